From an optimization exercise on the open Yosys and OpenROAD flow, aimed at a short achievable clock period and few clock cycles per item; shortcuts taken in it are not production practice. Where RTL was checked, it was by simulation tests only, not by an equivalence proof against the original. The runs stand in the order in which they began. Some may have run side by side, so a run need not build on the results above it, and the first need not be the original design. The series may have gaps, and a smaller design here may also do less where the tests do not look. No functional check of the RTL was part of run 1. Power is estimated from default activity; no workload was simulated.

## config.mk

```make
export PLATFORM = sky130hd
export DESIGN_NAME = exec_stage
export DESIGN_NICKNAME = exec_stage
export VERILOG_FILES = /design/flow/design.v
export SDC_FILE = /design/flow/constraint.sdc
export NUM_CORES = 4
export LEC_CHECK = 0
export CAP_MARGIN = 20
export CORE_MARGIN = 2
export CORE_UTILIZATION = 40
export SLEW_MARGIN = 20
```

## constraint.sdc

```tcl
create_clock -name core_clock -period 11.0 [get_ports {clk}]
set_input_delay 2.2000 -clock core_clock [delete_from_list [all_inputs] [get_ports {clk}]]
set_output_delay 2.2000 -clock core_clock [all_outputs]
set_load 0.01 [all_outputs]
```

## run.sh

```bash
#!/bin/bash
# synth_recipe.tcl (not shown) runs the flow's synth.tcl, then flattens the netlist and writes it again
# the make line also repeats each setting of config.mk as NAME=value (left out here)
make -C /OpenROAD-flow-scripts/flow DESIGN_CONFIG=/design/flow/config.mk WORK_HOME=/design/flow/orfs CLKGATE_MAP_FILE= SYNTH_SCRIPT=/design/flow/synth_recipe.tcl finish
```

## design.v

```verilog
package arm_pkg;
    typedef enum logic [3:0] {
        OP_AND  = 4'h0,
        OP_EOR  = 4'h1,
        OP_SUB  = 4'h2,
        OP_RSB  = 4'h3,
        OP_ADD  = 4'h4,
        OP_ADC  = 4'h5,
        OP_SBC  = 4'h6,
        OP_ORR  = 4'h7,
        OP_MOV  = 4'h8,
        OP_MVN  = 4'h9,
        OP_BIC  = 4'hA,
        OP_CMP  = 4'hB,
        OP_CMN  = 4'hC,
        OP_TST  = 4'hD,
        OP_MUL  = 4'hE,
        OP_UDIV = 4'hF
    } opcode_e;
    localparam int NZCV_N = 3;
    localparam int NZCV_Z = 2;
    localparam int NZCV_C = 1;
    localparam int NZCV_V = 0;
    typedef enum logic {
        ST_IDLE = 1'b0,
        ST_DIV  = 1'b1
    } state_e;
endpackage
module arm_mul (
    input  logic        clk,
    input  logic [31:0] a,
    input  logic [31:0] b,
    output logic [31:0] p
);
    localparam int LAT = 3;
    logic pp_0_0;
    logic pp_0_1;
    logic pp_0_2;
    logic pp_0_3;
    logic pp_0_4;
    logic pp_0_5;
    logic pp_0_6;
    logic pp_0_7;
    logic pp_0_8;
    logic pp_0_9;
    logic pp_0_10;
    logic pp_0_11;
    logic pp_0_12;
    logic pp_0_13;
    logic pp_0_14;
    logic pp_0_15;
    logic pp_0_16;
    logic pp_0_17;
    logic pp_0_18;
    logic pp_0_19;
    logic pp_0_20;
    logic pp_0_21;
    logic pp_0_22;
    logic pp_0_23;
    logic pp_0_24;
    logic pp_0_25;
    logic pp_0_26;
    logic pp_0_27;
    logic pp_0_28;
    logic pp_0_29;
    logic pp_0_30;
    logic pp_0_31;
    logic pp_1_0;
    logic pp_1_1;
    logic pp_1_2;
    logic pp_1_3;
    logic pp_1_4;
    logic pp_1_5;
    logic pp_1_6;
    logic pp_1_7;
    logic pp_1_8;
    logic pp_1_9;
    logic pp_1_10;
    logic pp_1_11;
    logic pp_1_12;
    logic pp_1_13;
    logic pp_1_14;
    logic pp_1_15;
    logic pp_1_16;
    logic pp_1_17;
    logic pp_1_18;
    logic pp_1_19;
    logic pp_1_20;
    logic pp_1_21;
    logic pp_1_22;
    logic pp_1_23;
    logic pp_1_24;
    logic pp_1_25;
    logic pp_1_26;
    logic pp_1_27;
    logic pp_1_28;
    logic pp_1_29;
    logic pp_1_30;
    logic pp_2_0;
    logic pp_2_1;
    logic pp_2_2;
    logic pp_2_3;
    logic pp_2_4;
    logic pp_2_5;
    logic pp_2_6;
    logic pp_2_7;
    logic pp_2_8;
    logic pp_2_9;
    logic pp_2_10;
    logic pp_2_11;
    logic pp_2_12;
    logic pp_2_13;
    logic pp_2_14;
    logic pp_2_15;
    logic pp_2_16;
    logic pp_2_17;
    logic pp_2_18;
    logic pp_2_19;
    logic pp_2_20;
    logic pp_2_21;
    logic pp_2_22;
    logic pp_2_23;
    logic pp_2_24;
    logic pp_2_25;
    logic pp_2_26;
    logic pp_2_27;
    logic pp_2_28;
    logic pp_2_29;
    logic pp_3_0;
    logic pp_3_1;
    logic pp_3_2;
    logic pp_3_3;
    logic pp_3_4;
    logic pp_3_5;
    logic pp_3_6;
    logic pp_3_7;
    logic pp_3_8;
    logic pp_3_9;
    logic pp_3_10;
    logic pp_3_11;
    logic pp_3_12;
    logic pp_3_13;
    logic pp_3_14;
    logic pp_3_15;
    logic pp_3_16;
    logic pp_3_17;
    logic pp_3_18;
    logic pp_3_19;
    logic pp_3_20;
    logic pp_3_21;
    logic pp_3_22;
    logic pp_3_23;
    logic pp_3_24;
    logic pp_3_25;
    logic pp_3_26;
    logic pp_3_27;
    logic pp_3_28;
    logic pp_4_0;
    logic pp_4_1;
    logic pp_4_2;
    logic pp_4_3;
    logic pp_4_4;
    logic pp_4_5;
    logic pp_4_6;
    logic pp_4_7;
    logic pp_4_8;
    logic pp_4_9;
    logic pp_4_10;
    logic pp_4_11;
    logic pp_4_12;
    logic pp_4_13;
    logic pp_4_14;
    logic pp_4_15;
    logic pp_4_16;
    logic pp_4_17;
    logic pp_4_18;
    logic pp_4_19;
    logic pp_4_20;
    logic pp_4_21;
    logic pp_4_22;
    logic pp_4_23;
    logic pp_4_24;
    logic pp_4_25;
    logic pp_4_26;
    logic pp_4_27;
    logic pp_5_0;
    logic pp_5_1;
    logic pp_5_2;
    logic pp_5_3;
    logic pp_5_4;
    logic pp_5_5;
    logic pp_5_6;
    logic pp_5_7;
    logic pp_5_8;
    logic pp_5_9;
    logic pp_5_10;
    logic pp_5_11;
    logic pp_5_12;
    logic pp_5_13;
    logic pp_5_14;
    logic pp_5_15;
    logic pp_5_16;
    logic pp_5_17;
    logic pp_5_18;
    logic pp_5_19;
    logic pp_5_20;
    logic pp_5_21;
    logic pp_5_22;
    logic pp_5_23;
    logic pp_5_24;
    logic pp_5_25;
    logic pp_5_26;
    logic pp_6_0;
    logic pp_6_1;
    logic pp_6_2;
    logic pp_6_3;
    logic pp_6_4;
    logic pp_6_5;
    logic pp_6_6;
    logic pp_6_7;
    logic pp_6_8;
    logic pp_6_9;
    logic pp_6_10;
    logic pp_6_11;
    logic pp_6_12;
    logic pp_6_13;
    logic pp_6_14;
    logic pp_6_15;
    logic pp_6_16;
    logic pp_6_17;
    logic pp_6_18;
    logic pp_6_19;
    logic pp_6_20;
    logic pp_6_21;
    logic pp_6_22;
    logic pp_6_23;
    logic pp_6_24;
    logic pp_6_25;
    logic pp_7_0;
    logic pp_7_1;
    logic pp_7_2;
    logic pp_7_3;
    logic pp_7_4;
    logic pp_7_5;
    logic pp_7_6;
    logic pp_7_7;
    logic pp_7_8;
    logic pp_7_9;
    logic pp_7_10;
    logic pp_7_11;
    logic pp_7_12;
    logic pp_7_13;
    logic pp_7_14;
    logic pp_7_15;
    logic pp_7_16;
    logic pp_7_17;
    logic pp_7_18;
    logic pp_7_19;
    logic pp_7_20;
    logic pp_7_21;
    logic pp_7_22;
    logic pp_7_23;
    logic pp_7_24;
    logic pp_8_0;
    logic pp_8_1;
    logic pp_8_2;
    logic pp_8_3;
    logic pp_8_4;
    logic pp_8_5;
    logic pp_8_6;
    logic pp_8_7;
    logic pp_8_8;
    logic pp_8_9;
    logic pp_8_10;
    logic pp_8_11;
    logic pp_8_12;
    logic pp_8_13;
    logic pp_8_14;
    logic pp_8_15;
    logic pp_8_16;
    logic pp_8_17;
    logic pp_8_18;
    logic pp_8_19;
    logic pp_8_20;
    logic pp_8_21;
    logic pp_8_22;
    logic pp_8_23;
    logic pp_9_0;
    logic pp_9_1;
    logic pp_9_2;
    logic pp_9_3;
    logic pp_9_4;
    logic pp_9_5;
    logic pp_9_6;
    logic pp_9_7;
    logic pp_9_8;
    logic pp_9_9;
    logic pp_9_10;
    logic pp_9_11;
    logic pp_9_12;
    logic pp_9_13;
    logic pp_9_14;
    logic pp_9_15;
    logic pp_9_16;
    logic pp_9_17;
    logic pp_9_18;
    logic pp_9_19;
    logic pp_9_20;
    logic pp_9_21;
    logic pp_9_22;
    logic pp_10_0;
    logic pp_10_1;
    logic pp_10_2;
    logic pp_10_3;
    logic pp_10_4;
    logic pp_10_5;
    logic pp_10_6;
    logic pp_10_7;
    logic pp_10_8;
    logic pp_10_9;
    logic pp_10_10;
    logic pp_10_11;
    logic pp_10_12;
    logic pp_10_13;
    logic pp_10_14;
    logic pp_10_15;
    logic pp_10_16;
    logic pp_10_17;
    logic pp_10_18;
    logic pp_10_19;
    logic pp_10_20;
    logic pp_10_21;
    logic pp_11_0;
    logic pp_11_1;
    logic pp_11_2;
    logic pp_11_3;
    logic pp_11_4;
    logic pp_11_5;
    logic pp_11_6;
    logic pp_11_7;
    logic pp_11_8;
    logic pp_11_9;
    logic pp_11_10;
    logic pp_11_11;
    logic pp_11_12;
    logic pp_11_13;
    logic pp_11_14;
    logic pp_11_15;
    logic pp_11_16;
    logic pp_11_17;
    logic pp_11_18;
    logic pp_11_19;
    logic pp_11_20;
    logic pp_12_0;
    logic pp_12_1;
    logic pp_12_2;
    logic pp_12_3;
    logic pp_12_4;
    logic pp_12_5;
    logic pp_12_6;
    logic pp_12_7;
    logic pp_12_8;
    logic pp_12_9;
    logic pp_12_10;
    logic pp_12_11;
    logic pp_12_12;
    logic pp_12_13;
    logic pp_12_14;
    logic pp_12_15;
    logic pp_12_16;
    logic pp_12_17;
    logic pp_12_18;
    logic pp_12_19;
    logic pp_13_0;
    logic pp_13_1;
    logic pp_13_2;
    logic pp_13_3;
    logic pp_13_4;
    logic pp_13_5;
    logic pp_13_6;
    logic pp_13_7;
    logic pp_13_8;
    logic pp_13_9;
    logic pp_13_10;
    logic pp_13_11;
    logic pp_13_12;
    logic pp_13_13;
    logic pp_13_14;
    logic pp_13_15;
    logic pp_13_16;
    logic pp_13_17;
    logic pp_13_18;
    logic pp_14_0;
    logic pp_14_1;
    logic pp_14_2;
    logic pp_14_3;
    logic pp_14_4;
    logic pp_14_5;
    logic pp_14_6;
    logic pp_14_7;
    logic pp_14_8;
    logic pp_14_9;
    logic pp_14_10;
    logic pp_14_11;
    logic pp_14_12;
    logic pp_14_13;
    logic pp_14_14;
    logic pp_14_15;
    logic pp_14_16;
    logic pp_14_17;
    logic pp_15_0;
    logic pp_15_1;
    logic pp_15_2;
    logic pp_15_3;
    logic pp_15_4;
    logic pp_15_5;
    logic pp_15_6;
    logic pp_15_7;
    logic pp_15_8;
    logic pp_15_9;
    logic pp_15_10;
    logic pp_15_11;
    logic pp_15_12;
    logic pp_15_13;
    logic pp_15_14;
    logic pp_15_15;
    logic pp_15_16;
    logic pp_16_0;
    logic pp_16_1;
    logic pp_16_2;
    logic pp_16_3;
    logic pp_16_4;
    logic pp_16_5;
    logic pp_16_6;
    logic pp_16_7;
    logic pp_16_8;
    logic pp_16_9;
    logic pp_16_10;
    logic pp_16_11;
    logic pp_16_12;
    logic pp_16_13;
    logic pp_16_14;
    logic pp_16_15;
    logic pp_17_0;
    logic pp_17_1;
    logic pp_17_2;
    logic pp_17_3;
    logic pp_17_4;
    logic pp_17_5;
    logic pp_17_6;
    logic pp_17_7;
    logic pp_17_8;
    logic pp_17_9;
    logic pp_17_10;
    logic pp_17_11;
    logic pp_17_12;
    logic pp_17_13;
    logic pp_17_14;
    logic pp_18_0;
    logic pp_18_1;
    logic pp_18_2;
    logic pp_18_3;
    logic pp_18_4;
    logic pp_18_5;
    logic pp_18_6;
    logic pp_18_7;
    logic pp_18_8;
    logic pp_18_9;
    logic pp_18_10;
    logic pp_18_11;
    logic pp_18_12;
    logic pp_18_13;
    logic pp_19_0;
    logic pp_19_1;
    logic pp_19_2;
    logic pp_19_3;
    logic pp_19_4;
    logic pp_19_5;
    logic pp_19_6;
    logic pp_19_7;
    logic pp_19_8;
    logic pp_19_9;
    logic pp_19_10;
    logic pp_19_11;
    logic pp_19_12;
    logic pp_20_0;
    logic pp_20_1;
    logic pp_20_2;
    logic pp_20_3;
    logic pp_20_4;
    logic pp_20_5;
    logic pp_20_6;
    logic pp_20_7;
    logic pp_20_8;
    logic pp_20_9;
    logic pp_20_10;
    logic pp_20_11;
    logic pp_21_0;
    logic pp_21_1;
    logic pp_21_2;
    logic pp_21_3;
    logic pp_21_4;
    logic pp_21_5;
    logic pp_21_6;
    logic pp_21_7;
    logic pp_21_8;
    logic pp_21_9;
    logic pp_21_10;
    logic pp_22_0;
    logic pp_22_1;
    logic pp_22_2;
    logic pp_22_3;
    logic pp_22_4;
    logic pp_22_5;
    logic pp_22_6;
    logic pp_22_7;
    logic pp_22_8;
    logic pp_22_9;
    logic pp_23_0;
    logic pp_23_1;
    logic pp_23_2;
    logic pp_23_3;
    logic pp_23_4;
    logic pp_23_5;
    logic pp_23_6;
    logic pp_23_7;
    logic pp_23_8;
    logic pp_24_0;
    logic pp_24_1;
    logic pp_24_2;
    logic pp_24_3;
    logic pp_24_4;
    logic pp_24_5;
    logic pp_24_6;
    logic pp_24_7;
    logic pp_25_0;
    logic pp_25_1;
    logic pp_25_2;
    logic pp_25_3;
    logic pp_25_4;
    logic pp_25_5;
    logic pp_25_6;
    logic pp_26_0;
    logic pp_26_1;
    logic pp_26_2;
    logic pp_26_3;
    logic pp_26_4;
    logic pp_26_5;
    logic pp_27_0;
    logic pp_27_1;
    logic pp_27_2;
    logic pp_27_3;
    logic pp_27_4;
    logic pp_28_0;
    logic pp_28_1;
    logic pp_28_2;
    logic pp_28_3;
    logic pp_29_0;
    logic pp_29_1;
    logic pp_29_2;
    logic pp_30_0;
    logic pp_30_1;
    logic pp_31_0;
    logic s1;
    logic c2;
    logic s3;
    logic c4;
    logic s5;
    logic c6;
    logic s7;
    logic c8;
    logic s9;
    logic c10;
    logic s11;
    logic c12;
    logic s13;
    logic c14;
    logic s15;
    logic c16;
    logic s17;
    logic c18;
    logic s19;
    logic c20;
    logic s21;
    logic c22;
    logic s23;
    logic c24;
    logic s25;
    logic c26;
    logic s27;
    logic c28;
    logic s29;
    logic c30;
    logic s31;
    logic c32;
    logic s33;
    logic c34;
    logic s35;
    logic c36;
    logic s37;
    logic c38;
    logic s39;
    logic c40;
    logic s41;
    logic c42;
    logic s43;
    logic c44;
    logic s45;
    logic c46;
    logic s47;
    logic c48;
    logic s49;
    logic c50;
    logic s51;
    logic c52;
    logic s53;
    logic c54;
    logic s55;
    logic c56;
    logic s57;
    logic c58;
    logic s59;
    logic c60;
    logic s61;
    logic c62;
    logic s63;
    logic c64;
    logic s65;
    logic c66;
    logic s67;
    logic c68;
    logic s69;
    logic c70;
    logic s71;
    logic c72;
    logic s73;
    logic c74;
    logic s75;
    logic c76;
    logic s77;
    logic c78;
    logic s79;
    logic c80;
    logic s81;
    logic c82;
    logic s83;
    logic c84;
    logic s85;
    logic c86;
    logic s87;
    logic c88;
    logic s89;
    logic c90;
    logic s91;
    logic c92;
    logic s93;
    logic c94;
    logic s95;
    logic c96;
    logic s97;
    logic c98;
    logic s99;
    logic c100;
    logic s101;
    logic c102;
    logic s103;
    logic c104;
    logic s105;
    logic c106;
    logic s107;
    logic c108;
    logic s109;
    logic c110;
    logic s111;
    logic c112;
    logic s113;
    logic c114;
    logic s115;
    logic c116;
    logic s117;
    logic c118;
    logic s119;
    logic c120;
    logic s121;
    logic c122;
    logic s123;
    logic c124;
    logic s125;
    logic c126;
    logic s127;
    logic c128;
    logic s129;
    logic c130;
    logic s131;
    logic c132;
    logic s133;
    logic c134;
    logic s135;
    logic c136;
    logic s137;
    logic c138;
    logic s139;
    logic c140;
    logic s141;
    logic c142;
    logic s143;
    logic c144;
    logic s145;
    logic c146;
    logic s147;
    logic c148;
    logic s149;
    logic c150;
    logic s151;
    logic c152;
    logic s153;
    logic c154;
    logic s155;
    logic c156;
    logic s157;
    logic c158;
    logic s159;
    logic c160;
    logic s161;
    logic c162;
    logic s163;
    logic c164;
    logic s165;
    logic c166;
    logic s167;
    logic c168;
    logic s169;
    logic c170;
    logic s171;
    logic c172;
    logic s173;
    logic c174;
    logic s175;
    logic c176;
    logic s177;
    logic c178;
    logic s179;
    logic c180;
    logic s181;
    logic c182;
    logic s183;
    logic c184;
    logic s185;
    logic c186;
    logic s187;
    logic c188;
    logic s189;
    logic c190;
    logic s191;
    logic c192;
    logic s193;
    logic c194;
    logic s195;
    logic c196;
    logic s197;
    logic c198;
    logic s199;
    logic c200;
    logic s201;
    logic c202;
    logic s203;
    logic c204;
    logic s205;
    logic c206;
    logic s207;
    logic c208;
    logic s209;
    logic c210;
    logic s211;
    logic c212;
    logic s213;
    logic c214;
    logic s215;
    logic c216;
    logic s217;
    logic c218;
    logic s219;
    logic c220;
    logic s221;
    logic c222;
    logic s223;
    logic c224;
    logic s225;
    logic c226;
    logic s227;
    logic c228;
    logic s229;
    logic c230;
    logic s231;
    logic c232;
    logic s233;
    logic c234;
    logic s235;
    logic c236;
    logic s237;
    logic c238;
    logic s239;
    logic c240;
    logic s241;
    logic c242;
    logic s243;
    logic c244;
    logic s245;
    logic c246;
    logic s247;
    logic c248;
    logic s249;
    logic c250;
    logic s251;
    logic c252;
    logic s253;
    logic c254;
    logic s255;
    logic c256;
    logic s257;
    logic c258;
    logic s259;
    logic c260;
    logic s261;
    logic c262;
    logic s263;
    logic c264;
    logic s265;
    logic c266;
    logic s267;
    logic c268;
    logic s269;
    logic c270;
    logic s271;
    logic c272;
    logic s273;
    logic c274;
    logic s275;
    logic c276;
    logic s277;
    logic c278;
    logic s279;
    logic c280;
    logic s281;
    logic c282;
    logic s283;
    logic c284;
    logic s285;
    logic c286;
    logic s287;
    logic c288;
    logic s289;
    logic c290;
    logic s291;
    logic c292;
    logic s293;
    logic c294;
    logic s295;
    logic c296;
    logic s297;
    logic c298;
    logic s299;
    logic c300;
    logic s301;
    logic c302;
    logic s303;
    logic c304;
    logic s305;
    logic c306;
    logic s307;
    logic c308;
    logic s309;
    logic c310;
    logic s311;
    logic c312;
    logic s313;
    logic c314;
    logic s315;
    logic c316;
    logic s317;
    logic c318;
    logic s319;
    logic c320;
    logic s321;
    logic c322;
    logic s323;
    logic c324;
    logic s325;
    logic c326;
    logic s327;
    logic c328;
    logic s329;
    logic s330;
    logic s331;
    logic s332;
    logic s333;
    logic s334;
    logic s335;
    logic s336;
    logic s337;
    logic s338;
    logic s339;
    logic s340;
    logic c341;
    logic s342;
    logic c343;
    logic s344;
    logic c345;
    logic s346;
    logic c347;
    logic s348;
    logic c349;
    logic s350;
    logic c351;
    logic s352;
    logic c353;
    logic s354;
    logic c355;
    logic s356;
    logic c357;
    logic s358;
    logic c359;
    logic s360;
    logic c361;
    logic s362;
    logic c363;
    logic s364;
    logic c365;
    logic s366;
    logic c367;
    logic s368;
    logic c369;
    logic s370;
    logic c371;
    logic s372;
    logic c373;
    logic s374;
    logic c375;
    logic s376;
    logic c377;
    logic s378;
    logic c379;
    logic s380;
    logic c381;
    logic s382;
    logic c383;
    logic s384;
    logic c385;
    logic s386;
    logic c387;
    logic s388;
    logic c389;
    logic s390;
    logic c391;
    logic s392;
    logic c393;
    logic s394;
    logic c395;
    logic s396;
    logic c397;
    logic s398;
    logic c399;
    logic s400;
    logic c401;
    logic s402;
    logic c403;
    logic s404;
    logic c405;
    logic s406;
    logic c407;
    logic s408;
    logic c409;
    logic s410;
    logic c411;
    logic s412;
    logic c413;
    logic s414;
    logic c415;
    logic s416;
    logic c417;
    logic s418;
    logic c419;
    logic s420;
    logic c421;
    logic s422;
    logic c423;
    logic s424;
    logic c425;
    logic s426;
    logic c427;
    logic s428;
    logic c429;
    logic s430;
    logic c431;
    logic s432;
    logic c433;
    logic s434;
    logic c435;
    logic s436;
    logic c437;
    logic s438;
    logic c439;
    logic s440;
    logic c441;
    logic s442;
    logic c443;
    logic s444;
    logic c445;
    logic s446;
    logic c447;
    logic s448;
    logic c449;
    logic s450;
    logic c451;
    logic s452;
    logic c453;
    logic s454;
    logic c455;
    logic s456;
    logic c457;
    logic s458;
    logic c459;
    logic s460;
    logic c461;
    logic s462;
    logic c463;
    logic s464;
    logic c465;
    logic s466;
    logic c467;
    logic s468;
    logic c469;
    logic s470;
    logic c471;
    logic s472;
    logic c473;
    logic s474;
    logic c475;
    logic s476;
    logic c477;
    logic s478;
    logic c479;
    logic s480;
    logic c481;
    logic s482;
    logic c483;
    logic s484;
    logic c485;
    logic s486;
    logic c487;
    logic s488;
    logic c489;
    logic s490;
    logic c491;
    logic s492;
    logic c493;
    logic s494;
    logic c495;
    logic s496;
    logic c497;
    logic s498;
    logic c499;
    logic s500;
    logic c501;
    logic s502;
    logic c503;
    logic s504;
    logic c505;
    logic s506;
    logic c507;
    logic s508;
    logic c509;
    logic s510;
    logic c511;
    logic s512;
    logic c513;
    logic s514;
    logic c515;
    logic s516;
    logic c517;
    logic s518;
    logic c519;
    logic s520;
    logic c521;
    logic s522;
    logic c523;
    logic s524;
    logic c525;
    logic s526;
    logic c527;
    logic s528;
    logic c529;
    logic s530;
    logic c531;
    logic s532;
    logic c533;
    logic s534;
    logic c535;
    logic s536;
    logic c537;
    logic s538;
    logic c539;
    logic s540;
    logic c541;
    logic s542;
    logic c543;
    logic s544;
    logic c545;
    logic s546;
    logic c547;
    logic s548;
    logic c549;
    logic s550;
    logic c551;
    logic s552;
    logic c553;
    logic s554;
    logic c555;
    logic s556;
    logic c557;
    logic s558;
    logic s559;
    logic s560;
    logic s561;
    logic s562;
    logic s563;
    logic s564;
    logic s565;
    logic c566;
    logic s567;
    logic c568;
    logic s569;
    logic c570;
    logic s571;
    logic c572;
    logic s573;
    logic c574;
    logic s575;
    logic c576;
    logic s577;
    logic c578;
    logic s579;
    logic c580;
    logic s581;
    logic c582;
    logic s583;
    logic c584;
    logic s585;
    logic c586;
    logic s587;
    logic c588;
    logic s589;
    logic c590;
    logic s591;
    logic c592;
    logic s593;
    logic c594;
    logic s595;
    logic c596;
    logic s597;
    logic c598;
    logic s599;
    logic c600;
    logic s601;
    logic c602;
    logic s603;
    logic c604;
    logic s605;
    logic c606;
    logic s607;
    logic c608;
    logic s609;
    logic c610;
    logic s611;
    logic c612;
    logic s613;
    logic c614;
    logic s615;
    logic c616;
    logic s617;
    logic c618;
    logic s619;
    logic c620;
    logic s621;
    logic c622;
    logic s623;
    logic c624;
    logic s625;
    logic c626;
    logic s627;
    logic c628;
    logic s629;
    logic c630;
    logic s631;
    logic c632;
    logic s633;
    logic c634;
    logic s635;
    logic c636;
    logic s637;
    logic c638;
    logic s639;
    logic c640;
    logic s641;
    logic c642;
    logic s643;
    logic c644;
    logic s645;
    logic c646;
    logic s647;
    logic c648;
    logic s649;
    logic c650;
    logic s651;
    logic c652;
    logic s653;
    logic c654;
    logic s655;
    logic c656;
    logic s657;
    logic c658;
    logic s659;
    logic c660;
    logic s661;
    logic c662;
    logic s663;
    logic c664;
    logic s665;
    logic c666;
    logic s667;
    logic c668;
    logic s669;
    logic c670;
    logic s671;
    logic c672;
    logic s673;
    logic c674;
    logic s675;
    logic c676;
    logic s677;
    logic c678;
    logic s679;
    logic c680;
    logic s681;
    logic c682;
    logic s683;
    logic c684;
    logic s685;
    logic c686;
    logic s687;
    logic c688;
    logic s689;
    logic c690;
    logic s691;
    logic c692;
    logic s693;
    logic c694;
    logic s695;
    logic c696;
    logic s697;
    logic c698;
    logic s699;
    logic c700;
    logic s701;
    logic c702;
    logic s703;
    logic c704;
    logic s705;
    logic c706;
    logic s707;
    logic c708;
    logic s709;
    logic s710;
    logic s711;
    logic s712;
    logic s713;
    logic r1_0_0;
    logic r1_1_0;
    logic r1_1_1;
    logic r1_2_0;
    logic r1_3_0;
    logic r1_4_0;
    logic r1_4_1;
    logic r1_5_0;
    logic r1_6_0;
    logic r1_6_1;
    logic r1_7_0;
    logic r1_7_1;
    logic r1_7_2;
    logic r1_8_0;
    logic r1_8_1;
    logic r1_8_2;
    logic r1_9_0;
    logic r1_9_1;
    logic r1_9_2;
    logic r1_10_0;
    logic r1_10_1;
    logic r1_10_2;
    logic r1_10_3;
    logic r1_11_0;
    logic r1_11_1;
    logic r1_11_2;
    logic r1_11_3;
    logic r1_12_0;
    logic r1_12_1;
    logic r1_12_2;
    logic r1_12_3;
    logic r1_13_0;
    logic r1_13_1;
    logic r1_13_2;
    logic r1_13_3;
    logic r1_14_0;
    logic r1_14_1;
    logic r1_14_2;
    logic r1_14_3;
    logic r1_14_4;
    logic r1_15_0;
    logic r1_15_1;
    logic r1_15_2;
    logic r1_15_3;
    logic r1_15_4;
    logic r1_16_0;
    logic r1_16_1;
    logic r1_16_2;
    logic r1_16_3;
    logic r1_16_4;
    logic r1_17_0;
    logic r1_17_1;
    logic r1_17_2;
    logic r1_17_3;
    logic r1_17_4;
    logic r1_17_5;
    logic r1_18_0;
    logic r1_18_1;
    logic r1_18_2;
    logic r1_18_3;
    logic r1_18_4;
    logic r1_18_5;
    logic r1_19_0;
    logic r1_19_1;
    logic r1_19_2;
    logic r1_19_3;
    logic r1_19_4;
    logic r1_19_5;
    logic r1_20_0;
    logic r1_20_1;
    logic r1_20_2;
    logic r1_20_3;
    logic r1_20_4;
    logic r1_20_5;
    logic r1_21_0;
    logic r1_21_1;
    logic r1_21_2;
    logic r1_21_3;
    logic r1_21_4;
    logic r1_21_5;
    logic r1_21_6;
    logic r1_22_0;
    logic r1_22_1;
    logic r1_22_2;
    logic r1_22_3;
    logic r1_22_4;
    logic r1_22_5;
    logic r1_22_6;
    logic r1_23_0;
    logic r1_23_1;
    logic r1_23_2;
    logic r1_23_3;
    logic r1_23_4;
    logic r1_23_5;
    logic r1_23_6;
    logic r1_24_0;
    logic r1_24_1;
    logic r1_24_2;
    logic r1_24_3;
    logic r1_24_4;
    logic r1_24_5;
    logic r1_24_6;
    logic r1_24_7;
    logic r1_25_0;
    logic r1_25_1;
    logic r1_25_2;
    logic r1_25_3;
    logic r1_25_4;
    logic r1_25_5;
    logic r1_25_6;
    logic r1_25_7;
    logic r1_26_0;
    logic r1_26_1;
    logic r1_26_2;
    logic r1_26_3;
    logic r1_26_4;
    logic r1_26_5;
    logic r1_26_6;
    logic r1_26_7;
    logic r1_27_0;
    logic r1_27_1;
    logic r1_27_2;
    logic r1_27_3;
    logic r1_27_4;
    logic r1_27_5;
    logic r1_27_6;
    logic r1_27_7;
    logic r1_27_8;
    logic r1_28_0;
    logic r1_28_1;
    logic r1_28_2;
    logic r1_28_3;
    logic r1_28_4;
    logic r1_28_5;
    logic r1_28_6;
    logic r1_28_7;
    logic r1_28_8;
    logic r1_29_0;
    logic r1_29_1;
    logic r1_29_2;
    logic r1_29_3;
    logic r1_29_4;
    logic r1_29_5;
    logic r1_29_6;
    logic r1_29_7;
    logic r1_29_8;
    logic r1_30_0;
    logic r1_30_1;
    logic r1_30_2;
    logic r1_30_3;
    logic r1_30_4;
    logic r1_30_5;
    logic r1_30_6;
    logic r1_30_7;
    logic r1_30_8;
    logic r1_31_0;
    logic r1_31_1;
    logic r1_31_2;
    logic r1_31_3;
    logic r1_31_4;
    logic r1_31_5;
    logic r1_31_6;
    logic r1_31_7;
    logic r1_31_8;
    logic r1_31_9;
    logic s714;
    logic c715;
    logic s716;
    logic c717;
    logic s718;
    logic c719;
    logic s720;
    logic c721;
    logic s722;
    logic c723;
    logic s724;
    logic c725;
    logic s726;
    logic c727;
    logic s728;
    logic c729;
    logic s730;
    logic c731;
    logic s732;
    logic c733;
    logic s734;
    logic c735;
    logic s736;
    logic c737;
    logic s738;
    logic c739;
    logic s740;
    logic c741;
    logic s742;
    logic c743;
    logic s744;
    logic c745;
    logic s746;
    logic c747;
    logic s748;
    logic c749;
    logic s750;
    logic c751;
    logic s752;
    logic c753;
    logic s754;
    logic c755;
    logic s756;
    logic c757;
    logic s758;
    logic c759;
    logic s760;
    logic c761;
    logic s762;
    logic c763;
    logic s764;
    logic c765;
    logic s766;
    logic c767;
    logic s768;
    logic c769;
    logic s770;
    logic c771;
    logic s772;
    logic c773;
    logic s774;
    logic c775;
    logic s776;
    logic c777;
    logic s778;
    logic c779;
    logic s780;
    logic c781;
    logic s782;
    logic c783;
    logic s784;
    logic c785;
    logic s786;
    logic c787;
    logic s788;
    logic c789;
    logic s790;
    logic c791;
    logic s792;
    logic c793;
    logic s794;
    logic c795;
    logic s796;
    logic c797;
    logic s798;
    logic c799;
    logic s800;
    logic c801;
    logic s802;
    logic c803;
    logic s804;
    logic c805;
    logic s806;
    logic c807;
    logic s808;
    logic c809;
    logic s810;
    logic s811;
    logic s812;
    logic s813;
    logic c814;
    logic s815;
    logic c816;
    logic s817;
    logic c818;
    logic s819;
    logic c820;
    logic s821;
    logic c822;
    logic s823;
    logic c824;
    logic s825;
    logic c826;
    logic s827;
    logic c828;
    logic s829;
    logic c830;
    logic s831;
    logic c832;
    logic s833;
    logic c834;
    logic s835;
    logic c836;
    logic s837;
    logic c838;
    logic s839;
    logic c840;
    logic s841;
    logic c842;
    logic s843;
    logic c844;
    logic s845;
    logic c846;
    logic s847;
    logic c848;
    logic s849;
    logic c850;
    logic s851;
    logic c852;
    logic s853;
    logic c854;
    logic s855;
    logic c856;
    logic s857;
    logic c858;
    logic s859;
    logic c860;
    logic s861;
    logic c862;
    logic s863;
    logic c864;
    logic s865;
    logic c866;
    logic s867;
    logic c868;
    logic s869;
    logic c870;
    logic s871;
    logic c872;
    logic s873;
    logic c874;
    logic s875;
    logic s876;
    logic s877;
    logic c878;
    logic s879;
    logic c880;
    logic s881;
    logic c882;
    logic s883;
    logic c884;
    logic s885;
    logic c886;
    logic s887;
    logic c888;
    logic s889;
    logic c890;
    logic s891;
    logic c892;
    logic s893;
    logic c894;
    logic s895;
    logic c896;
    logic s897;
    logic c898;
    logic s899;
    logic c900;
    logic s901;
    logic c902;
    logic s903;
    logic c904;
    logic s905;
    logic c906;
    logic s907;
    logic c908;
    logic s909;
    logic s910;
    logic r2_0_0;
    logic r2_1_0;
    logic r2_1_1;
    logic r2_2_0;
    logic r2_3_0;
    logic r2_4_0;
    logic r2_4_1;
    logic r2_5_0;
    logic r2_6_0;
    logic r2_6_1;
    logic r2_7_0;
    logic r2_8_0;
    logic r2_8_1;
    logic r2_9_0;
    logic r2_9_1;
    logic r2_10_0;
    logic r2_11_0;
    logic r2_11_1;
    logic r2_12_0;
    logic r2_12_1;
    logic r2_13_0;
    logic r2_13_1;
    logic r2_14_0;
    logic r2_14_1;
    logic r2_15_0;
    logic r2_16_0;
    logic r2_16_1;
    logic r2_17_0;
    logic r2_17_1;
    logic r2_18_0;
    logic r2_18_1;
    logic r2_19_0;
    logic r2_19_1;
    logic r2_20_0;
    logic r2_20_1;
    logic r2_21_0;
    logic r2_21_1;
    logic r2_22_0;
    logic r2_22_1;
    logic r2_22_2;
    logic r2_23_0;
    logic r2_23_1;
    logic r2_23_2;
    logic r2_24_0;
    logic r2_24_1;
    logic r2_24_2;
    logic r2_25_0;
    logic r2_25_1;
    logic r2_25_2;
    logic r2_26_0;
    logic r2_26_1;
    logic r2_26_2;
    logic r2_27_0;
    logic r2_27_1;
    logic r2_27_2;
    logic r2_28_0;
    logic r2_28_1;
    logic r2_28_2;
    logic r2_29_0;
    logic r2_29_1;
    logic r2_29_2;
    logic r2_30_0;
    logic r2_30_1;
    logic r2_30_2;
    logic r2_31_0;
    logic r2_31_1;
    logic r2_31_2;
    logic s911;
    logic c912;
    logic s913;
    logic c914;
    logic s915;
    logic c916;
    logic s917;
    logic c918;
    logic s919;
    logic c920;
    logic s921;
    logic c922;
    logic s923;
    logic c924;
    logic s925;
    logic c926;
    logic s927;
    logic c928;
    logic s929;
    logic r3_0_0;
    logic r3_1_0;
    logic r3_1_1;
    logic r3_2_0;
    logic r3_3_0;
    logic r3_4_0;
    logic r3_4_1;
    logic r3_5_0;
    logic r3_6_0;
    logic r3_6_1;
    logic r3_7_0;
    logic r3_8_0;
    logic r3_8_1;
    logic r3_9_0;
    logic r3_9_1;
    logic r3_10_0;
    logic r3_11_0;
    logic r3_11_1;
    logic r3_12_0;
    logic r3_12_1;
    logic r3_13_0;
    logic r3_13_1;
    logic r3_14_0;
    logic r3_14_1;
    logic r3_15_0;
    logic r3_16_0;
    logic r3_16_1;
    logic r3_17_0;
    logic r3_17_1;
    logic r3_18_0;
    logic r3_18_1;
    logic r3_19_0;
    logic r3_19_1;
    logic r3_20_0;
    logic r3_20_1;
    logic r3_21_0;
    logic r3_21_1;
    logic r3_22_0;
    logic r3_23_0;
    logic r3_23_1;
    logic r3_24_0;
    logic r3_24_1;
    logic r3_25_0;
    logic r3_25_1;
    logic r3_26_0;
    logic r3_26_1;
    logic r3_27_0;
    logic r3_27_1;
    logic r3_28_0;
    logic r3_28_1;
    logic r3_29_0;
    logic r3_29_1;
    logic r3_30_0;
    logic r3_30_1;
    logic r3_31_0;
    logic r3_31_1;
    logic [31:0] x, y;
    assign pp_0_0 = a[0] & b[0];
    assign pp_0_1 = a[1] & b[0];
    assign pp_0_2 = a[2] & b[0];
    assign pp_0_3 = a[3] & b[0];
    assign pp_0_4 = a[4] & b[0];
    assign pp_0_5 = a[5] & b[0];
    assign pp_0_6 = a[6] & b[0];
    assign pp_0_7 = a[7] & b[0];
    assign pp_0_8 = a[8] & b[0];
    assign pp_0_9 = a[9] & b[0];
    assign pp_0_10 = a[10] & b[0];
    assign pp_0_11 = a[11] & b[0];
    assign pp_0_12 = a[12] & b[0];
    assign pp_0_13 = a[13] & b[0];
    assign pp_0_14 = a[14] & b[0];
    assign pp_0_15 = a[15] & b[0];
    assign pp_0_16 = a[16] & b[0];
    assign pp_0_17 = a[17] & b[0];
    assign pp_0_18 = a[18] & b[0];
    assign pp_0_19 = a[19] & b[0];
    assign pp_0_20 = a[20] & b[0];
    assign pp_0_21 = a[21] & b[0];
    assign pp_0_22 = a[22] & b[0];
    assign pp_0_23 = a[23] & b[0];
    assign pp_0_24 = a[24] & b[0];
    assign pp_0_25 = a[25] & b[0];
    assign pp_0_26 = a[26] & b[0];
    assign pp_0_27 = a[27] & b[0];
    assign pp_0_28 = a[28] & b[0];
    assign pp_0_29 = a[29] & b[0];
    assign pp_0_30 = a[30] & b[0];
    assign pp_0_31 = a[31] & b[0];
    assign pp_1_0 = a[0] & b[1];
    assign pp_1_1 = a[1] & b[1];
    assign pp_1_2 = a[2] & b[1];
    assign pp_1_3 = a[3] & b[1];
    assign pp_1_4 = a[4] & b[1];
    assign pp_1_5 = a[5] & b[1];
    assign pp_1_6 = a[6] & b[1];
    assign pp_1_7 = a[7] & b[1];
    assign pp_1_8 = a[8] & b[1];
    assign pp_1_9 = a[9] & b[1];
    assign pp_1_10 = a[10] & b[1];
    assign pp_1_11 = a[11] & b[1];
    assign pp_1_12 = a[12] & b[1];
    assign pp_1_13 = a[13] & b[1];
    assign pp_1_14 = a[14] & b[1];
    assign pp_1_15 = a[15] & b[1];
    assign pp_1_16 = a[16] & b[1];
    assign pp_1_17 = a[17] & b[1];
    assign pp_1_18 = a[18] & b[1];
    assign pp_1_19 = a[19] & b[1];
    assign pp_1_20 = a[20] & b[1];
    assign pp_1_21 = a[21] & b[1];
    assign pp_1_22 = a[22] & b[1];
    assign pp_1_23 = a[23] & b[1];
    assign pp_1_24 = a[24] & b[1];
    assign pp_1_25 = a[25] & b[1];
    assign pp_1_26 = a[26] & b[1];
    assign pp_1_27 = a[27] & b[1];
    assign pp_1_28 = a[28] & b[1];
    assign pp_1_29 = a[29] & b[1];
    assign pp_1_30 = a[30] & b[1];
    assign pp_2_0 = a[0] & b[2];
    assign pp_2_1 = a[1] & b[2];
    assign pp_2_2 = a[2] & b[2];
    assign pp_2_3 = a[3] & b[2];
    assign pp_2_4 = a[4] & b[2];
    assign pp_2_5 = a[5] & b[2];
    assign pp_2_6 = a[6] & b[2];
    assign pp_2_7 = a[7] & b[2];
    assign pp_2_8 = a[8] & b[2];
    assign pp_2_9 = a[9] & b[2];
    assign pp_2_10 = a[10] & b[2];
    assign pp_2_11 = a[11] & b[2];
    assign pp_2_12 = a[12] & b[2];
    assign pp_2_13 = a[13] & b[2];
    assign pp_2_14 = a[14] & b[2];
    assign pp_2_15 = a[15] & b[2];
    assign pp_2_16 = a[16] & b[2];
    assign pp_2_17 = a[17] & b[2];
    assign pp_2_18 = a[18] & b[2];
    assign pp_2_19 = a[19] & b[2];
    assign pp_2_20 = a[20] & b[2];
    assign pp_2_21 = a[21] & b[2];
    assign pp_2_22 = a[22] & b[2];
    assign pp_2_23 = a[23] & b[2];
    assign pp_2_24 = a[24] & b[2];
    assign pp_2_25 = a[25] & b[2];
    assign pp_2_26 = a[26] & b[2];
    assign pp_2_27 = a[27] & b[2];
    assign pp_2_28 = a[28] & b[2];
    assign pp_2_29 = a[29] & b[2];
    assign pp_3_0 = a[0] & b[3];
    assign pp_3_1 = a[1] & b[3];
    assign pp_3_2 = a[2] & b[3];
    assign pp_3_3 = a[3] & b[3];
    assign pp_3_4 = a[4] & b[3];
    assign pp_3_5 = a[5] & b[3];
    assign pp_3_6 = a[6] & b[3];
    assign pp_3_7 = a[7] & b[3];
    assign pp_3_8 = a[8] & b[3];
    assign pp_3_9 = a[9] & b[3];
    assign pp_3_10 = a[10] & b[3];
    assign pp_3_11 = a[11] & b[3];
    assign pp_3_12 = a[12] & b[3];
    assign pp_3_13 = a[13] & b[3];
    assign pp_3_14 = a[14] & b[3];
    assign pp_3_15 = a[15] & b[3];
    assign pp_3_16 = a[16] & b[3];
    assign pp_3_17 = a[17] & b[3];
    assign pp_3_18 = a[18] & b[3];
    assign pp_3_19 = a[19] & b[3];
    assign pp_3_20 = a[20] & b[3];
    assign pp_3_21 = a[21] & b[3];
    assign pp_3_22 = a[22] & b[3];
    assign pp_3_23 = a[23] & b[3];
    assign pp_3_24 = a[24] & b[3];
    assign pp_3_25 = a[25] & b[3];
    assign pp_3_26 = a[26] & b[3];
    assign pp_3_27 = a[27] & b[3];
    assign pp_3_28 = a[28] & b[3];
    assign pp_4_0 = a[0] & b[4];
    assign pp_4_1 = a[1] & b[4];
    assign pp_4_2 = a[2] & b[4];
    assign pp_4_3 = a[3] & b[4];
    assign pp_4_4 = a[4] & b[4];
    assign pp_4_5 = a[5] & b[4];
    assign pp_4_6 = a[6] & b[4];
    assign pp_4_7 = a[7] & b[4];
    assign pp_4_8 = a[8] & b[4];
    assign pp_4_9 = a[9] & b[4];
    assign pp_4_10 = a[10] & b[4];
    assign pp_4_11 = a[11] & b[4];
    assign pp_4_12 = a[12] & b[4];
    assign pp_4_13 = a[13] & b[4];
    assign pp_4_14 = a[14] & b[4];
    assign pp_4_15 = a[15] & b[4];
    assign pp_4_16 = a[16] & b[4];
    assign pp_4_17 = a[17] & b[4];
    assign pp_4_18 = a[18] & b[4];
    assign pp_4_19 = a[19] & b[4];
    assign pp_4_20 = a[20] & b[4];
    assign pp_4_21 = a[21] & b[4];
    assign pp_4_22 = a[22] & b[4];
    assign pp_4_23 = a[23] & b[4];
    assign pp_4_24 = a[24] & b[4];
    assign pp_4_25 = a[25] & b[4];
    assign pp_4_26 = a[26] & b[4];
    assign pp_4_27 = a[27] & b[4];
    assign pp_5_0 = a[0] & b[5];
    assign pp_5_1 = a[1] & b[5];
    assign pp_5_2 = a[2] & b[5];
    assign pp_5_3 = a[3] & b[5];
    assign pp_5_4 = a[4] & b[5];
    assign pp_5_5 = a[5] & b[5];
    assign pp_5_6 = a[6] & b[5];
    assign pp_5_7 = a[7] & b[5];
    assign pp_5_8 = a[8] & b[5];
    assign pp_5_9 = a[9] & b[5];
    assign pp_5_10 = a[10] & b[5];
    assign pp_5_11 = a[11] & b[5];
    assign pp_5_12 = a[12] & b[5];
    assign pp_5_13 = a[13] & b[5];
    assign pp_5_14 = a[14] & b[5];
    assign pp_5_15 = a[15] & b[5];
    assign pp_5_16 = a[16] & b[5];
    assign pp_5_17 = a[17] & b[5];
    assign pp_5_18 = a[18] & b[5];
    assign pp_5_19 = a[19] & b[5];
    assign pp_5_20 = a[20] & b[5];
    assign pp_5_21 = a[21] & b[5];
    assign pp_5_22 = a[22] & b[5];
    assign pp_5_23 = a[23] & b[5];
    assign pp_5_24 = a[24] & b[5];
    assign pp_5_25 = a[25] & b[5];
    assign pp_5_26 = a[26] & b[5];
    assign pp_6_0 = a[0] & b[6];
    assign pp_6_1 = a[1] & b[6];
    assign pp_6_2 = a[2] & b[6];
    assign pp_6_3 = a[3] & b[6];
    assign pp_6_4 = a[4] & b[6];
    assign pp_6_5 = a[5] & b[6];
    assign pp_6_6 = a[6] & b[6];
    assign pp_6_7 = a[7] & b[6];
    assign pp_6_8 = a[8] & b[6];
    assign pp_6_9 = a[9] & b[6];
    assign pp_6_10 = a[10] & b[6];
    assign pp_6_11 = a[11] & b[6];
    assign pp_6_12 = a[12] & b[6];
    assign pp_6_13 = a[13] & b[6];
    assign pp_6_14 = a[14] & b[6];
    assign pp_6_15 = a[15] & b[6];
    assign pp_6_16 = a[16] & b[6];
    assign pp_6_17 = a[17] & b[6];
    assign pp_6_18 = a[18] & b[6];
    assign pp_6_19 = a[19] & b[6];
    assign pp_6_20 = a[20] & b[6];
    assign pp_6_21 = a[21] & b[6];
    assign pp_6_22 = a[22] & b[6];
    assign pp_6_23 = a[23] & b[6];
    assign pp_6_24 = a[24] & b[6];
    assign pp_6_25 = a[25] & b[6];
    assign pp_7_0 = a[0] & b[7];
    assign pp_7_1 = a[1] & b[7];
    assign pp_7_2 = a[2] & b[7];
    assign pp_7_3 = a[3] & b[7];
    assign pp_7_4 = a[4] & b[7];
    assign pp_7_5 = a[5] & b[7];
    assign pp_7_6 = a[6] & b[7];
    assign pp_7_7 = a[7] & b[7];
    assign pp_7_8 = a[8] & b[7];
    assign pp_7_9 = a[9] & b[7];
    assign pp_7_10 = a[10] & b[7];
    assign pp_7_11 = a[11] & b[7];
    assign pp_7_12 = a[12] & b[7];
    assign pp_7_13 = a[13] & b[7];
    assign pp_7_14 = a[14] & b[7];
    assign pp_7_15 = a[15] & b[7];
    assign pp_7_16 = a[16] & b[7];
    assign pp_7_17 = a[17] & b[7];
    assign pp_7_18 = a[18] & b[7];
    assign pp_7_19 = a[19] & b[7];
    assign pp_7_20 = a[20] & b[7];
    assign pp_7_21 = a[21] & b[7];
    assign pp_7_22 = a[22] & b[7];
    assign pp_7_23 = a[23] & b[7];
    assign pp_7_24 = a[24] & b[7];
    assign pp_8_0 = a[0] & b[8];
    assign pp_8_1 = a[1] & b[8];
    assign pp_8_2 = a[2] & b[8];
    assign pp_8_3 = a[3] & b[8];
    assign pp_8_4 = a[4] & b[8];
    assign pp_8_5 = a[5] & b[8];
    assign pp_8_6 = a[6] & b[8];
    assign pp_8_7 = a[7] & b[8];
    assign pp_8_8 = a[8] & b[8];
    assign pp_8_9 = a[9] & b[8];
    assign pp_8_10 = a[10] & b[8];
    assign pp_8_11 = a[11] & b[8];
    assign pp_8_12 = a[12] & b[8];
    assign pp_8_13 = a[13] & b[8];
    assign pp_8_14 = a[14] & b[8];
    assign pp_8_15 = a[15] & b[8];
    assign pp_8_16 = a[16] & b[8];
    assign pp_8_17 = a[17] & b[8];
    assign pp_8_18 = a[18] & b[8];
    assign pp_8_19 = a[19] & b[8];
    assign pp_8_20 = a[20] & b[8];
    assign pp_8_21 = a[21] & b[8];
    assign pp_8_22 = a[22] & b[8];
    assign pp_8_23 = a[23] & b[8];
    assign pp_9_0 = a[0] & b[9];
    assign pp_9_1 = a[1] & b[9];
    assign pp_9_2 = a[2] & b[9];
    assign pp_9_3 = a[3] & b[9];
    assign pp_9_4 = a[4] & b[9];
    assign pp_9_5 = a[5] & b[9];
    assign pp_9_6 = a[6] & b[9];
    assign pp_9_7 = a[7] & b[9];
    assign pp_9_8 = a[8] & b[9];
    assign pp_9_9 = a[9] & b[9];
    assign pp_9_10 = a[10] & b[9];
    assign pp_9_11 = a[11] & b[9];
    assign pp_9_12 = a[12] & b[9];
    assign pp_9_13 = a[13] & b[9];
    assign pp_9_14 = a[14] & b[9];
    assign pp_9_15 = a[15] & b[9];
    assign pp_9_16 = a[16] & b[9];
    assign pp_9_17 = a[17] & b[9];
    assign pp_9_18 = a[18] & b[9];
    assign pp_9_19 = a[19] & b[9];
    assign pp_9_20 = a[20] & b[9];
    assign pp_9_21 = a[21] & b[9];
    assign pp_9_22 = a[22] & b[9];
    assign pp_10_0 = a[0] & b[10];
    assign pp_10_1 = a[1] & b[10];
    assign pp_10_2 = a[2] & b[10];
    assign pp_10_3 = a[3] & b[10];
    assign pp_10_4 = a[4] & b[10];
    assign pp_10_5 = a[5] & b[10];
    assign pp_10_6 = a[6] & b[10];
    assign pp_10_7 = a[7] & b[10];
    assign pp_10_8 = a[8] & b[10];
    assign pp_10_9 = a[9] & b[10];
    assign pp_10_10 = a[10] & b[10];
    assign pp_10_11 = a[11] & b[10];
    assign pp_10_12 = a[12] & b[10];
    assign pp_10_13 = a[13] & b[10];
    assign pp_10_14 = a[14] & b[10];
    assign pp_10_15 = a[15] & b[10];
    assign pp_10_16 = a[16] & b[10];
    assign pp_10_17 = a[17] & b[10];
    assign pp_10_18 = a[18] & b[10];
    assign pp_10_19 = a[19] & b[10];
    assign pp_10_20 = a[20] & b[10];
    assign pp_10_21 = a[21] & b[10];
    assign pp_11_0 = a[0] & b[11];
    assign pp_11_1 = a[1] & b[11];
    assign pp_11_2 = a[2] & b[11];
    assign pp_11_3 = a[3] & b[11];
    assign pp_11_4 = a[4] & b[11];
    assign pp_11_5 = a[5] & b[11];
    assign pp_11_6 = a[6] & b[11];
    assign pp_11_7 = a[7] & b[11];
    assign pp_11_8 = a[8] & b[11];
    assign pp_11_9 = a[9] & b[11];
    assign pp_11_10 = a[10] & b[11];
    assign pp_11_11 = a[11] & b[11];
    assign pp_11_12 = a[12] & b[11];
    assign pp_11_13 = a[13] & b[11];
    assign pp_11_14 = a[14] & b[11];
    assign pp_11_15 = a[15] & b[11];
    assign pp_11_16 = a[16] & b[11];
    assign pp_11_17 = a[17] & b[11];
    assign pp_11_18 = a[18] & b[11];
    assign pp_11_19 = a[19] & b[11];
    assign pp_11_20 = a[20] & b[11];
    assign pp_12_0 = a[0] & b[12];
    assign pp_12_1 = a[1] & b[12];
    assign pp_12_2 = a[2] & b[12];
    assign pp_12_3 = a[3] & b[12];
    assign pp_12_4 = a[4] & b[12];
    assign pp_12_5 = a[5] & b[12];
    assign pp_12_6 = a[6] & b[12];
    assign pp_12_7 = a[7] & b[12];
    assign pp_12_8 = a[8] & b[12];
    assign pp_12_9 = a[9] & b[12];
    assign pp_12_10 = a[10] & b[12];
    assign pp_12_11 = a[11] & b[12];
    assign pp_12_12 = a[12] & b[12];
    assign pp_12_13 = a[13] & b[12];
    assign pp_12_14 = a[14] & b[12];
    assign pp_12_15 = a[15] & b[12];
    assign pp_12_16 = a[16] & b[12];
    assign pp_12_17 = a[17] & b[12];
    assign pp_12_18 = a[18] & b[12];
    assign pp_12_19 = a[19] & b[12];
    assign pp_13_0 = a[0] & b[13];
    assign pp_13_1 = a[1] & b[13];
    assign pp_13_2 = a[2] & b[13];
    assign pp_13_3 = a[3] & b[13];
    assign pp_13_4 = a[4] & b[13];
    assign pp_13_5 = a[5] & b[13];
    assign pp_13_6 = a[6] & b[13];
    assign pp_13_7 = a[7] & b[13];
    assign pp_13_8 = a[8] & b[13];
    assign pp_13_9 = a[9] & b[13];
    assign pp_13_10 = a[10] & b[13];
    assign pp_13_11 = a[11] & b[13];
    assign pp_13_12 = a[12] & b[13];
    assign pp_13_13 = a[13] & b[13];
    assign pp_13_14 = a[14] & b[13];
    assign pp_13_15 = a[15] & b[13];
    assign pp_13_16 = a[16] & b[13];
    assign pp_13_17 = a[17] & b[13];
    assign pp_13_18 = a[18] & b[13];
    assign pp_14_0 = a[0] & b[14];
    assign pp_14_1 = a[1] & b[14];
    assign pp_14_2 = a[2] & b[14];
    assign pp_14_3 = a[3] & b[14];
    assign pp_14_4 = a[4] & b[14];
    assign pp_14_5 = a[5] & b[14];
    assign pp_14_6 = a[6] & b[14];
    assign pp_14_7 = a[7] & b[14];
    assign pp_14_8 = a[8] & b[14];
    assign pp_14_9 = a[9] & b[14];
    assign pp_14_10 = a[10] & b[14];
    assign pp_14_11 = a[11] & b[14];
    assign pp_14_12 = a[12] & b[14];
    assign pp_14_13 = a[13] & b[14];
    assign pp_14_14 = a[14] & b[14];
    assign pp_14_15 = a[15] & b[14];
    assign pp_14_16 = a[16] & b[14];
    assign pp_14_17 = a[17] & b[14];
    assign pp_15_0 = a[0] & b[15];
    assign pp_15_1 = a[1] & b[15];
    assign pp_15_2 = a[2] & b[15];
    assign pp_15_3 = a[3] & b[15];
    assign pp_15_4 = a[4] & b[15];
    assign pp_15_5 = a[5] & b[15];
    assign pp_15_6 = a[6] & b[15];
    assign pp_15_7 = a[7] & b[15];
    assign pp_15_8 = a[8] & b[15];
    assign pp_15_9 = a[9] & b[15];
    assign pp_15_10 = a[10] & b[15];
    assign pp_15_11 = a[11] & b[15];
    assign pp_15_12 = a[12] & b[15];
    assign pp_15_13 = a[13] & b[15];
    assign pp_15_14 = a[14] & b[15];
    assign pp_15_15 = a[15] & b[15];
    assign pp_15_16 = a[16] & b[15];
    assign pp_16_0 = a[0] & b[16];
    assign pp_16_1 = a[1] & b[16];
    assign pp_16_2 = a[2] & b[16];
    assign pp_16_3 = a[3] & b[16];
    assign pp_16_4 = a[4] & b[16];
    assign pp_16_5 = a[5] & b[16];
    assign pp_16_6 = a[6] & b[16];
    assign pp_16_7 = a[7] & b[16];
    assign pp_16_8 = a[8] & b[16];
    assign pp_16_9 = a[9] & b[16];
    assign pp_16_10 = a[10] & b[16];
    assign pp_16_11 = a[11] & b[16];
    assign pp_16_12 = a[12] & b[16];
    assign pp_16_13 = a[13] & b[16];
    assign pp_16_14 = a[14] & b[16];
    assign pp_16_15 = a[15] & b[16];
    assign pp_17_0 = a[0] & b[17];
    assign pp_17_1 = a[1] & b[17];
    assign pp_17_2 = a[2] & b[17];
    assign pp_17_3 = a[3] & b[17];
    assign pp_17_4 = a[4] & b[17];
    assign pp_17_5 = a[5] & b[17];
    assign pp_17_6 = a[6] & b[17];
    assign pp_17_7 = a[7] & b[17];
    assign pp_17_8 = a[8] & b[17];
    assign pp_17_9 = a[9] & b[17];
    assign pp_17_10 = a[10] & b[17];
    assign pp_17_11 = a[11] & b[17];
    assign pp_17_12 = a[12] & b[17];
    assign pp_17_13 = a[13] & b[17];
    assign pp_17_14 = a[14] & b[17];
    assign pp_18_0 = a[0] & b[18];
    assign pp_18_1 = a[1] & b[18];
    assign pp_18_2 = a[2] & b[18];
    assign pp_18_3 = a[3] & b[18];
    assign pp_18_4 = a[4] & b[18];
    assign pp_18_5 = a[5] & b[18];
    assign pp_18_6 = a[6] & b[18];
    assign pp_18_7 = a[7] & b[18];
    assign pp_18_8 = a[8] & b[18];
    assign pp_18_9 = a[9] & b[18];
    assign pp_18_10 = a[10] & b[18];
    assign pp_18_11 = a[11] & b[18];
    assign pp_18_12 = a[12] & b[18];
    assign pp_18_13 = a[13] & b[18];
    assign pp_19_0 = a[0] & b[19];
    assign pp_19_1 = a[1] & b[19];
    assign pp_19_2 = a[2] & b[19];
    assign pp_19_3 = a[3] & b[19];
    assign pp_19_4 = a[4] & b[19];
    assign pp_19_5 = a[5] & b[19];
    assign pp_19_6 = a[6] & b[19];
    assign pp_19_7 = a[7] & b[19];
    assign pp_19_8 = a[8] & b[19];
    assign pp_19_9 = a[9] & b[19];
    assign pp_19_10 = a[10] & b[19];
    assign pp_19_11 = a[11] & b[19];
    assign pp_19_12 = a[12] & b[19];
    assign pp_20_0 = a[0] & b[20];
    assign pp_20_1 = a[1] & b[20];
    assign pp_20_2 = a[2] & b[20];
    assign pp_20_3 = a[3] & b[20];
    assign pp_20_4 = a[4] & b[20];
    assign pp_20_5 = a[5] & b[20];
    assign pp_20_6 = a[6] & b[20];
    assign pp_20_7 = a[7] & b[20];
    assign pp_20_8 = a[8] & b[20];
    assign pp_20_9 = a[9] & b[20];
    assign pp_20_10 = a[10] & b[20];
    assign pp_20_11 = a[11] & b[20];
    assign pp_21_0 = a[0] & b[21];
    assign pp_21_1 = a[1] & b[21];
    assign pp_21_2 = a[2] & b[21];
    assign pp_21_3 = a[3] & b[21];
    assign pp_21_4 = a[4] & b[21];
    assign pp_21_5 = a[5] & b[21];
    assign pp_21_6 = a[6] & b[21];
    assign pp_21_7 = a[7] & b[21];
    assign pp_21_8 = a[8] & b[21];
    assign pp_21_9 = a[9] & b[21];
    assign pp_21_10 = a[10] & b[21];
    assign pp_22_0 = a[0] & b[22];
    assign pp_22_1 = a[1] & b[22];
    assign pp_22_2 = a[2] & b[22];
    assign pp_22_3 = a[3] & b[22];
    assign pp_22_4 = a[4] & b[22];
    assign pp_22_5 = a[5] & b[22];
    assign pp_22_6 = a[6] & b[22];
    assign pp_22_7 = a[7] & b[22];
    assign pp_22_8 = a[8] & b[22];
    assign pp_22_9 = a[9] & b[22];
    assign pp_23_0 = a[0] & b[23];
    assign pp_23_1 = a[1] & b[23];
    assign pp_23_2 = a[2] & b[23];
    assign pp_23_3 = a[3] & b[23];
    assign pp_23_4 = a[4] & b[23];
    assign pp_23_5 = a[5] & b[23];
    assign pp_23_6 = a[6] & b[23];
    assign pp_23_7 = a[7] & b[23];
    assign pp_23_8 = a[8] & b[23];
    assign pp_24_0 = a[0] & b[24];
    assign pp_24_1 = a[1] & b[24];
    assign pp_24_2 = a[2] & b[24];
    assign pp_24_3 = a[3] & b[24];
    assign pp_24_4 = a[4] & b[24];
    assign pp_24_5 = a[5] & b[24];
    assign pp_24_6 = a[6] & b[24];
    assign pp_24_7 = a[7] & b[24];
    assign pp_25_0 = a[0] & b[25];
    assign pp_25_1 = a[1] & b[25];
    assign pp_25_2 = a[2] & b[25];
    assign pp_25_3 = a[3] & b[25];
    assign pp_25_4 = a[4] & b[25];
    assign pp_25_5 = a[5] & b[25];
    assign pp_25_6 = a[6] & b[25];
    assign pp_26_0 = a[0] & b[26];
    assign pp_26_1 = a[1] & b[26];
    assign pp_26_2 = a[2] & b[26];
    assign pp_26_3 = a[3] & b[26];
    assign pp_26_4 = a[4] & b[26];
    assign pp_26_5 = a[5] & b[26];
    assign pp_27_0 = a[0] & b[27];
    assign pp_27_1 = a[1] & b[27];
    assign pp_27_2 = a[2] & b[27];
    assign pp_27_3 = a[3] & b[27];
    assign pp_27_4 = a[4] & b[27];
    assign pp_28_0 = a[0] & b[28];
    assign pp_28_1 = a[1] & b[28];
    assign pp_28_2 = a[2] & b[28];
    assign pp_28_3 = a[3] & b[28];
    assign pp_29_0 = a[0] & b[29];
    assign pp_29_1 = a[1] & b[29];
    assign pp_29_2 = a[2] & b[29];
    assign pp_30_0 = a[0] & b[30];
    assign pp_30_1 = a[1] & b[30];
    assign pp_31_0 = a[0] & b[31];
    assign s1 = pp_0_2 ^ pp_1_1 ^ pp_2_0;
    assign c2 = (pp_0_2 & pp_1_1) | (pp_2_0 & (pp_0_2 ^ pp_1_1));
    assign s3 = pp_0_3 ^ pp_1_2 ^ pp_2_1;
    assign c4 = (pp_0_3 & pp_1_2) | (pp_2_1 & (pp_0_3 ^ pp_1_2));
    assign s5 = pp_0_4 ^ pp_1_3 ^ pp_2_2;
    assign c6 = (pp_0_4 & pp_1_3) | (pp_2_2 & (pp_0_4 ^ pp_1_3));
    assign s7 = pp_3_1 ^ pp_4_0;
    assign c8 = pp_3_1 & pp_4_0;
    assign s9 = pp_0_5 ^ pp_1_4 ^ pp_2_3;
    assign c10 = (pp_0_5 & pp_1_4) | (pp_2_3 & (pp_0_5 ^ pp_1_4));
    assign s11 = pp_3_2 ^ pp_4_1 ^ pp_5_0;
    assign c12 = (pp_3_2 & pp_4_1) | (pp_5_0 & (pp_3_2 ^ pp_4_1));
    assign s13 = pp_0_6 ^ pp_1_5 ^ pp_2_4;
    assign c14 = (pp_0_6 & pp_1_5) | (pp_2_4 & (pp_0_6 ^ pp_1_5));
    assign s15 = pp_3_3 ^ pp_4_2 ^ pp_5_1;
    assign c16 = (pp_3_3 & pp_4_2) | (pp_5_1 & (pp_3_3 ^ pp_4_2));
    assign s17 = pp_0_7 ^ pp_1_6 ^ pp_2_5;
    assign c18 = (pp_0_7 & pp_1_6) | (pp_2_5 & (pp_0_7 ^ pp_1_6));
    assign s19 = pp_3_4 ^ pp_4_3 ^ pp_5_2;
    assign c20 = (pp_3_4 & pp_4_3) | (pp_5_2 & (pp_3_4 ^ pp_4_3));
    assign s21 = pp_6_1 ^ pp_7_0;
    assign c22 = pp_6_1 & pp_7_0;
    assign s23 = pp_0_8 ^ pp_1_7 ^ pp_2_6;
    assign c24 = (pp_0_8 & pp_1_7) | (pp_2_6 & (pp_0_8 ^ pp_1_7));
    assign s25 = pp_3_5 ^ pp_4_4 ^ pp_5_3;
    assign c26 = (pp_3_5 & pp_4_4) | (pp_5_3 & (pp_3_5 ^ pp_4_4));
    assign s27 = pp_6_2 ^ pp_7_1 ^ pp_8_0;
    assign c28 = (pp_6_2 & pp_7_1) | (pp_8_0 & (pp_6_2 ^ pp_7_1));
    assign s29 = pp_0_9 ^ pp_1_8 ^ pp_2_7;
    assign c30 = (pp_0_9 & pp_1_8) | (pp_2_7 & (pp_0_9 ^ pp_1_8));
    assign s31 = pp_3_6 ^ pp_4_5 ^ pp_5_4;
    assign c32 = (pp_3_6 & pp_4_5) | (pp_5_4 & (pp_3_6 ^ pp_4_5));
    assign s33 = pp_6_3 ^ pp_7_2 ^ pp_8_1;
    assign c34 = (pp_6_3 & pp_7_2) | (pp_8_1 & (pp_6_3 ^ pp_7_2));
    assign s35 = pp_0_10 ^ pp_1_9 ^ pp_2_8;
    assign c36 = (pp_0_10 & pp_1_9) | (pp_2_8 & (pp_0_10 ^ pp_1_9));
    assign s37 = pp_3_7 ^ pp_4_6 ^ pp_5_5;
    assign c38 = (pp_3_7 & pp_4_6) | (pp_5_5 & (pp_3_7 ^ pp_4_6));
    assign s39 = pp_6_4 ^ pp_7_3 ^ pp_8_2;
    assign c40 = (pp_6_4 & pp_7_3) | (pp_8_2 & (pp_6_4 ^ pp_7_3));
    assign s41 = pp_9_1 ^ pp_10_0;
    assign c42 = pp_9_1 & pp_10_0;
    assign s43 = pp_0_11 ^ pp_1_10 ^ pp_2_9;
    assign c44 = (pp_0_11 & pp_1_10) | (pp_2_9 & (pp_0_11 ^ pp_1_10));
    assign s45 = pp_3_8 ^ pp_4_7 ^ pp_5_6;
    assign c46 = (pp_3_8 & pp_4_7) | (pp_5_6 & (pp_3_8 ^ pp_4_7));
    assign s47 = pp_6_5 ^ pp_7_4 ^ pp_8_3;
    assign c48 = (pp_6_5 & pp_7_4) | (pp_8_3 & (pp_6_5 ^ pp_7_4));
    assign s49 = pp_9_2 ^ pp_10_1 ^ pp_11_0;
    assign c50 = (pp_9_2 & pp_10_1) | (pp_11_0 & (pp_9_2 ^ pp_10_1));
    assign s51 = pp_0_12 ^ pp_1_11 ^ pp_2_10;
    assign c52 = (pp_0_12 & pp_1_11) | (pp_2_10 & (pp_0_12 ^ pp_1_11));
    assign s53 = pp_3_9 ^ pp_4_8 ^ pp_5_7;
    assign c54 = (pp_3_9 & pp_4_8) | (pp_5_7 & (pp_3_9 ^ pp_4_8));
    assign s55 = pp_6_6 ^ pp_7_5 ^ pp_8_4;
    assign c56 = (pp_6_6 & pp_7_5) | (pp_8_4 & (pp_6_6 ^ pp_7_5));
    assign s57 = pp_9_3 ^ pp_10_2 ^ pp_11_1;
    assign c58 = (pp_9_3 & pp_10_2) | (pp_11_1 & (pp_9_3 ^ pp_10_2));
    assign s59 = pp_0_13 ^ pp_1_12 ^ pp_2_11;
    assign c60 = (pp_0_13 & pp_1_12) | (pp_2_11 & (pp_0_13 ^ pp_1_12));
    assign s61 = pp_3_10 ^ pp_4_9 ^ pp_5_8;
    assign c62 = (pp_3_10 & pp_4_9) | (pp_5_8 & (pp_3_10 ^ pp_4_9));
    assign s63 = pp_6_7 ^ pp_7_6 ^ pp_8_5;
    assign c64 = (pp_6_7 & pp_7_6) | (pp_8_5 & (pp_6_7 ^ pp_7_6));
    assign s65 = pp_9_4 ^ pp_10_3 ^ pp_11_2;
    assign c66 = (pp_9_4 & pp_10_3) | (pp_11_2 & (pp_9_4 ^ pp_10_3));
    assign s67 = pp_12_1 ^ pp_13_0;
    assign c68 = pp_12_1 & pp_13_0;
    assign s69 = pp_0_14 ^ pp_1_13 ^ pp_2_12;
    assign c70 = (pp_0_14 & pp_1_13) | (pp_2_12 & (pp_0_14 ^ pp_1_13));
    assign s71 = pp_3_11 ^ pp_4_10 ^ pp_5_9;
    assign c72 = (pp_3_11 & pp_4_10) | (pp_5_9 & (pp_3_11 ^ pp_4_10));
    assign s73 = pp_6_8 ^ pp_7_7 ^ pp_8_6;
    assign c74 = (pp_6_8 & pp_7_7) | (pp_8_6 & (pp_6_8 ^ pp_7_7));
    assign s75 = pp_9_5 ^ pp_10_4 ^ pp_11_3;
    assign c76 = (pp_9_5 & pp_10_4) | (pp_11_3 & (pp_9_5 ^ pp_10_4));
    assign s77 = pp_12_2 ^ pp_13_1 ^ pp_14_0;
    assign c78 = (pp_12_2 & pp_13_1) | (pp_14_0 & (pp_12_2 ^ pp_13_1));
    assign s79 = pp_0_15 ^ pp_1_14 ^ pp_2_13;
    assign c80 = (pp_0_15 & pp_1_14) | (pp_2_13 & (pp_0_15 ^ pp_1_14));
    assign s81 = pp_3_12 ^ pp_4_11 ^ pp_5_10;
    assign c82 = (pp_3_12 & pp_4_11) | (pp_5_10 & (pp_3_12 ^ pp_4_11));
    assign s83 = pp_6_9 ^ pp_7_8 ^ pp_8_7;
    assign c84 = (pp_6_9 & pp_7_8) | (pp_8_7 & (pp_6_9 ^ pp_7_8));
    assign s85 = pp_9_6 ^ pp_10_5 ^ pp_11_4;
    assign c86 = (pp_9_6 & pp_10_5) | (pp_11_4 & (pp_9_6 ^ pp_10_5));
    assign s87 = pp_12_3 ^ pp_13_2 ^ pp_14_1;
    assign c88 = (pp_12_3 & pp_13_2) | (pp_14_1 & (pp_12_3 ^ pp_13_2));
    assign s89 = pp_0_16 ^ pp_1_15 ^ pp_2_14;
    assign c90 = (pp_0_16 & pp_1_15) | (pp_2_14 & (pp_0_16 ^ pp_1_15));
    assign s91 = pp_3_13 ^ pp_4_12 ^ pp_5_11;
    assign c92 = (pp_3_13 & pp_4_12) | (pp_5_11 & (pp_3_13 ^ pp_4_12));
    assign s93 = pp_6_10 ^ pp_7_9 ^ pp_8_8;
    assign c94 = (pp_6_10 & pp_7_9) | (pp_8_8 & (pp_6_10 ^ pp_7_9));
    assign s95 = pp_9_7 ^ pp_10_6 ^ pp_11_5;
    assign c96 = (pp_9_7 & pp_10_6) | (pp_11_5 & (pp_9_7 ^ pp_10_6));
    assign s97 = pp_12_4 ^ pp_13_3 ^ pp_14_2;
    assign c98 = (pp_12_4 & pp_13_3) | (pp_14_2 & (pp_12_4 ^ pp_13_3));
    assign s99 = pp_15_1 ^ pp_16_0;
    assign c100 = pp_15_1 & pp_16_0;
    assign s101 = pp_0_17 ^ pp_1_16 ^ pp_2_15;
    assign c102 = (pp_0_17 & pp_1_16) | (pp_2_15 & (pp_0_17 ^ pp_1_16));
    assign s103 = pp_3_14 ^ pp_4_13 ^ pp_5_12;
    assign c104 = (pp_3_14 & pp_4_13) | (pp_5_12 & (pp_3_14 ^ pp_4_13));
    assign s105 = pp_6_11 ^ pp_7_10 ^ pp_8_9;
    assign c106 = (pp_6_11 & pp_7_10) | (pp_8_9 & (pp_6_11 ^ pp_7_10));
    assign s107 = pp_9_8 ^ pp_10_7 ^ pp_11_6;
    assign c108 = (pp_9_8 & pp_10_7) | (pp_11_6 & (pp_9_8 ^ pp_10_7));
    assign s109 = pp_12_5 ^ pp_13_4 ^ pp_14_3;
    assign c110 = (pp_12_5 & pp_13_4) | (pp_14_3 & (pp_12_5 ^ pp_13_4));
    assign s111 = pp_15_2 ^ pp_16_1 ^ pp_17_0;
    assign c112 = (pp_15_2 & pp_16_1) | (pp_17_0 & (pp_15_2 ^ pp_16_1));
    assign s113 = pp_0_18 ^ pp_1_17 ^ pp_2_16;
    assign c114 = (pp_0_18 & pp_1_17) | (pp_2_16 & (pp_0_18 ^ pp_1_17));
    assign s115 = pp_3_15 ^ pp_4_14 ^ pp_5_13;
    assign c116 = (pp_3_15 & pp_4_14) | (pp_5_13 & (pp_3_15 ^ pp_4_14));
    assign s117 = pp_6_12 ^ pp_7_11 ^ pp_8_10;
    assign c118 = (pp_6_12 & pp_7_11) | (pp_8_10 & (pp_6_12 ^ pp_7_11));
    assign s119 = pp_9_9 ^ pp_10_8 ^ pp_11_7;
    assign c120 = (pp_9_9 & pp_10_8) | (pp_11_7 & (pp_9_9 ^ pp_10_8));
    assign s121 = pp_12_6 ^ pp_13_5 ^ pp_14_4;
    assign c122 = (pp_12_6 & pp_13_5) | (pp_14_4 & (pp_12_6 ^ pp_13_5));
    assign s123 = pp_15_3 ^ pp_16_2 ^ pp_17_1;
    assign c124 = (pp_15_3 & pp_16_2) | (pp_17_1 & (pp_15_3 ^ pp_16_2));
    assign s125 = pp_0_19 ^ pp_1_18 ^ pp_2_17;
    assign c126 = (pp_0_19 & pp_1_18) | (pp_2_17 & (pp_0_19 ^ pp_1_18));
    assign s127 = pp_3_16 ^ pp_4_15 ^ pp_5_14;
    assign c128 = (pp_3_16 & pp_4_15) | (pp_5_14 & (pp_3_16 ^ pp_4_15));
    assign s129 = pp_6_13 ^ pp_7_12 ^ pp_8_11;
    assign c130 = (pp_6_13 & pp_7_12) | (pp_8_11 & (pp_6_13 ^ pp_7_12));
    assign s131 = pp_9_10 ^ pp_10_9 ^ pp_11_8;
    assign c132 = (pp_9_10 & pp_10_9) | (pp_11_8 & (pp_9_10 ^ pp_10_9));
    assign s133 = pp_12_7 ^ pp_13_6 ^ pp_14_5;
    assign c134 = (pp_12_7 & pp_13_6) | (pp_14_5 & (pp_12_7 ^ pp_13_6));
    assign s135 = pp_15_4 ^ pp_16_3 ^ pp_17_2;
    assign c136 = (pp_15_4 & pp_16_3) | (pp_17_2 & (pp_15_4 ^ pp_16_3));
    assign s137 = pp_18_1 ^ pp_19_0;
    assign c138 = pp_18_1 & pp_19_0;
    assign s139 = pp_0_20 ^ pp_1_19 ^ pp_2_18;
    assign c140 = (pp_0_20 & pp_1_19) | (pp_2_18 & (pp_0_20 ^ pp_1_19));
    assign s141 = pp_3_17 ^ pp_4_16 ^ pp_5_15;
    assign c142 = (pp_3_17 & pp_4_16) | (pp_5_15 & (pp_3_17 ^ pp_4_16));
    assign s143 = pp_6_14 ^ pp_7_13 ^ pp_8_12;
    assign c144 = (pp_6_14 & pp_7_13) | (pp_8_12 & (pp_6_14 ^ pp_7_13));
    assign s145 = pp_9_11 ^ pp_10_10 ^ pp_11_9;
    assign c146 = (pp_9_11 & pp_10_10) | (pp_11_9 & (pp_9_11 ^ pp_10_10));
    assign s147 = pp_12_8 ^ pp_13_7 ^ pp_14_6;
    assign c148 = (pp_12_8 & pp_13_7) | (pp_14_6 & (pp_12_8 ^ pp_13_7));
    assign s149 = pp_15_5 ^ pp_16_4 ^ pp_17_3;
    assign c150 = (pp_15_5 & pp_16_4) | (pp_17_3 & (pp_15_5 ^ pp_16_4));
    assign s151 = pp_18_2 ^ pp_19_1 ^ pp_20_0;
    assign c152 = (pp_18_2 & pp_19_1) | (pp_20_0 & (pp_18_2 ^ pp_19_1));
    assign s153 = pp_0_21 ^ pp_1_20 ^ pp_2_19;
    assign c154 = (pp_0_21 & pp_1_20) | (pp_2_19 & (pp_0_21 ^ pp_1_20));
    assign s155 = pp_3_18 ^ pp_4_17 ^ pp_5_16;
    assign c156 = (pp_3_18 & pp_4_17) | (pp_5_16 & (pp_3_18 ^ pp_4_17));
    assign s157 = pp_6_15 ^ pp_7_14 ^ pp_8_13;
    assign c158 = (pp_6_15 & pp_7_14) | (pp_8_13 & (pp_6_15 ^ pp_7_14));
    assign s159 = pp_9_12 ^ pp_10_11 ^ pp_11_10;
    assign c160 = (pp_9_12 & pp_10_11) | (pp_11_10 & (pp_9_12 ^ pp_10_11));
    assign s161 = pp_12_9 ^ pp_13_8 ^ pp_14_7;
    assign c162 = (pp_12_9 & pp_13_8) | (pp_14_7 & (pp_12_9 ^ pp_13_8));
    assign s163 = pp_15_6 ^ pp_16_5 ^ pp_17_4;
    assign c164 = (pp_15_6 & pp_16_5) | (pp_17_4 & (pp_15_6 ^ pp_16_5));
    assign s165 = pp_18_3 ^ pp_19_2 ^ pp_20_1;
    assign c166 = (pp_18_3 & pp_19_2) | (pp_20_1 & (pp_18_3 ^ pp_19_2));
    assign s167 = pp_0_22 ^ pp_1_21 ^ pp_2_20;
    assign c168 = (pp_0_22 & pp_1_21) | (pp_2_20 & (pp_0_22 ^ pp_1_21));
    assign s169 = pp_3_19 ^ pp_4_18 ^ pp_5_17;
    assign c170 = (pp_3_19 & pp_4_18) | (pp_5_17 & (pp_3_19 ^ pp_4_18));
    assign s171 = pp_6_16 ^ pp_7_15 ^ pp_8_14;
    assign c172 = (pp_6_16 & pp_7_15) | (pp_8_14 & (pp_6_16 ^ pp_7_15));
    assign s173 = pp_9_13 ^ pp_10_12 ^ pp_11_11;
    assign c174 = (pp_9_13 & pp_10_12) | (pp_11_11 & (pp_9_13 ^ pp_10_12));
    assign s175 = pp_12_10 ^ pp_13_9 ^ pp_14_8;
    assign c176 = (pp_12_10 & pp_13_9) | (pp_14_8 & (pp_12_10 ^ pp_13_9));
    assign s177 = pp_15_7 ^ pp_16_6 ^ pp_17_5;
    assign c178 = (pp_15_7 & pp_16_6) | (pp_17_5 & (pp_15_7 ^ pp_16_6));
    assign s179 = pp_18_4 ^ pp_19_3 ^ pp_20_2;
    assign c180 = (pp_18_4 & pp_19_3) | (pp_20_2 & (pp_18_4 ^ pp_19_3));
    assign s181 = pp_21_1 ^ pp_22_0;
    assign c182 = pp_21_1 & pp_22_0;
    assign s183 = pp_0_23 ^ pp_1_22 ^ pp_2_21;
    assign c184 = (pp_0_23 & pp_1_22) | (pp_2_21 & (pp_0_23 ^ pp_1_22));
    assign s185 = pp_3_20 ^ pp_4_19 ^ pp_5_18;
    assign c186 = (pp_3_20 & pp_4_19) | (pp_5_18 & (pp_3_20 ^ pp_4_19));
    assign s187 = pp_6_17 ^ pp_7_16 ^ pp_8_15;
    assign c188 = (pp_6_17 & pp_7_16) | (pp_8_15 & (pp_6_17 ^ pp_7_16));
    assign s189 = pp_9_14 ^ pp_10_13 ^ pp_11_12;
    assign c190 = (pp_9_14 & pp_10_13) | (pp_11_12 & (pp_9_14 ^ pp_10_13));
    assign s191 = pp_12_11 ^ pp_13_10 ^ pp_14_9;
    assign c192 = (pp_12_11 & pp_13_10) | (pp_14_9 & (pp_12_11 ^ pp_13_10));
    assign s193 = pp_15_8 ^ pp_16_7 ^ pp_17_6;
    assign c194 = (pp_15_8 & pp_16_7) | (pp_17_6 & (pp_15_8 ^ pp_16_7));
    assign s195 = pp_18_5 ^ pp_19_4 ^ pp_20_3;
    assign c196 = (pp_18_5 & pp_19_4) | (pp_20_3 & (pp_18_5 ^ pp_19_4));
    assign s197 = pp_21_2 ^ pp_22_1 ^ pp_23_0;
    assign c198 = (pp_21_2 & pp_22_1) | (pp_23_0 & (pp_21_2 ^ pp_22_1));
    assign s199 = pp_0_24 ^ pp_1_23 ^ pp_2_22;
    assign c200 = (pp_0_24 & pp_1_23) | (pp_2_22 & (pp_0_24 ^ pp_1_23));
    assign s201 = pp_3_21 ^ pp_4_20 ^ pp_5_19;
    assign c202 = (pp_3_21 & pp_4_20) | (pp_5_19 & (pp_3_21 ^ pp_4_20));
    assign s203 = pp_6_18 ^ pp_7_17 ^ pp_8_16;
    assign c204 = (pp_6_18 & pp_7_17) | (pp_8_16 & (pp_6_18 ^ pp_7_17));
    assign s205 = pp_9_15 ^ pp_10_14 ^ pp_11_13;
    assign c206 = (pp_9_15 & pp_10_14) | (pp_11_13 & (pp_9_15 ^ pp_10_14));
    assign s207 = pp_12_12 ^ pp_13_11 ^ pp_14_10;
    assign c208 = (pp_12_12 & pp_13_11) | (pp_14_10 & (pp_12_12 ^ pp_13_11));
    assign s209 = pp_15_9 ^ pp_16_8 ^ pp_17_7;
    assign c210 = (pp_15_9 & pp_16_8) | (pp_17_7 & (pp_15_9 ^ pp_16_8));
    assign s211 = pp_18_6 ^ pp_19_5 ^ pp_20_4;
    assign c212 = (pp_18_6 & pp_19_5) | (pp_20_4 & (pp_18_6 ^ pp_19_5));
    assign s213 = pp_21_3 ^ pp_22_2 ^ pp_23_1;
    assign c214 = (pp_21_3 & pp_22_2) | (pp_23_1 & (pp_21_3 ^ pp_22_2));
    assign s215 = pp_0_25 ^ pp_1_24 ^ pp_2_23;
    assign c216 = (pp_0_25 & pp_1_24) | (pp_2_23 & (pp_0_25 ^ pp_1_24));
    assign s217 = pp_3_22 ^ pp_4_21 ^ pp_5_20;
    assign c218 = (pp_3_22 & pp_4_21) | (pp_5_20 & (pp_3_22 ^ pp_4_21));
    assign s219 = pp_6_19 ^ pp_7_18 ^ pp_8_17;
    assign c220 = (pp_6_19 & pp_7_18) | (pp_8_17 & (pp_6_19 ^ pp_7_18));
    assign s221 = pp_9_16 ^ pp_10_15 ^ pp_11_14;
    assign c222 = (pp_9_16 & pp_10_15) | (pp_11_14 & (pp_9_16 ^ pp_10_15));
    assign s223 = pp_12_13 ^ pp_13_12 ^ pp_14_11;
    assign c224 = (pp_12_13 & pp_13_12) | (pp_14_11 & (pp_12_13 ^ pp_13_12));
    assign s225 = pp_15_10 ^ pp_16_9 ^ pp_17_8;
    assign c226 = (pp_15_10 & pp_16_9) | (pp_17_8 & (pp_15_10 ^ pp_16_9));
    assign s227 = pp_18_7 ^ pp_19_6 ^ pp_20_5;
    assign c228 = (pp_18_7 & pp_19_6) | (pp_20_5 & (pp_18_7 ^ pp_19_6));
    assign s229 = pp_21_4 ^ pp_22_3 ^ pp_23_2;
    assign c230 = (pp_21_4 & pp_22_3) | (pp_23_2 & (pp_21_4 ^ pp_22_3));
    assign s231 = pp_24_1 ^ pp_25_0;
    assign c232 = pp_24_1 & pp_25_0;
    assign s233 = pp_0_26 ^ pp_1_25 ^ pp_2_24;
    assign c234 = (pp_0_26 & pp_1_25) | (pp_2_24 & (pp_0_26 ^ pp_1_25));
    assign s235 = pp_3_23 ^ pp_4_22 ^ pp_5_21;
    assign c236 = (pp_3_23 & pp_4_22) | (pp_5_21 & (pp_3_23 ^ pp_4_22));
    assign s237 = pp_6_20 ^ pp_7_19 ^ pp_8_18;
    assign c238 = (pp_6_20 & pp_7_19) | (pp_8_18 & (pp_6_20 ^ pp_7_19));
    assign s239 = pp_9_17 ^ pp_10_16 ^ pp_11_15;
    assign c240 = (pp_9_17 & pp_10_16) | (pp_11_15 & (pp_9_17 ^ pp_10_16));
    assign s241 = pp_12_14 ^ pp_13_13 ^ pp_14_12;
    assign c242 = (pp_12_14 & pp_13_13) | (pp_14_12 & (pp_12_14 ^ pp_13_13));
    assign s243 = pp_15_11 ^ pp_16_10 ^ pp_17_9;
    assign c244 = (pp_15_11 & pp_16_10) | (pp_17_9 & (pp_15_11 ^ pp_16_10));
    assign s245 = pp_18_8 ^ pp_19_7 ^ pp_20_6;
    assign c246 = (pp_18_8 & pp_19_7) | (pp_20_6 & (pp_18_8 ^ pp_19_7));
    assign s247 = pp_21_5 ^ pp_22_4 ^ pp_23_3;
    assign c248 = (pp_21_5 & pp_22_4) | (pp_23_3 & (pp_21_5 ^ pp_22_4));
    assign s249 = pp_24_2 ^ pp_25_1 ^ pp_26_0;
    assign c250 = (pp_24_2 & pp_25_1) | (pp_26_0 & (pp_24_2 ^ pp_25_1));
    assign s251 = pp_0_27 ^ pp_1_26 ^ pp_2_25;
    assign c252 = (pp_0_27 & pp_1_26) | (pp_2_25 & (pp_0_27 ^ pp_1_26));
    assign s253 = pp_3_24 ^ pp_4_23 ^ pp_5_22;
    assign c254 = (pp_3_24 & pp_4_23) | (pp_5_22 & (pp_3_24 ^ pp_4_23));
    assign s255 = pp_6_21 ^ pp_7_20 ^ pp_8_19;
    assign c256 = (pp_6_21 & pp_7_20) | (pp_8_19 & (pp_6_21 ^ pp_7_20));
    assign s257 = pp_9_18 ^ pp_10_17 ^ pp_11_16;
    assign c258 = (pp_9_18 & pp_10_17) | (pp_11_16 & (pp_9_18 ^ pp_10_17));
    assign s259 = pp_12_15 ^ pp_13_14 ^ pp_14_13;
    assign c260 = (pp_12_15 & pp_13_14) | (pp_14_13 & (pp_12_15 ^ pp_13_14));
    assign s261 = pp_15_12 ^ pp_16_11 ^ pp_17_10;
    assign c262 = (pp_15_12 & pp_16_11) | (pp_17_10 & (pp_15_12 ^ pp_16_11));
    assign s263 = pp_18_9 ^ pp_19_8 ^ pp_20_7;
    assign c264 = (pp_18_9 & pp_19_8) | (pp_20_7 & (pp_18_9 ^ pp_19_8));
    assign s265 = pp_21_6 ^ pp_22_5 ^ pp_23_4;
    assign c266 = (pp_21_6 & pp_22_5) | (pp_23_4 & (pp_21_6 ^ pp_22_5));
    assign s267 = pp_24_3 ^ pp_25_2 ^ pp_26_1;
    assign c268 = (pp_24_3 & pp_25_2) | (pp_26_1 & (pp_24_3 ^ pp_25_2));
    assign s269 = pp_0_28 ^ pp_1_27 ^ pp_2_26;
    assign c270 = (pp_0_28 & pp_1_27) | (pp_2_26 & (pp_0_28 ^ pp_1_27));
    assign s271 = pp_3_25 ^ pp_4_24 ^ pp_5_23;
    assign c272 = (pp_3_25 & pp_4_24) | (pp_5_23 & (pp_3_25 ^ pp_4_24));
    assign s273 = pp_6_22 ^ pp_7_21 ^ pp_8_20;
    assign c274 = (pp_6_22 & pp_7_21) | (pp_8_20 & (pp_6_22 ^ pp_7_21));
    assign s275 = pp_9_19 ^ pp_10_18 ^ pp_11_17;
    assign c276 = (pp_9_19 & pp_10_18) | (pp_11_17 & (pp_9_19 ^ pp_10_18));
    assign s277 = pp_12_16 ^ pp_13_15 ^ pp_14_14;
    assign c278 = (pp_12_16 & pp_13_15) | (pp_14_14 & (pp_12_16 ^ pp_13_15));
    assign s279 = pp_15_13 ^ pp_16_12 ^ pp_17_11;
    assign c280 = (pp_15_13 & pp_16_12) | (pp_17_11 & (pp_15_13 ^ pp_16_12));
    assign s281 = pp_18_10 ^ pp_19_9 ^ pp_20_8;
    assign c282 = (pp_18_10 & pp_19_9) | (pp_20_8 & (pp_18_10 ^ pp_19_9));
    assign s283 = pp_21_7 ^ pp_22_6 ^ pp_23_5;
    assign c284 = (pp_21_7 & pp_22_6) | (pp_23_5 & (pp_21_7 ^ pp_22_6));
    assign s285 = pp_24_4 ^ pp_25_3 ^ pp_26_2;
    assign c286 = (pp_24_4 & pp_25_3) | (pp_26_2 & (pp_24_4 ^ pp_25_3));
    assign s287 = pp_27_1 ^ pp_28_0;
    assign c288 = pp_27_1 & pp_28_0;
    assign s289 = pp_0_29 ^ pp_1_28 ^ pp_2_27;
    assign c290 = (pp_0_29 & pp_1_28) | (pp_2_27 & (pp_0_29 ^ pp_1_28));
    assign s291 = pp_3_26 ^ pp_4_25 ^ pp_5_24;
    assign c292 = (pp_3_26 & pp_4_25) | (pp_5_24 & (pp_3_26 ^ pp_4_25));
    assign s293 = pp_6_23 ^ pp_7_22 ^ pp_8_21;
    assign c294 = (pp_6_23 & pp_7_22) | (pp_8_21 & (pp_6_23 ^ pp_7_22));
    assign s295 = pp_9_20 ^ pp_10_19 ^ pp_11_18;
    assign c296 = (pp_9_20 & pp_10_19) | (pp_11_18 & (pp_9_20 ^ pp_10_19));
    assign s297 = pp_12_17 ^ pp_13_16 ^ pp_14_15;
    assign c298 = (pp_12_17 & pp_13_16) | (pp_14_15 & (pp_12_17 ^ pp_13_16));
    assign s299 = pp_15_14 ^ pp_16_13 ^ pp_17_12;
    assign c300 = (pp_15_14 & pp_16_13) | (pp_17_12 & (pp_15_14 ^ pp_16_13));
    assign s301 = pp_18_11 ^ pp_19_10 ^ pp_20_9;
    assign c302 = (pp_18_11 & pp_19_10) | (pp_20_9 & (pp_18_11 ^ pp_19_10));
    assign s303 = pp_21_8 ^ pp_22_7 ^ pp_23_6;
    assign c304 = (pp_21_8 & pp_22_7) | (pp_23_6 & (pp_21_8 ^ pp_22_7));
    assign s305 = pp_24_5 ^ pp_25_4 ^ pp_26_3;
    assign c306 = (pp_24_5 & pp_25_4) | (pp_26_3 & (pp_24_5 ^ pp_25_4));
    assign s307 = pp_27_2 ^ pp_28_1 ^ pp_29_0;
    assign c308 = (pp_27_2 & pp_28_1) | (pp_29_0 & (pp_27_2 ^ pp_28_1));
    assign s309 = pp_0_30 ^ pp_1_29 ^ pp_2_28;
    assign c310 = (pp_0_30 & pp_1_29) | (pp_2_28 & (pp_0_30 ^ pp_1_29));
    assign s311 = pp_3_27 ^ pp_4_26 ^ pp_5_25;
    assign c312 = (pp_3_27 & pp_4_26) | (pp_5_25 & (pp_3_27 ^ pp_4_26));
    assign s313 = pp_6_24 ^ pp_7_23 ^ pp_8_22;
    assign c314 = (pp_6_24 & pp_7_23) | (pp_8_22 & (pp_6_24 ^ pp_7_23));
    assign s315 = pp_9_21 ^ pp_10_20 ^ pp_11_19;
    assign c316 = (pp_9_21 & pp_10_20) | (pp_11_19 & (pp_9_21 ^ pp_10_20));
    assign s317 = pp_12_18 ^ pp_13_17 ^ pp_14_16;
    assign c318 = (pp_12_18 & pp_13_17) | (pp_14_16 & (pp_12_18 ^ pp_13_17));
    assign s319 = pp_15_15 ^ pp_16_14 ^ pp_17_13;
    assign c320 = (pp_15_15 & pp_16_14) | (pp_17_13 & (pp_15_15 ^ pp_16_14));
    assign s321 = pp_18_12 ^ pp_19_11 ^ pp_20_10;
    assign c322 = (pp_18_12 & pp_19_11) | (pp_20_10 & (pp_18_12 ^ pp_19_11));
    assign s323 = pp_21_9 ^ pp_22_8 ^ pp_23_7;
    assign c324 = (pp_21_9 & pp_22_8) | (pp_23_7 & (pp_21_9 ^ pp_22_8));
    assign s325 = pp_24_6 ^ pp_25_5 ^ pp_26_4;
    assign c326 = (pp_24_6 & pp_25_5) | (pp_26_4 & (pp_24_6 ^ pp_25_5));
    assign s327 = pp_27_3 ^ pp_28_2 ^ pp_29_1;
    assign c328 = (pp_27_3 & pp_28_2) | (pp_29_1 & (pp_27_3 ^ pp_28_2));
    assign s329 = pp_0_31 ^ pp_1_30 ^ pp_2_29;
    assign s330 = pp_3_28 ^ pp_4_27 ^ pp_5_26;
    assign s331 = pp_6_25 ^ pp_7_24 ^ pp_8_23;
    assign s332 = pp_9_22 ^ pp_10_21 ^ pp_11_20;
    assign s333 = pp_12_19 ^ pp_13_18 ^ pp_14_17;
    assign s334 = pp_15_16 ^ pp_16_15 ^ pp_17_14;
    assign s335 = pp_18_13 ^ pp_19_12 ^ pp_20_11;
    assign s336 = pp_21_10 ^ pp_22_9 ^ pp_23_8;
    assign s337 = pp_24_7 ^ pp_25_6 ^ pp_26_5;
    assign s338 = pp_27_4 ^ pp_28_3 ^ pp_29_2;
    assign s339 = pp_30_1 ^ pp_31_0;
    assign s340 = c2 ^ s3 ^ pp_3_0;
    assign c341 = (c2 & s3) | (pp_3_0 & (c2 ^ s3));
    assign s342 = c4 ^ s5 ^ s7;
    assign c343 = (c4 & s5) | (s7 & (c4 ^ s5));
    assign s344 = c6 ^ c8 ^ s9;
    assign c345 = (c6 & c8) | (s9 & (c6 ^ c8));
    assign s346 = c10 ^ c12 ^ s13;
    assign c347 = (c10 & c12) | (s13 & (c10 ^ c12));
    assign s348 = s15 ^ pp_6_0;
    assign c349 = s15 & pp_6_0;
    assign s350 = c14 ^ c16 ^ s17;
    assign c351 = (c14 & c16) | (s17 & (c14 ^ c16));
    assign s352 = s19 ^ s21;
    assign c353 = s19 & s21;
    assign s354 = c18 ^ c20 ^ c22;
    assign c355 = (c18 & c20) | (c22 & (c18 ^ c20));
    assign s356 = s23 ^ s25 ^ s27;
    assign c357 = (s23 & s25) | (s27 & (s23 ^ s25));
    assign s358 = c24 ^ c26 ^ c28;
    assign c359 = (c24 & c26) | (c28 & (c24 ^ c26));
    assign s360 = s29 ^ s31 ^ s33;
    assign c361 = (s29 & s31) | (s33 & (s29 ^ s31));
    assign s362 = c30 ^ c32 ^ c34;
    assign c363 = (c30 & c32) | (c34 & (c30 ^ c32));
    assign s364 = s35 ^ s37 ^ s39;
    assign c365 = (s35 & s37) | (s39 & (s35 ^ s37));
    assign s366 = c36 ^ c38 ^ c40;
    assign c367 = (c36 & c38) | (c40 & (c36 ^ c38));
    assign s368 = c42 ^ s43 ^ s45;
    assign c369 = (c42 & s43) | (s45 & (c42 ^ s43));
    assign s370 = s47 ^ s49;
    assign c371 = s47 & s49;
    assign s372 = c44 ^ c46 ^ c48;
    assign c373 = (c44 & c46) | (c48 & (c44 ^ c46));
    assign s374 = c50 ^ s51 ^ s53;
    assign c375 = (c50 & s51) | (s53 & (c50 ^ s51));
    assign s376 = s55 ^ s57 ^ pp_12_0;
    assign c377 = (s55 & s57) | (pp_12_0 & (s55 ^ s57));
    assign s378 = c52 ^ c54 ^ c56;
    assign c379 = (c52 & c54) | (c56 & (c52 ^ c54));
    assign s380 = c58 ^ s59 ^ s61;
    assign c381 = (c58 & s59) | (s61 & (c58 ^ s59));
    assign s382 = s63 ^ s65 ^ s67;
    assign c383 = (s63 & s65) | (s67 & (s63 ^ s65));
    assign s384 = c60 ^ c62 ^ c64;
    assign c385 = (c60 & c62) | (c64 & (c60 ^ c62));
    assign s386 = c66 ^ c68 ^ s69;
    assign c387 = (c66 & c68) | (s69 & (c66 ^ c68));
    assign s388 = s71 ^ s73 ^ s75;
    assign c389 = (s71 & s73) | (s75 & (s71 ^ s73));
    assign s390 = c70 ^ c72 ^ c74;
    assign c391 = (c70 & c72) | (c74 & (c70 ^ c72));
    assign s392 = c76 ^ c78 ^ s79;
    assign c393 = (c76 & c78) | (s79 & (c76 ^ c78));
    assign s394 = s81 ^ s83 ^ s85;
    assign c395 = (s81 & s83) | (s85 & (s81 ^ s83));
    assign s396 = s87 ^ pp_15_0;
    assign c397 = s87 & pp_15_0;
    assign s398 = c80 ^ c82 ^ c84;
    assign c399 = (c80 & c82) | (c84 & (c80 ^ c82));
    assign s400 = c86 ^ c88 ^ s89;
    assign c401 = (c86 & c88) | (s89 & (c86 ^ c88));
    assign s402 = s91 ^ s93 ^ s95;
    assign c403 = (s91 & s93) | (s95 & (s91 ^ s93));
    assign s404 = s97 ^ s99;
    assign c405 = s97 & s99;
    assign s406 = c90 ^ c92 ^ c94;
    assign c407 = (c90 & c92) | (c94 & (c90 ^ c92));
    assign s408 = c96 ^ c98 ^ c100;
    assign c409 = (c96 & c98) | (c100 & (c96 ^ c98));
    assign s410 = s101 ^ s103 ^ s105;
    assign c411 = (s101 & s103) | (s105 & (s101 ^ s103));
    assign s412 = s107 ^ s109 ^ s111;
    assign c413 = (s107 & s109) | (s111 & (s107 ^ s109));
    assign s414 = c102 ^ c104 ^ c106;
    assign c415 = (c102 & c104) | (c106 & (c102 ^ c104));
    assign s416 = c108 ^ c110 ^ c112;
    assign c417 = (c108 & c110) | (c112 & (c108 ^ c110));
    assign s418 = s113 ^ s115 ^ s117;
    assign c419 = (s113 & s115) | (s117 & (s113 ^ s115));
    assign s420 = s119 ^ s121 ^ s123;
    assign c421 = (s119 & s121) | (s123 & (s119 ^ s121));
    assign s422 = c114 ^ c116 ^ c118;
    assign c423 = (c114 & c116) | (c118 & (c114 ^ c116));
    assign s424 = c120 ^ c122 ^ c124;
    assign c425 = (c120 & c122) | (c124 & (c120 ^ c122));
    assign s426 = s125 ^ s127 ^ s129;
    assign c427 = (s125 & s127) | (s129 & (s125 ^ s127));
    assign s428 = s131 ^ s133 ^ s135;
    assign c429 = (s131 & s133) | (s135 & (s131 ^ s133));
    assign s430 = c126 ^ c128 ^ c130;
    assign c431 = (c126 & c128) | (c130 & (c126 ^ c128));
    assign s432 = c132 ^ c134 ^ c136;
    assign c433 = (c132 & c134) | (c136 & (c132 ^ c134));
    assign s434 = c138 ^ s139 ^ s141;
    assign c435 = (c138 & s139) | (s141 & (c138 ^ s139));
    assign s436 = s143 ^ s145 ^ s147;
    assign c437 = (s143 & s145) | (s147 & (s143 ^ s145));
    assign s438 = s149 ^ s151;
    assign c439 = s149 & s151;
    assign s440 = c140 ^ c142 ^ c144;
    assign c441 = (c140 & c142) | (c144 & (c140 ^ c142));
    assign s442 = c146 ^ c148 ^ c150;
    assign c443 = (c146 & c148) | (c150 & (c146 ^ c148));
    assign s444 = c152 ^ s153 ^ s155;
    assign c445 = (c152 & s153) | (s155 & (c152 ^ s153));
    assign s446 = s157 ^ s159 ^ s161;
    assign c447 = (s157 & s159) | (s161 & (s157 ^ s159));
    assign s448 = s163 ^ s165 ^ pp_21_0;
    assign c449 = (s163 & s165) | (pp_21_0 & (s163 ^ s165));
    assign s450 = c154 ^ c156 ^ c158;
    assign c451 = (c154 & c156) | (c158 & (c154 ^ c156));
    assign s452 = c160 ^ c162 ^ c164;
    assign c453 = (c160 & c162) | (c164 & (c160 ^ c162));
    assign s454 = c166 ^ s167 ^ s169;
    assign c455 = (c166 & s167) | (s169 & (c166 ^ s167));
    assign s456 = s171 ^ s173 ^ s175;
    assign c457 = (s171 & s173) | (s175 & (s171 ^ s173));
    assign s458 = s177 ^ s179 ^ s181;
    assign c459 = (s177 & s179) | (s181 & (s177 ^ s179));
    assign s460 = c168 ^ c170 ^ c172;
    assign c461 = (c168 & c170) | (c172 & (c168 ^ c170));
    assign s462 = c174 ^ c176 ^ c178;
    assign c463 = (c174 & c176) | (c178 & (c174 ^ c176));
    assign s464 = c180 ^ c182 ^ s183;
    assign c465 = (c180 & c182) | (s183 & (c180 ^ c182));
    assign s466 = s185 ^ s187 ^ s189;
    assign c467 = (s185 & s187) | (s189 & (s185 ^ s187));
    assign s468 = s191 ^ s193 ^ s195;
    assign c469 = (s191 & s193) | (s195 & (s191 ^ s193));
    assign s470 = c184 ^ c186 ^ c188;
    assign c471 = (c184 & c186) | (c188 & (c184 ^ c186));
    assign s472 = c190 ^ c192 ^ c194;
    assign c473 = (c190 & c192) | (c194 & (c190 ^ c192));
    assign s474 = c196 ^ c198 ^ s199;
    assign c475 = (c196 & c198) | (s199 & (c196 ^ c198));
    assign s476 = s201 ^ s203 ^ s205;
    assign c477 = (s201 & s203) | (s205 & (s201 ^ s203));
    assign s478 = s207 ^ s209 ^ s211;
    assign c479 = (s207 & s209) | (s211 & (s207 ^ s209));
    assign s480 = s213 ^ pp_24_0;
    assign c481 = s213 & pp_24_0;
    assign s482 = c200 ^ c202 ^ c204;
    assign c483 = (c200 & c202) | (c204 & (c200 ^ c202));
    assign s484 = c206 ^ c208 ^ c210;
    assign c485 = (c206 & c208) | (c210 & (c206 ^ c208));
    assign s486 = c212 ^ c214 ^ s215;
    assign c487 = (c212 & c214) | (s215 & (c212 ^ c214));
    assign s488 = s217 ^ s219 ^ s221;
    assign c489 = (s217 & s219) | (s221 & (s217 ^ s219));
    assign s490 = s223 ^ s225 ^ s227;
    assign c491 = (s223 & s225) | (s227 & (s223 ^ s225));
    assign s492 = s229 ^ s231;
    assign c493 = s229 & s231;
    assign s494 = c216 ^ c218 ^ c220;
    assign c495 = (c216 & c218) | (c220 & (c216 ^ c218));
    assign s496 = c222 ^ c224 ^ c226;
    assign c497 = (c222 & c224) | (c226 & (c222 ^ c224));
    assign s498 = c228 ^ c230 ^ c232;
    assign c499 = (c228 & c230) | (c232 & (c228 ^ c230));
    assign s500 = s233 ^ s235 ^ s237;
    assign c501 = (s233 & s235) | (s237 & (s233 ^ s235));
    assign s502 = s239 ^ s241 ^ s243;
    assign c503 = (s239 & s241) | (s243 & (s239 ^ s241));
    assign s504 = s245 ^ s247 ^ s249;
    assign c505 = (s245 & s247) | (s249 & (s245 ^ s247));
    assign s506 = c234 ^ c236 ^ c238;
    assign c507 = (c234 & c236) | (c238 & (c234 ^ c236));
    assign s508 = c240 ^ c242 ^ c244;
    assign c509 = (c240 & c242) | (c244 & (c240 ^ c242));
    assign s510 = c246 ^ c248 ^ c250;
    assign c511 = (c246 & c248) | (c250 & (c246 ^ c248));
    assign s512 = s251 ^ s253 ^ s255;
    assign c513 = (s251 & s253) | (s255 & (s251 ^ s253));
    assign s514 = s257 ^ s259 ^ s261;
    assign c515 = (s257 & s259) | (s261 & (s257 ^ s259));
    assign s516 = s263 ^ s265 ^ s267;
    assign c517 = (s263 & s265) | (s267 & (s263 ^ s265));
    assign s518 = c252 ^ c254 ^ c256;
    assign c519 = (c252 & c254) | (c256 & (c252 ^ c254));
    assign s520 = c258 ^ c260 ^ c262;
    assign c521 = (c258 & c260) | (c262 & (c258 ^ c260));
    assign s522 = c264 ^ c266 ^ c268;
    assign c523 = (c264 & c266) | (c268 & (c264 ^ c266));
    assign s524 = s269 ^ s271 ^ s273;
    assign c525 = (s269 & s271) | (s273 & (s269 ^ s271));
    assign s526 = s275 ^ s277 ^ s279;
    assign c527 = (s275 & s277) | (s279 & (s275 ^ s277));
    assign s528 = s281 ^ s283 ^ s285;
    assign c529 = (s281 & s283) | (s285 & (s281 ^ s283));
    assign s530 = c270 ^ c272 ^ c274;
    assign c531 = (c270 & c272) | (c274 & (c270 ^ c272));
    assign s532 = c276 ^ c278 ^ c280;
    assign c533 = (c276 & c278) | (c280 & (c276 ^ c278));
    assign s534 = c282 ^ c284 ^ c286;
    assign c535 = (c282 & c284) | (c286 & (c282 ^ c284));
    assign s536 = c288 ^ s289 ^ s291;
    assign c537 = (c288 & s289) | (s291 & (c288 ^ s289));
    assign s538 = s293 ^ s295 ^ s297;
    assign c539 = (s293 & s295) | (s297 & (s293 ^ s295));
    assign s540 = s299 ^ s301 ^ s303;
    assign c541 = (s299 & s301) | (s303 & (s299 ^ s301));
    assign s542 = s305 ^ s307;
    assign c543 = s305 & s307;
    assign s544 = c290 ^ c292 ^ c294;
    assign c545 = (c290 & c292) | (c294 & (c290 ^ c292));
    assign s546 = c296 ^ c298 ^ c300;
    assign c547 = (c296 & c298) | (c300 & (c296 ^ c298));
    assign s548 = c302 ^ c304 ^ c306;
    assign c549 = (c302 & c304) | (c306 & (c302 ^ c304));
    assign s550 = c308 ^ s309 ^ s311;
    assign c551 = (c308 & s309) | (s311 & (c308 ^ s309));
    assign s552 = s313 ^ s315 ^ s317;
    assign c553 = (s313 & s315) | (s317 & (s313 ^ s315));
    assign s554 = s319 ^ s321 ^ s323;
    assign c555 = (s319 & s321) | (s323 & (s319 ^ s321));
    assign s556 = s325 ^ s327 ^ pp_30_0;
    assign c557 = (s325 & s327) | (pp_30_0 & (s325 ^ s327));
    assign s558 = c310 ^ c312 ^ c314;
    assign s559 = c316 ^ c318 ^ c320;
    assign s560 = c322 ^ c324 ^ c326;
    assign s561 = c328 ^ s329 ^ s330;
    assign s562 = s331 ^ s332 ^ s333;
    assign s563 = s334 ^ s335 ^ s336;
    assign s564 = s337 ^ s338 ^ s339;
    assign s565 = c343 ^ s344 ^ s11;
    assign c566 = (c343 & s344) | (s11 & (c343 ^ s344));
    assign s567 = c345 ^ s346 ^ s348;
    assign c568 = (c345 & s346) | (s348 & (c345 ^ s346));
    assign s569 = c347 ^ c349 ^ s350;
    assign c570 = (c347 & c349) | (s350 & (c347 ^ c349));
    assign s571 = c351 ^ c353 ^ s354;
    assign c572 = (c351 & c353) | (s354 & (c351 ^ c353));
    assign s573 = c355 ^ c357 ^ s358;
    assign c574 = (c355 & c357) | (s358 & (c355 ^ c357));
    assign s575 = s360 ^ pp_9_0;
    assign c576 = s360 & pp_9_0;
    assign s577 = c359 ^ c361 ^ s362;
    assign c578 = (c359 & c361) | (s362 & (c359 ^ c361));
    assign s579 = s364 ^ s41;
    assign c580 = s364 & s41;
    assign s581 = c363 ^ c365 ^ s366;
    assign c582 = (c363 & c365) | (s366 & (c363 ^ c365));
    assign s583 = s368 ^ s370;
    assign c584 = s368 & s370;
    assign s585 = c367 ^ c369 ^ c371;
    assign c586 = (c367 & c369) | (c371 & (c367 ^ c369));
    assign s587 = s372 ^ s374 ^ s376;
    assign c588 = (s372 & s374) | (s376 & (s372 ^ s374));
    assign s589 = c373 ^ c375 ^ c377;
    assign c590 = (c373 & c375) | (c377 & (c373 ^ c375));
    assign s591 = s378 ^ s380 ^ s382;
    assign c592 = (s378 & s380) | (s382 & (s378 ^ s380));
    assign s593 = c379 ^ c381 ^ c383;
    assign c594 = (c379 & c381) | (c383 & (c379 ^ c381));
    assign s595 = s384 ^ s386 ^ s388;
    assign c596 = (s384 & s386) | (s388 & (s384 ^ s386));
    assign s597 = c385 ^ c387 ^ c389;
    assign c598 = (c385 & c387) | (c389 & (c385 ^ c387));
    assign s599 = s390 ^ s392 ^ s394;
    assign c600 = (s390 & s392) | (s394 & (s390 ^ s392));
    assign s601 = c391 ^ c393 ^ c395;
    assign c602 = (c391 & c393) | (c395 & (c391 ^ c393));
    assign s603 = c397 ^ s398 ^ s400;
    assign c604 = (c397 & s398) | (s400 & (c397 ^ s398));
    assign s605 = s402 ^ s404;
    assign c606 = s402 & s404;
    assign s607 = c399 ^ c401 ^ c403;
    assign c608 = (c399 & c401) | (c403 & (c399 ^ c401));
    assign s609 = c405 ^ s406 ^ s408;
    assign c610 = (c405 & s406) | (s408 & (c405 ^ s406));
    assign s611 = s410 ^ s412;
    assign c612 = s410 & s412;
    assign s613 = c407 ^ c409 ^ c411;
    assign c614 = (c407 & c409) | (c411 & (c407 ^ c409));
    assign s615 = c413 ^ s414 ^ s416;
    assign c616 = (c413 & s414) | (s416 & (c413 ^ s414));
    assign s617 = s418 ^ s420 ^ pp_18_0;
    assign c618 = (s418 & s420) | (pp_18_0 & (s418 ^ s420));
    assign s619 = c415 ^ c417 ^ c419;
    assign c620 = (c415 & c417) | (c419 & (c415 ^ c417));
    assign s621 = c421 ^ s422 ^ s424;
    assign c622 = (c421 & s422) | (s424 & (c421 ^ s422));
    assign s623 = s426 ^ s428 ^ s137;
    assign c624 = (s426 & s428) | (s137 & (s426 ^ s428));
    assign s625 = c423 ^ c425 ^ c427;
    assign c626 = (c423 & c425) | (c427 & (c423 ^ c425));
    assign s627 = c429 ^ s430 ^ s432;
    assign c628 = (c429 & s430) | (s432 & (c429 ^ s430));
    assign s629 = s434 ^ s436 ^ s438;
    assign c630 = (s434 & s436) | (s438 & (s434 ^ s436));
    assign s631 = c431 ^ c433 ^ c435;
    assign c632 = (c431 & c433) | (c435 & (c431 ^ c433));
    assign s633 = c437 ^ c439 ^ s440;
    assign c634 = (c437 & c439) | (s440 & (c437 ^ c439));
    assign s635 = s442 ^ s444 ^ s446;
    assign c636 = (s442 & s444) | (s446 & (s442 ^ s444));
    assign s637 = c441 ^ c443 ^ c445;
    assign c638 = (c441 & c443) | (c445 & (c441 ^ c443));
    assign s639 = c447 ^ c449 ^ s450;
    assign c640 = (c447 & c449) | (s450 & (c447 ^ c449));
    assign s641 = s452 ^ s454 ^ s456;
    assign c642 = (s452 & s454) | (s456 & (s452 ^ s454));
    assign s643 = c451 ^ c453 ^ c455;
    assign c644 = (c451 & c453) | (c455 & (c451 ^ c453));
    assign s645 = c457 ^ c459 ^ s460;
    assign c646 = (c457 & c459) | (s460 & (c457 ^ c459));
    assign s647 = s462 ^ s464 ^ s466;
    assign c648 = (s462 & s464) | (s466 & (s462 ^ s464));
    assign s649 = s468 ^ s197;
    assign c650 = s468 & s197;
    assign s651 = c461 ^ c463 ^ c465;
    assign c652 = (c461 & c463) | (c465 & (c461 ^ c463));
    assign s653 = c467 ^ c469 ^ s470;
    assign c654 = (c467 & c469) | (s470 & (c467 ^ c469));
    assign s655 = s472 ^ s474 ^ s476;
    assign c656 = (s472 & s474) | (s476 & (s472 ^ s474));
    assign s657 = s478 ^ s480;
    assign c658 = s478 & s480;
    assign s659 = c471 ^ c473 ^ c475;
    assign c660 = (c471 & c473) | (c475 & (c471 ^ c473));
    assign s661 = c477 ^ c479 ^ c481;
    assign c662 = (c477 & c479) | (c481 & (c477 ^ c479));
    assign s663 = s482 ^ s484 ^ s486;
    assign c664 = (s482 & s484) | (s486 & (s482 ^ s484));
    assign s665 = s488 ^ s490 ^ s492;
    assign c666 = (s488 & s490) | (s492 & (s488 ^ s490));
    assign s667 = c483 ^ c485 ^ c487;
    assign c668 = (c483 & c485) | (c487 & (c483 ^ c485));
    assign s669 = c489 ^ c491 ^ c493;
    assign c670 = (c489 & c491) | (c493 & (c489 ^ c491));
    assign s671 = s494 ^ s496 ^ s498;
    assign c672 = (s494 & s496) | (s498 & (s494 ^ s496));
    assign s673 = s500 ^ s502 ^ s504;
    assign c674 = (s500 & s502) | (s504 & (s500 ^ s502));
    assign s675 = c495 ^ c497 ^ c499;
    assign c676 = (c495 & c497) | (c499 & (c495 ^ c497));
    assign s677 = c501 ^ c503 ^ c505;
    assign c678 = (c501 & c503) | (c505 & (c501 ^ c503));
    assign s679 = s506 ^ s508 ^ s510;
    assign c680 = (s506 & s508) | (s510 & (s506 ^ s508));
    assign s681 = s512 ^ s514 ^ s516;
    assign c682 = (s512 & s514) | (s516 & (s512 ^ s514));
    assign s683 = c507 ^ c509 ^ c511;
    assign c684 = (c507 & c509) | (c511 & (c507 ^ c509));
    assign s685 = c513 ^ c515 ^ c517;
    assign c686 = (c513 & c515) | (c517 & (c513 ^ c515));
    assign s687 = s518 ^ s520 ^ s522;
    assign c688 = (s518 & s520) | (s522 & (s518 ^ s520));
    assign s689 = s524 ^ s526 ^ s528;
    assign c690 = (s524 & s526) | (s528 & (s524 ^ s526));
    assign s691 = c519 ^ c521 ^ c523;
    assign c692 = (c519 & c521) | (c523 & (c519 ^ c521));
    assign s693 = c525 ^ c527 ^ c529;
    assign c694 = (c525 & c527) | (c529 & (c525 ^ c527));
    assign s695 = s530 ^ s532 ^ s534;
    assign c696 = (s530 & s532) | (s534 & (s530 ^ s532));
    assign s697 = s536 ^ s538 ^ s540;
    assign c698 = (s536 & s538) | (s540 & (s536 ^ s538));
    assign s699 = c531 ^ c533 ^ c535;
    assign c700 = (c531 & c533) | (c535 & (c531 ^ c533));
    assign s701 = c537 ^ c539 ^ c541;
    assign c702 = (c537 & c539) | (c541 & (c537 ^ c539));
    assign s703 = c543 ^ s544 ^ s546;
    assign c704 = (c543 & s544) | (s546 & (c543 ^ s544));
    assign s705 = s548 ^ s550 ^ s552;
    assign c706 = (s548 & s550) | (s552 & (s548 ^ s550));
    assign s707 = s554 ^ s556;
    assign c708 = s554 & s556;
    assign s709 = c545 ^ c547 ^ c549;
    assign s710 = c551 ^ c553 ^ c555;
    assign s711 = c557 ^ s558 ^ s559;
    assign s712 = s560 ^ s561 ^ s562;
    assign s713 = s563 ^ s564;
    assign s714 = r1_7_0 ^ r1_7_1 ^ r1_7_2;
    assign c715 = (r1_7_0 & r1_7_1) | (r1_7_2 & (r1_7_0 ^ r1_7_1));
    assign s716 = r1_8_0 ^ r1_8_1 ^ r1_8_2;
    assign c717 = (r1_8_0 & r1_8_1) | (r1_8_2 & (r1_8_0 ^ r1_8_1));
    assign s718 = r1_9_0 ^ r1_9_1 ^ r1_9_2;
    assign c719 = (r1_9_0 & r1_9_1) | (r1_9_2 & (r1_9_0 ^ r1_9_1));
    assign s720 = r1_10_0 ^ r1_10_1 ^ r1_10_2;
    assign c721 = (r1_10_0 & r1_10_1) | (r1_10_2 & (r1_10_0 ^ r1_10_1));
    assign s722 = r1_11_0 ^ r1_11_1 ^ r1_11_2;
    assign c723 = (r1_11_0 & r1_11_1) | (r1_11_2 & (r1_11_0 ^ r1_11_1));
    assign s724 = r1_12_0 ^ r1_12_1 ^ r1_12_2;
    assign c725 = (r1_12_0 & r1_12_1) | (r1_12_2 & (r1_12_0 ^ r1_12_1));
    assign s726 = r1_13_0 ^ r1_13_1 ^ r1_13_2;
    assign c727 = (r1_13_0 & r1_13_1) | (r1_13_2 & (r1_13_0 ^ r1_13_1));
    assign s728 = r1_14_0 ^ r1_14_1 ^ r1_14_2;
    assign c729 = (r1_14_0 & r1_14_1) | (r1_14_2 & (r1_14_0 ^ r1_14_1));
    assign s730 = r1_14_3 ^ r1_14_4;
    assign c731 = r1_14_3 & r1_14_4;
    assign s732 = r1_15_0 ^ r1_15_1 ^ r1_15_2;
    assign c733 = (r1_15_0 & r1_15_1) | (r1_15_2 & (r1_15_0 ^ r1_15_1));
    assign s734 = r1_15_3 ^ r1_15_4;
    assign c735 = r1_15_3 & r1_15_4;
    assign s736 = r1_16_0 ^ r1_16_1 ^ r1_16_2;
    assign c737 = (r1_16_0 & r1_16_1) | (r1_16_2 & (r1_16_0 ^ r1_16_1));
    assign s738 = r1_16_3 ^ r1_16_4;
    assign c739 = r1_16_3 & r1_16_4;
    assign s740 = r1_17_0 ^ r1_17_1 ^ r1_17_2;
    assign c741 = (r1_17_0 & r1_17_1) | (r1_17_2 & (r1_17_0 ^ r1_17_1));
    assign s742 = r1_17_3 ^ r1_17_4 ^ r1_17_5;
    assign c743 = (r1_17_3 & r1_17_4) | (r1_17_5 & (r1_17_3 ^ r1_17_4));
    assign s744 = r1_18_0 ^ r1_18_1 ^ r1_18_2;
    assign c745 = (r1_18_0 & r1_18_1) | (r1_18_2 & (r1_18_0 ^ r1_18_1));
    assign s746 = r1_18_3 ^ r1_18_4 ^ r1_18_5;
    assign c747 = (r1_18_3 & r1_18_4) | (r1_18_5 & (r1_18_3 ^ r1_18_4));
    assign s748 = r1_19_0 ^ r1_19_1 ^ r1_19_2;
    assign c749 = (r1_19_0 & r1_19_1) | (r1_19_2 & (r1_19_0 ^ r1_19_1));
    assign s750 = r1_19_3 ^ r1_19_4 ^ r1_19_5;
    assign c751 = (r1_19_3 & r1_19_4) | (r1_19_5 & (r1_19_3 ^ r1_19_4));
    assign s752 = r1_20_0 ^ r1_20_1 ^ r1_20_2;
    assign c753 = (r1_20_0 & r1_20_1) | (r1_20_2 & (r1_20_0 ^ r1_20_1));
    assign s754 = r1_20_3 ^ r1_20_4 ^ r1_20_5;
    assign c755 = (r1_20_3 & r1_20_4) | (r1_20_5 & (r1_20_3 ^ r1_20_4));
    assign s756 = r1_21_0 ^ r1_21_1 ^ r1_21_2;
    assign c757 = (r1_21_0 & r1_21_1) | (r1_21_2 & (r1_21_0 ^ r1_21_1));
    assign s758 = r1_21_3 ^ r1_21_4 ^ r1_21_5;
    assign c759 = (r1_21_3 & r1_21_4) | (r1_21_5 & (r1_21_3 ^ r1_21_4));
    assign s760 = r1_22_0 ^ r1_22_1 ^ r1_22_2;
    assign c761 = (r1_22_0 & r1_22_1) | (r1_22_2 & (r1_22_0 ^ r1_22_1));
    assign s762 = r1_22_3 ^ r1_22_4 ^ r1_22_5;
    assign c763 = (r1_22_3 & r1_22_4) | (r1_22_5 & (r1_22_3 ^ r1_22_4));
    assign s764 = r1_23_0 ^ r1_23_1 ^ r1_23_2;
    assign c765 = (r1_23_0 & r1_23_1) | (r1_23_2 & (r1_23_0 ^ r1_23_1));
    assign s766 = r1_23_3 ^ r1_23_4 ^ r1_23_5;
    assign c767 = (r1_23_3 & r1_23_4) | (r1_23_5 & (r1_23_3 ^ r1_23_4));
    assign s768 = r1_24_0 ^ r1_24_1 ^ r1_24_2;
    assign c769 = (r1_24_0 & r1_24_1) | (r1_24_2 & (r1_24_0 ^ r1_24_1));
    assign s770 = r1_24_3 ^ r1_24_4 ^ r1_24_5;
    assign c771 = (r1_24_3 & r1_24_4) | (r1_24_5 & (r1_24_3 ^ r1_24_4));
    assign s772 = r1_24_6 ^ r1_24_7;
    assign c773 = r1_24_6 & r1_24_7;
    assign s774 = r1_25_0 ^ r1_25_1 ^ r1_25_2;
    assign c775 = (r1_25_0 & r1_25_1) | (r1_25_2 & (r1_25_0 ^ r1_25_1));
    assign s776 = r1_25_3 ^ r1_25_4 ^ r1_25_5;
    assign c777 = (r1_25_3 & r1_25_4) | (r1_25_5 & (r1_25_3 ^ r1_25_4));
    assign s778 = r1_25_6 ^ r1_25_7;
    assign c779 = r1_25_6 & r1_25_7;
    assign s780 = r1_26_0 ^ r1_26_1 ^ r1_26_2;
    assign c781 = (r1_26_0 & r1_26_1) | (r1_26_2 & (r1_26_0 ^ r1_26_1));
    assign s782 = r1_26_3 ^ r1_26_4 ^ r1_26_5;
    assign c783 = (r1_26_3 & r1_26_4) | (r1_26_5 & (r1_26_3 ^ r1_26_4));
    assign s784 = r1_26_6 ^ r1_26_7;
    assign c785 = r1_26_6 & r1_26_7;
    assign s786 = r1_27_0 ^ r1_27_1 ^ r1_27_2;
    assign c787 = (r1_27_0 & r1_27_1) | (r1_27_2 & (r1_27_0 ^ r1_27_1));
    assign s788 = r1_27_3 ^ r1_27_4 ^ r1_27_5;
    assign c789 = (r1_27_3 & r1_27_4) | (r1_27_5 & (r1_27_3 ^ r1_27_4));
    assign s790 = r1_27_6 ^ r1_27_7 ^ r1_27_8;
    assign c791 = (r1_27_6 & r1_27_7) | (r1_27_8 & (r1_27_6 ^ r1_27_7));
    assign s792 = r1_28_0 ^ r1_28_1 ^ r1_28_2;
    assign c793 = (r1_28_0 & r1_28_1) | (r1_28_2 & (r1_28_0 ^ r1_28_1));
    assign s794 = r1_28_3 ^ r1_28_4 ^ r1_28_5;
    assign c795 = (r1_28_3 & r1_28_4) | (r1_28_5 & (r1_28_3 ^ r1_28_4));
    assign s796 = r1_28_6 ^ r1_28_7 ^ r1_28_8;
    assign c797 = (r1_28_6 & r1_28_7) | (r1_28_8 & (r1_28_6 ^ r1_28_7));
    assign s798 = r1_29_0 ^ r1_29_1 ^ r1_29_2;
    assign c799 = (r1_29_0 & r1_29_1) | (r1_29_2 & (r1_29_0 ^ r1_29_1));
    assign s800 = r1_29_3 ^ r1_29_4 ^ r1_29_5;
    assign c801 = (r1_29_3 & r1_29_4) | (r1_29_5 & (r1_29_3 ^ r1_29_4));
    assign s802 = r1_29_6 ^ r1_29_7 ^ r1_29_8;
    assign c803 = (r1_29_6 & r1_29_7) | (r1_29_8 & (r1_29_6 ^ r1_29_7));
    assign s804 = r1_30_0 ^ r1_30_1 ^ r1_30_2;
    assign c805 = (r1_30_0 & r1_30_1) | (r1_30_2 & (r1_30_0 ^ r1_30_1));
    assign s806 = r1_30_3 ^ r1_30_4 ^ r1_30_5;
    assign c807 = (r1_30_3 & r1_30_4) | (r1_30_5 & (r1_30_3 ^ r1_30_4));
    assign s808 = r1_30_6 ^ r1_30_7 ^ r1_30_8;
    assign c809 = (r1_30_6 & r1_30_7) | (r1_30_8 & (r1_30_6 ^ r1_30_7));
    assign s810 = r1_31_0 ^ r1_31_1 ^ r1_31_2;
    assign s811 = r1_31_3 ^ r1_31_4 ^ r1_31_5;
    assign s812 = r1_31_6 ^ r1_31_7 ^ r1_31_8;
    assign s813 = c719 ^ s720 ^ r1_10_3;
    assign c814 = (c719 & s720) | (r1_10_3 & (c719 ^ s720));
    assign s815 = c721 ^ s722 ^ r1_11_3;
    assign c816 = (c721 & s722) | (r1_11_3 & (c721 ^ s722));
    assign s817 = c723 ^ s724 ^ r1_12_3;
    assign c818 = (c723 & s724) | (r1_12_3 & (c723 ^ s724));
    assign s819 = c725 ^ s726 ^ r1_13_3;
    assign c820 = (c725 & s726) | (r1_13_3 & (c725 ^ s726));
    assign s821 = c727 ^ s728 ^ s730;
    assign c822 = (c727 & s728) | (s730 & (c727 ^ s728));
    assign s823 = c729 ^ c731 ^ s732;
    assign c824 = (c729 & c731) | (s732 & (c729 ^ c731));
    assign s825 = c733 ^ c735 ^ s736;
    assign c826 = (c733 & c735) | (s736 & (c733 ^ c735));
    assign s827 = c737 ^ c739 ^ s740;
    assign c828 = (c737 & c739) | (s740 & (c737 ^ c739));
    assign s829 = c741 ^ c743 ^ s744;
    assign c830 = (c741 & c743) | (s744 & (c741 ^ c743));
    assign s831 = c745 ^ c747 ^ s748;
    assign c832 = (c745 & c747) | (s748 & (c745 ^ c747));
    assign s833 = c749 ^ c751 ^ s752;
    assign c834 = (c749 & c751) | (s752 & (c749 ^ c751));
    assign s835 = c753 ^ c755 ^ s756;
    assign c836 = (c753 & c755) | (s756 & (c753 ^ c755));
    assign s837 = s758 ^ r1_21_6;
    assign c838 = s758 & r1_21_6;
    assign s839 = c757 ^ c759 ^ s760;
    assign c840 = (c757 & c759) | (s760 & (c757 ^ c759));
    assign s841 = s762 ^ r1_22_6;
    assign c842 = s762 & r1_22_6;
    assign s843 = c761 ^ c763 ^ s764;
    assign c844 = (c761 & c763) | (s764 & (c761 ^ c763));
    assign s845 = s766 ^ r1_23_6;
    assign c846 = s766 & r1_23_6;
    assign s847 = c765 ^ c767 ^ s768;
    assign c848 = (c765 & c767) | (s768 & (c765 ^ c767));
    assign s849 = s770 ^ s772;
    assign c850 = s770 & s772;
    assign s851 = c769 ^ c771 ^ c773;
    assign c852 = (c769 & c771) | (c773 & (c769 ^ c771));
    assign s853 = s774 ^ s776 ^ s778;
    assign c854 = (s774 & s776) | (s778 & (s774 ^ s776));
    assign s855 = c775 ^ c777 ^ c779;
    assign c856 = (c775 & c777) | (c779 & (c775 ^ c777));
    assign s857 = s780 ^ s782 ^ s784;
    assign c858 = (s780 & s782) | (s784 & (s780 ^ s782));
    assign s859 = c781 ^ c783 ^ c785;
    assign c860 = (c781 & c783) | (c785 & (c781 ^ c783));
    assign s861 = s786 ^ s788 ^ s790;
    assign c862 = (s786 & s788) | (s790 & (s786 ^ s788));
    assign s863 = c787 ^ c789 ^ c791;
    assign c864 = (c787 & c789) | (c791 & (c787 ^ c789));
    assign s865 = s792 ^ s794 ^ s796;
    assign c866 = (s792 & s794) | (s796 & (s792 ^ s794));
    assign s867 = c793 ^ c795 ^ c797;
    assign c868 = (c793 & c795) | (c797 & (c793 ^ c795));
    assign s869 = s798 ^ s800 ^ s802;
    assign c870 = (s798 & s800) | (s802 & (s798 ^ s800));
    assign s871 = c799 ^ c801 ^ c803;
    assign c872 = (c799 & c801) | (c803 & (c799 ^ c801));
    assign s873 = s804 ^ s806 ^ s808;
    assign c874 = (s804 & s806) | (s808 & (s804 ^ s806));
    assign s875 = c805 ^ c807 ^ c809;
    assign s876 = s810 ^ s811 ^ s812;
    assign s877 = c822 ^ s823 ^ s734;
    assign c878 = (c822 & s823) | (s734 & (c822 ^ s823));
    assign s879 = c824 ^ s825 ^ s738;
    assign c880 = (c824 & s825) | (s738 & (c824 ^ s825));
    assign s881 = c826 ^ s827 ^ s742;
    assign c882 = (c826 & s827) | (s742 & (c826 ^ s827));
    assign s883 = c828 ^ s829 ^ s746;
    assign c884 = (c828 & s829) | (s746 & (c828 ^ s829));
    assign s885 = c830 ^ s831 ^ s750;
    assign c886 = (c830 & s831) | (s750 & (c830 ^ s831));
    assign s887 = c832 ^ s833 ^ s754;
    assign c888 = (c832 & s833) | (s754 & (c832 ^ s833));
    assign s889 = c834 ^ s835 ^ s837;
    assign c890 = (c834 & s835) | (s837 & (c834 ^ s835));
    assign s891 = c836 ^ c838 ^ s839;
    assign c892 = (c836 & c838) | (s839 & (c836 ^ c838));
    assign s893 = c840 ^ c842 ^ s843;
    assign c894 = (c840 & c842) | (s843 & (c840 ^ c842));
    assign s895 = c844 ^ c846 ^ s847;
    assign c896 = (c844 & c846) | (s847 & (c844 ^ c846));
    assign s897 = c848 ^ c850 ^ s851;
    assign c898 = (c848 & c850) | (s851 & (c848 ^ c850));
    assign s899 = c852 ^ c854 ^ s855;
    assign c900 = (c852 & c854) | (s855 & (c852 ^ c854));
    assign s901 = c856 ^ c858 ^ s859;
    assign c902 = (c856 & c858) | (s859 & (c856 ^ c858));
    assign s903 = c860 ^ c862 ^ s863;
    assign c904 = (c860 & c862) | (s863 & (c860 ^ c862));
    assign s905 = c864 ^ c866 ^ s867;
    assign c906 = (c864 & c866) | (s867 & (c864 ^ c866));
    assign s907 = c868 ^ c870 ^ s871;
    assign c908 = (c868 & c870) | (s871 & (c868 ^ c870));
    assign s909 = c872 ^ c874 ^ s875;
    assign s910 = s876 ^ r1_31_9;
    assign s911 = r2_22_0 ^ r2_22_1 ^ r2_22_2;
    assign c912 = (r2_22_0 & r2_22_1) | (r2_22_2 & (r2_22_0 ^ r2_22_1));
    assign s913 = r2_23_0 ^ r2_23_1 ^ r2_23_2;
    assign c914 = (r2_23_0 & r2_23_1) | (r2_23_2 & (r2_23_0 ^ r2_23_1));
    assign s915 = r2_24_0 ^ r2_24_1 ^ r2_24_2;
    assign c916 = (r2_24_0 & r2_24_1) | (r2_24_2 & (r2_24_0 ^ r2_24_1));
    assign s917 = r2_25_0 ^ r2_25_1 ^ r2_25_2;
    assign c918 = (r2_25_0 & r2_25_1) | (r2_25_2 & (r2_25_0 ^ r2_25_1));
    assign s919 = r2_26_0 ^ r2_26_1 ^ r2_26_2;
    assign c920 = (r2_26_0 & r2_26_1) | (r2_26_2 & (r2_26_0 ^ r2_26_1));
    assign s921 = r2_27_0 ^ r2_27_1 ^ r2_27_2;
    assign c922 = (r2_27_0 & r2_27_1) | (r2_27_2 & (r2_27_0 ^ r2_27_1));
    assign s923 = r2_28_0 ^ r2_28_1 ^ r2_28_2;
    assign c924 = (r2_28_0 & r2_28_1) | (r2_28_2 & (r2_28_0 ^ r2_28_1));
    assign s925 = r2_29_0 ^ r2_29_1 ^ r2_29_2;
    assign c926 = (r2_29_0 & r2_29_1) | (r2_29_2 & (r2_29_0 ^ r2_29_1));
    assign s927 = r2_30_0 ^ r2_30_1 ^ r2_30_2;
    assign c928 = (r2_30_0 & r2_30_1) | (r2_30_2 & (r2_30_0 ^ r2_30_1));
    assign s929 = r2_31_0 ^ r2_31_1 ^ r2_31_2;
    always_ff @(posedge clk) begin
        r1_0_0 <= pp_0_0;
        r1_1_0 <= pp_0_1;
        r1_1_1 <= pp_1_0;
        r1_2_0 <= s1;
        r1_3_0 <= s340;
        r1_4_0 <= c341;
        r1_4_1 <= s342;
        r1_5_0 <= s565;
        r1_6_0 <= c566;
        r1_6_1 <= s567;
        r1_7_0 <= c568;
        r1_7_1 <= s569;
        r1_7_2 <= s352;
        r1_8_0 <= c570;
        r1_8_1 <= s571;
        r1_8_2 <= s356;
        r1_9_0 <= c572;
        r1_9_1 <= s573;
        r1_9_2 <= s575;
        r1_10_0 <= c574;
        r1_10_1 <= c576;
        r1_10_2 <= s577;
        r1_10_3 <= s579;
        r1_11_0 <= c578;
        r1_11_1 <= c580;
        r1_11_2 <= s581;
        r1_11_3 <= s583;
        r1_12_0 <= c582;
        r1_12_1 <= c584;
        r1_12_2 <= s585;
        r1_12_3 <= s587;
        r1_13_0 <= c586;
        r1_13_1 <= c588;
        r1_13_2 <= s589;
        r1_13_3 <= s591;
        r1_14_0 <= c590;
        r1_14_1 <= c592;
        r1_14_2 <= s593;
        r1_14_3 <= s595;
        r1_14_4 <= s77;
        r1_15_0 <= c594;
        r1_15_1 <= c596;
        r1_15_2 <= s597;
        r1_15_3 <= s599;
        r1_15_4 <= s396;
        r1_16_0 <= c598;
        r1_16_1 <= c600;
        r1_16_2 <= s601;
        r1_16_3 <= s603;
        r1_16_4 <= s605;
        r1_17_0 <= c602;
        r1_17_1 <= c604;
        r1_17_2 <= c606;
        r1_17_3 <= s607;
        r1_17_4 <= s609;
        r1_17_5 <= s611;
        r1_18_0 <= c608;
        r1_18_1 <= c610;
        r1_18_2 <= c612;
        r1_18_3 <= s613;
        r1_18_4 <= s615;
        r1_18_5 <= s617;
        r1_19_0 <= c614;
        r1_19_1 <= c616;
        r1_19_2 <= c618;
        r1_19_3 <= s619;
        r1_19_4 <= s621;
        r1_19_5 <= s623;
        r1_20_0 <= c620;
        r1_20_1 <= c622;
        r1_20_2 <= c624;
        r1_20_3 <= s625;
        r1_20_4 <= s627;
        r1_20_5 <= s629;
        r1_21_0 <= c626;
        r1_21_1 <= c628;
        r1_21_2 <= c630;
        r1_21_3 <= s631;
        r1_21_4 <= s633;
        r1_21_5 <= s635;
        r1_21_6 <= s448;
        r1_22_0 <= c632;
        r1_22_1 <= c634;
        r1_22_2 <= c636;
        r1_22_3 <= s637;
        r1_22_4 <= s639;
        r1_22_5 <= s641;
        r1_22_6 <= s458;
        r1_23_0 <= c638;
        r1_23_1 <= c640;
        r1_23_2 <= c642;
        r1_23_3 <= s643;
        r1_23_4 <= s645;
        r1_23_5 <= s647;
        r1_23_6 <= s649;
        r1_24_0 <= c644;
        r1_24_1 <= c646;
        r1_24_2 <= c648;
        r1_24_3 <= c650;
        r1_24_4 <= s651;
        r1_24_5 <= s653;
        r1_24_6 <= s655;
        r1_24_7 <= s657;
        r1_25_0 <= c652;
        r1_25_1 <= c654;
        r1_25_2 <= c656;
        r1_25_3 <= c658;
        r1_25_4 <= s659;
        r1_25_5 <= s661;
        r1_25_6 <= s663;
        r1_25_7 <= s665;
        r1_26_0 <= c660;
        r1_26_1 <= c662;
        r1_26_2 <= c664;
        r1_26_3 <= c666;
        r1_26_4 <= s667;
        r1_26_5 <= s669;
        r1_26_6 <= s671;
        r1_26_7 <= s673;
        r1_27_0 <= c668;
        r1_27_1 <= c670;
        r1_27_2 <= c672;
        r1_27_3 <= c674;
        r1_27_4 <= s675;
        r1_27_5 <= s677;
        r1_27_6 <= s679;
        r1_27_7 <= s681;
        r1_27_8 <= pp_27_0;
        r1_28_0 <= c676;
        r1_28_1 <= c678;
        r1_28_2 <= c680;
        r1_28_3 <= c682;
        r1_28_4 <= s683;
        r1_28_5 <= s685;
        r1_28_6 <= s687;
        r1_28_7 <= s689;
        r1_28_8 <= s287;
        r1_29_0 <= c684;
        r1_29_1 <= c686;
        r1_29_2 <= c688;
        r1_29_3 <= c690;
        r1_29_4 <= s691;
        r1_29_5 <= s693;
        r1_29_6 <= s695;
        r1_29_7 <= s697;
        r1_29_8 <= s542;
        r1_30_0 <= c692;
        r1_30_1 <= c694;
        r1_30_2 <= c696;
        r1_30_3 <= c698;
        r1_30_4 <= s699;
        r1_30_5 <= s701;
        r1_30_6 <= s703;
        r1_30_7 <= s705;
        r1_30_8 <= s707;
        r1_31_0 <= c700;
        r1_31_1 <= c702;
        r1_31_2 <= c704;
        r1_31_3 <= c706;
        r1_31_4 <= c708;
        r1_31_5 <= s709;
        r1_31_6 <= s710;
        r1_31_7 <= s711;
        r1_31_8 <= s712;
        r1_31_9 <= s713;
        r2_0_0 <= r1_0_0;
        r2_1_0 <= r1_1_0;
        r2_1_1 <= r1_1_1;
        r2_2_0 <= r1_2_0;
        r2_3_0 <= r1_3_0;
        r2_4_0 <= r1_4_0;
        r2_4_1 <= r1_4_1;
        r2_5_0 <= r1_5_0;
        r2_6_0 <= r1_6_0;
        r2_6_1 <= r1_6_1;
        r2_7_0 <= s714;
        r2_8_0 <= c715;
        r2_8_1 <= s716;
        r2_9_0 <= c717;
        r2_9_1 <= s718;
        r2_10_0 <= s813;
        r2_11_0 <= c814;
        r2_11_1 <= s815;
        r2_12_0 <= c816;
        r2_12_1 <= s817;
        r2_13_0 <= c818;
        r2_13_1 <= s819;
        r2_14_0 <= c820;
        r2_14_1 <= s821;
        r2_15_0 <= s877;
        r2_16_0 <= c878;
        r2_16_1 <= s879;
        r2_17_0 <= c880;
        r2_17_1 <= s881;
        r2_18_0 <= c882;
        r2_18_1 <= s883;
        r2_19_0 <= c884;
        r2_19_1 <= s885;
        r2_20_0 <= c886;
        r2_20_1 <= s887;
        r2_21_0 <= c888;
        r2_21_1 <= s889;
        r2_22_0 <= c890;
        r2_22_1 <= s891;
        r2_22_2 <= s841;
        r2_23_0 <= c892;
        r2_23_1 <= s893;
        r2_23_2 <= s845;
        r2_24_0 <= c894;
        r2_24_1 <= s895;
        r2_24_2 <= s849;
        r2_25_0 <= c896;
        r2_25_1 <= s897;
        r2_25_2 <= s853;
        r2_26_0 <= c898;
        r2_26_1 <= s899;
        r2_26_2 <= s857;
        r2_27_0 <= c900;
        r2_27_1 <= s901;
        r2_27_2 <= s861;
        r2_28_0 <= c902;
        r2_28_1 <= s903;
        r2_28_2 <= s865;
        r2_29_0 <= c904;
        r2_29_1 <= s905;
        r2_29_2 <= s869;
        r2_30_0 <= c906;
        r2_30_1 <= s907;
        r2_30_2 <= s873;
        r2_31_0 <= c908;
        r2_31_1 <= s909;
        r2_31_2 <= s910;
        r3_0_0 <= r2_0_0;
        r3_1_0 <= r2_1_0;
        r3_1_1 <= r2_1_1;
        r3_2_0 <= r2_2_0;
        r3_3_0 <= r2_3_0;
        r3_4_0 <= r2_4_0;
        r3_4_1 <= r2_4_1;
        r3_5_0 <= r2_5_0;
        r3_6_0 <= r2_6_0;
        r3_6_1 <= r2_6_1;
        r3_7_0 <= r2_7_0;
        r3_8_0 <= r2_8_0;
        r3_8_1 <= r2_8_1;
        r3_9_0 <= r2_9_0;
        r3_9_1 <= r2_9_1;
        r3_10_0 <= r2_10_0;
        r3_11_0 <= r2_11_0;
        r3_11_1 <= r2_11_1;
        r3_12_0 <= r2_12_0;
        r3_12_1 <= r2_12_1;
        r3_13_0 <= r2_13_0;
        r3_13_1 <= r2_13_1;
        r3_14_0 <= r2_14_0;
        r3_14_1 <= r2_14_1;
        r3_15_0 <= r2_15_0;
        r3_16_0 <= r2_16_0;
        r3_16_1 <= r2_16_1;
        r3_17_0 <= r2_17_0;
        r3_17_1 <= r2_17_1;
        r3_18_0 <= r2_18_0;
        r3_18_1 <= r2_18_1;
        r3_19_0 <= r2_19_0;
        r3_19_1 <= r2_19_1;
        r3_20_0 <= r2_20_0;
        r3_20_1 <= r2_20_1;
        r3_21_0 <= r2_21_0;
        r3_21_1 <= r2_21_1;
        r3_22_0 <= s911;
        r3_23_0 <= c912;
        r3_23_1 <= s913;
        r3_24_0 <= c914;
        r3_24_1 <= s915;
        r3_25_0 <= c916;
        r3_25_1 <= s917;
        r3_26_0 <= c918;
        r3_26_1 <= s919;
        r3_27_0 <= c920;
        r3_27_1 <= s921;
        r3_28_0 <= c922;
        r3_28_1 <= s923;
        r3_29_0 <= c924;
        r3_29_1 <= s925;
        r3_30_0 <= c926;
        r3_30_1 <= s927;
        r3_31_0 <= c928;
        r3_31_1 <= s929;
    end
    assign x = {r3_31_0, r3_30_0, r3_29_0, r3_28_0, r3_27_0, r3_26_0, r3_25_0, r3_24_0, r3_23_0, r3_22_0, r3_21_0, r3_20_0, r3_19_0, r3_18_0, r3_17_0, r3_16_0, r3_15_0, r3_14_0, r3_13_0, r3_12_0, r3_11_0, r3_10_0, r3_9_0, r3_8_0, r3_7_0, r3_6_0, r3_5_0, r3_4_0, r3_3_0, r3_2_0, r3_1_0, r3_0_0};
    assign y = {r3_31_1, r3_30_1, r3_29_1, r3_28_1, r3_27_1, r3_26_1, r3_25_1, r3_24_1, r3_23_1, 1'b0, r3_21_1, r3_20_1, r3_19_1, r3_18_1, r3_17_1, r3_16_1, 1'b0, r3_14_1, r3_13_1, r3_12_1, r3_11_1, 1'b0, r3_9_1, r3_8_1, 1'b0, r3_6_1, 1'b0, r3_4_1, 1'b0, 1'b0, r3_1_1, 1'b0};
    assign p = x + y;
endmodule
module exec_stage #(
    parameter int W = 32
) (
    input  logic         clk,
    input  logic         rst,
    input  logic         in_valid,
    output logic         in_ready,
    input  logic         flush,
    input  logic [3:0]   opcode,
    input  logic [W-1:0] oprand1,
    input  logic [W-1:0] oprand2,
    input  logic [3:0]   rd_addr,
    input  logic         set_flags,
    input  logic         carry_in,
    input  logic [3:0]   nzcv_in,
    output logic         out_valid,
    output logic [W-1:0] result,
    output logic [3:0]   wb_addr,
    output logic         wb_en,
    output logic [3:0]   nzcv_out,
    output logic         flags_en,
    output logic         undef
);
    localparam int NST   = 33;    
    localparam int MERGE = 5;     
    logic         rdy_q;
    logic         s0_v;
    logic [3:0]   s0_op;
    logic [W-1:0] s0_a;
    logic [W-1:0] s0_b;
    logic [3:0]   s0_rd;
    logic         s0_s;
    logic         s0_cin;
    logic [3:0]   s0_nz;
    assign in_ready = rdy_q;
    always_ff @(posedge clk or negedge rst) begin
        if (!rst) begin
            rdy_q <= 1'b0;
            s0_v  <= 1'b0;
        end else begin
            rdy_q <= 1'b1;
            s0_v  <= in_valid && rdy_q && !flush;
        end
    end
    always_ff @(posedge clk) begin
        s0_op  <= opcode;
        s0_a   <= oprand1;
        s0_b   <= oprand2;
        s0_rd  <= rd_addr;
        s0_s   <= set_flags;
        s0_cin <= carry_in;
        s0_nz  <= nzcv_in;
    end
    arm_pkg::opcode_e op;
    logic [W-1:0] add_x;
    logic [W-1:0] add_y;
    logic         add_cin;
    logic [W:0]   sum;
    logic         add_v;
    logic [W-1:0] alu_res;
    logic         alu_c;
    logic         alu_v;
    logic         flags_req;
    logic         wb_req;
    logic         is_div;
    logic         is_mul;
    assign op = arm_pkg::opcode_e'(s0_op);
    always_comb begin
        add_x   = s0_a;
        add_y   = s0_b;
        add_cin = 1'b0;
        case (op)
            arm_pkg::OP_SUB, arm_pkg::OP_CMP: begin
                add_y   = ~s0_b;
                add_cin = 1'b1;
            end
            arm_pkg::OP_RSB: begin
                add_x   = s0_b;
                add_y   = ~s0_a;
                add_cin = 1'b1;
            end
            arm_pkg::OP_ADC: add_cin = s0_nz[arm_pkg::NZCV_C];
            arm_pkg::OP_SBC: begin
                add_y   = ~s0_b;
                add_cin = s0_nz[arm_pkg::NZCV_C];
            end
            default: ;
        endcase
    end
    assign sum   = {1'b0, add_x} + {1'b0, add_y} + {{W{1'b0}}, add_cin};
    assign add_v = (add_x[W-1] == add_y[W-1]) && (sum[W-1] != add_x[W-1]);
    always_comb begin
        alu_res   = '0;
        alu_c     = s0_cin;
        alu_v     = s0_nz[arm_pkg::NZCV_V];
        flags_req = s0_s;
        wb_req    = 1'b1;
        is_div    = 1'b0;
        is_mul    = 1'b0;
        case (op)
            arm_pkg::OP_AND: alu_res = s0_a & s0_b;
            arm_pkg::OP_EOR: alu_res = s0_a ^ s0_b;
            arm_pkg::OP_ORR: alu_res = s0_a | s0_b;
            arm_pkg::OP_MOV: alu_res = s0_b;
            arm_pkg::OP_MVN: alu_res = ~s0_b;
            arm_pkg::OP_BIC: alu_res = s0_a & ~s0_b;
            arm_pkg::OP_TST: begin
                alu_res   = s0_a & s0_b;
                flags_req = 1'b1;
                wb_req    = 1'b0;
            end
            arm_pkg::OP_SUB, arm_pkg::OP_RSB, arm_pkg::OP_ADD, arm_pkg::OP_ADC, arm_pkg::OP_SBC: begin
                alu_res = sum[W-1:0];
                alu_c   = sum[W];
                alu_v   = add_v;
            end
            arm_pkg::OP_CMP, arm_pkg::OP_CMN: begin
                alu_res   = sum[W-1:0];
                alu_c     = sum[W];
                alu_v     = add_v;
                flags_req = 1'b1;
                wb_req    = 1'b0;
            end
            arm_pkg::OP_MUL: begin
                is_mul = 1'b1;
                alu_c  = s0_nz[arm_pkg::NZCV_C];
            end
            arm_pkg::OP_UDIV: begin
                flags_req = 1'b0;
                is_div    = (s0_b != '0);
            end
            default: ;
        endcase
    end
    logic [W-1:0] mul_p;
    logic [W-1:0] t_res [1:MERGE-1];
    logic         t_mul [1:MERGE-2];
    logic         t_c   [1:MERGE-1];
    logic         t_v   [1:MERGE-1];
    arm_mul u_mul (
        .clk (clk),
        .a   (s0_a),
        .b   (s0_b),
        .p   (mul_p)
    );
    always_ff @(posedge clk) begin
        t_res[1] <= alu_res;
        t_mul[1] <= is_mul;
        t_c[1]   <= alu_c;
        t_v[1]   <= alu_v;
        for (int k = 2; k < MERGE - 1; k++) begin
            t_res[k] <= t_res[k-1];
            t_mul[k] <= t_mul[k-1];
            t_c[k]   <= t_c[k-1];
            t_v[k]   <= t_v[k-1];
        end
        t_res[MERGE-1] <= t_mul[MERGE-2] ? mul_p : t_res[MERGE-2];
        t_c[MERGE-1]   <= t_c[MERGE-2];
        t_v[MERGE-1]   <= t_v[MERGE-2];
    end
    logic         m_v   [1:NST];
    logic         m_div [1:NST];
    logic [3:0]   m_rd  [1:NST];
    logic         m_wb  [1:NST];
    logic         m_fe  [1:NST];
    logic [3:0]   m_nz  [1:NST];    
    logic [W-1:0] m_r   [1:NST];    
    logic [W-1:0] m_q   [1:NST];    
    logic [W-1:0] m_d   [1:NST];    
    always_ff @(posedge clk or negedge rst) begin
        if (!rst) begin
            for (int k = 1; k <= NST; k++) m_v[k] <= 1'b0;
        end else begin
            m_v[1] <= s0_v && !flush;
            for (int k = 2; k <= NST; k++) m_v[k] <= m_v[k-1] && !flush;
        end
    end
    always_ff @(posedge clk) begin
        m_div[1] <= is_div;
        m_rd[1]  <= s0_rd;
        m_wb[1]  <= wb_req;
        m_fe[1]  <= flags_req;
        m_nz[1]  <= s0_nz;
        m_r[1]   <= '0;
        m_q[1]   <= s0_a;
        m_d[1]   <= s0_b;
    end
    for (genvar k = 1; k < NST; k++) begin : g_div
        logic [W:0]   rsh;
        logic [W+1:0] df;
        logic         qb;
        logic [W-1:0] r_nx;
        logic [W-1:0] q_nx;
        logic [3:0]   nz_nx;
        assign rsh  = {m_r[k], m_q[k][W-1]};
        assign df   = {1'b0, rsh} - {2'b0, m_d[k]};
        assign qb   = ~df[W+1];
        assign r_nx = qb ? df[W-1:0] : rsh[W-1:0];
        if (k + 1 == MERGE) begin : g_merge
            logic z;
            assign z     = (t_res[MERGE-1] == '0);
            assign q_nx  = m_div[k] ? {m_q[k][W-2:0], qb} : t_res[MERGE-1];
            assign nz_nx = (m_fe[k] && !m_div[k]) ?
                           {t_res[MERGE-1][W-1], z, t_c[MERGE-1], t_v[MERGE-1]} : m_nz[k];
        end else begin : g_step
            assign q_nx  = m_div[k] ? {m_q[k][W-2:0], qb} : m_q[k];
            assign nz_nx = m_nz[k];
        end
        always_ff @(posedge clk) begin
            m_div[k+1] <= m_div[k];
            m_rd[k+1]  <= m_rd[k];
            m_wb[k+1]  <= m_wb[k];
            m_fe[k+1]  <= m_fe[k];
            m_nz[k+1]  <= nz_nx;
            m_r[k+1]   <= r_nx;
            m_q[k+1]   <= q_nx;
            m_d[k+1]   <= m_d[k];
        end
    end
    always_ff @(posedge clk or negedge rst) begin
        if (!rst) begin
            out_valid <= 1'b0;
            wb_en     <= 1'b0;
            flags_en  <= 1'b0;
            undef     <= 1'b0;
        end else begin
            out_valid <= m_v[NST] && !flush;
            wb_en     <= m_v[NST] && !flush && m_wb[NST];
            flags_en  <= m_v[NST] && !flush && m_fe[NST];
            undef     <= 1'b0;
        end
    end
    always_ff @(posedge clk) begin
        result   <= m_q[NST];
        wb_addr  <= m_rd[NST];
        nzcv_out <= m_nz[NST];
    end
endmodule
```

==> summary.txt, run 1 <==
Die
  – Die span in y: between 600 and 700 um
  – # rows: about 240
  – I/O pins: 127
  – Core area: 0.4309 mm2
  – Die X: 661.9 um
  – Die ar.: 0.4381 mm2
  – Starting density of the core: 0.4018

Worst setup path
  – Arr. time, crit path: 6340 ps
  – Crit start category: flop
  – Worst setup EP type: flop
  – Crit path required time: 11850 ps
  – Critical path peak fanout: 48
  – Critical path type: flop to flop

STA
  – Max Slew Vio Count: 0
  – Clock Skews: 68.57 ps
  – Min cycle time layout: 5490 ps
  – Final setup vio count: 0
  – Hold Vio Cnt, Final: 0
  – Worst-Margin Slew: about 1200 ps
  – Rel. slew slack: 0.2208
  – TNS Setup: 0 ps
  – Max frequency: 182.2 MHz
  – RSZ-0062 raised after global routing: false
  – Final Cycle Share: 0.4991

Power
  – Leak pwr: 0.08688 uW
  – Clock group share of total power: 0.234
  – Max VDD drop: 212.7 uV
  – Int Power: 39210 uW
  – Sw Ratio: 0.3526
  – Pwr/cell area: 310.7 mW/mm2
  – Seq pwr share: 0.362
  – Net Sw Power: 21350 uW
  – Gate power share: 0.404
  – Final Power: about 61000 uW

Detailed routing
  – Vias per inst: 4.987
  – Drt total wl: roughly 400000 um
  – DR iter-0 viols: between 6000 and 7000
  – Final ANT Viol Nets: 0
  – Drt pass-1 iters: 7
  – Routed vias: 115600
  – Routed wire per std cell: approximately 17 um
  – Drt drc: 0

CTS
  – TritonCTS clock tree: done
  – Clock net sink count: 4017
  – # resized after CTS: 0
  – Hold_buf cts: 0
  – Htree depth: 5
  – CTS root buf: clkbuf_16
  – TritonCTS Buffers: around 410
  – Clock buffer depth: 4
  – Clock latency (worst-skew pair): 980 ps
  – Postcts setup bufs: 0
  – Reg clk slew, reported paths: around 60 ps

Global route
  – Initial antenna violation count: 15
  – First-pass GRT wire length: about 630000 um
  – Largest net degree at the start of global routing: 66
  – Vias in the first global route: approximately 120k
  – Overflow after GRT: 0
  – Total track usage: 0.1791

Logic synthesis
  – Ys Warns: 15
  – Primary FF master, synth: dfxtp_1
  – Synth Register Bits: about 4000
  – Mapped Cells: 16950
  – Area contributors post-synth: dfxtp_1 46%, mux2_2 8.7%, ha_1 8.2%, fa_1 5.1%, inv_1 3.6%
  – Post-synth design cell area: 0.1731 mm2
  – Async S/R FF share, synth: 0.009460
  – Post-synth EDFFs: 0
  – Post-synth top area share: 0.4601
  – Yosys top cell by area: dfxtp_1
  – Syn Area/Cell: 10.22 um2
  – Post-synth cell types: between 90 and 100
  – Share of the yosys chip area belonging to registers: 0.4656

Outcome
  – Status: finished clean

Cells and area
  – Filler Cell Count: 40380
  – Commonest non-fill, non-tap cell in the layout: dfxtp_1
  – Non-Filler Instances: 23190
  – Post-layout nets: 18780
  – Area grow syn2layout: 12.58%
  – Register area: 0.08061 mm2
  – Share of cells above drive strength 1: 0.1314
  – Commonest cells after routing, fill and taps aside: 3977 x dfxtp_1, 1642 x inv_1, 1340 x mux2_2, 1252 x nor2_1, 1132 x ha_1
  – Multi-input logic area: 0.08456 mm2

Flow run
  – Max_cap viols: 0

Place
  – Gpl congestion: 0.9077
  – I/O Buffers: 125
  – Placed insts: 22420
  – Post-DP HPWL: 303800 um

Worst hold path
  – Hold crit path type: flop to flop
[registers in the layout, summed over array words and instances (netlist names), 32 cells and up]
name and cells:
m_rd 132, m_r 992, m_wb 33, s0_b 32, m_fe 33, m_div 32, m_d 1024, m_nz 132
m_q 1056, s0_a 32, result 32, m_v 33, t_res 128
[Yosys cell counts (all sizes together) (82+ instances only)]
library cell and number:
nor3 141, o21bai 95, a21oi 1109, nor2 1253
a211oi 106, nand2 956, dfxtp 3979, mux2 1371
o21ai 834, inv 1646, o211ai 82, clkbuf 402
nand3 180, nand2b 151, nor2b 171, fa 445
xnor2 538, ha 1132, a31oi 122, xor2 311
o21a 187, a21o 452, buf 110, o31ai 95
[metrics by stage]
stage | setup slack (ps) | hold slack [ps] | utilization | cell area [um2]
finish | 5510 | 264.7 | 0.4524 | 194900
global placement | 5586 | 309.8 | 0.4196 | 180800
detailed placement | 5565 | 312.1 | 0.4196 | 180800
global route | 5146 | 249.9 | 0.4523 | 194900
CTS | 5561 | 246.3 | 0.4521 | 194800
floorplan | 6454 | 309.6 | - | 173200
[area by class of cell]
class / instances / share of cell area
Sequential cell: 4017 / 0.4136
Tap cell: 5710 / 0.03665
Clock buffer: 580 / 0.06092
Inverter: 1670 / 0.03216
Clock inverter: 159 / 0.01101
Multi-Input combinational cell: 10770 / 0.4338
Antenna cell: 30 / 0.0003851
Timing Repair Buffer: 255 / 0.01148
[critical path, stage by stage (launching register included)]
cell and delay (ps):
dfxtp_1 320, buf_4 440, nand2b_1 210, nand2_1 130
nand3_2 630, o21ai_0 600, ha_1 320, a211oi_1 340
nor2_1 150, o2111ai_1 480, a211oi_1 220, o2111ai_1 300
a31oi_1 220, o21ai_0 390, o21ai_1 200, xnor2_1 180
o31ai_1 220
[worst paths after layout]
path | endpoint | startpoint | depth (start not counted) | slack [ps]
setup / recovery | t_v[1] | s0_op[3] | 16 | 5510
hold / removal | m_rd[2][3] | m_rd[1][3] | 0 | 260
setup reg to reg | t_v[1] | s0_op[3] | 16 | 5510
hold reg to reg | m_rd[2][3] | m_rd[1][3] | 0 | 260
max in group asynchronous | m_v[28] | rst | 1 | 9040
min in group asynchronous | rdy_q | rst | 1 | 1380
[power by group through the flow]
stage	combinational (uW)	clock, uW	sequential (uW)
global placement	24100	0	22300
detailed placement	24300	0	22300
floorplan	19200	0	21100
CTS	24500	14600	22000
global route	27500	15200	22400
finish	24400	14200	21900
[per-layer routing]
| layer | wire length, um | vias to the layer above | global-route usage |
|---|---|---|---|
| met1 | 166700 | 54240 | 0.2122 |
| met5 | 25 | - | 0 |
| met2 | 195900 | 2412 | 0.3203 |
| met4 | 20520 | 6 | 0.08530 |
| li1 | - | 58170 | - |
| met3 | 16690 | 808 | 0.02150 |
[logic make-up (layout without fill, tap and decap cells)]
kind of cell | count (synthesis) | after routing | share of synthesized area
flops | 4017 | 4017 | 0.4656
mux | 1402 | 1402 | 0.09155
buf+inv | 2182 | 2664 | 0.04803
other cells | 2 | 47 | 0.00004338
xor+xnor | 849 | 849 | 0.04295
compound gates | 3603 | 3603 | 0.1319
fa+ha+maj | 1577 | 1577 | 0.1333
simple gates | 3317 | 3317 | 0.08668
==> inputs of run 2 (changes only) <==
--- a/design.v
+++ b/design.v
@@ -26,6 +26,37 @@
         ST_DIV  = 1'b1
     } state_e;
 endpackage
+module arm_ks_add #(
+    parameter int N = 32
+) (
+    input  logic [N-1:0] a,
+    input  logic [N-1:0] b,
+    input  logic         cin,
+    output logic [N-1:0] s,
+    output logic         cout
+);
+    localparam int L = $clog2(N);
+    logic [N-1:0] g [0:L];
+    logic [N-1:0] p [0:L];
+    logic [N-1:0] hp;
+    assign hp   = a ^ b;
+    assign g[0] = (a & b) | {{(N-1){1'b0}}, hp[0] & cin};
+    assign p[0] = hp;
+    for (genvar l = 1; l <= L; l++) begin : g_lvl
+        localparam int D = 1 << (l - 1);
+        for (genvar i = 0; i < N; i++) begin : g_bit
+            if (i >= D) begin : g_op
+                assign g[l][i] = g[l-1][i] | (p[l-1][i] & g[l-1][i-D]);
+                assign p[l][i] = p[l-1][i] & p[l-1][i-D];
+            end else begin : g_pass
+                assign g[l][i] = g[l-1][i];
+                assign p[l][i] = p[l-1][i];
+            end
+        end
+    end
+    assign s    = hp ^ {g[L][N-2:0], cin};
+    assign cout = g[L][N-1];
+endmodule
 module arm_mul (
     input  logic        clk,
     input  logic [31:0] a,
@@ -1125,155 +1156,6 @@
     logic s562;
     logic s563;
     logic s564;
-    logic s565;
-    logic c566;
-    logic s567;
-    logic c568;
-    logic s569;
-    logic c570;
-    logic s571;
-    logic c572;
-    logic s573;
-    logic c574;
-    logic s575;
-    logic c576;
-    logic s577;
-    logic c578;
-    logic s579;
-    logic c580;
-    logic s581;
-    logic c582;
-    logic s583;
-    logic c584;
-    logic s585;
-    logic c586;
-    logic s587;
-    logic c588;
-    logic s589;
-    logic c590;
-    logic s591;
-    logic c592;
-    logic s593;
-    logic c594;
-    logic s595;
-    logic c596;
-    logic s597;
-    logic c598;
-    logic s599;
-    logic c600;
-    logic s601;
-    logic c602;
-    logic s603;
-    logic c604;
-    logic s605;
-    logic c606;
-    logic s607;
-    logic c608;
-    logic s609;
-    logic c610;
-    logic s611;
-    logic c612;
-    logic s613;
-    logic c614;
-    logic s615;
-    logic c616;
-    logic s617;
-    logic c618;
-    logic s619;
-    logic c620;
-    logic s621;
-    logic c622;
-    logic s623;
-    logic c624;
-    logic s625;
-    logic c626;
-    logic s627;
-    logic c628;
-    logic s629;
-    logic c630;
-    logic s631;
-    logic c632;
-    logic s633;
-    logic c634;
-    logic s635;
-    logic c636;
-    logic s637;
-    logic c638;
-    logic s639;
-    logic c640;
-    logic s641;
-    logic c642;
-    logic s643;
-    logic c644;
-    logic s645;
-    logic c646;
-    logic s647;
-    logic c648;
-    logic s649;
-    logic c650;
-    logic s651;
-    logic c652;
-    logic s653;
-    logic c654;
-    logic s655;
-    logic c656;
-    logic s657;
-    logic c658;
-    logic s659;
-    logic c660;
-    logic s661;
-    logic c662;
-    logic s663;
-    logic c664;
-    logic s665;
-    logic c666;
-    logic s667;
-    logic c668;
-    logic s669;
-    logic c670;
-    logic s671;
-    logic c672;
-    logic s673;
-    logic c674;
-    logic s675;
-    logic c676;
-    logic s677;
-    logic c678;
-    logic s679;
-    logic c680;
-    logic s681;
-    logic c682;
-    logic s683;
-    logic c684;
-    logic s685;
-    logic c686;
-    logic s687;
-    logic c688;
-    logic s689;
-    logic c690;
-    logic s691;
-    logic c692;
-    logic s693;
-    logic c694;
-    logic s695;
-    logic c696;
-    logic s697;
-    logic c698;
-    logic s699;
-    logic c700;
-    logic s701;
-    logic c702;
-    logic s703;
-    logic c704;
-    logic s705;
-    logic c706;
-    logic s707;
-    logic c708;
-    logic s709;
-    logic s710;
-    logic s711;
-    logic s712;
-    logic s713;
     logic r1_0_0;
     logic r1_1_0;
     logic r1_1_1;
@@ -1282,72 +1164,103 @@
     logic r1_4_0;
     logic r1_4_1;
     logic r1_5_0;
+    logic r1_5_1;
+    logic r1_5_2;
     logic r1_6_0;
     logic r1_6_1;
+    logic r1_6_2;
     logic r1_7_0;
     logic r1_7_1;
     logic r1_7_2;
+    logic r1_7_3;
     logic r1_8_0;
     logic r1_8_1;
     logic r1_8_2;
+    logic r1_8_3;
     logic r1_9_0;
     logic r1_9_1;
     logic r1_9_2;
+    logic r1_9_3;
+    logic r1_9_4;
     logic r1_10_0;
     logic r1_10_1;
     logic r1_10_2;
     logic r1_10_3;
+    logic r1_10_4;
     logic r1_11_0;
     logic r1_11_1;
     logic r1_11_2;
     logic r1_11_3;
+    logic r1_11_4;
     logic r1_12_0;
     logic r1_12_1;
     logic r1_12_2;
     logic r1_12_3;
+    logic r1_12_4;
+    logic r1_12_5;
     logic r1_13_0;
     logic r1_13_1;
     logic r1_13_2;
     logic r1_13_3;
+    logic r1_13_4;
+    logic r1_13_5;
     logic r1_14_0;
     logic r1_14_1;
     logic r1_14_2;
     logic r1_14_3;
     logic r1_14_4;
+    logic r1_14_5;
+    logic r1_14_6;
     logic r1_15_0;
     logic r1_15_1;
     logic r1_15_2;
     logic r1_15_3;
     logic r1_15_4;
+    logic r1_15_5;
+    logic r1_15_6;
     logic r1_16_0;
     logic r1_16_1;
     logic r1_16_2;
     logic r1_16_3;
     logic r1_16_4;
+    logic r1_16_5;
+    logic r1_16_6;
+    logic r1_16_7;
     logic r1_17_0;
     logic r1_17_1;
     logic r1_17_2;
     logic r1_17_3;
     logic r1_17_4;
     logic r1_17_5;
+    logic r1_17_6;
+    logic r1_17_7;
     logic r1_18_0;
     logic r1_18_1;
     logic r1_18_2;
     logic r1_18_3;
     logic r1_18_4;
     logic r1_18_5;
+    logic r1_18_6;
+    logic r1_18_7;
+    logic r1_18_8;
     logic r1_19_0;
     logic r1_19_1;
     logic r1_19_2;
     logic r1_19_3;
     logic r1_19_4;
     logic r1_19_5;
+    logic r1_19_6;
+    logic r1_19_7;
+    logic r1_19_8;
     logic r1_20_0;
     logic r1_20_1;
     logic r1_20_2;
     logic r1_20_3;
     logic r1_20_4;
     logic r1_20_5;
+    logic r1_20_6;
+    logic r1_20_7;
+    logic r1_20_8;
     logic r1_21_0;
     logic r1_21_1;
     logic r1_21_2;
@@ -1355,6 +1268,9 @@
     logic r1_21_4;
     logic r1_21_5;
     logic r1_21_6;
+    logic r1_21_7;
+    logic r1_21_8;
+    logic r1_21_9;
     logic r1_22_0;
     logic r1_22_1;
     logic r1_22_2;
@@ -1362,6 +1278,9 @@
     logic r1_22_4;
     logic r1_22_5;
     logic r1_22_6;
+    logic r1_22_7;
+    logic r1_22_8;
+    logic r1_22_9;
     logic r1_23_0;
     logic r1_23_1;
     logic r1_23_2;
@@ -1369,6 +1288,10 @@
     logic r1_23_4;
     logic r1_23_5;
     logic r1_23_6;
+    logic r1_23_7;
+    logic r1_23_8;
+    logic r1_23_9;
+    logic r1_23_10;
     logic r1_24_0;
     logic r1_24_1;
     logic r1_24_2;
@@ -1377,6 +1300,9 @@
     logic r1_24_5;
     logic r1_24_6;
     logic r1_24_7;
+    logic r1_24_8;
+    logic r1_24_9;
+    logic r1_24_10;
     logic r1_25_0;
     logic r1_25_1;
     logic r1_25_2;
@@ -1385,6 +1311,10 @@
     logic r1_25_5;
     logic r1_25_6;
     logic r1_25_7;
+    logic r1_25_8;
+    logic r1_25_9;
+    logic r1_25_10;
+    logic r1_25_11;
     logic r1_26_0;
     logic r1_26_1;
     logic r1_26_2;
@@ -1393,6 +1323,10 @@
     logic r1_26_5;
     logic r1_26_6;
     logic r1_26_7;
+    logic r1_26_8;
+    logic r1_26_9;
+    logic r1_26_10;
+    logic r1_26_11;
     logic r1_27_0;
     logic r1_27_1;
     logic r1_27_2;
@@ -1402,6 +1336,10 @@
     logic r1_27_6;
     logic r1_27_7;
     logic r1_27_8;
+    logic r1_27_9;
+    logic r1_27_10;
+    logic r1_27_11;
+    logic r1_27_12;
     logic r1_28_0;
     logic r1_28_1;
     logic r1_28_2;
@@ -1411,6 +1349,10 @@
     logic r1_28_6;
     logic r1_28_7;
     logic r1_28_8;
+    logic r1_28_9;
+    logic r1_28_10;
+    logic r1_28_11;
+    logic r1_28_12;
     logic r1_29_0;
     logic r1_29_1;
     logic r1_29_2;
@@ -1420,6 +1362,10 @@
     logic r1_29_6;
     logic r1_29_7;
     logic r1_29_8;
+    logic r1_29_9;
+    logic r1_29_10;
+    logic r1_29_11;
+    logic r1_29_12;
     logic r1_30_0;
     logic r1_30_1;
     logic r1_30_2;
@@ -1429,6 +1375,11 @@
     logic r1_30_6;
     logic r1_30_7;
     logic r1_30_8;
+    logic r1_30_9;
+    logic r1_30_10;
+    logic r1_30_11;
+    logic r1_30_12;
+    logic r1_30_13;
     logic r1_31_0;
     logic r1_31_1;
     logic r1_31_2;
@@ -1439,6 +1390,159 @@
     logic r1_31_7;
     logic r1_31_8;
     logic r1_31_9;
+    logic r1_31_10;
+    logic r1_31_11;
+    logic r1_31_12;
+    logic r1_31_13;
+    logic s565;
+    logic c566;
+    logic s567;
+    logic c568;
+    logic s569;
+    logic c570;
+    logic s571;
+    logic c572;
+    logic s573;
+    logic c574;
+    logic s575;
+    logic c576;
+    logic s577;
+    logic c578;
+    logic s579;
+    logic c580;
+    logic s581;
+    logic c582;
+    logic s583;
+    logic c584;
+    logic s585;
+    logic c586;
+    logic s587;
+    logic c588;
+    logic s589;
+    logic c590;
+    logic s591;
+    logic c592;
+    logic s593;
+    logic c594;
+    logic s595;
+    logic c596;
+    logic s597;
+    logic c598;
+    logic s599;
+    logic c600;
+    logic s601;
+    logic c602;
+    logic s603;
+    logic c604;
+    logic s605;
+    logic c606;
+    logic s607;
+    logic c608;
+    logic s609;
+    logic c610;
+    logic s611;
+    logic c612;
+    logic s613;
+    logic c614;
+    logic s615;
+    logic c616;
+    logic s617;
+    logic c618;
+    logic s619;
+    logic c620;
+    logic s621;
+    logic c622;
+    logic s623;
+    logic c624;
+    logic s625;
+    logic c626;
+    logic s627;
+    logic c628;
+    logic s629;
+    logic c630;
+    logic s631;
+    logic c632;
+    logic s633;
+    logic c634;
+    logic s635;
+    logic c636;
+    logic s637;
+    logic c638;
+    logic s639;
+    logic c640;
+    logic s641;
+    logic c642;
+    logic s643;
+    logic c644;
+    logic s645;
+    logic c646;
+    logic s647;
+    logic c648;
+    logic s649;
+    logic c650;
+    logic s651;
+    logic c652;
+    logic s653;
+    logic c654;
+    logic s655;
+    logic c656;
+    logic s657;
+    logic c658;
+    logic s659;
+    logic c660;
+    logic s661;
+    logic c662;
+    logic s663;
+    logic c664;
+    logic s665;
+    logic c666;
+    logic s667;
+    logic c668;
+    logic s669;
+    logic c670;
+    logic s671;
+    logic c672;
+    logic s673;
+    logic c674;
+    logic s675;
+    logic c676;
+    logic s677;
+    logic c678;
+    logic s679;
+    logic c680;
+    logic s681;
+    logic c682;
+    logic s683;
+    logic c684;
+    logic s685;
+    logic c686;
+    logic s687;
+    logic c688;
+    logic s689;
+    logic c690;
+    logic s691;
+    logic c692;
+    logic s693;
+    logic c694;
+    logic s695;
+    logic c696;
+    logic s697;
+    logic c698;
+    logic s699;
+    logic c700;
+    logic s701;
+    logic c702;
+    logic s703;
+    logic c704;
+    logic s705;
+    logic c706;
+    logic s707;
+    logic c708;
+    logic s709;
+    logic s710;
+    logic s711;
+    logic s712;
+    logic s713;
     logic s714;
     logic c715;
     logic s716;
@@ -1602,40 +1706,6 @@
     logic c874;
     logic s875;
     logic s876;
-    logic s877;
-    logic c878;
-    logic s879;
-    logic c880;
-    logic s881;
-    logic c882;
-    logic s883;
-    logic c884;
-    logic s885;
-    logic c886;
-    logic s887;
-    logic c888;
-    logic s889;
-    logic c890;
-    logic s891;
-    logic c892;
-    logic s893;
-    logic c894;
-    logic s895;
-    logic c896;
-    logic s897;
-    logic c898;
-    logic s899;
-    logic c900;
-    logic s901;
-    logic c902;
-    logic s903;
-    logic c904;
-    logic s905;
-    logic c906;
-    logic s907;
-    logic c908;
-    logic s909;
-    logic s910;
     logic r2_0_0;
     logic r2_1_0;
     logic r2_1_1;
@@ -1661,48 +1731,101 @@
     logic r2_14_0;
     logic r2_14_1;
     logic r2_15_0;
+    logic r2_15_1;
+    logic r2_15_2;
     logic r2_16_0;
     logic r2_16_1;
+    logic r2_16_2;
     logic r2_17_0;
     logic r2_17_1;
+    logic r2_17_2;
     logic r2_18_0;
     logic r2_18_1;
+    logic r2_18_2;
     logic r2_19_0;
     logic r2_19_1;
+    logic r2_19_2;
     logic r2_20_0;
     logic r2_20_1;
+    logic r2_20_2;
     logic r2_21_0;
     logic r2_21_1;
+    logic r2_21_2;
     logic r2_22_0;
     logic r2_22_1;
     logic r2_22_2;
+    logic r2_22_3;
     logic r2_23_0;
     logic r2_23_1;
     logic r2_23_2;
+    logic r2_23_3;
     logic r2_24_0;
     logic r2_24_1;
     logic r2_24_2;
+    logic r2_24_3;
     logic r2_25_0;
     logic r2_25_1;
     logic r2_25_2;
+    logic r2_25_3;
     logic r2_26_0;
     logic r2_26_1;
     logic r2_26_2;
+    logic r2_26_3;
     logic r2_27_0;
     logic r2_27_1;
     logic r2_27_2;
+    logic r2_27_3;
     logic r2_28_0;
     logic r2_28_1;
     logic r2_28_2;
+    logic r2_28_3;
     logic r2_29_0;
     logic r2_29_1;
     logic r2_29_2;
+    logic r2_29_3;
     logic r2_30_0;
     logic r2_30_1;
     logic r2_30_2;
+    logic r2_30_3;
     logic r2_31_0;
     logic r2_31_1;
     logic r2_31_2;
+    logic r2_31_3;
+    logic r2_31_4;
+    logic s877;
+    logic c878;
+    logic s879;
+    logic c880;
+    logic s881;
+    logic c882;
+    logic s883;
+    logic c884;
+    logic s885;
+    logic c886;
+    logic s887;
+    logic c888;
+    logic s889;
+    logic c890;
+    logic s891;
+    logic c892;
+    logic s893;
+    logic c894;
+    logic s895;
+    logic c896;
+    logic s897;
+    logic c898;
+    logic s899;
+    logic c900;
+    logic s901;
+    logic c902;
+    logic s903;
+    logic c904;
+    logic s905;
+    logic c906;
+    logic s907;
+    logic c908;
+    logic s909;
+    logic s910;
     logic s911;
     logic c912;
     logic s913;
@@ -2871,262 +2994,262 @@
     assign s562 = s331 ^ s332 ^ s333;
     assign s563 = s334 ^ s335 ^ s336;
     assign s564 = s337 ^ s338 ^ s339;
-    assign s565 = c343 ^ s344 ^ s11;
-    assign c566 = (c343 & s344) | (s11 & (c343 ^ s344));
-    assign s567 = c345 ^ s346 ^ s348;
-    assign c568 = (c345 & s346) | (s348 & (c345 ^ s346));
-    assign s569 = c347 ^ c349 ^ s350;
-    assign c570 = (c347 & c349) | (s350 & (c347 ^ c349));
-    assign s571 = c351 ^ c353 ^ s354;
-    assign c572 = (c351 & c353) | (s354 & (c351 ^ c353));
-    assign s573 = c355 ^ c357 ^ s358;
-    assign c574 = (c355 & c357) | (s358 & (c355 ^ c357));
-    assign s575 = s360 ^ pp_9_0;
-    assign c576 = s360 & pp_9_0;
-    assign s577 = c359 ^ c361 ^ s362;
-    assign c578 = (c359 & c361) | (s362 & (c359 ^ c361));
-    assign s579 = s364 ^ s41;
-    assign c580 = s364 & s41;
-    assign s581 = c363 ^ c365 ^ s366;
-    assign c582 = (c363 & c365) | (s366 & (c363 ^ c365));
-    assign s583 = s368 ^ s370;
-    assign c584 = s368 & s370;
-    assign s585 = c367 ^ c369 ^ c371;
-    assign c586 = (c367 & c369) | (c371 & (c367 ^ c369));
-    assign s587 = s372 ^ s374 ^ s376;
-    assign c588 = (s372 & s374) | (s376 & (s372 ^ s374));
-    assign s589 = c373 ^ c375 ^ c377;
-    assign c590 = (c373 & c375) | (c377 & (c373 ^ c375));
-    assign s591 = s378 ^ s380 ^ s382;
-    assign c592 = (s378 & s380) | (s382 & (s378 ^ s380));
-    assign s593 = c379 ^ c381 ^ c383;
-    assign c594 = (c379 & c381) | (c383 & (c379 ^ c381));
-    assign s595 = s384 ^ s386 ^ s388;
-    assign c596 = (s384 & s386) | (s388 & (s384 ^ s386));
-    assign s597 = c385 ^ c387 ^ c389;
-    assign c598 = (c385 & c387) | (c389 & (c385 ^ c387));
-    assign s599 = s390 ^ s392 ^ s394;
-    assign c600 = (s390 & s392) | (s394 & (s390 ^ s392));
-    assign s601 = c391 ^ c393 ^ c395;
-    assign c602 = (c391 & c393) | (c395 & (c391 ^ c393));
-    assign s603 = c397 ^ s398 ^ s400;
-    assign c604 = (c397 & s398) | (s400 & (c397 ^ s398));
-    assign s605 = s402 ^ s404;
-    assign c606 = s402 & s404;
-    assign s607 = c399 ^ c401 ^ c403;
-    assign c608 = (c399 & c401) | (c403 & (c399 ^ c401));
-    assign s609 = c405 ^ s406 ^ s408;
-    assign c610 = (c405 & s406) | (s408 & (c405 ^ s406));
-    assign s611 = s410 ^ s412;
-    assign c612 = s410 & s412;
-    assign s613 = c407 ^ c409 ^ c411;
-    assign c614 = (c407 & c409) | (c411 & (c407 ^ c409));
-    assign s615 = c413 ^ s414 ^ s416;
-    assign c616 = (c413 & s414) | (s416 & (c413 ^ s414));
-    assign s617 = s418 ^ s420 ^ pp_18_0;
-    assign c618 = (s418 & s420) | (pp_18_0 & (s418 ^ s420));
-    assign s619 = c415 ^ c417 ^ c419;
-    assign c620 = (c415 & c417) | (c419 & (c415 ^ c417));
-    assign s621 = c421 ^ s422 ^ s424;
-    assign c622 = (c421 & s422) | (s424 & (c421 ^ s422));
-    assign s623 = s426 ^ s428 ^ s137;
-    assign c624 = (s426 & s428) | (s137 & (s426 ^ s428));
-    assign s625 = c423 ^ c425 ^ c427;
-    assign c626 = (c423 & c425) | (c427 & (c423 ^ c425));
-    assign s627 = c429 ^ s430 ^ s432;
-    assign c628 = (c429 & s430) | (s432 & (c429 ^ s430));
-    assign s629 = s434 ^ s436 ^ s438;
-    assign c630 = (s434 & s436) | (s438 & (s434 ^ s436));
-    assign s631 = c431 ^ c433 ^ c435;
-    assign c632 = (c431 & c433) | (c435 & (c431 ^ c433));
-    assign s633 = c437 ^ c439 ^ s440;
-    assign c634 = (c437 & c439) | (s440 & (c437 ^ c439));
-    assign s635 = s442 ^ s444 ^ s446;
-    assign c636 = (s442 & s444) | (s446 & (s442 ^ s444));
-    assign s637 = c441 ^ c443 ^ c445;
-    assign c638 = (c441 & c443) | (c445 & (c441 ^ c443));
-    assign s639 = c447 ^ c449 ^ s450;
-    assign c640 = (c447 & c449) | (s450 & (c447 ^ c449));
-    assign s641 = s452 ^ s454 ^ s456;
-    assign c642 = (s452 & s454) | (s456 & (s452 ^ s454));
-    assign s643 = c451 ^ c453 ^ c455;
-    assign c644 = (c451 & c453) | (c455 & (c451 ^ c453));
-    assign s645 = c457 ^ c459 ^ s460;
-    assign c646 = (c457 & c459) | (s460 & (c457 ^ c459));
-    assign s647 = s462 ^ s464 ^ s466;
-    assign c648 = (s462 & s464) | (s466 & (s462 ^ s464));
-    assign s649 = s468 ^ s197;
-    assign c650 = s468 & s197;
-    assign s651 = c461 ^ c463 ^ c465;
-    assign c652 = (c461 & c463) | (c465 & (c461 ^ c463));
-    assign s653 = c467 ^ c469 ^ s470;
-    assign c654 = (c467 & c469) | (s470 & (c467 ^ c469));
-    assign s655 = s472 ^ s474 ^ s476;
-    assign c656 = (s472 & s474) | (s476 & (s472 ^ s474));
-    assign s657 = s478 ^ s480;
-    assign c658 = s478 & s480;
-    assign s659 = c471 ^ c473 ^ c475;
-    assign c660 = (c471 & c473) | (c475 & (c471 ^ c473));
-    assign s661 = c477 ^ c479 ^ c481;
-    assign c662 = (c477 & c479) | (c481 & (c477 ^ c479));
-    assign s663 = s482 ^ s484 ^ s486;
-    assign c664 = (s482 & s484) | (s486 & (s482 ^ s484));
-    assign s665 = s488 ^ s490 ^ s492;
-    assign c666 = (s488 & s490) | (s492 & (s488 ^ s490));
-    assign s667 = c483 ^ c485 ^ c487;
-    assign c668 = (c483 & c485) | (c487 & (c483 ^ c485));
-    assign s669 = c489 ^ c491 ^ c493;
-    assign c670 = (c489 & c491) | (c493 & (c489 ^ c491));
-    assign s671 = s494 ^ s496 ^ s498;
-    assign c672 = (s494 & s496) | (s498 & (s494 ^ s496));
-    assign s673 = s500 ^ s502 ^ s504;
-    assign c674 = (s500 & s502) | (s504 & (s500 ^ s502));
-    assign s675 = c495 ^ c497 ^ c499;
-    assign c676 = (c495 & c497) | (c499 & (c495 ^ c497));
-    assign s677 = c501 ^ c503 ^ c505;
-    assign c678 = (c501 & c503) | (c505 & (c501 ^ c503));
-    assign s679 = s506 ^ s508 ^ s510;
-    assign c680 = (s506 & s508) | (s510 & (s506 ^ s508));
-    assign s681 = s512 ^ s514 ^ s516;
-    assign c682 = (s512 & s514) | (s516 & (s512 ^ s514));
-    assign s683 = c507 ^ c509 ^ c511;
-    assign c684 = (c507 & c509) | (c511 & (c507 ^ c509));
-    assign s685 = c513 ^ c515 ^ c517;
-    assign c686 = (c513 & c515) | (c517 & (c513 ^ c515));
-    assign s687 = s518 ^ s520 ^ s522;
-    assign c688 = (s518 & s520) | (s522 & (s518 ^ s520));
-    assign s689 = s524 ^ s526 ^ s528;
-    assign c690 = (s524 & s526) | (s528 & (s524 ^ s526));
-    assign s691 = c519 ^ c521 ^ c523;
-    assign c692 = (c519 & c521) | (c523 & (c519 ^ c521));
-    assign s693 = c525 ^ c527 ^ c529;
-    assign c694 = (c525 & c527) | (c529 & (c525 ^ c527));
-    assign s695 = s530 ^ s532 ^ s534;
-    assign c696 = (s530 & s532) | (s534 & (s530 ^ s532));
-    assign s697 = s536 ^ s538 ^ s540;
-    assign c698 = (s536 & s538) | (s540 & (s536 ^ s538));
-    assign s699 = c531 ^ c533 ^ c535;
-    assign c700 = (c531 & c533) | (c535 & (c531 ^ c533));
-    assign s701 = c537 ^ c539 ^ c541;
-    assign c702 = (c537 & c539) | (c541 & (c537 ^ c539));
-    assign s703 = c543 ^ s544 ^ s546;
-    assign c704 = (c543 & s544) | (s546 & (c543 ^ s544));
-    assign s705 = s548 ^ s550 ^ s552;
-    assign c706 = (s548 & s550) | (s552 & (s548 ^ s550));
-    assign s707 = s554 ^ s556;
-    assign c708 = s554 & s556;
-    assign s709 = c545 ^ c547 ^ c549;
-    assign s710 = c551 ^ c553 ^ c555;
-    assign s711 = c557 ^ s558 ^ s559;
-    assign s712 = s560 ^ s561 ^ s562;
-    assign s713 = s563 ^ s564;
-    assign s714 = r1_7_0 ^ r1_7_1 ^ r1_7_2;
-    assign c715 = (r1_7_0 & r1_7_1) | (r1_7_2 & (r1_7_0 ^ r1_7_1));
-    assign s716 = r1_8_0 ^ r1_8_1 ^ r1_8_2;
-    assign c717 = (r1_8_0 & r1_8_1) | (r1_8_2 & (r1_8_0 ^ r1_8_1));
-    assign s718 = r1_9_0 ^ r1_9_1 ^ r1_9_2;
-    assign c719 = (r1_9_0 & r1_9_1) | (r1_9_2 & (r1_9_0 ^ r1_9_1));
-    assign s720 = r1_10_0 ^ r1_10_1 ^ r1_10_2;
-    assign c721 = (r1_10_0 & r1_10_1) | (r1_10_2 & (r1_10_0 ^ r1_10_1));
-    assign s722 = r1_11_0 ^ r1_11_1 ^ r1_11_2;
-    assign c723 = (r1_11_0 & r1_11_1) | (r1_11_2 & (r1_11_0 ^ r1_11_1));
-    assign s724 = r1_12_0 ^ r1_12_1 ^ r1_12_2;
-    assign c725 = (r1_12_0 & r1_12_1) | (r1_12_2 & (r1_12_0 ^ r1_12_1));
-    assign s726 = r1_13_0 ^ r1_13_1 ^ r1_13_2;
-    assign c727 = (r1_13_0 & r1_13_1) | (r1_13_2 & (r1_13_0 ^ r1_13_1));
-    assign s728 = r1_14_0 ^ r1_14_1 ^ r1_14_2;
-    assign c729 = (r1_14_0 & r1_14_1) | (r1_14_2 & (r1_14_0 ^ r1_14_1));
-    assign s730 = r1_14_3 ^ r1_14_4;
-    assign c731 = r1_14_3 & r1_14_4;
-    assign s732 = r1_15_0 ^ r1_15_1 ^ r1_15_2;
-    assign c733 = (r1_15_0 & r1_15_1) | (r1_15_2 & (r1_15_0 ^ r1_15_1));
-    assign s734 = r1_15_3 ^ r1_15_4;
-    assign c735 = r1_15_3 & r1_15_4;
-    assign s736 = r1_16_0 ^ r1_16_1 ^ r1_16_2;
-    assign c737 = (r1_16_0 & r1_16_1) | (r1_16_2 & (r1_16_0 ^ r1_16_1));
-    assign s738 = r1_16_3 ^ r1_16_4;
-    assign c739 = r1_16_3 & r1_16_4;
-    assign s740 = r1_17_0 ^ r1_17_1 ^ r1_17_2;
-    assign c741 = (r1_17_0 & r1_17_1) | (r1_17_2 & (r1_17_0 ^ r1_17_1));
-    assign s742 = r1_17_3 ^ r1_17_4 ^ r1_17_5;
-    assign c743 = (r1_17_3 & r1_17_4) | (r1_17_5 & (r1_17_3 ^ r1_17_4));
-    assign s744 = r1_18_0 ^ r1_18_1 ^ r1_18_2;
-    assign c745 = (r1_18_0 & r1_18_1) | (r1_18_2 & (r1_18_0 ^ r1_18_1));
-    assign s746 = r1_18_3 ^ r1_18_4 ^ r1_18_5;
-    assign c747 = (r1_18_3 & r1_18_4) | (r1_18_5 & (r1_18_3 ^ r1_18_4));
-    assign s748 = r1_19_0 ^ r1_19_1 ^ r1_19_2;
-    assign c749 = (r1_19_0 & r1_19_1) | (r1_19_2 & (r1_19_0 ^ r1_19_1));
-    assign s750 = r1_19_3 ^ r1_19_4 ^ r1_19_5;
-    assign c751 = (r1_19_3 & r1_19_4) | (r1_19_5 & (r1_19_3 ^ r1_19_4));
-    assign s752 = r1_20_0 ^ r1_20_1 ^ r1_20_2;
-    assign c753 = (r1_20_0 & r1_20_1) | (r1_20_2 & (r1_20_0 ^ r1_20_1));
-    assign s754 = r1_20_3 ^ r1_20_4 ^ r1_20_5;
-    assign c755 = (r1_20_3 & r1_20_4) | (r1_20_5 & (r1_20_3 ^ r1_20_4));
-    assign s756 = r1_21_0 ^ r1_21_1 ^ r1_21_2;
-    assign c757 = (r1_21_0 & r1_21_1) | (r1_21_2 & (r1_21_0 ^ r1_21_1));
-    assign s758 = r1_21_3 ^ r1_21_4 ^ r1_21_5;
-    assign c759 = (r1_21_3 & r1_21_4) | (r1_21_5 & (r1_21_3 ^ r1_21_4));
-    assign s760 = r1_22_0 ^ r1_22_1 ^ r1_22_2;
-    assign c761 = (r1_22_0 & r1_22_1) | (r1_22_2 & (r1_22_0 ^ r1_22_1));
-    assign s762 = r1_22_3 ^ r1_22_4 ^ r1_22_5;
-    assign c763 = (r1_22_3 & r1_22_4) | (r1_22_5 & (r1_22_3 ^ r1_22_4));
-    assign s764 = r1_23_0 ^ r1_23_1 ^ r1_23_2;
-    assign c765 = (r1_23_0 & r1_23_1) | (r1_23_2 & (r1_23_0 ^ r1_23_1));
-    assign s766 = r1_23_3 ^ r1_23_4 ^ r1_23_5;
-    assign c767 = (r1_23_3 & r1_23_4) | (r1_23_5 & (r1_23_3 ^ r1_23_4));
-    assign s768 = r1_24_0 ^ r1_24_1 ^ r1_24_2;
-    assign c769 = (r1_24_0 & r1_24_1) | (r1_24_2 & (r1_24_0 ^ r1_24_1));
-    assign s770 = r1_24_3 ^ r1_24_4 ^ r1_24_5;
-    assign c771 = (r1_24_3 & r1_24_4) | (r1_24_5 & (r1_24_3 ^ r1_24_4));
-    assign s772 = r1_24_6 ^ r1_24_7;
-    assign c773 = r1_24_6 & r1_24_7;
-    assign s774 = r1_25_0 ^ r1_25_1 ^ r1_25_2;
-    assign c775 = (r1_25_0 & r1_25_1) | (r1_25_2 & (r1_25_0 ^ r1_25_1));
-    assign s776 = r1_25_3 ^ r1_25_4 ^ r1_25_5;
-    assign c777 = (r1_25_3 & r1_25_4) | (r1_25_5 & (r1_25_3 ^ r1_25_4));
-    assign s778 = r1_25_6 ^ r1_25_7;
-    assign c779 = r1_25_6 & r1_25_7;
-    assign s780 = r1_26_0 ^ r1_26_1 ^ r1_26_2;
-    assign c781 = (r1_26_0 & r1_26_1) | (r1_26_2 & (r1_26_0 ^ r1_26_1));
-    assign s782 = r1_26_3 ^ r1_26_4 ^ r1_26_5;
-    assign c783 = (r1_26_3 & r1_26_4) | (r1_26_5 & (r1_26_3 ^ r1_26_4));
-    assign s784 = r1_26_6 ^ r1_26_7;
-    assign c785 = r1_26_6 & r1_26_7;
-    assign s786 = r1_27_0 ^ r1_27_1 ^ r1_27_2;
-    assign c787 = (r1_27_0 & r1_27_1) | (r1_27_2 & (r1_27_0 ^ r1_27_1));
-    assign s788 = r1_27_3 ^ r1_27_4 ^ r1_27_5;
-    assign c789 = (r1_27_3 & r1_27_4) | (r1_27_5 & (r1_27_3 ^ r1_27_4));
-    assign s790 = r1_27_6 ^ r1_27_7 ^ r1_27_8;
-    assign c791 = (r1_27_6 & r1_27_7) | (r1_27_8 & (r1_27_6 ^ r1_27_7));
-    assign s792 = r1_28_0 ^ r1_28_1 ^ r1_28_2;
-    assign c793 = (r1_28_0 & r1_28_1) | (r1_28_2 & (r1_28_0 ^ r1_28_1));
-    assign s794 = r1_28_3 ^ r1_28_4 ^ r1_28_5;
-    assign c795 = (r1_28_3 & r1_28_4) | (r1_28_5 & (r1_28_3 ^ r1_28_4));
-    assign s796 = r1_28_6 ^ r1_28_7 ^ r1_28_8;
-    assign c797 = (r1_28_6 & r1_28_7) | (r1_28_8 & (r1_28_6 ^ r1_28_7));
-    assign s798 = r1_29_0 ^ r1_29_1 ^ r1_29_2;
-    assign c799 = (r1_29_0 & r1_29_1) | (r1_29_2 & (r1_29_0 ^ r1_29_1));
-    assign s800 = r1_29_3 ^ r1_29_4 ^ r1_29_5;
-    assign c801 = (r1_29_3 & r1_29_4) | (r1_29_5 & (r1_29_3 ^ r1_29_4));
-    assign s802 = r1_29_6 ^ r1_29_7 ^ r1_29_8;
-    assign c803 = (r1_29_6 & r1_29_7) | (r1_29_8 & (r1_29_6 ^ r1_29_7));
-    assign s804 = r1_30_0 ^ r1_30_1 ^ r1_30_2;
-    assign c805 = (r1_30_0 & r1_30_1) | (r1_30_2 & (r1_30_0 ^ r1_30_1));
-    assign s806 = r1_30_3 ^ r1_30_4 ^ r1_30_5;
-    assign c807 = (r1_30_3 & r1_30_4) | (r1_30_5 & (r1_30_3 ^ r1_30_4));
-    assign s808 = r1_30_6 ^ r1_30_7 ^ r1_30_8;
-    assign c809 = (r1_30_6 & r1_30_7) | (r1_30_8 & (r1_30_6 ^ r1_30_7));
-    assign s810 = r1_31_0 ^ r1_31_1 ^ r1_31_2;
-    assign s811 = r1_31_3 ^ r1_31_4 ^ r1_31_5;
-    assign s812 = r1_31_6 ^ r1_31_7 ^ r1_31_8;
-    assign s813 = c719 ^ s720 ^ r1_10_3;
-    assign c814 = (c719 & s720) | (r1_10_3 & (c719 ^ s720));
-    assign s815 = c721 ^ s722 ^ r1_11_3;
-    assign c816 = (c721 & s722) | (r1_11_3 & (c721 ^ s722));
-    assign s817 = c723 ^ s724 ^ r1_12_3;
-    assign c818 = (c723 & s724) | (r1_12_3 & (c723 ^ s724));
-    assign s819 = c725 ^ s726 ^ r1_13_3;
-    assign c820 = (c725 & s726) | (r1_13_3 & (c725 ^ s726));
+    assign s565 = r1_5_0 ^ r1_5_1 ^ r1_5_2;
+    assign c566 = (r1_5_0 & r1_5_1) | (r1_5_2 & (r1_5_0 ^ r1_5_1));
+    assign s567 = r1_6_0 ^ r1_6_1 ^ r1_6_2;
+    assign c568 = (r1_6_0 & r1_6_1) | (r1_6_2 & (r1_6_0 ^ r1_6_1));
+    assign s569 = r1_7_0 ^ r1_7_1 ^ r1_7_2;
+    assign c570 = (r1_7_0 & r1_7_1) | (r1_7_2 & (r1_7_0 ^ r1_7_1));
+    assign s571 = r1_8_0 ^ r1_8_1 ^ r1_8_2;
+    assign c572 = (r1_8_0 & r1_8_1) | (r1_8_2 & (r1_8_0 ^ r1_8_1));
+    assign s573 = r1_9_0 ^ r1_9_1 ^ r1_9_2;
+    assign c574 = (r1_9_0 & r1_9_1) | (r1_9_2 & (r1_9_0 ^ r1_9_1));
+    assign s575 = r1_9_3 ^ r1_9_4;
+    assign c576 = r1_9_3 & r1_9_4;
+    assign s577 = r1_10_0 ^ r1_10_1 ^ r1_10_2;
+    assign c578 = (r1_10_0 & r1_10_1) | (r1_10_2 & (r1_10_0 ^ r1_10_1));
+    assign s579 = r1_10_3 ^ r1_10_4;
+    assign c580 = r1_10_3 & r1_10_4;
+    assign s581 = r1_11_0 ^ r1_11_1 ^ r1_11_2;
+    assign c582 = (r1_11_0 & r1_11_1) | (r1_11_2 & (r1_11_0 ^ r1_11_1));
+    assign s583 = r1_11_3 ^ r1_11_4;
+    assign c584 = r1_11_3 & r1_11_4;
+    assign s585 = r1_12_0 ^ r1_12_1 ^ r1_12_2;
+    assign c586 = (r1_12_0 & r1_12_1) | (r1_12_2 & (r1_12_0 ^ r1_12_1));
+    assign s587 = r1_12_3 ^ r1_12_4 ^ r1_12_5;
+    assign c588 = (r1_12_3 & r1_12_4) | (r1_12_5 & (r1_12_3 ^ r1_12_4));
+    assign s589 = r1_13_0 ^ r1_13_1 ^ r1_13_2;
+    assign c590 = (r1_13_0 & r1_13_1) | (r1_13_2 & (r1_13_0 ^ r1_13_1));
+    assign s591 = r1_13_3 ^ r1_13_4 ^ r1_13_5;
+    assign c592 = (r1_13_3 & r1_13_4) | (r1_13_5 & (r1_13_3 ^ r1_13_4));
+    assign s593 = r1_14_0 ^ r1_14_1 ^ r1_14_2;
+    assign c594 = (r1_14_0 & r1_14_1) | (r1_14_2 & (r1_14_0 ^ r1_14_1));
+    assign s595 = r1_14_3 ^ r1_14_4 ^ r1_14_5;
+    assign c596 = (r1_14_3 & r1_14_4) | (r1_14_5 & (r1_14_3 ^ r1_14_4));
+    assign s597 = r1_15_0 ^ r1_15_1 ^ r1_15_2;
+    assign c598 = (r1_15_0 & r1_15_1) | (r1_15_2 & (r1_15_0 ^ r1_15_1));
+    assign s599 = r1_15_3 ^ r1_15_4 ^ r1_15_5;
+    assign c600 = (r1_15_3 & r1_15_4) | (r1_15_5 & (r1_15_3 ^ r1_15_4));
+    assign s601 = r1_16_0 ^ r1_16_1 ^ r1_16_2;
+    assign c602 = (r1_16_0 & r1_16_1) | (r1_16_2 & (r1_16_0 ^ r1_16_1));
+    assign s603 = r1_16_3 ^ r1_16_4 ^ r1_16_5;
+    assign c604 = (r1_16_3 & r1_16_4) | (r1_16_5 & (r1_16_3 ^ r1_16_4));
+    assign s605 = r1_16_6 ^ r1_16_7;
+    assign c606 = r1_16_6 & r1_16_7;
+    assign s607 = r1_17_0 ^ r1_17_1 ^ r1_17_2;
+    assign c608 = (r1_17_0 & r1_17_1) | (r1_17_2 & (r1_17_0 ^ r1_17_1));
+    assign s609 = r1_17_3 ^ r1_17_4 ^ r1_17_5;
+    assign c610 = (r1_17_3 & r1_17_4) | (r1_17_5 & (r1_17_3 ^ r1_17_4));
+    assign s611 = r1_17_6 ^ r1_17_7;
+    assign c612 = r1_17_6 & r1_17_7;
+    assign s613 = r1_18_0 ^ r1_18_1 ^ r1_18_2;
+    assign c614 = (r1_18_0 & r1_18_1) | (r1_18_2 & (r1_18_0 ^ r1_18_1));
+    assign s615 = r1_18_3 ^ r1_18_4 ^ r1_18_5;
+    assign c616 = (r1_18_3 & r1_18_4) | (r1_18_5 & (r1_18_3 ^ r1_18_4));
+    assign s617 = r1_18_6 ^ r1_18_7 ^ r1_18_8;
+    assign c618 = (r1_18_6 & r1_18_7) | (r1_18_8 & (r1_18_6 ^ r1_18_7));
+    assign s619 = r1_19_0 ^ r1_19_1 ^ r1_19_2;
+    assign c620 = (r1_19_0 & r1_19_1) | (r1_19_2 & (r1_19_0 ^ r1_19_1));
+    assign s621 = r1_19_3 ^ r1_19_4 ^ r1_19_5;
+    assign c622 = (r1_19_3 & r1_19_4) | (r1_19_5 & (r1_19_3 ^ r1_19_4));
+    assign s623 = r1_19_6 ^ r1_19_7 ^ r1_19_8;
+    assign c624 = (r1_19_6 & r1_19_7) | (r1_19_8 & (r1_19_6 ^ r1_19_7));
+    assign s625 = r1_20_0 ^ r1_20_1 ^ r1_20_2;
+    assign c626 = (r1_20_0 & r1_20_1) | (r1_20_2 & (r1_20_0 ^ r1_20_1));
+    assign s627 = r1_20_3 ^ r1_20_4 ^ r1_20_5;
+    assign c628 = (r1_20_3 & r1_20_4) | (r1_20_5 & (r1_20_3 ^ r1_20_4));
+    assign s629 = r1_20_6 ^ r1_20_7 ^ r1_20_8;
+    assign c630 = (r1_20_6 & r1_20_7) | (r1_20_8 & (r1_20_6 ^ r1_20_7));
+    assign s631 = r1_21_0 ^ r1_21_1 ^ r1_21_2;
+    assign c632 = (r1_21_0 & r1_21_1) | (r1_21_2 & (r1_21_0 ^ r1_21_1));
+    assign s633 = r1_21_3 ^ r1_21_4 ^ r1_21_5;
+    assign c634 = (r1_21_3 & r1_21_4) | (r1_21_5 & (r1_21_3 ^ r1_21_4));
+    assign s635 = r1_21_6 ^ r1_21_7 ^ r1_21_8;
+    assign c636 = (r1_21_6 & r1_21_7) | (r1_21_8 & (r1_21_6 ^ r1_21_7));
+    assign s637 = r1_22_0 ^ r1_22_1 ^ r1_22_2;
+    assign c638 = (r1_22_0 & r1_22_1) | (r1_22_2 & (r1_22_0 ^ r1_22_1));
+    assign s639 = r1_22_3 ^ r1_22_4 ^ r1_22_5;
+    assign c640 = (r1_22_3 & r1_22_4) | (r1_22_5 & (r1_22_3 ^ r1_22_4));
+    assign s641 = r1_22_6 ^ r1_22_7 ^ r1_22_8;
+    assign c642 = (r1_22_6 & r1_22_7) | (r1_22_8 & (r1_22_6 ^ r1_22_7));
+    assign s643 = r1_23_0 ^ r1_23_1 ^ r1_23_2;
+    assign c644 = (r1_23_0 & r1_23_1) | (r1_23_2 & (r1_23_0 ^ r1_23_1));
+    assign s645 = r1_23_3 ^ r1_23_4 ^ r1_23_5;
+    assign c646 = (r1_23_3 & r1_23_4) | (r1_23_5 & (r1_23_3 ^ r1_23_4));
+    assign s647 = r1_23_6 ^ r1_23_7 ^ r1_23_8;
+    assign c648 = (r1_23_6 & r1_23_7) | (r1_23_8 & (r1_23_6 ^ r1_23_7));
+    assign s649 = r1_23_9 ^ r1_23_10;
+    assign c650 = r1_23_9 & r1_23_10;
+    assign s651 = r1_24_0 ^ r1_24_1 ^ r1_24_2;
+    assign c652 = (r1_24_0 & r1_24_1) | (r1_24_2 & (r1_24_0 ^ r1_24_1));
+    assign s653 = r1_24_3 ^ r1_24_4 ^ r1_24_5;
+    assign c654 = (r1_24_3 & r1_24_4) | (r1_24_5 & (r1_24_3 ^ r1_24_4));
+    assign s655 = r1_24_6 ^ r1_24_7 ^ r1_24_8;
+    assign c656 = (r1_24_6 & r1_24_7) | (r1_24_8 & (r1_24_6 ^ r1_24_7));
+    assign s657 = r1_24_9 ^ r1_24_10;
+    assign c658 = r1_24_9 & r1_24_10;
+    assign s659 = r1_25_0 ^ r1_25_1 ^ r1_25_2;
+    assign c660 = (r1_25_0 & r1_25_1) | (r1_25_2 & (r1_25_0 ^ r1_25_1));
+    assign s661 = r1_25_3 ^ r1_25_4 ^ r1_25_5;
+    assign c662 = (r1_25_3 & r1_25_4) | (r1_25_5 & (r1_25_3 ^ r1_25_4));
+    assign s663 = r1_25_6 ^ r1_25_7 ^ r1_25_8;
+    assign c664 = (r1_25_6 & r1_25_7) | (r1_25_8 & (r1_25_6 ^ r1_25_7));
+    assign s665 = r1_25_9 ^ r1_25_10 ^ r1_25_11;
+    assign c666 = (r1_25_9 & r1_25_10) | (r1_25_11 & (r1_25_9 ^ r1_25_10));
+    assign s667 = r1_26_0 ^ r1_26_1 ^ r1_26_2;
+    assign c668 = (r1_26_0 & r1_26_1) | (r1_26_2 & (r1_26_0 ^ r1_26_1));
+    assign s669 = r1_26_3 ^ r1_26_4 ^ r1_26_5;
+    assign c670 = (r1_26_3 & r1_26_4) | (r1_26_5 & (r1_26_3 ^ r1_26_4));
+    assign s671 = r1_26_6 ^ r1_26_7 ^ r1_26_8;
+    assign c672 = (r1_26_6 & r1_26_7) | (r1_26_8 & (r1_26_6 ^ r1_26_7));
+    assign s673 = r1_26_9 ^ r1_26_10 ^ r1_26_11;
+    assign c674 = (r1_26_9 & r1_26_10) | (r1_26_11 & (r1_26_9 ^ r1_26_10));
+    assign s675 = r1_27_0 ^ r1_27_1 ^ r1_27_2;
+    assign c676 = (r1_27_0 & r1_27_1) | (r1_27_2 & (r1_27_0 ^ r1_27_1));
+    assign s677 = r1_27_3 ^ r1_27_4 ^ r1_27_5;
+    assign c678 = (r1_27_3 & r1_27_4) | (r1_27_5 & (r1_27_3 ^ r1_27_4));
+    assign s679 = r1_27_6 ^ r1_27_7 ^ r1_27_8;
+    assign c680 = (r1_27_6 & r1_27_7) | (r1_27_8 & (r1_27_6 ^ r1_27_7));
+    assign s681 = r1_27_9 ^ r1_27_10 ^ r1_27_11;
+    assign c682 = (r1_27_9 & r1_27_10) | (r1_27_11 & (r1_27_9 ^ r1_27_10));
+    assign s683 = r1_28_0 ^ r1_28_1 ^ r1_28_2;
+    assign c684 = (r1_28_0 & r1_28_1) | (r1_28_2 & (r1_28_0 ^ r1_28_1));
+    assign s685 = r1_28_3 ^ r1_28_4 ^ r1_28_5;
+    assign c686 = (r1_28_3 & r1_28_4) | (r1_28_5 & (r1_28_3 ^ r1_28_4));
+    assign s687 = r1_28_6 ^ r1_28_7 ^ r1_28_8;
+    assign c688 = (r1_28_6 & r1_28_7) | (r1_28_8 & (r1_28_6 ^ r1_28_7));
+    assign s689 = r1_28_9 ^ r1_28_10 ^ r1_28_11;
+    assign c690 = (r1_28_9 & r1_28_10) | (r1_28_11 & (r1_28_9 ^ r1_28_10));
+    assign s691 = r1_29_0 ^ r1_29_1 ^ r1_29_2;
+    assign c692 = (r1_29_0 & r1_29_1) | (r1_29_2 & (r1_29_0 ^ r1_29_1));
+    assign s693 = r1_29_3 ^ r1_29_4 ^ r1_29_5;
+    assign c694 = (r1_29_3 & r1_29_4) | (r1_29_5 & (r1_29_3 ^ r1_29_4));
+    assign s695 = r1_29_6 ^ r1_29_7 ^ r1_29_8;
+    assign c696 = (r1_29_6 & r1_29_7) | (r1_29_8 & (r1_29_6 ^ r1_29_7));
+    assign s697 = r1_29_9 ^ r1_29_10 ^ r1_29_11;
+    assign c698 = (r1_29_9 & r1_29_10) | (r1_29_11 & (r1_29_9 ^ r1_29_10));
+    assign s699 = r1_30_0 ^ r1_30_1 ^ r1_30_2;
+    assign c700 = (r1_30_0 & r1_30_1) | (r1_30_2 & (r1_30_0 ^ r1_30_1));
+    assign s701 = r1_30_3 ^ r1_30_4 ^ r1_30_5;
+    assign c702 = (r1_30_3 & r1_30_4) | (r1_30_5 & (r1_30_3 ^ r1_30_4));
+    assign s703 = r1_30_6 ^ r1_30_7 ^ r1_30_8;
+    assign c704 = (r1_30_6 & r1_30_7) | (r1_30_8 & (r1_30_6 ^ r1_30_7));
+    assign s705 = r1_30_9 ^ r1_30_10 ^ r1_30_11;
+    assign c706 = (r1_30_9 & r1_30_10) | (r1_30_11 & (r1_30_9 ^ r1_30_10));
+    assign s707 = r1_30_12 ^ r1_30_13;
+    assign c708 = r1_30_12 & r1_30_13;
+    assign s709 = r1_31_0 ^ r1_31_1 ^ r1_31_2;
+    assign s710 = r1_31_3 ^ r1_31_4 ^ r1_31_5;
+    assign s711 = r1_31_6 ^ r1_31_7 ^ r1_31_8;
+    assign s712 = r1_31_9 ^ r1_31_10 ^ r1_31_11;
+    assign s713 = r1_31_12 ^ r1_31_13;
+    assign s714 = c568 ^ s569 ^ r1_7_3;
+    assign c715 = (c568 & s569) | (r1_7_3 & (c568 ^ s569));
+    assign s716 = c570 ^ s571 ^ r1_8_3;
+    assign c717 = (c570 & s571) | (r1_8_3 & (c570 ^ s571));
+    assign s718 = c572 ^ s573 ^ s575;
+    assign c719 = (c572 & s573) | (s575 & (c572 ^ s573));
+    assign s720 = c574 ^ c576 ^ s577;
+    assign c721 = (c574 & c576) | (s577 & (c574 ^ c576));
+    assign s722 = c578 ^ c580 ^ s581;
+    assign c723 = (c578 & c580) | (s581 & (c578 ^ c580));
+    assign s724 = c582 ^ c584 ^ s585;
+    assign c725 = (c582 & c584) | (s585 & (c582 ^ c584));
+    assign s726 = c586 ^ c588 ^ s589;
+    assign c727 = (c586 & c588) | (s589 & (c586 ^ c588));
+    assign s728 = c590 ^ c592 ^ s593;
+    assign c729 = (c590 & c592) | (s593 & (c590 ^ c592));
+    assign s730 = s595 ^ r1_14_6;
+    assign c731 = s595 & r1_14_6;
+    assign s732 = c594 ^ c596 ^ s597;
+    assign c733 = (c594 & c596) | (s597 & (c594 ^ c596));
+    assign s734 = s599 ^ r1_15_6;
+    assign c735 = s599 & r1_15_6;
+    assign s736 = c598 ^ c600 ^ s601;
+    assign c737 = (c598 & c600) | (s601 & (c598 ^ c600));
+    assign s738 = s603 ^ s605;
+    assign c739 = s603 & s605;
+    assign s740 = c602 ^ c604 ^ c606;
+    assign c741 = (c602 & c604) | (c606 & (c602 ^ c604));
+    assign s742 = s607 ^ s609 ^ s611;
+    assign c743 = (s607 & s609) | (s611 & (s607 ^ s609));
+    assign s744 = c608 ^ c610 ^ c612;
+    assign c745 = (c608 & c610) | (c612 & (c608 ^ c610));
+    assign s746 = s613 ^ s615 ^ s617;
+    assign c747 = (s613 & s615) | (s617 & (s613 ^ s615));
+    assign s748 = c614 ^ c616 ^ c618;
+    assign c749 = (c614 & c616) | (c618 & (c614 ^ c616));
+    assign s750 = s619 ^ s621 ^ s623;
+    assign c751 = (s619 & s621) | (s623 & (s619 ^ s621));
+    assign s752 = c620 ^ c622 ^ c624;
+    assign c753 = (c620 & c622) | (c624 & (c620 ^ c622));
+    assign s754 = s625 ^ s627 ^ s629;
+    assign c755 = (s625 & s627) | (s629 & (s625 ^ s627));
+    assign s756 = c626 ^ c628 ^ c630;
+    assign c757 = (c626 & c628) | (c630 & (c626 ^ c628));
+    assign s758 = s631 ^ s633 ^ s635;
+    assign c759 = (s631 & s633) | (s635 & (s631 ^ s633));
+    assign s760 = c632 ^ c634 ^ c636;
+    assign c761 = (c632 & c634) | (c636 & (c632 ^ c634));
+    assign s762 = s637 ^ s639 ^ s641;
+    assign c763 = (s637 & s639) | (s641 & (s637 ^ s639));
+    assign s764 = c638 ^ c640 ^ c642;
+    assign c765 = (c638 & c640) | (c642 & (c638 ^ c640));
+    assign s766 = s643 ^ s645 ^ s647;
+    assign c767 = (s643 & s645) | (s647 & (s643 ^ s645));
+    assign s768 = c644 ^ c646 ^ c648;
+    assign c769 = (c644 & c646) | (c648 & (c644 ^ c646));
+    assign s770 = c650 ^ s651 ^ s653;
+    assign c771 = (c650 & s651) | (s653 & (c650 ^ s651));
+    assign s772 = s655 ^ s657;
+    assign c773 = s655 & s657;
+    assign s774 = c652 ^ c654 ^ c656;
+    assign c775 = (c652 & c654) | (c656 & (c652 ^ c654));
+    assign s776 = c658 ^ s659 ^ s661;
+    assign c777 = (c658 & s659) | (s661 & (c658 ^ s659));
+    assign s778 = s663 ^ s665;
+    assign c779 = s663 & s665;
+    assign s780 = c660 ^ c662 ^ c664;
+    assign c781 = (c660 & c662) | (c664 & (c660 ^ c662));
+    assign s782 = c666 ^ s667 ^ s669;
+    assign c783 = (c666 & s667) | (s669 & (c666 ^ s667));
+    assign s784 = s671 ^ s673;
+    assign c785 = s671 & s673;
+    assign s786 = c668 ^ c670 ^ c672;
+    assign c787 = (c668 & c670) | (c672 & (c668 ^ c670));
+    assign s788 = c674 ^ s675 ^ s677;
+    assign c789 = (c674 & s675) | (s677 & (c674 ^ s675));
+    assign s790 = s679 ^ s681 ^ r1_27_12;
+    assign c791 = (s679 & s681) | (r1_27_12 & (s679 ^ s681));
+    assign s792 = c676 ^ c678 ^ c680;
+    assign c793 = (c676 & c678) | (c680 & (c676 ^ c678));
+    assign s794 = c682 ^ s683 ^ s685;
+    assign c795 = (c682 & s683) | (s685 & (c682 ^ s683));
+    assign s796 = s687 ^ s689 ^ r1_28_12;
+    assign c797 = (s687 & s689) | (r1_28_12 & (s687 ^ s689));
+    assign s798 = c684 ^ c686 ^ c688;
+    assign c799 = (c684 & c686) | (c688 & (c684 ^ c686));
+    assign s800 = c690 ^ s691 ^ s693;
+    assign c801 = (c690 & s691) | (s693 & (c690 ^ s691));
+    assign s802 = s695 ^ s697 ^ r1_29_12;
+    assign c803 = (s695 & s697) | (r1_29_12 & (s695 ^ s697));
+    assign s804 = c692 ^ c694 ^ c696;
+    assign c805 = (c692 & c694) | (c696 & (c692 ^ c694));
+    assign s806 = c698 ^ s699 ^ s701;
+    assign c807 = (c698 & s699) | (s701 & (c698 ^ s699));
+    assign s808 = s703 ^ s705 ^ s707;
+    assign c809 = (s703 & s705) | (s707 & (s703 ^ s705));
+    assign s810 = c700 ^ c702 ^ c704;
+    assign s811 = c706 ^ c708 ^ s709;
+    assign s812 = s710 ^ s711 ^ s712;
+    assign s813 = c719 ^ s720 ^ s579;
+    assign c814 = (c719 & s720) | (s579 & (c719 ^ s720));
+    assign s815 = c721 ^ s722 ^ s583;
+    assign c816 = (c721 & s722) | (s583 & (c721 ^ s722));
+    assign s817 = c723 ^ s724 ^ s587;
+    assign c818 = (c723 & s724) | (s587 & (c723 ^ s724));
+    assign s819 = c725 ^ s726 ^ s591;
+    assign c820 = (c725 & s726) | (s591 & (c725 ^ s726));
     assign s821 = c727 ^ s728 ^ s730;
     assign c822 = (c727 & s728) | (s730 & (c727 ^ s728));
     assign s823 = c729 ^ c731 ^ s732;
@@ -3143,16 +3266,16 @@
     assign c834 = (c749 & c751) | (s752 & (c749 ^ c751));
     assign s835 = c753 ^ c755 ^ s756;
     assign c836 = (c753 & c755) | (s756 & (c753 ^ c755));
-    assign s837 = s758 ^ r1_21_6;
-    assign c838 = s758 & r1_21_6;
+    assign s837 = s758 ^ r1_21_9;
+    assign c838 = s758 & r1_21_9;
     assign s839 = c757 ^ c759 ^ s760;
     assign c840 = (c757 & c759) | (s760 & (c757 ^ c759));
-    assign s841 = s762 ^ r1_22_6;
-    assign c842 = s762 & r1_22_6;
+    assign s841 = s762 ^ r1_22_9;
+    assign c842 = s762 & r1_22_9;
     assign s843 = c761 ^ c763 ^ s764;
     assign c844 = (c761 & c763) | (s764 & (c761 ^ c763));
-    assign s845 = s766 ^ r1_23_6;
-    assign c846 = s766 & r1_23_6;
+    assign s845 = s766 ^ s649;
+    assign c846 = s766 & s649;
     assign s847 = c765 ^ c767 ^ s768;
     assign c848 = (c765 & c767) | (s768 & (c765 ^ c767));
     assign s849 = s770 ^ s772;
@@ -3183,59 +3306,59 @@
     assign c874 = (s804 & s806) | (s808 & (s804 ^ s806));
     assign s875 = c805 ^ c807 ^ c809;
     assign s876 = s810 ^ s811 ^ s812;
-    assign s877 = c822 ^ s823 ^ s734;
-    assign c878 = (c822 & s823) | (s734 & (c822 ^ s823));
-    assign s879 = c824 ^ s825 ^ s738;
-    assign c880 = (c824 & s825) | (s738 & (c824 ^ s825));
-    assign s881 = c826 ^ s827 ^ s742;
-    assign c882 = (c826 & s827) | (s742 & (c826 ^ s827));
-    assign s883 = c828 ^ s829 ^ s746;
-    assign c884 = (c828 & s829) | (s746 & (c828 ^ s829));
-    assign s885 = c830 ^ s831 ^ s750;
-    assign c886 = (c830 & s831) | (s750 & (c830 ^ s831));
-    assign s887 = c832 ^ s833 ^ s754;
-    assign c888 = (c832 & s833) | (s754 & (c832 ^ s833));
-    assign s889 = c834 ^ s835 ^ s837;
-    assign c890 = (c834 & s835) | (s837 & (c834 ^ s835));
-    assign s891 = c836 ^ c838 ^ s839;
-    assign c892 = (c836 & c838) | (s839 & (c836 ^ c838));
-    assign s893 = c840 ^ c842 ^ s843;
-    assign c894 = (c840 & c842) | (s843 & (c840 ^ c842));
-    assign s895 = c844 ^ c846 ^ s847;
-    assign c896 = (c844 & c846) | (s847 & (c844 ^ c846));
-    assign s897 = c848 ^ c850 ^ s851;
-    assign c898 = (c848 & c850) | (s851 & (c848 ^ c850));
-    assign s899 = c852 ^ c854 ^ s855;
-    assign c900 = (c852 & c854) | (s855 & (c852 ^ c854));
-    assign s901 = c856 ^ c858 ^ s859;
-    assign c902 = (c856 & c858) | (s859 & (c856 ^ c858));
-    assign s903 = c860 ^ c862 ^ s863;
-    assign c904 = (c860 & c862) | (s863 & (c860 ^ c862));
-    assign s905 = c864 ^ c866 ^ s867;
-    assign c906 = (c864 & c866) | (s867 & (c864 ^ c866));
-    assign s907 = c868 ^ c870 ^ s871;
-    assign c908 = (c868 & c870) | (s871 & (c868 ^ c870));
-    assign s909 = c872 ^ c874 ^ s875;
-    assign s910 = s876 ^ r1_31_9;
-    assign s911 = r2_22_0 ^ r2_22_1 ^ r2_22_2;
-    assign c912 = (r2_22_0 & r2_22_1) | (r2_22_2 & (r2_22_0 ^ r2_22_1));
-    assign s913 = r2_23_0 ^ r2_23_1 ^ r2_23_2;
-    assign c914 = (r2_23_0 & r2_23_1) | (r2_23_2 & (r2_23_0 ^ r2_23_1));
-    assign s915 = r2_24_0 ^ r2_24_1 ^ r2_24_2;
-    assign c916 = (r2_24_0 & r2_24_1) | (r2_24_2 & (r2_24_0 ^ r2_24_1));
-    assign s917 = r2_25_0 ^ r2_25_1 ^ r2_25_2;
-    assign c918 = (r2_25_0 & r2_25_1) | (r2_25_2 & (r2_25_0 ^ r2_25_1));
-    assign s919 = r2_26_0 ^ r2_26_1 ^ r2_26_2;
-    assign c920 = (r2_26_0 & r2_26_1) | (r2_26_2 & (r2_26_0 ^ r2_26_1));
-    assign s921 = r2_27_0 ^ r2_27_1 ^ r2_27_2;
-    assign c922 = (r2_27_0 & r2_27_1) | (r2_27_2 & (r2_27_0 ^ r2_27_1));
-    assign s923 = r2_28_0 ^ r2_28_1 ^ r2_28_2;
-    assign c924 = (r2_28_0 & r2_28_1) | (r2_28_2 & (r2_28_0 ^ r2_28_1));
-    assign s925 = r2_29_0 ^ r2_29_1 ^ r2_29_2;
-    assign c926 = (r2_29_0 & r2_29_1) | (r2_29_2 & (r2_29_0 ^ r2_29_1));
-    assign s927 = r2_30_0 ^ r2_30_1 ^ r2_30_2;
-    assign c928 = (r2_30_0 & r2_30_1) | (r2_30_2 & (r2_30_0 ^ r2_30_1));
-    assign s929 = r2_31_0 ^ r2_31_1 ^ r2_31_2;
+    assign s877 = r2_15_0 ^ r2_15_1 ^ r2_15_2;
+    assign c878 = (r2_15_0 & r2_15_1) | (r2_15_2 & (r2_15_0 ^ r2_15_1));
+    assign s879 = r2_16_0 ^ r2_16_1 ^ r2_16_2;
+    assign c880 = (r2_16_0 & r2_16_1) | (r2_16_2 & (r2_16_0 ^ r2_16_1));
+    assign s881 = r2_17_0 ^ r2_17_1 ^ r2_17_2;
+    assign c882 = (r2_17_0 & r2_17_1) | (r2_17_2 & (r2_17_0 ^ r2_17_1));
+    assign s883 = r2_18_0 ^ r2_18_1 ^ r2_18_2;
+    assign c884 = (r2_18_0 & r2_18_1) | (r2_18_2 & (r2_18_0 ^ r2_18_1));
+    assign s885 = r2_19_0 ^ r2_19_1 ^ r2_19_2;
+    assign c886 = (r2_19_0 & r2_19_1) | (r2_19_2 & (r2_19_0 ^ r2_19_1));
+    assign s887 = r2_20_0 ^ r2_20_1 ^ r2_20_2;
+    assign c888 = (r2_20_0 & r2_20_1) | (r2_20_2 & (r2_20_0 ^ r2_20_1));
+    assign s889 = r2_21_0 ^ r2_21_1 ^ r2_21_2;
+    assign c890 = (r2_21_0 & r2_21_1) | (r2_21_2 & (r2_21_0 ^ r2_21_1));
+    assign s891 = r2_22_0 ^ r2_22_1 ^ r2_22_2;
+    assign c892 = (r2_22_0 & r2_22_1) | (r2_22_2 & (r2_22_0 ^ r2_22_1));
+    assign s893 = r2_23_0 ^ r2_23_1 ^ r2_23_2;
+    assign c894 = (r2_23_0 & r2_23_1) | (r2_23_2 & (r2_23_0 ^ r2_23_1));
+    assign s895 = r2_24_0 ^ r2_24_1 ^ r2_24_2;
+    assign c896 = (r2_24_0 & r2_24_1) | (r2_24_2 & (r2_24_0 ^ r2_24_1));
+    assign s897 = r2_25_0 ^ r2_25_1 ^ r2_25_2;
+    assign c898 = (r2_25_0 & r2_25_1) | (r2_25_2 & (r2_25_0 ^ r2_25_1));
+    assign s899 = r2_26_0 ^ r2_26_1 ^ r2_26_2;
+    assign c900 = (r2_26_0 & r2_26_1) | (r2_26_2 & (r2_26_0 ^ r2_26_1));
+    assign s901 = r2_27_0 ^ r2_27_1 ^ r2_27_2;
+    assign c902 = (r2_27_0 & r2_27_1) | (r2_27_2 & (r2_27_0 ^ r2_27_1));
+    assign s903 = r2_28_0 ^ r2_28_1 ^ r2_28_2;
+    assign c904 = (r2_28_0 & r2_28_1) | (r2_28_2 & (r2_28_0 ^ r2_28_1));
+    assign s905 = r2_29_0 ^ r2_29_1 ^ r2_29_2;
+    assign c906 = (r2_29_0 & r2_29_1) | (r2_29_2 & (r2_29_0 ^ r2_29_1));
+    assign s907 = r2_30_0 ^ r2_30_1 ^ r2_30_2;
+    assign c908 = (r2_30_0 & r2_30_1) | (r2_30_2 & (r2_30_0 ^ r2_30_1));
+    assign s909 = r2_31_0 ^ r2_31_1 ^ r2_31_2;
+    assign s910 = r2_31_3 ^ r2_31_4;
+    assign s911 = c890 ^ s891 ^ r2_22_3;
+    assign c912 = (c890 & s891) | (r2_22_3 & (c890 ^ s891));
+    assign s913 = c892 ^ s893 ^ r2_23_3;
+    assign c914 = (c892 & s893) | (r2_23_3 & (c892 ^ s893));
+    assign s915 = c894 ^ s895 ^ r2_24_3;
+    assign c916 = (c894 & s895) | (r2_24_3 & (c894 ^ s895));
+    assign s917 = c896 ^ s897 ^ r2_25_3;
+    assign c918 = (c896 & s897) | (r2_25_3 & (c896 ^ s897));
+    assign s919 = c898 ^ s899 ^ r2_26_3;
+    assign c920 = (c898 & s899) | (r2_26_3 & (c898 ^ s899));
+    assign s921 = c900 ^ s901 ^ r2_27_3;
+    assign c922 = (c900 & s901) | (r2_27_3 & (c900 ^ s901));
+    assign s923 = c902 ^ s903 ^ r2_28_3;
+    assign c924 = (c902 & s903) | (r2_28_3 & (c902 ^ s903));
+    assign s925 = c904 ^ s905 ^ r2_29_3;
+    assign c926 = (c904 & s905) | (r2_29_3 & (c904 ^ s905));
+    assign s927 = c906 ^ s907 ^ r2_30_3;
+    assign c928 = (c906 & s907) | (r2_30_3 & (c906 ^ s907));
+    assign s929 = c908 ^ s909 ^ s910;
     always_ff @(posedge clk) begin
         r1_0_0 <= pp_0_0;
         r1_1_0 <= pp_0_1;
@@ -3244,164 +3367,237 @@
         r1_3_0 <= s340;
         r1_4_0 <= c341;
         r1_4_1 <= s342;
-        r1_5_0 <= s565;
-        r1_6_0 <= c566;
-        r1_6_1 <= s567;
-        r1_7_0 <= c568;
-        r1_7_1 <= s569;
-        r1_7_2 <= s352;
-        r1_8_0 <= c570;
-        r1_8_1 <= s571;
-        r1_8_2 <= s356;
-        r1_9_0 <= c572;
-        r1_9_1 <= s573;
-        r1_9_2 <= s575;
-        r1_10_0 <= c574;
-        r1_10_1 <= c576;
-        r1_10_2 <= s577;
-        r1_10_3 <= s579;
-        r1_11_0 <= c578;
-        r1_11_1 <= c580;
-        r1_11_2 <= s581;
-        r1_11_3 <= s583;
-        r1_12_0 <= c582;
-        r1_12_1 <= c584;
-        r1_12_2 <= s585;
-        r1_12_3 <= s587;
-        r1_13_0 <= c586;
-        r1_13_1 <= c588;
-        r1_13_2 <= s589;
-        r1_13_3 <= s591;
-        r1_14_0 <= c590;
-        r1_14_1 <= c592;
-        r1_14_2 <= s593;
-        r1_14_3 <= s595;
-        r1_14_4 <= s77;
-        r1_15_0 <= c594;
-        r1_15_1 <= c596;
-        r1_15_2 <= s597;
-        r1_15_3 <= s599;
-        r1_15_4 <= s396;
-        r1_16_0 <= c598;
-        r1_16_1 <= c600;
-        r1_16_2 <= s601;
-        r1_16_3 <= s603;
-        r1_16_4 <= s605;
-        r1_17_0 <= c602;
-        r1_17_1 <= c604;
-        r1_17_2 <= c606;
-        r1_17_3 <= s607;
-        r1_17_4 <= s609;
-        r1_17_5 <= s611;
-        r1_18_0 <= c608;
-        r1_18_1 <= c610;
-        r1_18_2 <= c612;
-        r1_18_3 <= s613;
-        r1_18_4 <= s615;
-        r1_18_5 <= s617;
-        r1_19_0 <= c614;
-        r1_19_1 <= c616;
-        r1_19_2 <= c618;
-        r1_19_3 <= s619;
-        r1_19_4 <= s621;
-        r1_19_5 <= s623;
-        r1_20_0 <= c620;
-        r1_20_1 <= c622;
-        r1_20_2 <= c624;
-        r1_20_3 <= s625;
-        r1_20_4 <= s627;
-        r1_20_5 <= s629;
-        r1_21_0 <= c626;
-        r1_21_1 <= c628;
-        r1_21_2 <= c630;
-        r1_21_3 <= s631;
-        r1_21_4 <= s633;
-        r1_21_5 <= s635;
-        r1_21_6 <= s448;
-        r1_22_0 <= c632;
-        r1_22_1 <= c634;
-        r1_22_2 <= c636;
-        r1_22_3 <= s637;
-        r1_22_4 <= s639;
-        r1_22_5 <= s641;
-        r1_22_6 <= s458;
-        r1_23_0 <= c638;
-        r1_23_1 <= c640;
-        r1_23_2 <= c642;
-        r1_23_3 <= s643;
-        r1_23_4 <= s645;
-        r1_23_5 <= s647;
-        r1_23_6 <= s649;
-        r1_24_0 <= c644;
-        r1_24_1 <= c646;
-        r1_24_2 <= c648;
-        r1_24_3 <= c650;
-        r1_24_4 <= s651;
-        r1_24_5 <= s653;
-        r1_24_6 <= s655;
-        r1_24_7 <= s657;
-        r1_25_0 <= c652;
-        r1_25_1 <= c654;
-        r1_25_2 <= c656;
-        r1_25_3 <= c658;
-        r1_25_4 <= s659;
-        r1_25_5 <= s661;
-        r1_25_6 <= s663;
-        r1_25_7 <= s665;
-        r1_26_0 <= c660;
-        r1_26_1 <= c662;
-        r1_26_2 <= c664;
-        r1_26_3 <= c666;
-        r1_26_4 <= s667;
-        r1_26_5 <= s669;
-        r1_26_6 <= s671;
-        r1_26_7 <= s673;
-        r1_27_0 <= c668;
-        r1_27_1 <= c670;
-        r1_27_2 <= c672;
-        r1_27_3 <= c674;
-        r1_27_4 <= s675;
-        r1_27_5 <= s677;
-        r1_27_6 <= s679;
-        r1_27_7 <= s681;
-        r1_27_8 <= pp_27_0;
-        r1_28_0 <= c676;
-        r1_28_1 <= c678;
-        r1_28_2 <= c680;
-        r1_28_3 <= c682;
-        r1_28_4 <= s683;
-        r1_28_5 <= s685;
-        r1_28_6 <= s687;
-        r1_28_7 <= s689;
-        r1_28_8 <= s287;
-        r1_29_0 <= c684;
-        r1_29_1 <= c686;
-        r1_29_2 <= c688;
-        r1_29_3 <= c690;
-        r1_29_4 <= s691;
-        r1_29_5 <= s693;
-        r1_29_6 <= s695;
-        r1_29_7 <= s697;
-        r1_29_8 <= s542;
-        r1_30_0 <= c692;
-        r1_30_1 <= c694;
-        r1_30_2 <= c696;
-        r1_30_3 <= c698;
-        r1_30_4 <= s699;
-        r1_30_5 <= s701;
-        r1_30_6 <= s703;
-        r1_30_7 <= s705;
-        r1_30_8 <= s707;
-        r1_31_0 <= c700;
-        r1_31_1 <= c702;
-        r1_31_2 <= c704;
-        r1_31_3 <= c706;
-        r1_31_4 <= c708;
-        r1_31_5 <= s709;
-        r1_31_6 <= s710;
-        r1_31_7 <= s711;
-        r1_31_8 <= s712;
-        r1_31_9 <= s713;
+        r1_5_0 <= c343;
+        r1_5_1 <= s344;
+        r1_5_2 <= s11;
+        r1_6_0 <= c345;
+        r1_6_1 <= s346;
+        r1_6_2 <= s348;
+        r1_7_0 <= c347;
+        r1_7_1 <= c349;
+        r1_7_2 <= s350;
+        r1_7_3 <= s352;
+        r1_8_0 <= c351;
+        r1_8_1 <= c353;
+        r1_8_2 <= s354;
+        r1_8_3 <= s356;
+        r1_9_0 <= c355;
+        r1_9_1 <= c357;
+        r1_9_2 <= s358;
+        r1_9_3 <= s360;
+        r1_9_4 <= pp_9_0;
+        r1_10_0 <= c359;
+        r1_10_1 <= c361;
+        r1_10_2 <= s362;
+        r1_10_3 <= s364;
+        r1_10_4 <= s41;
+        r1_11_0 <= c363;
+        r1_11_1 <= c365;
+        r1_11_2 <= s366;
+        r1_11_3 <= s368;
+        r1_11_4 <= s370;
+        r1_12_0 <= c367;
+        r1_12_1 <= c369;
+        r1_12_2 <= c371;
+        r1_12_3 <= s372;
+        r1_12_4 <= s374;
+        r1_12_5 <= s376;
+        r1_13_0 <= c373;
+        r1_13_1 <= c375;
+        r1_13_2 <= c377;
+        r1_13_3 <= s378;
+        r1_13_4 <= s380;
+        r1_13_5 <= s382;
+        r1_14_0 <= c379;
+        r1_14_1 <= c381;
+        r1_14_2 <= c383;
+        r1_14_3 <= s384;
+        r1_14_4 <= s386;
+        r1_14_5 <= s388;
+        r1_14_6 <= s77;
+        r1_15_0 <= c385;
+        r1_15_1 <= c387;
+        r1_15_2 <= c389;
+        r1_15_3 <= s390;
+        r1_15_4 <= s392;
+        r1_15_5 <= s394;
+        r1_15_6 <= s396;
+        r1_16_0 <= c391;
+        r1_16_1 <= c393;
+        r1_16_2 <= c395;
+        r1_16_3 <= c397;
+        r1_16_4 <= s398;
+        r1_16_5 <= s400;
+        r1_16_6 <= s402;
+        r1_16_7 <= s404;
+        r1_17_0 <= c399;
+        r1_17_1 <= c401;
+        r1_17_2 <= c403;
+        r1_17_3 <= c405;
+        r1_17_4 <= s406;
+        r1_17_5 <= s408;
+        r1_17_6 <= s410;
+        r1_17_7 <= s412;
+        r1_18_0 <= c407;
+        r1_18_1 <= c409;
+        r1_18_2 <= c411;
+        r1_18_3 <= c413;
+        r1_18_4 <= s414;
+        r1_18_5 <= s416;
+        r1_18_6 <= s418;
+        r1_18_7 <= s420;
+        r1_18_8 <= pp_18_0;
+        r1_19_0 <= c415;
+        r1_19_1 <= c417;
+        r1_19_2 <= c419;
+        r1_19_3 <= c421;
+        r1_19_4 <= s422;
+        r1_19_5 <= s424;
+        r1_19_6 <= s426;
+        r1_19_7 <= s428;
+        r1_19_8 <= s137;
+        r1_20_0 <= c423;
+        r1_20_1 <= c425;
+        r1_20_2 <= c427;
+        r1_20_3 <= c429;
+        r1_20_4 <= s430;
+        r1_20_5 <= s432;
+        r1_20_6 <= s434;
+        r1_20_7 <= s436;
+        r1_20_8 <= s438;
+        r1_21_0 <= c431;
+        r1_21_1 <= c433;
+        r1_21_2 <= c435;
+        r1_21_3 <= c437;
+        r1_21_4 <= c439;
+        r1_21_5 <= s440;
+        r1_21_6 <= s442;
+        r1_21_7 <= s444;
+        r1_21_8 <= s446;
+        r1_21_9 <= s448;
+        r1_22_0 <= c441;
+        r1_22_1 <= c443;
+        r1_22_2 <= c445;
+        r1_22_3 <= c447;
+        r1_22_4 <= c449;
+        r1_22_5 <= s450;
+        r1_22_6 <= s452;
+        r1_22_7 <= s454;
+        r1_22_8 <= s456;
+        r1_22_9 <= s458;
+        r1_23_0 <= c451;
+        r1_23_1 <= c453;
+        r1_23_2 <= c455;
+        r1_23_3 <= c457;
+        r1_23_4 <= c459;
+        r1_23_5 <= s460;
+        r1_23_6 <= s462;
+        r1_23_7 <= s464;
+        r1_23_8 <= s466;
+        r1_23_9 <= s468;
+        r1_23_10 <= s197;
+        r1_24_0 <= c461;
+        r1_24_1 <= c463;
+        r1_24_2 <= c465;
+        r1_24_3 <= c467;
+        r1_24_4 <= c469;
+        r1_24_5 <= s470;
+        r1_24_6 <= s472;
+        r1_24_7 <= s474;
+        r1_24_8 <= s476;
+        r1_24_9 <= s478;
+        r1_24_10 <= s480;
+        r1_25_0 <= c471;
+        r1_25_1 <= c473;
+        r1_25_2 <= c475;
+        r1_25_3 <= c477;
+        r1_25_4 <= c479;
+        r1_25_5 <= c481;
+        r1_25_6 <= s482;
+        r1_25_7 <= s484;
+        r1_25_8 <= s486;
+        r1_25_9 <= s488;
+        r1_25_10 <= s490;
+        r1_25_11 <= s492;
+        r1_26_0 <= c483;
+        r1_26_1 <= c485;
+        r1_26_2 <= c487;
+        r1_26_3 <= c489;
+        r1_26_4 <= c491;
+        r1_26_5 <= c493;
+        r1_26_6 <= s494;
+        r1_26_7 <= s496;
+        r1_26_8 <= s498;
+        r1_26_9 <= s500;
+        r1_26_10 <= s502;
+        r1_26_11 <= s504;
+        r1_27_0 <= c495;
+        r1_27_1 <= c497;
+        r1_27_2 <= c499;
+        r1_27_3 <= c501;
+        r1_27_4 <= c503;
+        r1_27_5 <= c505;
+        r1_27_6 <= s506;
+        r1_27_7 <= s508;
+        r1_27_8 <= s510;
+        r1_27_9 <= s512;
+        r1_27_10 <= s514;
+        r1_27_11 <= s516;
+        r1_27_12 <= pp_27_0;
+        r1_28_0 <= c507;
+        r1_28_1 <= c509;
+        r1_28_2 <= c511;
+        r1_28_3 <= c513;
+        r1_28_4 <= c515;
+        r1_28_5 <= c517;
+        r1_28_6 <= s518;
+        r1_28_7 <= s520;
+        r1_28_8 <= s522;
+        r1_28_9 <= s524;
+        r1_28_10 <= s526;
+        r1_28_11 <= s528;
+        r1_28_12 <= s287;
+        r1_29_0 <= c519;
+        r1_29_1 <= c521;
+        r1_29_2 <= c523;
+        r1_29_3 <= c525;
+        r1_29_4 <= c527;
+        r1_29_5 <= c529;
+        r1_29_6 <= s530;
+        r1_29_7 <= s532;
+        r1_29_8 <= s534;
+        r1_29_9 <= s536;
+        r1_29_10 <= s538;
+        r1_29_11 <= s540;
+        r1_29_12 <= s542;
+        r1_30_0 <= c531;
+        r1_30_1 <= c533;
+        r1_30_2 <= c535;
+        r1_30_3 <= c537;
+        r1_30_4 <= c539;
+        r1_30_5 <= c541;
+        r1_30_6 <= c543;
+        r1_30_7 <= s544;
+        r1_30_8 <= s546;
+        r1_30_9 <= s548;
+        r1_30_10 <= s550;
+        r1_30_11 <= s552;
+        r1_30_12 <= s554;
+        r1_30_13 <= s556;
+        r1_31_0 <= c545;
+        r1_31_1 <= c547;
+        r1_31_2 <= c549;
+        r1_31_3 <= c551;
+        r1_31_4 <= c553;
+        r1_31_5 <= c555;
+        r1_31_6 <= c557;
+        r1_31_7 <= s558;
+        r1_31_8 <= s559;
+        r1_31_9 <= s560;
+        r1_31_10 <= s561;
+        r1_31_11 <= s562;
+        r1_31_12 <= s563;
+        r1_31_13 <= s564;
         r2_0_0 <= r1_0_0;
         r2_1_0 <= r1_1_0;
         r2_1_1 <= r1_1_1;
@@ -3409,9 +3605,9 @@
         r2_3_0 <= r1_3_0;
         r2_4_0 <= r1_4_0;
         r2_4_1 <= r1_4_1;
-        r2_5_0 <= r1_5_0;
-        r2_6_0 <= r1_6_0;
-        r2_6_1 <= r1_6_1;
+        r2_5_0 <= s565;
+        r2_6_0 <= c566;
+        r2_6_1 <= s567;
         r2_7_0 <= s714;
         r2_8_0 <= c715;
         r2_8_1 <= s716;
@@ -3426,49 +3622,68 @@
         r2_13_1 <= s819;
         r2_14_0 <= c820;
         r2_14_1 <= s821;
-        r2_15_0 <= s877;
-        r2_16_0 <= c878;
-        r2_16_1 <= s879;
-        r2_17_0 <= c880;
-        r2_17_1 <= s881;
-        r2_18_0 <= c882;
-        r2_18_1 <= s883;
-        r2_19_0 <= c884;
-        r2_19_1 <= s885;
-        r2_20_0 <= c886;
-        r2_20_1 <= s887;
-        r2_21_0 <= c888;
-        r2_21_1 <= s889;
-        r2_22_0 <= c890;
-        r2_22_1 <= s891;
-        r2_22_2 <= s841;
-        r2_23_0 <= c892;
-        r2_23_1 <= s893;
-        r2_23_2 <= s845;
-        r2_24_0 <= c894;
-        r2_24_1 <= s895;
-        r2_24_2 <= s849;
-        r2_25_0 <= c896;
-        r2_25_1 <= s897;
-        r2_25_2 <= s853;
-        r2_26_0 <= c898;
-        r2_26_1 <= s899;
-        r2_26_2 <= s857;
-        r2_27_0 <= c900;
-        r2_27_1 <= s901;
-        r2_27_2 <= s861;
-        r2_28_0 <= c902;
-        r2_28_1 <= s903;
-        r2_28_2 <= s865;
-        r2_29_0 <= c904;
-        r2_29_1 <= s905;
-        r2_29_2 <= s869;
-        r2_30_0 <= c906;
-        r2_30_1 <= s907;
-        r2_30_2 <= s873;
-        r2_31_0 <= c908;
-        r2_31_1 <= s909;
-        r2_31_2 <= s910;
+        r2_15_0 <= c822;
+        r2_15_1 <= s823;
+        r2_15_2 <= s734;
+        r2_16_0 <= c824;
+        r2_16_1 <= s825;
+        r2_16_2 <= s738;
+        r2_17_0 <= c826;
+        r2_17_1 <= s827;
+        r2_17_2 <= s742;
+        r2_18_0 <= c828;
+        r2_18_1 <= s829;
+        r2_18_2 <= s746;
+        r2_19_0 <= c830;
+        r2_19_1 <= s831;
+        r2_19_2 <= s750;
+        r2_20_0 <= c832;
+        r2_20_1 <= s833;
+        r2_20_2 <= s754;
+        r2_21_0 <= c834;
+        r2_21_1 <= s835;
+        r2_21_2 <= s837;
+        r2_22_0 <= c836;
+        r2_22_1 <= c838;
+        r2_22_2 <= s839;
+        r2_22_3 <= s841;
+        r2_23_0 <= c840;
+        r2_23_1 <= c842;
+        r2_23_2 <= s843;
+        r2_23_3 <= s845;
+        r2_24_0 <= c844;
+        r2_24_1 <= c846;
+        r2_24_2 <= s847;
+        r2_24_3 <= s849;
+        r2_25_0 <= c848;
+        r2_25_1 <= c850;
+        r2_25_2 <= s851;
+        r2_25_3 <= s853;
+        r2_26_0 <= c852;
+        r2_26_1 <= c854;
+        r2_26_2 <= s855;
+        r2_26_3 <= s857;
+        r2_27_0 <= c856;
+        r2_27_1 <= c858;
+        r2_27_2 <= s859;
+        r2_27_3 <= s861;
+        r2_28_0 <= c860;
+        r2_28_1 <= c862;
+        r2_28_2 <= s863;
+        r2_28_3 <= s865;
+        r2_29_0 <= c864;
+        r2_29_1 <= c866;
+        r2_29_2 <= s867;
+        r2_29_3 <= s869;
+        r2_30_0 <= c868;
+        r2_30_1 <= c870;
+        r2_30_2 <= s871;
+        r2_30_3 <= s873;
+        r2_31_0 <= c872;
+        r2_31_1 <= c874;
+        r2_31_2 <= s875;
+        r2_31_3 <= s876;
+        r2_31_4 <= s713;
         r3_0_0 <= r2_0_0;
         r3_1_0 <= r2_1_0;
         r3_1_1 <= r2_1_1;
@@ -3493,19 +3708,19 @@
         r3_13_1 <= r2_13_1;
         r3_14_0 <= r2_14_0;
         r3_14_1 <= r2_14_1;
-        r3_15_0 <= r2_15_0;
-        r3_16_0 <= r2_16_0;
-        r3_16_1 <= r2_16_1;
-        r3_17_0 <= r2_17_0;
-        r3_17_1 <= r2_17_1;
-        r3_18_0 <= r2_18_0;
-        r3_18_1 <= r2_18_1;
-        r3_19_0 <= r2_19_0;
-        r3_19_1 <= r2_19_1;
-        r3_20_0 <= r2_20_0;
-        r3_20_1 <= r2_20_1;
-        r3_21_0 <= r2_21_0;
-        r3_21_1 <= r2_21_1;
+        r3_15_0 <= s877;
+        r3_16_0 <= c878;
+        r3_16_1 <= s879;
+        r3_17_0 <= c880;
+        r3_17_1 <= s881;
+        r3_18_0 <= c882;
+        r3_18_1 <= s883;
+        r3_19_0 <= c884;
+        r3_19_1 <= s885;
+        r3_20_0 <= c886;
+        r3_20_1 <= s887;
+        r3_21_0 <= c888;
+        r3_21_1 <= s889;
         r3_22_0 <= s911;
         r3_23_0 <= c912;
         r3_23_1 <= s913;
@@ -3528,7 +3743,7 @@
     end
     assign x = {r3_31_0, r3_30_0, r3_29_0, r3_28_0, r3_27_0, r3_26_0, r3_25_0, r3_24_0, r3_23_0, r3_22_0, r3_21_0, r3_20_0, r3_19_0, r3_18_0, r3_17_0, r3_16_0, r3_15_0, r3_14_0, r3_13_0, r3_12_0, r3_11_0, r3_10_0, r3_9_0, r3_8_0, r3_7_0, r3_6_0, r3_5_0, r3_4_0, r3_3_0, r3_2_0, r3_1_0, r3_0_0};
     assign y = {r3_31_1, r3_30_1, r3_29_1, r3_28_1, r3_27_1, r3_26_1, r3_25_1, r3_24_1, r3_23_1, 1'b0, r3_21_1, r3_20_1, r3_19_1, r3_18_1, r3_17_1, r3_16_1, 1'b0, r3_14_1, r3_13_1, r3_12_1, r3_11_1, 1'b0, r3_9_1, r3_8_1, 1'b0, r3_6_1, 1'b0, r3_4_1, 1'b0, 1'b0, r3_1_1, 1'b0};
-    assign p = x + y;
+    arm_ks_add #(.N(32)) u_cpa (.a(x), .b(y), .cin(1'b0), .s(p), .cout());
 endmodule
 module exec_stage #(
     parameter int W = 32
@@ -3553,9 +3768,12 @@
     output logic         flags_en,
     output logic         undef
 );
-    localparam int NST   = 33;    
-    localparam int MERGE = 5;     
+    localparam int NST   = 34;    
+    localparam int MERGE = 6;     
+    localparam int NDIV  = 6;     
+    localparam int UW    = $clog2(NDIV);
     logic         rdy_q;
+    logic         rdy_nx;
     logic         s0_v;
     logic [3:0]   s0_op;
     logic [W-1:0] s0_a;
@@ -3567,14 +3785,15 @@
     assign in_ready = rdy_q;
     always_ff @(posedge clk or negedge rst) begin
         if (!rst) begin
-            rdy_q <= 1'b0;
             s0_v  <= 1'b0;
         end else begin
-            rdy_q <= 1'b1;
             s0_v  <= in_valid && rdy_q && !flush;
         end
     end
     always_ff @(posedge clk) begin
+        rdy_q <= rdy_nx;
+    end
+    always_ff @(posedge clk) begin
         s0_op  <= opcode;
         s0_a   <= oprand1;
         s0_b   <= oprand2;
@@ -3587,11 +3806,9 @@
     logic [W-1:0] add_x;
     logic [W-1:0] add_y;
     logic         add_cin;
-    logic [W:0]   sum;
-    logic         add_v;
-    logic [W-1:0] alu_res;
-    logic         alu_c;
-    logic         alu_v;
+    logic [W-1:0] lg_res;
+    logic         use_sum;
+    logic         c_src;
     logic         flags_req;
     logic         wb_req;
     logic         is_div;
@@ -3619,43 +3836,36 @@
             default: ;
         endcase
     end
-    assign sum   = {1'b0, add_x} + {1'b0, add_y} + {{W{1'b0}}, add_cin};
-    assign add_v = (add_x[W-1] == add_y[W-1]) && (sum[W-1] != add_x[W-1]);
     always_comb begin
-        alu_res   = '0;
-        alu_c     = s0_cin;
-        alu_v     = s0_nz[arm_pkg::NZCV_V];
+        lg_res    = '0;
+        use_sum   = 1'b0;
+        c_src     = s0_cin;
         flags_req = s0_s;
         wb_req    = 1'b1;
         is_div    = 1'b0;
         is_mul    = 1'b0;
         case (op)
-            arm_pkg::OP_AND: alu_res = s0_a & s0_b;
-            arm_pkg::OP_EOR: alu_res = s0_a ^ s0_b;
-            arm_pkg::OP_ORR: alu_res = s0_a | s0_b;
-            arm_pkg::OP_MOV: alu_res = s0_b;
-            arm_pkg::OP_MVN: alu_res = ~s0_b;
-            arm_pkg::OP_BIC: alu_res = s0_a & ~s0_b;
+            arm_pkg::OP_AND: lg_res = s0_a & s0_b;
+            arm_pkg::OP_EOR: lg_res = s0_a ^ s0_b;
+            arm_pkg::OP_ORR: lg_res = s0_a | s0_b;
+            arm_pkg::OP_MOV: lg_res = s0_b;
+            arm_pkg::OP_MVN: lg_res = ~s0_b;
+            arm_pkg::OP_BIC: lg_res = s0_a & ~s0_b;
             arm_pkg::OP_TST: begin
-                alu_res   = s0_a & s0_b;
+                lg_res    = s0_a & s0_b;
                 flags_req = 1'b1;
                 wb_req    = 1'b0;
             end
-            arm_pkg::OP_SUB, arm_pkg::OP_RSB, arm_pkg::OP_ADD, arm_pkg::OP_ADC, arm_pkg::OP_SBC: begin
-                alu_res = sum[W-1:0];
-                alu_c   = sum[W];
-                alu_v   = add_v;
-            end
+            arm_pkg::OP_SUB, arm_pkg::OP_RSB, arm_pkg::OP_ADD, arm_pkg::OP_ADC, arm_pkg::OP_SBC:
+                use_sum = 1'b1;
             arm_pkg::OP_CMP, arm_pkg::OP_CMN: begin
-                alu_res   = sum[W-1:0];
-                alu_c     = sum[W];
-                alu_v     = add_v;
+                use_sum   = 1'b1;
                 flags_req = 1'b1;
                 wb_req    = 1'b0;
             end
             arm_pkg::OP_MUL: begin
                 is_mul = 1'b1;
-                alu_c  = s0_nz[arm_pkg::NZCV_C];
+                c_src  = s0_nz[arm_pkg::NZCV_C];
             end
             arm_pkg::OP_UDIV: begin
                 flags_req = 1'b0;
@@ -3664,11 +3874,26 @@
             default: ;
         endcase
     end
+    logic [W-1:0] t1_x, t1_y, t1_lg;
+    logic         t1_cin, t1_sum, t1_c, t1_v, t1_mul;
+    logic [W:0]   t2_sum;
+    logic [W-1:0] t2_lg;
+    logic         t2_xs, t2_ys, t2_use, t2_c, t2_v, t2_mul;
+    logic [W-1:0] t3_res;
+    logic         t3_c, t3_v, t3_mul;
+    logic [W-1:0] t4_res, t4_p;
+    logic         t4_c, t4_v, t4_mul;
+    logic [W-1:0] t5_res;
+    logic         t5_c, t5_v;
     logic [W-1:0] mul_p;
-    logic [W-1:0] t_res [1:MERGE-1];
-    logic         t_mul [1:MERGE-2];
-    logic         t_c   [1:MERGE-1];
-    logic         t_v   [1:MERGE-1];
+    logic [W:0]   alu_sum;
+    arm_ks_add #(.N(W)) u_alu_add (
+        .a    (t1_x),
+        .b    (t1_y),
+        .cin  (t1_cin),
+        .s    (alu_sum[W-1:0]),
+        .cout (alu_sum[W])
+    );
     arm_mul u_mul (
         .clk (clk),
         .a   (s0_a),
@@ -3676,29 +3901,109 @@
         .p   (mul_p)
     );
     always_ff @(posedge clk) begin
-        t_res[1] <= alu_res;
-        t_mul[1] <= is_mul;
-        t_c[1]   <= alu_c;
-        t_v[1]   <= alu_v;
-        for (int k = 2; k < MERGE - 1; k++) begin
-            t_res[k] <= t_res[k-1];
-            t_mul[k] <= t_mul[k-1];
-            t_c[k]   <= t_c[k-1];
-            t_v[k]   <= t_v[k-1];
+        t1_x   <= add_x;
+        t1_y   <= add_y;
+        t1_cin <= add_cin;
+        t1_lg  <= lg_res;
+        t1_sum <= use_sum;
+        t1_c   <= c_src;
+        t1_v   <= s0_nz[arm_pkg::NZCV_V];
+        t1_mul <= is_mul;
+        t2_sum <= alu_sum;
+        t2_xs  <= t1_x[W-1];
+        t2_ys  <= t1_y[W-1];
+        t2_lg  <= t1_lg;
+        t2_use <= t1_sum;
+        t2_c   <= t1_c;
+        t2_v   <= t1_v;
+        t2_mul <= t1_mul;
+        t3_res <= t2_use ? t2_sum[W-1:0] : t2_lg;
+        t3_c   <= t2_use ? t2_sum[W] : t2_c;
+        t3_v   <= t2_use ? ((t2_xs == t2_ys) && (t2_sum[W-1] != t2_xs)) : t2_v;
+        t3_mul <= t2_mul;
+        t4_res <= t3_res;
+        t4_p   <= mul_p;
+        t4_c   <= t3_c;
+        t4_v   <= t3_v;
+        t4_mul <= t3_mul;
+        t5_res <= t4_mul ? t4_p : t4_res;
+        t5_c   <= t4_c;
+        t5_v   <= t4_v;
+    end
+    logic [NDIV-1:0] u_free;
+    logic [NDIV-1:0] u_long;
+    logic [NDIV-1:0] u_go;
+    logic [NDIV-1:0] u_pick;
+    logic [W-1:0]    u_q [NDIV];
+    logic [W-1:0]    d1_a;
+    logic [W-1:0]    d1_b;
+    logic [UW-1:0]   alloc_id;
+    logic            alloc;
+    assign alloc = s0_v && is_div;
+    always_comb begin
+        alloc_id = '0;
+        u_pick   = '0;
+        for (int i = NDIV - 1; i >= 0; i--) begin
+            if (u_free[i]) begin
+                alloc_id = UW'(i);
+                u_pick   = NDIV'(1) << i;
+            end
         end
-        t_res[MERGE-1] <= t_mul[MERGE-2] ? mul_p : t_res[MERGE-2];
-        t_c[MERGE-1]   <= t_c[MERGE-2];
-        t_v[MERGE-1]   <= t_v[MERGE-2];
     end
-    logic         m_v   [1:NST];
-    logic         m_div [1:NST];
-    logic [3:0]   m_rd  [1:NST];
-    logic         m_wb  [1:NST];
-    logic         m_fe  [1:NST];
-    logic [3:0]   m_nz  [1:NST];    
-    logic [W-1:0] m_r   [1:NST];    
-    logic [W-1:0] m_q   [1:NST];    
-    logic [W-1:0] m_d   [1:NST];    
+    always_ff @(posedge clk or negedge rst) begin
+        if (!rst) begin
+            u_go <= '0;
+        end else begin
+            u_go <= (alloc && !flush) ? u_pick : '0;
+        end
+    end
+    always_ff @(posedge clk) begin
+        d1_a <= s0_a;
+        d1_b <= s0_b;
+    end
+    for (genvar i = 0; i < NDIV; i++) begin : g_unit
+        logic u_idle;
+        arm_div_unit #(.W(W)) u_div (
+            .clk      (clk),
+            .rst      (rst),
+            .abort    (flush),
+            .start    (u_go[i]),
+            .dividend (d1_a),
+            .divisor  (d1_b),
+            .idle     (u_idle),
+            .busy_long(u_long[i]),
+            .quotient (u_q[i])
+        );
+        assign u_free[i] = u_idle && !u_go[i];
+    end
+    logic [NDIV:0] n_ge;    
+    logic          acc_div;
+    logic          room3;
+    logic          room2;
+    logic          room1;
+    always_comb begin
+        n_ge    = '0;
+        n_ge[0] = 1'b1;
+        for (int i = 0; i < NDIV; i++) begin
+            for (int j = NDIV; j >= 1; j--) begin
+                n_ge[j] = n_ge[j] || (n_ge[j-1] && (u_long[i] || u_go[i]));
+            end
+        end
+    end
+    assign room3   = !n_ge[NDIV-2];
+    assign room2   = n_ge[NDIV-2] && !n_ge[NDIV-1];
+    assign room1   = n_ge[NDIV-1] && !n_ge[NDIV];
+    assign acc_div = in_valid && rdy_q && (opcode == arm_pkg::OP_UDIV);
+    assign rdy_nx  = flush || room3 || (room2 && !(alloc && acc_div)) ||
+                     (room1 && !alloc && !acc_div);
+    logic          m_v   [1:NST];
+    logic          m_div [1:NST];
+    logic [UW-1:0] m_u   [1:NST];
+    logic [3:0]    m_rd  [1:NST];
+    logic          m_wb  [1:NST];
+    logic          m_fe  [1:NST];
+    logic [3:0]    m_nz  [1:NST];    
+    logic [W-1:0]  m_q   [MERGE:NST];
     always_ff @(posedge clk or negedge rst) begin
         if (!rst) begin
             for (int k = 1; k <= NST; k++) m_v[k] <= 1'b0;
@@ -3707,46 +4012,28 @@
             for (int k = 2; k <= NST; k++) m_v[k] <= m_v[k-1] && !flush;
         end
     end
+    logic z5;
+    assign z5 = (t5_res == '0);
     always_ff @(posedge clk) begin
         m_div[1] <= is_div;
+        m_u[1]   <= alloc_id;
         m_rd[1]  <= s0_rd;
         m_wb[1]  <= wb_req;
         m_fe[1]  <= flags_req;
         m_nz[1]  <= s0_nz;
-        m_r[1]   <= '0;
-        m_q[1]   <= s0_a;
-        m_d[1]   <= s0_b;
-    end
-    for (genvar k = 1; k < NST; k++) begin : g_div
-        logic [W:0]   rsh;
-        logic [W+1:0] df;
-        logic         qb;
-        logic [W-1:0] r_nx;
-        logic [W-1:0] q_nx;
-        logic [3:0]   nz_nx;
-        assign rsh  = {m_r[k], m_q[k][W-1]};
-        assign df   = {1'b0, rsh} - {2'b0, m_d[k]};
-        assign qb   = ~df[W+1];
-        assign r_nx = qb ? df[W-1:0] : rsh[W-1:0];
-        if (k + 1 == MERGE) begin : g_merge
-            logic z;
-            assign z     = (t_res[MERGE-1] == '0);
-            assign q_nx  = m_div[k] ? {m_q[k][W-2:0], qb} : t_res[MERGE-1];
-            assign nz_nx = (m_fe[k] && !m_div[k]) ?
-                           {t_res[MERGE-1][W-1], z, t_c[MERGE-1], t_v[MERGE-1]} : m_nz[k];
-        end else begin : g_step
-            assign q_nx  = m_div[k] ? {m_q[k][W-2:0], qb} : m_q[k];
-            assign nz_nx = m_nz[k];
-        end
-        always_ff @(posedge clk) begin
+        for (int k = 1; k < NST; k++) begin
             m_div[k+1] <= m_div[k];
+            m_u[k+1]   <= m_u[k];
             m_rd[k+1]  <= m_rd[k];
             m_wb[k+1]  <= m_wb[k];
             m_fe[k+1]  <= m_fe[k];
-            m_nz[k+1]  <= nz_nx;
-            m_r[k+1]   <= r_nx;
-            m_q[k+1]   <= q_nx;
-            m_d[k+1]   <= m_d[k];
+            if (k + 1 == MERGE) begin
+                m_q[k+1]  <= t5_res;
+                m_nz[k+1] <= (m_fe[k] && !m_div[k]) ? {t5_res[W-1], z5, t5_c, t5_v} : m_nz[k];
+            end else begin
+                m_nz[k+1] <= m_nz[k];
+            end
+            if (k >= MERGE) m_q[k+1] <= m_q[k];
         end
     end
     always_ff @(posedge clk or negedge rst) begin
@@ -3763,8 +4050,72 @@
         end
     end
     always_ff @(posedge clk) begin
-        result   <= m_q[NST];
+        result   <= m_div[NST] ? u_q[m_u[NST]] : m_q[NST];
         wb_addr  <= m_rd[NST];
         nzcv_out <= m_nz[NST];
     end
 endmodule
+module arm_div_unit #(
+    parameter int W = 32
+) (
+    input  logic         clk,
+    input  logic         rst,
+    input  logic         abort,
+    input  logic         start,
+    input  logic [W-1:0] dividend,
+    input  logic [W-1:0] divisor,
+    output logic         idle,
+    output logic         busy_long,
+    output logic [W-1:0] quotient
+);
+    logic [5:0]   cnt;
+    logic [W:0]   r;        
+    logic [W-1:0] q;        
+    logic [W-1:0] d;
+    logic [W+1:0] x;
+    logic [W+1:0] rp;
+    logic [W+1:0] rm;
+    logic [W:0]   r_nx;
+    logic         qb;
+    assign x = {r, q[W-1]};
+    arm_ks_add #(.N(W + 2)) u_rp (
+        .a    (x),
+        .b    ({2'b0, d}),
+        .cin  (1'b0),
+        .s    (rp),
+        .cout ()
+    );
+    arm_ks_add #(.N(W + 2)) u_rm (
+        .a    (x),
+        .b    ({2'b11, ~d}),
+        .cin  (1'b1),
+        .s    (rm),
+        .cout ()
+    );
+    assign r_nx = r[W] ? rp[W:0] : rm[W:0];
+    assign qb   = ~r_nx[W];
+    assign idle      = (cnt == 6'd0);
+    assign busy_long = (cnt >= 6'd3);
+    assign quotient  = q;
+    always_ff @(posedge clk or negedge rst) begin
+        if (!rst) begin
+            cnt <= '0;
+        end else if (abort) begin
+            cnt <= '0;
+        end else if (start) begin
+            cnt <= 6'(W);
+        end else if (cnt != '0) begin
+            cnt <= cnt - 6'd1;
+        end
+    end
+    always_ff @(posedge clk) begin
+        if (start) begin
+            r <= '0;
+            q <= dividend;
+            d <= divisor;
+        end else begin
+            r <= r_nx;
+            q <= {q[W-2:0], qb};
+        end
+    end
+endmodule
==> flow/run.sh (new file) <==
#!/bin/bash
# Own flow: the standard layout (standard.sh: the standard synthesis,
# floorplan, placement, CTS and routing, unchanged) with a larger setup margin
# for ORFS's timing repair, so that repair_timing keeps improving paths that
# already meet the 11 ns clock, and without gate cloning in that repair.
# The constraints (constraint.sdc) are untouched.
set -euo pipefail
MARGIN=$(cat flow/margin)
bash standard.sh SETUP_SLACK_MARGIN="$MARGIN" SKIP_GATE_CLONING=1 finish > standard_flow.log 2>&1
==> flow/margin (new file) <==
7.8
==> standard.sh (new file) <==
#!/bin/bash
# synth_recipe.tcl (not shown) runs the flow's synth.tcl, then flattens the netlist and writes it again
# the make line also repeats each setting of config.mk as NAME=value (left out here)
make -C /OpenROAD-flow-scripts/flow DESIGN_CONFIG=/design/flow/config.mk WORK_HOME=/design/flow/orfs CLKGATE_MAP_FILE= SYNTH_SCRIPT=/design/flow/synth_recipe.tcl "${@:-finish}"
--- a/config.mk
+++ b/config.mk
@@ -7,5 +7,7 @@
 export LEC_CHECK = 0
 export CAP_MARGIN = 20
 export CORE_MARGIN = 2
-export CORE_UTILIZATION = 40
+export CORE_UTILIZATION = 60
+export CTS_CLUSTER_DIAMETER = 80
+export CTS_CLUSTER_SIZE = 25
 export SLEW_MARGIN = 20
removed: run.sh
==> run 2 against run 1 <==
Compared with the run above:
- via count decreased by 41%
- final cell count down 48%
- total power down 45%
- combinational power shrank 52%
- sequential cell count shrank 1082
- synthesized cell count down 44%
==> summary.txt, run 2 <==
CTS
  – Clock net sink count: 2935 (-27%)
  – CTS root buf: clkbuf_16
  – Reg clk slew, reported paths: 100 ps (+40 ps)
  – Clock latency (worst-skew pair): 850 ps (-130 ps)
  – Clock buffer depth: 3 (-1)
  – TritonCTS clock tree: done
  – Htree depth: 4 (-1)
  – TritonCTS Buffers: 156 (-62%)

Worst setup path
  – Arr. time, crit path: 1370 ps (-4970 ps)
  – Critical path peak fanout: 2 (-96%)
  – Critical path type: flop to output port
  – CP Cell Sequence: buf_6
  – Worst setup EP type: output port
  – Crit path required time: 8800 ps (-3050 ps)
  – R2R Path Start: g_unit[4].u_div.d[0]
  – R2R Setup Slk: 7650 ps (+2140 ps)
  – Crit path buf inv count: 1 (unchanged)
  – Cells on worst reg2reg path: 13 (-3)
  – Largest delay share family, worst path: flip-flops
  – Crit start category: flop
  – CP max stage cell: dfxtp_4
  – Crit-path max cell delay: 410 ps (-220 ps)
  – Worst path depth: 1 (-15)
  – R2R Path End: g_unit[4].u_div.r[26]

Logic synthesis
  – Ys Warns: 26 (+11)
  – Syn Area/Cell: 11.25 um2 (+10%)
  – Primary FF master, synth: dfxtp_1
  – Post-synth design cell area: 0.1072 mm2 (-38%)
  – Post-synth top area share: 0.4975 (+0.03747)
  – Area contributors post-synth: dfxtp_1 50%, fa_1 8.0%, ha_1 6.3%, edfxtp_1 5.4%, nor2_1 3.3%
  – Post-synth EDFFs: 192 (+192)
  – Share of the yosys chip area belonging to registers: 0.5700 (+0.1045)
  – Async S/R FF share, synth: 0.02726 (+0.01780)
  – Mapped Cells: 9527 (-44%)
  – Synth Register Bits: 2935 (-27%)
  – Yosys top cell by area: dfxtp_1
  – Count leader, synth: dfxtp_1
  – Top cells by count, synth: 2663 x dfxtp_1, 955 x nor2_1, 815 x inv_1, 588 x nand2_1, 541 x ha_1
  – Post-synth cell types: 87 (-10%)

STA
  – Rel. slew slack: 0.1379 (-0.08289)
  – TNS Setup: 0 ps (unchanged)
  – Final setup vio count: 0 (unchanged)
  – Max frequency: 280.4 MHz (+54%)
  – Final worst slack: 7434 ps (+1924 ps)
  – Hold Vio Cnt, Final: 0 (unchanged)
  – Clock Skews: 66.81 ps (-1.761 ps)
  – Worst-Margin Slew: 1291 ps (+125.6 ps)
  – RSZ-0062 raised after global routing: true
  – Min cycle time layout: 3566 ps (-1924 ps)
  – Final hold slack: 275.8 ps (+11.10 ps)
  – Max Slew Vio Count: 0 (unchanged)
  – Final Cycle Share: 0.3242 (-0.1749)

Place
  – Setup WS pre-CTS: 6857 ps (+1292 ps)
  – Post-DP HPWL: 189500 um (-38%)
  – DP Area: 0.1107 mm2 (-39%)
  – I/O Buffers: 125 (unchanged)
  – Gpl congestion: 0.9156 (+0.87%)

Global route
  – Largest net degree at the start of global routing: 97 (+47%)
  – Overflow after GRT: 0 (unchanged)
  – First-pass GRT wire length: 414300 um (-34%)
  – Total track usage: 0.3044 (+0.1254)
  – Vias in the first global route: 67230 (-42%)
  – Initial antenna violation count: 35 (+20)

Power
  – Leak pwr: 0.05091 uW (-41%)
  – Net Sw Power: 11680 uW (-45%)
  – Seq pwr share: 0.452 (+0.090)
  – Sw Ratio: 0.3510 (-0.001542)
  – Gate power share: 0.353 (-0.051)
  – Pwr/cell area: 280.8 mW/mm2 (-9.6%)
  – Max VDD drop: 228.0 uV (+7.2%)
  – Int Power: 21580 uW (-45%)
  – Clock group share of total power: 0.196 (-0.038)

Flow run
  – Max_cap viols: 0 (unchanged)

Outcome
  – Status: finished clean

Detailed routing
  – Routed vias: 68080 (-41%)
  – DR iter-0 viols: 5832 (-10%)
  – Vias per inst: 5.632 (+13%)
  – Final ANT Viol Nets: 0 (unchanged)
  – Drt total wl: 279800 um (-30%)
  – Drt pass-1 iters: 8 (+1)
  – Drt drc: 0 (unchanged)
  – Routed wire per std cell: 23.15 um (+34%)

Die
  – Die span in y: 426.6 um (-36%)
  – Die X: 426.6 um (-36%)
  – Die ar.: 0.1820 mm2 (-58%)
  – I/O pins: 127 (unchanged)
  – # rows: 155 (-36%)
  – Starting density of the core: 0.6019 (+0.2000)
  – Core area: 0.1780 mm2 (-59%)

Worst hold path
  – Hold Path End: m_q[22][4]
  – Hold crit path type: flop to flop
  – Hold depth: 0 (unchanged)
  – Hold path start: m_q[21][4]

Cells and area
  – Commonest cells after routing, fill and taps aside: 2618 x dfxtp_1, 945 x nor2_1, 794 x inv_1, 581 x nand2_1, 496 x ha_1
  – Max reg flops: 928 (-12%)
  – Share of cells above drive strength 1: 0.1177 (-0.01371)
  – Commonest non-fill, non-tap cell in the layout: dfxtp_1
  – Cell area after layout: 0.1184 mm2 (-39%)
  – Area grow syn2layout: 10.54%
  – Top Registers: m_q (928), g_unit.u_div.r (198)
  – Post-layout nets: 10670 (-43%)
  – Largest reg by FF count: m_q
[run 2: cell types whose count changed in the layout (fill, tap and decap cells not counted), sizes merged, moves of 192 or more]
| cell | before | now |
|---|---|---|
| dfxtp | 3979 | 2663 |
| mux2 | 1371 | 275 |
| inv | 1656 | 843 |
| a21oi | 1109 | 516 |
| ha | 1132 | 541 |
| o21ai | 834 | 303 |
| clkbuf | 581 | 180 |
| nand2 | 956 | 588 |
| a21o | 452 | 105 |
| xnor2 | 538 | 235 |
| nor2 | 1253 | 955 |
| xor2 | 311 | 55 |
| edfxtp | 0 | 192 |
[run 2: worst max path at each step]
stage,start,end,slack [ps]
after detailed placement,opcode[2],rdy_q,6860
after global placement,opcode[2],rdy_q,6810
after global routing,flags_en,flags_en,7380
after CTS,rdy_q,in_ready,7370
after floorplan,g_unit[1].u_div.d[9],g_unit[1].u_div.r[31],7800
final,rdy_q,in_ready,7430
[run 2: cell families after synthesis]
kind of cell,share of synthesized area
DFF,0.5700
and+or+nand+nor,0.08973
AOI/OAI and AO/OA,0.09971
buffers and inverters,0.04298
adders and majority gates,0.1430
muxes,0.03086
xor gates and xnor gates,0.02370
other,0.00003500
[run 2: area by class of cell]
type	count	area [um2]
sequential	2935	61160
fill	13650	59590
multi-input combinational	5368	43260
clock buffer	180	4106
inverter	832	3133
tap	2355	2947
timing repair buffer	325	2735
clock inverter	61	1018
antenna	32	80.08
[run 2: power groups by stage]
stage | Clock [uW] | Combinational [uW] | Sequential (uW)
after floorplan | 0 | 7820 | 14700
after global placement | 0 | 10600 | 15100
after detailed placement | 0 | 10700 | 15200
after CTS | 6640 | 11100 | 15000
after global routing | 7040 | 12900 | 15300
final | 6510 | 11700 | 15000
[run 2: repair_timing]
item / in CTS / in global routing
setup buffers: 49 / 48
hold buffers: 0 / 0
setup endpoints to repair: 170 / 145
gates resized for setup: 391 / 229
pin swaps: 95 / 138
[run 2: layer usage]
metal | track usage | vias to the layer above | share of wire
met1 | 0.3762 | 33080 | 0.40
met5 | 0 | - | 0.000068
met3 | 0.05712 | 781 | 0.067
li1 | - | 31720 | -
met4 | 0.1865 | 4 | 0.068
met2 | 0.4956 | 2506 | 0.47
[run 2: through the flow]
stage,std cells,util,power (uW)
after floorplan,9527,-,22520
after detailed placement,11720,0.6221,25900
after global placement,11720,0.6219,25700
final,12090,0.6653,33260
after global routing,12070,0.6650,35250
after CTS,12010,0.6569,32810
Testbench counts for the RTL of run 2, summed over its fixed seeds: cycles 16,302, items 16,000.
==> inputs of run 3 (changes only) <==
--- a/design.v
+++ b/design.v
@@ -3768,9 +3768,9 @@
     output logic         flags_en,
     output logic         undef
 );
-    localparam int NST   = 34;    
+    localparam int NST   = 18;    
     localparam int MERGE = 6;     
-    localparam int NDIV  = 6;     
+    localparam int NDIV  = 5;     
     localparam int UW    = $clog2(NDIV);
     logic         rdy_q;
     logic         rdy_nx;
@@ -3957,9 +3957,19 @@
             u_go <= (alloc && !flush) ? u_pick : '0;
         end
     end
+    logic [W+1:0] b3;
+    logic [W+1:0] d1_b3;
+    arm_ks_add #(.N(W + 2)) u_b3 (
+        .a    ({2'b0, s0_b}),
+        .b    ({1'b0, s0_b, 1'b0}),
+        .cin  (1'b0),
+        .s    (b3),
+        .cout ()
+    );
     always_ff @(posedge clk) begin
-        d1_a <= s0_a;
-        d1_b <= s0_b;
+        d1_a  <= s0_a;
+        d1_b  <= s0_b;
+        d1_b3 <= b3;
     end
     for (genvar i = 0; i < NDIV; i++) begin : g_unit
         logic u_idle;
@@ -3970,6 +3980,7 @@
             .start    (u_go[i]),
             .dividend (d1_a),
             .divisor  (d1_b),
+            .divisor3 (d1_b3),
             .idle     (u_idle),
             .busy_long(u_long[i]),
             .quotient (u_q[i])
@@ -4064,38 +4075,65 @@
     input  logic         start,
     input  logic [W-1:0] dividend,
     input  logic [W-1:0] divisor,
+    input  logic [W+1:0] divisor3,
     output logic         idle,
     output logic         busy_long,
     output logic [W-1:0] quotient
 );
-    logic [5:0]   cnt;
-    logic [W:0]   r;        
+    localparam int STEPS = W / 2;
+    logic [4:0]   cnt;
+    logic [W-1:0] r;        
     logic [W-1:0] q;        
     logic [W-1:0] d;
-    logic [W+1:0] x;
-    logic [W+1:0] rp;
-    logic [W+1:0] rm;
-    logic [W:0]   r_nx;
-    logic         qb;
-    assign x = {r, q[W-1]};
-    arm_ks_add #(.N(W + 2)) u_rp (
-        .a    (x),
-        .b    ({2'b0, d}),
-        .cin  (1'b0),
-        .s    (rp),
-        .cout ()
+    logic [W+1:0] d3;       
+    logic [W+1:0] rsh;
+    logic [W+2:0] t1;
+    logic [W+2:0] t2;
+    logic [W+2:0] t3;
+    logic         ge1;
+    logic         ge2;
+    logic         ge3;
+    logic [W-1:0] r_nx;
+    logic [1:0]   qd;
+    assign rsh = {r, q[W-1:W-2]};
+    arm_ks_add #(.N(W + 3)) u_t1 (
+        .a    ({1'b0, rsh}),
+        .b    ({3'b111, ~d}),
+        .cin  (1'b1),
+        .s    (t1),
+        .cout (ge1)
     );
-    arm_ks_add #(.N(W + 2)) u_rm (
-        .a    (x),
-        .b    ({2'b11, ~d}),
+    arm_ks_add #(.N(W + 3)) u_t2 (
+        .a    ({1'b0, rsh}),
+        .b    ({2'b11, ~d, 1'b1}),
         .cin  (1'b1),
-        .s    (rm),
-        .cout ()
+        .s    (t2),
+        .cout (ge2)
     );
-    assign r_nx = r[W] ? rp[W:0] : rm[W:0];
-    assign qb   = ~r_nx[W];
-    assign idle      = (cnt == 6'd0);
-    assign busy_long = (cnt >= 6'd3);
+    arm_ks_add #(.N(W + 3)) u_t3 (
+        .a    ({1'b0, rsh}),
+        .b    ({1'b1, ~d3}),
+        .cin  (1'b1),
+        .s    (t3),
+        .cout (ge3)
+    );
+    always_comb begin
+        if (ge3) begin
+            r_nx = t3[W-1:0];
+            qd   = 2'd3;
+        end else if (ge2) begin
+            r_nx = t2[W-1:0];
+            qd   = 2'd2;
+        end else if (ge1) begin
+            r_nx = t1[W-1:0];
+            qd   = 2'd1;
+        end else begin
+            r_nx = rsh[W-1:0];
+            qd   = 2'd0;
+        end
+    end
+    assign idle      = (cnt == 5'd0);
+    assign busy_long = (cnt >= 5'd3);
     assign quotient  = q;
     always_ff @(posedge clk or negedge rst) begin
         if (!rst) begin
@@ -4103,19 +4141,20 @@
         end else if (abort) begin
             cnt <= '0;
         end else if (start) begin
-            cnt <= 6'(W);
+            cnt <= 5'(STEPS);
         end else if (cnt != '0) begin
-            cnt <= cnt - 6'd1;
+            cnt <= cnt - 5'd1;
         end
     end
     always_ff @(posedge clk) begin
         if (start) begin
-            r <= '0;
-            q <= dividend;
-            d <= divisor;
+            r  <= '0;
+            q  <= dividend;
+            d  <= divisor;
+            d3 <= divisor3;
         end else begin
-            r <= r_nx;
-            q <= {q[W-2:0], qb};
+            r  <= r_nx;
+            q  <= {q[W-3:0], qd};
         end
     end
 endmodule
==> run 3 against run 2 <==
Compared with the run above:
- cell area increased by 2.2%
- sequential share of layout area decreased by 11 points
- largest cell class is now multi-input combinational cells
- fmax decreased by 4.7%
- combinational power increased by 63%
- global-route usage increased by 5.3 points
- clock power decreased by 16%
- non-clock buffer count increased by 311
- sequential cell count decreased by 668
- highest routed layer unchanged
- total power increased by 11%
==> summary.txt, run 3 <==
Worst setup path
  – Crit-path max cell delay: 430 ps (+20 ps)
  – CP Cell Sequence: inv_2 -> ha_4 -> nor2b_4 -> o31a_1 -> nand3_2 -> a31o_4 -> a2111oi_4 -> o21ai_2 -> o21ai_2 -> a31oi_4 -> buf_12 -> buf_8 -> buf_16 -> buf_12 -> buf_12 -> a211oi_4 -> o32ai_1
  – Critical path peak fanout: 7 (+5)
  – Crit path required time: 11710 ps (+2910 ps)
  – Most used cell, CP: buf_12
  – Critical path type: flop to flop
  – CP max stage cell: a2111oi_4
  – Crit start category: flop
  – Arr. time, crit path: 4450 ps (+3080 ps)
  – Worst setup EP type: flop

Cells and area
  – Post-layout nets: 11650 (+9.2%)
  – Share of cells above drive strength 1: 0.1732 (+0.05552)
  – Area grow syn2layout: 16.40%
  – Final core utilization: 0.7038 (+0.03851)
  – Largest reg by FF count: m_q
  – Top Registers: m_q (416), g_unit.u_div.d3 (170)
  – Max reg flops: 416 (-55%)
  – Commonest non-fill, non-tap cell in the layout: dfxtp_1
  – Commonest cells after routing, fill and taps aside: 1813 x dfxtp_1, 832 x nor2_1, 798 x inv_1, 754 x nand2_1, 610 x ha_1

Logic synthesis
  – Xor/xnor share of the synthesized area: 0.04466 (+0.02095)
  – Simple-gate area share of the yosys netlist: 0.09980 (+0.01007)
  – Top cells by count, synth: 1890 x dfxtp_1, 878 x nor2_1, 859 x inv_1, 777 x nand2_1, 694 x a21oi_1
  – Syn Area/Cell: 10.36 um2 (-7.9%)
  – Ys Warns: 29 (+12%)
  – Async S/R FF share, synth: 0.02294 (-0.004319)
  – Post-synth design cell area: 0.1039 mm2 (-3.0%)
  – Synth Register Bits: 2267 (-23%)
  – Count leader, synth: dfxtp_1
  – Mapped Cells: 10040 (+5.3%)
  – Share of the yosys chip area belonging to registers: 0.4704 (-0.09964)
  – Post-synth EDFFs: 325 (+69%)
  – Post-synth cell types: 104 (+20%)
  – Largest family of logic cells by synthesized area: adder cells
  – Primary FF master, synth: dfxtp_1
  – Mux cell area share after synthesis: 0.03214 (+0.001275)
  – Yosys top cell by area: dfxtp_1
  – Area contributors post-synth: dfxtp_1 36%, edfxtp_1 9.4%, ha_1 8.3%, fa_1 8.2%, a21oi_1 3.3%
  – Compound-Gate Fraction of Synth Area: 0.1419 (+0.04221)
  – Adder-cell share of the synthesized area: 0.1656 (+0.02260)
  – Post-synth top area share: 0.3640 (-0.1335)

Detailed routing
  – Met3 WL: 32250 um (+72%)
  – Vias per inst: 6.070 (+7.8%)
  – Routed wire per std cell: 25.35 um (+9.5%)
  – Drt drc: 0 (unchanged)
  – Final ANT Viol Nets: 0 (unchanged)
  – Drt total wl: 326400 um (+17%)
  – WL met2: 143900 um (+9.9%)
  – Drt pass-1 iters: 6 (-2)
  – Routed vias: 78160 (+15%)
  – DR iter-0 viols: 9112 (+56%)
  – Top sig layer: met5
  – M1 WL: 132200 um (+19%)

Power
  – Max VDD drop: 303.2 uV (+33%)
  – Pwr/cell area: 304.5 mW/mm2 (+8.4%)
  – Leak pwr: 0.05241 uW (+2.9%)

Die
  – # rows: 152 (-1.9%)
  – I/O pins: 127 (unchanged)
  – Die span in y: 420.2 um (-1.5%)
  – Starting density of the core: 0.6046 (+0.002767)
  – Die ar.: 0.1766 mm2 (-3.0%)
  – Core area: 0.1719 mm2 (-3.4%)
  – Die X: 420.2 um (-1.5%)

STA
  – Min cycle time layout: 3741 ps (+174.3 ps)
  – Rel. slew slack: 0.1541 (+0.01626)
  – RSZ-0062 raised after global routing: true
  – Worst-Margin Slew: 1267 ps (-24.36 ps)
  – Hold Vio Cnt, Final: 0 (unchanged)
  – Clock Skews: 53.48 ps (-13.33 ps)
  – Final setup vio count: 0 (unchanged)
  – Max Slew Vio Count: 0 (unchanged)
  – Max frequency: 267.3 MHz (-4.7%)
  – TNS Setup: 0 ps (unchanged)
  – Final Cycle Share: 0.3401 (+0.01585)

CTS
  – Clock net sink count: 2267 (-23%)
  – Reg clk slew, reported paths: 90 ps (about the same)
  – Clock latency (worst-skew pair): 860 ps (about the same)
  – TritonCTS clock tree: done
  – TritonCTS Buffers: 132 (-15%)
  – Hold_buf cts: 0 (unchanged)
  – Clock buffer depth: 3 (unchanged)
  – Htree depth: 4 (unchanged)
  – CTS root buf: clkbuf_16

Place
  – Post-DP HPWL: 217900 um (+15%)
  – I/O Buffers: 125 (unchanged)
  – Gpl congestion: 0.9858 (+7.7%)

Global route
  – Vias in the first global route: 74460 (+11%)
  – First-pass GRT wire length: 469100 um (+13%)
  – Overflow after GRT: 0 (unchanged)
  – Largest net degree at the start of global routing: 97 (unchanged)
  – Total track usage: 0.3571 (+0.05270)
  – Initial antenna violation count: 66 (+89%)

Outcome
  – Status: finished clean

Flow run
  – Max_cap viols: 0 (unchanged)

Worst hold path
  – Hold crit path type: flop to flop
run 3: cell types whose count changed in the layout (fill, tap and decap cells not counted), moves of 94 or more:
cell	previous run	this run
edfxtp_1	192	325
ha_1	496	610
nand2_1	581	754
a21oi_1	490	598
xnor2_1	231	325
xor2_1	54	190
nor2_1	945	832
dfxtp_1	2618	1813
buf_4	192	338
a21o_1	105	275
run 3: final cells by class:
type,instances,area [um2]
sequential,2267,49040
fill,12570,50930
tap,2310,2890
inverter,875,3401
antenna,43,107.6
timing repair buffer,636,6570
multi-input combinational,6536,54600
clock buffer,149,3388
clock inverter,60,999.7
run 3: cells by family after synthesis:
kind of cell	Yosys count
and+or+nand+nor	2352
DFF	2267
buffers and inverters	1233
AOI/OAI and AO/OA	2231
adders and majority gates	1120
other	1
xor gates and xnor gates	530
muxes	302
run 3: per-stage QoR:
stage	power, uW	cells	instance area (um2)	setup WS (ps)	hold slack (ps)
floorplan	22360	10040	104000	7777	309.6
global placement	26630	12220	107600	6698	309.7
detailed placement	26890	12220	107600	6565	312.1
CTS	34630	12690	117500	7399	279.6
global route	38760	12850	120900	7153	291.1
finish	36840	12880	121000	7259	294.1
run 3: where the power goes:
part / internal, uW / total [uW] / switching [uW]
clock network: 2440 / 5460 / 3020
logic: 8540 / 19100 / 10600
registers: 10600 / 12200 / 1640
total: 21600 / 36800 / 15300
run 3: timing repair:
item	in CTS	in global routing
gates resized for setup	934	477
setup buffers	260	145
pin swaps	293	309
setup endpoints to repair	262	255
run 3: worst paths after layout:
path / slack [ps] / depth (start not counted) / start / end
min in group asynchronous: 1330 / 1 / rst / m_v[11]
setup / recovery: 7260 / 17 / g_unit[1].u_div.d[1] / g_unit[1].u_div.r[10]
setup reg to reg: 7260 / 17 / g_unit[1].u_div.d[1] / g_unit[1].u_div.r[10]
hold reg to reg: 290 / 0 / u_mul.r2_6_0 / u_mul.r3_6_0
hold / removal: 290 / 0 / u_mul.r2_6_0 / u_mul.r3_6_0
max in group asynchronous: 8860 / 2 / rst / u_go[3]
run 3: layer usage:
metal  vias up  global-route usage
met5         -                   0
met4         8              0.1672
met3       922             0.07338
met2      4177              0.5437
met1     37750              0.4894
li1      35300                   -
run 3: worst max-delay path, delay by kind of cell (launching register included):
kind | cells | cell delay (ps)
compound gates | 8 | 1940
buf+inv | 6 | 720
simple gates | 2 | 300
fa+ha+maj | 1 | 250
flops | 1 | 350
Testbench counts for the RTL of run 3, summed over its fixed seeds: cycles 16,168, items 16,000.
==> inputs of run 4 (changes only) <==
--- a/design.v
+++ b/design.v
@@ -3768,11 +3768,12 @@
     output logic         flags_en,
     output logic         undef
 );
-    localparam int NST   = 18;    
+    localparam int NST   = 34;    
     localparam int MERGE = 6;     
-    localparam int NDIV  = 5;     
+    localparam int NDIV  = 6;     
     localparam int UW    = $clog2(NDIV);
     logic         rdy_q;
+    logic         rdy_i;
     logic         rdy_nx;
     logic         s0_v;
     logic [3:0]   s0_op;
@@ -3786,8 +3787,10 @@
     always_ff @(posedge clk or negedge rst) begin
         if (!rst) begin
             s0_v  <= 1'b0;
+            rdy_i <= 1'b1;
         end else begin
-            s0_v  <= in_valid && rdy_q && !flush;
+            s0_v  <= in_valid && rdy_i && !flush;
+            rdy_i <= rdy_nx;
         end
     end
     always_ff @(posedge clk) begin
@@ -3957,19 +3960,9 @@
             u_go <= (alloc && !flush) ? u_pick : '0;
         end
     end
-    logic [W+1:0] b3;
-    logic [W+1:0] d1_b3;
-    arm_ks_add #(.N(W + 2)) u_b3 (
-        .a    ({2'b0, s0_b}),
-        .b    ({1'b0, s0_b, 1'b0}),
-        .cin  (1'b0),
-        .s    (b3),
-        .cout ()
-    );
     always_ff @(posedge clk) begin
-        d1_a  <= s0_a;
-        d1_b  <= s0_b;
-        d1_b3 <= b3;
+        d1_a <= s0_a;
+        d1_b <= s0_b;
     end
     for (genvar i = 0; i < NDIV; i++) begin : g_unit
         logic u_idle;
@@ -3980,7 +3973,6 @@
             .start    (u_go[i]),
             .dividend (d1_a),
             .divisor  (d1_b),
-            .divisor3 (d1_b3),
             .idle     (u_idle),
             .busy_long(u_long[i]),
             .quotient (u_q[i])
@@ -4004,7 +3996,7 @@
     assign room3   = !n_ge[NDIV-2];
     assign room2   = n_ge[NDIV-2] && !n_ge[NDIV-1];
     assign room1   = n_ge[NDIV-1] && !n_ge[NDIV];
-    assign acc_div = in_valid && rdy_q && (opcode == arm_pkg::OP_UDIV);
+    assign acc_div = in_valid && rdy_i && (opcode == arm_pkg::OP_UDIV);
     assign rdy_nx  = flush || room3 || (room2 && !(alloc && acc_div)) ||
                      (room1 && !alloc && !acc_div);
     logic          m_v   [1:NST];
@@ -4075,65 +4067,38 @@
     input  logic         start,
     input  logic [W-1:0] dividend,
     input  logic [W-1:0] divisor,
-    input  logic [W+1:0] divisor3,
     output logic         idle,
     output logic         busy_long,
     output logic [W-1:0] quotient
 );
-    localparam int STEPS = W / 2;
-    logic [4:0]   cnt;
-    logic [W-1:0] r;        
+    logic [5:0]   cnt;
+    logic [W:0]   r;        
     logic [W-1:0] q;        
     logic [W-1:0] d;
-    logic [W+1:0] d3;       
-    logic [W+1:0] rsh;
-    logic [W+2:0] t1;
-    logic [W+2:0] t2;
-    logic [W+2:0] t3;
-    logic         ge1;
-    logic         ge2;
-    logic         ge3;
-    logic [W-1:0] r_nx;
-    logic [1:0]   qd;
-    assign rsh = {r, q[W-1:W-2]};
-    arm_ks_add #(.N(W + 3)) u_t1 (
-        .a    ({1'b0, rsh}),
-        .b    ({3'b111, ~d}),
-        .cin  (1'b1),
-        .s    (t1),
-        .cout (ge1)
-    );
-    arm_ks_add #(.N(W + 3)) u_t2 (
-        .a    ({1'b0, rsh}),
-        .b    ({2'b11, ~d, 1'b1}),
-        .cin  (1'b1),
-        .s    (t2),
-        .cout (ge2)
+    logic [W+1:0] x;
+    logic [W+1:0] rp;
+    logic [W+1:0] rm;
+    logic [W:0]   r_nx;
+    logic         qb;
+    assign x = {r, q[W-1]};
+    arm_ks_add #(.N(W + 2)) u_rp (
+        .a    (x),
+        .b    ({2'b0, d}),
+        .cin  (1'b0),
+        .s    (rp),
+        .cout ()
     );
-    arm_ks_add #(.N(W + 3)) u_t3 (
-        .a    ({1'b0, rsh}),
-        .b    ({1'b1, ~d3}),
+    arm_ks_add #(.N(W + 2)) u_rm (
+        .a    (x),
+        .b    ({2'b11, ~d}),
         .cin  (1'b1),
-        .s    (t3),
-        .cout (ge3)
+        .s    (rm),
+        .cout ()
     );
-    always_comb begin
-        if (ge3) begin
-            r_nx = t3[W-1:0];
-            qd   = 2'd3;
-        end else if (ge2) begin
-            r_nx = t2[W-1:0];
-            qd   = 2'd2;
-        end else if (ge1) begin
-            r_nx = t1[W-1:0];
-            qd   = 2'd1;
-        end else begin
-            r_nx = rsh[W-1:0];
-            qd   = 2'd0;
-        end
-    end
-    assign idle      = (cnt == 5'd0);
-    assign busy_long = (cnt >= 5'd3);
+    assign r_nx = r[W] ? rp[W:0] : rm[W:0];
+    assign qb   = ~r_nx[W];
+    assign idle      = (cnt == 6'd0);
+    assign busy_long = (cnt >= 6'd3);
     assign quotient  = q;
     always_ff @(posedge clk or negedge rst) begin
         if (!rst) begin
@@ -4141,20 +4106,19 @@
         end else if (abort) begin
             cnt <= '0;
         end else if (start) begin
-            cnt <= 5'(STEPS);
+            cnt <= 6'(W);
         end else if (cnt != '0) begin
-            cnt <= cnt - 5'd1;
+            cnt <= cnt - 6'd1;
         end
     end
     always_ff @(posedge clk) begin
         if (start) begin
-            r  <= '0;
-            q  <= dividend;
-            d  <= divisor;
-            d3 <= divisor3;
+            r <= '0;
+            q <= dividend;
+            d <= divisor;
         end else begin
-            r  <= r_nx;
-            q  <= {q[W-3:0], qd};
+            r <= r_nx;
+            q <= {q[W-2:0], qb};
         end
     end
 endmodule
==> run 4 against run 3 <==
Compared with the run above:
- clock power is 17% higher
- critical endpoint is now wb_en
- still clean
- critical path type is now flop to output port
- sequential power is 23% higher
- area after synthesis is 2.5% higher
==> summary.txt, run 4 <==
Worst setup path
  – Crit start category: flop
  – Crit path buf inv count: 1 (-5)
  – Arr. time, crit path: 1330 ps (-3120 ps)
  – Critical path peak fanout: 1 (-6)
  – CP Cell Sequence: buf_2
  – Crit-path max cell delay: 370 ps (-60 ps)
  – Crit path required time: 8800 ps (-2910 ps)
  – R2R Path Start: g_unit[2].u_div.d[0]
  – Worst setup EP type: output port
  – CP max stage cell: dfrtp_1
  – R2R Path End: g_unit[2].u_div.q[0]
  – R2R Setup Slk: 7650 ps (+390 ps)
  – Cells on worst reg2reg path: 14 (-3)
  – Critical path type: flop to output port
  – Largest delay share family, worst path: flip-flops

Global route
  – Vias in the first global route: 66660 (-10%)
  – Largest net degree at the start of global routing: 97 (unchanged)
  – Overflow after GRT: 0 (unchanged)
  – First-pass GRT wire length: 402700 um (-14%)
  – Total track usage: 0.2965 (-0.06062)
  – Initial antenna violation count: 38 (-42%)

Place
  – Placed insts: 11630 (-4.8%)
  – Post-DP HPWL: 181000 um (-17%)
  – Setup WS pre-CTS: 6443 ps (-122.3 ps)
  – I/O Buffers: 125 (unchanged)
  – Gpl congestion: 0.9182 (-6.9%)

CTS
  – CTS root buf: clkbuf_16
  – Clock net sink count: 2936 (+30%)
  – Clock latency (worst-skew pair): 860 ps (about the same)
  – Reg clk slew, reported paths: 90 ps (about the same)
  – Clock buffer depth: 3 (unchanged)
  – TritonCTS clock tree: done
  – Htree depth: 4 (unchanged)
  – TritonCTS Buffers: 154 (+17%)

STA
  – TNS Setup: 0 ps (unchanged)
  – Hold Vio Cnt, Final: 0 (unchanged)
  – RSZ-0062 raised after global routing: true
  – Max Slew Vio Count: 0 (unchanged)
  – Worst-Margin Slew: 1148 ps (-119.2 ps)
  – Final setup vio count: 0 (unchanged)
  – Final Cycle Share: 0.3211 (-0.01895)
  – Clock Skews: 49.96 ps (-3.522 ps)
  – Max frequency: 283.1 MHz (+5.9%)
  – Rel. slew slack: 0.2337 (+0.07960)
  – Final hold slack: 304.7 ps (+10.59 ps)
  – Final worst slack: 7468 ps (+208.5 ps)
  – Min cycle time layout: 3532 ps (-208.5 ps)

Outcome
  – Status: finished clean

Worst hold path
  – Hold path start: m_q[29][1]
  – Hold depth: 0 (unchanged)
  – Hold Path End: m_q[30][1]
  – Hold crit path type: flop to flop

Logic synthesis
  – Syn Area/Cell: 11.27 um2 (+8.8%)
  – Share of the yosys chip area belonging to registers: 0.5735 (+0.1032)
  – Synth Register Bits: 2936 (+30%)
  – Async S/R FF share, synth: 0.02759 (+0.004651)
  – Area contributors post-synth: dfxtp_1 50%, fa_1 8.0%, ha_1 6.4%, edfxtp_1 5.4%, nor2_1 3.4%
  – Post-synth top area share: 0.5004 (+0.1364)
  – Count leader, synth: dfxtp_1
  – Yosys top cell by area: dfxtp_1
  – Ys Warns: 26 (-10%)
  – Post-synth design cell area: 0.1065 mm2 (+2.5%)
  – Post-synth EDFFs: 192 (-41%)
  – Primary FF master, synth: dfxtp_1
  – Mapped Cells: 9451 (-5.8%)
  – Post-synth cell types: 104 (unchanged)
  – Top cells by count, synth: 2663 x dfxtp_1, 962 x nor2_1, 826 x inv_1, 562 x nand2_1, 555 x a21oi_1

Detailed routing
  – Drt total wl: 271900 um (-17%)
  – Drt drc: 0 (unchanged)
  – Drt pass-1 iters: 6 (unchanged)
  – Routed vias: 67350 (-14%)
  – Routed wire per std cell: 22.64 um (-11%)
  – Final ANT Viol Nets: 0 (unchanged)
  – DR iter-0 viols: 5264 (-42%)
  – Vias per inst: 5.609 (-7.6%)

Cells and area
  – Max reg flops: 928 (+120%)
  – Post-layout nets: 10630 (-8.7%)
  – Largest reg by FF count: m_q
  – Top Registers: m_q (928), g_unit.u_div.r (198)
  – Share of cells above drive strength 1: 0.1258 (-0.04740)
  – Area grow syn2layout: 11.14%
  – Non-Filler Instances: 12010 (-6.7%)
  – Commonest non-fill, non-tap cell in the layout: dfxtp_1
  – Commonest cells after routing, fill and taps aside: 2619 x dfxtp_1, 953 x nor2_1, 801 x inv_1, 557 x nand2_1, 513 x a21oi_1

Die
  – Die span in y: 425.4 um (+1.2%)
  – Die X: 425.4 um (+1.2%)
  – Starting density of the core: 0.6043 (about the same)
  – Die ar.: 0.1810 mm2 (+2.5%)
  – Core area: 0.1763 mm2 (+2.5%)
  – # rows: 154 (+1.3%)
  – I/O pins: 127 (unchanged)

Power
  – Leak pwr: 0.05091 uW (-2.9%)
  – Max VDD drop: 187.6 uV (-38%)
  – Pwr/cell area: 279.7 mW/mm2 (-8.1%)

Flow run
  – Max_cap viols: 0 (unchanged)
run 4: cell types whose count changed after synthesis, moves of 68 or more:
| cell | before | now |
|---|---|---|
| dfxtp_1 | 1890 | 2663 |
| edfxtp_1 | 325 | 192 |
| o21a_1 | 93 | 25 |
| ha_1 | 693 | 541 |
| nand2_1 | 777 | 562 |
| nor2_1 | 878 | 962 |
| xor2_1 | 196 | 73 |
| a21o_1 | 277 | 98 |
| a21oi_1 | 694 | 555 |
| xnor2_1 | 334 | 238 |
run 4: logic make-up after synthesis:
group / after synthesis / share of synthesized area
buffers and inverters: 1236 / 0.04366
AO/OA/AOI/OAI: 1606 / 0.09724
AND/OR/NAND/NOR: 2111 / 0.08662
flip-flops: 2936 / 0.5735
multiplexers: 282 / 0.02956
XOR/XNOR: 311 / 0.02557
other: 1 / 0.00003520
adder cells (fa/ha/maj): 968 / 0.1438
run 4: cell type report:
cell class | count | area [um2]
antenna | 13 | 32.53
clock buffer | 171 | 3990
clock inverter | 56 | 943.4
fill | 13300 | 57900
inverter | 850 | 3201
multi-input combinational | 5279 | 43090
sequential | 2936 | 61190
tap | 2340 | 2928
timing repair buffer | 363 | 3032
run 4: worst max path at each step:
stage	startpoint	end	slack, ps	depth (start not counted)
2_1_floorplan	g_unit[2].u_div.d[0]	g_unit[2].u_div.q[0]	7800	13
3_3_place_gp	opcode[2]	rdy_q	6400	7
3_5_place_dp	opcode[2]	rdy_q	6440	7
4_1_cts	out_valid	out_valid	7400	1
5_1_grt	flags_en	flags_en	7400	1
6_report	wb_en	wb_en	7470	1
run 4: metal layers:
metal	vias up	global-route usage	wire, um
li1	31390	-	-
met1	32840	0.3863	111900
met2	2454	0.4880	128200
met3	670	0.04809	19140
met4	0	0.1323	12670
met5	-	0	0
run 4: per-stage QoR:
stage	instance area, um2	utilization	total power (uW)
finish	118400	0.6716	33120
CTS	116600	0.6613	32510
floorplan	106500	-	22460
global placement	110100	0.6244	25300
global route	118400	0.6714	35120
detailed placement	110100	0.6244	25530
run 4: report_power, final:
group          total [uW]  switching, uW  internal [uW]
Clock                6410           3590           2820
Sequential          15000           1260          13800
Combinational       11700           6680           5020
run 4: timing repair:
item                                    in CTS  in global routing
hold buffers                                 0                  0
pin swaps                                  119                186
hold endpoints to repair                     0                  0
setup buffers                               81                 57
endpoints found under the setup margin     196                151
resized for setup                          440                296
Testbench counts for the RTL of run 4, summed over its fixed seeds: cycles 16,302, items 16,000.
==> inputs of run 5 (changes only) <==
--- a/config.mk
+++ b/config.mk
@@ -7,7 +7,7 @@
 export LEC_CHECK = 0
 export CAP_MARGIN = 20
 export CORE_MARGIN = 2
-export CORE_UTILIZATION = 60
-export CTS_CLUSTER_DIAMETER = 80
-export CTS_CLUSTER_SIZE = 25
+export CORE_UTILIZATION = 70
+export CTS_CLUSTER_DIAMETER = 60
+export CTS_CLUSTER_SIZE = 30
 export SLEW_MARGIN = 20
==> run 5 against run 4 <==
Compared with the run above:
- first-iteration DRC count up 39%
- cell area up 0.26%
- area after synthesis unchanged
- via count up 3.9%
- fmax down 0.96%
- sequential share of layout area down 0.12 points
- clock power up 7.6%
- core utilization up 11 points
- critical path depth unchanged
- register-to-register slack worse by 60 ps
==> summary.txt, run 5 <==
Die
  – Die span in y: 394.1 um (-7.3%)
  – Die X: 394.1 um (-7.3%)
  – I/O pins: 127 (unchanged)
  – Die ar.: 0.1553 mm2 (-14%)
  – # rows: 143 (-7.1%)
  – Starting density of the core: 0.7030 (+0.09873)
  – Core area: 0.1515 mm2 (-14%)

Worst setup path
  – Crit-path max cell delay: 410 ps (+40 ps)
  – Crit start category: flop
  – CP Cell Sequence: buf_6
  – Crit path buf inv count: 1 (unchanged)
  – Worst setup EP type: output port
  – R2R Path Start: g_unit[3].u_div.d[4]
  – CP max stage cell: dfrtp_1
  – Cells on worst reg2reg path: 16 (+2)
  – Critical path peak fanout: 1 (unchanged)
  – R2R Setup Slk: 7590 ps (-60 ps)
  – Crit path required time: 8800 ps (about the same)
  – Arr. time, crit path: 1370 ps (+40 ps)
  – Largest delay share family, worst path: flip-flops
  – Critical path type: flop to output port
  – R2R Path End: g_unit[3].u_div.r[27]
  – Critical Path Source: wb_en

Worst hold path
  – Hold depth: 0 (unchanged)
  – Hold Path End: m_q[25][29]
  – Hold crit path type: flop to flop
  – Hold path start: m_q[24][29]

Detailed routing
  – Drt pass-1 iters: 10 (+4)
  – Routed vias: 70000 (+3.9%)
  – DR iter-0 viols: 7334 (+39%)
  – Vias per inst: 5.979 (+6.6%)
  – Routed wire per std cell: 24.25 um (+7.1%)
  – Drt total wl: 283800 um (+4.4%)
  – Drt drc: 0 (unchanged)
  – Final ANT Viol Nets: 0 (unchanged)

STA
  – Clock Skews: 70.70 ps (+20.74 ps)
  – Rel. slew slack: 0.1712 (-0.06255)
  – Max frequency: 280.4 MHz (-0.96%)
  – Worst-Margin Slew: 1242 ps (+94.02 ps)
  – Hold Vio Cnt, Final: 0 (unchanged)
  – RSZ-0062 raised after global routing: true
  – Final Cycle Share: 0.3242 (+0.003108)
  – Final hold slack: 321.7 ps (+17.02 ps)
  – Max Slew Vio Count: 0 (unchanged)
  – TNS Setup: 0 ps (unchanged)
  – Min cycle time layout: 3566 ps (+34.19 ps)
  – Final setup vio count: 0 (unchanged)

Logic synthesis
  – Post-synth EDFFs: 192 (unchanged)
  – Syn Area/Cell: 11.27 um2 (unchanged)
  – Primary FF master, synth: dfxtp_1
  – Post-synth design cell area: 0.1065 mm2 (unchanged)
  – Top cells by count, synth: 2663 x dfxtp_1, 962 x nor2_1, 826 x inv_1, 562 x nand2_1, 555 x a21oi_1
  – Yosys top cell by area: dfxtp_1
  – Ys Warns: 26 (unchanged)
  – Post-synth cell types: 104 (unchanged)
  – Post-synth top area share: 0.5004 (unchanged)
  – Mapped Cells: 9451 (unchanged)
  – Synth Register Bits: 2936 (unchanged)
  – Count leader, synth: dfxtp_1
  – Async S/R FF share, synth: 0.02759 (unchanged)
  – Area contributors post-synth: dfxtp_1 50%, fa_1 8.0%, ha_1 6.4%, edfxtp_1 5.4%, nor2_1 3.4%
  – Share of the yosys chip area belonging to registers: 0.5735 (unchanged)

Global route
  – First-pass GRT wire length: 422800 um (+5.0%)
  – Initial antenna violation count: 29 (-24%)
  – Overflow after GRT: 0 (unchanged)
  – Total track usage: 0.3588 (+0.06231)
  – Vias in the first global route: 71410 (+7.1%)
  – Largest net degree at the start of global routing: 97 (unchanged)

Place
  – Post-DP HPWL: 181200 um (about the same)
  – Placed insts: 11310 (-2.8%)
  – Gpl congestion: 0.9409 (+2.5%)
  – I/O Buffers: 125 (unchanged)

Cells and area
  – Area grow syn2layout: 11.43%
  – Register area: 0.06121 mm2 (about the same)
  – Largest reg by FF count: m_q
  – Multi-input logic area: 0.04321 mm2 (+0.30%)
  – Commonest non-fill, non-tap cell in the layout: dfxtp_1
  – Non-Filler Instances: 11710 (-2.5%)
  – Post-layout nets: 10620 (-0.18%)
  – Share of cells above drive strength 1: 0.1299 (+0.004085)
  – Filler Cell Count: 9011 (-32%)
  – Top Registers: m_q (928), g_unit.u_div.r (198)
  – Max reg flops: 928 (unchanged)
  – Commonest cells after routing, fill and taps aside: 2610 x dfxtp_1, 949 x nor2_1, 808 x inv_1, 556 x nand2_1, 504 x a21oi_1

CTS
  – CTS root buf: clkbuf_16
  – Clock buffer depth: 3 (unchanged)
  – Clock latency (worst-skew pair): 860 ps (about the same)
  – Reg clk slew, reported paths: 120 ps (+30 ps)
  – Hold_buf cts: 0 (unchanged)
  – Htree depth: 4 (unchanged)
  – TritonCTS clock tree: done
  – TritonCTS Buffers: 159 (+3.2%)
  – Clock net sink count: 2936 (unchanged)

Power
  – Leak pwr: 0.05114 uW (+0.45%)
  – Max VDD drop: 204.5 uV (+9.0%)
  – Pwr/cell area: 287.3 mW/mm2 (+2.7%)

Outcome
  – Status: finished clean

Flow run
  – Max_cap viols: 0 (unchanged)
[run 5: cell types whose count changed in the layout (fill, tap and decap cells not counted), moves of 6 or more]
cell       before   now
buf_2          30    10
inv_12          5    16
buf_4         213   203
o21ai_1        20    30
a21oi_1       513   504
clkinv_8        8    17
dfxtp_1      2619  2610
a21oi_2        40    48
inv_1         801   808
inv_2          31    24
clkbuf_1       12     6
clkbuf_16     156   162
[run 5: worst max path at each step]
stage                                       to  slack (ps)  depth (start not counted)
after global routing                     wb_en        7380                          1
after detailed placement                 rdy_q        6400                          7
after global placement                   rdy_q        6360                          7
after floorplan           g_unit[2].u_div.q[0]        7800                         13
final                                    wb_en        7430                          1
after CTS                           result[13]        7380                          1
[run 5: timing repair]
action	CTS	global route
pin swaps	113	158
setup endpoints to repair	183	161
gates resized for setup	471	320
gates cloned	0	0
setup buffers	67	56
[run 5: routing by layer]
layer | GRT usage | vias up | part of all wire
li1 | - | 31410 | -
met1 | 0.4447 | 33920 | 0.37
met2 | 0.5794 | 3601 | 0.47
met3 | 0.09516 | 1054 | 0.10
met4 | 0.1855 | 8 | 0.059
met5 | 0 | - | 0.00020
[run 5: cells by family (layout without fill, tap and decap cells)]
kind of cell               count (synthesis)  in the layout  share of synthesized area
other                                      1             11                 0.00003520
muxes                                    282            282                    0.02956
DFF                                     2936           2936                     0.5735
and+or+nand+nor                         2111           2111                    0.08662
AOI/OAI and AO/OA                       1606           1606                    0.09724
adders and majority gates                968            968                     0.1438
xor gates and xnor gates                 311            311                    0.02557
buffers and inverters                   1236           1452                    0.04366
[run 5: final cells by class]
type,instances,area share
inverter,850,0.02696
sequential,2936,0.5156
antenna,10,0.0002108
tap,2030,0.02140
clock buffer,170,0.03457
clock inverter,93,0.01237
timing repair buffer,339,0.02484
multi-input combinational,5279,0.3640
[run 5: report_power, final]
part	internal (uW)	switching (uW)	total (uW)
registers	13800	1500	15300
logic	5040	6900	11900
clock network	3030	3870	6900
total	21800	12300	34100
[run 5: metrics by stage]
stage               total power (uW)  setup WS (ps)  utilization  cell area, um2
global route                   35830           7376       0.7832          118700
floorplan                      22460           7801            -          106500
detailed placement             25680           6396       0.7232          109600
CTS                            33250           7384       0.7706          116800
global placement               25140           6360       0.7232          109600
finish                         34110           7434       0.7834          118700
==> inputs of run 6 (changes only) <==
--- a/design.v
+++ b/design.v
@@ -3773,7 +3773,7 @@
     localparam int NDIV  = 6;     
     localparam int UW    = $clog2(NDIV);
     logic         rdy_q;
-    logic         rdy_i;
+    logic         full_q;
     logic         rdy_nx;
     logic         s0_v;
     logic [3:0]   s0_op;
@@ -3786,17 +3786,16 @@
     assign in_ready = rdy_q;
     always_ff @(posedge clk or negedge rst) begin
         if (!rst) begin
-            s0_v  <= 1'b0;
-            rdy_i <= 1'b1;
+            s0_v   <= 1'b0;
+            rdy_q  <= 1'b1;
+            full_q <= 1'b0;
         end else begin
-            s0_v  <= in_valid && rdy_i && !flush;
-            rdy_i <= rdy_nx;
+            s0_v   <= in_valid && !full_q && !flush;
+            rdy_q  <= rdy_nx;
+            full_q <= !rdy_nx;
         end
     end
     always_ff @(posedge clk) begin
-        rdy_q <= rdy_nx;
-    end
-    always_ff @(posedge clk) begin
         s0_op  <= opcode;
         s0_a   <= oprand1;
         s0_b   <= oprand2;
@@ -3996,7 +3995,7 @@
     assign room3   = !n_ge[NDIV-2];
     assign room2   = n_ge[NDIV-2] && !n_ge[NDIV-1];
     assign room1   = n_ge[NDIV-1] && !n_ge[NDIV];
-    assign acc_div = in_valid && rdy_i && (opcode == arm_pkg::OP_UDIV);
+    assign acc_div = in_valid && !full_q && (opcode == arm_pkg::OP_UDIV);
     assign rdy_nx  = flush || room3 || (room2 && !(alloc && acc_div)) ||
                      (room1 && !alloc && !acc_div);
     logic          m_v   [1:NST];
--- a/config.mk
+++ b/config.mk
@@ -7,7 +7,7 @@
 export LEC_CHECK = 0
 export CAP_MARGIN = 20
 export CORE_MARGIN = 2
-export CORE_UTILIZATION = 70
-export CTS_CLUSTER_DIAMETER = 60
-export CTS_CLUSTER_SIZE = 30
+export CORE_UTILIZATION = 60
+export CTS_CLUSTER_DIAMETER = 80
+export CTS_CLUSTER_SIZE = 25
 export SLEW_MARGIN = 20
==> run 6 against run 5 <==
Compared with the run above:
- critical endpoint is now in_ready
- total power shrank 4.0%
- largest power group unchanged
- cell area shrank 0.53%
- die area grew 17%
- clock power shrank 7.2%
- setup slack lost 130 ps
- final cell count grew 2.7%
- via count shrank 2.9%
- sequential power is essentially flat
- sequential share of layout area grew 0.26 points
- core utilization shrank 12 points
- wire length shrank 4.2%
- first-iteration DRC count shrank 19%
==> summary.txt, run 6 <==
Logic synthesis
  – Post-synth top area share: 0.4978 (-0.002602)
  – Xor/xnor share of the synthesized area: 0.02307 (-0.002496)
  – Share of the yosys chip area belonging to registers: 0.5708 (-0.002722)
  – Post-synth cell types: 98 (-5.8%)
  – Area contributors post-synth: dfxtp_1 50%, fa_1 8.0%, ha_1 6.3%, edfxtp_1 5.4%, nor2_1 3.2%
  – Count leader, synth: dfxtp_1
  – Yosys top cell by area: dfxtp_1
  – Mux cell area share after synthesis: 0.03113 (+0.001575)
  – Primary FF master, synth: dfxtp_1
  – Simple-gate area share of the yosys netlist: 0.08882 (+0.002200)
  – Mapped Cells: 9475 (+0.25%)
  – Post-synth EDFFs: 192 (unchanged)
  – Adder-cell share of the synthesized area: 0.1431 (-0.0006940)
  – Async S/R FF share, synth: 0.02793 (+0.0003406)
  – Largest family of logic cells by synthesized area: adder cells
  – Compound-Gate Fraction of Synth Area: 0.1001 (+0.002815)
  – Ys Warns: 26 (unchanged)
  – Top cells by count, synth: 2662 x dfxtp_1, 905 x nor2_1, 809 x inv_1, 577 x nand2_1, 541 x ha_1
  – Post-synth design cell area: 0.1071 mm2 (+0.49%)
  – Synth Register Bits: 2936 (unchanged)
  – Syn Area/Cell: 11.30 um2 (+0.23%)

Worst setup path
  – Cells on worst reg2reg path: 13 (-3)
  – Crit path required time: 8800 ps (about the same)
  – Crit-path max cell delay: 560 ps (+150 ps)
  – Worst setup EP type: output port
  – R2R Path End: g_unit[3].u_div.r[26]
  – Critical path peak fanout: 1 (unchanged)
  – Critical path type: flop to output port
  – Largest delay share family, worst path: flip-flops
  – CP Cell Sequence: buf_6
  – CP max stage cell: dfstp_2
  – Crit start category: flop
  – R2R Path Start: g_unit[3].u_div.d[0]
  – Crit path buf inv count: 1 (unchanged)
  – Arr. time, crit path: 1490 ps (+120 ps)
  – R2R Setup Slk: 7650 ps (+60 ps)

STA
  – Hold Vio Cnt, Final: 0 (unchanged)
  – Min cycle time layout: 3692 ps (+125.4 ps)
  – Rel. slew slack: 0.1861 (+0.01488)
  – Max Slew Vio Count: 0 (unchanged)
  – Final Cycle Share: 0.3356 (+0.01140)
  – Worst-Margin Slew: 1219 ps (-22.62 ps)
  – Final hold slack: 296.5 ps (-25.16 ps)
  – Final worst slack: 7308 ps (-125.4 ps)
  – RSZ-0062 raised after global routing: true
  – Clock Skews: 47.05 ps (-23.65 ps)
  – TNS Setup: 0 ps (unchanged)
  – Max frequency: 270.9 MHz (-3.4%)
  – Final setup vio count: 0 (unchanged)

Worst hold path
  – Hold path start: m_u[19][1]
  – Hold crit path type: flop to flop
  – Hold Path End: m_u[20][1]
  – Hold depth: 0 (unchanged)

Cells and area
  – Share of cells above drive strength 1: 0.1149 (-0.01506)
  – Commonest cells after routing, fill and taps aside: 2618 x dfxtp_1, 896 x nor2_1, 802 x inv_1, 575 x nand2_1, 501 x ha_1
  – Top Registers: m_q (928), g_unit.u_div.r (198)
  – Commonest non-fill, non-tap cell in the layout: dfxtp_1
  – Post-layout nets: 10620 (+0.038%)
  – Final core utilization: 0.6640 (-0.1194)
  – Largest reg by FF count: m_q
  – Area grow syn2layout: 10.30%
  – Max reg flops: 928 (unchanged)
  – Non-Filler Instances: 12020 (+2.7%)

Detailed routing
  – Routed vias: 67960 (-2.9%)
  – Drt drc: 0 (unchanged)
  – Drt total wl: 271900 um (-4.2%)
  – Drt pass-1 iters: 7 (-3)
  – DR iter-0 viols: 5917 (-19%)
  – Routed wire per std cell: 22.62 um (-6.7%)
  – Vias per inst: 5.652 (-5.5%)
  – Final ANT Viol Nets: 0 (unchanged)

Place
  – Post-DP HPWL: 183900 um (+1.5%)
  – I/O Buffers: 125 (unchanged)
  – Gpl congestion: 0.9235 (-1.8%)
  – Placed insts: 11670 (+3.2%)
  – Setup WS pre-CTS: 6453 ps (+56.50 ps)

CTS
  – TritonCTS Buffers: 155 (-2.5%)
  – Clock latency (worst-skew pair): 840 ps (-20 ps)
  – CTS root buf: clkbuf_16
  – Clock net sink count: 2936 (unchanged)
  – Reg clk slew, reported paths: 100 ps (-20 ps)
  – Htree depth: 4 (unchanged)
  – Clock buffer depth: 3 (unchanged)
  – Hold_buf cts: 0 (unchanged)
  – TritonCTS clock tree: done

Global route
  – Total track usage: 0.2953 (-0.06357)
  – Largest net degree at the start of global routing: 97 (unchanged)
  – Gr busiest metal: met2
  – First-pass GRT wire length: 403300 um (-4.6%)
  – Initial antenna violation count: 45 (+55%)
  – Met1 usage: 0.3708 (-0.07389)
  – Overflow after GRT: 0 (unchanged)
  – Met2 usage: 0.4893 (-0.09012)
  – Vias in the first global route: 67040 (-6.1%)
  – Met3 usage: 0.04733 (-0.04783)

Die
  – Starting density of the core: 0.6020 (-0.1010)
  – Die ar.: 0.1818 mm2 (+17%)
  – Die X: 426.4 um (+8.2%)
  – Core area: 0.1778 mm2 (+17%)
  – I/O pins: 127 (unchanged)
  – # rows: 155 (+8.4%)
  – Die span in y: 426.4 um (+8.2%)

Outcome
  – Status: finished clean

Flow run
  – Max_cap viols: 0 (unchanged)

Power
  – Max VDD drop: 188.2 uV (-8.0%)
  – Pwr/cell area: 277.4 mW/mm2 (-3.5%)
  – Leak pwr: 0.05073 uW (-0.80%)
run 6: cell types whose count changed in the layout (fill, tap and decap cells not counted), moves of 25 or more:
cell | before | now
nor2_1 | 949 | 896
a21oi_1 | 504 | 451
nand2b_1 | 45 | 71
o21ai_0 | 269 | 244
run 6: area by class of cell:
class | count | area, um2
Sequential cell | 2936 | 61190
Multi-Input combinational cell | 5317 | 43170
Clock inverter | 58 | 859.6
Clock buffer | 176 | 4051
Inverter | 834 | 3138
Fill cell | 13500 | 59750
Antenna cell | 22 | 55.05
Tap cell | 2355 | 2947
Timing Repair Buffer | 325 | 2674
run 6: stage by stage:
step           power [uW]  area (um2)
2_1_floorplan       22390      107100
3_3_place_gp        25270      110600
3_5_place_dp        25510      110600
4_1_cts             32310      116600
5_1_grt             34750      118100
6_report            32760      118100
run 6: where the power goes:
| group | switching [uW] | leakage, uW | internal (uW) | total (uW) |
|---|---|---|---|---|
| combinational | 6560 | 0.0232 | 4790 | 11400 |
| sequential | 1270 | 0.0252 | 13700 | 15000 |
| clock | 3570 | 0.00239 | 2830 | 6400 |
| total | 11400 | 0.0507 | 21400 | 32800 |
run 6: cells by family (layout without fill, tap and decap cells):
| kind of cell | count (synthesis) | in the layout |
|---|---|---|
| xor gates and xnor gates | 282 | 282 |
| DFF | 2936 | 2936 |
| other | 1 | 23 |
| AOI/OAI and AO/OA | 1628 | 1628 |
| adders and majority gates | 968 | 968 |
| muxes | 298 | 298 |
| buffers and inverters | 1222 | 1393 |
| and+or+nand+nor | 2140 | 2140 |
run 6: worst register-to-register path, cell delays in order, from the launching register on:
cell and delay (ps):
edfxtp_1 380, ha_2 200, inv_2 40, fa_2 370
o21bai_4 190, a2111oi_4 100, or3_4 410, a211o_1 320
o2111ai_4 110, a2111oi_4 120, o41ai_2 300, a41o_1 210
mux2i_1 100, mux2_1 350
run 6: layer usage:
metal  part of all wire  routed length [um]
met2               0.47              128600
met4              0.060               16370
met5            0.00017                  47
met3              0.065               17770
met1               0.40              109100
run 6: what timing repair did:
item,4_1_cts,5_1_grt
gates resized for setup,385,222
pin swaps,100,126
setup endpoints to repair,176,123
setup buffers,48,49
run 6: worst max path at each step:
stage               slack [ps]  cells after the start      start                     end
finish                    7310                      1      rdy_q                in_ready
detailed placement        6450                      7  opcode[1]                   rdy_q
CTS                       7250                      1      rdy_q                in_ready
floorplan                 7820                      4      flush  g_unit[5].u_div.cnt[2]
global placement          6450                      7  opcode[2]                   rdy_q
global route              7250                      1      rdy_q                in_ready
Testbench counts for the RTL of run 6, summed over its fixed seeds: cycles 16,302, items 16,000.
==> inputs of run 7 (changes only) <==
--- a/design.v
+++ b/design.v
@@ -3786,16 +3786,16 @@
     assign in_ready = rdy_q;
     always_ff @(posedge clk or negedge rst) begin
         if (!rst) begin
-            s0_v   <= 1'b0;
-            rdy_q  <= 1'b1;
-            full_q <= 1'b0;
+            s0_v <= 1'b0;
         end else begin
-            s0_v   <= in_valid && !full_q && !flush;
-            rdy_q  <= rdy_nx;
-            full_q <= !rdy_nx;
+            s0_v <= in_valid && !full_q && !flush;
         end
     end
     always_ff @(posedge clk) begin
+        rdy_q  <= rdy_nx;
+        full_q <= !rdy_nx;
+    end
+    always_ff @(posedge clk) begin
         s0_op  <= opcode;
         s0_a   <= oprand1;
         s0_b   <= oprand2;
==> run 7 against run 6 <==
Compared with the run above:
- die area is essentially flat
- via count grew 0.57%
- still clean on timing, DRC and antenna
- critical path type unchanged
- hold slack better by 16 ps
- wire length increased by 1.4%
- critical endpoint is now out_valid
- sequential share of layout area fell by 0.35 points
==> summary.txt, run 7 <==
Worst setup path
  – Largest delay share family, worst path: flip-flops
  – Crit-path max cell delay: 370 ps (-190 ps)
  – Worst setup EP type: output port
  – CP max stage cell: dfrtp_1
  – Crit start category: flop
  – Crit path required time: 8800 ps (about the same)
  – Crit path buf inv count: 1 (unchanged)
  – Critical path type: flop to output port
  – CP Cell Sequence: buf_2
  – Critical path peak fanout: 1 (unchanged)
  – R2R Setup Slk: 7590 ps (-60 ps)
  – Arr. time, crit path: 1340 ps (-150 ps)

CTS
  – Htree depth: 4 (unchanged)
  – Clock net sink count: 2936 (unchanged)
  – CTS root buf: clkbuf_16
  – Clock latency (worst-skew pair): 850 ps (about the same)
  – TritonCTS clock tree: done
  – TritonCTS Buffers: 157 (+1.3%)
  – Hold_buf cts: 0 (unchanged)
  – Reg clk slew, reported paths: 90 ps (about the same)
  – Clock buffer depth: 3 (unchanged)

Power
  – Clock group share of total power: 0.200 (+0.005)
  – Gate power share: 0.349 (+0.002)
  – Net Sw Power: 11620 uW (+1.9%)
  – Max VDD drop: 187.3 uV (-0.47%)
  – Seq pwr share: 0.451 (-0.007)
  – Sw Ratio: 0.3488 (+0.0007399)
  – Leak pwr: 0.05089 uW (+0.32%)
  – Int Power: 21700 uW (+1.6%)
  – Pwr/cell area: 280.3 mW/mm2 (+1.1%)

Die
  – Die ar.: 0.1819 mm2 (about the same)
  – Die span in y: 426.6 um (about the same)
  – # rows: 155 (unchanged)
  – Starting density of the core: 0.6024 (about the same)
  – I/O pins: 127 (unchanged)
  – Core area: 0.1778 mm2 (unchanged)
  – Die X: 426.6 um (about the same)

Cells and area
  – Top Registers: m_q (928), g_unit.u_div.r (198)
  – Post-layout nets: 10670 (+0.47%)
  – Register area: 0.06118 mm2 (about the same)
  – Largest reg by FF count: m_q
  – Share of cells above drive strength 1: 0.1207 (+0.005843)
  – Area grow syn2layout: 10.95%
  – Multi-input logic area: 0.04358 mm2 (+0.97%)
  – Max reg flops: 928 (unchanged)
  – Commonest cells after routing, fill and taps aside: 2620 x dfxtp_1, 965 x nor2_1, 782 x inv_1, 586 x nand2_1, 505 x a21oi_1
  – Commonest non-fill, non-tap cell in the layout: dfxtp_1
  – Filler Cell Count: 13410 (-0.69%)

STA
  – RSZ-0062 raised after global routing: true
  – Rel. slew slack: 0.1909 (+0.004806)
  – Worst-Margin Slew: 1204 ps (-15.56 ps)
  – TNS Setup: 0 ps (unchanged)
  – Final worst slack: 7461 ps (+152.9 ps)
  – Min cycle time layout: 3539 ps (-152.9 ps)
  – Max Slew Vio Count: 0 (unchanged)
  – Hold Vio Cnt, Final: 0 (unchanged)
  – Clock Skews: 45.31 ps (-1.738 ps)
  – Max frequency: 282.6 MHz (+4.3%)
  – Final setup vio count: 0 (unchanged)
  – Final Cycle Share: 0.3217 (-0.01390)

Logic synthesis
  – Top cells by count, synth: 2664 x dfxtp_1, 972 x nor2_1, 798 x inv_1, 588 x nand2_1, 541 x ha_1
  – Xor/xnor share of the synthesized area: 0.02314 (+0.00006586)
  – Count leader, synth: dfxtp_1
  – Post-synth design cell area: 0.1071 mm2 (about the same)
  – Post-synth cell types: 105 (+7.1%)
  – Area contributors post-synth: dfxtp_1 50%, fa_1 8.0%, ha_1 6.3%, edfxtp_1 5.4%, nor2_1 3.4%
  – Syn Area/Cell: 11.24 um2 (-0.53%)
  – Largest family of logic cells by synthesized area: adder cells
  – Yosys top cell by area: dfxtp_1
  – Mapped Cells: 9532 (+0.60%)
  – Async S/R FF share, synth: 0.02725 (-0.0006812)
  – Post-synth EDFFs: 192 (unchanged)
  – Adder-cell share of the synthesized area: 0.1430 (about the same)
  – Synth Register Bits: 2936 (unchanged)
  – Share of the yosys chip area belonging to registers: 0.5703 (about the same)
  – Ys Warns: 26 (unchanged)
  – Primary FF master, synth: dfxtp_1
  – Simple-gate area share of the yosys netlist: 0.09162 (+0.002800)
  – Post-synth top area share: 0.4978 (about the same)
  – Compound-Gate Fraction of Synth Area: 0.09848 (-0.001576)
  – Mux cell area share after synthesis: 0.03052 (-0.0006171)

Global route
  – Largest net degree at the start of global routing: 97 (unchanged)
  – Total track usage: 0.2981 (+0.002884)
  – Overflow after GRT: 0 (unchanged)
  – Initial antenna violation count: 41 (-8.9%)
  – Vias in the first global route: 66900 (-0.20%)
  – First-pass GRT wire length: 407700 um (+1.1%)

Detailed routing
  – Drt drc: 0 (unchanged)
  – Routed vias: 68340 (+0.57%)
  – Drt total wl: 275700 um (+1.4%)
  – DR iter-0 viols: 6658 (+13%)
  – Vias per inst: 5.659 (+0.12%)
  – Routed wire per std cell: 22.83 um (+0.94%)
  – Final ANT Viol Nets: 0 (unchanged)
  – Drt pass-1 iters: 6 (-1)

Place
  – I/O Buffers: 125 (unchanged)
  – Setup WS pre-CTS: 6467 ps (+14.61 ps)
  – Gpl congestion: 0.9067 (-1.8%)
  – Post-DP HPWL: 186700 um (+1.6%)

Flow run
  – Max_cap viols: 0 (unchanged)

Outcome
  – Status: finished clean

Worst hold path
  – Hold crit path type: flop to flop
==> run 7: power by group through the flow <==
stage          logic, uW  registers [uW]  clock network, uW
2_1_floorplan       7770           14700                  0
3_3_place_gp       10300           15100                  0
3_5_place_dp       10400           15200                  0
4_1_cts            10900           15000               6790
5_1_grt            12800           15300               7190
6_report           11600           15000               6650
==> run 7: cells by family (layout without fill, tap and decap cells) <==
family,after synthesis,in the layout
buffers and inverters,1215,1384
adders and majority gates,968,968
muxes,292,292
other,1,21
xor gates and xnor gates,283,283
AOI/OAI and AO/OA,1624,1624
DFF,2936,2936
and+or+nand+nor,2213,2213
==> run 7: timing repair <==
item / in CTS / in global routing
setup buffers: 50 / 49
resized for setup: 429 / 273
pin swaps: 100 / 147
endpoints found under the setup margin: 186 / 134
==> run 7: layout make-up <==
type / count / share of cell area
diodes: 20 / 0.0004211
clock buffers: 167 / 0.03345
clock inverters: 74 / 0.01076
inverters: 815 / 0.02582
multi-input cells: 5381 / 0.3667
flip-flops and latches: 2936 / 0.5148
well taps: 2355 / 0.02479
repair buffers: 328 / 0.02329
==> run 7: path summary, 6_finish.rpt <==
path	endpoint	start	cells past startpoint
max	out_valid	out_valid	1
min	m_q[28][26]	m_q[27][26]	0
max reg2reg	g_unit[5].u_div.r[30]	g_unit[5].u_div.q[31]	13
min reg2reg	m_q[28][26]	m_q[27][26]	0
max in group asynchronous	u_go[0]	rst	1
min in group asynchronous	g_unit[3].u_div.cnt[3]	rst	1
==> run 7: metrics by stage <==
step / hold slack (ps) / instances / area (um2) / total power (uW) / utilization
floorplan: 309.6 / 9532 / 107200 / 22470 / -
global placement: 309.6 / 11720 / 110700 / 25430 / 0.6223
CTS: 310.7 / 12010 / 117100 / 32760 / 0.6583
global route: 306.1 / 12060 / 118800 / 35330 / 0.6681
detailed placement: 312.1 / 11720 / 110700 / 25660 / 0.6223
finish: 312.7 / 12080 / 118900 / 33320 / 0.6683
==> run 7: metal layers <==
| metal | up-vias | global-route usage | share of wire |
|---|---|---|---|
| li1 | 31750 | - | - |
| met1 | 33220 | 0.3848 | 0.41 |
| met2 | 2620 | 0.4855 | 0.47 |
| met3 | 752 | 0.04804 | 0.068 |
| met4 | 7 | 0.1531 | 0.057 |
| met5 | - | 0.003439 | 0.00039 |
Testbench counts for the RTL of run 7, summed over its fixed seeds: cycles 16,302, items 16,000.
==> inputs of run 8 (changes only) <==
==> flow/margin (replaced) <==
8.2
==> run 8 against run 7 <==
Compared with the run above:
- via count increased by 0.94%
- still clean
- first-iteration DRC count decreased by 7.0%
- count of clock-buffer cells in the layout increased by 4
- largest power group unchanged
- combinational power increased by 9%
- sequential cell count unchanged
- area after synthesis unchanged
- sequential share of layout area decreased by 1.1 points
- total power increased by 2.6%
- wire length decreased by 1.0%
- critical endpoint unchanged
==> summary.txt, run 8 <==
Outcome
  – Status: finished clean

Detailed routing
  – Routed vias: 68990 (+0.94%)
  – DR iter-0 viols: 6195 (-7.0%)
  – Drt total wl: 272800 um (-1.0%)
  – Drt drc: 0 (unchanged)
  – Routed wire per std cell: 22.42 um (-1.8%)
  – Drt pass-1 iters: 9 (+3)
  – Vias per inst: 5.669 (+0.16%)
  – Final ANT Viol Nets: 0 (unchanged)

Logic synthesis
  – Yosys top cell by area: dfxtp_1
  – Share of the yosys chip area belonging to registers: 0.5703 (unchanged)
  – Synth Register Bits: 2936 (unchanged)
  – Primary FF master, synth: dfxtp_1
  – Post-synth design cell area: 0.1071 mm2 (unchanged)
  – Mapped Cells: 9532 (unchanged)
  – Post-synth top area share: 0.4978 (unchanged)
  – Top cells by count, synth: 2664 x dfxtp_1, 972 x nor2_1, 798 x inv_1, 588 x nand2_1, 541 x ha_1
  – Post-synth cell types: 105 (unchanged)
  – Ys Warns: 26 (unchanged)
  – Async S/R FF share, synth: 0.02725 (unchanged)
  – Count leader, synth: dfxtp_1
  – Syn Area/Cell: 11.24 um2 (unchanged)
  – Area contributors post-synth: dfxtp_1 50%, fa_1 8.0%, ha_1 6.3%, edfxtp_1 5.4%, nor2_1 3.4%
  – Post-synth EDFFs: 192 (unchanged)

Cells and area
  – Filler Cell Count: 13180 (-1.7%)
  – Share of cells above drive strength 1: 0.1567 (+0.03603)
  – Top Registers: m_q (928), g_unit.u_div.r (198)
  – Commonest non-fill, non-tap cell in the layout: dfxtp_1
  – Post-layout nets: 10780 (+1.0%)
  – Commonest cells after routing, fill and taps aside: 2620 x dfxtp_1, 954 x nor2_1, 761 x inv_1, 579 x nand2_1, 462 x a21oi_1
  – Final core utilization: 0.6826 (+0.01430)
  – Non-Filler Instances: 12170 (+0.78%)
  – Max reg flops: 928 (unchanged)
  – Area grow syn2layout: 13.32%
  – Largest reg by FF count: m_q

Die
  – Die ar.: 0.1819 mm2 (unchanged)
  – I/O pins: 127 (unchanged)
  – Starting density of the core: 0.6024 (unchanged)
  – Die X: 426.6 um (unchanged)
  – Die span in y: 426.6 um (unchanged)
  – # rows: 155 (unchanged)
  – Core area: 0.1778 mm2 (unchanged)

Flow run
  – Max_cap viols: 0 (unchanged)

Global route
  – Largest net degree at the start of global routing: 97 (unchanged)
  – Overflow after GRT: 0 (unchanged)
  – Vias in the first global route: 67370 (+0.70%)
  – Gr busiest metal: met2
  – Total track usage: 0.2943 (-0.003807)
  – First-pass GRT wire length: 404100 um (-0.88%)
  – Met1 usage: 0.4000 (+0.01516)
  – Met2 usage: 0.4561 (-0.02936)
  – Met3 usage: 0.05406 (+0.006019)
  – Initial antenna violation count: 33 (-20%)

STA
  – RSZ-0062 raised after global routing: true
  – Clock Skews: 63.76 ps (+18.44 ps)
  – Final Cycle Share: 0.3208 (-0.0008809)
  – Hold Vio Cnt, Final: 0 (unchanged)
  – Worst-Margin Slew: 1175 ps (-29.15 ps)
  – Max Slew Vio Count: 0 (unchanged)
  – TNS Setup: 0 ps (unchanged)
  – Min cycle time layout: 3529 ps (-9.690 ps)
  – Final setup vio count: 0 (unchanged)
  – Max frequency: 283.4 MHz (+0.27%)
  – Rel. slew slack: 0.2170 (+0.02612)

Power
  – Max VDD drop: 159.4 uV (-15%)
  – Leak pwr: 0.05171 uW (+1.6%)
  – Pwr/cell area: 281.5 mW/mm2 (+0.43%)

CTS
  – Clock latency (worst-skew pair): 870 ps (+20 ps)
  – Htree depth: 4 (unchanged)
  – Clock buffer depth: 3 (unchanged)
  – TritonCTS clock tree: done
  – Reg clk slew, reported paths: 90 ps (about the same)
  – Hold_buf cts: 0 (unchanged)
  – CTS root buf: clkbuf_16
  – TritonCTS Buffers: 155 (-1.3%)
  – Clock net sink count: 2936 (unchanged)

Place
  – I/O Buffers: 125 (unchanged)
  – Post-DP HPWL: 182900 um (-2.0%)
  – Placed insts: 11710 (-0.026%)
  – Gpl congestion: 0.8976 (-1.0%)

Worst setup path
  – Arr. time, crit path: 1330 ps (about the same)
  – Largest delay share family, worst path: flip-flops
  – Critical path peak fanout: 1 (unchanged)
  – Worst setup EP type: output port
  – R2R Setup Slk: 7570 ps (-20 ps)
  – Crit path required time: 8800 ps (about the same)
  – Crit start category: flop
  – Crit-path max cell delay: 390 ps (+20 ps)
  – CP Cell Sequence: buf_6
  – CP max stage cell: dfrtp_1
  – Critical path type: flop to output port
  – Crit path buf inv count: 1 (unchanged)

Worst hold path
  – Hold crit path type: flop to flop
-- run 8: cell counts after synthesis --
Identical to the previous run, type by type.
-- run 8: final timing paths --
kind | from | end | depth (start not counted)
max | out_valid | out_valid | 1
min | m_u[29][2] | m_u[30][2] | 0
max reg2reg | g_unit[5].u_div.d[0] | g_unit[5].u_div.r[26] | 13
min reg2reg | m_u[29][2] | m_u[30][2] | 0
max in group asynchronous | rst | u_go[1] | 2
min in group asynchronous | rst | m_v[23] | 1
-- run 8: layer usage --
metal,vias up,share of wire
li1,31920,-
met1,33660,0.42
met2,2717,0.45
met3,694,0.077
met4,2,0.052
met5,-,0.00022
-- run 8: stage by stage --
step / worst slack [ps] / total power (uW) / instance area [um2] / hold slack (ps)
floorplan: 7863 / 22590 / 107500 / 309.6
global route: 7391 / 36190 / 121400 / 308.3
global placement: 6429 / 25570 / 110900 / 309.5
CTS: 7403 / 33410 / 119300 / 285.9
finish: 7471 / 34180 / 121400 / 302.8
detailed placement: 6626 / 25810 / 111000 / 312.1
-- run 8: cell type report --
cell class	count	area, um2	area share
Sequential cell	2936	61190	0.5040
Multi-Input combinational cell	5381	45350	0.3736
Clock buffer	171	4036	0.03325
Timing Repair Buffer	441	3801	0.03131
Inverter	815	3105	0.02558
Tap cell	2355	2947	0.02427
Clock inverter	56	928.4	0.007647
Antenna cell	15	37.54	0.0003092
-- run 8: where the power goes --
group          leakage [uW]  switching [uW]  internal (uW)  total (uW)
clock network       0.00239            3620           2810        6430
registers            0.0252            1280          13700       15000
logic                0.0241            7210           5520       12700
-- run 8: timing repair --
action | 4_1_cts | 5_1_grt
pin swaps | 263 | 252
gates resized for setup | 773 | 316
setup buffers | 141 | 75
setup endpoints to repair | 356 | 254
-- run 8: cells by family (layout without fill, tap and decap cells) --
family | Yosys count | in the layout | share of synthesized area
xor gates and xnor gates | 283 | 283 | 0.02314
buffers and inverters | 1215 | 1483 | 0.04291
other | 1 | 16 | 0.00003500
and+or+nand+nor | 2213 | 2213 | 0.09162
AOI/OAI and AO/OA | 1624 | 1624 | 0.09848
muxes | 292 | 292 | 0.03052
adders and majority gates | 968 | 968 | 0.1430
DFF | 2936 | 2936 | 0.5703

-- static timing again, ports no longer ideal --
The results above use ideal ports. As a check the final layouts listed here were re-extracted and re-timed, cells and wires unchanged. Step 1, drivers: a clkbuf_16 drives clk and a buf_2 each remaining input, both assumed. Step 2 adds t to the input delays and takes it off the output delays; t is the mean of the earliest and latest rising clock arrival at the registers after step 1. Input paths then give back, and output paths get back, about the clock's delay inside the block. Three values: no drivers, after step 1, after step 2; two values: the first two.
| run | t, ns | slack for setup (ns) | worst hold slack (ns) |
|---|---|---|---|
| run 1 | 1.064 | 5.510 / 5.510 / 5.510 | 0.265 / 0.265 / 0.265 |
| run 2 | 0.899 | 7.434 / 7.349 / 6.986 | 0.276 / 0.276 / 0.276 |
| run 3 | 0.921 | 7.259 / 7.259 / 6.974 | 0.294 / 0.294 / 0.294 |
| run 4 | 0.933 | 7.468 / 7.377 / 6.947 | 0.305 / 0.305 / 0.305 |
| run 5 | 0.925 | 7.434 / 7.343 / 6.776 | 0.322 / 0.322 / 0.322 |
| run 6 | 0.913 | 7.308 / 7.217 / 6.997 | 0.297 / 0.297 / 0.297 |
| run 7 | 0.913 | 7.461 / 7.376 / 7.065 | 0.313 / 0.313 / 0.313 |
| run 8 | 0.940 | 7.471 / 7.373 / 7.089 | 0.303 / 0.303 / 0.303 |
After both steps every run listed still meets setup and hold. The setup slack of run 5, which loses most, moves by -0.091 ns with the drivers and by -0.658 ns with both steps.
